From an optimization exercise on the open Yosys and OpenROAD flow, aimed at small area, a short achievable clock period and few clock cycles per item; shortcuts taken in it are not production practice.
At most, simulation tests tie the RTL to the original design; equivalence was not proved.
The runs stand in the order in which they began. Some may have run side by side, so a run need not build on the results above it, and the first need not be the original design.
Some runs may be left out. An edit can pass the tests and still lose a function that they never use.
Only the layout flow was run in runs 2 to 12, 16, 20, 25, 26, 28 and 31; the RTL was not checked for function there.
Power figures rest on the tool's default switching activity, not on a simulated workload.

`design/flow/design.v`:
```
`timescale 1ns / 1ps
package rrts_pkg;
    localparam logic [1:0] ACT_LOAD    = 2'd0;
    localparam logic [1:0] ACT_TICK    = 2'd1;
    localparam logic [1:0] ACT_RESTART = 2'd2;
    localparam logic [15:0] TIME_MAX  = 16'hFFFF;
    localparam logic [7:0]  SLICE_MAX = 8'hFF;
endpackage
`timescale 1ns / 1ps
module rrts_ctrl (
    input  logic i_clk,
    input  logic i_rst_n,
    input  logic i_in_valid,
    output logic o_in_ready,
    output logic o_out_valid,
    input  logic i_out_ready,
    output logic o_acc,
    output logic o_head_en,
    output logic o_head_from_sk,
    output logic o_sk_en
);
    logic r_ov;
    logic r_rdy;
    logic head_free;
    logic sk;
    assign sk          = !r_rdy;
    assign head_free   = !r_ov || i_out_ready;
    assign o_acc       = i_in_valid && r_rdy;
    assign o_head_en   = head_free && (sk || o_acc);
    assign o_head_from_sk = sk;
    assign o_sk_en     = !head_free && o_acc;
    assign o_in_ready  = r_rdy;
    assign o_out_valid = r_ov;
    always_ff @(posedge i_clk) begin
        if (!i_rst_n) begin
            r_ov  <= 1'b0;
            r_rdy <= 1'b1;
        end else begin
            r_ov  <= head_free ? (sk || o_acc) : 1'b1;
            r_rdy <= head_free ? 1'b1 : !(sk || o_acc);
        end
    end
endmodule
`timescale 1ns / 1ps
module rrts_dp (
    input  logic        i_clk,
    input  logic        i_rst_n,
    input  logic        i_acc,
    input  logic [1:0]  i_action,
    input  logic [2:0]  i_slot,
    input  logic [7:0]  i_burst,
    input  logic [15:0] i_arrival,
    input  logic [7:0]  i_quantum,
    input  logic [3:0]  i_task_count,
    input  logic        i_head_en,
    input  logic        i_head_from_sk,
    input  logic        i_sk_en,
    output logic [2:0]  o_ran_slot,
    output logic        o_idle,
    output logic        o_completed,
    output logic [15:0] o_ctime,
    output logic        o_all_done
);
    logic [7:0]  r_rem   [0:7];
    logic [7:0]  r_burst [0:7];
    logic [15:0] r_arr   [0:7];
    logic [7:0]  r_ready;
    logic [7:0]  r_loaded;
    logic [15:0] r_time;
    logic [2:0]  r_ptr;
    logic [2:0]  r_run;
    logic [7:0]  r_slice;
    logic [2:0]  r_h_slot;
    logic        r_h_idle;
    logic        r_h_comp;
    logic [15:0] r_h_time;
    logic        r_h_ad;
    logic        r_s_idle;
    logic        r_s_comp;
    logic        is_load, is_tick, is_rst;
    logic [7:0]  use_m, nz, one, bnz, cand, run_oh, hi, g_hi, g_all, g, ptr_oh;
    logic [7:0]  nz_next, slot_oh;
    logic        cont, have, completed, slice_end, ge;
    logic [2:0]  p, ptr_nxt;
    logic [7:0]  slice_inc, q_eff;
    logic [15:0] time_inc, time_d;
    logic        ad_now, ad_next;
    logic        load_ready;
    assign is_load = (i_action == rrts_pkg::ACT_LOAD);
    assign is_tick = (i_action == rrts_pkg::ACT_TICK);
    assign is_rst  = (i_action == rrts_pkg::ACT_RESTART);
    always_comb begin
        for (int i = 0; i < 8; i++) begin
            use_m[i]   = (i_task_count > 4'(i));
            nz[i]      = r_loaded[i] && (r_rem[i] != 8'd0);
            one[i]     = (r_rem[i] == 8'd1);
            bnz[i]     = r_loaded[i] && (r_burst[i] != 8'd0);
            run_oh[i]  = (r_run == 3'(i));
            slot_oh[i] = (i_slot == 3'(i));
            hi[i]      = (3'(i) >= r_ptr);
        end
    end
    assign cand = r_ready & nz & use_m;
    assign cont = (r_slice != 8'd0) && ((run_oh & use_m & nz) != 8'd0);
    always_comb begin
        logic [7:0] m;
        logic       seen_hi, seen_all;
        m        = cand & hi;
        seen_hi  = 1'b0;
        seen_all = 1'b0;
        for (int i = 0; i < 8; i++) begin
            g_hi[i]  = m[i] && !seen_hi;
            g_all[i] = cand[i] && !seen_all;
            seen_hi  = seen_hi || m[i];
            seen_all = seen_all || cand[i];
        end
    end
    assign g    = cont ? run_oh : ((cand & hi) != 8'd0) ? g_hi : g_all;
    assign have = cont || (cand != 8'd0);
    always_comb begin
        p = 3'd0;
        for (int i = 0; i < 8; i++) if (g[i]) p = p | 3'(i);
    end
    assign completed = (g & one) != 8'd0;
    assign q_eff     = (i_quantum == 8'd0) ? 8'd1 : i_quantum;
    assign slice_inc = !cont ? 8'd1 : (r_slice == rrts_pkg::SLICE_MAX) ? r_slice : r_slice + 8'd1;
    assign ge        = (slice_inc >= q_eff);
    assign slice_end = completed || ge;
    assign ptr_nxt   = ((p == 3'd7) || !use_m[3'(p + 3'd1)]) ? 3'd0 : p + 3'd1;
    assign time_inc  = (r_time == rrts_pkg::TIME_MAX) ? r_time : r_time + 16'd1;
    assign time_d    = is_tick ? time_inc : is_rst ? 16'd0 : r_time;
    assign load_ready = (i_arrival <= r_time);
    always_comb begin
        for (int i = 0; i < 8; i++) begin
            if (is_tick)      nz_next[i] = nz[i] && !(g[i] && one[i]);
            else if (is_load) nz_next[i] = slot_oh[i] ? (i_burst != 8'd0) : nz[i];
            else if (is_rst)  nz_next[i] = bnz[i];
            else              nz_next[i] = nz[i];
        end
    end
    assign ad_now  = ((use_m & nz) == 8'd0);
    assign ad_next = ((use_m & nz_next) == 8'd0);
    always_ff @(posedge i_clk) begin
        if (i_acc) begin
            for (int i = 0; i < 8; i++) begin
                if (is_load && slot_oh[i]) begin
                    r_rem[i]   <= i_burst;
                    r_burst[i] <= i_burst;
                    r_arr[i]   <= i_arrival;
                    r_ready[i] <= load_ready;
                end else if (is_tick) begin
                    if (g[i]) r_rem[i] <= r_rem[i] - 8'd1;
                    if (r_arr[i] == time_inc) r_ready[i] <= 1'b1;
                end else if (is_rst) begin
                    r_rem[i]   <= r_burst[i];
                    r_ready[i] <= (r_arr[i] == 16'd0);
                end
            end
        end
    end
    always_ff @(posedge i_clk) begin
        if (!i_rst_n) begin
            r_loaded <= 8'd0;
            r_time   <= 16'd0;
            r_ptr    <= 3'd0;
            r_run    <= 3'd0;
            r_slice  <= 8'd0;
        end else if (i_acc) begin
            if (is_load) r_loaded <= r_loaded | slot_oh;
            r_time <= time_d;
            if (is_tick) begin
                if (have) begin
                    r_run   <= p;
                    r_slice <= slice_end ? 8'd0 : slice_inc;
                    if (slice_end) r_ptr <= ptr_nxt;
                end else begin
                    r_slice <= 8'd0;
                end
            end else if (is_rst) begin
                r_ptr   <= 3'd0;
                r_run   <= 3'd0;
                r_slice <= 8'd0;
            end
        end
    end
    always_ff @(posedge i_clk) begin
        if (i_head_en) begin
            if (i_head_from_sk) begin
                r_h_slot <= r_s_idle ? 3'd0 : r_run;
                r_h_idle <= r_s_idle;
                r_h_comp <= r_s_comp;
                r_h_time <= r_time;
                r_h_ad   <= ad_now;
            end else begin
                r_h_slot <= (is_tick && have) ? p : 3'd0;
                r_h_idle <= !(is_tick && have);
                r_h_comp <= is_tick && completed;
                r_h_time <= time_d;
                r_h_ad   <= ad_next;
            end
        end
        if (i_sk_en) begin
            r_s_idle <= !(is_tick && have);
            r_s_comp <= is_tick && completed;
        end
    end
    assign o_ran_slot  = r_h_slot;
    assign o_idle      = r_h_idle;
    assign o_completed = r_h_comp;
    assign o_ctime     = r_h_time;
    assign o_all_done  = r_h_ad;
endmodule
`timescale 1ns / 1ps
module round_robin_time_slice_scheduler #(
    parameter int MAX_TASKS = 8
) (
    input  logic        i_clk,
    input  logic        i_rst_n,
    input  logic        i_in_valid,
    output logic        o_in_ready,
    input  logic [1:0]  i_in_action,
    input  logic [2:0]  i_in_slot,
    input  logic [7:0]  i_in_burst,
    input  logic [15:0] i_in_arrival,
    output logic        o_out_valid,
    input  logic        i_out_ready,
    output logic [2:0]  o_out_ran_slot,
    output logic        o_out_idle,
    output logic        o_out_completed,
    output logic [15:0] o_out_completion_time,
    output logic        o_out_all_done,
    input  logic        psel,
    input  logic        penable,
    input  logic        pwrite,
    input  logic [2:0]  paddr,
    input  logic [31:0] pwdata,
    output logic [31:0] prdata,
    output logic        pready
);
    logic [7:0] r_quantum;
    logic [3:0] r_task_count;
    logic [7:0] r_prdata;
    logic       r_pready;
    logic       cfg_wr;
    logic       acc, head_en, head_from_sk, sk_en;
    assign pready = r_pready;
    assign prdata = {24'd0, r_prdata};
    assign cfg_wr = psel && penable && pwrite && r_pready;
    always_ff @(posedge i_clk) begin
        if (!i_rst_n) begin
            r_quantum    <= 8'd2;
            r_task_count <= 4'd8;
            r_pready     <= 1'b0;
        end else begin
            r_pready <= psel;
            if (cfg_wr) begin
                if (paddr[2]) r_task_count <= pwdata[3:0];
                else          r_quantum    <= pwdata[7:0];
            end
        end
    end
    always_ff @(posedge i_clk) begin
        r_prdata <= paddr[2] ? {4'd0, r_task_count} : r_quantum;
    end
    rrts_ctrl u_ctrl (
        .i_clk          (i_clk),
        .i_rst_n        (i_rst_n),
        .i_in_valid     (i_in_valid),
        .o_in_ready     (o_in_ready),
        .o_out_valid    (o_out_valid),
        .i_out_ready    (i_out_ready),
        .o_acc          (acc),
        .o_head_en      (head_en),
        .o_head_from_sk (head_from_sk),
        .o_sk_en        (sk_en)
    );
    rrts_dp u_dp (
        .i_clk          (i_clk),
        .i_rst_n        (i_rst_n),
        .i_acc          (acc),
        .i_action       (i_in_action),
        .i_slot         (i_in_slot),
        .i_burst        (i_in_burst),
        .i_arrival      (i_in_arrival),
        .i_quantum      (r_quantum),
        .i_task_count   (r_task_count),
        .i_head_en      (head_en),
        .i_head_from_sk (head_from_sk),
        .i_sk_en        (sk_en),
        .o_ran_slot     (o_out_ran_slot),
        .o_idle         (o_out_idle),
        .o_completed    (o_out_completed),
        .o_ctime        (o_out_completion_time),
        .o_all_done     (o_out_all_done)
    );
endmodule
```
`design/flow/run.sh`:
```
#!/bin/bash
# synth_recipe.tcl (not shown) runs the flow's synth.tcl, then flattens the netlist and writes it again
# the make line also repeats each setting of config.mk as NAME=value (left out here)
make -C /OpenROAD-flow-scripts/flow DESIGN_CONFIG=/design/flow/config.mk WORK_HOME=/design/flow/orfs CLKGATE_MAP_FILE= SYNTH_SCRIPT=/design/flow/synth_recipe.tcl finish
```
`design/flow/config.mk`:
```
export PLATFORM = sky130hd
export DESIGN_NAME = round_robin_time_slice_scheduler
export DESIGN_NICKNAME = round_robin_time_slice_scheduler
export VERILOG_FILES = /design/flow/design.v
export SDC_FILE = /design/flow/constraint.sdc
export NUM_CORES = 4
export LEC_CHECK = 0
export CAP_MARGIN = 20
export CORE_MARGIN = 2
export CORE_UTILIZATION = 40
export SLEW_MARGIN = 20
```
`design/flow/constraint.sdc`:
```
create_clock -name core_clock -period 10.0 [get_ports {i_clk}]
set_input_delay 2.0000 -clock core_clock [delete_from_list [all_inputs] [get_ports {i_clk}]]
set_output_delay 2.0000 -clock core_clock [all_outputs]
set_load 0.01 [all_outputs]
```
==> run_summary.xml, run 1 <==
<?xml version="1.0" encoding="UTF-8"?>
<metrics>
  <group name="detailed_routing">
    <metric name="wl_per_cell" unit="µm">20.5</metric>
    <metric name="via_cell_ratio" unit="">5.62</metric>
    <metric name="drt-initial-drc-count" unit="">1374</metric>
    <metric name="drt-pass1-iter-count" unit="">7</metric>
    <metric name="routed-via-count" unit="">13900</metric>
    <metric name="drt-total-wl" unit="µm">50700</metric>
    <metric name="detail_route.drc_violations" unit="">0</metric>
    <metric name="detail-route-antenna-nets" unit="">0</metric>
  </group>
  <group name="cts">
    <metric name="holdBufCountCts" unit="">0</metric>
    <metric name="number_of_buffers_inserted_during_clock_tree_synthesis" unit="">40</metric>
    <metric name="clock_tree.root_cell" unit="">clkbuf_16</metric>
    <metric name="cts.htree.levels" unit="">2</metric>
    <metric name="tritoncts_clock_tree" unit="">built</metric>
    <metric name="cts-root-to-sink-buffers" unit="">3</metric>
    <metric name="clock_sink_count" unit="">349</metric>
    <metric name="worst_skew_late_latency" unit="ps">590</metric>
    <metric name="clkSlewWorstSetupHoldPaths" unit="ps">60</metric>
    <metric name="cts_resized" unit="">0</metric>
    <metric name="cts_setup_buffers" unit="">0</metric>
  </group>
  <group name="outcome">
    <metric name="run_status" unit="">finished clean</metric>
  </group>
  <group name="logic_synthesis">
    <metric name="yosys_warnings" unit="">6</metric>
    <metric name="synthSimpleGateAreaFrac" unit="">0.172</metric>
    <metric name="top_ff_cell_synth" unit="">edfxtp_1</metric>
    <metric name="synth_comb_area_leader" unit="">simple AND/OR/NAND/NOR gates</metric>
    <metric name="synth_adder_area_share" unit="">0.0324</metric>
    <metric name="synthDistinctLibCells" unit="">84</metric>
    <metric name="netlist_instances" unit="">1761</metric>
    <metric name="synth-edff-count" unit="">288</metric>
    <metric name="synth_compound_gate_area_share" unit="">0.123</metric>
    <metric name="avgSynthCellArea" unit="µm²">10.5</metric>
    <metric name="synthesis.area" unit="µm²">18500</metric>
    <metric name="synthMuxAreaShare" unit="">0.0149</metric>
    <metric name="synth_seq_cells" unit="">349</metric>
    <metric name="synth_sequential_area_ratio" unit="">0.533</metric>
    <metric name="synth-async-reset-ratio" unit="">0</metric>
    <metric name="yosys.area_share.xor_xnor" unit="">0.0832</metric>
  </group>
  <group name="sta">
    <metric name="final-max-slew-violation-count" unit="">0</metric>
    <metric name="fmaxAchievable" unit="GHz">0.178</metric>
    <metric name="fin_hold_ws" unit="ps">492</metric>
    <metric name="setup_viol_count_final" unit="">0</metric>
    <metric name="skew" unit="ps">43.4</metric>
    <metric name="final_min_period_over_clock_period" unit="">0.561</metric>
    <metric name="worst_slack" unit="ps">4390</metric>
    <metric name="final-hold-violation-count" unit="">0</metric>
    <metric name="fin_crit" unit="ps">5610</metric>
    <metric name="relSlewSlack" unit="">0.336</metric>
    <metric name="worst-slew-pin-transition" unit="ps">992</metric>
    <metric name="totalNegativeSetupSlack" unit="ps">0</metric>
    <metric name="rsz0062_at_grt" unit="">false</metric>
  </group>
  <group name="cells_and_area">
    <metric name="fin_util" unit="">0.469</metric>
    <metric name="layoutNonFillerInstCount" unit="">2468</metric>
    <metric name="layout-drive-gt1-share" unit="">0.0777</metric>
    <metric name="synthToLayoutAreaGrowth" unit="%">15.4</metric>
    <metric name="final_cell_area" unit="µm²">21400</metric>
    <metric name="mostFrequentLayoutCells" unit="">288 x edfxtp_1, 177 x nand2_1, 143 x o21ai_0</metric>
    <metric name="mostFrequentLayoutCell" unit="">edfxtp_1</metric>
    <metric name="design.final.nets" unit="">1955</metric>
  </group>
  <group name="worst_hold_path">
    <metric name="timing.hold.worst.start" unit="">r_quantum[4]$_SDFFE_PN0P_</metric>
    <metric name="hp-class" unit="">reg2reg</metric>
  </group>
  <group name="critical_path">
    <metric name="timing.critical_path.max_delay_family" unit="">simple AND/OR/NAND/NOR gates</metric>
    <metric name="timing.critical_path.mode_cell" unit="">a21oi_1</metric>
    <metric name="cp_num_buf_inv" unit="">1</metric>
    <metric name="setup.worst_path.start" unit="">u_dp.r_rem[2][0]$_DFFE_PP_</metric>
    <metric name="setup.reg_to_reg.worst_slack" unit="ps">4390</metric>
    <metric name="startpoint_type" unit="">register</metric>
    <metric name="cp_slowest_cell" unit="">nor4b_2</metric>
    <metric name="crit_path_max_fanout" unit="">17</metric>
    <metric name="critPathArrivalTime" unit="ps">6100</metric>
    <metric name="cp-end-kind" unit="">register</metric>
    <metric name="worstReg2RegStart" unit="">u_dp.r_rem[2][0]$_DFFE_PP_</metric>
    <metric name="path_cells" unit="">inv_1, ha_1, nor4b_2, a211oi_1, a22o_1, or4_4, nand2_1, nor2_1, ha_1, nand2b_1, a21oi_1, nor2b_1, o21ai_0, a21oi_1, or3_1, a21oi_1, nor4b_4, o221ai_2, o22ai_1</metric>
    <metric name="worst-setup-path-type" unit="">reg2reg</metric>
    <metric name="crit_required" unit="ps">10490</metric>
    <metric name="critPathMaxStageDelay" unit="ps">610</metric>
  </group>
  <group name="floorplan">
    <metric name="io_pins" unit="">128</metric>
    <metric name="floorplan.rows" unit="">78</metric>
    <metric name="initial_core_util" unit="">0.406</metric>
    <metric name="die-height" unit="µm">219</metric>
    <metric name="die_area" unit="µm²">48000</metric>
    <metric name="core" unit="µm²">45600</metric>
    <metric name="chipWidth" unit="µm">219</metric>
  </group>
  <group name="placed_design">
    <metric name="detailedPlace.worstSlack" unit="ps">3910</metric>
    <metric name="dpl-instance-area" unit="µm²">20000</metric>
    <metric name="buffer_ports.inserted" unit="">77</metric>
    <metric name="post-dp-hpwl" unit="µm">36200</metric>
    <metric name="post-place-cells" unit="">2394</metric>
    <metric name="gp_congestion" unit="">0.903</metric>
  </group>
  <group name="power_and_ir_drop">
    <metric name="static-leakage-power" unit="nW">7.03</metric>
    <metric name="totalPowerFinal" unit="mW">3.36</metric>
    <metric name="pwrdens" unit="nW/µm²">157</metric>
    <metric name="worst_ir_drop_on_vdd" unit="µV">103</metric>
  </group>
  <group name="run">
    <metric name="max_cap_violations" unit="">0</metric>
  </group>
  <group name="global_routing">
    <metric name="largest_net_degree_at_the_start_of_global_routing" unit="">53</metric>
    <metric name="grt_util_all_layers" unit="">0.213</metric>
    <metric name="grt_pass1_wl" unit="µm">78000</metric>
    <metric name="grt_total_ovfl" unit="">0</metric>
    <metric name="first_global_vias" unit="">13400</metric>
    <metric name="grt_antenna_before_repair" unit="">2</metric>
  </group>
</metrics>
-- final cells by class --
| type | count | area [µm²] |
|---|---|---|
| Tap cell | 600 | 751 |
| Antenna cell | 1 | 2.50 |
| Inverter | 61 | 229 |
| Fill cell | 4153 | 24200 |
| Multi-Input combinational cell | 1265 | 8060 |
| Timing Repair Buffer | 119 | 1080 |
| Clock inverter | 20 | 243 |
| Sequential cell | 349 | 9870 |
| Clock buffer | 53 | 1130 |
-- synth_stat cells (13+ instances only) --
| cell type | n | share of area |
|---|---|---|
| mux2i_1 | 22 | 0.012 |
| nor3_1 | 51 | 0.014 |
| o21a_1 | 22 | 0.0089 |
| and2_1 | 18 | 0.0061 |
| a21oi_1 | 72 | 0.019 |
| nor2_1 | 111 | 0.022 |
| dfxtp_1 | 61 | 0.066 |
| nand3_1 | 43 | 0.012 |
| nor4_1 | 78 | 0.026 |
| ha_1 | 48 | 0.032 |
| nand2_1 | 177 | 0.036 |
| buf_4 | 24 | 0.0097 |
| inv_1 | 59 | 0.012 |
| xor2_1 | 75 | 0.035 |
| a32oi_1 | 13 | 0.0061 |
| edfxtp_1 | 288 | 0.47 |
| xnor2_1 | 101 | 0.048 |
| o21ai_0 | 143 | 0.039 |
| nor2b_1 | 32 | 0.011 |
| nand4_1 | 33 | 0.011 |
| or3_1 | 19 | 0.0064 |
| clkbuf_1 | 71 | 0.014 |
-- final timing paths --
path | end | cells past startpoint
setup / recovery | u_dp.r_ptr[1]$_SDFFE_PN0P_ | 19
hold / removal | r_prdata[4]$_SDFF_PP0_ | 2
setup reg to reg | u_dp.r_ptr[1]$_SDFFE_PN0P_ | 19
hold reg to reg | r_prdata[4]$_SDFF_PP0_ | 2
-- worst register-to-register path, delay by kind of cell (launching register included) --
kind	cells	cell delay, ps
simple gates	8	2950
compound gates	8	1540
fa+ha+maj	2	520
flops	1	410
buf+inv	1	100
-- kinds of logic after synthesis --
family                     after synthesis
and+or+nand+nor                        622
buffers and inverters                  170
AOI/OAI and AO/OA                      368
adders and majority gates               48
other                                    1
xor gates and xnor gates               176
DFF                                    349
muxes                                   27
-- flip-flops by register name (all words and copies together), names as in the netlist, 3 cells and up --
register / flops
u_dp.r_arr: 128
u_dp.r_burst: 64
u_dp.r_rem: 64
u_dp.r_h_time: 16
u_dp.r_time: 16
r_prdata: 8
r_quantum: 8
u_dp.r_loaded: 8
u_dp.r_ready: 8
u_dp.r_slice: 8
r_task_count: 4
u_dp.r_h_slot: 3
u_dp.r_ptr: 3
u_dp.r_run: 3
-- metal layers --
metal	share of wire	global-route usage
met5	0	0
met3	0.066	0.0326
met4	0.021	0.0642
met1	0.46	0.302
met2	0.45	0.337
-- power by group --
group / leakage (nW) / total [mW] / switching (mW) / internal, mW
registers: 3.12 / 1.62 / 0.0191 / 1.60
logic: 3.24 / 0.214 / 0.137 / 0.0773
clock network: 0.672 / 1.52 / 0.612 / 0.907
Testbench counts, summed over its fixed seeds: cycles 6,573, items 6,509.
==> inputs of run 2 (changes only) <==
--- a/design/flow/design.v
+++ b/design/flow/design.v
@@ -65,7 +65,8 @@
     logic [7:0]  r_burst [0:7];
     logic [15:0] r_arr   [0:7];
     logic [7:0]  r_ready;
-    logic [7:0]  r_loaded;
+    logic [7:0]  r_nz;
+    logic [7:0]  r_bnz;
     logic [15:0] r_time;
     logic [2:0]  r_ptr;
     logic [2:0]  r_run;
@@ -80,7 +81,9 @@
     logic        is_load, is_tick, is_rst;
     logic [7:0]  use_m, nz, one, bnz, cand, run_oh, hi, g_hi, g_all, g, ptr_oh;
     logic [7:0]  nz_next, slot_oh;
-    logic        cont, have, completed, slice_end, ge;
+    logic        cont, have, completed, slice_end, ge_c, ge_n;
+    logic [7:0]  ptr_oh_nxt;
+    logic [7:0]  slice_c;
     logic [2:0]  p, ptr_nxt;
     logic [7:0]  slice_inc, q_eff;
     logic [15:0] time_inc, time_d;
@@ -92,14 +95,14 @@
     always_comb begin
         for (int i = 0; i < 8; i++) begin
             use_m[i]   = (i_task_count > 4'(i));
-            nz[i]      = r_loaded[i] && (r_rem[i] != 8'd0);
             one[i]     = (r_rem[i] == 8'd1);
-            bnz[i]     = r_loaded[i] && (r_burst[i] != 8'd0);
             run_oh[i]  = (r_run == 3'(i));
             slot_oh[i] = (i_slot == 3'(i));
             hi[i]      = (3'(i) >= r_ptr);
         end
     end
+    assign nz   = r_nz;
+    assign bnz  = r_bnz;
     assign cand = r_ready & nz & use_m;
     assign cont = (r_slice != 8'd0) && ((run_oh & use_m & nz) != 8'd0);
     always_comb begin
@@ -121,12 +124,18 @@
         p = 3'd0;
         for (int i = 0; i < 8; i++) if (g[i]) p = p | 3'(i);
     end
-    assign completed = (g & one) != 8'd0;
     assign q_eff     = (i_quantum == 8'd0) ? 8'd1 : i_quantum;
-    assign slice_inc = !cont ? 8'd1 : (r_slice == rrts_pkg::SLICE_MAX) ? r_slice : r_slice + 8'd1;
-    assign ge        = (slice_inc >= q_eff);
-    assign slice_end = completed || ge;
-    assign ptr_nxt   = ((p == 3'd7) || !use_m[3'(p + 3'd1)]) ? 3'd0 : p + 3'd1;
+    assign slice_c   = (r_slice == rrts_pkg::SLICE_MAX) ? r_slice : r_slice + 8'd1;
+    assign ge_c      = (slice_c >= q_eff);
+    assign ge_n      = (q_eff == 8'd1);
+    assign slice_inc = cont ? slice_c : 8'd1;
+    assign completed = (g & one) != 8'd0;
+    assign slice_end = completed || (cont ? ge_c : ge_n);
+    assign ptr_oh_nxt = {g[6:0], 1'b0} & use_m;
+    always_comb begin
+        ptr_nxt = 3'd0;
+        for (int i = 0; i < 8; i++) if (ptr_oh_nxt[i]) ptr_nxt = ptr_nxt | 3'(i);
+    end
     assign time_inc  = (r_time == rrts_pkg::TIME_MAX) ? r_time : r_time + 16'd1;
     assign time_d    = is_tick ? time_inc : is_rst ? 16'd0 : r_time;
     assign load_ready = (i_arrival <= r_time);
@@ -160,13 +169,17 @@
     end
     always_ff @(posedge i_clk) begin
         if (!i_rst_n) begin
-            r_loaded <= 8'd0;
+            r_nz     <= 8'd0;
+            r_bnz    <= 8'd0;
             r_time   <= 16'd0;
             r_ptr    <= 3'd0;
             r_run    <= 3'd0;
             r_slice  <= 8'd0;
         end else if (i_acc) begin
-            if (is_load) r_loaded <= r_loaded | slot_oh;
+            r_nz <= nz_next;
+            if (is_load) begin
+                for (int i = 0; i < 8; i++) if (slot_oh[i]) r_bnz[i] <= (i_burst != 8'd0);
+            end
             r_time <= time_d;
             if (is_tick) begin
                 if (have) begin
--- a/design/flow/config.mk
+++ b/design/flow/config.mk
@@ -5,7 +5,9 @@
 export SDC_FILE = /design/flow/constraint.sdc
 export NUM_CORES = 4
 export LEC_CHECK = 0
+export ABC_CLOCK_PERIOD_IN_PS = 3000
 export CAP_MARGIN = 20
 export CORE_MARGIN = 2
 export CORE_UTILIZATION = 40
+export SETUP_SLACK_MARGIN = 5
 export SLEW_MARGIN = 20
==> run 2 against run 1 <==
Non-clock buffer count increased by 8. Final area increased by 2.1%. Utilization decreased by 0.20 points. Clock power decreased by 3%. Hold slack got worse by 11 ps. First-iteration DRC count decreased by 11%. Combinational power increased by 21%. Synthesized area increased by 2.9%. Clock skew decreased by 11 ps. Critical path type is now in2reg. Fmax increased by 17%.
==> run_summary.xml, run 2 <==
<?xml version="1.0" encoding="UTF-8"?>
<metrics>
  <group name="global_routing">
    <metric name="first_global_vias" unit="">13800</metric>
    <metric name="grt_antenna_before_repair" unit="">0</metric>
    <metric name="grt_util_all_layers" unit="">0.208</metric>
    <metric name="largest_net_degree_at_the_start_of_global_routing" unit="">88</metric>
    <metric name="grt_total_ovfl" unit="">0</metric>
    <metric name="grt_pass1_wl" unit="µm">80200</metric>
  </group>
  <group name="sta">
    <metric name="final-max-slew-violation-count" unit="">0</metric>
    <metric name="fmaxAchievable" unit="GHz">0.209</metric>
    <metric name="worst-slew-pin-transition" unit="ps">1090</metric>
    <metric name="relSlewSlack" unit="">0.274</metric>
    <metric name="worst_slack" unit="ps">5210</metric>
    <metric name="rsz0062_at_grt" unit="">false</metric>
    <metric name="totalNegativeSetupSlack" unit="ps">0</metric>
    <metric name="skew" unit="ps">32.1</metric>
    <metric name="setup_viol_count_final" unit="">0</metric>
    <metric name="final-hold-violation-count" unit="">0</metric>
    <metric name="final_min_period_over_clock_period" unit="">0.479</metric>
    <metric name="fin_crit" unit="ps">4790</metric>
  </group>
  <group name="cts">
    <metric name="number_of_buffers_inserted_during_clock_tree_synthesis" unit="">40</metric>
    <metric name="clkSlewWorstSetupHoldPaths" unit="ps">60</metric>
    <metric name="worst_skew_late_latency" unit="ps">570</metric>
    <metric name="clock_sink_count" unit="">357</metric>
    <metric name="tritoncts_clock_tree" unit="">built</metric>
    <metric name="cts.htree.levels" unit="">2</metric>
    <metric name="cts-root-to-sink-buffers" unit="">3</metric>
    <metric name="clock_tree.root_cell" unit="">clkbuf_16</metric>
  </group>
  <group name="critical_path">
    <metric name="timing.critical_path.mode_cell" unit="">nor4_1</metric>
    <metric name="setup.worst_path.start" unit="">i_in_action[0]</metric>
    <metric name="cp_slowest_cell" unit="">clkdlybuf4s50_1</metric>
    <metric name="worst-setup-path-type" unit="">in2reg</metric>
    <metric name="cp-endpoint" unit="">u_dp.r_ready[5]$_DFFE_PP_</metric>
    <metric name="worstReg2RegStart" unit="">r_task_count[3]$_SDFFE_PN1P_</metric>
    <metric name="critPathMaxStageDelay" unit="ps">530</metric>
    <metric name="worstRegToRegCells" unit="">10</metric>
    <metric name="cp-end-kind" unit="">register</metric>
    <metric name="path_cells" unit="">clkdlybuf4s50_1, ha_4, buf_8, nor2_1, nor2_4, nand4_1, nor4_1, nand3_1, nor4_1, or3_1</metric>
    <metric name="crit_path_max_fanout" unit="">87</metric>
    <metric name="startpoint_type" unit="">input port</metric>
    <metric name="worstReg2RegEnd" unit="">u_dp.r_ptr[1]$_SDFFE_PN0P_</metric>
    <metric name="critPathArrivalTime" unit="ps">5060</metric>
    <metric name="setup.reg_to_reg.worst_slack" unit="ps">5710</metric>
    <metric name="crit_required" unit="ps">10280</metric>
  </group>
  <group name="logic_synthesis">
    <metric name="top_ff_cell_synth" unit="">edfxtp_1</metric>
    <metric name="post_synth_main_area_contributors" unit="">edfxtp_1 45%, dfxtp_1 7.3%, xnor2_1 4.9%</metric>
    <metric name="synth_largest_type_area_fraction" unit="">0.454</metric>
    <metric name="avgSynthCellArea" unit="µm²">10.3</metric>
    <metric name="netlist_instances" unit="">1842</metric>
    <metric name="synth_compound_gate_area_share" unit="">0.138</metric>
    <metric name="synthMuxAreaShare" unit="">0.0131</metric>
    <metric name="synth_comb_area_leader" unit="">simple AND/OR/NAND/NOR gates</metric>
    <metric name="post_synth_most_frequent_cells" unit="">288 x edfxtp_1, 193 x nand2_1, 182 x nor2_1, 158 x o21ai_0, 106 x xnor2_1</metric>
    <metric name="yosys_warnings" unit="">6</metric>
    <metric name="yosys.area_share.xor_xnor" unit="">0.0875</metric>
    <metric name="synth_sequential_area_ratio" unit="">0.526</metric>
    <metric name="synthesis.area" unit="µm²">19100</metric>
    <metric name="synthSimpleGateAreaFrac" unit="">0.159</metric>
    <metric name="synth_seq_cells" unit="">357</metric>
    <metric name="yosysTopAreaCell" unit="">edfxtp_1</metric>
    <metric name="synth-edff-count" unit="">288</metric>
    <metric name="synth_most_common_cell" unit="">edfxtp_1</metric>
    <metric name="synth_adder_area_share" unit="">0.0302</metric>
    <metric name="synth-async-reset-ratio" unit="">0</metric>
    <metric name="synthDistinctLibCells" unit="">97</metric>
  </group>
  <group name="run">
    <metric name="max_cap_violations" unit="">0</metric>
  </group>
  <group name="placed_design">
    <metric name="detailedPlace.worstSlack" unit="ps">3790</metric>
    <metric name="buffer_ports.inserted" unit="">77</metric>
    <metric name="post-dp-hpwl" unit="µm">34900</metric>
    <metric name="gp_congestion" unit="">0.874</metric>
  </group>
  <group name="cells_and_area">
    <metric name="layout-drive-gt1-share" unit="">0.0869</metric>
    <metric name="mostFrequentLayoutCell" unit="">edfxtp_1</metric>
    <metric name="largest_register_ffs" unit="">128</metric>
    <metric name="design.final.nets" unit="">2031</metric>
    <metric name="fin_util" unit="">0.467</metric>
    <metric name="n_antenna_cell" unit="">0</metric>
    <metric name="synthToLayoutAreaGrowth" unit="%">14.5</metric>
    <metric name="mostFrequentLayoutCells" unit="">288 x edfxtp_1, 192 x nand2_1, 177 x nor2_1</metric>
    <metric name="top_register" unit="">u_dp.r_arr</metric>
    <metric name="biggestRegsByFlops" unit="">u_dp.r_arr x128, u_dp.r_burst x64, u_dp.r_rem x64</metric>
  </group>
  <group name="floorplan">
    <metric name="die-height" unit="µm">222</metric>
    <metric name="die_area" unit="µm²">49400</metric>
    <metric name="core" unit="µm²">46800</metric>
    <metric name="io_pins" unit="">128</metric>
    <metric name="initial_core_util" unit="">0.407</metric>
    <metric name="chipWidth" unit="µm">222</metric>
    <metric name="floorplan.rows" unit="">79</metric>
  </group>
  <group name="detailed_routing">
    <metric name="drt-total-wl" unit="µm">52100</metric>
    <metric name="detail_route.drc_violations" unit="">0</metric>
    <metric name="via_cell_ratio" unit="">5.64</metric>
    <metric name="drt-pass1-iter-count" unit="">5</metric>
    <metric name="wl_per_cell" unit="µm">20.4</metric>
    <metric name="drt-initial-drc-count" unit="">1223</metric>
    <metric name="routed-via-count" unit="">14400</metric>
    <metric name="detail-route-antenna-nets" unit="">0</metric>
  </group>
  <group name="worst_hold_path">
    <metric name="hp-class" unit="">reg2reg</metric>
  </group>
  <group name="power_and_ir_drop">
    <metric name="seqPwrFrac" unit="">0.488</metric>
    <metric name="switching_part_of_the_total" unit="">0.230</metric>
    <metric name="combinational_share_of_power" unit="">0.076</metric>
    <metric name="static-leakage-power" unit="nW">7.15</metric>
    <metric name="worst_ir_drop_on_vdd" unit="µV">148</metric>
    <metric name="share_clk_of_total_power" unit="">0.436</metric>
    <metric name="p_sw" unit="mW">0.783</metric>
    <metric name="p_int" unit="mW">2.62</metric>
    <metric name="pwrdens" unit="nW/µm²">156</metric>
  </group>
  <group name="outcome">
    <metric name="run_status" unit="">finished clean</metric>
  </group>
</metrics>
## run 2: cell count changes after synthesis, sizes merged, moves of 8 or more
cell / delta
a21oi: +24
a32oi: -10
and2: -9
clkbuf: +8
dfxtp: +8
nand2: +17
nor2: +72
nor2b: -23
nor4: -14
o21a: -9
o21ai: +20
or3: -11
xnor2: +9
## run 2: area by class of cell
type	count	area (µm²)
Fill cell	4339	24900
Inverter	56	210
Clock inverter	11	116
Multi-Input combinational cell	1332	8340
Tap cell	607	759
Sequential cell	357	10000
Timing Repair Buffer	127	1150
Clock buffer	62	1220
## run 2: worst min-delay path by stage
stage                                         endpoint  cells past startpoint                         start  slack (ps)
after floorplan                 r_prdata[6]$_SDFF_PP0_                      2     r_quantum[6]$_SDFFE_PN0P_         450
after global placement    u_dp.r_slice[1]$_SDFFE_PN0P_                      2  u_dp.r_slice[1]$_SDFFE_PN0P_         460
after detailed placement  u_dp.r_slice[1]$_SDFFE_PN0P_                      2  u_dp.r_slice[1]$_SDFFE_PN0P_         480
after CTS                 u_dp.r_slice[1]$_SDFFE_PN0P_                      2  u_dp.r_slice[1]$_SDFFE_PN0P_         490
after global routing      u_dp.r_slice[1]$_SDFFE_PN0P_                      2  u_dp.r_slice[1]$_SDFFE_PN0P_         510
final                     u_dp.r_slice[1]$_SDFFE_PN0P_                      2  u_dp.r_slice[1]$_SDFFE_PN0P_         480
## run 2: timing repair
action	CTS	global route
pin swaps	0	1
setup endpoints to repair	2	4
setup buffers	0	1
gates resized for setup	3	3
endpoints found under the hold margin	0	0
hold buffers	0	0
## run 2: per-layer routing
layer  track usage  vias to the layer above  wire (µm)  share of wire
met1         0.274                     6970      22200           0.43
met3        0.0365                       91       3660          0.070
met4        0.0713                        0       1550          0.030
met5             0                        -          0              0
met2         0.347                      504      24700           0.47
li1              -                     6827          -              -
## run 2: power by group through the flow
| stage | Clock (mW) | Sequential (mW) | Combinational (mW) |
|---|---|---|---|
| after global placement | 0 | 1.69 | 0.253 |
| after floorplan | 0 | 1.69 | 0.155 |
| final | 1.48 | 1.66 | 0.260 |
| after detailed placement | 0 | 1.69 | 0.257 |
| after global routing | 1.58 | 1.67 | 0.285 |
| after CTS | 1.52 | 1.66 | 0.259 |
## run 2: stage by stage
| stage | std cells | hold WS [ps] | cell area [µm²] | power [mW] |
|---|---|---|---|---|
| 6_report | 2552 | 481 | 21800 | 3.41 |
| 5_1_grt | 2552 | 511 | 21800 | 3.53 |
| 4_1_cts | 2551 | 487 | 21800 | 3.44 |
| 3_5_place_dp | 2478 | 479 | 20500 | 1.95 |
| 3_3_place_gp | 2478 | 464 | 20400 | 1.95 |
| 2_1_floorplan | 1865 | 446 | 19100 | 1.84 |
## run 2: logic make-up after synthesis
family | count (synthesis)
and+or+nand+nor | 637
AOI/OAI and AO/OA | 414
DFF | 357
xor gates and xnor gates | 187
buffers and inverters | 176
adders and majority gates | 46
muxes | 24
other | 1
## run 2: critical path, delay by kind of cell
kind          cells  cell delay [ps]
fa+ha+maj         1              230
simple gates      7             1840
buf+inv           2              970
==> inputs of run 3 (changes only) <==
--- a/design/flow/config.mk
+++ b/design/flow/config.mk
@@ -5,9 +5,7 @@
 export SDC_FILE = /design/flow/constraint.sdc
 export NUM_CORES = 4
 export LEC_CHECK = 0
-export ABC_CLOCK_PERIOD_IN_PS = 3000
 export CAP_MARGIN = 20
 export CORE_MARGIN = 2
 export CORE_UTILIZATION = 40
-export SETUP_SLACK_MARGIN = 5
 export SLEW_MARGIN = 20
==> run 3 against run 2 <==
Still clean on timing, DRC and antenna. Global-route usage rose by 0.11 points. Hold slack gained 0.93 ps. Setup slack got worse by 650 ps. Non-clock buffer count down 6. Register-to-register slack got worse by 90 ps. Cell count shrank 0.43%. Critical path type unchanged.
==> run_summary.xml, run 3 <==
<?xml version="1.0" encoding="UTF-8"?>
<metrics>
  <group name="outcome">
    <metric name="run_status" unit="">finished clean</metric>
  </group>
  <group name="cells_and_area">
    <metric name="biggestRegsByFlops" unit="">u_dp.r_arr x128, u_dp.r_burst x64, u_dp.r_rem x64</metric>
    <metric name="final_cell_area" unit="µm²">21600</metric>
    <metric name="mostFrequentLayoutCells" unit="">288 x edfxtp_1, 193 x nand2_1, 178 x nor2_1</metric>
    <metric name="n_antenna_cell" unit="">0</metric>
    <metric name="design.final.nets" unit="">2024</metric>
    <metric name="fin_util" unit="">0.463</metric>
    <metric name="mostFrequentLayoutCell" unit="">edfxtp_1</metric>
    <metric name="top_register" unit="">u_dp.r_arr</metric>
    <metric name="largest_register_ffs" unit="">128</metric>
    <metric name="layout-drive-gt1-share" unit="">0.0817</metric>
    <metric name="layoutNonFillerInstCount" unit="">2541</metric>
    <metric name="synthToLayoutAreaGrowth" unit="%">13.6</metric>
  </group>
  <group name="global_routing">
    <metric name="first_global_vias" unit="">13700</metric>
    <metric name="grt_pass1_wl" unit="µm">80100</metric>
    <metric name="grt_util_all_layers" unit="">0.209</metric>
    <metric name="grt_total_ovfl" unit="">0</metric>
    <metric name="grt_antenna_before_repair" unit="">0</metric>
    <metric name="largest_net_degree_at_the_start_of_global_routing" unit="">89</metric>
  </group>
  <group name="sta">
    <metric name="fmaxAchievable" unit="GHz">0.184</metric>
    <metric name="relSlewSlack" unit="">0.297</metric>
    <metric name="fin_crit" unit="ps">5440</metric>
    <metric name="final_min_period_over_clock_period" unit="">0.544</metric>
    <metric name="final-hold-violation-count" unit="">0</metric>
    <metric name="totalNegativeSetupSlack" unit="ps">0</metric>
    <metric name="setup_viol_count_final" unit="">0</metric>
    <metric name="worst-slew-pin-transition" unit="ps">1050</metric>
    <metric name="skew" unit="ps">9.52</metric>
    <metric name="rsz0062_at_grt" unit="">false</metric>
    <metric name="worst_slack" unit="ps">4560</metric>
    <metric name="fin_hold_ws" unit="ps">482</metric>
    <metric name="final-max-slew-violation-count" unit="">0</metric>
  </group>
  <group name="cts">
    <metric name="cts_setup_buffers" unit="">0</metric>
    <metric name="tritoncts_clock_tree" unit="">built</metric>
    <metric name="cts_resized" unit="">0</metric>
    <metric name="holdBufCountCts" unit="">0</metric>
    <metric name="clock_sink_count" unit="">357</metric>
    <metric name="clock_tree.root_cell" unit="">clkbuf_16</metric>
    <metric name="clkSlewWorstSetupHoldPaths" unit="ps">60</metric>
    <metric name="worst_skew_late_latency" unit="ps">560</metric>
    <metric name="cts.htree.levels" unit="">2</metric>
    <metric name="number_of_buffers_inserted_during_clock_tree_synthesis" unit="">39</metric>
    <metric name="cts-root-to-sink-buffers" unit="">3</metric>
  </group>
  <group name="critical_path">
    <metric name="path_cells" unit="">clkdlybuf4s50_1, inv_1, ha_4, buf_4, nand2_1, a311oi_1, o311ai_0, a2111oi_0, nand3_1, nand2_1</metric>
    <metric name="cp_slowest_cell" unit="">nand2_1</metric>
    <metric name="timing.critical_path.max_delay_family" unit="">buffers and inverters</metric>
    <metric name="critPathMaxStageDelay" unit="ps">790</metric>
    <metric name="setup.reg_to_reg.worst_slack" unit="ps">5620</metric>
    <metric name="timing.critical_path.depth" unit="">10</metric>
    <metric name="crit_required" unit="ps">10280</metric>
    <metric name="cp_num_buf_inv" unit="">3</metric>
    <metric name="worstReg2RegStart" unit="">r_task_count[2]$_SDFFE_PN0P_</metric>
    <metric name="worstRegToRegCells" unit="">10</metric>
    <metric name="worst-setup-path-type" unit="">in2reg</metric>
    <metric name="timing.critical_path.mode_cell" unit="">nand2_1</metric>
    <metric name="cp-end-kind" unit="">register</metric>
    <metric name="worstReg2RegEnd" unit="">u_dp.r_ptr[1]$_SDFFE_PN0P_</metric>
    <metric name="critPathArrivalTime" unit="ps">5720</metric>
    <metric name="crit_path_max_fanout" unit="">88</metric>
    <metric name="startpoint_type" unit="">input port</metric>
  </group>
  <group name="logic_synthesis">
    <metric name="synth-edff-count" unit="">288</metric>
    <metric name="synthDistinctLibCells" unit="">97</metric>
    <metric name="yosysTopAreaCell" unit="">edfxtp_1</metric>
    <metric name="synth-async-reset-ratio" unit="">0</metric>
    <metric name="synth_sequential_area_ratio" unit="">0.526</metric>
    <metric name="synth_largest_type_area_fraction" unit="">0.454</metric>
    <metric name="avgSynthCellArea" unit="µm²">10.3</metric>
    <metric name="synthesis.area" unit="µm²">19100</metric>
    <metric name="synth_most_common_cell" unit="">edfxtp_1</metric>
    <metric name="post_synth_most_frequent_cells" unit="">288 x edfxtp_1, 193 x nand2_1, 182 x nor2_1, 158 x o21ai_0, 106 x xnor2_1</metric>
    <metric name="top_ff_cell_synth" unit="">edfxtp_1</metric>
    <metric name="post_synth_main_area_contributors" unit="">edfxtp_1 45%, dfxtp_1 7.3%, xnor2_1 4.9%</metric>
    <metric name="synth_seq_cells" unit="">357</metric>
    <metric name="yosys_warnings" unit="">6</metric>
    <metric name="netlist_instances" unit="">1842</metric>
  </group>
  <group name="floorplan">
    <metric name="die_area" unit="µm²">49400</metric>
    <metric name="die-height" unit="µm">222</metric>
    <metric name="floorplan.rows" unit="">79</metric>
    <metric name="core" unit="µm²">46800</metric>
    <metric name="chipWidth" unit="µm">222</metric>
    <metric name="initial_core_util" unit="">0.407</metric>
    <metric name="io_pins" unit="">128</metric>
  </group>
  <group name="detailed_routing">
    <metric name="detail-route-antenna-nets" unit="">0</metric>
    <metric name="drt-pass1-iter-count" unit="">5</metric>
    <metric name="routed-via-count" unit="">14300</metric>
    <metric name="drt-total-wl" unit="µm">52400</metric>
    <metric name="detail_route.drc_violations" unit="">0</metric>
    <metric name="via_cell_ratio" unit="">5.64</metric>
    <metric name="drt-initial-drc-count" unit="">1641</metric>
    <metric name="wl_per_cell" unit="µm">20.6</metric>
  </group>
  <group name="placed_design">
    <metric name="post-place-cells" unit="">2473</metric>
    <metric name="detailedPlace.worstSlack" unit="ps">4010</metric>
    <metric name="post-dp-hpwl" unit="µm">35000</metric>
    <metric name="gp_congestion" unit="">0.903</metric>
    <metric name="buffer_ports.inserted" unit="">77</metric>
    <metric name="dpl-instance-area" unit="µm²">20400</metric>
  </group>
  <group name="power_and_ir_drop">
    <metric name="static-leakage-power" unit="nW">7.06</metric>
    <metric name="totalPowerFinal" unit="mW">3.31</metric>
    <metric name="worst_ir_drop_on_vdd" unit="µV">147</metric>
    <metric name="pwrdens" unit="nW/µm²">153</metric>
  </group>
  <group name="run">
    <metric name="max_cap_violations" unit="">0</metric>
  </group>
  <group name="worst_hold_path">
    <metric name="holdPathStages" unit="">2</metric>
    <metric name="timing.hold.worst.start" unit="">u_dp.r_slice[6]$_SDFFE_PN0P_</metric>
    <metric name="hp-class" unit="">reg2reg</metric>
    <metric name="whs_endpoint" unit="">u_dp.r_slice[6]$_SDFFE_PN0P_</metric>
  </group>
</metrics>
## run 3: cell counts after synthesis
No cell type changed its count.
## run 3: worst register-to-register path, stage by stage (launching register included)
cell and delay (ps):
dfxtp_1 940, o21ai_1 320, a21boi_0 440, a211o_1 300, o21a_4 290, o41a_1 470, o2bb2ai_2 120, nor4_4 730
a21oi_2 190, nor3b_2 210, a211o_1 260
## run 3: layout make-up
class,count,area [µm²]
multi-input combinational,1332,8320
timing repair buffer,121,1100
fill,4328,25100
clock buffer,48,1080
sequential,357,10000
inverter,56,210
clock inverter,20,130
tap,607,759
## run 3: report_power, final
part / leakage [nW] / switching [mW] / total (mW) / internal [mW]
combinational: 3.27 / 0.166 / 0.258 / 0.0920
clock: 0.595 / 0.595 / 1.39 / 0.794
sequential: 3.19 / 0.0241 / 1.66 / 1.64
total: 7.06 / 0.785 / 3.31 / 2.52
## run 3: layer usage
metal | global-route usage | part of all wire | wire length [µm] | vias up
li1 | - | - | - | 6818
met4 | 0.0713 | 0.030 | 1560 | 0
met3 | 0.0340 | 0.069 | 3590 | 106
met1 | 0.278 | 0.43 | 22400 | 6850
met5 | 0 | 0 | 0 | -
met2 | 0.349 | 0.47 | 24800 | 556
## run 3: logic make-up (layout without fill, tap and decap cells)
logic type / after synthesis / count (layout) / share of synthesized area
DFF: 357 / 357 / 0.526
adders and majority gates: 46 / 46 / 0.0302
and+or+nand+nor: 637 / 637 / 0.159
buffers and inverters: 176 / 245 / 0.0459
other: 1 / 24 / 0.000197
AOI/OAI and AO/OA: 414 / 414 / 0.138
xor gates and xnor gates: 187 / 187 / 0.0875
muxes: 24 / 24 / 0.0131
## run 3: worst max path at each step
stage                   startpoint                    endpoint  slack, ps
detailed placement  i_in_action[1]   u_dp.r_ready[4]$_DFFE_PP_       4010
global placement    i_in_action[1]   u_dp.r_ready[4]$_DFFE_PP_       4110
CTS                 i_in_action[1]   u_dp.r_ready[4]$_DFFE_PP_       4590
global route        i_in_action[1]   u_dp.r_ready[4]$_DFFE_PP_       4160
floorplan           i_in_action[0]  u_dp.r_rem[0][0]$_DFFE_PP_       4090
finish              i_in_action[1]   u_dp.r_ready[4]$_DFFE_PP_       4560
==> inputs of run 4 (changes only) <==
==> design/flow/flow/run.sh (new file) <==
#!/bin/bash
set -euo pipefail
bash standard.sh SETUP_SLACK_MARGIN=6 finish > standard_flow.log 2>&1
==> design/flow/standard.sh (new file) <==
#!/bin/bash
# synth_recipe.tcl (not shown) runs the flow's synth.tcl, then flattens the netlist and writes it again
# the make line also repeats each setting of config.mk as NAME=value (left out here)
make -C /OpenROAD-flow-scripts/flow DESIGN_CONFIG=/design/flow/config.mk WORK_HOME=/design/flow/orfs CLKGATE_MAP_FILE= SYNTH_SCRIPT=/design/flow/synth_recipe.tcl "${@:-finish}"
removed: design/flow/run.sh
==> run 4 against run 3 <==
Synthesized area did not move. Clock power hardly changed. Wire length is 2.9% higher. Critical path type unchanged. Cell count is 2.0% higher.
==> run_summary.xml, run 4 <==
<?xml version="1.0" encoding="UTF-8"?>
<metrics>
  <group name="logic_synthesis">
    <metric name="post_synth_main_area_contributors" unit="">edfxtp_1 45%, dfxtp_1 7.3%, xnor2_1 4.9%</metric>
    <metric name="synth-edff-count" unit="">288</metric>
    <metric name="top_ff_cell_synth" unit="">edfxtp_1</metric>
    <metric name="post_synth_most_frequent_cells" unit="">288 x edfxtp_1, 193 x nand2_1, 182 x nor2_1, 158 x o21ai_0, 106 x xnor2_1</metric>
    <metric name="avgSynthCellArea" unit="µm²">10.3</metric>
    <metric name="synthesis.area" unit="µm²">19100</metric>
    <metric name="synth_sequential_area_ratio" unit="">0.526</metric>
    <metric name="yosysTopAreaCell" unit="">edfxtp_1</metric>
    <metric name="yosys_warnings" unit="">6</metric>
    <metric name="netlist_instances" unit="">1842</metric>
    <metric name="synth_largest_type_area_fraction" unit="">0.454</metric>
    <metric name="synth_most_common_cell" unit="">edfxtp_1</metric>
    <metric name="synth-async-reset-ratio" unit="">0</metric>
    <metric name="synthDistinctLibCells" unit="">97</metric>
    <metric name="synth_seq_cells" unit="">357</metric>
  </group>
  <group name="cells_and_area">
    <metric name="mostFrequentLayoutCell" unit="">edfxtp_1</metric>
    <metric name="fin_util" unit="">0.478</metric>
    <metric name="biggestRegsByFlops" unit="">u_dp.r_arr x128, u_dp.r_burst x64, u_dp.r_rem x64</metric>
    <metric name="largest_register_ffs" unit="">128</metric>
    <metric name="design.final.nets" unit="">2069</metric>
    <metric name="layout-drive-gt1-share" unit="">0.121</metric>
    <metric name="top_register" unit="">u_dp.r_arr</metric>
    <metric name="final.fill_count" unit="">4265</metric>
    <metric name="synthToLayoutAreaGrowth" unit="%">17.4</metric>
    <metric name="mostFrequentLayoutCells" unit="">288 x edfxtp_1, 192 x nand2_1, 171 x nor2_1</metric>
    <metric name="final_cell_area" unit="µm²">22400</metric>
  </group>
  <group name="worst_hold_path">
    <metric name="hp-class" unit="">reg2reg</metric>
    <metric name="timing.hold.worst.start" unit="">u_dp.r_slice[1]$_SDFFE_PN0P_</metric>
  </group>
  <group name="cts">
    <metric name="number_of_buffers_inserted_during_clock_tree_synthesis" unit="">40</metric>
    <metric name="cts.htree.levels" unit="">2</metric>
    <metric name="clock_sink_count" unit="">357</metric>
    <metric name="clock_tree.root_cell" unit="">clkbuf_16</metric>
    <metric name="clkSlewWorstSetupHoldPaths" unit="ps">60</metric>
    <metric name="tritoncts_clock_tree" unit="">built</metric>
    <metric name="holdBufCountCts" unit="">0</metric>
    <metric name="cts-root-to-sink-buffers" unit="">3</metric>
    <metric name="worst_skew_late_latency" unit="ps">560</metric>
  </group>
  <group name="critical_path">
    <metric name="worst-setup-path-type" unit="">in2reg</metric>
    <metric name="startpoint_type" unit="">input port</metric>
    <metric name="crit_required" unit="ps">10410</metric>
    <metric name="critPathArrivalTime" unit="ps">4330</metric>
    <metric name="cp-end-kind" unit="">register</metric>
    <metric name="setup.reg_to_reg.worst_slack" unit="ps">6130</metric>
    <metric name="crit_path_max_fanout" unit="">10</metric>
    <metric name="setup.worst_path.start" unit="">i_in_burst[5]</metric>
    <metric name="worstReg2RegStart" unit="">r_task_count[3]$_SDFFE_PN1P_</metric>
  </group>
  <group name="placed_design">
    <metric name="gp_congestion" unit="">0.919</metric>
    <metric name="post-dp-hpwl" unit="µm">35000</metric>
    <metric name="dpl-instance-area" unit="µm²">20500</metric>
    <metric name="buffer_ports.inserted" unit="">77</metric>
  </group>
  <group name="outcome">
    <metric name="run_status" unit="">finished clean</metric>
  </group>
  <group name="sta">
    <metric name="final-hold-violation-count" unit="">0</metric>
    <metric name="setup_viol_count_final" unit="">0</metric>
    <metric name="fin_hold_ws" unit="ps">493</metric>
    <metric name="final_min_period_over_clock_period" unit="">0.392</metric>
    <metric name="fin_crit" unit="ps">3920</metric>
    <metric name="skew" unit="ps">17.4</metric>
    <metric name="totalNegativeSetupSlack" unit="ps">0</metric>
    <metric name="worst-slew-pin-transition" unit="ps">1050</metric>
    <metric name="fmaxAchievable" unit="GHz">0.255</metric>
    <metric name="final-max-slew-violation-count" unit="">0</metric>
    <metric name="rsz0062_at_grt" unit="">false</metric>
    <metric name="relSlewSlack" unit="">0.296</metric>
  </group>
  <group name="floorplan">
    <metric name="die-height" unit="µm">222</metric>
    <metric name="floorplan.rows" unit="">79</metric>
    <metric name="chipWidth" unit="µm">222</metric>
    <metric name="initial_core_util" unit="">0.407</metric>
    <metric name="die_area" unit="µm²">49400</metric>
    <metric name="io_pins" unit="">128</metric>
    <metric name="core" unit="µm²">46800</metric>
  </group>
  <group name="detailed_routing">
    <metric name="via_cell_ratio" unit="">5.66</metric>
    <metric name="drt-total-wl" unit="µm">53900</metric>
    <metric name="wl_per_cell" unit="µm">20.8</metric>
    <metric name="detail_route.drc_violations" unit="">0</metric>
    <metric name="drt-initial-drc-count" unit="">1270</metric>
    <metric name="drt-pass1-iter-count" unit="">8</metric>
    <metric name="detail-route-antenna-nets" unit="">0</metric>
    <metric name="routed-via-count" unit="">14700</metric>
  </group>
  <group name="global_routing">
    <metric name="grt_pass1_wl" unit="µm">81400</metric>
    <metric name="first_global_vias" unit="">14000</metric>
    <metric name="largest_net_degree_at_the_start_of_global_routing" unit="">85</metric>
    <metric name="grt_total_ovfl" unit="">0</metric>
    <metric name="grt_util_all_layers" unit="">0.213</metric>
    <metric name="grt_antenna_before_repair" unit="">3</metric>
  </group>
  <group name="power_and_ir_drop">
    <metric name="static-leakage-power" unit="nW">7.45</metric>
    <metric name="worst_ir_drop_on_vdd" unit="µV">178</metric>
    <metric name="pwrdens" unit="nW/µm²">149</metric>
    <metric name="totalPowerFinal" unit="mW">3.32</metric>
  </group>
  <group name="run">
    <metric name="max_cap_violations" unit="">0</metric>
  </group>
</metrics>
[run 4: cell counts after synthesis]
No cell type changed its count.
[run 4: cells by family (layout without fill, tap and decap cells)]
family / after synthesis / in the layout / synth area share
flops: 357 / 357 / 0.526
mux: 24 / 24 / 0.0131
other cells: 1 / 26 / 0.000197
simple gates: 637 / 637 / 0.159
compound gates: 414 / 414 / 0.138
buf+inv: 176 / 294 / 0.0459
fa+ha+maj: 46 / 46 / 0.0302
xor+xnor: 187 / 187 / 0.0875
[run 4: per-layer routing]
layer	GRT usage	share of wire
met5	0	0.00015
met4	0.0697	0.029
met3	0.0358	0.067
met2	0.354	0.48
met1	0.284	0.43
[run 4: repair_timing]
item	CTS	global route
setup buffers	7	28
pin swaps	5	15
resized for setup	47	47
cloned	1	2
setup endpoints to repair	135	93
[run 4: path summary, 6_finish.rpt]
path              cells past startpoint                      endpoint
setup / recovery                     12         u_dp.r_h_ad$_DFFE_PP_
hold / removal                        2  u_dp.r_slice[1]$_SDFFE_PN0P_
setup reg to reg                     11    u_dp.r_ptr[1]$_SDFFE_PN0P_
hold reg to reg                       2  u_dp.r_slice[1]$_SDFFE_PN0P_
[run 4: through the flow]
step	setup WS, ps	cells
floorplan	5830	1865
global placement	4490	2479
detailed placement	4470	2479
CTS	5980	2560
global route	5970	2591
finish	6080	2592
[run 4: final cells by class]
type,count,area (µm²),share of cell area
multi-input cells,1332,8550,0.382
flip-flops and latches,357,10000,0.449
repair buffers,165,1600,0.0714
inverters,56,213,0.00951
clock inverters,20,125,0.00559
clock buffers,53,1080,0.0483
diodes,2,5.00,0.000224
well taps,607,759,0.0340
[run 4: where the power goes]
part / switching, mW / internal [mW]
Sequential: 0.0239 / 1.64
Clock: 0.609 / 0.768
Combinational: 0.175 / 0.109
Total: 0.808 / 2.52
[run 4: critical path, cell delays in order]
cell and delay [ps]:
clkdlybuf4s50_1 440, buf_12 150, or4_1 510, nor2_1 130, buf_6 140, a211oi_1 70
a31oi_1 180, o211a_1 150, o311ai_0 120, a21oi_1 200, o211ai_1 120, o22ai_1 120
==> inputs of run 5 (changes only) <==
==> design/flow/flow/run.sh (replaced) <==
#!/bin/bash
set -euo pipefail
bash standard.sh SETUP_SLACK_MARGIN=7 finish > standard_flow.log 2>&1
==> run 5 against run 4 <==
Still clean on timing, DRC and antenna. Synthesized cell count did not move. Utilization is 6.6 points higher. Synthesized area unchanged. Clock skew is 13 ps higher. Wire length rose by 17%. Critical path type unchanged. Total power is 2.6% higher. Fmax increased by 8.2%. Die area unchanged. Sequential share of layout area shrank 5.2 points. Non-clock buffer count increased by 155. Global-route usage rose by 2.4 points. Combinational power grew 33%.
==> run_summary.xml, run 5 <==
<?xml version="1.0" encoding="UTF-8"?>
<metrics>
  <group name="critical_path">
    <metric name="timing.critical_path.mode_cell" unit="">buf_6</metric>
    <metric name="critPathArrivalTime" unit="ps">4010</metric>
    <metric name="cp_slowest_cell" unit="">or4_4</metric>
    <metric name="critPathMaxStageDelay" unit="ps">540</metric>
    <metric name="path_cells" unit="">buf_6, buf_12, or4_4, nor2_4, buf_6, buf_6, a21oi_2, o22ai_1, a31oi_1, nor2_1, nor3b_2, o22ai_2</metric>
    <metric name="startpoint_type" unit="">input port</metric>
    <metric name="crit_required" unit="ps">10390</metric>
    <metric name="crit_path_max_fanout" unit="">5</metric>
    <metric name="worstRegToRegCells" unit="">12</metric>
    <metric name="worst-setup-path-type" unit="">in2reg</metric>
    <metric name="cp-end-kind" unit="">register</metric>
  </group>
  <group name="power_and_ir_drop">
    <metric name="pwrdens" unit="nW/µm²">134</metric>
    <metric name="combinational_share_of_power" unit="">0.110</metric>
    <metric name="worst_ir_drop_on_vdd" unit="µV">143</metric>
    <metric name="p_sw" unit="mW">0.853</metric>
    <metric name="switching_part_of_the_total" unit="">0.250</metric>
    <metric name="share_clk_of_total_power" unit="">0.403</metric>
    <metric name="seqPwrFrac" unit="">0.486</metric>
    <metric name="static-leakage-power" unit="nW">8.79</metric>
    <metric name="totalPowerFinal" unit="mW">3.41</metric>
    <metric name="p_int" unit="mW">2.56</metric>
  </group>
  <group name="global_routing">
    <metric name="largest_net_degree_at_the_start_of_global_routing" unit="">47</metric>
    <metric name="first_global_vias" unit="">15000</metric>
    <metric name="grt_total_ovfl" unit="">0</metric>
    <metric name="grt_pass1_wl" unit="µm">90200</metric>
    <metric name="grt_util_all_layers" unit="">0.238</metric>
    <metric name="grt_antenna_before_repair" unit="">2</metric>
  </group>
  <group name="sta">
    <metric name="setup_viol_count_final" unit="">0</metric>
    <metric name="relSlewSlack" unit="">0.475</metric>
    <metric name="final_min_period_over_clock_period" unit="">0.362</metric>
    <metric name="skew" unit="ps">30.2</metric>
    <metric name="final-hold-violation-count" unit="">0</metric>
    <metric name="rsz0062_at_grt" unit="">true</metric>
    <metric name="fin_crit" unit="ps">3620</metric>
    <metric name="fmaxAchievable" unit="GHz">0.276</metric>
    <metric name="totalNegativeSetupSlack" unit="ps">0</metric>
    <metric name="fin_hold_ws" unit="ps">460</metric>
    <metric name="final-max-slew-violation-count" unit="">0</metric>
    <metric name="worst_slack" unit="ps">6380</metric>
    <metric name="worst-slew-pin-transition" unit="ps">787</metric>
  </group>
  <group name="logic_synthesis">
    <metric name="post_synth_main_area_contributors" unit="">edfxtp_1 45%, dfxtp_1 7.3%, xnor2_1 4.9%</metric>
    <metric name="post_synth_most_frequent_cells" unit="">288 x edfxtp_1, 193 x nand2_1, 182 x nor2_1, 158 x o21ai_0, 106 x xnor2_1</metric>
    <metric name="synth_seq_cells" unit="">357</metric>
    <metric name="synth_most_common_cell" unit="">edfxtp_1</metric>
    <metric name="avgSynthCellArea" unit="µm²">10.3</metric>
    <metric name="synthDistinctLibCells" unit="">97</metric>
    <metric name="synthesis.area" unit="µm²">19100</metric>
    <metric name="synth-async-reset-ratio" unit="">0</metric>
    <metric name="synth_sequential_area_ratio" unit="">0.526</metric>
    <metric name="synth-edff-count" unit="">288</metric>
    <metric name="synth_largest_type_area_fraction" unit="">0.454</metric>
    <metric name="yosysTopAreaCell" unit="">edfxtp_1</metric>
    <metric name="top_ff_cell_synth" unit="">edfxtp_1</metric>
    <metric name="yosys_warnings" unit="">6</metric>
    <metric name="netlist_instances" unit="">1842</metric>
  </group>
  <group name="detailed_routing">
    <metric name="drt-initial-drc-count" unit="">1676</metric>
    <metric name="drt-total-wl" unit="µm">63000</metric>
    <metric name="drt-pass1-iter-count" unit="">6</metric>
    <metric name="detail-route-antenna-nets" unit="">0</metric>
    <metric name="wl_per_cell" unit="µm">22.9</metric>
    <metric name="detail_route.drc_violations" unit="">0</metric>
    <metric name="via_cell_ratio" unit="">5.86</metric>
    <metric name="routed-via-count" unit="">16100</metric>
  </group>
  <group name="cells_and_area">
    <metric name="synthToLayoutAreaGrowth" unit="%">33.6</metric>
    <metric name="layoutNonFillerInstCount" unit="">2752</metric>
    <metric name="layout-drive-gt1-share" unit="">0.291</metric>
    <metric name="biggestRegsByFlops" unit="">u_dp.r_arr x128, u_dp.r_burst x64, u_dp.r_rem x64</metric>
    <metric name="mostFrequentLayoutCells" unit="">288 x edfxtp_1, 179 x nand2_1, 150 x nor2_1, 150 x buf_4, 137 x o21ai_0</metric>
    <metric name="final.fill_count" unit="">3862</metric>
    <metric name="final_cell_area" unit="µm²">25400</metric>
    <metric name="largest_register_ffs" unit="">128</metric>
    <metric name="fin_util" unit="">0.544</metric>
    <metric name="mostFrequentLayoutCell" unit="">edfxtp_1</metric>
    <metric name="design.final.nets" unit="">2233</metric>
    <metric name="top_register" unit="">u_dp.r_arr</metric>
  </group>
  <group name="floorplan">
    <metric name="io_pins" unit="">128</metric>
    <metric name="die_area" unit="µm²">49400</metric>
    <metric name="initial_core_util" unit="">0.407</metric>
    <metric name="chipWidth" unit="µm">222</metric>
    <metric name="core" unit="µm²">46800</metric>
    <metric name="die-height" unit="µm">222</metric>
    <metric name="floorplan.rows" unit="">79</metric>
  </group>
  <group name="cts">
    <metric name="cts-root-to-sink-buffers" unit="">3</metric>
    <metric name="holdBufCountCts" unit="">0</metric>
    <metric name="clock_tree.root_cell" unit="">clkbuf_16</metric>
    <metric name="tritoncts_clock_tree" unit="">built</metric>
    <metric name="cts.htree.levels" unit="">2</metric>
    <metric name="clock_sink_count" unit="">357</metric>
    <metric name="worst_skew_late_latency" unit="ps">580</metric>
    <metric name="number_of_buffers_inserted_during_clock_tree_synthesis" unit="">40</metric>
    <metric name="clkSlewWorstSetupHoldPaths" unit="ps">60</metric>
  </group>
  <group name="placed_design">
    <metric name="dpl-instance-area" unit="µm²">20600</metric>
    <metric name="detailedPlace.worstSlack" unit="ps">4180</metric>
    <metric name="gp_congestion" unit="">0.896</metric>
    <metric name="buffer_ports.inserted" unit="">77</metric>
    <metric name="post-place-cells" unit="">2459</metric>
    <metric name="post-dp-hpwl" unit="µm">35600</metric>
  </group>
  <group name="worst_hold_path">
    <metric name="holdPathStages" unit="">2</metric>
    <metric name="hp-class" unit="">reg2reg</metric>
  </group>
  <group name="run">
    <metric name="max_cap_violations" unit="">0</metric>
  </group>
  <group name="outcome">
    <metric name="run_status" unit="">finished clean</metric>
  </group>
</metrics>
## run 5: cell counts after synthesis
Identical to the previous run, type by type.
## run 5: final timing paths
| check | from | slack (ps) | end |
|---|---|---|---|
| setup / recovery | i_in_burst[5] | 6380 | u_dp.r_h_ad$_DFFE_PP_ |
| hold / removal | u_dp.r_slice[1]$_SDFFE_PN0P_ | 460 | u_dp.r_slice[1]$_SDFFE_PN0P_ |
| setup reg to reg | u_dp.r_run[2]$_SDFFE_PN0P_ | 6700 | u_dp.r_h_ad$_DFFE_PP_ |
| hold reg to reg | u_dp.r_slice[1]$_SDFFE_PN0P_ | 460 | u_dp.r_slice[1]$_SDFFE_PN0P_ |
## run 5: cell type report
type / count / area (µm²) / share of cell area
inverter: 56 / 235 / 0.00924
antenna: 1 / 2.50 / 0.0000983
sequential: 357 / 10100 / 0.397
clock inverter: 17 / 140 / 0.00551
timing repair buffer: 320 / 3300 / 0.130
tap: 607 / 759 / 0.0298
multi-input combinational: 1341 / 9860 / 0.387
clock buffer: 53 / 1050 / 0.0413
## run 5: repair_timing
| item | CTS | global route |
|---|---|---|
| gates cloned | 10 | 6 |
| setup buffers | 112 | 94 |
| resized for setup | 473 | 203 |
| pin swaps | 95 | 103 |
| hold endpoints to repair | 0 | 0 |
| setup endpoints to repair | 475 | 408 |
## run 5: worst max-delay path, delay by kind of cell
family                 cells  cell delay, ps
and+or+nand+nor            4             960
AOI/OAI and AO/OA          4             570
buffers and inverters      4             470
## run 5: per-layer routing
metal  part of all wire  GRT usage  vias to the layer above
li1                   -          -                     7258
met1               0.41      0.314                     7906
met2               0.48      0.397                      779
met3              0.078     0.0391                      170
met4              0.036     0.0789                        0
met5                  0          0                        -
## run 5: power groups by stage
stage               clock network [mW]  registers, mW  logic, mW
floorplan                            0           1.69      0.174
global placement                     0           1.69      0.261
detailed placement                   0           1.69      0.264
CTS                               1.40           1.66      0.323
global route                      1.46           1.66      0.399
finish                            1.38           1.66      0.377
## run 5: cell families (layout without fill, tap and decap cells)
logic type,after synthesis,in the layout,synth area share
and+or+nand+nor,637,645,0.159
AOI/OAI and AO/OA,414,415,0.138
DFF,357,357,0.526
xor gates and xnor gates,187,187,0.0875
buffers and inverters,176,446,0.0459
adders and majority gates,46,46,0.0302
muxes,24,24,0.0131
other,1,25,0.000197
==> inputs of run 6 (changes only) <==
--- a/design/flow/design.v
+++ b/design/flow/design.v
@@ -15,29 +15,38 @@
     output logic o_out_valid,
     input  logic i_out_ready,
     output logic o_acc,
+    output logic o_exec,
     output logic o_head_en,
     output logic o_head_from_sk,
     output logic o_sk_en
 );
     logic r_ov;
+    logic r_sk;
+    logic r_irv;
     logic r_rdy;
     logic head_free;
-    logic sk;
-    assign sk          = !r_rdy;
-    assign head_free   = !r_ov || i_out_ready;
-    assign o_acc       = i_in_valid && r_rdy;
-    assign o_head_en   = head_free && (sk || o_acc);
-    assign o_head_from_sk = sk;
-    assign o_sk_en     = !head_free && o_acc;
-    assign o_in_ready  = r_rdy;
-    assign o_out_valid = r_ov;
+    logic sk_n, irv_n;
+    assign head_free      = !r_ov || i_out_ready;
+    assign o_acc          = i_in_valid && r_rdy;
+    assign o_exec         = r_irv && !r_sk;
+    assign o_head_en      = head_free && (r_sk || o_exec);
+    assign o_head_from_sk = r_sk;
+    assign o_sk_en        = !head_free && o_exec;
+    assign o_in_ready     = r_rdy;
+    assign o_out_valid    = r_ov;
+    assign sk_n  = !head_free && (r_sk || o_exec);
+    assign irv_n = o_acc || (r_irv && r_sk);
     always_ff @(posedge i_clk) begin
         if (!i_rst_n) begin
             r_ov  <= 1'b0;
+            r_sk  <= 1'b0;
+            r_irv <= 1'b0;
             r_rdy <= 1'b1;
         end else begin
-            r_ov  <= head_free ? (sk || o_acc) : 1'b1;
-            r_rdy <= head_free ? 1'b1 : !(sk || o_acc);
+            r_ov  <= !head_free || r_sk || o_exec;
+            r_sk  <= sk_n;
+            r_irv <= irv_n;
+            r_rdy <= !irv_n || !sk_n;
         end
     end
 endmodule
@@ -46,6 +55,7 @@
     input  logic        i_clk,
     input  logic        i_rst_n,
     input  logic        i_acc,
+    input  logic        i_exec,
     input  logic [1:0]  i_action,
     input  logic [2:0]  i_slot,
     input  logic [7:0]  i_burst,
@@ -78,6 +88,10 @@
     logic        r_h_ad;
     logic        r_s_idle;
     logic        r_s_comp;
+    logic [1:0]  r_action;
+    logic [2:0]  r_slot;
+    logic [7:0]  r_bin;
+    logic [15:0] r_arrival;
     logic        is_load, is_tick, is_rst;
     logic [7:0]  use_m, nz, one, bnz, cand, run_oh, hi, g_hi, g_all, g, ptr_oh;
     logic [7:0]  nz_next, slot_oh;
@@ -89,15 +103,23 @@
     logic [15:0] time_inc, time_d;
     logic        ad_now, ad_next;
     logic        load_ready;
-    assign is_load = (i_action == rrts_pkg::ACT_LOAD);
-    assign is_tick = (i_action == rrts_pkg::ACT_TICK);
-    assign is_rst  = (i_action == rrts_pkg::ACT_RESTART);
+    always_ff @(posedge i_clk) begin
+        if (i_acc) begin
+            r_action  <= i_action;
+            r_slot    <= i_slot;
+            r_bin     <= i_burst;
+            r_arrival <= i_arrival;
+        end
+    end
+    assign is_load = (r_action == rrts_pkg::ACT_LOAD);
+    assign is_tick = (r_action == rrts_pkg::ACT_TICK);
+    assign is_rst  = (r_action == rrts_pkg::ACT_RESTART);
     always_comb begin
         for (int i = 0; i < 8; i++) begin
             use_m[i]   = (i_task_count > 4'(i));
             one[i]     = (r_rem[i] == 8'd1);
             run_oh[i]  = (r_run == 3'(i));
-            slot_oh[i] = (i_slot == 3'(i));
+            slot_oh[i] = (r_slot == 3'(i));
             hi[i]      = (3'(i) >= r_ptr);
         end
     end
@@ -138,11 +160,11 @@
     end
     assign time_inc  = (r_time == rrts_pkg::TIME_MAX) ? r_time : r_time + 16'd1;
     assign time_d    = is_tick ? time_inc : is_rst ? 16'd0 : r_time;
-    assign load_ready = (i_arrival <= r_time);
+    assign load_ready = (r_arrival <= r_time);
     always_comb begin
         for (int i = 0; i < 8; i++) begin
             if (is_tick)      nz_next[i] = nz[i] && !(g[i] && one[i]);
-            else if (is_load) nz_next[i] = slot_oh[i] ? (i_burst != 8'd0) : nz[i];
+            else if (is_load) nz_next[i] = slot_oh[i] ? (r_bin != 8'd0) : nz[i];
             else if (is_rst)  nz_next[i] = bnz[i];
             else              nz_next[i] = nz[i];
         end
@@ -150,12 +172,12 @@
     assign ad_now  = ((use_m & nz) == 8'd0);
     assign ad_next = ((use_m & nz_next) == 8'd0);
     always_ff @(posedge i_clk) begin
-        if (i_acc) begin
+        if (i_exec) begin
             for (int i = 0; i < 8; i++) begin
                 if (is_load && slot_oh[i]) begin
-                    r_rem[i]   <= i_burst;
-                    r_burst[i] <= i_burst;
-                    r_arr[i]   <= i_arrival;
+                    r_rem[i]   <= r_bin;
+                    r_burst[i] <= r_bin;
+                    r_arr[i]   <= r_arrival;
                     r_ready[i] <= load_ready;
                 end else if (is_tick) begin
                     if (g[i]) r_rem[i] <= r_rem[i] - 8'd1;
@@ -175,10 +197,10 @@
             r_ptr    <= 3'd0;
             r_run    <= 3'd0;
             r_slice  <= 8'd0;
-        end else if (i_acc) begin
+        end else if (i_exec) begin
             r_nz <= nz_next;
             if (is_load) begin
-                for (int i = 0; i < 8; i++) if (slot_oh[i]) r_bnz[i] <= (i_burst != 8'd0);
+                for (int i = 0; i < 8; i++) if (slot_oh[i]) r_bnz[i] <= (r_bin != 8'd0);
             end
             r_time <= time_d;
             if (is_tick) begin
@@ -255,7 +277,7 @@
     logic [7:0] r_prdata;
     logic       r_pready;
     logic       cfg_wr;
-    logic       acc, head_en, head_from_sk, sk_en;
+    logic       acc, exec, head_en, head_from_sk, sk_en;
     assign pready = r_pready;
     assign prdata = {24'd0, r_prdata};
     assign cfg_wr = psel && penable && pwrite && r_pready;
@@ -283,6 +305,7 @@
         .o_out_valid    (o_out_valid),
         .i_out_ready    (i_out_ready),
         .o_acc          (acc),
+        .o_exec         (exec),
         .o_head_en      (head_en),
         .o_head_from_sk (head_from_sk),
         .o_sk_en        (sk_en)
@@ -291,6 +314,7 @@
         .i_clk          (i_clk),
         .i_rst_n        (i_rst_n),
         .i_acc          (acc),
+        .i_exec         (exec),
         .i_action       (i_in_action),
         .i_slot         (i_in_slot),
         .i_burst        (i_in_burst),
==> run 6 against run 5 <==
Still clean on timing, DRC and antenna. Non-clock buffer count is 113 lower. Utilization shrank 4.9 points. Hold slack better by 20 ps. Wire length decreased by 14%. Critical path type is now reg2reg.
==> run_summary.xml, run 6 <==
<?xml version="1.0" encoding="UTF-8"?>
<metrics>
  <group name="sta">
    <metric name="worst-slew-pin-transition" unit="ps">873</metric>
    <metric name="final-max-slew-violation-count" unit="">0</metric>
    <metric name="relSlewSlack" unit="">0.416</metric>
    <metric name="fmaxAchievable" unit="GHz">0.309</metric>
    <metric name="worst_slack" unit="ps">6770</metric>
    <metric name="fin_hold_ws" unit="ps">480</metric>
    <metric name="final_min_period_over_clock_period" unit="">0.323</metric>
    <metric name="setup_viol_count_final" unit="">0</metric>
    <metric name="final-hold-violation-count" unit="">0</metric>
    <metric name="fin_crit" unit="ps">3230</metric>
    <metric name="rsz0062_at_grt" unit="">true</metric>
    <metric name="skew" unit="ps">13.6</metric>
    <metric name="totalNegativeSetupSlack" unit="ps">0</metric>
  </group>
  <group name="critical_path">
    <metric name="startpoint_type" unit="">register</metric>
    <metric name="setup.worst_path.start" unit="">u_dp.r_slice[1]$_SDFFE_PN0P_</metric>
    <metric name="crit_required" unit="ps">10490</metric>
    <metric name="worstReg2RegStart" unit="">u_dp.r_slice[1]$_SDFFE_PN0P_</metric>
    <metric name="critPathArrivalTime" unit="ps">3730</metric>
    <metric name="worstReg2RegEnd" unit="">u_dp.r_slice[0]$_SDFFE_PN0P_</metric>
    <metric name="worst-setup-path-type" unit="">reg2reg</metric>
    <metric name="worstRegToRegCells" unit="">13</metric>
    <metric name="cp-end-kind" unit="">register</metric>
    <metric name="crit_path_max_fanout" unit="">7</metric>
    <metric name="setup.reg_to_reg.worst_slack" unit="ps">6770</metric>
  </group>
  <group name="power_and_ir_drop">
    <metric name="pwrdens" unit="nW/µm²">145</metric>
    <metric name="static-leakage-power" unit="nW">8.26</metric>
    <metric name="worst_ir_drop_on_vdd" unit="µV">135</metric>
    <metric name="totalPowerFinal" unit="mW">3.52</metric>
  </group>
  <group name="cts">
    <metric name="clock_tree.root_cell" unit="">clkbuf_16</metric>
    <metric name="clkSlewWorstSetupHoldPaths" unit="ps">60</metric>
    <metric name="cts-root-to-sink-buffers" unit="">3</metric>
    <metric name="clock_sink_count" unit="">388</metric>
    <metric name="tritoncts_clock_tree" unit="">built</metric>
    <metric name="number_of_buffers_inserted_during_clock_tree_synthesis" unit="">43</metric>
    <metric name="worst_skew_late_latency" unit="ps">570</metric>
    <metric name="holdBufCountCts" unit="">0</metric>
    <metric name="cts.htree.levels" unit="">2</metric>
  </group>
  <group name="logic_synthesis">
    <metric name="synth_seq_cells" unit="">388</metric>
    <metric name="synthesis.area" unit="µm²">19800</metric>
    <metric name="synth_largest_type_area_fraction" unit="">0.480</metric>
    <metric name="yosys_warnings" unit="">6</metric>
    <metric name="synthDistinctLibCells" unit="">89</metric>
    <metric name="yosysTopAreaCell" unit="">edfxtp_1</metric>
    <metric name="synth_sequential_area_ratio" unit="">0.552</metric>
    <metric name="synth-edff-count" unit="">317</metric>
    <metric name="synth-async-reset-ratio" unit="">0</metric>
    <metric name="avgSynthCellArea" unit="µm²">10.7</metric>
    <metric name="netlist_instances" unit="">1856</metric>
    <metric name="synth_most_common_cell" unit="">edfxtp_1</metric>
    <metric name="top_ff_cell_synth" unit="">edfxtp_1</metric>
    <metric name="post_synth_most_frequent_cells" unit="">317 x edfxtp_1, 221 x nand2_1, 168 x nor2_1, 159 x o21ai_0, 104 x xnor2_1</metric>
    <metric name="post_synth_main_area_contributors" unit="">edfxtp_1 48%, dfxtp_1 7.2%, xnor2_1 4.6%</metric>
  </group>
  <group name="cells_and_area">
    <metric name="layout-drive-gt1-share" unit="">0.190</metric>
    <metric name="final_cell_area" unit="µm²">24300</metric>
    <metric name="fin_util" unit="">0.496</metric>
    <metric name="biggestRegsByFlops" unit="">u_dp.r_arr x128, u_dp.r_burst x64, u_dp.r_rem x64</metric>
    <metric name="largest_register_ffs" unit="">128</metric>
    <metric name="synthToLayoutAreaGrowth" unit="%">22.4</metric>
    <metric name="mostFrequentLayoutCell" unit="">edfxtp_1</metric>
    <metric name="mostFrequentLayoutCells" unit="">317 x edfxtp_1, 214 x nand2_1, 155 x o21ai_0</metric>
    <metric name="top_register" unit="">u_dp.r_arr</metric>
    <metric name="design.final.nets" unit="">2136</metric>
    <metric name="n_antenna_cell" unit="">0</metric>
    <metric name="layoutNonFillerInstCount" unit="">2717</metric>
  </group>
  <group name="detailed_routing">
    <metric name="drt-initial-drc-count" unit="">1133</metric>
    <metric name="detail_route.drc_violations" unit="">0</metric>
    <metric name="wl_per_cell" unit="µm">20.0</metric>
    <metric name="drt-pass1-iter-count" unit="">5</metric>
    <metric name="drt-total-wl" unit="µm">54300</metric>
    <metric name="via_cell_ratio" unit="">5.48</metric>
    <metric name="detail-route-antenna-nets" unit="">0</metric>
    <metric name="routed-via-count" unit="">14900</metric>
  </group>
  <group name="global_routing">
    <metric name="first_global_vias" unit="">14600</metric>
    <metric name="grt_util_all_layers" unit="">0.211</metric>
    <metric name="grt_total_ovfl" unit="">0</metric>
    <metric name="grt_antenna_before_repair" unit="">0</metric>
    <metric name="grt_pass1_wl" unit="µm">83300</metric>
    <metric name="largest_net_degree_at_the_start_of_global_routing" unit="">70</metric>
  </group>
  <group name="placed_design">
    <metric name="detailedPlace.worstSlack" unit="ps">5830</metric>
    <metric name="dpl-instance-area" unit="µm²">21300</metric>
    <metric name="gp_congestion" unit="">0.917</metric>
    <metric name="post-place-cells" unit="">2538</metric>
    <metric name="post-dp-hpwl" unit="µm">35900</metric>
    <metric name="buffer_ports.inserted" unit="">77</metric>
  </group>
  <group name="run">
    <metric name="max_cap_violations" unit="">0</metric>
  </group>
  <group name="worst_hold_path">
    <metric name="timing.hold.worst.start" unit="">r_quantum[4]$_SDFFE_PN0P_</metric>
    <metric name="holdPathStages" unit="">2</metric>
    <metric name="hp-class" unit="">reg2reg</metric>
    <metric name="whs_endpoint" unit="">r_prdata[4]$_SDFF_PP0_</metric>
  </group>
  <group name="floorplan">
    <metric name="floorplan.rows" unit="">81</metric>
    <metric name="die-height" unit="µm">227</metric>
    <metric name="core" unit="µm²">49000</metric>
    <metric name="io_pins" unit="">128</metric>
    <metric name="initial_core_util" unit="">0.405</metric>
    <metric name="chipWidth" unit="µm">227</metric>
    <metric name="die_area" unit="µm²">51400</metric>
  </group>
  <group name="outcome">
    <metric name="run_status" unit="">finished clean</metric>
  </group>
</metrics>
-- run 6: cell type report --
type / instances / area (µm²)
tap: 664 / 831
timing repair buffer: 207 / 1830
multi-input combinational: 1326 / 9100
inverter: 53 / 205
clock inverter: 20 / 129
sequential: 388 / 11000
fill: 4419 / 24700
clock buffer: 59 / 1170
-- run 6: how the worst max path moves through the flow --
stage                                         to  depth (start not counted)
floorplan              u_dp.r_ready[4]$_DFFE_PP_                         12
global placement         u_dp.r_h_comp$_DFFE_PP_                          8
finish              u_dp.r_slice[0]$_SDFFE_PN0P_                         13
global route        u_dp.r_slice[6]$_SDFFE_PN0P_                         17
detailed placement       u_dp.r_h_comp$_DFFE_PP_                          8
CTS                      u_dp.r_h_comp$_DFFE_PP_                         11
-- run 6: kinds of logic after synthesis --
kind of cell             Yosys count  synth area share
AND/OR/NAND/NOR                  652             0.155
flip-flops                       388             0.552
AO/OA/AOI/OAI                    384             0.124
XOR/XNOR                         190            0.0874
buffers and inverters            168            0.0377
adder cells (fa/ha/maj)           47            0.0295
multiplexers                      26            0.0142
other                              1          0.000189
-- run 6: metal layers --
metal / wire, µm / GRT usage
met1: 23300 / 0.271
met3: 2750 / 0.0298
met2: 26900 / 0.365
met5: 0 / 0
met4: 1300 / 0.0664
-- run 6: power breakdown --
| group | leakage, nW | internal (mW) | switching, mW |
|---|---|---|---|
| Sequential | 3.48 | 1.77 | 0.0336 |
| Combinational | 4.14 | 0.0905 | 0.142 |
| Clock | 0.637 | 0.843 | 0.638 |
-- run 6: timing repair --
action | 4_1_cts | 5_1_grt
setup buffers | 53 | 44
setup endpoints to repair | 193 | 168
pin swaps | 47 | 73
cloned | 2 | 1
gates resized for setup | 262 | 86
-- run 6: critical path: stages, from the launching register on --
cell	delay [ps]
dfxtp_2	320
inv_2	70
ha_4	120
or4b_4	470
or4_4	500
and4b_1	210
a22oi_2	370
o211ai_1	190
nor4b_4	240
buf_6	170
nand3_4	150
buf_4	180
a2bb2oi_2	120
nor2_1	70
==> inputs of run 7 (changes only) <==
--- a/design/flow/design.v
+++ b/design/flow/design.v
@@ -95,7 +95,10 @@
     logic        is_load, is_tick, is_rst;
     logic [7:0]  use_m, nz, one, bnz, cand, run_oh, hi, g_hi, g_all, g, ptr_oh;
     logic [7:0]  nz_next, slot_oh;
-    logic        cont, have, completed, slice_end, ge_c, ge_n;
+    logic        cont, have, completed, slice_end, ge_c, ge_n, ge_cc, ge_2, ge_d;
+    logic        r_ge;
+    logic [7:0]  act_m;
+    logic        a_empty, a_single, a_one;
     logic [7:0]  ptr_oh_nxt;
     logic [7:0]  slice_c;
     logic [2:0]  p, ptr_nxt;
@@ -149,10 +152,22 @@
     assign q_eff     = (i_quantum == 8'd0) ? 8'd1 : i_quantum;
     assign slice_c   = (r_slice == rrts_pkg::SLICE_MAX) ? r_slice : r_slice + 8'd1;
     assign ge_c      = (slice_c >= q_eff);
+    assign ge_cc     = (slice_c == rrts_pkg::SLICE_MAX) || ((slice_c + 8'd1) >= q_eff);
     assign ge_n      = (q_eff == 8'd1);
+    assign ge_2      = (q_eff <= 8'd2);
     assign slice_inc = cont ? slice_c : 8'd1;
     assign completed = (g & one) != 8'd0;
-    assign slice_end = completed || (cont ? ge_c : ge_n);
+    assign slice_end = completed || (cont ? r_ge : ge_n);
+    always_comb begin
+        ge_d = ge_c;
+        if (i_exec && is_tick) begin
+            if (have && !slice_end) ge_d = cont ? ge_cc : ge_2;
+            else                    ge_d = ge_n;
+        end else if (i_exec && is_rst) begin
+            ge_d = ge_n;
+        end
+    end
+    always_ff @(posedge i_clk) r_ge <= ge_d;
     assign ptr_oh_nxt = {g[6:0], 1'b0} & use_m;
     always_comb begin
         ptr_nxt = 3'd0;
@@ -161,6 +176,16 @@
     assign time_inc  = (r_time == rrts_pkg::TIME_MAX) ? r_time : r_time + 16'd1;
     assign time_d    = is_tick ? time_inc : is_rst ? 16'd0 : r_time;
     assign load_ready = (r_arrival <= r_time);
+    assign act_m    = use_m & nz;
+    assign a_empty  = (act_m == 8'd0);
+    assign a_single = $onehot(act_m);
+    assign a_one    = ((act_m & one) != 8'd0);
+    always_comb begin
+        if (is_tick)      ad_next = a_empty || (a_single && a_one && have);
+        else if (is_load) ad_next = ((act_m & ~slot_oh) == 8'd0) && ((use_m & slot_oh) == 8'd0 || r_bin == 8'd0);
+        else if (is_rst)  ad_next = ((use_m & bnz) == 8'd0);
+        else              ad_next = a_empty;
+    end
     always_comb begin
         for (int i = 0; i < 8; i++) begin
             if (is_tick)      nz_next[i] = nz[i] && !(g[i] && one[i]);
@@ -169,8 +194,7 @@
             else              nz_next[i] = nz[i];
         end
     end
-    assign ad_now  = ((use_m & nz) == 8'd0);
-    assign ad_next = ((use_m & nz_next) == 8'd0);
+    assign ad_now = a_empty;
     always_ff @(posedge i_clk) begin
         if (i_exec) begin
             for (int i = 0; i < 8; i++) begin
==> design/flow/flow/run.sh (replaced) <==
#!/bin/bash
set -euo pipefail
bash standard.sh SETUP_SLACK_MARGIN=7 "BUFFER_PORTS_ARGS=-buffer_cell sky130_fd_sc_hd__buf_2" CTS_CLUSTER_SIZE=30 CTS_CLUSTER_DIAMETER=120 finish > standard_flow.log 2>&1
==> run 7 against run 6 <==
Clock-buffer cell count down 38. Utilization down 2.7 points. Hold slack better by 30 ps. Non-clock buffer count up 3. Register-to-register slack worse by 370 ps. Cell count up 3.5%. Fmax down 10%. Critical path type unchanged. Critical endpoint is now u_dp.r_h_ad$_DFFE_PP_. Largest cell class unchanged. Highest routed layer unchanged.
==> run_summary.xml, run 7 <==
<?xml version="1.0" encoding="UTF-8"?>
<metrics>
  <group name="outcome">
    <metric name="run_status" unit="">finished clean</metric>
  </group>
  <group name="logic_synthesis">
    <metric name="synth_sequential_area_ratio" unit="">0.528</metric>
    <metric name="top_ff_cell_synth" unit="">edfxtp_1</metric>
    <metric name="netlist_instances" unit="">2004</metric>
    <metric name="synth_most_common_cell" unit="">edfxtp_1</metric>
    <metric name="synthesis.area" unit="µm²">20800</metric>
    <metric name="synth-edff-count" unit="">317</metric>
    <metric name="post_synth_main_area_contributors" unit="">edfxtp_1 46%, dfxtp_1 6.9%, o21ai_0 4.5%</metric>
    <metric name="synth_seq_cells" unit="">389</metric>
    <metric name="synthDistinctLibCells" unit="">97</metric>
    <metric name="synth_largest_type_area_fraction" unit="">0.458</metric>
    <metric name="avgSynthCellArea" unit="µm²">10.4</metric>
    <metric name="post_synth_most_frequent_cells" unit="">317 x edfxtp_1, 220 x nand2_1, 186 x o21ai_0, 183 x nor2_1, 100 x a21oi_1</metric>
    <metric name="yosys_warnings" unit="">6</metric>
    <metric name="yosysTopAreaCell" unit="">edfxtp_1</metric>
    <metric name="synth-async-reset-ratio" unit="">0</metric>
  </group>
  <group name="power_and_ir_drop">
    <metric name="p_int" unit="mW">2.17</metric>
    <metric name="seqPwrFrac" unit="">0.635</metric>
    <metric name="share_clk_of_total_power" unit="">0.294</metric>
    <metric name="combinational_share_of_power" unit="">0.072</metric>
    <metric name="static-leakage-power" unit="nW">8.22</metric>
    <metric name="worst_ir_drop_on_vdd" unit="µV">136</metric>
    <metric name="totalPowerFinal" unit="mW">2.85</metric>
    <metric name="p_sw" unit="mW">0.682</metric>
    <metric name="switching_part_of_the_total" unit="">0.239</metric>
    <metric name="pwrdens" unit="nW/µm²">119</metric>
  </group>
  <group name="cts">
    <metric name="cts.htree.levels" unit="">1</metric>
    <metric name="holdBufCountCts" unit="">0</metric>
    <metric name="number_of_buffers_inserted_during_clock_tree_synthesis" unit="">17</metric>
    <metric name="clock_tree.root_cell" unit="">clkbuf_16</metric>
    <metric name="cts-root-to-sink-buffers" unit="">3</metric>
    <metric name="clkSlewWorstSetupHoldPaths" unit="ps">120</metric>
    <metric name="worst_skew_late_latency" unit="ps">560</metric>
    <metric name="tritoncts_clock_tree" unit="">built</metric>
    <metric name="clock_sink_count" unit="">389</metric>
  </group>
  <group name="cells_and_area">
    <metric name="mostFrequentLayoutCell" unit="">edfxtp_1</metric>
    <metric name="largest_register_ffs" unit="">128</metric>
    <metric name="fin_util" unit="">0.468</metric>
    <metric name="layoutNonFillerInstCount" unit="">2813</metric>
    <metric name="layout-drive-gt1-share" unit="">0.198</metric>
    <metric name="top_register" unit="">u_dp.r_arr</metric>
    <metric name="mostFrequentLayoutCells" unit="">317 x edfxtp_1, 211 x nand2_1, 174 x o21ai_0</metric>
    <metric name="synthToLayoutAreaGrowth" unit="%">15.8</metric>
    <metric name="n_antenna_cell" unit="">0</metric>
    <metric name="design.final.nets" unit="">2260</metric>
    <metric name="final_cell_area" unit="µm²">24000</metric>
    <metric name="biggestRegsByFlops" unit="">u_dp.r_arr x128, u_dp.r_burst x64, u_dp.r_rem x64</metric>
  </group>
  <group name="critical_path">
    <metric name="critPathArrivalTime" unit="ps">4030</metric>
    <metric name="worst-setup-path-type" unit="">reg2reg</metric>
    <metric name="cp-end-kind" unit="">register</metric>
    <metric name="worstReg2RegStart" unit="">r_task_count[3]$_SDFFE_PN1P_</metric>
    <metric name="crit_path_max_fanout" unit="">7</metric>
    <metric name="startpoint_type" unit="">register</metric>
    <metric name="crit_required" unit="ps">10430</metric>
    <metric name="setup.worst_path.start" unit="">r_task_count[3]$_SDFFE_PN1P_</metric>
  </group>
  <group name="global_routing">
    <metric name="grt_total_ovfl" unit="">0</metric>
    <metric name="largest_net_degree_at_the_start_of_global_routing" unit="">85</metric>
    <metric name="grt_antenna_before_repair" unit="">0</metric>
    <metric name="grt_util_all_layers" unit="">0.217</metric>
    <metric name="first_global_vias" unit="">15100</metric>
    <metric name="grt_pass1_wl" unit="µm">90200</metric>
  </group>
  <group name="detailed_routing">
    <metric name="routed-wl-met2" unit="µm">28100</metric>
    <metric name="via_cell_ratio" unit="">5.69</metric>
    <metric name="drt-initial-drc-count" unit="">1715</metric>
    <metric name="detail_route.drc_violations" unit="">0</metric>
    <metric name="routed-via-count" unit="">16000</metric>
    <metric name="drt-total-wl" unit="µm">59600</metric>
    <metric name="routed-wl-met3" unit="µm">4180</metric>
    <metric name="dr.max_layer_used" unit="">met4</metric>
    <metric name="drt-pass1-iter-count" unit="">6</metric>
    <metric name="wire_length_on_met1" unit="µm">25200</metric>
    <metric name="wl_per_cell" unit="µm">21.2</metric>
    <metric name="detail-route-antenna-nets" unit="">0</metric>
  </group>
  <group name="floorplan">
    <metric name="floorplan.rows" unit="">83</metric>
    <metric name="io_pins" unit="">128</metric>
    <metric name="chipWidth" unit="µm">232</metric>
    <metric name="core" unit="µm²">51300</metric>
    <metric name="initial_core_util" unit="">0.405</metric>
    <metric name="die-height" unit="µm">232</metric>
    <metric name="die_area" unit="µm²">53700</metric>
  </group>
  <group name="sta">
    <metric name="rsz0062_at_grt" unit="">true</metric>
    <metric name="worst_slack" unit="ps">6390</metric>
    <metric name="totalNegativeSetupSlack" unit="ps">0</metric>
    <metric name="relSlewSlack" unit="">0.279</metric>
    <metric name="final_min_period_over_clock_period" unit="">0.361</metric>
    <metric name="fin_hold_ws" unit="ps">510</metric>
    <metric name="fmaxAchievable" unit="GHz">0.277</metric>
    <metric name="fin_crit" unit="ps">3610</metric>
    <metric name="final-hold-violation-count" unit="">0</metric>
    <metric name="skew" unit="ps">30.3</metric>
    <metric name="worst-slew-pin-transition" unit="ps">1080</metric>
    <metric name="setup_viol_count_final" unit="">0</metric>
    <metric name="final-max-slew-violation-count" unit="">0</metric>
  </group>
  <group name="placed_design">
    <metric name="dpl-instance-area" unit="µm²">22100</metric>
    <metric name="post-dp-hpwl" unit="µm">39100</metric>
    <metric name="detailedPlace.worstSlack" unit="ps">5540</metric>
    <metric name="post-place-cells" unit="">2695</metric>
    <metric name="buffer_ports.inserted" unit="">77</metric>
    <metric name="gp_congestion" unit="">0.909</metric>
  </group>
  <group name="worst_hold_path">
    <metric name="timing.hold.worst.start" unit="">u_dp.r_slice[4]$_SDFFE_PN0P_</metric>
    <metric name="hp-class" unit="">reg2reg</metric>
  </group>
  <group name="run">
    <metric name="max_cap_violations" unit="">0</metric>
  </group>
</metrics>
[run 7: cell count changes after synthesis, moves of 6 or more]
| cell | change |
|---|---|
| a2111oi_0 | +9 |
| a21oi_1 | +34 |
| a22oi_1 | +9 |
| a41o_1 | -6 |
| clkbuf_1 | +12 |
| ha_1 | +13 |
| inv_1 | +21 |
| nor2_1 | +15 |
| nor3_1 | -8 |
| o21ai_0 | +27 |
| o21ai_2 | +8 |
| xnor2_1 | -11 |
| xor2_1 | +20 |
[run 7: worst paths after layout]
kind | to | slack [ps] | cells past startpoint
hold / removal | u_dp.r_slice[4]$_SDFFE_PN0P_ | 510 | 2
setup / recovery | u_dp.r_h_ad$_DFFE_PP_ | 6390 | 15
setup reg to reg | u_dp.r_h_ad$_DFFE_PP_ | 6390 | 15
hold reg to reg | u_dp.r_slice[4]$_SDFFE_PN0P_ | 510 | 2
[run 7: layout make-up]
class,instances,area [µm²]
tap,680,851
clock buffer,21,440
inverter,76,294
sequential,389,11000
fill,4700,27300
multi-input combinational,1432,9830
timing repair buffer,210,1540
clock inverter,5,41.3
[run 7: timing repair]
item | in CTS | in global routing
setup endpoints to repair | 142 | 160
cloned | 0 | 0
resized for setup | 85 | 86
setup buffers | 53 | 39
pin swaps | 33 | 37
[run 7: power groups by stage]
stage               Clock, mW  Combinational [mW]  Sequential (mW)
floorplan                   0               0.128             1.83
global placement            0               0.182             1.85
detailed placement          0               0.186             1.85
CTS                     0.854               0.196             1.81
global route            0.904               0.225             1.81
finish                  0.838               0.205             1.81
[run 7: cell families (layout without fill, tap and decap cells)]
| group | after synthesis | count (layout) | synth area share |
|---|---|---|---|
| buffers and inverters | 206 | 312 | 0.0436 |
| and+or+nand+nor | 656 | 656 | 0.149 |
| xor gates and xnor gates | 196 | 196 | 0.0854 |
| muxes | 28 | 28 | 0.0137 |
| other | 1 | 24 | 0.000181 |
| AOI/OAI and AO/OA | 465 | 465 | 0.141 |
| adders and majority gates | 63 | 63 | 0.0394 |
| DFF | 389 | 389 | 0.528 |
[run 7: layer usage]
layer	vias up	global-route usage
li1	7466	-
met1	7778	0.296
met2	637	0.354
met3	119	0.0253
met4	0	0.0809
met5	-	0
[run 7: worst max-delay path, cell delays in order, from the launching register on]
cell and delay [ps]:
dfxtp_4 380, buf_8 130, a211o_4 330, nand2_4 110, fa_1 430, fa_1 440
inv_1 80, fa_2 210, inv_2 40, fa_2 400, a2111oi_4 190, a21oi_1 70
nor3_1 160, o211ai_1 150, a21oi_2 170, o32a_1 170
==> inputs of run 8 (changes only) <==
==> design/flow/flow/run.sh (replaced) <==
#!/bin/bash
set -euo pipefail
bash standard.sh SETUP_SLACK_MARGIN=7 finish > standard_flow.log 2>&1
==> run 8 against run 7 <==
Combinational power increased by 9%. Clock power increased by 83%. Clock skew is 3.4 ps higher. Critical path type unchanged.
==> run_summary.xml, run 8 <==
<?xml version="1.0" encoding="UTF-8"?>
<metrics>
  <group name="sta">
    <metric name="final_min_period_over_clock_period" unit="">0.354</metric>
    <metric name="fin_hold_ws" unit="ps">486</metric>
    <metric name="setup_viol_count_final" unit="">0</metric>
    <metric name="relSlewSlack" unit="">0.284</metric>
    <metric name="worst-slew-pin-transition" unit="ps">1070</metric>
    <metric name="final-max-slew-violation-count" unit="">0</metric>
    <metric name="rsz0062_at_grt" unit="">true</metric>
    <metric name="fin_crit" unit="ps">3540</metric>
    <metric name="fmaxAchievable" unit="GHz">0.282</metric>
    <metric name="final-hold-violation-count" unit="">0</metric>
    <metric name="totalNegativeSetupSlack" unit="ps">0</metric>
    <metric name="skew" unit="ps">33.7</metric>
  </group>
  <group name="critical_path">
    <metric name="startpoint_type" unit="">register</metric>
    <metric name="critPathArrivalTime" unit="ps">3870</metric>
    <metric name="worst-setup-path-type" unit="">reg2reg</metric>
    <metric name="crit_required" unit="ps">10320</metric>
    <metric name="crit_path_max_fanout" unit="">7</metric>
    <metric name="cp-end-kind" unit="">register</metric>
    <metric name="setup.reg_to_reg.worst_slack" unit="ps">6460</metric>
  </group>
  <group name="power_and_ir_drop">
    <metric name="p_sw" unit="mW">0.816</metric>
    <metric name="switching_part_of_the_total" unit="">0.229</metric>
    <metric name="share_clk_of_total_power" unit="">0.430</metric>
    <metric name="pwrdens" unit="nW/µm²">137</metric>
    <metric name="p_int" unit="mW">2.75</metric>
    <metric name="worst_ir_drop_on_vdd" unit="µV">124</metric>
    <metric name="combinational_share_of_power" unit="">0.063</metric>
    <metric name="static-leakage-power" unit="nW">9.10</metric>
    <metric name="seqPwrFrac" unit="">0.507</metric>
  </group>
  <group name="cts">
    <metric name="clkSlewWorstSetupHoldPaths" unit="ps">60</metric>
    <metric name="clock_tree.root_cell" unit="">clkbuf_16</metric>
    <metric name="tritoncts_clock_tree" unit="">built</metric>
    <metric name="worst_skew_late_latency" unit="ps">580</metric>
    <metric name="clock_sink_count" unit="">389</metric>
    <metric name="cts-root-to-sink-buffers" unit="">3</metric>
    <metric name="number_of_buffers_inserted_during_clock_tree_synthesis" unit="">42</metric>
    <metric name="holdBufCountCts" unit="">0</metric>
    <metric name="cts.htree.levels" unit="">2</metric>
  </group>
  <group name="floorplan">
    <metric name="die_area" unit="µm²">53700</metric>
    <metric name="initial_core_util" unit="">0.405</metric>
    <metric name="io_pins" unit="">128</metric>
    <metric name="floorplan.rows" unit="">83</metric>
    <metric name="core" unit="µm²">51300</metric>
    <metric name="chipWidth" unit="µm">232</metric>
    <metric name="die-height" unit="µm">232</metric>
  </group>
  <group name="placed_design">
    <metric name="post-dp-hpwl" unit="µm">39400</metric>
    <metric name="post-place-cells" unit="">2697</metric>
    <metric name="dpl-instance-area" unit="µm²">22500</metric>
    <metric name="buffer_ports.inserted" unit="">77</metric>
    <metric name="gp_congestion" unit="">0.932</metric>
  </group>
  <group name="global_routing">
    <metric name="largest_net_degree_at_the_start_of_global_routing" unit="">85</metric>
    <metric name="grt_pass1_wl" unit="µm">93300</metric>
    <metric name="grt_total_ovfl" unit="">0</metric>
    <metric name="grt_util_all_layers" unit="">0.226</metric>
    <metric name="grt_antenna_before_repair" unit="">0</metric>
    <metric name="first_global_vias" unit="">15800</metric>
  </group>
  <group name="cells_and_area">
    <metric name="mostFrequentLayoutCells" unit="">317 x edfxtp_1, 208 x nand2_1, 173 x o21ai_0</metric>
    <metric name="layoutNonFillerInstCount" unit="">2922</metric>
    <metric name="top_register" unit="">u_dp.r_arr</metric>
    <metric name="mostFrequentLayoutCell" unit="">edfxtp_1</metric>
    <metric name="biggestRegsByFlops" unit="">u_dp.r_arr x128, u_dp.r_burst x64, u_dp.r_rem x64</metric>
    <metric name="synthToLayoutAreaGrowth" unit="%">25.5</metric>
    <metric name="layout-drive-gt1-share" unit="">0.226</metric>
    <metric name="n_antenna_cell" unit="">0</metric>
    <metric name="design.final.nets" unit="">2344</metric>
    <metric name="final_cell_area" unit="µm²">26100</metric>
    <metric name="fin_util" unit="">0.508</metric>
    <metric name="final.fill_count" unit="">4497</metric>
    <metric name="largest_register_ffs" unit="">128</metric>
  </group>
  <group name="logic_synthesis">
    <metric name="synth_sequential_area_ratio" unit="">0.528</metric>
    <metric name="post_synth_most_frequent_cells" unit="">317 x edfxtp_1, 220 x nand2_1, 186 x o21ai_0, 183 x nor2_1, 100 x a21oi_1</metric>
    <metric name="netlist_instances" unit="">2004</metric>
    <metric name="synthesis.area" unit="µm²">20800</metric>
    <metric name="post_synth_main_area_contributors" unit="">edfxtp_1 46%, dfxtp_1 6.9%, o21ai_0 4.5%</metric>
    <metric name="synth_seq_cells" unit="">389</metric>
    <metric name="avgSynthCellArea" unit="µm²">10.4</metric>
    <metric name="synth_most_common_cell" unit="">edfxtp_1</metric>
    <metric name="yosysTopAreaCell" unit="">edfxtp_1</metric>
    <metric name="synthDistinctLibCells" unit="">97</metric>
    <metric name="top_ff_cell_synth" unit="">edfxtp_1</metric>
    <metric name="synth-edff-count" unit="">317</metric>
    <metric name="synth-async-reset-ratio" unit="">0</metric>
    <metric name="yosys_warnings" unit="">6</metric>
    <metric name="synth_largest_type_area_fraction" unit="">0.458</metric>
  </group>
  <group name="detailed_routing">
    <metric name="drt-initial-drc-count" unit="">1329</metric>
    <metric name="routed-wl-met3" unit="µm">4380</metric>
    <metric name="detail_route.drc_violations" unit="">0</metric>
    <metric name="dr.max_layer_used" unit="">met4</metric>
    <metric name="wl_per_cell" unit="µm">21.3</metric>
    <metric name="wire_length_on_met1" unit="µm">25400</metric>
    <metric name="routed-via-count" unit="">16500</metric>
    <metric name="drt-pass1-iter-count" unit="">6</metric>
    <metric name="via_cell_ratio" unit="">5.66</metric>
    <metric name="routed-wl-met2" unit="µm">30100</metric>
    <metric name="drt-total-wl" unit="µm">62400</metric>
    <metric name="detail-route-antenna-nets" unit="">0</metric>
  </group>
  <group name="worst_hold_path">
    <metric name="hp-class" unit="">reg2reg</metric>
  </group>
  <group name="run">
    <metric name="max_cap_violations" unit="">0</metric>
  </group>
  <group name="outcome">
    <metric name="run_status" unit="">finished clean</metric>
  </group>
</metrics>
run 8: cell counts after synthesis:
No cell type changed its count.
run 8: power groups by stage:
stage               Clock (mW)  Sequential, mW  Combinational, mW
finish                    1.53            1.81              0.223
global route              1.63            1.81              0.243
CTS                       1.56            1.81              0.210
detailed placement           0            1.85              0.202
global placement             0            1.85              0.199
floorplan                    0            1.83              0.128
run 8: worst paths after layout:
check | startpoint | endpoint | depth (start not counted)
min | u_dp.r_slice[6]$_SDFFE_PN0P_ | u_dp.r_slice[6]$_SDFFE_PN0P_ | 2
max reg2reg | r_task_count[3]$_SDFFE_PN1P_ | u_dp.r_h_ad$_DFFE_PP_ | 14
min reg2reg | u_dp.r_slice[6]$_SDFFE_PN0P_ | u_dp.r_slice[6]$_SDFFE_PN0P_ | 2
max | r_task_count[3]$_SDFFE_PN1P_ | u_dp.r_h_ad$_DFFE_PP_ | 14
run 8: what timing repair did:
item / 4_1_cts / 5_1_grt
endpoints found under the setup margin: 250 / 243
cloned: 1 / 0
gates resized for setup: 280 / 107
setup buffers: 91 / 57
pin swaps: 60 / 81
run 8: kinds of logic (layout without fill, tap and decap cells):
family,count (synthesis),in the layout,synth area share
mux,28,28,0.0137
simple gates,656,656,0.149
xor+xnor,196,196,0.0854
fa+ha+maj,63,63,0.0394
buf+inv,206,421,0.0436
compound gates,465,465,0.141
flops,389,389,0.528
other cells,1,24,0.000181
run 8: metrics by stage:
step	power, mW	setup slack (ps)
after CTS	3.58	6400
after detailed placement	2.05	5640
after global routing	3.68	6350
after floorplan	1.96	6550
final	3.56	6460
after global placement	2.05	5670
run 8: per-layer routing:
metal,track usage,up-vias
met2,0.379,670
li1,-,7671
met4,0.0964,0
met1,0.290,8062
met5,0,-
met3,0.0350,145
run 8: final cells by class:
type / instances / area, µm² / share of cell area
inverters: 76 / 294 / 0.0113
clock buffers: 50 / 1100 / 0.0423
repair buffers: 269 / 2390 / 0.0915
clock inverters: 26 / 231 / 0.00888
well taps: 680 / 851 / 0.0326
multi-input cells: 1432 / 10100 / 0.389
flip-flops and latches: 389 / 11100 / 0.425
run 8: critical path, cell delays in order, from the launching register on:
cell,delay (ps)
dfxtp_4,350
buf_12,130
a211o_4,330
nand2_4,110
fa_1,420
fa_1,490
inv_1,50
fa_2,340
inv_2,70
fa_2,420
nand2_1,80
nor3_1,50
o211ai_1,130
a21oi_1,100
o32a_1,200
==> inputs of run 9 (changes only) <==
--- a/design/flow/design.v
+++ b/design/flow/design.v
@@ -98,7 +98,8 @@
     logic        cont, have, completed, slice_end, ge_c, ge_n, ge_cc, ge_2, ge_d;
     logic        r_ge;
     logic [7:0]  act_m;
-    logic        a_empty, a_single, a_one;
+    logic        a_empty, a_last;
+    logic [7:0]  r_use;
     logic [7:0]  ptr_oh_nxt;
     logic [7:0]  slice_c;
     logic [2:0]  p, ptr_nxt;
@@ -119,13 +120,16 @@
     assign is_rst  = (r_action == rrts_pkg::ACT_RESTART);
     always_comb begin
         for (int i = 0; i < 8; i++) begin
-            use_m[i]   = (i_task_count > 4'(i));
             one[i]     = (r_rem[i] == 8'd1);
             run_oh[i]  = (r_run == 3'(i));
             slot_oh[i] = (r_slot == 3'(i));
             hi[i]      = (3'(i) >= r_ptr);
         end
     end
+    always_ff @(posedge i_clk) begin
+        for (int i = 0; i < 8; i++) r_use[i] <= (i_task_count > 4'(i));
+    end
+    assign use_m = r_use;
     assign nz   = r_nz;
     assign bnz  = r_bnz;
     assign cand = r_ready & nz & use_m;
@@ -178,10 +182,14 @@
     assign load_ready = (r_arrival <= r_time);
     assign act_m    = use_m & nz;
     assign a_empty  = (act_m == 8'd0);
-    assign a_single = $onehot(act_m);
-    assign a_one    = ((act_m & one) != 8'd0);
     always_comb begin
-        if (is_tick)      ad_next = a_empty || (a_single && a_one && have);
+        a_last = 1'b0;
+        for (int i = 0; i < 8; i++) begin
+            if (act_m[i] && one[i] && ((act_m & ~(8'd1 << i)) == 8'd0)) a_last = 1'b1;
+        end
+    end
+    always_comb begin
+        if (is_tick)      ad_next = a_empty || (a_last && have);
         else if (is_load) ad_next = ((act_m & ~slot_oh) == 8'd0) && ((use_m & slot_oh) == 8'd0 || r_bin == 8'd0);
         else if (is_rst)  ad_next = ((use_m & bnz) == 8'd0);
         else              ad_next = a_empty;
==> run 9 against run 8 <==
Still clean. Fmax is 13% higher. Sequential share of layout area grew 2.4 points. First-iteration DRC count is 12% lower. Non-clock buffer count decreased by 45. Via count fell by 5.3%. Wire length decreased by 4.9%. Hold slack lost 14 ps. Clock power grew 3%. Critical endpoint is now u_dp.r_ge$_DFF_P_.
==> run_summary.xml, run 9 <==
<?xml version="1.0" encoding="UTF-8"?>
<metrics>
  <group name="sta">
    <metric name="rsz0062_at_grt" unit="">true</metric>
    <metric name="worst-slew-pin-transition" unit="ps">854</metric>
    <metric name="worst_slack" unit="ps">6860</metric>
    <metric name="final-max-slew-violation-count" unit="">0</metric>
    <metric name="relSlewSlack" unit="">0.429</metric>
    <metric name="setup_viol_count_final" unit="">0</metric>
    <metric name="totalNegativeSetupSlack" unit="ps">0</metric>
    <metric name="fin_hold_ws" unit="ps">472</metric>
    <metric name="fin_crit" unit="ps">3140</metric>
    <metric name="skew" unit="ps">23.5</metric>
    <metric name="final_min_period_over_clock_period" unit="">0.314</metric>
    <metric name="fmaxAchievable" unit="GHz">0.319</metric>
    <metric name="final-hold-violation-count" unit="">0</metric>
  </group>
  <group name="logic_synthesis">
    <metric name="netlist_instances" unit="">1941</metric>
    <metric name="post_synth_most_frequent_cells" unit="">317 x edfxtp_1, 231 x nand2_1, 178 x o21ai_0, 150 x nor2_1, 100 x xnor2_1</metric>
    <metric name="synth_most_common_cell" unit="">edfxtp_1</metric>
    <metric name="synth_largest_type_area_fraction" unit="">0.466</metric>
    <metric name="synth_seq_cells" unit="">397</metric>
    <metric name="synthDistinctLibCells" unit="">85</metric>
    <metric name="top_ff_cell_synth" unit="">edfxtp_1</metric>
    <metric name="synth-async-reset-ratio" unit="">0</metric>
    <metric name="synth_sequential_area_ratio" unit="">0.544</metric>
    <metric name="synth-edff-count" unit="">317</metric>
    <metric name="post_synth_main_area_contributors" unit="">edfxtp_1 47%, dfxtp_1 7.8%, o21ai_0 4.4%</metric>
    <metric name="yosysTopAreaCell" unit="">edfxtp_1</metric>
    <metric name="avgSynthCellArea" unit="µm²">10.5</metric>
    <metric name="yosys_warnings" unit="">6</metric>
    <metric name="synthesis.area" unit="µm²">20400</metric>
  </group>
  <group name="floorplan">
    <metric name="floorplan.rows" unit="">82</metric>
    <metric name="io_pins" unit="">128</metric>
    <metric name="die-height" unit="µm">230</metric>
    <metric name="core" unit="µm²">50300</metric>
    <metric name="die_area" unit="µm²">52900</metric>
    <metric name="initial_core_util" unit="">0.406</metric>
    <metric name="chipWidth" unit="µm">230</metric>
  </group>
  <group name="detailed_routing">
    <metric name="via_cell_ratio" unit="">5.56</metric>
    <metric name="drt-pass1-iter-count" unit="">6</metric>
    <metric name="drt-total-wl" unit="µm">59300</metric>
    <metric name="wl_per_cell" unit="µm">21.0</metric>
    <metric name="routed-via-count" unit="">15700</metric>
    <metric name="detail_route.drc_violations" unit="">0</metric>
    <metric name="detail-route-antenna-nets" unit="">0</metric>
    <metric name="drt-initial-drc-count" unit="">1171</metric>
  </group>
  <group name="power_and_ir_drop">
    <metric name="totalPowerFinal" unit="mW">3.63</metric>
    <metric name="pwrdens" unit="nW/µm²">145</metric>
    <metric name="static-leakage-power" unit="nW">8.57</metric>
    <metric name="worst_ir_drop_on_vdd" unit="µV">134</metric>
  </group>
  <group name="cts">
    <metric name="clkSlewWorstSetupHoldPaths" unit="ps">60</metric>
    <metric name="holdBufCountCts" unit="">0</metric>
    <metric name="worst_skew_late_latency" unit="ps">570</metric>
    <metric name="clock_sink_count" unit="">397</metric>
    <metric name="cts-root-to-sink-buffers" unit="">3</metric>
    <metric name="clock_tree.root_cell" unit="">clkbuf_16</metric>
    <metric name="cts.htree.levels" unit="">2</metric>
    <metric name="tritoncts_clock_tree" unit="">built</metric>
    <metric name="number_of_buffers_inserted_during_clock_tree_synthesis" unit="">43</metric>
  </group>
  <group name="worst_hold_path">
    <metric name="timing.hold.worst.start" unit="">u_dp.r_slice[1]$_SDFFE_PN0P_</metric>
    <metric name="holdPathStages" unit="">2</metric>
    <metric name="hp-class" unit="">reg2reg</metric>
    <metric name="whs_endpoint" unit="">u_dp.r_slice[1]$_SDFFE_PN0P_</metric>
  </group>
  <group name="cells_and_area">
    <metric name="final_cell_area" unit="µm²">25000</metric>
    <metric name="mostFrequentLayoutCells" unit="">317 x edfxtp_1, 227 x nand2_1, 174 x o21ai_0</metric>
    <metric name="synthToLayoutAreaGrowth" unit="%">22.2</metric>
    <metric name="layout-drive-gt1-share" unit="">0.194</metric>
    <metric name="design.final.nets" unit="">2242</metric>
    <metric name="top_register" unit="">u_dp.r_arr</metric>
    <metric name="biggestRegsByFlops" unit="">u_dp.r_arr x128, u_dp.r_burst x64, u_dp.r_rem x64</metric>
    <metric name="mostFrequentLayoutCell" unit="">edfxtp_1</metric>
    <metric name="largest_register_ffs" unit="">128</metric>
    <metric name="n_antenna_cell" unit="">0</metric>
    <metric name="final.fill_count" unit="">4489</metric>
    <metric name="regArea" unit="µm²">11200</metric>
    <metric name="multi_input_area" unit="µm²">9390</metric>
  </group>
  <group name="critical_path">
    <metric name="setup.worst_path.start" unit="">u_dp.r_slice[0]$_SDFFE_PN0P_</metric>
    <metric name="worstRegToRegCells" unit="">13</metric>
    <metric name="worst-setup-path-type" unit="">reg2reg</metric>
    <metric name="startpoint_type" unit="">register</metric>
    <metric name="worstReg2RegEnd" unit="">u_dp.r_ge$_DFF_P_</metric>
    <metric name="cp-end-kind" unit="">register</metric>
    <metric name="critPathArrivalTime" unit="ps">3590</metric>
    <metric name="crit_path_max_fanout" unit="">6</metric>
    <metric name="crit_required" unit="ps">10450</metric>
    <metric name="setup.reg_to_reg.worst_slack" unit="ps">6860</metric>
    <metric name="worstReg2RegStart" unit="">u_dp.r_slice[0]$_SDFFE_PN0P_</metric>
  </group>
  <group name="placed_design">
    <metric name="buffer_ports.inserted" unit="">77</metric>
    <metric name="dpl-instance-area" unit="µm²">22000</metric>
    <metric name="post-dp-hpwl" unit="µm">38400</metric>
    <metric name="detailedPlace.worstSlack" unit="ps">5680</metric>
    <metric name="gp_congestion" unit="">0.928</metric>
  </group>
  <group name="run">
    <metric name="max_cap_violations" unit="">0</metric>
  </group>
  <group name="global_routing">
    <metric name="grt_util_all_layers" unit="">0.214</metric>
    <metric name="first_global_vias" unit="">15000</metric>
    <metric name="grt_antenna_before_repair" unit="">0</metric>
    <metric name="grt_pass1_wl" unit="µm">87000</metric>
    <metric name="largest_net_degree_at_the_start_of_global_routing" unit="">89</metric>
    <metric name="grt_total_ovfl" unit="">0</metric>
  </group>
  <group name="outcome">
    <metric name="run_status" unit="">finished clean</metric>
  </group>
</metrics>
[run 9: changes by cell type after synthesis, sizes merged, moves of 10 or more]
cell,previous run,this run
nand3,34,62
a21oi,100,73
nor3,53,63
o21ai,201,183
inv,76,66
xor2,97,84
nor2,184,152
nand2,221,233
[run 9: stage by stage]
step	utilization	instances
after floorplan	-	1964
after global placement	0.438	2637
after CTS	0.478	2753
final	0.497	2821
after global routing	0.497	2821
after detailed placement	0.438	2637
[run 9: layout make-up]
class,count,share of cell area
sequential,397,0.448
multi-input combinational,1382,0.376
timing repair buffer,224,0.0757
clock buffer,55,0.0486
tap,672,0.0337
inverter,67,0.0102
clock inverter,23,0.00711
timing repair inverter,1,0.000301
[run 9: logic make-up (layout without fill, tap and decap cells)]
logic type	Yosys count	in the layout	synth area share
compound gates	388	388	0.117
xor+xnor	192	192	0.0863
fa+ha+maj	55	55	0.0337
buf+inv	185	370	0.0400
flops	397	397	0.544
mux	35	35	0.0181
other cells	1	24	0.000184
simple gates	688	688	0.161
[run 9: timing repair]
item | in CTS | in global routing
pin swaps | 17 | 48
endpoints found under the hold margin | 0 | 0
setup buffers | 38 | 66
gates cloned | 0 | 2
gates resized for setup | 239 | 97
setup endpoints to repair | 218 | 197
[run 9: worst max-delay path by stage]
stage / to / slack (ps) / cells past startpoint
2_1_floorplan: u_dp.r_rem[0][0]$_DFFE_PP_ / 6820 / 6
3_3_place_gp: u_dp.r_ready[7]$_DFFE_PP_ / 5700 / 11
3_5_place_dp: u_dp.r_ready[7]$_DFFE_PP_ / 5680 / 11
4_1_cts: u_dp.r_ge$_DFF_P_ / 6820 / 15
5_1_grt: u_dp.r_ge$_DFF_P_ / 6740 / 15
6_report: u_dp.r_ge$_DFF_P_ / 6860 / 13
[run 9: report_power, final]
group	leakage (nW)	switching, mW	total (mW)	internal [mW]
combinational	4.33	0.140	0.221	0.0808
sequential	3.56	0.0308	1.84	1.81
clock	0.679	0.661	1.57	0.912
[run 9: worst max-delay path: stages (launching register included)]
cell and delay (ps):
dfxtp_2 350, inv_2 70, ha_1 190, nor4b_1 140, nand2_1 110, o211ai_1 130
buf_2 200, a211oi_1 380, a311o_1 270, nand4_1 170, or3_4 450, nor3_2 110
o221ai_1 130, a222oi_1 330
[run 9: metal layers]
layer / wire length, µm / global-route usage / up-vias
met5: 0 / 0 / -
met4: 1980 / 0.0847 / 0
met1: 24500 / 0.275 / 7573
met2: 28900 / 0.360 / 603
met3: 4000 / 0.0371 / 116
li1: - / - / 7385
==> inputs of run 10 (changes only) <==
==> design/flow/flow/run.sh (replaced) <==
#!/bin/bash
set -euo pipefail
bash standard.sh SETUP_SLACK_MARGIN=7 "BUFFER_PORTS_ARGS=-buffer_cell sky130_fd_sc_hd__buf_2" finish > standard_flow.log 2>&1
==> run 10 against run 9 <==
Flip-flop and latch count is the same. Critical path depth shrank 12. Via count is 0.29% lower. Total power decreased by 2.5%. Clock-buffer cell count grew 2. Die area unchanged. Critical path type is now reg2out. Critical endpoint is now o_out_completion_time[0].
==> run_summary.xml, run 10 <==
<?xml version="1.0" encoding="UTF-8"?>
<metrics>
  <group name="outcome">
    <metric name="run_status" unit="">finished clean</metric>
  </group>
  <group name="cells_and_area">
    <metric name="regArea" unit="µm²">11200</metric>
    <metric name="biggestRegsByFlops" unit="">u_dp.r_arr x128, u_dp.r_burst x64, u_dp.r_rem x64</metric>
    <metric name="largest_register_ffs" unit="">128</metric>
    <metric name="mostFrequentLayoutCell" unit="">edfxtp_1</metric>
    <metric name="synthToLayoutAreaGrowth" unit="%">20.5</metric>
    <metric name="n_antenna_cell" unit="">0</metric>
    <metric name="design.final.nets" unit="">2236</metric>
    <metric name="multi_input_area" unit="µm²">9330</metric>
    <metric name="layout-drive-gt1-share" unit="">0.210</metric>
    <metric name="top_register" unit="">u_dp.r_arr</metric>
    <metric name="mostFrequentLayoutCells" unit="">317 x edfxtp_1, 227 x nand2_1, 171 x o21ai_0</metric>
    <metric name="final.fill_count" unit="">4585</metric>
  </group>
  <group name="logic_synthesis">
    <metric name="avgSynthCellArea" unit="µm²">10.5</metric>
    <metric name="synth_seq_cells" unit="">397</metric>
    <metric name="synth_most_common_cell" unit="">edfxtp_1</metric>
    <metric name="top_ff_cell_synth" unit="">edfxtp_1</metric>
    <metric name="synth_sequential_area_ratio" unit="">0.544</metric>
    <metric name="synthDistinctLibCells" unit="">85</metric>
    <metric name="post_synth_most_frequent_cells" unit="">317 x edfxtp_1, 231 x nand2_1, 178 x o21ai_0, 150 x nor2_1, 100 x xnor2_1</metric>
    <metric name="netlist_instances" unit="">1941</metric>
    <metric name="synthSimpleGateAreaFrac" unit="">0.161</metric>
    <metric name="synthesis.area" unit="µm²">20400</metric>
    <metric name="synth_largest_type_area_fraction" unit="">0.466</metric>
    <metric name="synth-async-reset-ratio" unit="">0</metric>
    <metric name="synthMuxAreaShare" unit="">0.0181</metric>
    <metric name="synth-edff-count" unit="">317</metric>
    <metric name="yosys_warnings" unit="">6</metric>
    <metric name="synth_compound_gate_area_share" unit="">0.117</metric>
    <metric name="synth_comb_area_leader" unit="">simple AND/OR/NAND/NOR gates</metric>
    <metric name="yosysTopAreaCell" unit="">edfxtp_1</metric>
    <metric name="post_synth_main_area_contributors" unit="">edfxtp_1 47%, dfxtp_1 7.8%, o21ai_0 4.4%</metric>
    <metric name="synth_adder_area_share" unit="">0.0337</metric>
    <metric name="yosys.area_share.xor_xnor" unit="">0.0863</metric>
  </group>
  <group name="cts">
    <metric name="clock_tree.root_cell" unit="">clkbuf_16</metric>
    <metric name="number_of_buffers_inserted_during_clock_tree_synthesis" unit="">42</metric>
    <metric name="cts-root-to-sink-buffers" unit="">3</metric>
    <metric name="cts.htree.levels" unit="">2</metric>
    <metric name="holdBufCountCts" unit="">0</metric>
    <metric name="tritoncts_clock_tree" unit="">built</metric>
    <metric name="worst_skew_late_latency" unit="ps">570</metric>
    <metric name="clkSlewWorstSetupHoldPaths" unit="ps">60</metric>
    <metric name="clock_sink_count" unit="">397</metric>
  </group>
  <group name="sta">
    <metric name="final-hold-violation-count" unit="">0</metric>
    <metric name="relSlewSlack" unit="">0.364</metric>
    <metric name="skew" unit="ps">21.3</metric>
    <metric name="worst_slack" unit="ps">6890</metric>
    <metric name="setup_viol_count_final" unit="">0</metric>
    <metric name="worst-slew-pin-transition" unit="ps">954</metric>
    <metric name="rsz0062_at_grt" unit="">true</metric>
    <metric name="final-max-slew-violation-count" unit="">0</metric>
    <metric name="fmaxAchievable" unit="GHz">0.321</metric>
    <metric name="totalNegativeSetupSlack" unit="ps">0</metric>
    <metric name="fin_crit" unit="ps">3110</metric>
    <metric name="final_min_period_over_clock_period" unit="">0.311</metric>
  </group>
  <group name="detailed_routing">
    <metric name="wl_per_cell" unit="µm">20.8</metric>
    <metric name="wire_length_on_met1" unit="µm">24100</metric>
    <metric name="drt-pass1-iter-count" unit="">6</metric>
    <metric name="routed-wl-met2" unit="µm">28000</metric>
    <metric name="drt-initial-drc-count" unit="">1272</metric>
    <metric name="routed-via-count" unit="">15600</metric>
    <metric name="via_cell_ratio" unit="">5.55</metric>
    <metric name="routed-wl-met3" unit="µm">4160</metric>
    <metric name="detail-route-antenna-nets" unit="">0</metric>
    <metric name="detail_route.drc_violations" unit="">0</metric>
    <metric name="dr.max_layer_used" unit="">met4</metric>
    <metric name="drt-total-wl" unit="µm">58600</metric>
  </group>
  <group name="worst_hold_path">
    <metric name="whs_endpoint" unit="">u_dp.r_use[7]$_DFF_P_</metric>
    <metric name="holdPathStages" unit="">0</metric>
    <metric name="timing.hold.worst.start" unit="">r_task_count[3]$_SDFFE_PN1P_</metric>
    <metric name="hp-class" unit="">reg2reg</metric>
  </group>
  <group name="floorplan">
    <metric name="die-height" unit="µm">230</metric>
    <metric name="floorplan.rows" unit="">82</metric>
    <metric name="die_area" unit="µm²">52900</metric>
    <metric name="core" unit="µm²">50300</metric>
    <metric name="io_pins" unit="">128</metric>
    <metric name="chipWidth" unit="µm">230</metric>
    <metric name="initial_core_util" unit="">0.406</metric>
  </group>
  <group name="global_routing">
    <metric name="first_global_vias" unit="">15200</metric>
    <metric name="grt_pass1_wl" unit="µm">88300</metric>
    <metric name="grt_total_ovfl" unit="">0</metric>
    <metric name="largest_net_degree_at_the_start_of_global_routing" unit="">85</metric>
    <metric name="grt_util_all_layers" unit="">0.216</metric>
    <metric name="grt_antenna_before_repair" unit="">0</metric>
  </group>
  <group name="power_and_ir_drop">
    <metric name="combinational_share_of_power" unit="">0.059</metric>
    <metric name="switching_part_of_the_total" unit="">0.232</metric>
    <metric name="share_clk_of_total_power" unit="">0.421</metric>
    <metric name="p_int" unit="mW">2.72</metric>
    <metric name="pwrdens" unit="nW/µm²">144</metric>
    <metric name="worst_ir_drop_on_vdd" unit="µV">143</metric>
    <metric name="seqPwrFrac" unit="">0.520</metric>
    <metric name="static-leakage-power" unit="nW">8.45</metric>
    <metric name="p_sw" unit="mW">0.820</metric>
  </group>
  <group name="critical_path">
    <metric name="cp_slowest_cell" unit="">edfxtp_1</metric>
    <metric name="worst-setup-path-type" unit="">reg2out</metric>
    <metric name="setup.reg_to_reg.worst_slack" unit="ps">6920</metric>
    <metric name="crit_required" unit="ps">8000</metric>
    <metric name="cp-end-kind" unit="">output port</metric>
    <metric name="setup.worst_path.start" unit="">u_dp.r_h_time[0]$_DFFE_PP_</metric>
    <metric name="cp_num_buf_inv" unit="">1</metric>
    <metric name="worstReg2RegStart" unit="">u_dp.r_slice[5]$_SDFFE_PN0P_</metric>
    <metric name="timing.critical_path.max_delay_family" unit="">flip-flops</metric>
    <metric name="worstRegToRegCells" unit="">14</metric>
    <metric name="startpoint_type" unit="">register</metric>
    <metric name="crit_path_max_fanout" unit="">1</metric>
    <metric name="critPathArrivalTime" unit="ps">1110</metric>
    <metric name="path_cells" unit="">buf_2</metric>
    <metric name="critPathMaxStageDelay" unit="ps">390</metric>
    <metric name="worstReg2RegEnd" unit="">u_dp.r_ge$_DFF_P_</metric>
  </group>
  <group name="placed_design">
    <metric name="post-dp-hpwl" unit="µm">38100</metric>
    <metric name="buffer_ports.inserted" unit="">77</metric>
    <metric name="gp_congestion" unit="">0.941</metric>
    <metric name="detailedPlace.worstSlack" unit="ps">5580</metric>
  </group>
  <group name="run">
    <metric name="max_cap_violations" unit="">0</metric>
  </group>
</metrics>
==> run 10: per-stage QoR <==
stage	hold WS, ps	cell area, µm²	instances	util	total power, mW
3_3_place_gp	465	21600	2640	0.431	2.07
4_1_cts	461	23900	2771	0.476	3.57
5_1_grt	476	24600	2814	0.490	3.66
6_report	470	24600	2814	0.490	3.54
2_1_floorplan	457	20600	1964	-	1.99
3_5_place_dp	466	21600	2640	0.431	2.07
==> run 10: final cells by class <==
| type | count | share of cell area |
|---|---|---|
| sequential | 397 | 0.455 |
| timing repair buffer | 220 | 0.0689 |
| multi-input combinational | 1382 | 0.379 |
| inverter | 67 | 0.0104 |
| clock buffer | 57 | 0.0471 |
| clock inverter | 19 | 0.00554 |
| tap | 672 | 0.0341 |
==> run 10: worst max path at each step <==
stage / end / cells after the start
3_3_place_gp: u_dp.r_ready[7]$_DFFE_PP_ / 11
2_1_floorplan: u_dp.r_rem[0][0]$_DFFE_PP_ / 6
5_1_grt: u_dp.r_ge$_DFF_P_ / 14
4_1_cts: o_out_ran_slot[2] / 1
3_5_place_dp: u_dp.r_ready[7]$_DFFE_PP_ / 11
6_report: o_out_completion_time[0] / 1
==> run 10: routing by layer <==
metal,vias up,global-route usage
met2,601,0.354
met1,7529,0.282
li1,7352,-
met4,0,0.0911
met5,-,0
met3,149,0.0398
==> run 10: kinds of logic (layout without fill, tap and decap cells) <==
kind of cell    after synthesis  after routing
flops                       397            397
mux                          35             35
fa+ha+maj                    55             55
buf+inv                     185            363
xor+xnor                    192            192
simple gates                688            688
other cells                   1             24
compound gates              388            388
==> run 10: timing repair <==
item,CTS,global route
setup buffers,55,43
resized for setup,126,82
pin swaps,40,59
setup endpoints to repair,195,155
==> run 10: power groups by stage <==
stage / logic [mW] / registers [mW] / clock network, mW
after floorplan: 0.130 / 1.86 / 0
after global placement: 0.190 / 1.88 / 0
after detailed placement: 0.193 / 1.88 / 0
after CTS: 0.204 / 1.84 / 1.52
after global routing: 0.230 / 1.84 / 1.58
final: 0.210 / 1.84 / 1.49
==> inputs of run 11 (changes only) <==
--- a/design/flow/design.v
+++ b/design/flow/design.v
@@ -77,10 +77,15 @@
     logic [7:0]  r_ready;
     logic [7:0]  r_nz;
     logic [7:0]  r_bnz;
+    logic [7:0]  r_use;
     logic [15:0] r_time;
     logic [2:0]  r_ptr;
     logic [2:0]  r_run;
     logic [7:0]  r_slice;
+    logic        r_ge;
+    logic [1:0]  r_action;
+    logic [2:0]  r_slot;
+    logic        r_due;
     logic [2:0]  r_h_slot;
     logic        r_h_idle;
     logic        r_h_comp;
@@ -88,33 +93,49 @@
     logic        r_h_ad;
     logic        r_s_idle;
     logic        r_s_comp;
-    logic [1:0]  r_action;
-    logic [2:0]  r_slot;
-    logic [7:0]  r_bin;
-    logic [15:0] r_arrival;
     logic        is_load, is_tick, is_rst;
-    logic [7:0]  use_m, nz, one, bnz, cand, run_oh, hi, g_hi, g_all, g, ptr_oh;
-    logic [7:0]  nz_next, slot_oh;
-    logic        cont, have, completed, slice_end, ge_c, ge_n, ge_cc, ge_2, ge_d;
-    logic        r_ge;
-    logic [7:0]  act_m;
-    logic        a_empty, a_last;
-    logic [7:0]  r_use;
-    logic [7:0]  ptr_oh_nxt;
-    logic [7:0]  slice_c;
+    logic        in_load;
+    logic [7:0]  in_slot_oh;
+    logic [7:0]  one, cand, run_oh, hi, g_hi, g_all, g, slot_oh, act_m;
+    logic [7:0]  nz_next, ptr_oh_nxt;
+    logic        cont, have, completed, slice_end;
+    logic        ge_c, ge_cc, ge_n, ge_2, ge_d;
     logic [2:0]  p, ptr_nxt;
-    logic [7:0]  slice_inc, q_eff;
-    logic [15:0] time_inc, time_d;
-    logic        ad_now, ad_next;
-    logic        load_ready;
+    logic [7:0]  q_eff, slice_c, slice_inc;
+    logic [15:0] time_inc, time_d, time_now;
+    logic        a_empty, a_last, ad_next;
+    assign in_load = (i_action == rrts_pkg::ACT_LOAD);
+    always_comb begin
+        for (int i = 0; i < 8; i++) in_slot_oh[i] = (i_slot == 3'(i));
+    end
+    assign time_now = i_exec ? time_d : r_time;
     always_ff @(posedge i_clk) begin
         if (i_acc) begin
-            r_action  <= i_action;
-            r_slot    <= i_slot;
-            r_bin     <= i_burst;
-            r_arrival <= i_arrival;
+            r_action <= i_action;
+            r_slot   <= i_slot;
+            r_due    <= (i_arrival <= time_now);
+        end
+    end
+    always_ff @(posedge i_clk) begin
+        for (int i = 0; i < 8; i++) begin
+            if (i_acc && in_load && in_slot_oh[i]) begin
+                r_burst[i] <= i_burst;
+                r_arr[i]   <= i_arrival;
+            end
         end
     end
+    always_ff @(posedge i_clk) begin
+        if (!i_rst_n) begin
+            r_bnz <= 8'd0;
+        end else begin
+            for (int i = 0; i < 8; i++) begin
+                if (i_acc && in_load && in_slot_oh[i]) r_bnz[i] <= (i_burst != 8'd0);
+            end
+        end
+    end
+    always_ff @(posedge i_clk) begin
+        for (int i = 0; i < 8; i++) r_use[i] <= (i_task_count > 4'(i));
+    end
     assign is_load = (r_action == rrts_pkg::ACT_LOAD);
     assign is_tick = (r_action == rrts_pkg::ACT_TICK);
     assign is_rst  = (r_action == rrts_pkg::ACT_RESTART);
@@ -126,14 +147,9 @@
             hi[i]      = (3'(i) >= r_ptr);
         end
     end
-    always_ff @(posedge i_clk) begin
-        for (int i = 0; i < 8; i++) r_use[i] <= (i_task_count > 4'(i));
-    end
-    assign use_m = r_use;
-    assign nz   = r_nz;
-    assign bnz  = r_bnz;
-    assign cand = r_ready & nz & use_m;
-    assign cont = (r_slice != 8'd0) && ((run_oh & use_m & nz) != 8'd0);
+    assign act_m = r_use & r_nz;
+    assign cand  = r_ready & act_m;
+    assign cont  = (r_slice != 8'd0) && ((run_oh & act_m) != 8'd0);
     always_comb begin
         logic [7:0] m;
         logic       seen_hi, seen_all;
@@ -172,16 +188,14 @@
         end
     end
     always_ff @(posedge i_clk) r_ge <= ge_d;
-    assign ptr_oh_nxt = {g[6:0], 1'b0} & use_m;
+    assign ptr_oh_nxt = {g[6:0], 1'b0} & r_use;
     always_comb begin
         ptr_nxt = 3'd0;
         for (int i = 0; i < 8; i++) if (ptr_oh_nxt[i]) ptr_nxt = ptr_nxt | 3'(i);
     end
-    assign time_inc  = (r_time == rrts_pkg::TIME_MAX) ? r_time : r_time + 16'd1;
-    assign time_d    = is_tick ? time_inc : is_rst ? 16'd0 : r_time;
-    assign load_ready = (r_arrival <= r_time);
-    assign act_m    = use_m & nz;
-    assign a_empty  = (act_m == 8'd0);
+    assign time_inc = (r_time == rrts_pkg::TIME_MAX) ? r_time : r_time + 16'd1;
+    assign time_d   = is_tick ? time_inc : is_rst ? 16'd0 : r_time;
+    assign a_empty = (act_m == 8'd0);
     always_comb begin
         a_last = 1'b0;
         for (int i = 0; i < 8; i++) begin
@@ -190,50 +204,38 @@
     end
     always_comb begin
         if (is_tick)      ad_next = a_empty || (a_last && have);
-        else if (is_load) ad_next = ((act_m & ~slot_oh) == 8'd0) && ((use_m & slot_oh) == 8'd0 || r_bin == 8'd0);
-        else if (is_rst)  ad_next = ((use_m & bnz) == 8'd0);
+        else if (is_load) ad_next = ((act_m & ~slot_oh) == 8'd0) && ((r_use & r_bnz & slot_oh) == 8'd0);
+        else if (is_rst)  ad_next = ((r_use & r_bnz) == 8'd0);
         else              ad_next = a_empty;
     end
     always_comb begin
         for (int i = 0; i < 8; i++) begin
-            if (is_tick)      nz_next[i] = nz[i] && !(g[i] && one[i]);
-            else if (is_load) nz_next[i] = slot_oh[i] ? (r_bin != 8'd0) : nz[i];
-            else if (is_rst)  nz_next[i] = bnz[i];
-            else              nz_next[i] = nz[i];
+            if (is_tick)      nz_next[i] = r_nz[i] && !(g[i] && one[i]);
+            else if (is_load) nz_next[i] = slot_oh[i] ? r_bnz[i] : r_nz[i];
+            else if (is_rst)  nz_next[i] = r_bnz[i];
+            else              nz_next[i] = r_nz[i];
         end
     end
-    assign ad_now = a_empty;
     always_ff @(posedge i_clk) begin
         if (i_exec) begin
             for (int i = 0; i < 8; i++) begin
-                if (is_load && slot_oh[i]) begin
-                    r_rem[i]   <= r_bin;
-                    r_burst[i] <= r_bin;
-                    r_arr[i]   <= r_arrival;
-                    r_ready[i] <= load_ready;
-                end else if (is_tick) begin
-                    if (g[i]) r_rem[i] <= r_rem[i] - 8'd1;
-                    if (r_arr[i] == time_inc) r_ready[i] <= 1'b1;
-                end else if (is_rst) begin
-                    r_rem[i]   <= r_burst[i];
-                    r_ready[i] <= (r_arr[i] == 16'd0);
-                end
+                if ((is_load && slot_oh[i]) || is_rst) r_rem[i] <= r_burst[i];
+                else if (is_tick && g[i])              r_rem[i] <= r_rem[i] - 8'd1;
+                if (is_load && slot_oh[i])             r_ready[i] <= r_due;
+                else if (is_rst)                       r_ready[i] <= (r_arr[i] == 16'd0);
+                else if (is_tick && (r_arr[i] == time_inc)) r_ready[i] <= 1'b1;
             end
         end
     end
     always_ff @(posedge i_clk) begin
         if (!i_rst_n) begin
-            r_nz     <= 8'd0;
-            r_bnz    <= 8'd0;
-            r_time   <= 16'd0;
-            r_ptr    <= 3'd0;
-            r_run    <= 3'd0;
-            r_slice  <= 8'd0;
+            r_nz    <= 8'd0;
+            r_time  <= 16'd0;
+            r_ptr   <= 3'd0;
+            r_run   <= 3'd0;
+            r_slice <= 8'd0;
         end else if (i_exec) begin
-            r_nz <= nz_next;
-            if (is_load) begin
-                for (int i = 0; i < 8; i++) if (slot_oh[i]) r_bnz[i] <= (r_bin != 8'd0);
-            end
+            r_nz   <= nz_next;
             r_time <= time_d;
             if (is_tick) begin
                 if (have) begin
@@ -257,7 +259,7 @@
                 r_h_idle <= r_s_idle;
                 r_h_comp <= r_s_comp;
                 r_h_time <= r_time;
-                r_h_ad   <= ad_now;
+                r_h_ad   <= a_empty;
             end else begin
                 r_h_slot <= (is_tick && have) ? p : 3'd0;
                 r_h_idle <= !(is_tick && have);
==> run 11 against run 10 <==
Still clean on timing, DRC and antenna. Non-clock buffer count is 57 higher. Clock power is 17% higher. Sequential power is 7% lower. Cell count is 2.5% lower. Setup slack worse by 230 ps. Total power is 3.3% higher. Final area is 2.2% higher. Via count is 3.0% higher. Global-route usage is 3.3 points higher. Critical path type is now reg2reg.
==> run_summary.xml, run 11 <==
<?xml version="1.0" encoding="UTF-8"?>
<metrics>
  <group name="cts">
    <metric name="cts-root-to-sink-buffers" unit="">3</metric>
    <metric name="tritoncts_clock_tree" unit="">built</metric>
    <metric name="clock_tree.root_cell" unit="">clkbuf_16</metric>
    <metric name="clkSlewWorstSetupHoldPaths" unit="ps">60</metric>
    <metric name="number_of_buffers_inserted_during_clock_tree_synthesis" unit="">44</metric>
    <metric name="clock_sink_count" unit="">374</metric>
    <metric name="cts.htree.levels" unit="">2</metric>
    <metric name="worst_skew_late_latency" unit="ps">600</metric>
  </group>
  <group name="detailed_routing">
    <metric name="drt-pass1-iter-count" unit="">6</metric>
    <metric name="via_cell_ratio" unit="">5.87</metric>
    <metric name="wl_per_cell" unit="µm">23.7</metric>
    <metric name="routed-via-count" unit="">16100</metric>
    <metric name="detail_route.drc_violations" unit="">0</metric>
    <metric name="detail-route-antenna-nets" unit="">0</metric>
    <metric name="drt-total-wl" unit="µm">64900</metric>
    <metric name="drt-initial-drc-count" unit="">1762</metric>
  </group>
  <group name="cells_and_area">
    <metric name="biggestRegsByFlops" unit="">u_dp.r_arr x128, u_dp.r_burst x64, u_dp.r_rem x64</metric>
    <metric name="layout-drive-gt1-share" unit="">0.279</metric>
    <metric name="synthToLayoutAreaGrowth" unit="%">28.2</metric>
    <metric name="top_register" unit="">u_dp.r_arr</metric>
    <metric name="multi_input_area" unit="µm²">9720</metric>
    <metric name="fin_util" unit="">0.517</metric>
    <metric name="mostFrequentLayoutCell" unit="">edfxtp_1</metric>
    <metric name="design.final.nets" unit="">2212</metric>
    <metric name="n_antenna_cell" unit="">0</metric>
    <metric name="layoutNonFillerInstCount" unit="">2744</metric>
    <metric name="final.fill_count" unit="">4224</metric>
    <metric name="regArea" unit="µm²">10500</metric>
    <metric name="mostFrequentLayoutCells" unit="">294 x edfxtp_1, 160 x nand2_1, 152 x nor2_1</metric>
    <metric name="largest_register_ffs" unit="">128</metric>
  </group>
  <group name="critical_path">
    <metric name="cp-end-kind" unit="">register</metric>
    <metric name="crit_path_max_fanout" unit="">4</metric>
    <metric name="critPathArrivalTime" unit="ps">3860</metric>
    <metric name="startpoint_type" unit="">register</metric>
    <metric name="crit_required" unit="ps">10520</metric>
    <metric name="worst-setup-path-type" unit="">reg2reg</metric>
  </group>
  <group name="logic_synthesis">
    <metric name="yosys_warnings" unit="">6</metric>
    <metric name="synth_largest_type_area_fraction" unit="">0.450</metric>
    <metric name="synth_most_common_cell" unit="">edfxtp_1</metric>
    <metric name="synth-edff-count" unit="">294</metric>
    <metric name="synth_seq_cells" unit="">374</metric>
    <metric name="top_ff_cell_synth" unit="">edfxtp_1</metric>
    <metric name="avgSynthCellArea" unit="µm²">10.7</metric>
    <metric name="synthesis.area" unit="µm²">19600</metric>
    <metric name="post_synth_main_area_contributors" unit="">edfxtp_1 45%, dfxtp_1 8.2%, xnor2_1 5.0%</metric>
    <metric name="synth-async-reset-ratio" unit="">0</metric>
    <metric name="netlist_instances" unit="">1831</metric>
    <metric name="yosysTopAreaCell" unit="">edfxtp_1</metric>
    <metric name="post_synth_most_frequent_cells" unit="">294 x edfxtp_1, 176 x nor2_1, 171 x nand2_1, 113 x xnor2_1, 112 x o21ai_0</metric>
    <metric name="synthDistinctLibCells" unit="">100</metric>
    <metric name="synth_sequential_area_ratio" unit="">0.531</metric>
  </group>
  <group name="power_and_ir_drop">
    <metric name="worst_ir_drop_on_vdd" unit="µV">150</metric>
    <metric name="pwrdens" unit="nW/µm²">145</metric>
    <metric name="static-leakage-power" unit="nW">8.77</metric>
    <metric name="p_int" unit="mW">2.82</metric>
    <metric name="p_sw" unit="mW">0.834</metric>
    <metric name="share_clk_of_total_power" unit="">0.479</metric>
    <metric name="switching_part_of_the_total" unit="">0.228</metric>
    <metric name="seqPwrFrac" unit="">0.468</metric>
    <metric name="combinational_share_of_power" unit="">0.053</metric>
  </group>
  <group name="sta">
    <metric name="rsz0062_at_grt" unit="">true</metric>
    <metric name="relSlewSlack" unit="">0.311</metric>
    <metric name="fin_crit" unit="ps">3340</metric>
    <metric name="worst-slew-pin-transition" unit="ps">1030</metric>
    <metric name="final_min_period_over_clock_period" unit="">0.334</metric>
    <metric name="final-max-slew-violation-count" unit="">0</metric>
    <metric name="fin_hold_ws" unit="ps">469</metric>
    <metric name="totalNegativeSetupSlack" unit="ps">0</metric>
    <metric name="fmaxAchievable" unit="GHz">0.299</metric>
    <metric name="final-hold-violation-count" unit="">0</metric>
    <metric name="skew" unit="ps">32.4</metric>
    <metric name="setup_viol_count_final" unit="">0</metric>
  </group>
  <group name="floorplan">
    <metric name="core" unit="µm²">48600</metric>
    <metric name="die_area" unit="µm²">50900</metric>
    <metric name="io_pins" unit="">128</metric>
    <metric name="chipWidth" unit="µm">226</metric>
    <metric name="floorplan.rows" unit="">81</metric>
    <metric name="die-height" unit="µm">226</metric>
    <metric name="initial_core_util" unit="">0.403</metric>
  </group>
  <group name="run">
    <metric name="max_cap_violations" unit="">0</metric>
  </group>
  <group name="global_routing">
    <metric name="first_global_vias" unit="">15500</metric>
    <metric name="grt_pass1_wl" unit="µm">94400</metric>
    <metric name="grt_total_ovfl" unit="">0</metric>
    <metric name="grt_antenna_before_repair" unit="">1</metric>
    <metric name="grt_util_all_layers" unit="">0.249</metric>
    <metric name="largest_net_degree_at_the_start_of_global_routing" unit="">47</metric>
  </group>
  <group name="outcome">
    <metric name="run_status" unit="">finished clean</metric>
  </group>
  <group name="placed_design">
    <metric name="buffer_ports.inserted" unit="">77</metric>
    <metric name="gp_congestion" unit="">0.923</metric>
    <metric name="post-place-cells" unit="">2471</metric>
    <metric name="post-dp-hpwl" unit="µm">40500</metric>
  </group>
  <group name="worst_hold_path">
    <metric name="hp-class" unit="">reg2reg</metric>
  </group>
</metrics>
run 11: repair_timing:
action / in CTS / in global routing
setup endpoints to repair: 334 / 189
pin swaps: 66 / 76
setup buffers: 140 / 44
hold buffers: 0 / 0
resized for setup: 206 / 105
cloned: 7 / 0
run 11: through the flow:
step	setup slack [ps]	power, mW	instance area, µm²
after floorplan	6440	1.85	19900
after global placement	5610	1.91	20600
after detailed placement	5530	1.92	20600
after CTS	6680	3.67	24300
after global routing	6580	3.76	25200
final	6660	3.66	25200
run 11: final timing paths:
path,from,end,slack [ps],depth (start not counted)
worst max register to register,u_dp.r_slice[1]$_SDFFE_PN0P_,u_dp.r_slice[1]$_SDFFE_PN0P_,6660,14
worst max-delay path,u_dp.r_slice[1]$_SDFFE_PN0P_,u_dp.r_slice[1]$_SDFFE_PN0P_,6660,14
worst min-delay path,r_task_count[3]$_SDFFE_PN1P_,u_dp.r_use[7]$_DFF_P_,470,0
worst min register to register,r_task_count[3]$_SDFFE_PN1P_,u_dp.r_use[7]$_DFF_P_,470,0
run 11: routing by layer:
layer  vias up  part of all wire  track usage
li1       7266                 -            -
met1      7789              0.38        0.303
met2       816              0.48        0.425
met3       234             0.085       0.0449
met4         2             0.054        0.125
met5         -           0.00020            0
run 11: critical path, stage by stage (launching register included):
cell	delay (ps)
dfxtp_4	350
inv_4	50
ha_4	120
or4b_4	490
o21ba_4	270
buf_6	120
a2bb2oi_4	170
buf_12	140
buf_6	90
o311a_4	200
o22ai_4	80
nor4_4	330
nand3b_4	140
or4_4	550
o21ai_2	150
run 11: cell type report:
cell class | instances | area share
clock buffers | 49 | 0.0445
clock inverters | 33 | 0.0181
inverters | 54 | 0.00890
multi-input cells | 1335 | 0.387
flip-flops and latches | 374 | 0.418
well taps | 622 | 0.0309
repair buffers | 277 | 0.0926
run 11: kinds of logic (layout without fill, tap and decap cells):
kind of cell / after synthesis / in the layout / synth area share
simple gates: 647 / 653 / 0.164
compound gates: 393 / 393 / 0.132
flops: 374 / 374 / 0.531
xor+xnor: 188 / 188 / 0.0858
buf+inv: 151 / 413 / 0.0375
fa+ha+maj: 55 / 55 / 0.0351
mux: 22 / 22 / 0.0140
other cells: 1 / 24 / 0.000191
run 11: power by group through the flow:
stage	sequential, mW	combinational, mW	clock (mW)
finish	1.71	0.195	1.75
global route	1.71	0.209	1.84
CTS	1.71	0.184	1.78
detailed placement	1.75	0.170	0
global placement	1.75	0.167	0
floorplan	1.74	0.104	0
==> inputs of run 12 (changes only) <==
==> design/flow/flow/run.sh (replaced) <==
#!/bin/bash
set -euo pipefail
bash standard.sh SETUP_SLACK_MARGIN=7 "BUFFER_PORTS_ARGS=-buffer_cell sky130_fd_sc_hd__buf_2" CTS_CLUSTER_SIZE=20 CTS_CLUSTER_DIAMETER=80 finish > standard_flow.log 2>&1
==> run 12 against run 11 <==
Sequential power is essentially flat. Clock-buffer cell count shrank 10. Critical path depth shrank 2. First-iteration DRC count shrank 0.17%. Synthesized cell count is the same. Global-route usage shrank 0.72 points. Hold slack gained 3.1 ps. Total power shrank 16%. Register-to-register slack gained 30 ps.
==> run_summary.xml, run 12 <==
<?xml version="1.0" encoding="UTF-8"?>
<metrics>
  <group name="detailed_routing">
    <metric name="routed-via-count" unit="">15900</metric>
    <metric name="via_cell_ratio" unit="">5.92</metric>
    <metric name="drt-total-wl" unit="µm">63400</metric>
    <metric name="drt-pass1-iter-count" unit="">6</metric>
    <metric name="detail_route.drc_violations" unit="">0</metric>
    <metric name="detail-route-antenna-nets" unit="">0</metric>
    <metric name="wl_per_cell" unit="µm">23.5</metric>
    <metric name="drt-initial-drc-count" unit="">1759</metric>
  </group>
  <group name="sta">
    <metric name="skew" unit="ps">26.6</metric>
    <metric name="final-hold-violation-count" unit="">0</metric>
    <metric name="rsz0062_at_grt" unit="">true</metric>
    <metric name="fin_crit" unit="ps">3320</metric>
    <metric name="final_min_period_over_clock_period" unit="">0.332</metric>
    <metric name="relSlewSlack" unit="">0.309</metric>
    <metric name="fmaxAchievable" unit="GHz">0.301</metric>
    <metric name="totalNegativeSetupSlack" unit="ps">0</metric>
    <metric name="worst-slew-pin-transition" unit="ps">1030</metric>
    <metric name="final-max-slew-violation-count" unit="">0</metric>
    <metric name="setup_viol_count_final" unit="">0</metric>
  </group>
  <group name="floorplan">
    <metric name="io_pins" unit="">128</metric>
    <metric name="die_area" unit="µm²">50900</metric>
    <metric name="initial_core_util" unit="">0.403</metric>
    <metric name="die-height" unit="µm">226</metric>
    <metric name="core" unit="µm²">48600</metric>
    <metric name="floorplan.rows" unit="">81</metric>
    <metric name="chipWidth" unit="µm">226</metric>
  </group>
  <group name="placed_design">
    <metric name="dpl-instance-area" unit="µm²">20600</metric>
    <metric name="post-place-cells" unit="">2471</metric>
    <metric name="buffer_ports.inserted" unit="">77</metric>
    <metric name="post-dp-hpwl" unit="µm">40500</metric>
    <metric name="gp_congestion" unit="">0.923</metric>
  </group>
  <group name="cells_and_area">
    <metric name="final.fill_count" unit="">4340</metric>
    <metric name="design.final.nets" unit="">2174</metric>
    <metric name="layoutNonFillerInstCount" unit="">2692</metric>
    <metric name="final_cell_area" unit="µm²">24100</metric>
    <metric name="largest_register_ffs" unit="">128</metric>
    <metric name="top_register" unit="">u_dp.r_arr</metric>
    <metric name="layout-drive-gt1-share" unit="">0.253</metric>
    <metric name="mostFrequentLayoutCell" unit="">edfxtp_1</metric>
    <metric name="biggestRegsByFlops" unit="">u_dp.r_arr x128, u_dp.r_burst x64, u_dp.r_rem x64</metric>
    <metric name="n_antenna_cell" unit="">0</metric>
    <metric name="synthToLayoutAreaGrowth" unit="%">22.9</metric>
    <metric name="mostFrequentLayoutCells" unit="">294 x edfxtp_1, 165 x nand2_1, 152 x nor2_1</metric>
  </group>
  <group name="logic_synthesis">
    <metric name="post_synth_main_area_contributors" unit="">edfxtp_1 45%, dfxtp_1 8.2%, xnor2_1 5.0%</metric>
    <metric name="synthSimpleGateAreaFrac" unit="">0.164</metric>
    <metric name="synthDistinctLibCells" unit="">100</metric>
    <metric name="synth_sequential_area_ratio" unit="">0.531</metric>
    <metric name="synth_adder_area_share" unit="">0.0351</metric>
    <metric name="netlist_instances" unit="">1831</metric>
    <metric name="synth_most_common_cell" unit="">edfxtp_1</metric>
    <metric name="yosys.area_share.xor_xnor" unit="">0.0858</metric>
    <metric name="yosys_warnings" unit="">6</metric>
    <metric name="avgSynthCellArea" unit="µm²">10.7</metric>
    <metric name="synthMuxAreaShare" unit="">0.0140</metric>
    <metric name="synth-async-reset-ratio" unit="">0</metric>
    <metric name="yosysTopAreaCell" unit="">edfxtp_1</metric>
    <metric name="top_ff_cell_synth" unit="">edfxtp_1</metric>
    <metric name="synth-edff-count" unit="">294</metric>
    <metric name="synth_compound_gate_area_share" unit="">0.132</metric>
    <metric name="synthesis.area" unit="µm²">19600</metric>
    <metric name="synth_comb_area_leader" unit="">simple AND/OR/NAND/NOR gates</metric>
    <metric name="synth_largest_type_area_fraction" unit="">0.450</metric>
    <metric name="post_synth_most_frequent_cells" unit="">294 x edfxtp_1, 176 x nor2_1, 171 x nand2_1, 113 x xnor2_1, 112 x o21ai_0</metric>
    <metric name="synth_seq_cells" unit="">374</metric>
  </group>
  <group name="power_and_ir_drop">
    <metric name="static-leakage-power" unit="nW">8.28</metric>
    <metric name="totalPowerFinal" unit="mW">3.08</metric>
    <metric name="worst_ir_drop_on_vdd" unit="µV">194</metric>
    <metric name="pwrdens" unit="nW/µm²">128</metric>
  </group>
  <group name="cts">
    <metric name="tritoncts_clock_tree" unit="">built</metric>
    <metric name="clock_tree.root_cell" unit="">clkbuf_16</metric>
    <metric name="cts.htree.levels" unit="">1</metric>
    <metric name="cts-root-to-sink-buffers" unit="">3</metric>
    <metric name="worst_skew_late_latency" unit="ps">600</metric>
    <metric name="clkSlewWorstSetupHoldPaths" unit="ps">80</metric>
    <metric name="clock_sink_count" unit="">374</metric>
    <metric name="number_of_buffers_inserted_during_clock_tree_synthesis" unit="">28</metric>
  </group>
  <group name="critical_path">
    <metric name="crit_required" unit="ps">10520</metric>
    <metric name="worst-setup-path-type" unit="">reg2reg</metric>
    <metric name="worstRegToRegCells" unit="">12</metric>
    <metric name="critPathArrivalTime" unit="ps">3840</metric>
    <metric name="crit_path_max_fanout" unit="">5</metric>
    <metric name="cp-end-kind" unit="">register</metric>
    <metric name="startpoint_type" unit="">register</metric>
  </group>
  <group name="global_routing">
    <metric name="grt_antenna_before_repair" unit="">0</metric>
    <metric name="grt_total_ovfl" unit="">0</metric>
    <metric name="grt_util_all_layers" unit="">0.242</metric>
    <metric name="largest_net_degree_at_the_start_of_global_routing" unit="">47</metric>
    <metric name="first_global_vias" unit="">15000</metric>
    <metric name="grt_pass1_wl" unit="µm">92300</metric>
  </group>
  <group name="outcome">
    <metric name="run_status" unit="">finished clean</metric>
  </group>
  <group name="worst_hold_path">
    <metric name="holdPathStages" unit="">0</metric>
    <metric name="hp-class" unit="">reg2reg</metric>
  </group>
  <group name="run">
    <metric name="max_cap_violations" unit="">0</metric>
  </group>
</metrics>
==> run 12: cell counts after synthesis <==
No cell type changed its count.
==> run 12: kinds of logic after synthesis <==
logic type / Yosys count
flops: 374
buf+inv: 151
xor+xnor: 188
other cells: 1
compound gates: 393
simple gates: 647
mux: 22
fa+ha+maj: 55
==> run 12: per-layer routing <==
metal / track usage / vias to the layer above / wire length, µm
li1: - / 7177 / -
met1: 0.301 / 7709 / 24200
met2: 0.416 / 849 / 30700
met3: 0.0344 / 212 / 5180
met4: 0.111 / 0 / 3290
met5: 0 / - / 0
==> run 12: cell type report <==
| cell class | count | area [µm²] | share of cell area |
|---|---|---|---|
| Clock buffer | 39 | 783 | 0.0325 |
| Clock inverter | 13 | 148 | 0.00612 |
| Inverter | 54 | 218 | 0.00903 |
| Multi-Input combinational cell | 1336 | 9640 | 0.400 |
| Sequential cell | 374 | 10500 | 0.436 |
| Tap cell | 622 | 778 | 0.0323 |
| Timing Repair Buffer | 254 | 2040 | 0.0847 |
==> run 12: timing repair <==
item / in CTS / in global routing
gates resized for setup: 178 / 87
setup endpoints to repair: 326 / 239
cloned: 8 / 0
hold buffers: 0 / 0
pin swaps: 54 / 56
setup buffers: 108 / 53
==> run 12: worst paths after layout <==
kind                                                   start                           end  slack, ps
worst min register to register  r_task_count[3]$_SDFFE_PN1P_         u_dp.r_use[7]$_DFF_P_        470
worst max-delay path            u_dp.r_slice[1]$_SDFFE_PN0P_  u_dp.r_slice[1]$_SDFFE_PN0P_       6680
worst min-delay path            r_task_count[3]$_SDFFE_PN1P_         u_dp.r_use[7]$_DFF_P_        470
worst max register to register  u_dp.r_slice[1]$_SDFFE_PN0P_  u_dp.r_slice[1]$_SDFFE_PN0P_       6680
==> run 12: report_power, final <==
part           leakage [nW]  internal, mW  switching, mW
Clock                 0.456         0.575          0.607
Combinational          4.50        0.0573          0.135
Sequential             3.33          1.69         0.0175
==> run 12: worst max-delay path, cell delays in order (launching register included) <==
cell       delay (ps)
dfxtp_4           350
inv_2              60
ha_4              120
or4b_4            500
o21ba_4           250
buf_6             120
a2bb2oi_4         260
o311a_4           290
o22ai_4            80
nor4_4            390
nand3b_4          130
or4_4             550
o21ai_2           150
==> run 12: metrics by stage <==
step           hold WS [ps]  worst slack (ps)  utilization
5_1_grt                 485              6580        0.496
3_5_place_dp            471              5530        0.424
3_3_place_gp            457              5610        0.424
4_1_cts                 479              6680        0.478
6_report                472              6680        0.496
2_1_floorplan           458              6440            -
==> inputs of run 13 (changes only) <==
--- a/design/flow/design.v
+++ b/design/flow/design.v
@@ -83,6 +83,7 @@
     logic [2:0]  r_run;
     logic [7:0]  r_slice;
     logic        r_ge;
+    logic        r_open;
     logic [1:0]  r_action;
     logic [2:0]  r_slot;
     logic        r_due;
@@ -149,7 +150,7 @@
     end
     assign act_m = r_use & r_nz;
     assign cand  = r_ready & act_m;
-    assign cont  = (r_slice != 8'd0) && ((run_oh & act_m) != 8'd0);
+    assign cont  = r_open && ((run_oh & act_m) != 8'd0);
     always_comb begin
         logic [7:0] m;
         logic       seen_hi, seen_all;
@@ -234,6 +235,7 @@
             r_ptr   <= 3'd0;
             r_run   <= 3'd0;
             r_slice <= 8'd0;
+            r_open  <= 1'b0;
         end else if (i_exec) begin
             r_nz   <= nz_next;
             r_time <= time_d;
@@ -241,14 +243,17 @@
                 if (have) begin
                     r_run   <= p;
                     r_slice <= slice_end ? 8'd0 : slice_inc;
+                    r_open  <= !slice_end;
                     if (slice_end) r_ptr <= ptr_nxt;
                 end else begin
                     r_slice <= 8'd0;
+                    r_open  <= 1'b0;
                 end
             end else if (is_rst) begin
                 r_ptr   <= 3'd0;
                 r_run   <= 3'd0;
                 r_slice <= 8'd0;
+                r_open  <= 1'b0;
             end
         end
     end
==> design/flow/flow/run.sh (replaced) <==
#!/bin/bash
set -euo pipefail
bash standard.sh SETUP_SLACK_MARGIN=7 "BUFFER_PORTS_ARGS=-buffer_cell sky130_fd_sc_hd__buf_2" CTS_CLUSTER_SIZE=20 CTS_CLUSTER_DIAMETER=80 ABC_AREA=1 finish > standard_flow.log 2>&1
==> run 13 against run 12 <==
Clock skew rose by 7.3 ps. Wire length is 14% lower. Sequential share of layout area rose by 3.7 points. Via count fell by 4.9%. Fmax is 5.6% higher. Global-route usage is 3.1 points lower. Utilization down 3.1 points. Synthesized area down 1.7%. First-iteration DRC count decreased by 23%. Total power down 0.94%. Hold slack worse by 45 ps. Flip-flop and latch count grew 1. Largest power group unchanged. Highest routed layer unchanged.
==> run_summary.xml, run 13 <==
<?xml version="1.0" encoding="UTF-8"?>
<metrics>
  <group name="cts">
    <metric name="clock_tree.root_cell" unit="">clkbuf_16</metric>
    <metric name="holdBufCountCts" unit="">0</metric>
    <metric name="clkSlewWorstSetupHoldPaths" unit="ps">90</metric>
    <metric name="worst_skew_late_latency" unit="ps">580</metric>
    <metric name="cts.htree.levels" unit="">1</metric>
    <metric name="tritoncts_clock_tree" unit="">built</metric>
    <metric name="clock_sink_count" unit="">375</metric>
    <metric name="cts-root-to-sink-buffers" unit="">3</metric>
    <metric name="number_of_buffers_inserted_during_clock_tree_synthesis" unit="">25</metric>
  </group>
  <group name="logic_synthesis">
    <metric name="synthDistinctLibCells" unit="">60</metric>
    <metric name="post_synth_main_area_contributors" unit="">edfxtp_1 46%, dfxtp_1 8.4%, nand2_1 8.3%</metric>
    <metric name="synth_largest_type_area_fraction" unit="">0.458</metric>
    <metric name="synth-async-reset-ratio" unit="">0</metric>
    <metric name="synth-edff-count" unit="">294</metric>
    <metric name="synth_seq_cells" unit="">375</metric>
    <metric name="post_synth_most_frequent_cells" unit="">426 x nand2_1, 294 x edfxtp_1, 207 x nor2_1, 200 x inv_1, 140 x o21ai_0</metric>
    <metric name="netlist_instances" unit="">2069</metric>
    <metric name="synth_sequential_area_ratio" unit="">0.542</metric>
    <metric name="top_ff_cell_synth" unit="">edfxtp_1</metric>
    <metric name="avgSynthCellArea" unit="µm²">9.32</metric>
    <metric name="synth_most_common_cell" unit="">nand2_1</metric>
    <metric name="synthesis.area" unit="µm²">19300</metric>
    <metric name="yosys_warnings" unit="">6</metric>
    <metric name="yosysTopAreaCell" unit="">edfxtp_1</metric>
  </group>
  <group name="global_routing">
    <metric name="grt_total_ovfl" unit="">0</metric>
    <metric name="groute.layer.met2.usage" unit="">0.352</metric>
    <metric name="grt.met3_usage" unit="">0.0268</metric>
    <metric name="largest_net_degree_at_the_start_of_global_routing" unit="">39</metric>
    <metric name="groute.layer.met1.usage" unit="">0.290</metric>
    <metric name="grt.busiest_layer" unit="">met2</metric>
    <metric name="grt_util_all_layers" unit="">0.211</metric>
    <metric name="grt_pass1_wl" unit="µm">81900</metric>
    <metric name="grt_antenna_before_repair" unit="">2</metric>
    <metric name="first_global_vias" unit="">14500</metric>
  </group>
  <group name="cells_and_area">
    <metric name="layout-drive-gt1-share" unit="">0.151</metric>
    <metric name="final.fill_count" unit="">4467</metric>
    <metric name="final_cell_area" unit="µm²">22200</metric>
    <metric name="top_register" unit="">u_dp.r_arr</metric>
    <metric name="mostFrequentLayoutCells" unit="">418 x nand2_1, 294 x edfxtp_1, 190 x nor2_1</metric>
    <metric name="design.final.nets" unit="">2312</metric>
    <metric name="n_antenna_cell" unit="">0</metric>
    <metric name="multi_input_area" unit="µm²">8370</metric>
    <metric name="synthToLayoutAreaGrowth" unit="%">14.9</metric>
    <metric name="largest_register_ffs" unit="">128</metric>
    <metric name="regArea" unit="µm²">10500</metric>
    <metric name="biggestRegsByFlops" unit="">u_dp.r_arr x128, u_dp.r_burst x64, u_dp.r_rem x64</metric>
    <metric name="mostFrequentLayoutCell" unit="">nand2_1</metric>
  </group>
  <group name="power_and_ir_drop">
    <metric name="worst_ir_drop_on_vdd" unit="µV">177</metric>
    <metric name="static-leakage-power" unit="nW">8.43</metric>
    <metric name="pwrdens" unit="nW/µm²">138</metric>
  </group>
  <group name="critical_path">
    <metric name="crit_path_max_fanout" unit="">21</metric>
    <metric name="critPathArrivalTime" unit="ps">3540</metric>
    <metric name="startpoint_type" unit="">register</metric>
    <metric name="cp_slowest_cell" unit="">edfxtp_1</metric>
    <metric name="critPathMaxStageDelay" unit="ps">410</metric>
    <metric name="path_cells" unit="">inv_1, ha_2, buf_8, nor2_2, inv_2, o22ai_2, o21ai_2, ha_1, nand2_1, inv_1, a221oi_2, o221ai_1, nand2_1, o2111ai_2, o21ai_1</metric>
    <metric name="worst-setup-path-type" unit="">reg2reg</metric>
    <metric name="cp-end-kind" unit="">register</metric>
    <metric name="crit_required" unit="ps">10400</metric>
  </group>
  <group name="sta">
    <metric name="final-hold-violation-count" unit="">0</metric>
    <metric name="rsz0062_at_grt" unit="">true</metric>
    <metric name="skew" unit="ps">33.9</metric>
    <metric name="totalNegativeSetupSlack" unit="ps">0</metric>
    <metric name="setup_viol_count_final" unit="">0</metric>
    <metric name="fmaxAchievable" unit="GHz">0.318</metric>
    <metric name="worst_slack" unit="ps">6860</metric>
    <metric name="final_min_period_over_clock_period" unit="">0.314</metric>
    <metric name="relSlewSlack" unit="">0.367</metric>
    <metric name="worst-slew-pin-transition" unit="ps">950</metric>
    <metric name="fin_crit" unit="ps">3140</metric>
    <metric name="final-max-slew-violation-count" unit="">0</metric>
  </group>
  <group name="detailed_routing">
    <metric name="detail_route.drc_violations" unit="">0</metric>
    <metric name="via_cell_ratio" unit="">5.38</metric>
    <metric name="drt-initial-drc-count" unit="">1359</metric>
    <metric name="drt-total-wl" unit="µm">54300</metric>
    <metric name="routed-via-count" unit="">15200</metric>
    <metric name="wl_per_cell" unit="µm">19.2</metric>
    <metric name="drt-pass1-iter-count" unit="">5</metric>
    <metric name="detail-route-antenna-nets" unit="">0</metric>
  </group>
  <group name="placed_design">
    <metric name="detailedPlace.worstSlack" unit="ps">5750</metric>
    <metric name="dpl-instance-area" unit="µm²">20400</metric>
    <metric name="gp_congestion" unit="">0.938</metric>
    <metric name="buffer_ports.inserted" unit="">77</metric>
    <metric name="post-dp-hpwl" unit="µm">38500</metric>
  </group>
  <group name="floorplan">
    <metric name="die_area" unit="µm²">50000</metric>
    <metric name="die-height" unit="µm">224</metric>
    <metric name="chipWidth" unit="µm">224</metric>
    <metric name="core" unit="µm²">47600</metric>
    <metric name="floorplan.rows" unit="">80</metric>
    <metric name="initial_core_util" unit="">0.405</metric>
    <metric name="io_pins" unit="">128</metric>
  </group>
  <group name="worst_hold_path">
    <metric name="hp-class" unit="">reg2reg</metric>
  </group>
  <group name="outcome">
    <metric name="run_status" unit="">finished clean</metric>
  </group>
  <group name="run">
    <metric name="max_cap_violations" unit="">0</metric>
  </group>
</metrics>
run 13: cell types whose count changed in the layout (fill, tap and decap cells not counted), moves of 17 or more:
cell / delta
nand2b_1: -20
nand2_1: +253
nand3_1: +64
inv_1: +141
o21ai_0: +19
a21oi_1: -17
a31oi_1: +17
nor2_1: +38
xnor2_1: -61
buf_4: -98
run 13: kinds of logic after synthesis:
kind of cell | Yosys count | share of synthesized area
and+or+nand+nor | 926 | 0.216
DFF | 375 | 0.542
AOI/OAI and AO/OA | 315 | 0.0915
buffers and inverters | 279 | 0.0615
xor gates and xnor gates | 119 | 0.0544
adders and majority gates | 54 | 0.0350
other | 1 | 0.000194
run 13: routing by layer:
layer	up-vias	part of all wire	wire length [µm]
met1	7241	0.45	24300
met3	98	0.057	3110
met4	0	0.029	1560
met5	-	0	0
li1	7322	-	-
met2	504	0.47	25400
run 13: final timing paths:
check                                             startpoint                     to  slack [ps]  cells after the start
worst max-delay path              u_dp.r_action[1]$_DFFE_PP_   u_dp.r_due$_DFFE_PP_        6860                     15
worst min-delay path            r_task_count[3]$_SDFFE_PN1P_  u_dp.r_use[7]$_DFF_P_         430                      0
worst min register to register  r_task_count[3]$_SDFFE_PN1P_  u_dp.r_use[7]$_DFF_P_         430                      0
worst max register to register    u_dp.r_action[1]$_DFFE_PP_   u_dp.r_due$_DFFE_PP_        6860                     15
run 13: area by class of cell:
class	count	share of cell area
clock buffers	36	0.0305
clock inverters	10	0.00519
inverters	210	0.0388
multi-input cells	1446	0.378
flip-flops and latches	375	0.473
well taps	615	0.0347
repair buffers	127	0.0396
repair inverters	2	0.000734
run 13: critical path, delay by kind of cell, from the launching register on:
family                     cells  cell delay, ps
AOI/OAI and AO/OA              6            1000
adders and majority gates      2             590
buffers and inverters          4             630
DFF                            1             410
and+or+nand+nor                3             320
run 13: repair_timing:
item,in CTS,in global routing
cloned,6,4
setup endpoints to repair,180,155
pin swaps,25,23
setup buffers,30,11
resized for setup,102,39
run 13: where the power goes:
| group | internal [mW] | switching (mW) |
|---|---|---|
| sequential | 1.71 | 0.0177 |
| clock | 0.513 | 0.561 |
| combinational | 0.0779 | 0.179 |
| total | 2.30 | 0.758 |
run 13: stage by stage:
stage / instances / total power, mW / hold slack [ps] / util
detailed placement: 2724 / 1.99 / 427 / 0.427
floorplan: 2092 / 1.91 / 448 / -
finish: 2821 / 3.05 / 427 / 0.465
CTS: 2806 / 3.07 / 418 / 0.459
global route: 2821 / 3.16 / 436 / 0.465
global placement: 2724 / 1.99 / 414 / 0.427
Testbench counts for the RTL of run 13, summed over its fixed seeds: cycles 6,637, items 6,509.
==> inputs of run 14 (changes only) <==
==> design/flow/flow/run.sh (replaced) <==
#!/bin/bash
set -euo pipefail
bash standard.sh SETUP_SLACK_MARGIN=7 "BUFFER_PORTS_ARGS=-buffer_cell sky130_fd_sc_hd__buf_2" CTS_CLUSTER_SIZE=20 CTS_CLUSTER_DIAMETER=80 finish > standard_flow.log 2>&1
==> run 14 against run 13 <==
Wire length grew 11%. Critical path type unchanged. Clock skew down 13 ps. Die area grew 0.46%. Largest cell class unchanged. Critical endpoint unchanged.
==> run_summary.xml, run 14 <==
<?xml version="1.0" encoding="UTF-8"?>
<metrics>
  <group name="outcome">
    <metric name="run_status" unit="">finished clean</metric>
  </group>
  <group name="detailed_routing">
    <metric name="drt-initial-drc-count" unit="">1344</metric>
    <metric name="detail_route.drc_violations" unit="">0</metric>
    <metric name="via_cell_ratio" unit="">5.82</metric>
    <metric name="dr.max_layer_used" unit="">met4</metric>
    <metric name="drt-total-wl" unit="µm">60200</metric>
    <metric name="drt-pass1-iter-count" unit="">6</metric>
    <metric name="routed-via-count" unit="">15100</metric>
    <metric name="wire_length_on_met1" unit="µm">25000</metric>
    <metric name="detail-route-antenna-nets" unit="">0</metric>
    <metric name="wl_per_cell" unit="µm">23.2</metric>
    <metric name="routed-wl-met3" unit="µm">3900</metric>
    <metric name="routed-wl-met2" unit="µm">29200</metric>
  </group>
  <group name="floorplan">
    <metric name="initial_core_util" unit="">0.406</metric>
    <metric name="die-height" unit="µm">224</metric>
    <metric name="core" unit="µm²">47700</metric>
    <metric name="chipWidth" unit="µm">224</metric>
    <metric name="floorplan.rows" unit="">80</metric>
    <metric name="io_pins" unit="">128</metric>
    <metric name="die_area" unit="µm²">50200</metric>
  </group>
  <group name="cts">
    <metric name="worst_skew_late_latency" unit="ps">580</metric>
    <metric name="cts-root-to-sink-buffers" unit="">3</metric>
    <metric name="number_of_buffers_inserted_during_clock_tree_synthesis" unit="">26</metric>
    <metric name="clkSlewWorstSetupHoldPaths" unit="ps">90</metric>
    <metric name="holdBufCountCts" unit="">0</metric>
    <metric name="tritoncts_clock_tree" unit="">built</metric>
    <metric name="clock_tree.root_cell" unit="">clkbuf_16</metric>
    <metric name="cts.htree.levels" unit="">1</metric>
    <metric name="clock_sink_count" unit="">375</metric>
  </group>
  <group name="logic_synthesis">
    <metric name="post_synth_most_frequent_cells" unit="">294 x edfxtp_1, 177 x nor2_1, 142 x nand2_1, 109 x a21oi_1, 96 x xnor2_1</metric>
    <metric name="top_ff_cell_synth" unit="">edfxtp_1</metric>
    <metric name="netlist_instances" unit="">1796</metric>
    <metric name="avgSynthCellArea" unit="µm²">10.8</metric>
    <metric name="synth_sequential_area_ratio" unit="">0.539</metric>
    <metric name="synth_most_common_cell" unit="">edfxtp_1</metric>
    <metric name="synth-edff-count" unit="">294</metric>
    <metric name="synth-async-reset-ratio" unit="">0</metric>
    <metric name="post_synth_main_area_contributors" unit="">edfxtp_1 46%, dfxtp_1 8.4%, xnor2_1 4.3%</metric>
    <metric name="yosysTopAreaCell" unit="">edfxtp_1</metric>
    <metric name="synth_seq_cells" unit="">375</metric>
    <metric name="yosys_warnings" unit="">6</metric>
    <metric name="synthDistinctLibCells" unit="">90</metric>
    <metric name="synth_largest_type_area_fraction" unit="">0.456</metric>
    <metric name="synthesis.area" unit="µm²">19400</metric>
  </group>
  <group name="critical_path">
    <metric name="setup.reg_to_reg.worst_slack" unit="ps">6530</metric>
    <metric name="crit_path_max_fanout" unit="">8</metric>
    <metric name="cp-end-kind" unit="">register</metric>
    <metric name="startpoint_type" unit="">register</metric>
    <metric name="worst-setup-path-type" unit="">reg2reg</metric>
    <metric name="critPathArrivalTime" unit="ps">3890</metric>
    <metric name="crit_required" unit="ps">10420</metric>
  </group>
  <group name="sta">
    <metric name="worst-slew-pin-transition" unit="ps">1150</metric>
    <metric name="final_min_period_over_clock_period" unit="">0.347</metric>
    <metric name="rsz0062_at_grt" unit="">true</metric>
    <metric name="final-hold-violation-count" unit="">0</metric>
    <metric name="skew" unit="ps">21.1</metric>
    <metric name="fin_crit" unit="ps">3470</metric>
    <metric name="final-max-slew-violation-count" unit="">0</metric>
    <metric name="relSlewSlack" unit="">0.233</metric>
    <metric name="setup_viol_count_final" unit="">0</metric>
    <metric name="totalNegativeSetupSlack" unit="ps">0</metric>
    <metric name="fmaxAchievable" unit="GHz">0.288</metric>
  </group>
  <group name="placed_design">
    <metric name="buffer_ports.inserted" unit="">77</metric>
    <metric name="post-dp-hpwl" unit="µm">40100</metric>
    <metric name="gp_congestion" unit="">0.951</metric>
  </group>
  <group name="run">
    <metric name="max_cap_violations" unit="">0</metric>
  </group>
  <group name="global_routing">
    <metric name="grt_antenna_before_repair" unit="">0</metric>
    <metric name="grt_total_ovfl" unit="">0</metric>
    <metric name="grt_util_all_layers" unit="">0.235</metric>
    <metric name="first_global_vias" unit="">14400</metric>
    <metric name="largest_net_degree_at_the_start_of_global_routing" unit="">48</metric>
    <metric name="grt_pass1_wl" unit="µm">89300</metric>
  </group>
  <group name="cells_and_area">
    <metric name="synthToLayoutAreaGrowth" unit="%">19.9</metric>
    <metric name="largest_register_ffs" unit="">128</metric>
    <metric name="design.final.nets" unit="">2087</metric>
    <metric name="biggestRegsByFlops" unit="">u_dp.r_arr x128, u_dp.r_burst x64, u_dp.r_rem x64</metric>
    <metric name="layout-drive-gt1-share" unit="">0.228</metric>
    <metric name="mostFrequentLayoutCell" unit="">edfxtp_1</metric>
    <metric name="top_register" unit="">u_dp.r_arr</metric>
    <metric name="mostFrequentLayoutCells" unit="">294 x edfxtp_1, 158 x nor2_1, 136 x nand2_1</metric>
    <metric name="n_antenna_cell" unit="">0</metric>
  </group>
  <group name="power_and_ir_drop">
    <metric name="pwrdens" unit="nW/µm²">130</metric>
    <metric name="static-leakage-power" unit="nW">7.91</metric>
    <metric name="worst_ir_drop_on_vdd" unit="µV">121</metric>
    <metric name="totalPowerFinal" unit="mW">3.03</metric>
  </group>
  <group name="worst_hold_path">
    <metric name="hp-class" unit="">reg2reg</metric>
  </group>
</metrics>
==> run 14: cell families (layout without fill, tap and decap cells) <==
group,after synthesis,after routing,synth area share
adders and majority gates,54,54,0.0349
AOI/OAI and AO/OA,376,376,0.125
other,1,24,0.000193
buffers and inverters,151,308,0.0362
muxes,23,23,0.0137
xor gates and xnor gates,186,186,0.0877
DFF,375,375,0.539
and+or+nand+nor,630,636,0.163
==> run 14: critical path: stages (launching register included) <==
cell and delay [ps]:
dfxtp_4 400, ha_4 150, nand2_4 60, buf_12 130
a211oi_4 400, and3_2 420, a31oi_2 210, ha_1 230
a21o_1 180, a21o_1 170, a21oi_1 130, nor2b_1 60
o21ai_0 180, nand2_1 90, a21oi_1 220, a21boi_1 100
o21ai_1 180
==> run 14: final timing paths <==
check                               start                    end  cells after the start
min          r_task_count[3]$_SDFFE_PN1P_  u_dp.r_use[7]$_DFF_P_                      0
max reg2reg     u_dp.r_time[0]$_SDFF_PN0_   u_dp.r_due$_DFFE_PP_                     16
min reg2reg  r_task_count[3]$_SDFFE_PN1P_  u_dp.r_use[7]$_DFF_P_                      0
max             u_dp.r_time[0]$_SDFF_PN0_   u_dp.r_due$_DFFE_PP_                     16
==> run 14: repair_timing <==
action / CTS / global route
gates cloned: 7 / 0
setup buffers: 65 / 43
endpoints found under the setup margin: 323 / 258
pin swaps: 46 / 32
resized for setup: 154 / 68
==> run 14: area by class of cell <==
class	count	area [µm²]
multi-input cells	1299	9260
fillers	4258	24500
clock inverters	6	88.8
inverters	53	204
flip-flops and latches	375	10600
clock buffers	42	753
repair buffers	207	1620
well taps	615	769
==> run 14: where the power goes <==
part / internal, mW / switching (mW)
clock network: 0.537 / 0.574
registers: 1.70 / 0.0174
logic: 0.0637 / 0.137
==> run 14: stage by stage <==
stage	cell area, µm²	utilization	setup WS, ps	instances	hold slack, ps
2_1_floorplan	19700	-	6430	1819	460
3_3_place_gp	20500	0.429	5410	2433	465
3_5_place_dp	20500	0.429	5370	2433	466
4_1_cts	22600	0.473	6630	2553	467
5_1_grt	23200	0.487	6420	2597	480
6_report	23200	0.487	6530	2597	466
==> run 14: per-layer routing <==
layer	track usage	vias to the layer above
met3	0.0240	128
met1	0.309	7434
met4	0.0845	0
met5	0	-
li1	-	6942
met2	0.404	604
==> inputs of run 15 (changes only) <==
==> design/flow/flow/run.sh (replaced) <==
#!/bin/bash
set -euo pipefail
bash standard.sh SETUP_SLACK_MARGIN=7 "BUFFER_PORTS_ARGS=-buffer_cell sky130_fd_sc_hd__buf_2" finish > standard_flow.log 2>&1
--- a/design/flow/config.mk
+++ b/design/flow/config.mk
@@ -5,7 +5,10 @@
 export SDC_FILE = /design/flow/constraint.sdc
 export NUM_CORES = 4
 export LEC_CHECK = 0
+export ABC_AREA = 1
 export CAP_MARGIN = 20
 export CORE_MARGIN = 2
 export CORE_UTILIZATION = 40
+export CTS_CLUSTER_DIAMETER = 80
+export CTS_CLUSTER_SIZE = 20
 export SLEW_MARGIN = 20
==> run 15 against run 14 <==
Die area fell by 0.46%. Critical path depth is 1 lower. Clock skew up 13 ps. Global-route usage fell by 2.4 points. Sequential share of layout area increased by 1.9 points. Clock power shrank 4%. Still clean. Largest cell class unchanged.
==> run_summary.xml, run 15 <==
<?xml version="1.0" encoding="UTF-8"?>
<metrics>
  <group name="outcome">
    <metric name="run_status" unit="">finished clean</metric>
  </group>
  <group name="critical_path">
    <metric name="setup.worst_path.start" unit="">u_dp.r_action[1]$_DFFE_PP_</metric>
    <metric name="worstRegToRegCells" unit="">15</metric>
    <metric name="startpoint_type" unit="">register</metric>
    <metric name="crit_required" unit="ps">10400</metric>
    <metric name="worstReg2RegStart" unit="">u_dp.r_action[1]$_DFFE_PP_</metric>
    <metric name="cp-end-kind" unit="">register</metric>
    <metric name="critPathArrivalTime" unit="ps">3540</metric>
    <metric name="cp-endpoint" unit="">u_dp.r_due$_DFFE_PP_</metric>
    <metric name="crit_path_max_fanout" unit="">21</metric>
    <metric name="worstReg2RegEnd" unit="">u_dp.r_due$_DFFE_PP_</metric>
    <metric name="setup.reg_to_reg.worst_slack" unit="ps">6860</metric>
    <metric name="worst-setup-path-type" unit="">reg2reg</metric>
  </group>
  <group name="cells_and_area">
    <metric name="mostFrequentLayoutCells" unit="">418 x nand2_1, 294 x edfxtp_1, 190 x nor2_1</metric>
    <metric name="design.final.nets" unit="">2312</metric>
    <metric name="final.fill_count" unit="">4467</metric>
    <metric name="largest_register_ffs" unit="">128</metric>
    <metric name="biggestRegsByFlops" unit="">u_dp.r_arr x128, u_dp.r_burst x64, u_dp.r_rem x64</metric>
    <metric name="synthToLayoutAreaGrowth" unit="%">14.9</metric>
    <metric name="regArea" unit="µm²">10500</metric>
    <metric name="multi_input_area" unit="µm²">8370</metric>
    <metric name="top_register" unit="">u_dp.r_arr</metric>
    <metric name="n_antenna_cell" unit="">0</metric>
    <metric name="layout-drive-gt1-share" unit="">0.151</metric>
    <metric name="layoutNonFillerInstCount" unit="">2821</metric>
    <metric name="mostFrequentLayoutCell" unit="">nand2_1</metric>
  </group>
  <group name="logic_synthesis">
    <metric name="yosysTopAreaCell" unit="">edfxtp_1</metric>
    <metric name="yosys_warnings" unit="">6</metric>
    <metric name="post_synth_main_area_contributors" unit="">edfxtp_1 46%, dfxtp_1 8.4%, nand2_1 8.3%</metric>
    <metric name="synth_largest_type_area_fraction" unit="">0.458</metric>
    <metric name="netlist_instances" unit="">2069</metric>
    <metric name="synth_seq_cells" unit="">375</metric>
    <metric name="post_synth_most_frequent_cells" unit="">426 x nand2_1, 294 x edfxtp_1, 207 x nor2_1, 200 x inv_1, 140 x o21ai_0</metric>
    <metric name="synthesis.area" unit="µm²">19300</metric>
    <metric name="synth_sequential_area_ratio" unit="">0.542</metric>
    <metric name="top_ff_cell_synth" unit="">edfxtp_1</metric>
    <metric name="synth_most_common_cell" unit="">nand2_1</metric>
    <metric name="synthDistinctLibCells" unit="">60</metric>
    <metric name="avgSynthCellArea" unit="µm²">9.32</metric>
    <metric name="synth-async-reset-ratio" unit="">0</metric>
    <metric name="synth-edff-count" unit="">294</metric>
  </group>
  <group name="run">
    <metric name="max_cap_violations" unit="">0</metric>
  </group>
  <group name="detailed_routing">
    <metric name="detail_route.drc_violations" unit="">0</metric>
    <metric name="wl_per_cell" unit="µm">19.2</metric>
    <metric name="drt-total-wl" unit="µm">54300</metric>
    <metric name="drt-pass1-iter-count" unit="">5</metric>
    <metric name="via_cell_ratio" unit="">5.38</metric>
    <metric name="routed-via-count" unit="">15200</metric>
    <metric name="drt-initial-drc-count" unit="">1359</metric>
    <metric name="detail-route-antenna-nets" unit="">0</metric>
  </group>
  <group name="floorplan">
    <metric name="die-height" unit="µm">224</metric>
    <metric name="core" unit="µm²">47600</metric>
    <metric name="chipWidth" unit="µm">224</metric>
    <metric name="die_area" unit="µm²">50000</metric>
    <metric name="floorplan.rows" unit="">80</metric>
    <metric name="io_pins" unit="">128</metric>
    <metric name="initial_core_util" unit="">0.405</metric>
  </group>
  <group name="sta">
    <metric name="fin_crit" unit="ps">3140</metric>
    <metric name="relSlewSlack" unit="">0.367</metric>
    <metric name="final-hold-violation-count" unit="">0</metric>
    <metric name="final_min_period_over_clock_period" unit="">0.314</metric>
    <metric name="totalNegativeSetupSlack" unit="ps">0</metric>
    <metric name="final-max-slew-violation-count" unit="">0</metric>
    <metric name="skew" unit="ps">33.9</metric>
    <metric name="setup_viol_count_final" unit="">0</metric>
    <metric name="fmaxAchievable" unit="GHz">0.318</metric>
    <metric name="worst-slew-pin-transition" unit="ps">950</metric>
    <metric name="rsz0062_at_grt" unit="">true</metric>
  </group>
  <group name="cts">
    <metric name="number_of_buffers_inserted_during_clock_tree_synthesis" unit="">25</metric>
    <metric name="clock_tree.root_cell" unit="">clkbuf_16</metric>
    <metric name="cts.htree.levels" unit="">1</metric>
    <metric name="tritoncts_clock_tree" unit="">built</metric>
    <metric name="cts-root-to-sink-buffers" unit="">3</metric>
    <metric name="holdBufCountCts" unit="">0</metric>
    <metric name="worst_skew_late_latency" unit="ps">580</metric>
    <metric name="clock_sink_count" unit="">375</metric>
    <metric name="clkSlewWorstSetupHoldPaths" unit="ps">90</metric>
  </group>
  <group name="worst_hold_path">
    <metric name="hp-class" unit="">reg2reg</metric>
  </group>
  <group name="global_routing">
    <metric name="grt_pass1_wl" unit="µm">81900</metric>
    <metric name="grt_total_ovfl" unit="">0</metric>
    <metric name="grt_antenna_before_repair" unit="">2</metric>
    <metric name="largest_net_degree_at_the_start_of_global_routing" unit="">39</metric>
    <metric name="first_global_vias" unit="">14500</metric>
    <metric name="grt_util_all_layers" unit="">0.211</metric>
  </group>
  <group name="placed_design">
    <metric name="gp_congestion" unit="">0.938</metric>
    <metric name="post-place-cells" unit="">2724</metric>
    <metric name="buffer_ports.inserted" unit="">77</metric>
    <metric name="post-dp-hpwl" unit="µm">38500</metric>
  </group>
  <group name="power_and_ir_drop">
    <metric name="pwrdens" unit="nW/µm²">138</metric>
    <metric name="worst_ir_drop_on_vdd" unit="µV">177</metric>
    <metric name="static-leakage-power" unit="nW">8.43</metric>
  </group>
</metrics>
run 15: cell type report:
class | instances | area share
flip-flops and latches | 375 | 0.473
multi-input cells | 1446 | 0.378
repair buffers | 127 | 0.0396
inverters | 210 | 0.0388
well taps | 615 | 0.0347
clock buffers | 36 | 0.0305
clock inverters | 10 | 0.00519
repair inverters | 2 | 0.000734
run 15: metrics by stage:
step           worst slack, ps  total power [mW]  instance area [µm²]  hold slack [ps]  utilization
3_5_place_dp              5750              1.99                20400              427        0.427
4_1_cts                   6850              3.07                21900              418        0.459
3_3_place_gp              5780              1.99                20400              414        0.427
2_1_floorplan             6790              1.91                19500              448            -
5_1_grt                   6690              3.16                22200              436        0.465
6_report                  6860              3.05                22200              427        0.465
run 15: cells by family (layout without fill, tap and decap cells):
logic type	after synthesis	count (layout)	share of synthesized area
and+or+nand+nor	926	934	0.216
DFF	375	375	0.542
buffers and inverters	279	385	0.0615
other	1	24	0.000194
xor gates and xnor gates	119	119	0.0544
adders and majority gates	54	54	0.0350
AOI/OAI and AO/OA	315	315	0.0915
run 15: worst min-delay path by stage:
stage	from	to	slack (ps)	depth (start not counted)
global route	r_task_count[3]$_SDFFE_PN1P_	u_dp.r_use[7]$_DFF_P_	440	0
detailed placement	r_task_count[3]$_SDFFE_PN1P_	u_dp.r_use[7]$_DFF_P_	430	0
floorplan	r_task_count[2]$_SDFFE_PN0P_	r_prdata[2]$_DFF_P_	450	2
global placement	r_task_count[3]$_SDFFE_PN1P_	u_dp.r_use[7]$_DFF_P_	410	0
CTS	r_task_count[3]$_SDFFE_PN1P_	u_dp.r_use[7]$_DFF_P_	420	0
finish	r_task_count[3]$_SDFFE_PN1P_	u_dp.r_use[7]$_DFF_P_	430	0
run 15: worst max-delay path: stages (launching register included):
cell and delay [ps]:
edfxtp_1 410, inv_1 110, ha_2 290, buf_8 250, nor2_2 110, inv_2 220
o22ai_2 120, o21ai_2 190, ha_1 300, nand2_1 80, inv_1 50, a221oi_2 230
o221ai_1 170, nand2_1 130, o2111ai_2 120, o21ai_1 170
run 15: power by group:
part	total (mW)	internal, mW	switching [mW]	leakage, nW
logic	0.257	0.0779	0.179	4.72
clock network	1.07	0.513	0.561	0.378
registers	1.72	1.71	0.0177	3.33
total	3.05	2.30	0.758	8.43
run 15: timing repair:
action	CTS	global route
gates resized for setup	102	39
gates cloned	6	4
pin swaps	25	23
endpoints found under the setup margin	180	155
setup buffers	30	11
run 15: routing by layer:
layer | track usage | up-vias | part of all wire | wire, µm
li1 | - | 7322 | - | -
met5 | 0 | - | 0 | 0
met2 | 0.352 | 504 | 0.47 | 25400
met3 | 0.0268 | 98 | 0.057 | 3110
met1 | 0.290 | 7241 | 0.45 | 24300
met4 | 0.0604 | 0 | 0.029 | 1560
==> inputs of run 16 (changes only) <==
--- a/design/flow/design.v
+++ b/design/flow/design.v
@@ -103,18 +103,21 @@
     logic        ge_c, ge_cc, ge_n, ge_2, ge_d;
     logic [2:0]  p, ptr_nxt;
     logic [7:0]  q_eff, slice_c, slice_inc;
-    logic [15:0] time_inc, time_d, time_now;
+    logic [15:0] time_inc, time_d;
+    logic        due_same, due_inc, due_zero;
     logic        a_empty, a_last, ad_next;
     assign in_load = (i_action == rrts_pkg::ACT_LOAD);
     always_comb begin
         for (int i = 0; i < 8; i++) in_slot_oh[i] = (i_slot == 3'(i));
     end
-    assign time_now = i_exec ? time_d : r_time;
+    assign due_same = (i_arrival <= r_time);
+    assign due_inc  = (i_arrival <= time_inc);
+    assign due_zero = (i_arrival == 16'd0);
     always_ff @(posedge i_clk) begin
         if (i_acc) begin
             r_action <= i_action;
             r_slot   <= i_slot;
-            r_due    <= (i_arrival <= time_now);
+            r_due    <= (i_exec && is_tick) ? due_inc : (i_exec && is_rst) ? due_zero : due_same;
         end
     end
     always_ff @(posedge i_clk) begin
==> run 16 against run 15 <==
Flip-flop and latch count unchanged. Die area increased by 3.4%. Wire length increased by 9.2%. Synthesized area increased by 3.5%. Setup slack got worse by 150 ps. Register-to-register slack got worse by 150 ps.
==> run_summary.xml, run 16 <==
<?xml version="1.0" encoding="UTF-8"?>
<metrics>
  <group name="outcome">
    <metric name="run_status" unit="">finished clean</metric>
  </group>
  <group name="logic_synthesis">
    <metric name="synth_most_common_cell" unit="">nand2_1</metric>
    <metric name="synthesis.area" unit="µm²">20000</metric>
    <metric name="post_synth_most_frequent_cells" unit="">448 x nand2_1, 294 x edfxtp_1, 241 x inv_1, 230 x nor2_1, 135 x o21ai_0</metric>
    <metric name="yosysTopAreaCell" unit="">edfxtp_1</metric>
    <metric name="top_ff_cell_synth" unit="">edfxtp_1</metric>
    <metric name="yosys_warnings" unit="">6</metric>
    <metric name="synth-edff-count" unit="">294</metric>
    <metric name="post_synth_main_area_contributors" unit="">edfxtp_1 44%, nand2_1 8.4%, dfxtp_1 8.1%</metric>
    <metric name="synth_largest_type_area_fraction" unit="">0.442</metric>
    <metric name="avgSynthCellArea" unit="µm²">9.02</metric>
    <metric name="synth_sequential_area_ratio" unit="">0.523</metric>
    <metric name="synthDistinctLibCells" unit="">53</metric>
    <metric name="netlist_instances" unit="">2213</metric>
    <metric name="synth_seq_cells" unit="">375</metric>
    <metric name="synth-async-reset-ratio" unit="">0</metric>
  </group>
  <group name="cts">
    <metric name="holdBufCountCts" unit="">0</metric>
    <metric name="number_of_buffers_inserted_during_clock_tree_synthesis" unit="">25</metric>
    <metric name="cts.htree.levels" unit="">1</metric>
    <metric name="clock_tree.root_cell" unit="">clkbuf_16</metric>
    <metric name="cts-root-to-sink-buffers" unit="">3</metric>
    <metric name="worst_skew_late_latency" unit="ps">570</metric>
    <metric name="clock_sink_count" unit="">375</metric>
    <metric name="tritoncts_clock_tree" unit="">built</metric>
    <metric name="clkSlewWorstSetupHoldPaths" unit="ps">90</metric>
  </group>
  <group name="global_routing">
    <metric name="largest_net_degree_at_the_start_of_global_routing" unit="">32</metric>
    <metric name="grt_antenna_before_repair" unit="">2</metric>
    <metric name="first_global_vias" unit="">15200</metric>
    <metric name="grt_util_all_layers" unit="">0.221</metric>
    <metric name="grt_pass1_wl" unit="µm">86900</metric>
    <metric name="grt_total_ovfl" unit="">0</metric>
  </group>
  <group name="detailed_routing">
    <metric name="drt-pass1-iter-count" unit="">6</metric>
    <metric name="drt-initial-drc-count" unit="">1372</metric>
    <metric name="wl_per_cell" unit="µm">19.6</metric>
    <metric name="detail_route.drc_violations" unit="">0</metric>
    <metric name="routed-via-count" unit="">16200</metric>
    <metric name="detail-route-antenna-nets" unit="">0</metric>
    <metric name="drt-total-wl" unit="µm">59300</metric>
    <metric name="via_cell_ratio" unit="">5.38</metric>
  </group>
  <group name="placed_design">
    <metric name="buffer_ports.inserted" unit="">77</metric>
    <metric name="post-dp-hpwl" unit="µm">41100</metric>
    <metric name="gp_congestion" unit="">0.925</metric>
    <metric name="post-place-cells" unit="">2917</metric>
    <metric name="dpl-instance-area" unit="µm²">21100</metric>
  </group>
  <group name="critical_path">
    <metric name="worstReg2RegStart" unit="">u_dp.r_slice[0]$_SDFFE_PN0P_</metric>
    <metric name="crit_required" unit="ps">10450</metric>
    <metric name="cp-end-kind" unit="">register</metric>
    <metric name="startpoint_type" unit="">register</metric>
    <metric name="worstRegToRegCells" unit="">24</metric>
    <metric name="worstReg2RegEnd" unit="">u_dp.r_ge$_DFF_P_</metric>
    <metric name="setup.reg_to_reg.worst_slack" unit="ps">6700</metric>
    <metric name="crit_path_max_fanout" unit="">5</metric>
    <metric name="critPathArrivalTime" unit="ps">3740</metric>
    <metric name="setup.worst_path.start" unit="">u_dp.r_slice[0]$_SDFFE_PN0P_</metric>
    <metric name="cp-endpoint" unit="">u_dp.r_ge$_DFF_P_</metric>
    <metric name="worst-setup-path-type" unit="">reg2reg</metric>
  </group>
  <group name="cells_and_area">
    <metric name="n_antenna_cell" unit="">0</metric>
    <metric name="layout-drive-gt1-share" unit="">0.144</metric>
    <metric name="layoutNonFillerInstCount" unit="">3020</metric>
    <metric name="design.final.nets" unit="">2479</metric>
    <metric name="mostFrequentLayoutCell" unit="">nand2_1</metric>
    <metric name="biggestRegsByFlops" unit="">u_dp.r_arr x128, u_dp.r_burst x64, u_dp.r_rem x64</metric>
    <metric name="mostFrequentLayoutCells" unit="">437 x nand2_1, 294 x edfxtp_1, 233 x inv_1</metric>
    <metric name="top_register" unit="">u_dp.r_arr</metric>
    <metric name="final.fill_count" unit="">4579</metric>
    <metric name="final_cell_area" unit="µm²">23100</metric>
    <metric name="synthToLayoutAreaGrowth" unit="%">15.9</metric>
    <metric name="largest_register_ffs" unit="">128</metric>
  </group>
  <group name="sta">
    <metric name="worst-slew-pin-transition" unit="ps">971</metric>
    <metric name="rsz0062_at_grt" unit="">true</metric>
    <metric name="final_min_period_over_clock_period" unit="">0.330</metric>
    <metric name="fmaxAchievable" unit="GHz">0.303</metric>
    <metric name="fin_crit" unit="ps">3300</metric>
    <metric name="setup_viol_count_final" unit="">0</metric>
    <metric name="final-max-slew-violation-count" unit="">0</metric>
    <metric name="totalNegativeSetupSlack" unit="ps">0</metric>
    <metric name="final-hold-violation-count" unit="">0</metric>
    <metric name="relSlewSlack" unit="">0.347</metric>
    <metric name="skew" unit="ps">24.6</metric>
  </group>
  <group name="floorplan">
    <metric name="chipWidth" unit="µm">227</metric>
    <metric name="die_area" unit="µm²">51700</metric>
    <metric name="core" unit="µm²">49200</metric>
    <metric name="die-height" unit="µm">227</metric>
    <metric name="io_pins" unit="">128</metric>
    <metric name="floorplan.rows" unit="">81</metric>
    <metric name="initial_core_util" unit="">0.406</metric>
  </group>
  <group name="run">
    <metric name="max_cap_violations" unit="">0</metric>
  </group>
  <group name="power_and_ir_drop">
    <metric name="pwrdens" unit="nW/µm²">132</metric>
    <metric name="totalPowerFinal" unit="mW">3.06</metric>
    <metric name="worst_ir_drop_on_vdd" unit="µV">133</metric>
    <metric name="static-leakage-power" unit="nW">9.05</metric>
  </group>
  <group name="worst_hold_path">
    <metric name="hp-class" unit="">reg2reg</metric>
  </group>
</metrics>
## run 16: changes by cell type after synthesis, moves of 21 or more
cell     change
nor2_1      +23
nand3_1     +21
nand2_1     +22
a21oi_1     +25
inv_1       +41
## run 16: cell families after synthesis
kind of cell / count (synthesis) / share of synthesized area
AND/OR/NAND/NOR: 999 / 0.224
flip-flops: 375 / 0.523
buffers and inverters: 328 / 0.0675
AO/OA/AOI/OAI: 324 / 0.0890
XOR/XNOR: 116 / 0.0518
adder cells (fa/ha/maj): 70 / 0.0439
other: 1 / 0.000188
## run 16: final cells by class
class	instances	area [µm²]	share of cell area
clock buffers	36	667	0.0288
clock inverters	9	80.1	0.00346
inverters	262	1010	0.0435
multi-input cells	1542	9040	0.390
flip-flops and latches	375	10500	0.453
well taps	664	831	0.0359
repair buffers	132	1050	0.0452
## run 16: how the worst min path moves through the flow
| stage | start | to | slack (ps) | cells past startpoint |
|---|---|---|---|---|
| after floorplan | r_task_count[3]$_SDFFE_PN1P_ | u_dp.r_use[7]$_DFF_P_ | 440 | 1 |
| after global placement | r_task_count[3]$_SDFFE_PN1P_ | u_dp.r_use[7]$_DFF_P_ | 390 | 0 |
| after detailed placement | r_task_count[3]$_SDFFE_PN1P_ | u_dp.r_use[7]$_DFF_P_ | 390 | 0 |
| after CTS | r_task_count[3]$_SDFFE_PN1P_ | u_dp.r_use[7]$_DFF_P_ | 400 | 0 |
| after global routing | r_task_count[3]$_SDFFE_PN1P_ | u_dp.r_use[7]$_DFF_P_ | 430 | 0 |
| final | r_task_count[3]$_SDFFE_PN1P_ | u_dp.r_use[7]$_DFF_P_ | 400 | 0 |
## run 16: critical path, stage by stage, from the launching register on
cell and delay, ps:
dfxtp_4 380, ha_4 140, nand2_2 60, nor2_4 130, nand2_2 70, nor2_4 140, nand3_4 140, o21a_1 260
inv_2 90, ha_4 140, nand4_1 110, nor2_2 160, xor2_1 210, inv_1 110, ha_4 220, nand2_2 70
nor2_2 40, nand4_1 100, o2111ai_2 130, nor2_1 130, nand2_1 60, o21ai_1 70, nand3_1 80, nand3_1 80
nand2_1 50
## run 16: metal layers
layer | share of wire | up-vias | track usage | routed length, µm
li1 | - | 7769 | - | -
met1 | 0.43 | 7794 | 0.292 | 25400
met2 | 0.48 | 579 | 0.376 | 28200
met3 | 0.065 | 95 | 0.0310 | 3840
met4 | 0.030 | 4 | 0.0660 | 1780
met5 | 0.00035 | - | 0 | 21
## run 16: report_power, final
group / leakage, nW / internal (mW) / total (mW) / switching, mW
Clock: 0.367 / 0.479 / 1.03 / 0.550
Combinational: 5.36 / 0.0964 / 0.306 / 0.209
Sequential: 3.33 / 1.71 / 1.73 / 0.0198
Total: 9.05 / 2.28 / 3.06 / 0.780
## run 16: metrics by stage
step	worst slack [ps]	hold slack (ps)	util
floorplan	6750	438	-
global placement	6050	391	0.430
detailed placement	5980	391	0.430
CTS	6780	400	0.458
global route	6480	426	0.471
finish	6700	404	0.471
## run 16: what timing repair did
item / in CTS / in global routing
setup buffers: 26 / 21
pin swaps: 16 / 33
endpoints found under the setup margin: 311 / 246
cloned: 5 / 6
gates resized for setup: 85 / 64
==> inputs of run 17 (changes only) <==
--- a/design/flow/design.v
+++ b/design/flow/design.v
@@ -82,7 +82,6 @@
     logic [2:0]  r_ptr;
     logic [2:0]  r_run;
     logic [7:0]  r_slice;
-    logic        r_ge;
     logic        r_open;
     logic [1:0]  r_action;
     logic [2:0]  r_slot;
@@ -100,9 +99,9 @@
     logic [7:0]  one, cand, run_oh, hi, g_hi, g_all, g, slot_oh, act_m;
     logic [7:0]  nz_next, ptr_oh_nxt;
     logic        cont, have, completed, slice_end;
-    logic        ge_c, ge_cc, ge_n, ge_2, ge_d;
+    logic        ge_c, ge_n;
     logic [2:0]  p, ptr_nxt;
-    logic [7:0]  q_eff, slice_c, slice_inc;
+    logic [7:0]  q_eff, qm1, slice_c, slice_inc;
     logic [15:0] time_inc, time_d;
     logic        due_same, due_inc, due_zero;
     logic        a_empty, a_last, ad_next;
@@ -174,24 +173,13 @@
         for (int i = 0; i < 8; i++) if (g[i]) p = p | 3'(i);
     end
     assign q_eff     = (i_quantum == 8'd0) ? 8'd1 : i_quantum;
+    assign qm1       = q_eff - 8'd1;
     assign slice_c   = (r_slice == rrts_pkg::SLICE_MAX) ? r_slice : r_slice + 8'd1;
-    assign ge_c      = (slice_c >= q_eff);
-    assign ge_cc     = (slice_c == rrts_pkg::SLICE_MAX) || ((slice_c + 8'd1) >= q_eff);
+    assign ge_c      = (r_slice >= qm1);
     assign ge_n      = (q_eff == 8'd1);
-    assign ge_2      = (q_eff <= 8'd2);
     assign slice_inc = cont ? slice_c : 8'd1;
     assign completed = (g & one) != 8'd0;
-    assign slice_end = completed || (cont ? r_ge : ge_n);
-    always_comb begin
-        ge_d = ge_c;
-        if (i_exec && is_tick) begin
-            if (have && !slice_end) ge_d = cont ? ge_cc : ge_2;
-            else                    ge_d = ge_n;
-        end else if (i_exec && is_rst) begin
-            ge_d = ge_n;
-        end
-    end
-    always_ff @(posedge i_clk) r_ge <= ge_d;
+    assign slice_end = completed || (cont ? ge_c : ge_n);
     assign ptr_oh_nxt = {g[6:0], 1'b0} & r_use;
     always_comb begin
         ptr_nxt = 3'd0;
==> run 17 against run 16 <==
Total power grew 4.4%. Non-clock buffer count grew 12. First-iteration DRC count grew 6.9%. Clock-buffer cell count shrank 4. Die area shrank 2.8%. Sequential share of layout area grew 0.74 points. Flip-flop and latch count shrank 1. Cell count shrank 4.6%. Still clean.
==> run_summary.xml, run 17 <==
<?xml version="1.0" encoding="UTF-8"?>
<metrics>
  <group name="power_and_ir_drop">
    <metric name="static-leakage-power" unit="nW">8.77</metric>
    <metric name="totalPowerFinal" unit="mW">3.20</metric>
    <metric name="worst_ir_drop_on_vdd" unit="µV">173</metric>
    <metric name="pwrdens" unit="nW/µm²">140</metric>
  </group>
  <group name="logic_synthesis">
    <metric name="synthesis.area" unit="µm²">19400</metric>
    <metric name="synthDistinctLibCells" unit="">51</metric>
    <metric name="yosys_warnings" unit="">6</metric>
    <metric name="post_synth_most_frequent_cells" unit="">412 x nand2_1, 294 x edfxtp_1, 225 x nor2_1, 216 x inv_1, 139 x o21ai_0</metric>
    <metric name="top_ff_cell_synth" unit="">edfxtp_1</metric>
    <metric name="netlist_instances" unit="">2110</metric>
    <metric name="yosysTopAreaCell" unit="">edfxtp_1</metric>
    <metric name="post_synth_main_area_contributors" unit="">edfxtp_1 45%, dfxtp_1 8.3%, nand2_1 8.0%</metric>
    <metric name="synth-edff-count" unit="">294</metric>
    <metric name="synth_seq_cells" unit="">374</metric>
    <metric name="synth_most_common_cell" unit="">nand2_1</metric>
    <metric name="avgSynthCellArea" unit="µm²">9.20</metric>
    <metric name="synth_largest_type_area_fraction" unit="">0.455</metric>
    <metric name="synth-async-reset-ratio" unit="">0</metric>
    <metric name="synth_sequential_area_ratio" unit="">0.537</metric>
  </group>
  <group name="placed_design">
    <metric name="gp_congestion" unit="">0.942</metric>
    <metric name="post-dp-hpwl" unit="µm">39300</metric>
    <metric name="buffer_ports.inserted" unit="">77</metric>
  </group>
  <group name="worst_hold_path">
    <metric name="timing.hold.worst.start" unit="">r_task_count[3]$_SDFFE_PN1P_</metric>
    <metric name="hp-class" unit="">reg2reg</metric>
  </group>
  <group name="critical_path">
    <metric name="startpoint_type" unit="">input port</metric>
    <metric name="crit_required" unit="ps">10330</metric>
    <metric name="worst-setup-path-type" unit="">in2reg</metric>
    <metric name="setup.worst_path.start" unit="">i_in_arrival[7]</metric>
    <metric name="critPathArrivalTime" unit="ps">3490</metric>
    <metric name="worstReg2RegStart" unit="">u_dp.r_time[1]$_SDFFE_PN0P_</metric>
    <metric name="cp-end-kind" unit="">register</metric>
    <metric name="crit_path_max_fanout" unit="">11</metric>
  </group>
  <group name="cells_and_area">
    <metric name="layout-drive-gt1-share" unit="">0.168</metric>
    <metric name="design.final.nets" unit="">2383</metric>
    <metric name="top_register" unit="">u_dp.r_arr</metric>
    <metric name="mostFrequentLayoutCell" unit="">nand2_1</metric>
    <metric name="mostFrequentLayoutCells" unit="">392 x nand2_1, 294 x edfxtp_1, 207 x nor2_1</metric>
    <metric name="fin_util" unit="">0.476</metric>
    <metric name="biggestRegsByFlops" unit="">u_dp.r_arr x128, u_dp.r_burst x64, u_dp.r_rem x64</metric>
    <metric name="largest_register_ffs" unit="">128</metric>
    <metric name="n_antenna_cell" unit="">0</metric>
    <metric name="synthToLayoutAreaGrowth" unit="%">17.3</metric>
  </group>
  <group name="detailed_routing">
    <metric name="detail_route.drc_violations" unit="">0</metric>
    <metric name="wl_per_cell" unit="µm">20.0</metric>
    <metric name="drt-total-wl" unit="µm">57700</metric>
    <metric name="drt-initial-drc-count" unit="">1467</metric>
    <metric name="drt-pass1-iter-count" unit="">6</metric>
    <metric name="via_cell_ratio" unit="">5.46</metric>
    <metric name="routed-via-count" unit="">15700</metric>
    <metric name="detail-route-antenna-nets" unit="">0</metric>
  </group>
  <group name="sta">
    <metric name="worst-slew-pin-transition" unit="ps">863</metric>
    <metric name="setup_viol_count_final" unit="">0</metric>
    <metric name="final-max-slew-violation-count" unit="">0</metric>
    <metric name="totalNegativeSetupSlack" unit="ps">0</metric>
    <metric name="skew" unit="ps">21.1</metric>
    <metric name="rsz0062_at_grt" unit="">true</metric>
    <metric name="fin_crit" unit="ps">3160</metric>
    <metric name="final-hold-violation-count" unit="">0</metric>
    <metric name="fmaxAchievable" unit="GHz">0.316</metric>
    <metric name="final_min_period_over_clock_period" unit="">0.316</metric>
    <metric name="relSlewSlack" unit="">0.417</metric>
  </group>
  <group name="floorplan">
    <metric name="core" unit="µm²">47800</metric>
    <metric name="die_area" unit="µm²">50300</metric>
    <metric name="io_pins" unit="">128</metric>
    <metric name="die-height" unit="µm">224</metric>
    <metric name="floorplan.rows" unit="">80</metric>
    <metric name="chipWidth" unit="µm">224</metric>
    <metric name="initial_core_util" unit="">0.406</metric>
  </group>
  <group name="cts">
    <metric name="clkSlewWorstSetupHoldPaths" unit="ps">90</metric>
    <metric name="cts-root-to-sink-buffers" unit="">3</metric>
    <metric name="number_of_buffers_inserted_during_clock_tree_synthesis" unit="">26</metric>
    <metric name="tritoncts_clock_tree" unit="">built</metric>
    <metric name="worst_skew_late_latency" unit="ps">580</metric>
    <metric name="cts.htree.levels" unit="">1</metric>
    <metric name="holdBufCountCts" unit="">0</metric>
    <metric name="clock_sink_count" unit="">374</metric>
    <metric name="clock_tree.root_cell" unit="">clkbuf_16</metric>
  </group>
  <group name="global_routing">
    <metric name="grt_antenna_before_repair" unit="">2</metric>
    <metric name="grt_total_ovfl" unit="">0</metric>
    <metric name="grt_pass1_wl" unit="µm">85000</metric>
    <metric name="largest_net_degree_at_the_start_of_global_routing" unit="">43</metric>
    <metric name="first_global_vias" unit="">14800</metric>
    <metric name="grt_util_all_layers" unit="">0.222</metric>
  </group>
  <group name="run">
    <metric name="max_cap_violations" unit="">0</metric>
  </group>
  <group name="outcome">
    <metric name="run_status" unit="">finished clean</metric>
  </group>
</metrics>
==> run 17: cell count changes in the layout (fill, tap and decap cells not counted), moves of 8 or more <==
cell | before | now
nand3_1 | 131 | 111
nand3b_1 | 21 | 3
nand2_1 | 437 | 392
a21oi_1 | 99 | 79
inv_1 | 233 | 202
buf_4 | 47 | 56
dfxtp_1 | 66 | 58
==> run 17: layer usage <==
metal,vias up,part of all wire,GRT usage
met5,-,0.00043,0
met4,4,0.035,0.0761
met3,113,0.072,0.0351
met2,567,0.47,0.373
met1,7531,0.42,0.291
li1,7505,-,-
==> run 17: worst paths after layout <==
kind              cells past startpoint                    end  slack [ps]
hold reg to reg                       0  u_dp.r_use[7]$_DFF_P_         440
setup / recovery                      8   u_dp.r_due$_DFFE_PP_        6840
setup reg to reg                     16   u_dp.r_due$_DFFE_PP_        6940
hold / removal                        0  u_dp.r_use[7]$_DFF_P_         440
==> run 17: logic make-up after synthesis <==
family	share of synthesized area
compound gates	0.0893
buf+inv	0.0647
fa+ha+maj	0.0406
xor+xnor	0.0515
flops	0.537
other cells	0.000193
simple gates	0.216
==> run 17: where the power goes <==
group          switching, mW  total, mW  internal [mW]
Sequential            0.0237       1.73           1.71
Clock                  0.567       1.13          0.561
Combinational          0.231      0.338          0.107
==> run 17: final cells by class <==
cell class                 instances  area, µm²
clock buffer                      32        716
clock inverter                    12        146
fill                            4485      25100
inverter                         235        962
multi-input combinational       1466       8610
sequential                       374      10500
tap                              615        769
timing repair buffer             144       1070
timing repair inverter             2       12.5
==> run 17: critical path, cell delays in order <==
cell and delay [ps]:
clkbuf_4 220, ha_1 370, nand4_1 170, o221ai_1 240, nand2_1 70, a31oi_1 180
o31ai_1 110, o21a_1 130
==> run 17: timing repair <==
| item | 4_1_cts | 5_1_grt |
|---|---|---|
| gates cloned | 5 | 6 |
| pin swaps | 8 | 56 |
| setup buffers | 12 | 47 |
| resized for setup | 55 | 155 |
| endpoints found under the setup margin | 226 | 140 |
==> run 17: through the flow <==
| stage | cells | worst slack (ps) | area (µm²) | hold slack, ps |
|---|---|---|---|---|
| 6_report | 2880 | 6840 | 22800 | 443 |
| 5_1_grt | 2880 | 6730 | 22800 | 450 |
| 4_1_cts | 2827 | 6780 | 21700 | 436 |
| 3_5_place_dp | 2766 | 6050 | 20500 | 421 |
| 3_3_place_gp | 2766 | 6060 | 20500 | 413 |
| 2_1_floorplan | 2133 | 6740 | 19600 | 433 |
Testbench counts for the RTL of run 17, summed over its fixed seeds: cycles 6,637, items 6,509.
==> inputs of run 18 (changes only) <==
--- a/design/flow/config.mk
+++ b/design/flow/config.mk
@@ -8,7 +8,7 @@
 export ABC_AREA = 1
 export CAP_MARGIN = 20
 export CORE_MARGIN = 2
-export CORE_UTILIZATION = 40
+export CORE_UTILIZATION = 62
 export CTS_CLUSTER_DIAMETER = 80
 export CTS_CLUSTER_SIZE = 20
 export SLEW_MARGIN = 20
==> run 18 against run 17 <==
Still clean on timing, DRC and antenna. Clock skew increased by 1.2 ps. Sequential power about the same. Register-to-register slack got worse by 30 ps. Die area decreased by 35%.
==> run_summary.xml, run 18 <==
<?xml version="1.0" encoding="UTF-8"?>
<metrics>
  <group name="cts">
    <metric name="cts-root-to-sink-buffers" unit="">3</metric>
    <metric name="clkSlewWorstSetupHoldPaths" unit="ps">90</metric>
    <metric name="clock_tree.root_cell" unit="">clkbuf_16</metric>
    <metric name="cts.htree.levels" unit="">1</metric>
    <metric name="holdBufCountCts" unit="">0</metric>
    <metric name="worst_skew_late_latency" unit="ps">560</metric>
    <metric name="number_of_buffers_inserted_during_clock_tree_synthesis" unit="">22</metric>
    <metric name="tritoncts_clock_tree" unit="">built</metric>
    <metric name="clock_sink_count" unit="">374</metric>
  </group>
  <group name="critical_path">
    <metric name="worstReg2RegEnd" unit="">u_dp.r_due$_DFFE_PP_</metric>
    <metric name="crit_required" unit="ps">10410</metric>
    <metric name="cp-end-kind" unit="">register</metric>
    <metric name="worst-setup-path-type" unit="">in2reg</metric>
    <metric name="worstRegToRegCells" unit="">16</metric>
    <metric name="worstReg2RegStart" unit="">u_dp.r_time[0]$_SDFFE_PN0P_</metric>
    <metric name="crit_path_max_fanout" unit="">11</metric>
    <metric name="startpoint_type" unit="">input port</metric>
    <metric name="setup.reg_to_reg.worst_slack" unit="ps">6910</metric>
    <metric name="critPathArrivalTime" unit="ps">3540</metric>
  </group>
  <group name="detailed_routing">
    <metric name="drt-total-wl" unit="µm">55700</metric>
    <metric name="drt-pass1-iter-count" unit="">7</metric>
    <metric name="via_cell_ratio" unit="">6.08</metric>
    <metric name="detail-route-antenna-nets" unit="">0</metric>
    <metric name="drt-initial-drc-count" unit="">1827</metric>
    <metric name="wl_per_cell" unit="µm">20.9</metric>
    <metric name="detail_route.drc_violations" unit="">0</metric>
    <metric name="routed-via-count" unit="">16200</metric>
  </group>
  <group name="cells_and_area">
    <metric name="final.fill_count" unit="">2203</metric>
    <metric name="largest_register_ffs" unit="">128</metric>
    <metric name="multi_input_area" unit="µm²">8630</metric>
    <metric name="top_register" unit="">u_dp.r_arr</metric>
    <metric name="regArea" unit="µm²">10500</metric>
    <metric name="synthToLayoutAreaGrowth" unit="%">15.2</metric>
    <metric name="biggestRegsByFlops" unit="">u_dp.r_arr x128, u_dp.r_burst x64, u_dp.r_rem x64</metric>
    <metric name="n_antenna_cell" unit="">0</metric>
    <metric name="layout-drive-gt1-share" unit="">0.162</metric>
    <metric name="mostFrequentLayoutCell" unit="">nand2_1</metric>
    <metric name="design.final.nets" unit="">2384</metric>
    <metric name="mostFrequentLayoutCells" unit="">395 x nand2_1, 294 x edfxtp_1, 208 x nor2_1</metric>
    <metric name="fin_util" unit="">0.729</metric>
  </group>
  <group name="power_and_ir_drop">
    <metric name="static-leakage-power" unit="nW">8.67</metric>
    <metric name="totalPowerFinal" unit="mW">3.01</metric>
    <metric name="pwrdens" unit="nW/µm²">135</metric>
    <metric name="worst_ir_drop_on_vdd" unit="µV">164</metric>
  </group>
  <group name="floorplan">
    <metric name="core" unit="µm²">30700</metric>
    <metric name="chipWidth" unit="µm">181</metric>
    <metric name="io_pins" unit="">128</metric>
    <metric name="die_area" unit="µm²">32700</metric>
    <metric name="floorplan.rows" unit="">64</metric>
    <metric name="initial_core_util" unit="">0.633</metric>
    <metric name="die-height" unit="µm">181</metric>
  </group>
  <group name="logic_synthesis">
    <metric name="synth-async-reset-ratio" unit="">0</metric>
    <metric name="synthDistinctLibCells" unit="">51</metric>
    <metric name="post_synth_main_area_contributors" unit="">edfxtp_1 45%, dfxtp_1 8.3%, nand2_1 8.0%</metric>
    <metric name="avgSynthCellArea" unit="µm²">9.20</metric>
    <metric name="synth_largest_type_area_fraction" unit="">0.455</metric>
    <metric name="synth_sequential_area_ratio" unit="">0.537</metric>
    <metric name="synth_most_common_cell" unit="">nand2_1</metric>
    <metric name="synthSimpleGateAreaFrac" unit="">0.216</metric>
    <metric name="synth_adder_area_share" unit="">0.0406</metric>
    <metric name="top_ff_cell_synth" unit="">edfxtp_1</metric>
    <metric name="synth-edff-count" unit="">294</metric>
    <metric name="synth_seq_cells" unit="">374</metric>
    <metric name="yosys.area_share.xor_xnor" unit="">0.0515</metric>
    <metric name="synth_compound_gate_area_share" unit="">0.0893</metric>
    <metric name="synth_comb_area_leader" unit="">simple AND/OR/NAND/NOR gates</metric>
    <metric name="synthesis.area" unit="µm²">19400</metric>
    <metric name="yosysTopAreaCell" unit="">edfxtp_1</metric>
    <metric name="netlist_instances" unit="">2110</metric>
    <metric name="yosys_warnings" unit="">6</metric>
    <metric name="synthMuxAreaShare" unit="">0</metric>
    <metric name="post_synth_most_frequent_cells" unit="">412 x nand2_1, 294 x edfxtp_1, 225 x nor2_1, 216 x inv_1, 139 x o21ai_0</metric>
  </group>
  <group name="placed_design">
    <metric name="detailedPlace.worstSlack" unit="ps">5480</metric>
    <metric name="gp_congestion" unit="">0.966</metric>
    <metric name="buffer_ports.inserted" unit="">77</metric>
    <metric name="post-dp-hpwl" unit="µm">37700</metric>
  </group>
  <group name="sta">
    <metric name="relSlewSlack" unit="">0.405</metric>
    <metric name="rsz0062_at_grt" unit="">true</metric>
    <metric name="final-hold-violation-count" unit="">0</metric>
    <metric name="skew" unit="ps">22.3</metric>
    <metric name="setup_viol_count_final" unit="">0</metric>
    <metric name="fmaxAchievable" unit="GHz">0.320</metric>
    <metric name="worst_slack" unit="ps">6870</metric>
    <metric name="fin_crit" unit="ps">3130</metric>
    <metric name="worst-slew-pin-transition" unit="ps">892</metric>
    <metric name="final_min_period_over_clock_period" unit="">0.313</metric>
    <metric name="totalNegativeSetupSlack" unit="ps">0</metric>
    <metric name="final-max-slew-violation-count" unit="">0</metric>
  </group>
  <group name="global_routing">
    <metric name="grt_util_all_layers" unit="">0.322</metric>
    <metric name="grt_antenna_before_repair" unit="">1</metric>
    <metric name="grt_total_ovfl" unit="">0</metric>
    <metric name="largest_net_degree_at_the_start_of_global_routing" unit="">43</metric>
    <metric name="first_global_vias" unit="">14900</metric>
    <metric name="grt_pass1_wl" unit="µm">81400</metric>
  </group>
  <group name="worst_hold_path">
    <metric name="whs_endpoint" unit="">u_dp.r_use[7]$_DFF_P_</metric>
    <metric name="holdPathStages" unit="">0</metric>
    <metric name="timing.hold.worst.start" unit="">r_task_count[3]$_SDFFE_PN1P_</metric>
    <metric name="hp-class" unit="">reg2reg</metric>
  </group>
  <group name="outcome">
    <metric name="run_status" unit="">finished clean</metric>
  </group>
  <group name="run">
    <metric name="max_cap_violations" unit="">0</metric>
  </group>
</metrics>
[run 18: worst max-delay path by stage]
stage,slack [ps],to,from
finish,6870,u_dp.r_due$_DFFE_PP_,i_in_arrival[4]
global route,6800,u_dp.r_bnz[1]$_SDFFE_PN0P_,i_in_action[1]
CTS,6860,o_out_completion_time[10],u_dp.r_h_time[10]$_DFFE_PP_
detailed placement,5480,u_dp.r_rem[3][3]$_DFFE_PP_,u_dp.r_action[1]$_DFFE_PP_
global placement,5530,u_dp.r_rem[2][6]$_DFFE_PP_,u_dp.r_action[1]$_DFFE_PP_
floorplan,6740,u_dp.r_due$_DFFE_PP_,i_in_arrival[1]
[run 18: cell type report]
class / count / area share
Tap cell: 396 / 0.0222
Sequential cell: 374 / 0.469
Inverter: 235 / 0.0432
Multi-Input combinational cell: 1462 / 0.386
Clock buffer: 39 / 0.0284
Clock inverter: 1 / 0.000280
Timing Repair inverter: 2 / 0.000560
Timing Repair Buffer: 153 / 0.0503
[run 18: cells by family after synthesis]
kind of cell | count (synthesis)
and+or+nand+nor | 944
buffers and inverters | 302
AOI/OAI and AO/OA | 312
xor gates and xnor gates | 114
other | 1
DFF | 374
adders and majority gates | 63
[run 18: timing repair]
item / 4_1_cts / 5_1_grt
cloned: 4 / 3
setup buffers: 19 / 51
pin swaps: 18 / 54
gates resized for setup: 90 / 127
setup endpoints to repair: 182 / 194
endpoints found under the hold margin: 0 / 0
[run 18: through the flow]
stage	instance area [µm²]	hold WS [ps]	std cells
detailed placement	20200	403	2545
global route	22400	434	2662
finish	22400	410	2662
CTS	21300	415	2608
floorplan	19600	433	2133
global placement	20200	406	2544
[run 18: metal layers]
layer  vias to the layer above  wire (µm)  track usage
met5                         -         13            0
met4                         2       2800        0.136
met3                       187       5080       0.0365
met2                       892      26700        0.543
met1                      7602      21100        0.424
li1                       7491          -            -
[run 18: critical path, stage by stage]
cell	delay [ps]
buf_2	240
ha_1	340
nand4_1	140
buf_4	170
nor4_2	270
a21oi_1	110
o31ai_1	90
o21a_1	180
[run 18: power by group]
part | total, mW | internal (mW) | switching [mW]
clock | 0.927 | 0.433 | 0.494
combinational | 0.350 | 0.115 | 0.234
sequential | 1.73 | 1.71 | 0.0237
total | 3.01 | 2.25 | 0.752
==> inputs of run 19 (changes only) <==
--- a/design/flow/config.mk
+++ b/design/flow/config.mk
@@ -8,7 +8,7 @@
 export ABC_AREA = 1
 export CAP_MARGIN = 20
 export CORE_MARGIN = 2
-export CORE_UTILIZATION = 62
+export CORE_UTILIZATION = 70
 export CTS_CLUSTER_DIAMETER = 80
 export CTS_CLUSTER_SIZE = 20
 export SLEW_MARGIN = 20
==> run 19 against run 18 <==
Cell count down 2.1%. Register-to-register slack lost 20 ps. Critical path depth is 4 lower. Flip-flop and latch count did not move. Synthesized cell count is the same. Wire length is 0.87% higher.
==> run_summary.xml, run 19 <==
<?xml version="1.0" encoding="UTF-8"?>
<metrics>
  <group name="cts">
    <metric name="holdBufCountCts" unit="">0</metric>
    <metric name="clock_sink_count" unit="">374</metric>
    <metric name="tritoncts_clock_tree" unit="">built</metric>
    <metric name="cts.htree.levels" unit="">1</metric>
    <metric name="clock_tree.root_cell" unit="">clkbuf_16</metric>
    <metric name="number_of_buffers_inserted_during_clock_tree_synthesis" unit="">23</metric>
    <metric name="clkSlewWorstSetupHoldPaths" unit="ps">80</metric>
    <metric name="worst_skew_late_latency" unit="ps">560</metric>
    <metric name="cts-root-to-sink-buffers" unit="">3</metric>
  </group>
  <group name="critical_path">
    <metric name="worstRegToRegCells" unit="">22</metric>
    <metric name="cp-end-kind" unit="">register</metric>
    <metric name="startpoint_type" unit="">input port</metric>
    <metric name="worst-setup-path-type" unit="">in2reg</metric>
    <metric name="crit_required" unit="ps">10190</metric>
    <metric name="crit_path_max_fanout" unit="">13</metric>
    <metric name="critPathArrivalTime" unit="ps">3400</metric>
  </group>
  <group name="global_routing">
    <metric name="first_global_vias" unit="">15200</metric>
    <metric name="grt_total_ovfl" unit="">0</metric>
    <metric name="grt_pass1_wl" unit="µm">81900</metric>
    <metric name="largest_net_degree_at_the_start_of_global_routing" unit="">43</metric>
    <metric name="grt_util_all_layers" unit="">0.371</metric>
    <metric name="grt_antenna_before_repair" unit="">1</metric>
  </group>
  <group name="placed_design">
    <metric name="gp_congestion" unit="">0.996</metric>
    <metric name="buffer_ports.inserted" unit="">77</metric>
    <metric name="post-dp-hpwl" unit="µm">37600</metric>
    <metric name="dpl-instance-area" unit="µm²">20200</metric>
  </group>
  <group name="detailed_routing">
    <metric name="drt-pass1-iter-count" unit="">8</metric>
    <metric name="via_cell_ratio" unit="">6.31</metric>
    <metric name="wl_per_cell" unit="µm">21.5</metric>
    <metric name="routed-via-count" unit="">16400</metric>
    <metric name="detail_route.drc_violations" unit="">0</metric>
    <metric name="detail-route-antenna-nets" unit="">0</metric>
    <metric name="drt-initial-drc-count" unit="">2243</metric>
    <metric name="drt-total-wl" unit="µm">56100</metric>
  </group>
  <group name="floorplan">
    <metric name="floorplan.rows" unit="">60</metric>
    <metric name="initial_core_util" unit="">0.716</metric>
    <metric name="chipWidth" unit="µm">170</metric>
    <metric name="die-height" unit="µm">170</metric>
    <metric name="die_area" unit="µm²">29100</metric>
    <metric name="io_pins" unit="">128</metric>
    <metric name="core" unit="µm²">27100</metric>
  </group>
  <group name="logic_synthesis">
    <metric name="top_ff_cell_synth" unit="">edfxtp_1</metric>
    <metric name="post_synth_most_frequent_cells" unit="">412 x nand2_1, 294 x edfxtp_1, 225 x nor2_1, 216 x inv_1, 139 x o21ai_0</metric>
    <metric name="synth_sequential_area_ratio" unit="">0.537</metric>
    <metric name="synth-async-reset-ratio" unit="">0</metric>
    <metric name="yosysTopAreaCell" unit="">edfxtp_1</metric>
    <metric name="netlist_instances" unit="">2110</metric>
    <metric name="synth_seq_cells" unit="">374</metric>
    <metric name="synth-edff-count" unit="">294</metric>
    <metric name="synth_largest_type_area_fraction" unit="">0.455</metric>
    <metric name="synthDistinctLibCells" unit="">51</metric>
    <metric name="synthesis.area" unit="µm²">19400</metric>
    <metric name="yosys_warnings" unit="">6</metric>
    <metric name="post_synth_main_area_contributors" unit="">edfxtp_1 45%, dfxtp_1 8.3%, nand2_1 8.0%</metric>
    <metric name="synth_most_common_cell" unit="">nand2_1</metric>
    <metric name="avgSynthCellArea" unit="µm²">9.20</metric>
  </group>
  <group name="power_and_ir_drop">
    <metric name="worst_ir_drop_on_vdd" unit="µV">273</metric>
    <metric name="static-leakage-power" unit="nW">8.44</metric>
    <metric name="pwrdens" unit="nW/µm²">138</metric>
  </group>
  <group name="sta">
    <metric name="final-hold-violation-count" unit="">0</metric>
    <metric name="fin_crit" unit="ps">3210</metric>
    <metric name="totalNegativeSetupSlack" unit="ps">0</metric>
    <metric name="worst-slew-pin-transition" unit="ps">831</metric>
    <metric name="setup_viol_count_final" unit="">0</metric>
    <metric name="skew" unit="ps">27.3</metric>
    <metric name="relSlewSlack" unit="">0.438</metric>
    <metric name="fmaxAchievable" unit="GHz">0.312</metric>
    <metric name="rsz0062_at_grt" unit="">true</metric>
    <metric name="final_min_period_over_clock_period" unit="">0.321</metric>
    <metric name="final-max-slew-violation-count" unit="">0</metric>
  </group>
  <group name="worst_hold_path">
    <metric name="holdPathStages" unit="">0</metric>
    <metric name="hp-class" unit="">reg2reg</metric>
  </group>
  <group name="cells_and_area">
    <metric name="layout-drive-gt1-share" unit="">0.142</metric>
    <metric name="fin_util" unit="">0.808</metric>
    <metric name="largest_register_ffs" unit="">128</metric>
    <metric name="top_register" unit="">u_dp.r_arr</metric>
    <metric name="final_cell_area" unit="µm²">21900</metric>
    <metric name="mostFrequentLayoutCells" unit="">399 x nand2_1, 294 x edfxtp_1, 211 x nor2_1</metric>
    <metric name="synthToLayoutAreaGrowth" unit="%">12.8</metric>
    <metric name="n_antenna_cell" unit="">0</metric>
    <metric name="biggestRegsByFlops" unit="">u_dp.r_arr x128, u_dp.r_burst x64, u_dp.r_rem x64</metric>
    <metric name="design.final.nets" unit="">2351</metric>
    <metric name="mostFrequentLayoutCell" unit="">nand2_1</metric>
  </group>
  <group name="run">
    <metric name="max_cap_violations" unit="">0</metric>
  </group>
  <group name="outcome">
    <metric name="run_status" unit="">finished clean</metric>
  </group>
</metrics>
## run 19: per-layer routing
metal | vias up | global-route usage | share of wire
met5 | - | 0 | 0.00020
met4 | 2 | 0.159 | 0.051
met3 | 212 | 0.0576 | 0.11
met2 | 1123 | 0.627 | 0.48
met1 | 7680 | 0.480 | 0.36
li1 | 7419 | - | -
## run 19: cell families (layout without fill, tap and decap cells)
kind of cell / after synthesis / after routing / share of synthesized area
compound gates: 312 / 312 / 0.0893
xor+xnor: 114 / 114 / 0.0515
fa+ha+maj: 63 / 63 / 0.0406
buf+inv: 302 / 396 / 0.0647
flops: 374 / 374 / 0.537
other cells: 1 / 24 / 0.000193
simple gates: 944 / 951 / 0.216
## run 19: area by class of cell
type,instances,area (µm²)
fillers,1659,5210
inverters,235,938
clock buffers,39,636
repair buffers,118,823
well taps,372,465
multi-input cells,1464,8530
clock inverters,3,37.5
repair inverters,1,5.00
flip-flops and latches,374,10500
## run 19: through the flow
stage / hold slack, ps / cells / setup WS [ps] / total power, mW
2_1_floorplan: 433 / 2133 / 6740 / 1.95
3_3_place_gp: 400 / 2520 / 5630 / 2.04
3_5_place_dp: 414 / 2520 / 5710 / 2.05
4_1_cts: 426 / 2580 / 6880 / 2.99
5_1_grt: 453 / 2606 / 6720 / 3.11
6_report: 429 / 2606 / 6790 / 3.03
## run 19: critical path: stages
cell	delay, ps
buf_2	160
nor4_4	320
inv_2	220
nor2_2	700
## run 19: report_power, final
group / total [mW] / switching [mW] / internal, mW
clock: 0.960 / 0.517 / 0.443
combinational: 0.339 / 0.232 / 0.107
sequential: 1.73 / 0.0233 / 1.71
## run 19: worst paths after layout
path | from | endpoint | slack (ps)
min | r_task_count[3]$_SDFFE_PN1P_ | u_dp.r_use[7]$_DFF_P_ | 430
min reg2reg | r_task_count[3]$_SDFFE_PN1P_ | u_dp.r_use[7]$_DFF_P_ | 430
max | i_in_action[1] | u_dp.r_arr[2][0]$_DFFE_PP_ | 6790
max reg2reg | r_quantum[5]$_SDFFE_PN0P_ | u_dp.r_ptr[2]$_SDFFE_PN0P_ | 6890
## run 19: what timing repair did
item                                   in CTS  in global routing
pin swaps                                  22                 32
setup buffers                              14                 22
cloned                                      4                  4
endpoints found under the hold margin       0                  0
setup endpoints to repair                 223                212
resized for setup                         105                 58
==> inputs of run 20 (changes only) <==
--- a/design/flow/design.v
+++ b/design/flow/design.v
@@ -104,13 +104,15 @@
     logic [7:0]  q_eff, qm1, slice_c, slice_inc;
     logic [15:0] time_inc, time_d;
     logic        due_same, due_inc, due_zero;
+    logic [15:0] arr_m1;
     logic        a_empty, a_last, ad_next;
     assign in_load = (i_action == rrts_pkg::ACT_LOAD);
     always_comb begin
         for (int i = 0; i < 8; i++) in_slot_oh[i] = (i_slot == 3'(i));
     end
+    assign arr_m1 = i_arrival - 16'd1;
     assign due_same = (i_arrival <= r_time);
-    assign due_inc  = (i_arrival <= time_inc);
+    assign due_inc  = due_zero || (arr_m1 <= r_time);
     assign due_zero = (i_arrival == 16'd0);
     always_ff @(posedge i_clk) begin
         if (i_acc) begin
@@ -123,7 +125,7 @@
         for (int i = 0; i < 8; i++) begin
             if (i_acc && in_load && in_slot_oh[i]) begin
                 r_burst[i] <= i_burst;
-                r_arr[i]   <= i_arrival;
+                r_arr[i]   <= arr_m1;
             end
         end
     end
@@ -214,8 +216,8 @@
                 if ((is_load && slot_oh[i]) || is_rst) r_rem[i] <= r_burst[i];
                 else if (is_tick && g[i])              r_rem[i] <= r_rem[i] - 8'd1;
                 if (is_load && slot_oh[i])             r_ready[i] <= r_due;
-                else if (is_rst)                       r_ready[i] <= (r_arr[i] == 16'd0);
-                else if (is_tick && (r_arr[i] == time_inc)) r_ready[i] <= 1'b1;
+                else if (is_rst)                       r_ready[i] <= (r_arr[i] == 16'hFFFF);
+                else if (is_tick && (r_arr[i] == r_time)) r_ready[i] <= 1'b1;
             end
         end
     end
--- a/design/flow/config.mk
+++ b/design/flow/config.mk
@@ -8,7 +8,7 @@
 export ABC_AREA = 1
 export CAP_MARGIN = 20
 export CORE_MARGIN = 2
-export CORE_UTILIZATION = 70
+export CORE_UTILIZATION = 55
 export CTS_CLUSTER_DIAMETER = 80
 export CTS_CLUSTER_SIZE = 20
 export SLEW_MARGIN = 20
==> run 20 against run 19 <==
Hold slack got worse by 0.97 ps. Clock-buffer cell count is 3 lower. Synthesized cell count fell by 3.5%. Largest power group unchanged. Highest routed layer is now met4. First-iteration DRC count is 28% lower. Critical endpoint is now u_dp.r_due$_DFFE_PP_. Combinational power fell by 7.1%. Cell count grew 1.5%. Still clean on timing, DRC and antenna. Wire length increased by 0.25%. Via count is 4.6% lower. Clock power increased by 3.2%. Final area up 1.3%. Fmax is 26% lower. Largest cell class unchanged. Setup slack worse by 1100 ps.
==> run_summary.xml, run 20 <==
<?xml version="1.0" encoding="UTF-8"?>
<metrics>
  <group name="detailed_routing">
    <metric name="drt-pass1-iter-count" unit="">6</metric>
    <metric name="routed-via-count" unit="">15700</metric>
    <metric name="drt-total-wl" unit="µm">56300</metric>
    <metric name="via_cell_ratio" unit="">5.93</metric>
    <metric name="detail-route-antenna-nets" unit="">0</metric>
    <metric name="wl_per_cell" unit="µm">21.3</metric>
    <metric name="detail_route.drc_violations" unit="">0</metric>
    <metric name="drt-initial-drc-count" unit="">1620</metric>
  </group>
  <group name="cells_and_area">
    <metric name="n_antenna_cell" unit="">0</metric>
    <metric name="final.fill_count" unit="">2783</metric>
    <metric name="mostFrequentLayoutCells" unit="">362 x nand2_1, 294 x edfxtp_1, 179 x nor2_1</metric>
    <metric name="top_register" unit="">u_dp.r_arr</metric>
    <metric name="largest_register_ffs" unit="">128</metric>
    <metric name="synthToLayoutAreaGrowth" unit="%">15.7</metric>
    <metric name="biggestRegsByFlops" unit="">u_dp.r_arr x128, u_dp.r_burst x64, u_dp.r_rem x64</metric>
    <metric name="multi_input_area" unit="µm²">8410</metric>
    <metric name="regArea" unit="µm²">10500</metric>
    <metric name="mostFrequentLayoutCell" unit="">nand2_1</metric>
    <metric name="design.final.nets" unit="">2308</metric>
    <metric name="layout-drive-gt1-share" unit="">0.161</metric>
  </group>
  <group name="floorplan">
    <metric name="io_pins" unit="">128</metric>
    <metric name="core" unit="µm²">34500</metric>
    <metric name="floorplan.rows" unit="">68</metric>
    <metric name="chipWidth" unit="µm">191</metric>
    <metric name="die-height" unit="µm">191</metric>
    <metric name="die_area" unit="µm²">36400</metric>
    <metric name="initial_core_util" unit="">0.556</metric>
  </group>
  <group name="critical_path">
    <metric name="timing.critical_path.mode_cell" unit="">nand2_1</metric>
    <metric name="startpoint_type" unit="">input port</metric>
    <metric name="worstReg2RegStart" unit="">u_dp.r_time[6]$_SDFFE_PN0P_</metric>
    <metric name="setup.reg_to_reg.worst_slack" unit="ps">6980</metric>
    <metric name="worst-setup-path-type" unit="">in2reg</metric>
    <metric name="cp-end-kind" unit="">register</metric>
    <metric name="path_cells" unit="">buf_8, clkinvlp_4, ha_4, nand2_4, nor3_4, nor3b_4, nand4_1, nor2_1, nand2_1, a21oi_2, inv_2, ha_1, nand4_1, nor3_2, nand2_1, a32o_1, nand2_1, nand3_2</metric>
    <metric name="crit_required" unit="ps">10310</metric>
    <metric name="critPathArrivalTime" unit="ps">4660</metric>
    <metric name="cp_slowest_cell" unit="">ha_1</metric>
    <metric name="cp_num_buf_inv" unit="">3</metric>
    <metric name="worstRegToRegCells" unit="">8</metric>
    <metric name="timing.critical_path.depth" unit="">18</metric>
    <metric name="crit_path_max_fanout" unit="">3</metric>
    <metric name="critPathMaxStageDelay" unit="ps">310</metric>
    <metric name="timing.critical_path.max_delay_family" unit="">simple AND/OR/NAND/NOR gates</metric>
    <metric name="worstReg2RegEnd" unit="">u_dp.r_ready[3]$_DFFE_PP_</metric>
  </group>
  <group name="logic_synthesis">
    <metric name="yosysTopAreaCell" unit="">edfxtp_1</metric>
    <metric name="synthDistinctLibCells" unit="">58</metric>
    <metric name="post_synth_main_area_contributors" unit="">edfxtp_1 46%, dfxtp_1 8.4%, nand2_1 7.4%</metric>
    <metric name="post_synth_most_frequent_cells" unit="">379 x nand2_1, 294 x edfxtp_1, 199 x nor2_1, 188 x inv_1, 158 x o21ai_0</metric>
    <metric name="netlist_instances" unit="">2037</metric>
    <metric name="synth_sequential_area_ratio" unit="">0.544</metric>
    <metric name="avgSynthCellArea" unit="µm²">9.41</metric>
    <metric name="synth_seq_cells" unit="">374</metric>
    <metric name="top_ff_cell_synth" unit="">edfxtp_1</metric>
    <metric name="synth-edff-count" unit="">294</metric>
    <metric name="synth_most_common_cell" unit="">nand2_1</metric>
    <metric name="synth-async-reset-ratio" unit="">0</metric>
    <metric name="synth_largest_type_area_fraction" unit="">0.461</metric>
    <metric name="synthesis.area" unit="µm²">19200</metric>
    <metric name="yosys_warnings" unit="">6</metric>
  </group>
  <group name="global_routing">
    <metric name="grt_antenna_before_repair" unit="">0</metric>
    <metric name="grt_util_all_layers" unit="">0.303</metric>
    <metric name="first_global_vias" unit="">14400</metric>
    <metric name="grt_pass1_wl" unit="µm">83300</metric>
    <metric name="grt_total_ovfl" unit="">0</metric>
    <metric name="largest_net_degree_at_the_start_of_global_routing" unit="">42</metric>
  </group>
  <group name="run">
    <metric name="max_cap_violations" unit="">0</metric>
  </group>
  <group name="cts">
    <metric name="clkSlewWorstSetupHoldPaths" unit="ps">90</metric>
    <metric name="tritoncts_clock_tree" unit="">built</metric>
    <metric name="holdBufCountCts" unit="">0</metric>
    <metric name="cts-root-to-sink-buffers" unit="">3</metric>
    <metric name="clock_sink_count" unit="">374</metric>
    <metric name="number_of_buffers_inserted_during_clock_tree_synthesis" unit="">23</metric>
    <metric name="cts.htree.levels" unit="">1</metric>
    <metric name="clock_tree.root_cell" unit="">clkbuf_16</metric>
    <metric name="worst_skew_late_latency" unit="ps">570</metric>
  </group>
  <group name="sta">
    <metric name="worst-slew-pin-transition" unit="ps">1030</metric>
    <metric name="totalNegativeSetupSlack" unit="ps">0</metric>
    <metric name="relSlewSlack" unit="">0.309</metric>
    <metric name="fin_crit" unit="ps">4350</metric>
    <metric name="fmaxAchievable" unit="GHz">0.230</metric>
    <metric name="setup_viol_count_final" unit="">0</metric>
    <metric name="fin_hold_ws" unit="ps">428</metric>
    <metric name="final_min_period_over_clock_period" unit="">0.435</metric>
    <metric name="skew" unit="ps">14.9</metric>
    <metric name="final-hold-violation-count" unit="">0</metric>
    <metric name="final-max-slew-violation-count" unit="">0</metric>
    <metric name="rsz0062_at_grt" unit="">true</metric>
  </group>
  <group name="worst_hold_path">
    <metric name="whs_endpoint" unit="">u_dp.r_use[7]$_DFF_P_</metric>
    <metric name="timing.hold.worst.start" unit="">r_task_count[3]$_SDFFE_PN1P_</metric>
    <metric name="holdPathStages" unit="">0</metric>
    <metric name="hp-class" unit="">reg2reg</metric>
  </group>
  <group name="outcome">
    <metric name="run_status" unit="">finished clean</metric>
  </group>
  <group name="placed_design">
    <metric name="buffer_ports.inserted" unit="">77</metric>
    <metric name="post-dp-hpwl" unit="µm">39000</metric>
    <metric name="gp_congestion" unit="">0.911</metric>
  </group>
  <group name="power_and_ir_drop">
    <metric name="static-leakage-power" unit="nW">8.34</metric>
    <metric name="pwrdens" unit="nW/µm²">137</metric>
    <metric name="worst_ir_drop_on_vdd" unit="µV">160</metric>
  </group>
</metrics>
## run 20: changes by cell type after synthesis, moves of 11 or more
cell      delta
o21ai_0     +19
xor2_1      -19
nand2_1     -33
nand3_1     -21
clkbuf_1    +14
nor4_1      -26
nor2_1      -26
nand4_1     +22
xnor2_1     +11
inv_1       -28
## run 20: through the flow
step / utilization / cell area [µm²] / power [mW] / setup slack, ps / instances
after floorplan: - / 19500 / 1.95 / 5510 / 2060
after global placement: 0.582 / 20000 / 2.04 / 4470 / 2517
after detailed placement: 0.582 / 20000 / 2.04 / 4430 / 2517
after CTS: 0.621 / 21400 / 3.04 / 5760 / 2596
after global routing: 0.644 / 22200 / 3.15 / 5520 / 2645
final: 0.644 / 22200 / 3.05 / 5650 / 2645
## run 20: power by group
group	switching [mW]	internal (mW)	leakage [nW]
clock	0.526	0.466	0.344
sequential	0.0336	1.71	3.33
combinational	0.209	0.106	4.67
total	0.768	2.28	8.34
## run 20: worst register-to-register path, cell delays in order (launching register included)
cell	delay [ps]
dfxtp_1	820
inv_1	450
nand2_1	150
o21ai_0	90
nor2_1	90
nand2_1	60
a2111oi_1	580
nand3_1	310
o21ai_0	170
## run 20: timing repair
action                                  4_1_cts  5_1_grt
setup buffers                                32       43
cloned                                        5        6
pin swaps                                    14       38
resized for setup                            88       83
endpoints found under the setup margin      335      372
## run 20: cell families after synthesis
group	Yosys count	share of synthesized area
xor gates and xnor gates	106	0.0484
and+or+nand+nor	849	0.196
other	1	0.000196
AOI/OAI and AO/OA	364	0.109
adders and majority gates	64	0.0418
buffers and inverters	279	0.0610
DFF	374	0.544
## run 20: layout make-up
type | instances | share of cell area
Tap cell | 455 | 0.0257
Sequential cell | 374 | 0.471
Clock buffer | 36 | 0.0291
Clock inverter | 6 | 0.00248
Inverter | 199 | 0.0358
Multi-Input combinational cell | 1416 | 0.379
Timing Repair inverter | 2 | 0.000564
Timing Repair Buffer | 157 | 0.0560
## run 20: per-layer routing
layer | routed length, µm | track usage | up-vias
met5 | 0 | 0 | -
met3 | 4160 | 0.0385 | 132
li1 | - | - | 7360
met1 | 23000 | 0.405 | 7492
met2 | 26900 | 0.510 | 697
met4 | 2130 | 0.111 | 0
## run 20: worst max-delay path by stage
stage / from / to / slack, ps
2_1_floorplan: i_in_arrival[0] / u_dp.r_due$_DFFE_PP_ / 5510
3_3_place_gp: i_in_arrival[0] / u_dp.r_due$_DFFE_PP_ / 4470
3_5_place_dp: i_in_arrival[0] / u_dp.r_due$_DFFE_PP_ / 4430
4_1_cts: i_in_arrival[0] / u_dp.r_due$_DFFE_PP_ / 5760
5_1_grt: i_in_arrival[1] / u_dp.r_due$_DFFE_PP_ / 5520
6_report: i_in_arrival[0] / u_dp.r_due$_DFFE_PP_ / 5650
==> inputs of run 21 (changes only) <==
--- a/design/flow/design.v
+++ b/design/flow/design.v
@@ -104,15 +104,13 @@
     logic [7:0]  q_eff, qm1, slice_c, slice_inc;
     logic [15:0] time_inc, time_d;
     logic        due_same, due_inc, due_zero;
-    logic [15:0] arr_m1;
     logic        a_empty, a_last, ad_next;
     assign in_load = (i_action == rrts_pkg::ACT_LOAD);
     always_comb begin
         for (int i = 0; i < 8; i++) in_slot_oh[i] = (i_slot == 3'(i));
     end
-    assign arr_m1 = i_arrival - 16'd1;
     assign due_same = (i_arrival <= r_time);
-    assign due_inc  = due_zero || (arr_m1 <= r_time);
+    assign due_inc  = (i_arrival <= time_inc);
     assign due_zero = (i_arrival == 16'd0);
     always_ff @(posedge i_clk) begin
         if (i_acc) begin
@@ -125,7 +123,7 @@
         for (int i = 0; i < 8; i++) begin
             if (i_acc && in_load && in_slot_oh[i]) begin
                 r_burst[i] <= i_burst;
-                r_arr[i]   <= arr_m1;
+                r_arr[i]   <= i_arrival;
             end
         end
     end
@@ -216,8 +214,8 @@
                 if ((is_load && slot_oh[i]) || is_rst) r_rem[i] <= r_burst[i];
                 else if (is_tick && g[i])              r_rem[i] <= r_rem[i] - 8'd1;
                 if (is_load && slot_oh[i])             r_ready[i] <= r_due;
-                else if (is_rst)                       r_ready[i] <= (r_arr[i] == 16'hFFFF);
-                else if (is_tick && (r_arr[i] == r_time)) r_ready[i] <= 1'b1;
+                else if (is_rst)                       r_ready[i] <= (r_arr[i] == 16'd0);
+                else if (is_tick && (r_arr[i] == time_inc)) r_ready[i] <= 1'b1;
             end
         end
     end
==> run 21 against run 20 <==
Critical path type unchanged. Highest routed layer is now met5. Utilization is 0.86 points lower. Hold slack better by 1.7 ps. Setup slack better by 1200 ps.
==> run_summary.xml, run 21 <==
<?xml version="1.0" encoding="UTF-8"?>
<metrics>
  <group name="outcome">
    <metric name="run_status" unit="">finished clean</metric>
  </group>
  <group name="detailed_routing">
    <metric name="drt-pass1-iter-count" unit="">6</metric>
    <metric name="detail-route-antenna-nets" unit="">0</metric>
    <metric name="wl_per_cell" unit="µm">20.9</metric>
    <metric name="drt-total-wl" unit="µm">56100</metric>
    <metric name="detail_route.drc_violations" unit="">0</metric>
    <metric name="routed-via-count" unit="">15600</metric>
    <metric name="drt-initial-drc-count" unit="">1410</metric>
    <metric name="via_cell_ratio" unit="">5.82</metric>
  </group>
  <group name="logic_synthesis">
    <metric name="synth_seq_cells" unit="">374</metric>
    <metric name="post_synth_main_area_contributors" unit="">edfxtp_1 45%, dfxtp_1 8.3%, nand2_1 8.0%</metric>
    <metric name="netlist_instances" unit="">2110</metric>
    <metric name="yosys.area_share.xor_xnor" unit="">0.0515</metric>
    <metric name="synth_comb_area_leader" unit="">simple AND/OR/NAND/NOR gates</metric>
    <metric name="synth_most_common_cell" unit="">nand2_1</metric>
    <metric name="synthesis.area" unit="µm²">19400</metric>
    <metric name="top_ff_cell_synth" unit="">edfxtp_1</metric>
    <metric name="synthDistinctLibCells" unit="">51</metric>
    <metric name="synth_largest_type_area_fraction" unit="">0.455</metric>
    <metric name="synthMuxAreaShare" unit="">0</metric>
    <metric name="synth-edff-count" unit="">294</metric>
    <metric name="yosysTopAreaCell" unit="">edfxtp_1</metric>
    <metric name="synth_compound_gate_area_share" unit="">0.0893</metric>
    <metric name="synth_adder_area_share" unit="">0.0406</metric>
    <metric name="yosys_warnings" unit="">6</metric>
    <metric name="avgSynthCellArea" unit="µm²">9.20</metric>
    <metric name="post_synth_most_frequent_cells" unit="">412 x nand2_1, 294 x edfxtp_1, 225 x nor2_1, 216 x inv_1, 139 x o21ai_0</metric>
    <metric name="synth-async-reset-ratio" unit="">0</metric>
    <metric name="synthSimpleGateAreaFrac" unit="">0.216</metric>
    <metric name="synth_sequential_area_ratio" unit="">0.537</metric>
  </group>
  <group name="cts">
    <metric name="cts.htree.levels" unit="">1</metric>
    <metric name="clock_sink_count" unit="">374</metric>
    <metric name="clock_tree.root_cell" unit="">clkbuf_16</metric>
    <metric name="cts-root-to-sink-buffers" unit="">3</metric>
    <metric name="clkSlewWorstSetupHoldPaths" unit="ps">90</metric>
    <metric name="worst_skew_late_latency" unit="ps">570</metric>
    <metric name="tritoncts_clock_tree" unit="">built</metric>
    <metric name="number_of_buffers_inserted_during_clock_tree_synthesis" unit="">24</metric>
  </group>
  <group name="global_routing">
    <metric name="grt_total_ovfl" unit="">0</metric>
    <metric name="largest_net_degree_at_the_start_of_global_routing" unit="">43</metric>
    <metric name="grt_antenna_before_repair" unit="">1</metric>
    <metric name="first_global_vias" unit="">14400</metric>
    <metric name="grt_pass1_wl" unit="µm">82300</metric>
    <metric name="grt_util_all_layers" unit="">0.296</metric>
  </group>
  <group name="cells_and_area">
    <metric name="final_cell_area" unit="µm²">22000</metric>
    <metric name="design.final.nets" unit="">2349</metric>
    <metric name="biggestRegsByFlops" unit="">u_dp.r_arr x128, u_dp.r_burst x64, u_dp.r_rem x64</metric>
    <metric name="mostFrequentLayoutCells" unit="">391 x nand2_1, 294 x edfxtp_1, 207 x nor2_1</metric>
    <metric name="synthToLayoutAreaGrowth" unit="%">13.3</metric>
    <metric name="mostFrequentLayoutCell" unit="">nand2_1</metric>
    <metric name="largest_register_ffs" unit="">128</metric>
    <metric name="n_antenna_cell" unit="">0</metric>
    <metric name="layout-drive-gt1-share" unit="">0.148</metric>
    <metric name="top_register" unit="">u_dp.r_arr</metric>
    <metric name="final.fill_count" unit="">2890</metric>
  </group>
  <group name="floorplan">
    <metric name="floorplan.rows" unit="">68</metric>
    <metric name="chipWidth" unit="µm">192</metric>
    <metric name="initial_core_util" unit="">0.560</metric>
    <metric name="core" unit="µm²">34600</metric>
    <metric name="io_pins" unit="">128</metric>
    <metric name="die_area" unit="µm²">36800</metric>
    <metric name="die-height" unit="µm">192</metric>
  </group>
  <group name="power_and_ir_drop">
    <metric name="pwrdens" unit="nW/µm²">140</metric>
    <metric name="totalPowerFinal" unit="mW">3.07</metric>
    <metric name="static-leakage-power" unit="nW">8.46</metric>
    <metric name="worst_ir_drop_on_vdd" unit="µV">169</metric>
  </group>
  <group name="critical_path">
    <metric name="crit_path_max_fanout" unit="">26</metric>
    <metric name="worst-setup-path-type" unit="">in2reg</metric>
    <metric name="cp-end-kind" unit="">register</metric>
    <metric name="critPathArrivalTime" unit="ps">3310</metric>
    <metric name="startpoint_type" unit="">input port</metric>
    <metric name="crit_required" unit="ps">10190</metric>
  </group>
  <group name="placed_design">
    <metric name="gp_congestion" unit="">0.982</metric>
    <metric name="post-dp-hpwl" unit="µm">38300</metric>
    <metric name="dpl-instance-area" unit="µm²">20300</metric>
    <metric name="buffer_ports.inserted" unit="">77</metric>
  </group>
  <group name="sta">
    <metric name="rsz0062_at_grt" unit="">true</metric>
    <metric name="final-hold-violation-count" unit="">0</metric>
    <metric name="totalNegativeSetupSlack" unit="ps">0</metric>
    <metric name="final-max-slew-violation-count" unit="">0</metric>
    <metric name="fmaxAchievable" unit="GHz">0.320</metric>
    <metric name="final_min_period_over_clock_period" unit="">0.312</metric>
    <metric name="worst-slew-pin-transition" unit="ps">932</metric>
    <metric name="setup_viol_count_final" unit="">0</metric>
    <metric name="fin_crit" unit="ps">3120</metric>
    <metric name="relSlewSlack" unit="">0.370</metric>
    <metric name="skew" unit="ps">22.9</metric>
  </group>
  <group name="run">
    <metric name="max_cap_violations" unit="">0</metric>
  </group>
  <group name="worst_hold_path">
    <metric name="hp-class" unit="">reg2reg</metric>
  </group>
</metrics>
==> run 21: where the power goes <==
part           internal, mW  switching (mW)  leakage [nW]  total, mW
registers              1.71          0.0229          3.33       1.73
clock network         0.470           0.543         0.362       1.01
logic                 0.104           0.228          4.77      0.333
total                  2.28           0.794          8.46       3.07
==> run 21: kinds of logic after synthesis <==
family	Yosys count
other	1
buffers and inverters	302
AOI/OAI and AO/OA	312
DFF	374
xor gates and xnor gates	114
and+or+nand+nor	944
adders and majority gates	63
==> run 21: worst paths after layout <==
kind	start	to	slack [ps]	depth (start not counted)
worst min register to register	r_task_count[3]$_SDFFE_PN1P_	u_dp.r_use[7]$_DFF_P_	430	0
worst max register to register	u_dp.r_time[0]$_SDFFE_PN0P_	u_dp.r_due$_DFFE_PP_	6920	15
worst max-delay path	i_in_action[1]	u_dp.r_arr[1][15]$_DFFE_PP_	6880	4
worst min-delay path	r_task_count[3]$_SDFFE_PN1P_	u_dp.r_use[7]$_DFF_P_	430	0
==> run 21: metal layers <==
metal  global-route usage  share of wire
met2                0.516           0.49
met3               0.0287          0.065
met4               0.0888          0.029
met5                    0        0.00025
met1                0.392           0.41
==> run 21: metrics by stage <==
step	utilization	hold WS, ps	setup slack, ps	std cells
after floorplan	-	433	6740	2133
after global placement	0.586	410	5030	2607
after detailed placement	0.586	414	4990	2607
after CTS	0.623	427	6880	2672
after global routing	0.635	442	6760	2688
final	0.635	430	6880	2688
==> run 21: area by class of cell <==
type,instances,area (µm²),share of cell area
sequential,374,10500,0.476
multi-input combinational,1461,8440,0.384
inverter,235,957,0.0435
timing repair buffer,118,806,0.0366
clock buffer,36,656,0.0298
tap,455,569,0.0259
clock inverter,8,91.3,0.00415
timing repair inverter,1,7.51,0.000341
==> run 21: repair_timing <==
action / in CTS / in global routing
setup buffers: 19 / 13
endpoints found under the setup margin: 258 / 147
hold buffers: 0 / 0
resized for setup: 89 / 83
pin swaps: 16 / 44
gates cloned: 2 / 3
==> run 21: worst max-delay path, cell delays in order <==
cell and delay [ps]:
buf_2 150, nor4_4 300, inv_2 170, nor2_4 680
Testbench counts for the RTL of run 21, summed over its fixed seeds: cycles 6,637, items 6,509.
==> inputs of run 22 (changes only) <==
--- a/design/flow/config.mk
+++ b/design/flow/config.mk
@@ -9,6 +9,6 @@
 export CAP_MARGIN = 20
 export CORE_MARGIN = 2
 export CORE_UTILIZATION = 55
-export CTS_CLUSTER_DIAMETER = 80
-export CTS_CLUSTER_SIZE = 20
+export CTS_CLUSTER_DIAMETER = 100
+export CTS_CLUSTER_SIZE = 25
 export SLEW_MARGIN = 20
==> run 22 against run 21 <==
Sequential share of layout area fell by 0.28 points. Total power fell by 3.6%. Clock skew is 0.75 ps lower. Via count rose by 0.49%. Critical path type unchanged. Critical path depth increased by 6. Setup slack better by 34 ps. Highest routed layer unchanged. Synthesized area unchanged. Still clean. Clock-buffer cell count decreased by 4. Die area is the same. Critical endpoint is now u_dp.r_due$_DFFE_PP_. Wire length increased by 1.7%. Synthesized cell count unchanged.
==> run_summary.xml, run 22 <==
<?xml version="1.0" encoding="UTF-8"?>
<metrics>
  <group name="sta">
    <metric name="final-hold-violation-count" unit="">0</metric>
    <metric name="skew" unit="ps">22.1</metric>
    <metric name="worst-slew-pin-transition" unit="ps">849</metric>
    <metric name="final_min_period_over_clock_period" unit="">0.309</metric>
    <metric name="fin_crit" unit="ps">3090</metric>
    <metric name="fmaxAchievable" unit="GHz">0.324</metric>
    <metric name="setup_viol_count_final" unit="">0</metric>
    <metric name="final-max-slew-violation-count" unit="">0</metric>
    <metric name="totalNegativeSetupSlack" unit="ps">0</metric>
    <metric name="relSlewSlack" unit="">0.433</metric>
    <metric name="rsz0062_at_grt" unit="">true</metric>
  </group>
  <group name="cells_and_area">
    <metric name="mostFrequentLayoutCell" unit="">nand2_1</metric>
    <metric name="multi_input_area" unit="µm²">8630</metric>
    <metric name="design.final.nets" unit="">2356</metric>
    <metric name="synthToLayoutAreaGrowth" unit="%">14.0</metric>
    <metric name="final.fill_count" unit="">2862</metric>
    <metric name="biggestRegsByFlops" unit="">u_dp.r_arr x128, u_dp.r_burst x64, u_dp.r_rem x64</metric>
    <metric name="largest_register_ffs" unit="">128</metric>
    <metric name="regArea" unit="µm²">10500</metric>
    <metric name="mostFrequentLayoutCells" unit="">389 x nand2_1, 294 x edfxtp_1, 206 x nor2_1</metric>
    <metric name="layout-drive-gt1-share" unit="">0.154</metric>
    <metric name="top_register" unit="">u_dp.r_arr</metric>
    <metric name="n_antenna_cell" unit="">0</metric>
  </group>
  <group name="critical_path">
    <metric name="crit_path_max_fanout" unit="">11</metric>
    <metric name="startpoint_type" unit="">input port</metric>
    <metric name="critPathMaxStageDelay" unit="ps">270</metric>
    <metric name="cp-end-kind" unit="">register</metric>
    <metric name="critPathArrivalTime" unit="ps">3400</metric>
    <metric name="cp_slowest_cell" unit="">ha_4</metric>
    <metric name="worst-setup-path-type" unit="">in2reg</metric>
    <metric name="path_cells" unit="">buf_8, ha_4, inv_1, o21bai_1, a221oi_2, o221ai_2, nand2_1, nand3_1, a21oi_1, o21a_1</metric>
    <metric name="crit_required" unit="ps">10310</metric>
    <metric name="worstRegToRegCells" unit="">16</metric>
  </group>
  <group name="logic_synthesis">
    <metric name="synth_most_common_cell" unit="">nand2_1</metric>
    <metric name="synth_sequential_area_ratio" unit="">0.537</metric>
    <metric name="netlist_instances" unit="">2110</metric>
    <metric name="synth-async-reset-ratio" unit="">0</metric>
    <metric name="yosysTopAreaCell" unit="">edfxtp_1</metric>
    <metric name="top_ff_cell_synth" unit="">edfxtp_1</metric>
    <metric name="yosys_warnings" unit="">6</metric>
    <metric name="post_synth_most_frequent_cells" unit="">412 x nand2_1, 294 x edfxtp_1, 225 x nor2_1, 216 x inv_1, 139 x o21ai_0</metric>
    <metric name="synth_seq_cells" unit="">374</metric>
    <metric name="avgSynthCellArea" unit="µm²">9.20</metric>
    <metric name="synthesis.area" unit="µm²">19400</metric>
    <metric name="synthDistinctLibCells" unit="">51</metric>
    <metric name="synth-edff-count" unit="">294</metric>
    <metric name="synth_largest_type_area_fraction" unit="">0.455</metric>
    <metric name="post_synth_main_area_contributors" unit="">edfxtp_1 45%, dfxtp_1 8.3%, nand2_1 8.0%</metric>
  </group>
  <group name="power_and_ir_drop">
    <metric name="static-leakage-power" unit="nW">8.45</metric>
    <metric name="totalPowerFinal" unit="mW">2.96</metric>
    <metric name="pwrdens" unit="nW/µm²">134</metric>
    <metric name="worst_ir_drop_on_vdd" unit="µV">221</metric>
  </group>
  <group name="placed_design">
    <metric name="gp_congestion" unit="">0.982</metric>
    <metric name="buffer_ports.inserted" unit="">77</metric>
    <metric name="post-dp-hpwl" unit="µm">38300</metric>
  </group>
  <group name="global_routing">
    <metric name="grt_total_ovfl" unit="">0</metric>
    <metric name="first_global_vias" unit="">14300</metric>
    <metric name="grt_util_all_layers" unit="">0.299</metric>
    <metric name="grt_antenna_before_repair" unit="">1</metric>
    <metric name="largest_net_degree_at_the_start_of_global_routing" unit="">43</metric>
    <metric name="grt_pass1_wl" unit="µm">83000</metric>
  </group>
  <group name="worst_hold_path">
    <metric name="holdPathStages" unit="">0</metric>
    <metric name="hp-class" unit="">reg2reg</metric>
  </group>
  <group name="cts">
    <metric name="clock_sink_count" unit="">374</metric>
    <metric name="worst_skew_late_latency" unit="ps">540</metric>
    <metric name="tritoncts_clock_tree" unit="">built</metric>
    <metric name="cts-root-to-sink-buffers" unit="">3</metric>
    <metric name="clkSlewWorstSetupHoldPaths" unit="ps">110</metric>
    <metric name="clock_tree.root_cell" unit="">clkbuf_16</metric>
    <metric name="cts.htree.levels" unit="">1</metric>
    <metric name="number_of_buffers_inserted_during_clock_tree_synthesis" unit="">19</metric>
  </group>
  <group name="floorplan">
    <metric name="die-height" unit="µm">192</metric>
    <metric name="chipWidth" unit="µm">192</metric>
    <metric name="floorplan.rows" unit="">68</metric>
    <metric name="die_area" unit="µm²">36800</metric>
    <metric name="core" unit="µm²">34600</metric>
    <metric name="initial_core_util" unit="">0.560</metric>
    <metric name="io_pins" unit="">128</metric>
  </group>
  <group name="detailed_routing">
    <metric name="wl_per_cell" unit="µm">21.2</metric>
    <metric name="drt-pass1-iter-count" unit="">5</metric>
    <metric name="routed-via-count" unit="">15700</metric>
    <metric name="drt-total-wl" unit="µm">57000</metric>
    <metric name="via_cell_ratio" unit="">5.84</metric>
    <metric name="detail_route.drc_violations" unit="">0</metric>
    <metric name="drt-initial-drc-count" unit="">1450</metric>
    <metric name="detail-route-antenna-nets" unit="">0</metric>
  </group>
  <group name="run">
    <metric name="max_cap_violations" unit="">0</metric>
  </group>
  <group name="outcome">
    <metric name="run_status" unit="">finished clean</metric>
  </group>
</metrics>
==> run 22: cell types whose count changed in the layout (fill, tap and decap cells not counted), moves of 3 or more <==
cell and delta:
nor2_4 +8, clkbuf_16 -4, nand2_8 +3, buf_12 +4, nor3_1 -3, clkinv_2 -4
==> run 22: metal layers <==
| layer | vias up | wire (µm) | GRT usage | part of all wire |
|---|---|---|---|---|
| li1 | 7445 | - | - | - |
| met1 | 7476 | 23300 | 0.394 | 0.41 |
| met2 | 674 | 27700 | 0.516 | 0.49 |
| met3 | 116 | 4160 | 0.0409 | 0.073 |
| met4 | 2 | 1790 | 0.0882 | 0.031 |
| met5 | - | 13 | 0 | 0.00023 |
==> run 22: final timing paths <==
path | start | end | slack (ps)
setup / recovery | i_in_arrival[1] | u_dp.r_due$_DFFE_PP_ | 6910
hold / removal | r_task_count[3]$_SDFFE_PN1P_ | u_dp.r_use[7]$_DFF_P_ | 430
setup reg to reg | u_dp.r_time[0]$_SDFFE_PN0P_ | u_dp.r_due$_DFFE_PP_ | 6910
hold reg to reg | r_task_count[3]$_SDFFE_PN1P_ | u_dp.r_use[7]$_DFF_P_ | 430
==> run 22: final cells by class <==
class | instances | area share
Tap cell | 455 | 0.0257
Sequential cell | 374 | 0.473
Timing Repair Buffer | 123 | 0.0405
Multi-Input combinational cell | 1466 | 0.390
Clock inverter | 1 | 0.000905
Clock buffer | 32 | 0.0251
Inverter | 235 | 0.0436
Timing Repair inverter | 3 | 0.000962
==> run 22: power by group <==
part | total, mW | internal, mW | switching, mW
clock | 0.892 | 0.390 | 0.502
sequential | 1.73 | 1.71 | 0.0234
combinational | 0.343 | 0.109 | 0.234
total | 2.96 | 2.20 | 0.759
==> run 22: worst max-delay path: cells and delay by family <==
family	cells	cell delay, ps
simple gates	2	170
compound gates	5	780
buf+inv	2	170
fa+ha+maj	1	270
==> run 22: repair_timing <==
| action | 4_1_cts | 5_1_grt |
|---|---|---|
| gates resized for setup | 103 | 106 |
| hold buffers | 0 | 0 |
| pin swaps | 19 | 47 |
| setup buffers | 15 | 22 |
| setup endpoints to repair | 252 | 179 |
| endpoints found under the hold margin | 0 | 0 |
| cloned | 6 | 6 |
==> run 22: cells by family (layout without fill, tap and decap cells) <==
group / after synthesis / after routing / synth area share
buf+inv: 302 / 394 / 0.0647
other cells: 1 / 24 / 0.000193
fa+ha+maj: 63 / 63 / 0.0406
compound gates: 312 / 312 / 0.0893
xor+xnor: 114 / 114 / 0.0515
flops: 374 / 374 / 0.537
simple gates: 944 / 953 / 0.216
==> run 22: through the flow <==
step	area (µm²)	hold slack, ps	setup slack, ps	utilization	instances
floorplan	19600	433	6740	-	2133
global placement	20300	410	5030	0.586	2607
detailed placement	20300	414	4990	0.586	2607
CTS	21500	429	6910	0.620	2661
global route	22100	444	6760	0.639	2689
finish	22100	429	6910	0.639	2689
==> inputs of run 23 (changes only) <==
--- a/design/flow/design.v
+++ b/design/flow/design.v
@@ -78,7 +78,6 @@
     logic [7:0]  r_nz;
     logic [7:0]  r_bnz;
     logic [7:0]  r_use;
-    logic [15:0] r_time;
     logic [2:0]  r_ptr;
     logic [2:0]  r_run;
     logic [7:0]  r_slice;
@@ -93,6 +92,9 @@
     logic        r_h_ad;
     logic        r_s_idle;
     logic        r_s_comp;
+    logic        r_s_tinc;
+    logic        r_s_tzero;
+    logic [15:0] cur_time;
     logic        is_load, is_tick, is_rst;
     logic        in_load;
     logic [7:0]  in_slot_oh;
@@ -103,20 +105,25 @@
     logic [2:0]  p, ptr_nxt;
     logic [7:0]  q_eff, qm1, slice_c, slice_inc;
     logic [15:0] time_inc, time_d;
-    logic        due_same, due_inc, due_zero;
+    logic        due_same, due_inc, due_zero, due_d;
     logic        a_empty, a_last, ad_next;
     assign in_load = (i_action == rrts_pkg::ACT_LOAD);
     always_comb begin
         for (int i = 0; i < 8; i++) in_slot_oh[i] = (i_slot == 3'(i));
     end
-    assign due_same = (i_arrival <= r_time);
+    assign due_same = (i_arrival <= cur_time);
     assign due_inc  = (i_arrival <= time_inc);
     assign due_zero = (i_arrival == 16'd0);
+    always_comb begin
+        if (i_exec)              due_d = is_tick ? due_inc : is_rst ? due_zero : due_same;
+        else if (i_head_from_sk) due_d = r_s_tinc ? due_inc : r_s_tzero ? due_zero : due_same;
+        else                     due_d = due_same;
+    end
     always_ff @(posedge i_clk) begin
         if (i_acc) begin
             r_action <= i_action;
             r_slot   <= i_slot;
-            r_due    <= (i_exec && is_tick) ? due_inc : (i_exec && is_rst) ? due_zero : due_same;
+            r_due    <= due_d;
         end
     end
     always_ff @(posedge i_clk) begin
@@ -185,8 +192,8 @@
         ptr_nxt = 3'd0;
         for (int i = 0; i < 8; i++) if (ptr_oh_nxt[i]) ptr_nxt = ptr_nxt | 3'(i);
     end
-    assign time_inc = (r_time == rrts_pkg::TIME_MAX) ? r_time : r_time + 16'd1;
-    assign time_d   = is_tick ? time_inc : is_rst ? 16'd0 : r_time;
+    assign time_inc = (cur_time == rrts_pkg::TIME_MAX) ? cur_time : cur_time + 16'd1;
+    assign time_d   = is_tick ? time_inc : is_rst ? 16'd0 : cur_time;
     assign a_empty = (act_m == 8'd0);
     always_comb begin
         a_last = 1'b0;
@@ -222,14 +229,12 @@
     always_ff @(posedge i_clk) begin
         if (!i_rst_n) begin
             r_nz    <= 8'd0;
-            r_time  <= 16'd0;
             r_ptr   <= 3'd0;
             r_run   <= 3'd0;
             r_slice <= 8'd0;
             r_open  <= 1'b0;
         end else if (i_exec) begin
             r_nz   <= nz_next;
-            r_time <= time_d;
             if (is_tick) begin
                 if (have) begin
                     r_run   <= p;
@@ -248,25 +253,34 @@
             end
         end
     end
+    assign cur_time = r_h_time;
+    always_ff @(posedge i_clk) begin
+        if (!i_rst_n) begin
+            r_h_time <= 16'd0;
+        end else if (i_head_en) begin
+            if (i_head_from_sk) r_h_time <= r_s_tinc ? time_inc : r_s_tzero ? 16'd0 : r_h_time;
+            else                r_h_time <= time_d;
+        end
+    end
     always_ff @(posedge i_clk) begin
         if (i_head_en) begin
             if (i_head_from_sk) begin
                 r_h_slot <= r_s_idle ? 3'd0 : r_run;
                 r_h_idle <= r_s_idle;
                 r_h_comp <= r_s_comp;
-                r_h_time <= r_time;
                 r_h_ad   <= a_empty;
             end else begin
                 r_h_slot <= (is_tick && have) ? p : 3'd0;
                 r_h_idle <= !(is_tick && have);
                 r_h_comp <= is_tick && completed;
-                r_h_time <= time_d;
                 r_h_ad   <= ad_next;
             end
         end
         if (i_sk_en) begin
-            r_s_idle <= !(is_tick && have);
-            r_s_comp <= is_tick && completed;
+            r_s_idle  <= !(is_tick && have);
+            r_s_comp  <= is_tick && completed;
+            r_s_tinc  <= is_tick;
+            r_s_tzero <= is_rst;
         end
     end
     assign o_ran_slot  = r_h_slot;
==> design/flow/flow/run.sh (replaced) <==
#!/bin/bash
set -euo pipefail
bash standard.sh SETUP_SLACK_MARGIN=6.85 "BUFFER_PORTS_ARGS=-buffer_cell sky130_fd_sc_hd__buf_2" finish > standard_flow.log 2>&1
--- a/design/flow/config.mk
+++ b/design/flow/config.mk
@@ -9,6 +9,6 @@
 export CAP_MARGIN = 20
 export CORE_MARGIN = 2
 export CORE_UTILIZATION = 55
-export CTS_CLUSTER_DIAMETER = 100
-export CTS_CLUSTER_SIZE = 25
+export CTS_CLUSTER_DIAMETER = 80
+export CTS_CLUSTER_SIZE = 20
 export SLEW_MARGIN = 20
==> run 23 against run 22 <==
First-iteration DRC count is 16% lower. Die area is 2.9% lower. Sequential power is 5% lower. Flip-flop and latch count is 14 lower. Still clean. Cell count is 3.3% lower. Wire length is 6.9% lower. Total power is 3.5% lower. Via count is 5.0% lower.
==> run_summary.xml, run 23 <==
<?xml version="1.0" encoding="UTF-8"?>
<metrics>
  <group name="detailed_routing">
    <metric name="wl_per_cell" unit="µm">20.4</metric>
    <metric name="drt-total-wl" unit="µm">53100</metric>
    <metric name="detail_route.drc_violations" unit="">0</metric>
    <metric name="drt-pass1-iter-count" unit="">6</metric>
    <metric name="routed-via-count" unit="">14900</metric>
    <metric name="detail-route-antenna-nets" unit="">0</metric>
    <metric name="drt-initial-drc-count" unit="">1224</metric>
    <metric name="via_cell_ratio" unit="">5.74</metric>
  </group>
  <group name="worst_hold_path">
    <metric name="holdPathStages" unit="">0</metric>
    <metric name="hp-class" unit="">reg2reg</metric>
    <metric name="timing.hold.worst.start" unit="">r_task_count[3]$_SDFFE_PN1P_</metric>
    <metric name="whs_endpoint" unit="">u_dp.r_use[7]$_DFF_P_</metric>
  </group>
  <group name="critical_path">
    <metric name="cp_slowest_cell" unit="">ha_1</metric>
    <metric name="worst-setup-path-type" unit="">in2reg</metric>
    <metric name="timing.critical_path.max_delay_family" unit="">compound AO/OA/AOI/OAI gates</metric>
    <metric name="critPathMaxStageDelay" unit="ps">310</metric>
    <metric name="critPathArrivalTime" unit="ps">3630</metric>
    <metric name="startpoint_type" unit="">input port</metric>
    <metric name="worstReg2RegEnd" unit="">u_dp.r_due$_DFFE_PP_</metric>
    <metric name="worstReg2RegStart" unit="">u_dp.r_h_time[4]$_SDFFE_PN0P_</metric>
    <metric name="crit_path_max_fanout" unit="">11</metric>
    <metric name="path_cells" unit="">buf_2, ha_1, inv_1, o21bai_1, a221oi_2, nor2_1, o21ai_1, o2111ai_1, o21ai_1, nand2_1, nand3_1</metric>
    <metric name="worstRegToRegCells" unit="">15</metric>
    <metric name="cp-end-kind" unit="">register</metric>
    <metric name="crit_required" unit="ps">10420</metric>
    <metric name="cp_num_buf_inv" unit="">2</metric>
    <metric name="setup.reg_to_reg.worst_slack" unit="ps">6880</metric>
    <metric name="timing.critical_path.mode_cell" unit="">o21ai_1</metric>
  </group>
  <group name="global_routing">
    <metric name="grt_pass1_wl" unit="µm">79200</metric>
    <metric name="grt_antenna_before_repair" unit="">3</metric>
    <metric name="first_global_vias" unit="">14200</metric>
    <metric name="largest_net_degree_at_the_start_of_global_routing" unit="">32</metric>
    <metric name="grt_total_ovfl" unit="">0</metric>
    <metric name="grt_util_all_layers" unit="">0.289</metric>
  </group>
  <group name="logic_synthesis">
    <metric name="yosys_warnings" unit="">6</metric>
    <metric name="synthDistinctLibCells" unit="">60</metric>
    <metric name="synth_seq_cells" unit="">360</metric>
    <metric name="post_synth_most_frequent_cells" unit="">435 x nand2_1, 280 x edfxtp_1, 211 x nor2_1, 184 x inv_1, 114 x nand3_1</metric>
    <metric name="top_ff_cell_synth" unit="">edfxtp_1</metric>
    <metric name="post_synth_main_area_contributors" unit="">edfxtp_1 45%, nand2_1 8.7%, dfxtp_1 8.5%</metric>
    <metric name="synth-edff-count" unit="">280</metric>
    <metric name="yosysTopAreaCell" unit="">edfxtp_1</metric>
    <metric name="synth-async-reset-ratio" unit="">0</metric>
    <metric name="netlist_instances" unit="">2040</metric>
    <metric name="synthesis.area" unit="µm²">18800</metric>
    <metric name="avgSynthCellArea" unit="µm²">9.23</metric>
    <metric name="synth_most_common_cell" unit="">nand2_1</metric>
    <metric name="synth_largest_type_area_fraction" unit="">0.446</metric>
    <metric name="synth_sequential_area_ratio" unit="">0.531</metric>
  </group>
  <group name="floorplan">
    <metric name="chipWidth" unit="µm">189</metric>
    <metric name="die_area" unit="µm²">35700</metric>
    <metric name="core" unit="µm²">33600</metric>
    <metric name="io_pins" unit="">128</metric>
    <metric name="die-height" unit="µm">189</metric>
    <metric name="initial_core_util" unit="">0.560</metric>
    <metric name="floorplan.rows" unit="">67</metric>
  </group>
  <group name="cts">
    <metric name="clock_sink_count" unit="">360</metric>
    <metric name="number_of_buffers_inserted_during_clock_tree_synthesis" unit="">25</metric>
    <metric name="cts.htree.levels" unit="">1</metric>
    <metric name="cts-root-to-sink-buffers" unit="">3</metric>
    <metric name="clkSlewWorstSetupHoldPaths" unit="ps">80</metric>
    <metric name="clock_tree.root_cell" unit="">clkbuf_16</metric>
    <metric name="tritoncts_clock_tree" unit="">built</metric>
    <metric name="worst_skew_late_latency" unit="ps">570</metric>
  </group>
  <group name="sta">
    <metric name="final-max-slew-violation-count" unit="">0</metric>
    <metric name="fmaxAchievable" unit="GHz">0.311</metric>
    <metric name="totalNegativeSetupSlack" unit="ps">0</metric>
    <metric name="worst-slew-pin-transition" unit="ps">935</metric>
    <metric name="skew" unit="ps">32.6</metric>
    <metric name="final_min_period_over_clock_period" unit="">0.322</metric>
    <metric name="fin_crit" unit="ps">3220</metric>
    <metric name="rsz0062_at_grt" unit="">true</metric>
    <metric name="final-hold-violation-count" unit="">0</metric>
    <metric name="setup_viol_count_final" unit="">0</metric>
    <metric name="relSlewSlack" unit="">0.376</metric>
    <metric name="fin_hold_ws" unit="ps">414</metric>
  </group>
  <group name="cells_and_area">
    <metric name="layout-drive-gt1-share" unit="">0.134</metric>
    <metric name="final_cell_area" unit="µm²">21000</metric>
    <metric name="mostFrequentLayoutCell" unit="">nand2_1</metric>
    <metric name="synthToLayoutAreaGrowth" unit="%">11.3</metric>
    <metric name="mostFrequentLayoutCells" unit="">430 x nand2_1, 280 x edfxtp_1, 196 x nor2_1</metric>
    <metric name="biggestRegsByFlops" unit="">u_dp.r_arr x128, u_dp.r_burst x64, u_dp.r_rem x64</metric>
    <metric name="top_register" unit="">u_dp.r_arr</metric>
    <metric name="largest_register_ffs" unit="">128</metric>
    <metric name="design.final.nets" unit="">2266</metric>
  </group>
  <group name="placed_design">
    <metric name="buffer_ports.inserted" unit="">77</metric>
    <metric name="post-dp-hpwl" unit="µm">36900</metric>
    <metric name="gp_congestion" unit="">0.919</metric>
    <metric name="dpl-instance-area" unit="µm²">19700</metric>
  </group>
  <group name="power_and_ir_drop">
    <metric name="worst_ir_drop_on_vdd" unit="µV">138</metric>
    <metric name="pwrdens" unit="nW/µm²">136</metric>
    <metric name="static-leakage-power" unit="nW">8.08</metric>
  </group>
  <group name="outcome">
    <metric name="run_status" unit="">finished clean</metric>
  </group>
  <group name="run">
    <metric name="max_cap_violations" unit="">0</metric>
  </group>
</metrics>
==> run 23: stage by stage <==
stage | setup slack [ps] | power [mW] | std cells | util
after floorplan | 6790 | 1.79 | 2063 | -
after global placement | 6220 | 1.85 | 2533 | 0.586
after detailed placement | 6250 | 1.86 | 2533 | 0.586
after CTS | 6810 | 2.87 | 2585 | 0.614
after global routing | 6690 | 2.95 | 2601 | 0.624
final | 6780 | 2.86 | 2601 | 0.624
==> run 23: power breakdown <==
group,internal [mW],total (mW),switching (mW)
clock network,0.485,1.03,0.545
registers,1.63,1.65,0.0158
logic,0.0528,0.184,0.131
total,2.17,2.86,0.693
==> run 23: worst register-to-register path, cell delays in order (launching register included) <==
cell and delay [ps]:
dfxtp_2 390, nand2_1 130, nor2_4 190, nand4_4 160, nor2_4 230, inv_4 150, nand2_2 400, inv_1 100
ha_1 290, nand2_1 70, o21ai_0 210, nand4_1 110, o2111ai_1 110, o21ai_1 150, nand2_1 90, nand3_1 80
==> run 23: layer usage <==
metal | vias to the layer above | GRT usage | share of wire
li1 | 7164 | - | -
met1 | 7080 | 0.390 | 0.42
met2 | 565 | 0.482 | 0.47
met3 | 116 | 0.0358 | 0.068
met4 | 2 | 0.106 | 0.039
met5 | - | 0 | 0.00021
==> run 23: worst max-delay path by stage <==
stage	cells past startpoint	start	endpoint	slack, ps
5_1_grt	11	i_in_arrival[0]	u_dp.r_due$_DFFE_PP_	6690
2_1_floorplan	3	i_in_action[1]	u_dp.r_arr[0][0]$_DFFE_PP_	6790
3_5_place_dp	6	i_in_action[1]	u_dp.r_bnz[0]$_SDFFE_PN0P_	6250
3_3_place_gp	7	u_ctrl.r_irv$_SDFF_PN0_	u_dp.r_rem[1][2]$_DFFE_PP_	6220
4_1_cts	7	u_ctrl.r_irv$_SDFF_PN0_	u_dp.r_rem[7][3]$_DFFE_PP_	6810
6_report	11	i_in_arrival[1]	u_dp.r_due$_DFFE_PP_	6780
==> run 23: layout make-up <==
class | instances | area, µm²
Tap cell | 448 | 561
Clock buffer | 36 | 667
Clock inverter | 10 | 114
Antenna cell | 2 | 5.00
Timing Repair Buffer | 101 | 616
Inverter | 204 | 777
Multi-Input combinational cell | 1440 | 8190
Fill cell | 2802 | 12600
Sequential cell | 360 | 10000
==> run 23: repair_timing <==
action	in CTS	in global routing
cloned	0	5
setup buffers	6	9
gates resized for setup	31	46
hold buffers	0	0
setup endpoints to repair	87	130
pin swaps	4	24
==> run 23: cells by family (layout without fill, tap and decap cells) <==
kind of cell	Yosys count	after routing	share of synthesized area
simple gates	961	966	0.230
flops	360	360	0.531
compound gates	272	272	0.0809
buf+inv	268	351	0.0612
xor+xnor	115	115	0.0539
fa+ha+maj	63	63	0.0419
other cells	1	26	0.000199
Testbench counts for the RTL of run 23, summed over its fixed seeds: cycles 6,637, items 6,509.
==> inputs of run 24 (changes only) <==
==> design/flow/flow/run.sh (replaced) <==
#!/bin/bash
set -euo pipefail
bash standard.sh SETUP_SLACK_MARGIN=7 "BUFFER_PORTS_ARGS=-buffer_cell sky130_fd_sc_hd__buf_2" finish > standard_flow.log 2>&1
==> run 24 against run 23 <==
Still clean on timing, DRC and antenna. Synthesized cell count unchanged. Global-route usage rose by 0.62 points. Non-clock buffer count rose by 25. Critical path depth is 10 lower. Clock-buffer cell count shrank 2. Flip-flop and latch count is the same. Total power is 0.67% lower. Critical endpoint is now o_out_completed. Highest routed layer is now met4.
==> run_summary.xml, run 24 <==
<?xml version="1.0" encoding="UTF-8"?>
<metrics>
  <group name="global_routing">
    <metric name="grt_antenna_before_repair" unit="">2</metric>
    <metric name="grt_pass1_wl" unit="µm">81000</metric>
    <metric name="grt_total_ovfl" unit="">0</metric>
    <metric name="largest_net_degree_at_the_start_of_global_routing" unit="">34</metric>
    <metric name="first_global_vias" unit="">14300</metric>
    <metric name="grt_util_all_layers" unit="">0.295</metric>
  </group>
  <group name="floorplan">
    <metric name="chipWidth" unit="µm">189</metric>
    <metric name="die-height" unit="µm">189</metric>
    <metric name="core" unit="µm²">33600</metric>
    <metric name="floorplan.rows" unit="">67</metric>
    <metric name="die_area" unit="µm²">35700</metric>
    <metric name="initial_core_util" unit="">0.560</metric>
    <metric name="io_pins" unit="">128</metric>
  </group>
  <group name="cells_and_area">
    <metric name="largest_register_ffs" unit="">128</metric>
    <metric name="multi_input_area" unit="µm²">8430</metric>
    <metric name="top_register" unit="">u_dp.r_arr</metric>
    <metric name="synthToLayoutAreaGrowth" unit="%">14.6</metric>
    <metric name="final.fill_count" unit="">2816</metric>
    <metric name="regArea" unit="µm²">10100</metric>
    <metric name="mostFrequentLayoutCells" unit="">428 x nand2_1, 280 x edfxtp_1, 196 x nor2_1</metric>
    <metric name="fin_util" unit="">0.642</metric>
    <metric name="design.final.nets" unit="">2293</metric>
    <metric name="biggestRegsByFlops" unit="">u_dp.r_arr x128, u_dp.r_burst x64, u_dp.r_rem x64</metric>
    <metric name="mostFrequentLayoutCell" unit="">nand2_1</metric>
    <metric name="layout-drive-gt1-share" unit="">0.159</metric>
  </group>
  <group name="detailed_routing">
    <metric name="routed-via-count" unit="">15100</metric>
    <metric name="detail_route.drc_violations" unit="">0</metric>
    <metric name="detail-route-antenna-nets" unit="">0</metric>
    <metric name="wl_per_cell" unit="µm">20.6</metric>
    <metric name="drt-pass1-iter-count" unit="">6</metric>
    <metric name="via_cell_ratio" unit="">5.76</metric>
    <metric name="drt-total-wl" unit="µm">54200</metric>
    <metric name="drt-initial-drc-count" unit="">1145</metric>
  </group>
  <group name="sta">
    <metric name="rsz0062_at_grt" unit="">true</metric>
    <metric name="final-max-slew-violation-count" unit="">0</metric>
    <metric name="totalNegativeSetupSlack" unit="ps">0</metric>
    <metric name="relSlewSlack" unit="">0.426</metric>
    <metric name="final_min_period_over_clock_period" unit="">0.312</metric>
    <metric name="setup_viol_count_final" unit="">0</metric>
    <metric name="final-hold-violation-count" unit="">0</metric>
    <metric name="worst_slack" unit="ps">6880</metric>
    <metric name="fmaxAchievable" unit="GHz">0.321</metric>
    <metric name="skew" unit="ps">26.6</metric>
    <metric name="worst-slew-pin-transition" unit="ps">855</metric>
    <metric name="fin_hold_ws" unit="ps">413</metric>
    <metric name="fin_crit" unit="ps">3120</metric>
  </group>
  <group name="critical_path">
    <metric name="timing.critical_path.depth" unit="">1</metric>
    <metric name="crit_required" unit="ps">8000</metric>
    <metric name="critPathMaxStageDelay" unit="ps">390</metric>
    <metric name="cp-end-kind" unit="">output port</metric>
    <metric name="setup.reg_to_reg.worst_slack" unit="ps">6990</metric>
    <metric name="crit_path_max_fanout" unit="">1</metric>
    <metric name="cp_slowest_cell" unit="">edfxtp_1</metric>
    <metric name="path_cells" unit="">buf_2</metric>
    <metric name="cp_num_buf_inv" unit="">1</metric>
    <metric name="cp-endpoint" unit="">o_out_completed</metric>
    <metric name="worstReg2RegEnd" unit="">u_dp.r_slice[0]$_SDFFE_PN0P_</metric>
    <metric name="timing.critical_path.max_delay_family" unit="">flip-flops</metric>
    <metric name="worstRegToRegCells" unit="">22</metric>
    <metric name="worstReg2RegStart" unit="">r_quantum[6]$_SDFFE_PN0P_</metric>
    <metric name="startpoint_type" unit="">register</metric>
    <metric name="setup.worst_path.start" unit="">u_dp.r_h_comp$_DFFE_PP_</metric>
    <metric name="critPathArrivalTime" unit="ps">1120</metric>
    <metric name="worst-setup-path-type" unit="">reg2out</metric>
  </group>
  <group name="logic_synthesis">
    <metric name="yosys_warnings" unit="">6</metric>
    <metric name="synthDistinctLibCells" unit="">60</metric>
    <metric name="synth-edff-count" unit="">280</metric>
    <metric name="synth_seq_cells" unit="">360</metric>
    <metric name="top_ff_cell_synth" unit="">edfxtp_1</metric>
    <metric name="netlist_instances" unit="">2040</metric>
    <metric name="yosysTopAreaCell" unit="">edfxtp_1</metric>
    <metric name="synth_sequential_area_ratio" unit="">0.531</metric>
    <metric name="synth_most_common_cell" unit="">nand2_1</metric>
    <metric name="synthesis.area" unit="µm²">18800</metric>
    <metric name="avgSynthCellArea" unit="µm²">9.23</metric>
    <metric name="post_synth_main_area_contributors" unit="">edfxtp_1 45%, nand2_1 8.7%, dfxtp_1 8.5%</metric>
    <metric name="synth-async-reset-ratio" unit="">0</metric>
    <metric name="synth_largest_type_area_fraction" unit="">0.446</metric>
    <metric name="post_synth_most_frequent_cells" unit="">435 x nand2_1, 280 x edfxtp_1, 211 x nor2_1, 184 x inv_1, 114 x nand3_1</metric>
  </group>
  <group name="placed_design">
    <metric name="buffer_ports.inserted" unit="">77</metric>
    <metric name="gp_congestion" unit="">0.973</metric>
    <metric name="post-dp-hpwl" unit="µm">36900</metric>
    <metric name="detailedPlace.worstSlack" unit="ps">6190</metric>
  </group>
  <group name="cts">
    <metric name="tritoncts_clock_tree" unit="">built</metric>
    <metric name="cts.htree.levels" unit="">1</metric>
    <metric name="worst_skew_late_latency" unit="ps">580</metric>
    <metric name="cts-root-to-sink-buffers" unit="">3</metric>
    <metric name="clock_tree.root_cell" unit="">clkbuf_16</metric>
    <metric name="clock_sink_count" unit="">360</metric>
    <metric name="number_of_buffers_inserted_during_clock_tree_synthesis" unit="">24</metric>
    <metric name="clkSlewWorstSetupHoldPaths" unit="ps">90</metric>
  </group>
  <group name="power_and_ir_drop">
    <metric name="worst_ir_drop_on_vdd" unit="µV">152</metric>
    <metric name="totalPowerFinal" unit="mW">2.84</metric>
    <metric name="pwrdens" unit="nW/µm²">132</metric>
    <metric name="static-leakage-power" unit="nW">8.27</metric>
  </group>
  <group name="run">
    <metric name="max_cap_violations" unit="">0</metric>
  </group>
  <group name="worst_hold_path">
    <metric name="hp-class" unit="">reg2reg</metric>
    <metric name="holdPathStages" unit="">0</metric>
  </group>
  <group name="outcome">
    <metric name="run_status" unit="">finished clean</metric>
  </group>
</metrics>
[run 24: changes by cell type in the layout (fill, tap and decap cells not counted), moves of 5 or more]
cell	delta
dfxtp_1	-9
buf_6	+27
buf_2	-27
nand3_1	-6
nor2_2	-6
dfxtp_2	-5
buf_4	+24
dfxtp_4	+14
nor2_4	+8
[run 24: cell families after synthesis]
kind of cell             synth area share
AO/OA/AOI/OAI                      0.0809
AND/OR/NAND/NOR                     0.230
flip-flops                          0.531
buffers and inverters              0.0612
XOR/XNOR                           0.0539
adder cells (fa/ha/maj)            0.0419
other                            0.000199
[run 24: worst min-delay path by stage]
| stage | start | end | slack, ps |
|---|---|---|---|
| 2_1_floorplan | r_task_count[0]$_SDFFE_PN0P_ | u_dp.r_use[0]$_DFF_P_ | 430 |
| 6_report | r_task_count[3]$_SDFFE_PN1P_ | u_dp.r_use[7]$_DFF_P_ | 410 |
| 3_5_place_dp | r_task_count[3]$_SDFFE_PN1P_ | u_dp.r_use[7]$_DFF_P_ | 380 |
| 3_3_place_gp | r_task_count[3]$_SDFFE_PN1P_ | u_dp.r_use[7]$_DFF_P_ | 400 |
| 5_1_grt | r_task_count[3]$_SDFFE_PN1P_ | u_dp.r_use[7]$_DFF_P_ | 430 |
| 4_1_cts | r_task_count[3]$_SDFFE_PN1P_ | u_dp.r_use[7]$_DFF_P_ | 410 |
[run 24: repair_timing]
action                                  CTS  global route
gates resized for setup                  96            75
hold buffers                              0             0
setup buffers                            22            18
endpoints found under the setup margin  173           154
cloned                                    4             4
pin swaps                                14            40
[run 24: final cells by class]
cell class | count | share of cell area
diodes | 1 | 0.000116
clock buffers | 34 | 0.0301
clock inverters | 8 | 0.00475
inverters | 204 | 0.0366
multi-input cells | 1443 | 0.390
flip-flops and latches | 360 | 0.467
well taps | 448 | 0.0260
repair buffers | 126 | 0.0450
[run 24: layer usage]
layer	vias up	wire, µm	global-route usage
met5	-	0	0
met4	0	1720	0.0907
met3	111	3260	0.0315
met2	527	26400	0.517
met1	7250	22800	0.388
li1	7221	-	-
[run 24: per-stage QoR]
step	instances	instance area, µm²
after global placement	2532	19700
after CTS	2601	21000
after global routing	2623	21600
final	2624	21600
after floorplan	2063	19100
after detailed placement	2533	19700
[run 24: where the power goes]
part / leakage (nW) / total, mW / internal (mW) / switching [mW]
clock network: 0.365 / 1.01 / 0.470 / 0.538
logic: 4.71 / 0.191 / 0.0562 / 0.135
registers: 3.20 / 1.64 / 1.63 / 0.0159
==> inputs of run 25 (changes only) <==
--- a/design/flow/design.v
+++ b/design/flow/design.v
@@ -112,7 +112,7 @@
         for (int i = 0; i < 8; i++) in_slot_oh[i] = (i_slot == 3'(i));
     end
     assign due_same = (i_arrival <= cur_time);
-    assign due_inc  = (i_arrival <= time_inc);
+    assign due_inc  = due_same || (i_arrival == time_inc);
     assign due_zero = (i_arrival == 16'd0);
     always_comb begin
         if (i_exec)              due_d = is_tick ? due_inc : is_rst ? due_zero : due_same;
==> run 25 against run 24 <==
Still clean. Clock skew shrank 4.5 ps. Sequential share of layout area shrank 0.29 points. Hold slack gained 21 ps. Global-route usage shrank 1.4 points. Synthesized area shrank 0.66%. Setup slack lost 39 ps. Final area grew 0.57%. Critical path type is now in2reg.
==> run_summary.xml, run 25 <==
<?xml version="1.0" encoding="UTF-8"?>
<metrics>
  <group name="sta">
    <metric name="final-max-slew-violation-count" unit="">0</metric>
    <metric name="worst-slew-pin-transition" unit="ps">994</metric>
    <metric name="setup_viol_count_final" unit="">0</metric>
    <metric name="relSlewSlack" unit="">0.328</metric>
    <metric name="skew" unit="ps">22.1</metric>
    <metric name="totalNegativeSetupSlack" unit="ps">0</metric>
    <metric name="fmaxAchievable" unit="GHz">0.317</metric>
    <metric name="fin_crit" unit="ps">3160</metric>
    <metric name="final_min_period_over_clock_period" unit="">0.316</metric>
    <metric name="final-hold-violation-count" unit="">0</metric>
    <metric name="rsz0062_at_grt" unit="">true</metric>
  </group>
  <group name="cells_and_area">
    <metric name="mostFrequentLayoutCells" unit="">368 x nand2_1, 280 x edfxtp_1, 202 x nor2_1</metric>
    <metric name="largest_register_ffs" unit="">128</metric>
    <metric name="synthToLayoutAreaGrowth" unit="%">16.0</metric>
    <metric name="final.fill_count" unit="">2765</metric>
    <metric name="multi_input_area" unit="µm²">8370</metric>
    <metric name="top_register" unit="">u_dp.r_arr</metric>
    <metric name="design.final.nets" unit="">2268</metric>
    <metric name="regArea" unit="µm²">10100</metric>
    <metric name="mostFrequentLayoutCell" unit="">nand2_1</metric>
    <metric name="final_cell_area" unit="µm²">21700</metric>
    <metric name="biggestRegsByFlops" unit="">u_dp.r_arr x128, u_dp.r_burst x64, u_dp.r_rem x64</metric>
    <metric name="layout-drive-gt1-share" unit="">0.182</metric>
  </group>
  <group name="cts">
    <metric name="cts-root-to-sink-buffers" unit="">3</metric>
    <metric name="clock_sink_count" unit="">360</metric>
    <metric name="number_of_buffers_inserted_during_clock_tree_synthesis" unit="">23</metric>
    <metric name="holdBufCountCts" unit="">0</metric>
    <metric name="worst_skew_late_latency" unit="ps">560</metric>
    <metric name="tritoncts_clock_tree" unit="">built</metric>
    <metric name="clock_tree.root_cell" unit="">clkbuf_16</metric>
    <metric name="clkSlewWorstSetupHoldPaths" unit="ps">90</metric>
    <metric name="cts.htree.levels" unit="">1</metric>
  </group>
  <group name="critical_path">
    <metric name="crit_path_max_fanout" unit="">13</metric>
    <metric name="path_cells" unit="">buf_2, nor4_4, inv_2, nor2_2</metric>
    <metric name="worst-setup-path-type" unit="">in2reg</metric>
    <metric name="critPathArrivalTime" unit="ps">3350</metric>
    <metric name="cp_num_buf_inv" unit="">2</metric>
    <metric name="crit_required" unit="ps">10190</metric>
    <metric name="cp-end-kind" unit="">register</metric>
    <metric name="timing.critical_path.max_delay_family" unit="">simple AND/OR/NAND/NOR gates</metric>
    <metric name="cp_slowest_cell" unit="">nor2_2</metric>
    <metric name="critPathMaxStageDelay" unit="ps">720</metric>
    <metric name="startpoint_type" unit="">input port</metric>
  </group>
  <group name="outcome">
    <metric name="run_status" unit="">finished clean</metric>
  </group>
  <group name="detailed_routing">
    <metric name="drt-total-wl" unit="µm">52200</metric>
    <metric name="via_cell_ratio" unit="">5.61</metric>
    <metric name="drt-initial-drc-count" unit="">1365</metric>
    <metric name="detail-route-antenna-nets" unit="">0</metric>
    <metric name="wl_per_cell" unit="µm">20.0</metric>
    <metric name="detail_route.drc_violations" unit="">0</metric>
    <metric name="routed-via-count" unit="">14600</metric>
    <metric name="drt-pass1-iter-count" unit="">5</metric>
  </group>
  <group name="global_routing">
    <metric name="grt_antenna_before_repair" unit="">2</metric>
    <metric name="grt_util_all_layers" unit="">0.281</metric>
    <metric name="grt_pass1_wl" unit="µm">76400</metric>
    <metric name="grt_total_ovfl" unit="">0</metric>
    <metric name="largest_net_degree_at_the_start_of_global_routing" unit="">43</metric>
    <metric name="first_global_vias" unit="">13700</metric>
  </group>
  <group name="logic_synthesis">
    <metric name="post_synth_main_area_contributors" unit="">edfxtp_1 45%, dfxtp_1 8.6%, nand2_1 7.7%</metric>
    <metric name="yosysTopAreaCell" unit="">edfxtp_1</metric>
    <metric name="synth_largest_type_area_fraction" unit="">0.449</metric>
    <metric name="synth_seq_cells" unit="">360</metric>
    <metric name="synth_most_common_cell" unit="">nand2_1</metric>
    <metric name="netlist_instances" unit="">2016</metric>
    <metric name="synth-edff-count" unit="">280</metric>
    <metric name="yosys_warnings" unit="">6</metric>
    <metric name="synthDistinctLibCells" unit="">57</metric>
    <metric name="synthesis.area" unit="µm²">18700</metric>
    <metric name="synth_sequential_area_ratio" unit="">0.535</metric>
    <metric name="synth-async-reset-ratio" unit="">0</metric>
    <metric name="avgSynthCellArea" unit="µm²">9.28</metric>
    <metric name="top_ff_cell_synth" unit="">edfxtp_1</metric>
    <metric name="post_synth_most_frequent_cells" unit="">385 x nand2_1, 280 x edfxtp_1, 219 x nor2_1, 199 x inv_1, 127 x nand3_1</metric>
  </group>
  <group name="power_and_ir_drop">
    <metric name="worst_ir_drop_on_vdd" unit="µV">161</metric>
    <metric name="pwrdens" unit="nW/µm²">129</metric>
    <metric name="totalPowerFinal" unit="mW">2.79</metric>
    <metric name="static-leakage-power" unit="nW">8.17</metric>
  </group>
  <group name="placed_design">
    <metric name="buffer_ports.inserted" unit="">77</metric>
    <metric name="gp_congestion" unit="">0.901</metric>
    <metric name="post-dp-hpwl" unit="µm">35000</metric>
    <metric name="dpl-instance-area" unit="µm²">19600</metric>
  </group>
  <group name="floorplan">
    <metric name="io_pins" unit="">128</metric>
    <metric name="die_area" unit="µm²">35500</metric>
    <metric name="core" unit="µm²">33500</metric>
    <metric name="die-height" unit="µm">188</metric>
    <metric name="floorplan.rows" unit="">67</metric>
    <metric name="chipWidth" unit="µm">188</metric>
    <metric name="initial_core_util" unit="">0.558</metric>
  </group>
  <group name="run">
    <metric name="max_cap_violations" unit="">0</metric>
  </group>
  <group name="worst_hold_path">
    <metric name="hp-class" unit="">reg2reg</metric>
  </group>
</metrics>
==> run 25: cell count changes in the layout (fill, tap and decap cells not counted), moves of 8 or more <==
cell / change
o21ai_1: -8
buf_2: -11
or2_2: +9
nand3_1: +18
o22ai_1: -8
xor2_1: +12
a21oi_2: +9
nor3_1: -10
ha_1: -22
xnor2_1: +23
nand2_1: -60
buf_4: +13
nand2_2: +14
==> run 25: cells by family after synthesis <==
family / Yosys count / synth area share
other cells: 1 / 0.000200
compound gates: 246 / 0.0724
simple gates: 938 / 0.228
xor+xnor: 149 / 0.0698
flops: 360 / 0.535
fa+ha+maj: 47 / 0.0314
buf+inv: 275 / 0.0627
==> run 25: metrics by stage <==
step / instances / hold WS (ps) / worst slack, ps / utilization
2_1_floorplan: 2039 / 433 / 6660 / -
3_3_place_gp: 2504 / 424 / 6120 / 0.584
3_5_place_dp: 2504 / 414 / 6090 / 0.584
4_1_cts: 2571 / 432 / 6890 / 0.628
5_1_grt: 2610 / 452 / 6740 / 0.647
6_report: 2610 / 434 / 6840 / 0.647
==> run 25: report_power, final <==
group / internal [mW] / switching [mW]
registers: 1.63 / 0.0174
logic: 0.0682 / 0.142
clock network: 0.428 / 0.505
total: 2.13 / 0.664
==> run 25: layout make-up <==
class | count | share of cell area
flip-flops and latches | 360 | 0.464
clock inverters | 8 | 0.00271
repair inverters | 3 | 0.000807
diodes | 2 | 0.000231
multi-input cells | 1411 | 0.386
clock buffers | 27 | 0.0272
inverters | 212 | 0.0390
well taps | 448 | 0.0258
repair buffers | 139 | 0.0545
==> run 25: repair_timing <==
item | in CTS | in global routing
setup endpoints to repair | 215 | 234
resized for setup | 146 | 82
pin swaps | 26 | 54
cloned | 2 | 8
setup buffers | 30 | 29
==> run 25: metal layers <==
layer	part of all wire	GRT usage	up-vias
li1	-	-	7090
met1	0.44	0.391	6991
met2	0.47	0.469	471
met3	0.057	0.0302	94
met4	0.029	0.0868	0
met5	0	0	-
==> run 25: final timing paths <==
kind | startpoint | cells past startpoint | slack [ps] | to
hold / removal | r_task_count[3]$_SDFFE_PN1P_ | 0 | 430 | u_dp.r_use[7]$_DFF_P_
hold reg to reg | r_task_count[3]$_SDFFE_PN1P_ | 0 | 430 | u_dp.r_use[7]$_DFF_P_
setup / recovery | i_in_action[1] | 4 | 6840 | u_dp.r_arr[2][9]$_DFFE_PP_
setup reg to reg | r_quantum[5]$_SDFFE_PN0P_ | 22 | 7030 | u_dp.r_ptr[0]$_SDFFE_PN0P_
==> inputs of run 26 (changes only) <==
--- a/design/flow/config.mk
+++ b/design/flow/config.mk
@@ -9,6 +9,7 @@
 export CAP_MARGIN = 20
 export CORE_MARGIN = 2
 export CORE_UTILIZATION = 55
-export CTS_CLUSTER_DIAMETER = 80
-export CTS_CLUSTER_SIZE = 20
+export CTS_BUF_LIST = sky130_fd_sc_hd__clkbuf_8
+export CTS_CLUSTER_DIAMETER = 60
+export CTS_CLUSTER_SIZE = 14
 export SLEW_MARGIN = 20
==> run 26 against run 25 <==
Cell count is 1.0% higher. Global-route usage increased by 0.81 points. Sequential share of layout area is 0.077 points lower. Clock power grew 9%. Sequential power barely moved. Synthesized area stayed put. Utilization is 0.12 points higher. Clock-buffer cell count increased by 14. Largest cell class unchanged. Largest power group unchanged. Highest routed layer unchanged.
==> run_summary.xml, run 26 <==
<?xml version="1.0" encoding="UTF-8"?>
<metrics>
  <group name="floorplan">
    <metric name="initial_core_util" unit="">0.558</metric>
    <metric name="die_area" unit="µm²">35500</metric>
    <metric name="chipWidth" unit="µm">188</metric>
    <metric name="floorplan.rows" unit="">67</metric>
    <metric name="die-height" unit="µm">188</metric>
    <metric name="core" unit="µm²">33500</metric>
    <metric name="io_pins" unit="">128</metric>
  </group>
  <group name="sta">
    <metric name="fmaxAchievable" unit="GHz">0.321</metric>
    <metric name="worst_slack" unit="ps">6890</metric>
    <metric name="final_min_period_over_clock_period" unit="">0.311</metric>
    <metric name="relSlewSlack" unit="">0.338</metric>
    <metric name="setup_viol_count_final" unit="">0</metric>
    <metric name="final-max-slew-violation-count" unit="">0</metric>
    <metric name="totalNegativeSetupSlack" unit="ps">0</metric>
    <metric name="final-hold-violation-count" unit="">0</metric>
    <metric name="rsz0062_at_grt" unit="">true</metric>
    <metric name="worst-slew-pin-transition" unit="ps">979</metric>
    <metric name="fin_crit" unit="ps">3110</metric>
    <metric name="skew" unit="ps">35.3</metric>
  </group>
  <group name="detailed_routing">
    <metric name="via_cell_ratio" unit="">5.62</metric>
    <metric name="drt-total-wl" unit="µm">52700</metric>
    <metric name="routed-via-count" unit="">14800</metric>
    <metric name="detail-route-antenna-nets" unit="">0</metric>
    <metric name="drt-initial-drc-count" unit="">1407</metric>
    <metric name="wl_per_cell" unit="µm">20.0</metric>
    <metric name="detail_route.drc_violations" unit="">0</metric>
    <metric name="drt-pass1-iter-count" unit="">5</metric>
  </group>
  <group name="critical_path">
    <metric name="worstRegToRegCells" unit="">15</metric>
    <metric name="critPathArrivalTime" unit="ps">3350</metric>
    <metric name="setup.reg_to_reg.worst_slack" unit="ps">6980</metric>
    <metric name="cp-end-kind" unit="">register</metric>
    <metric name="crit_required" unit="ps">10230</metric>
    <metric name="worstReg2RegEnd" unit="">u_dp.r_ready[5]$_DFFE_PP_</metric>
    <metric name="worst-setup-path-type" unit="">in2reg</metric>
    <metric name="crit_path_max_fanout" unit="">13</metric>
    <metric name="startpoint_type" unit="">input port</metric>
    <metric name="worstReg2RegStart" unit="">u_dp.r_h_time[13]$_SDFFE_PN0P_</metric>
  </group>
  <group name="global_routing">
    <metric name="grt_antenna_before_repair" unit="">1</metric>
    <metric name="grt_total_ovfl" unit="">0</metric>
    <metric name="grt_util_all_layers" unit="">0.290</metric>
    <metric name="grt_pass1_wl" unit="µm">77800</metric>
    <metric name="largest_net_degree_at_the_start_of_global_routing" unit="">43</metric>
    <metric name="first_global_vias" unit="">13900</metric>
  </group>
  <group name="placed_design">
    <metric name="post-dp-hpwl" unit="µm">35000</metric>
    <metric name="detailedPlace.worstSlack" unit="ps">6090</metric>
    <metric name="buffer_ports.inserted" unit="">77</metric>
    <metric name="gp_congestion" unit="">0.901</metric>
  </group>
  <group name="cts">
    <metric name="cts.htree.levels" unit="">2</metric>
    <metric name="holdBufCountCts" unit="">0</metric>
    <metric name="clock_sink_count" unit="">360</metric>
    <metric name="cts-root-to-sink-buffers" unit="">3</metric>
    <metric name="tritoncts_clock_tree" unit="">built</metric>
    <metric name="worst_skew_late_latency" unit="ps">600</metric>
    <metric name="clkSlewWorstSetupHoldPaths" unit="ps">90</metric>
    <metric name="clock_tree.root_cell" unit="">clkbuf_8</metric>
    <metric name="number_of_buffers_inserted_during_clock_tree_synthesis" unit="">38</metric>
  </group>
  <group name="cells_and_area">
    <metric name="mostFrequentLayoutCells" unit="">364 x nand2_1, 280 x edfxtp_1, 203 x nor2_1</metric>
    <metric name="biggestRegsByFlops" unit="">u_dp.r_arr x128, u_dp.r_burst x64, u_dp.r_rem x64</metric>
    <metric name="regArea" unit="µm²">10100</metric>
    <metric name="synthToLayoutAreaGrowth" unit="%">16.3</metric>
    <metric name="top_register" unit="">u_dp.r_arr</metric>
    <metric name="final.fill_count" unit="">2774</metric>
    <metric name="fin_util" unit="">0.649</metric>
    <metric name="mostFrequentLayoutCell" unit="">nand2_1</metric>
    <metric name="multi_input_area" unit="µm²">8280</metric>
    <metric name="design.final.nets" unit="">2284</metric>
    <metric name="largest_register_ffs" unit="">128</metric>
    <metric name="layout-drive-gt1-share" unit="">0.187</metric>
  </group>
  <group name="outcome">
    <metric name="run_status" unit="">finished clean</metric>
  </group>
  <group name="worst_hold_path">
    <metric name="holdPathStages" unit="">0</metric>
    <metric name="timing.hold.worst.start" unit="">r_task_count[3]$_SDFFE_PN1P_</metric>
    <metric name="whs_endpoint" unit="">u_dp.r_use[7]$_DFF_P_</metric>
    <metric name="hp-class" unit="">reg2reg</metric>
  </group>
  <group name="logic_synthesis">
    <metric name="netlist_instances" unit="">2016</metric>
    <metric name="yosys_warnings" unit="">6</metric>
    <metric name="post_synth_main_area_contributors" unit="">edfxtp_1 45%, dfxtp_1 8.6%, nand2_1 7.7%</metric>
    <metric name="synth_most_common_cell" unit="">nand2_1</metric>
    <metric name="synthesis.area" unit="µm²">18700</metric>
    <metric name="post_synth_most_frequent_cells" unit="">385 x nand2_1, 280 x edfxtp_1, 219 x nor2_1, 199 x inv_1, 127 x nand3_1</metric>
    <metric name="yosysTopAreaCell" unit="">edfxtp_1</metric>
    <metric name="synth_sequential_area_ratio" unit="">0.535</metric>
    <metric name="synth-async-reset-ratio" unit="">0</metric>
    <metric name="avgSynthCellArea" unit="µm²">9.28</metric>
    <metric name="synth_seq_cells" unit="">360</metric>
    <metric name="synthDistinctLibCells" unit="">57</metric>
    <metric name="synth-edff-count" unit="">280</metric>
    <metric name="top_ff_cell_synth" unit="">edfxtp_1</metric>
    <metric name="synth_largest_type_area_fraction" unit="">0.449</metric>
  </group>
  <group name="power_and_ir_drop">
    <metric name="totalPowerFinal" unit="mW">2.87</metric>
    <metric name="worst_ir_drop_on_vdd" unit="µV">130</metric>
    <metric name="pwrdens" unit="nW/µm²">132</metric>
    <metric name="static-leakage-power" unit="nW">8.26</metric>
  </group>
  <group name="run">
    <metric name="max_cap_violations" unit="">0</metric>
  </group>
</metrics>
run 26: cell counts after synthesis:
Identical to the previous run, type by type.
run 26: report_power, final:
part	internal (mW)	switching, mW	total (mW)
registers	1.63	0.0171	1.65
logic	0.0683	0.142	0.210
clock network	0.470	0.548	1.02
total	2.17	0.706	2.87
run 26: critical path: stages:
cell and delay (ps):
buf_2 150, nor4_4 300, inv_2 210, nor2_2 680
run 26: final cells by class:
cell class | instances | area share
sequential | 360 | 0.463
multi-input combinational | 1411 | 0.381
timing repair buffer | 141 | 0.0544
inverter | 212 | 0.0391
clock buffer | 41 | 0.0259
tap | 448 | 0.0258
clock inverter | 20 | 0.00990
timing repair inverter | 2 | 0.000575
antenna | 2 | 0.000230
run 26: per-stage QoR:
step	instance area, µm²	hold slack, ps	std cells
after global routing	21700	430	2636
after CTS	21200	420	2599
final	21700	410	2637
after detailed placement	19600	414	2504
after floorplan	19000	433	2039
after global placement	19600	424	2504
run 26: cells by family after synthesis:
kind of cell | share of synthesized area
AOI/OAI and AO/OA | 0.0724
xor gates and xnor gates | 0.0698
adders and majority gates | 0.0314
buffers and inverters | 0.0627
DFF | 0.535
other | 0.000200
and+or+nand+nor | 0.228
run 26: how the worst max path moves through the flow:
| stage | endpoint | depth (start not counted) | slack (ps) | from |
|---|---|---|---|---|
| 4_1_cts | u_ctrl.r_rdy$_SDFF_PN1_ | 4 | 6800 | i_rst_n |
| 3_5_place_dp | u_dp.r_due$_DFFE_PP_ | 10 | 6090 | i_in_arrival[15] |
| 3_3_place_gp | u_dp.r_due$_DFFE_PP_ | 10 | 6120 | i_in_arrival[15] |
| 2_1_floorplan | u_dp.r_due$_DFFE_PP_ | 13 | 6660 | i_in_arrival[1] |
| 6_report | u_dp.r_arr[1][3]$_DFFE_PP_ | 4 | 6890 | i_in_action[1] |
| 5_1_grt | u_dp.r_slice[2]$_SDFFE_PN0P_ | 21 | 6790 | r_quantum[5]$_SDFFE_PN0P_ |
run 26: routing by layer:
metal | vias up | part of all wire | GRT usage
met5 | - | 0 | 0
li1 | 7141 | - | -
met2 | 511 | 0.47 | 0.480
met4 | 0 | 0.029 | 0.0989
met1 | 7077 | 0.43 | 0.395
met3 | 102 | 0.064 | 0.0380
run 26: what timing repair did:
item,CTS,global route
cloned,4,5
resized for setup,138,81
setup buffers,30,31
pin swaps,29,49
setup endpoints to repair,172,170
==> inputs of run 27 (changes only) <==
--- a/design/flow/design.v
+++ b/design/flow/design.v
@@ -112,7 +112,7 @@
         for (int i = 0; i < 8; i++) in_slot_oh[i] = (i_slot == 3'(i));
     end
     assign due_same = (i_arrival <= cur_time);
-    assign due_inc  = due_same || (i_arrival == time_inc);
+    assign due_inc  = (i_arrival <= time_inc);
     assign due_zero = (i_arrival == 16'd0);
     always_comb begin
         if (i_exec)              due_d = is_tick ? due_inc : is_rst ? due_zero : due_same;
==> design/flow/flow/run.sh (replaced) <==
#!/bin/bash
set -euo pipefail
bash standard.sh SETUP_SLACK_MARGIN=7.2 "BUFFER_PORTS_ARGS=-buffer_cell sky130_fd_sc_hd__buf_2" finish > standard_flow.log 2>&1
--- a/design/flow/config.mk
+++ b/design/flow/config.mk
@@ -9,7 +9,6 @@
 export CAP_MARGIN = 20
 export CORE_MARGIN = 2
 export CORE_UTILIZATION = 55
-export CTS_BUF_LIST = sky130_fd_sc_hd__clkbuf_8
-export CTS_CLUSTER_DIAMETER = 60
-export CTS_CLUSTER_SIZE = 14
+export CTS_CLUSTER_DIAMETER = 80
+export CTS_CLUSTER_SIZE = 20
 export SLEW_MARGIN = 20
==> run 27 against run 26 <==
Still clean on timing, DRC and antenna. Setup slack worse by 11 ps. Synthesized area rose by 0.67%. Total power fell by 0.17%. Fmax is 0.34% lower. Hold slack lost 17 ps. Combinational power shrank 3%. Via count up 3.5%. Utilization up 2.0 points. Non-clock buffer count grew 39. Wire length increased by 5.3%. Largest power group unchanged.
==> run_summary.xml, run 27 <==
<?xml version="1.0" encoding="UTF-8"?>
<metrics>
  <group name="detailed_routing">
    <metric name="drt-total-wl" unit="µm">55500</metric>
    <metric name="detail-route-antenna-nets" unit="">0</metric>
    <metric name="via_cell_ratio" unit="">5.73</metric>
    <metric name="drt-pass1-iter-count" unit="">6</metric>
    <metric name="drt-initial-drc-count" unit="">1295</metric>
    <metric name="detail_route.drc_violations" unit="">0</metric>
    <metric name="wl_per_cell" unit="µm">20.7</metric>
    <metric name="routed-via-count" unit="">15400</metric>
  </group>
  <group name="cells_and_area">
    <metric name="layout-drive-gt1-share" unit="">0.194</metric>
    <metric name="mostFrequentLayoutCell" unit="">nand2_1</metric>
    <metric name="largest_register_ffs" unit="">128</metric>
    <metric name="top_register" unit="">u_dp.r_arr</metric>
    <metric name="biggestRegsByFlops" unit="">u_dp.r_arr x128, u_dp.r_burst x64, u_dp.r_rem x64</metric>
    <metric name="design.final.nets" unit="">2348</metric>
    <metric name="final.fill_count" unit="">2663</metric>
    <metric name="synthToLayoutAreaGrowth" unit="%">19.4</metric>
    <metric name="mostFrequentLayoutCells" unit="">426 x nand2_1, 280 x edfxtp_1, 192 x nor2_1</metric>
    <metric name="layoutNonFillerInstCount" unit="">2681</metric>
  </group>
  <group name="logic_synthesis">
    <metric name="synth_most_common_cell" unit="">nand2_1</metric>
    <metric name="synth_seq_cells" unit="">360</metric>
    <metric name="netlist_instances" unit="">2040</metric>
    <metric name="synth_adder_area_share" unit="">0.0419</metric>
    <metric name="synth-edff-count" unit="">280</metric>
    <metric name="synth_compound_gate_area_share" unit="">0.0809</metric>
    <metric name="synth_largest_type_area_fraction" unit="">0.446</metric>
    <metric name="synthMuxAreaShare" unit="">0</metric>
    <metric name="post_synth_most_frequent_cells" unit="">435 x nand2_1, 280 x edfxtp_1, 211 x nor2_1, 184 x inv_1, 114 x nand3_1</metric>
    <metric name="synthSimpleGateAreaFrac" unit="">0.230</metric>
    <metric name="top_ff_cell_synth" unit="">edfxtp_1</metric>
    <metric name="synth_comb_area_leader" unit="">simple AND/OR/NAND/NOR gates</metric>
    <metric name="synthDistinctLibCells" unit="">60</metric>
    <metric name="post_synth_main_area_contributors" unit="">edfxtp_1 45%, nand2_1 8.7%, dfxtp_1 8.5%</metric>
    <metric name="synth_sequential_area_ratio" unit="">0.531</metric>
    <metric name="synthesis.area" unit="µm²">18800</metric>
    <metric name="synth-async-reset-ratio" unit="">0</metric>
    <metric name="yosysTopAreaCell" unit="">edfxtp_1</metric>
    <metric name="yosys_warnings" unit="">6</metric>
    <metric name="avgSynthCellArea" unit="µm²">9.23</metric>
    <metric name="yosys.area_share.xor_xnor" unit="">0.0539</metric>
  </group>
  <group name="floorplan">
    <metric name="floorplan.rows" unit="">67</metric>
    <metric name="die-height" unit="µm">189</metric>
    <metric name="chipWidth" unit="µm">189</metric>
    <metric name="io_pins" unit="">128</metric>
    <metric name="die_area" unit="µm²">35700</metric>
    <metric name="core" unit="µm²">33600</metric>
    <metric name="initial_core_util" unit="">0.560</metric>
  </group>
  <group name="global_routing">
    <metric name="grt_antenna_before_repair" unit="">3</metric>
    <metric name="grt_pass1_wl" unit="µm">82400</metric>
    <metric name="first_global_vias" unit="">14600</metric>
    <metric name="largest_net_degree_at_the_start_of_global_routing" unit="">34</metric>
    <metric name="grt_total_ovfl" unit="">0</metric>
    <metric name="grt_util_all_layers" unit="">0.303</metric>
  </group>
  <group name="critical_path">
    <metric name="crit_path_max_fanout" unit="">1</metric>
    <metric name="critPathArrivalTime" unit="ps">1120</metric>
    <metric name="critPathMaxStageDelay" unit="ps">400</metric>
    <metric name="cp_slowest_cell" unit="">edfxtp_1</metric>
    <metric name="worst-setup-path-type" unit="">reg2out</metric>
    <metric name="cp-endpoint" unit="">o_out_completed</metric>
    <metric name="setup.worst_path.start" unit="">u_dp.r_h_comp$_DFFE_PP_</metric>
    <metric name="cp-end-kind" unit="">output port</metric>
    <metric name="cp_num_buf_inv" unit="">1</metric>
    <metric name="crit_required" unit="ps">8000</metric>
    <metric name="startpoint_type" unit="">register</metric>
    <metric name="path_cells" unit="">buf_2</metric>
    <metric name="timing.critical_path.max_delay_family" unit="">flip-flops</metric>
    <metric name="timing.critical_path.depth" unit="">1</metric>
    <metric name="worstReg2RegEnd" unit="">u_dp.r_due$_DFFE_PP_</metric>
    <metric name="setup.reg_to_reg.worst_slack" unit="ps">7030</metric>
    <metric name="worstReg2RegStart" unit="">u_dp.r_h_time[4]$_SDFFE_PN0P_</metric>
    <metric name="worstRegToRegCells" unit="">17</metric>
  </group>
  <group name="sta">
    <metric name="relSlewSlack" unit="">0.375</metric>
    <metric name="rsz0062_at_grt" unit="">true</metric>
    <metric name="skew" unit="ps">17.7</metric>
    <metric name="final_min_period_over_clock_period" unit="">0.312</metric>
    <metric name="final-max-slew-violation-count" unit="">0</metric>
    <metric name="fmaxAchievable" unit="GHz">0.320</metric>
    <metric name="setup_viol_count_final" unit="">0</metric>
    <metric name="fin_crit" unit="ps">3120</metric>
    <metric name="worst-slew-pin-transition" unit="ps">931</metric>
    <metric name="totalNegativeSetupSlack" unit="ps">0</metric>
    <metric name="final-hold-violation-count" unit="">0</metric>
  </group>
  <group name="cts">
    <metric name="cts.htree.levels" unit="">1</metric>
    <metric name="number_of_buffers_inserted_during_clock_tree_synthesis" unit="">24</metric>
    <metric name="clock_tree.root_cell" unit="">clkbuf_16</metric>
    <metric name="tritoncts_clock_tree" unit="">built</metric>
    <metric name="holdBufCountCts" unit="">0</metric>
    <metric name="clock_sink_count" unit="">360</metric>
    <metric name="cts-root-to-sink-buffers" unit="">3</metric>
    <metric name="worst_skew_late_latency" unit="ps">570</metric>
    <metric name="clkSlewWorstSetupHoldPaths" unit="ps">90</metric>
  </group>
  <group name="power_and_ir_drop">
    <metric name="worst_ir_drop_on_vdd" unit="µV">180</metric>
    <metric name="static-leakage-power" unit="nW">8.63</metric>
    <metric name="pwrdens" unit="nW/µm²">128</metric>
  </group>
  <group name="placed_design">
    <metric name="post-dp-hpwl" unit="µm">37100</metric>
    <metric name="gp_congestion" unit="">0.959</metric>
    <metric name="buffer_ports.inserted" unit="">77</metric>
    <metric name="post-place-cells" unit="">2533</metric>
  </group>
  <group name="outcome">
    <metric name="run_status" unit="">finished clean</metric>
  </group>
  <group name="run">
    <metric name="max_cap_violations" unit="">0</metric>
  </group>
  <group name="worst_hold_path">
    <metric name="hp-class" unit="">reg2reg</metric>
  </group>
</metrics>
[run 27: cell count changes in the layout (fill, tap and decap cells not counted), moves of 15 or more]
cell and delta:
xnor2_1 -23, clkbuf_8 -41, nand3_1 -27, nand2_1 +62, nand2_2 -19, ha_1 +20
clkbuf_16 +26, xor2_1 -15
[run 27: how the worst min path moves through the flow]
stage	startpoint	to	slack (ps)	cells after the start
after floorplan	r_task_count[0]$_SDFFE_PN0P_	u_dp.r_use[0]$_DFF_P_	430	2
after global placement	r_task_count[3]$_SDFFE_PN1P_	u_dp.r_use[7]$_DFF_P_	390	0
after detailed placement	r_task_count[3]$_SDFFE_PN1P_	u_dp.r_use[7]$_DFF_P_	390	0
after CTS	r_task_count[3]$_SDFFE_PN1P_	u_dp.r_use[7]$_DFF_P_	400	0
after global routing	r_task_count[3]$_SDFFE_PN1P_	u_dp.r_use[7]$_DFF_P_	400	0
final	r_task_count[3]$_SDFFE_PN1P_	u_dp.r_use[7]$_DFF_P_	390	0
[run 27: repair_timing]
item                                    4_1_cts  5_1_grt
setup buffers                                62       32
endpoints found under the hold margin         0        0
pin swaps                                    36       52
cloned                                        9        0
endpoints found under the setup margin      335      150
gates resized for setup                     134       95
[run 27: area by class of cell]
cell class,instances,area [µm²],area share
diodes,1,2.50,0.000111
clock buffers,36,688,0.0306
clock inverters,8,86.3,0.00384
inverters,204,805,0.0358
multi-input cells,1444,8610,0.383
flip-flops and latches,360,10100,0.449
well taps,448,561,0.0249
repair buffers,180,1630,0.0725
[run 27: kinds of logic (layout without fill, tap and decap cells)]
logic type,Yosys count,count (layout)
adder cells (fa/ha/maj),63,63
AO/OA/AOI/OAI,272,272
flip-flops,360,360
other,1,25
XOR/XNOR,115,115
buffers and inverters,268,428
AND/OR/NAND/NOR,961,970
[run 27: worst register-to-register path, stage by stage (launching register included)]
cell and delay (ps):
dfxtp_4 390, nand2_4 60, nor2_4 190, nand4_4 160, nor2_2 160, nand2_2 120, o21ai_4 260, nand2_8 170
ha_1 310, nand2_1 60, inv_1 70, nand3_1 80, nor3_2 210, o21ai_1 100, o2111ai_1 80, o21ai_1 140
nand2_1 100, nand3_2 80
[run 27: routing by layer]
metal	wire, µm	global-route usage	vias to the layer above
li1	-	-	7332
met1	22600	0.390	7338
met5	11	0	-
met3	3830	0.0510	137
met2	26500	0.514	546
met4	2630	0.117	2
[run 27: through the flow]
step / worst slack (ps) / power (mW) / hold WS [ps] / utilization / cell area (µm²)
6_report: 6880 / 2.87 / 393 / 0.669 / 22500
5_1_grt: 6800 / 2.96 / 404 / 0.669 / 22500
4_1_cts: 6860 / 2.87 / 405 / 0.647 / 21700
3_5_place_dp: 6240 / 1.86 / 391 / 0.588 / 19800
3_3_place_gp: 6230 / 1.85 / 390 / 0.588 / 19800
2_1_floorplan: 6790 / 1.79 / 428 / - / 19200
[run 27: where the power goes]
group | internal [mW] | switching (mW) | total [mW]
Sequential | 1.63 | 0.0159 | 1.64
Clock | 0.492 | 0.530 | 1.02
Combinational | 0.0645 | 0.140 | 0.204
Total | 2.18 | 0.686 | 2.87
Testbench counts for the RTL of run 27, summed over its fixed seeds: cycles 6,637, items 6,509.
==> inputs of run 28 (changes only) <==
--- a/design/flow/design.v
+++ b/design/flow/design.v
@@ -15,38 +15,29 @@
     output logic o_out_valid,
     input  logic i_out_ready,
     output logic o_acc,
-    output logic o_exec,
     output logic o_head_en,
     output logic o_head_from_sk,
     output logic o_sk_en
 );
     logic r_ov;
-    logic r_sk;
-    logic r_irv;
     logic r_rdy;
     logic head_free;
-    logic sk_n, irv_n;
-    assign head_free      = !r_ov || i_out_ready;
-    assign o_acc          = i_in_valid && r_rdy;
-    assign o_exec         = r_irv && !r_sk;
-    assign o_head_en      = head_free && (r_sk || o_exec);
-    assign o_head_from_sk = r_sk;
-    assign o_sk_en        = !head_free && o_exec;
-    assign o_in_ready     = r_rdy;
-    assign o_out_valid    = r_ov;
-    assign sk_n  = !head_free && (r_sk || o_exec);
-    assign irv_n = o_acc || (r_irv && r_sk);
+    logic sk;
+    assign sk          = !r_rdy;
+    assign head_free   = !r_ov || i_out_ready;
+    assign o_acc       = i_in_valid && r_rdy;
+    assign o_head_en   = head_free && (sk || o_acc);
+    assign o_head_from_sk = sk;
+    assign o_sk_en     = !head_free && o_acc;
+    assign o_in_ready  = r_rdy;
+    assign o_out_valid = r_ov;
     always_ff @(posedge i_clk) begin
         if (!i_rst_n) begin
             r_ov  <= 1'b0;
-            r_sk  <= 1'b0;
-            r_irv <= 1'b0;
             r_rdy <= 1'b1;
         end else begin
-            r_ov  <= !head_free || r_sk || o_exec;
-            r_sk  <= sk_n;
-            r_irv <= irv_n;
-            r_rdy <= !irv_n || !sk_n;
+            r_ov  <= head_free ? (sk || o_acc) : 1'b1;
+            r_rdy <= head_free ? 1'b1 : !(sk || o_acc);
         end
     end
 endmodule
@@ -54,14 +45,13 @@
 module rrts_dp (
     input  logic        i_clk,
     input  logic        i_rst_n,
-    input  logic        i_acc,
     input  logic        i_exec,
     input  logic [1:0]  i_action,
     input  logic [2:0]  i_slot,
     input  logic [7:0]  i_burst,
     input  logic [15:0] i_arrival,
     input  logic [7:0]  i_quantum,
-    input  logic [3:0]  i_task_count,
+    input  logic [3:0]  i_task_count_d,
     input  logic        i_head_en,
     input  logic        i_head_from_sk,
     input  logic        i_sk_en,
@@ -82,9 +72,6 @@
     logic [2:0]  r_run;
     logic [7:0]  r_slice;
     logic        r_open;
-    logic [1:0]  r_action;
-    logic [2:0]  r_slot;
-    logic        r_due;
     logic [2:0]  r_h_slot;
     logic        r_h_idle;
     logic        r_h_comp;
@@ -96,8 +83,6 @@
     logic        r_s_tzero;
     logic [15:0] cur_time;
     logic        is_load, is_tick, is_rst;
-    logic        in_load;
-    logic [7:0]  in_slot_oh;
     logic [7:0]  one, cand, run_oh, hi, g_hi, g_all, g, slot_oh, act_m;
     logic [7:0]  nz_next, ptr_oh_nxt;
     logic        cont, have, completed, slice_end;
@@ -105,30 +90,15 @@
     logic [2:0]  p, ptr_nxt;
     logic [7:0]  q_eff, qm1, slice_c, slice_inc;
     logic [15:0] time_inc, time_d;
-    logic        due_same, due_inc, due_zero, due_d;
+    logic        due;
     logic        a_empty, a_last, ad_next;
-    assign in_load = (i_action == rrts_pkg::ACT_LOAD);
-    always_comb begin
-        for (int i = 0; i < 8; i++) in_slot_oh[i] = (i_slot == 3'(i));
-    end
-    assign due_same = (i_arrival <= cur_time);
-    assign due_inc  = (i_arrival <= time_inc);
-    assign due_zero = (i_arrival == 16'd0);
-    always_comb begin
-        if (i_exec)              due_d = is_tick ? due_inc : is_rst ? due_zero : due_same;
-        else if (i_head_from_sk) due_d = r_s_tinc ? due_inc : r_s_tzero ? due_zero : due_same;
-        else                     due_d = due_same;
-    end
-    always_ff @(posedge i_clk) begin
-        if (i_acc) begin
-            r_action <= i_action;
-            r_slot   <= i_slot;
-            r_due    <= due_d;
-        end
-    end
+    assign is_load = (i_action == rrts_pkg::ACT_LOAD);
+    assign is_tick = (i_action == rrts_pkg::ACT_TICK);
+    assign is_rst  = (i_action == rrts_pkg::ACT_RESTART);
+    assign due = (i_arrival <= cur_time);
     always_ff @(posedge i_clk) begin
         for (int i = 0; i < 8; i++) begin
-            if (i_acc && in_load && in_slot_oh[i]) begin
+            if (i_exec && is_load && slot_oh[i]) begin
                 r_burst[i] <= i_burst;
                 r_arr[i]   <= i_arrival;
             end
@@ -139,21 +109,18 @@
             r_bnz <= 8'd0;
         end else begin
             for (int i = 0; i < 8; i++) begin
-                if (i_acc && in_load && in_slot_oh[i]) r_bnz[i] <= (i_burst != 8'd0);
+                if (i_exec && is_load && slot_oh[i]) r_bnz[i] <= (i_burst != 8'd0);
             end
         end
     end
     always_ff @(posedge i_clk) begin
-        for (int i = 0; i < 8; i++) r_use[i] <= (i_task_count > 4'(i));
+        for (int i = 0; i < 8; i++) r_use[i] <= (i_task_count_d > 4'(i));
     end
-    assign is_load = (r_action == rrts_pkg::ACT_LOAD);
-    assign is_tick = (r_action == rrts_pkg::ACT_TICK);
-    assign is_rst  = (r_action == rrts_pkg::ACT_RESTART);
     always_comb begin
         for (int i = 0; i < 8; i++) begin
             one[i]     = (r_rem[i] == 8'd1);
             run_oh[i]  = (r_run == 3'(i));
-            slot_oh[i] = (r_slot == 3'(i));
+            slot_oh[i] = (i_slot == 3'(i));
             hi[i]      = (3'(i) >= r_ptr);
         end
     end
@@ -203,14 +170,14 @@
     end
     always_comb begin
         if (is_tick)      ad_next = a_empty || (a_last && have);
-        else if (is_load) ad_next = ((act_m & ~slot_oh) == 8'd0) && ((r_use & r_bnz & slot_oh) == 8'd0);
+        else if (is_load) ad_next = ((act_m & ~slot_oh) == 8'd0) && ((r_use & slot_oh) == 8'd0 || i_burst == 8'd0);
         else if (is_rst)  ad_next = ((r_use & r_bnz) == 8'd0);
         else              ad_next = a_empty;
     end
     always_comb begin
         for (int i = 0; i < 8; i++) begin
             if (is_tick)      nz_next[i] = r_nz[i] && !(g[i] && one[i]);
-            else if (is_load) nz_next[i] = slot_oh[i] ? r_bnz[i] : r_nz[i];
+            else if (is_load) nz_next[i] = slot_oh[i] ? (i_burst != 8'd0) : r_nz[i];
             else if (is_rst)  nz_next[i] = r_bnz[i];
             else              nz_next[i] = r_nz[i];
         end
@@ -218,9 +185,10 @@
     always_ff @(posedge i_clk) begin
         if (i_exec) begin
             for (int i = 0; i < 8; i++) begin
-                if ((is_load && slot_oh[i]) || is_rst) r_rem[i] <= r_burst[i];
+                if (is_load && slot_oh[i])             r_rem[i] <= i_burst;
+                else if (is_rst)                       r_rem[i] <= r_burst[i];
                 else if (is_tick && g[i])              r_rem[i] <= r_rem[i] - 8'd1;
-                if (is_load && slot_oh[i])             r_ready[i] <= r_due;
+                if (is_load && slot_oh[i])             r_ready[i] <= due;
                 else if (is_rst)                       r_ready[i] <= (r_arr[i] == 16'd0);
                 else if (is_tick && (r_arr[i] == time_inc)) r_ready[i] <= 1'b1;
             end
@@ -321,10 +289,12 @@
     logic [7:0] r_prdata;
     logic       r_pready;
     logic       cfg_wr;
-    logic       acc, exec, head_en, head_from_sk, sk_en;
+    logic [3:0] task_count_d;
+    logic       exec, head_en, head_from_sk, sk_en;
     assign pready = r_pready;
     assign prdata = {24'd0, r_prdata};
     assign cfg_wr = psel && penable && pwrite && r_pready;
+    assign task_count_d = !i_rst_n ? 4'd8 : (cfg_wr && paddr[2]) ? pwdata[3:0] : r_task_count;
     always_ff @(posedge i_clk) begin
         if (!i_rst_n) begin
             r_quantum    <= 8'd2;
@@ -348,8 +318,7 @@
         .o_in_ready     (o_in_ready),
         .o_out_valid    (o_out_valid),
         .i_out_ready    (i_out_ready),
-        .o_acc          (acc),
-        .o_exec         (exec),
+        .o_acc          (exec),
         .o_head_en      (head_en),
         .o_head_from_sk (head_from_sk),
         .o_sk_en        (sk_en)
@@ -357,14 +326,13 @@
     rrts_dp u_dp (
         .i_clk          (i_clk),
         .i_rst_n        (i_rst_n),
-        .i_acc          (acc),
         .i_exec         (exec),
         .i_action       (i_in_action),
         .i_slot         (i_in_slot),
         .i_burst        (i_in_burst),
         .i_arrival      (i_in_arrival),
         .i_quantum      (r_quantum),
-        .i_task_count   (r_task_count),
+        .i_task_count_d (task_count_d),
         .i_head_en      (head_en),
         .i_head_from_sk (head_from_sk),
         .i_sk_en        (sk_en),
==> design/flow/flow/run.sh (replaced) <==
#!/bin/bash
set -euo pipefail
bash standard.sh SETUP_SLACK_MARGIN=7 "BUFFER_PORTS_ARGS=-buffer_cell sky130_fd_sc_hd__buf_2" finish > standard_flow.log 2>&1
==> run 28 against run 27 <==
Highest routed layer is now met4. Cell count rose by 3.0%. Still clean. Largest cell class unchanged. Flip-flop and latch count fell by 8. Setup slack got worse by 55 ps. Non-clock buffer count rose by 38. Utilization rose by 3.0 points. Total power rose by 3.6%. First-iteration DRC count rose by 35%.
==> run_summary.xml, run 28 <==
<?xml version="1.0" encoding="UTF-8"?>
<metrics>
  <group name="global_routing">
    <metric name="first_global_vias" unit="">15100</metric>
    <metric name="grt.met3_usage" unit="">0.0567</metric>
    <metric name="grt_util_all_layers" unit="">0.322</metric>
    <metric name="grt_pass1_wl" unit="µm">87200</metric>
    <metric name="groute.layer.met2.usage" unit="">0.509</metric>
    <metric name="largest_net_degree_at_the_start_of_global_routing" unit="">42</metric>
    <metric name="grt_total_ovfl" unit="">0</metric>
    <metric name="grt_antenna_before_repair" unit="">0</metric>
    <metric name="grt.busiest_layer" unit="">met2</metric>
    <metric name="groute.layer.met1.usage" unit="">0.445</metric>
  </group>
  <group name="sta">
    <metric name="relSlewSlack" unit="">0.305</metric>
    <metric name="fin_hold_ws" unit="ps">458</metric>
    <metric name="final_min_period_over_clock_period" unit="">0.318</metric>
    <metric name="rsz0062_at_grt" unit="">true</metric>
    <metric name="fin_crit" unit="ps">3180</metric>
    <metric name="setup_viol_count_final" unit="">0</metric>
    <metric name="final-max-slew-violation-count" unit="">0</metric>
    <metric name="worst-slew-pin-transition" unit="ps">1030</metric>
    <metric name="fmaxAchievable" unit="GHz">0.315</metric>
    <metric name="totalNegativeSetupSlack" unit="ps">0</metric>
    <metric name="final-hold-violation-count" unit="">0</metric>
    <metric name="skew" unit="ps">38.8</metric>
  </group>
  <group name="critical_path">
    <metric name="cp-end-kind" unit="">register</metric>
    <metric name="crit_required" unit="ps">10320</metric>
    <metric name="critPathMaxStageDelay" unit="ps">260</metric>
    <metric name="path_cells" unit="">buf_12, ha_4, inv_2, nor2_2, nor2_1, o21a_1, o221ai_2, nand2_2, o2111ai_4, nand2_4, a21o_1</metric>
    <metric name="timing.critical_path.max_delay_family" unit="">compound AO/OA/AOI/OAI gates</metric>
    <metric name="startpoint_type" unit="">input port</metric>
    <metric name="setup.reg_to_reg.worst_slack" unit="ps">7070</metric>
    <metric name="critPathArrivalTime" unit="ps">3500</metric>
    <metric name="worst-setup-path-type" unit="">in2reg</metric>
    <metric name="cp_slowest_cell" unit="">ha_4</metric>
    <metric name="cp_num_buf_inv" unit="">2</metric>
    <metric name="crit_path_max_fanout" unit="">8</metric>
  </group>
  <group name="floorplan">
    <metric name="initial_core_util" unit="">0.561</metric>
    <metric name="floorplan.rows" unit="">67</metric>
    <metric name="die-height" unit="µm">189</metric>
    <metric name="chipWidth" unit="µm">189</metric>
    <metric name="io_pins" unit="">128</metric>
    <metric name="core" unit="µm²">33700</metric>
    <metric name="die_area" unit="µm²">35800</metric>
  </group>
  <group name="logic_synthesis">
    <metric name="synth-edff-count" unit="">274</metric>
    <metric name="synthMuxAreaShare" unit="">0</metric>
    <metric name="synth_most_common_cell" unit="">nand2_1</metric>
    <metric name="post_synth_most_frequent_cells" unit="">388 x nand2_1, 274 x edfxtp_1, 228 x nor2_1, 208 x inv_1, 141 x nand3_1</metric>
    <metric name="synth_seq_cells" unit="">352</metric>
    <metric name="synthDistinctLibCells" unit="">57</metric>
    <metric name="top_ff_cell_synth" unit="">edfxtp_1</metric>
    <metric name="synth_sequential_area_ratio" unit="">0.518</metric>
    <metric name="yosys_warnings" unit="">6</metric>
    <metric name="synth-async-reset-ratio" unit="">0</metric>
    <metric name="netlist_instances" unit="">2090</metric>
    <metric name="synthSimpleGateAreaFrac" unit="">0.221</metric>
    <metric name="avgSynthCellArea" unit="µm²">9.04</metric>
    <metric name="yosys.area_share.xor_xnor" unit="">0.0603</metric>
    <metric name="synth_largest_type_area_fraction" unit="">0.435</metric>
    <metric name="synth_adder_area_share" unit="">0.0311</metric>
    <metric name="yosysTopAreaCell" unit="">edfxtp_1</metric>
    <metric name="synth_compound_gate_area_share" unit="">0.100</metric>
    <metric name="synth_comb_area_leader" unit="">simple AND/OR/NAND/NOR gates</metric>
    <metric name="synthesis.area" unit="µm²">18900</metric>
    <metric name="post_synth_main_area_contributors" unit="">edfxtp_1 44%, dfxtp_1 8.3%, nand2_1 7.7%</metric>
  </group>
  <group name="detailed_routing">
    <metric name="routed-via-count" unit="">16100</metric>
    <metric name="wl_per_cell" unit="µm">21.7</metric>
    <metric name="detail_route.drc_violations" unit="">0</metric>
    <metric name="drt-initial-drc-count" unit="">1754</metric>
    <metric name="drt-pass1-iter-count" unit="">6</metric>
    <metric name="detail-route-antenna-nets" unit="">0</metric>
    <metric name="drt-total-wl" unit="µm">60000</metric>
    <metric name="via_cell_ratio" unit="">5.84</metric>
  </group>
  <group name="cells_and_area">
    <metric name="layout-drive-gt1-share" unit="">0.229</metric>
    <metric name="largest_register_ffs" unit="">128</metric>
    <metric name="synthToLayoutAreaGrowth" unit="%">24.7</metric>
    <metric name="mostFrequentLayoutCells" unit="">367 x nand2_1, 274 x edfxtp_1, 186 x inv_1</metric>
    <metric name="biggestRegsByFlops" unit="">u_dp.r_arr x128, u_dp.r_burst x64, u_dp.r_rem x64</metric>
    <metric name="fin_util" unit="">0.699</metric>
    <metric name="mostFrequentLayoutCell" unit="">nand2_1</metric>
    <metric name="design.final.nets" unit="">2415</metric>
    <metric name="n_antenna_cell" unit="">0</metric>
    <metric name="top_register" unit="">u_dp.r_arr</metric>
  </group>
  <group name="run">
    <metric name="max_cap_violations" unit="">0</metric>
  </group>
  <group name="power_and_ir_drop">
    <metric name="worst_ir_drop_on_vdd" unit="µV">150</metric>
    <metric name="pwrdens" unit="nW/µm²">126</metric>
    <metric name="static-leakage-power" unit="nW">9.18</metric>
  </group>
  <group name="cts">
    <metric name="clock_sink_count" unit="">352</metric>
    <metric name="number_of_buffers_inserted_during_clock_tree_synthesis" unit="">23</metric>
    <metric name="tritoncts_clock_tree" unit="">built</metric>
    <metric name="cts.htree.levels" unit="">1</metric>
    <metric name="clock_tree.root_cell" unit="">clkbuf_16</metric>
    <metric name="cts-root-to-sink-buffers" unit="">3</metric>
    <metric name="worst_skew_late_latency" unit="ps">580</metric>
    <metric name="clkSlewWorstSetupHoldPaths" unit="ps">80</metric>
  </group>
  <group name="placed_design">
    <metric name="buffer_ports.inserted" unit="">77</metric>
    <metric name="gp_congestion" unit="">0.954</metric>
    <metric name="post-dp-hpwl" unit="µm">36900</metric>
  </group>
  <group name="outcome">
    <metric name="run_status" unit="">finished clean</metric>
  </group>
  <group name="worst_hold_path">
    <metric name="hp-class" unit="">reg2reg</metric>
  </group>
</metrics>
run 28: changes by cell type in the layout (fill, tap and decap cells not counted), sizes merged, moves of 20 or more:
cell / previous run / this run
nand2: 451 / 408
inv: 201 / 222
o211ai: 5 / 41
nand3: 123 / 152
buf: 177 / 215
xor2: 67 / 87
o21ai: 112 / 136
run 28: timing repair:
| action | 4_1_cts | 5_1_grt |
|---|---|---|
| gates resized for setup | 129 | 124 |
| pin swaps | 50 | 66 |
| hold buffers | 0 | 0 |
| setup buffers | 89 | 45 |
| gates cloned | 14 | 5 |
| endpoints found under the setup margin | 417 | 203 |
run 28: report_power, final:
part	switching [mW]	total [mW]	internal, mW
clock	0.530	0.974	0.445
combinational	0.236	0.370	0.134
sequential	0.0227	1.63	1.61
run 28: kinds of logic (layout without fill, tap and decap cells):
logic type | count (synthesis) | count (layout)
compound gates | 329 | 329
xor+xnor | 130 | 130
fa+ha+maj | 47 | 47
buf+inv | 305 | 496
flops | 352 | 352
other cells | 1 | 24
simple gates | 926 | 936
run 28: final cells by class:
cell class,count,area (µm²)
repair inverters,7,76.3
inverters,229,1040
fillers,2527,10100
clock inverters,8,87.6
repair buffers,218,2250
multi-input cells,1466,9070
well taps,448,561
clock buffers,34,617
flip-flops and latches,352,9850
run 28: tightest hold or removal path: stages (launching register included):
cell	delay, ps
dfxtp_1	320
nand2_1	60
nand2_1	50
run 28: final timing paths:
path	startpoint	end	depth (start not counted)
max	i_in_arrival[1]	u_dp.r_ready[4]$_DFFE_PP_	11
min	r_task_count[2]$_SDFFE_PN0P_	r_prdata[2]$_DFF_P_	2
max reg2reg	u_dp.r_h_time[13]$_SDFFE_PN0P_	u_dp.r_ready[1]$_DFFE_PP_	13
min reg2reg	r_task_count[2]$_SDFFE_PN0P_	r_prdata[2]$_DFF_P_	2
run 28: metrics by stage:
| stage | cells | total power [mW] | instance area, µm² | setup WS (ps) |
|---|---|---|---|---|
| 3_3_place_gp | 2566 | 1.95 | 20100 | 5310 |
| 5_1_grt | 2762 | 3.07 | 23600 | 6760 |
| 2_1_floorplan | 2113 | 1.87 | 19800 | 6580 |
| 4_1_cts | 2712 | 2.94 | 22500 | 6860 |
| 6_report | 2762 | 2.97 | 23600 | 6820 |
| 3_5_place_dp | 2567 | 1.96 | 20100 | 5320 |
run 28: routing by layer:
layer / share of wire / up-vias
met5: 0 / -
met4: 0.046 / 0
met3: 0.092 / 154
met2: 0.46 / 768
met1: 0.41 / 7666
li1: - / 7544
==> inputs of run 29 (changes only) <==
==> design/flow/design.v: back to that of run 23 <==
--- a/design/flow/config.mk
+++ b/design/flow/config.mk
@@ -12,3 +12,4 @@
 export CTS_CLUSTER_DIAMETER = 80
 export CTS_CLUSTER_SIZE = 20
 export SLEW_MARGIN = 20
+export TNS_END_PERCENT = 30
==> run 29 against run 28 <==
Setup slack gained 36 ps. Synthesized area shrank 0.32%. First-iteration DRC count shrank 27%. Global-route usage shrank 3.2 points. Sequential share of layout area grew 3.2 points. Highest routed layer unchanged. Final area shrank 5.0%. Cell count shrank 3.3%. Hold slack lost 52 ps.
==> run_summary.xml, run 29 <==
<?xml version="1.0" encoding="UTF-8"?>
<metrics>
  <group name="outcome">
    <metric name="run_status" unit="">finished clean</metric>
  </group>
  <group name="logic_synthesis">
    <metric name="synth_most_common_cell" unit="">nand2_1</metric>
    <metric name="synth_largest_type_area_fraction" unit="">0.446</metric>
    <metric name="yosysTopAreaCell" unit="">edfxtp_1</metric>
    <metric name="synthesis.area" unit="µm²">18800</metric>
    <metric name="synthDistinctLibCells" unit="">60</metric>
    <metric name="yosys_warnings" unit="">6</metric>
    <metric name="synth-edff-count" unit="">280</metric>
    <metric name="synth-async-reset-ratio" unit="">0</metric>
    <metric name="post_synth_main_area_contributors" unit="">edfxtp_1 45%, nand2_1 8.7%, dfxtp_1 8.5%</metric>
    <metric name="synth_sequential_area_ratio" unit="">0.531</metric>
    <metric name="top_ff_cell_synth" unit="">edfxtp_1</metric>
    <metric name="avgSynthCellArea" unit="µm²">9.23</metric>
    <metric name="post_synth_most_frequent_cells" unit="">435 x nand2_1, 280 x edfxtp_1, 211 x nor2_1, 184 x inv_1, 114 x nand3_1</metric>
    <metric name="synth_seq_cells" unit="">360</metric>
    <metric name="netlist_instances" unit="">2040</metric>
  </group>
  <group name="cells_and_area">
    <metric name="layout-drive-gt1-share" unit="">0.183</metric>
    <metric name="synthToLayoutAreaGrowth" unit="%">18.8</metric>
    <metric name="top_register" unit="">u_dp.r_arr</metric>
    <metric name="mostFrequentLayoutCell" unit="">nand2_1</metric>
    <metric name="biggestRegsByFlops" unit="">u_dp.r_arr x128, u_dp.r_burst x64, u_dp.r_rem x64</metric>
    <metric name="design.final.nets" unit="">2336</metric>
    <metric name="largest_register_ffs" unit="">128</metric>
    <metric name="mostFrequentLayoutCells" unit="">423 x nand2_1, 280 x edfxtp_1, 197 x nor2_1</metric>
    <metric name="final_cell_area" unit="µm²">22400</metric>
  </group>
  <group name="worst_hold_path">
    <metric name="holdPathStages" unit="">0</metric>
    <metric name="hp-class" unit="">reg2reg</metric>
  </group>
  <group name="critical_path">
    <metric name="critPathMaxStageDelay" unit="ps">680</metric>
    <metric name="crit_required" unit="ps">10210</metric>
    <metric name="critPathArrivalTime" unit="ps">3360</metric>
    <metric name="path_cells" unit="">buf_2, nor4_4, inv_2, nor2_2</metric>
    <metric name="crit_path_max_fanout" unit="">13</metric>
    <metric name="cp-end-kind" unit="">register</metric>
    <metric name="setup.reg_to_reg.worst_slack" unit="ps">6880</metric>
    <metric name="worstRegToRegCells" unit="">18</metric>
    <metric name="startpoint_type" unit="">input port</metric>
    <metric name="cp_slowest_cell" unit="">nor2_2</metric>
    <metric name="worst-setup-path-type" unit="">in2reg</metric>
  </group>
  <group name="global_routing">
    <metric name="grt_antenna_before_repair" unit="">1</metric>
    <metric name="grt_pass1_wl" unit="µm">79500</metric>
    <metric name="first_global_vias" unit="">14200</metric>
    <metric name="grt_util_all_layers" unit="">0.290</metric>
    <metric name="grt_total_ovfl" unit="">0</metric>
    <metric name="largest_net_degree_at_the_start_of_global_routing" unit="">34</metric>
  </group>
  <group name="cts">
    <metric name="clkSlewWorstSetupHoldPaths" unit="ps">80</metric>
    <metric name="cts.htree.levels" unit="">1</metric>
    <metric name="clock_tree.root_cell" unit="">clkbuf_16</metric>
    <metric name="worst_skew_late_latency" unit="ps">590</metric>
    <metric name="clock_sink_count" unit="">360</metric>
    <metric name="cts-root-to-sink-buffers" unit="">3</metric>
    <metric name="number_of_buffers_inserted_during_clock_tree_synthesis" unit="">26</metric>
    <metric name="tritoncts_clock_tree" unit="">built</metric>
    <metric name="holdBufCountCts" unit="">0</metric>
  </group>
  <group name="floorplan">
    <metric name="io_pins" unit="">128</metric>
    <metric name="chipWidth" unit="µm">189</metric>
    <metric name="die-height" unit="µm">189</metric>
    <metric name="core" unit="µm²">33600</metric>
    <metric name="floorplan.rows" unit="">67</metric>
    <metric name="initial_core_util" unit="">0.560</metric>
    <metric name="die_area" unit="µm²">35700</metric>
  </group>
  <group name="sta">
    <metric name="skew" unit="ps">41.7</metric>
    <metric name="fin_hold_ws" unit="ps">407</metric>
    <metric name="final_min_period_over_clock_period" unit="">0.314</metric>
    <metric name="relSlewSlack" unit="">0.393</metric>
    <metric name="final-max-slew-violation-count" unit="">0</metric>
    <metric name="fin_crit" unit="ps">3140</metric>
    <metric name="fmaxAchievable" unit="GHz">0.318</metric>
    <metric name="totalNegativeSetupSlack" unit="ps">0</metric>
    <metric name="rsz0062_at_grt" unit="">true</metric>
    <metric name="worst_slack" unit="ps">6860</metric>
    <metric name="worst-slew-pin-transition" unit="ps">904</metric>
    <metric name="setup_viol_count_final" unit="">0</metric>
    <metric name="final-hold-violation-count" unit="">0</metric>
  </group>
  <group name="placed_design">
    <metric name="dpl-instance-area" unit="µm²">19700</metric>
    <metric name="gp_congestion" unit="">0.971</metric>
    <metric name="post-dp-hpwl" unit="µm">36800</metric>
    <metric name="detailedPlace.worstSlack" unit="ps">5990</metric>
    <metric name="buffer_ports.inserted" unit="">77</metric>
  </group>
  <group name="power_and_ir_drop">
    <metric name="static-leakage-power" unit="nW">8.65</metric>
    <metric name="worst_ir_drop_on_vdd" unit="µV">178</metric>
    <metric name="totalPowerFinal" unit="mW">2.92</metric>
    <metric name="pwrdens" unit="nW/µm²">131</metric>
  </group>
  <group name="detailed_routing">
    <metric name="detail-route-antenna-nets" unit="">0</metric>
    <metric name="drt-pass1-iter-count" unit="">6</metric>
    <metric name="wl_per_cell" unit="µm">20.6</metric>
    <metric name="via_cell_ratio" unit="">5.78</metric>
    <metric name="detail_route.drc_violations" unit="">0</metric>
    <metric name="drt-initial-drc-count" unit="">1284</metric>
    <metric name="drt-total-wl" unit="µm">55100</metric>
    <metric name="routed-via-count" unit="">15400</metric>
  </group>
  <group name="run">
    <metric name="max_cap_violations" unit="">0</metric>
  </group>
</metrics>
-- run 29: changes by cell type after synthesis, moves of 21 or more --
cell and change:
inv_1 -24, nand2_1 +47, nand3_1 -27, o211ai_1 -36
o21ai_0 -33, xor2_1 -21
-- run 29: logic make-up after synthesis --
family / Yosys count / synth area share
XOR/XNOR: 115 / 0.0539
other: 1 / 0.000199
AND/OR/NAND/NOR: 961 / 0.230
buffers and inverters: 268 / 0.0612
flip-flops: 360 / 0.531
AO/OA/AOI/OAI: 272 / 0.0809
adder cells (fa/ha/maj): 63 / 0.0419
-- run 29: path summary, 6_finish.rpt --
kind                                 startpoint                          end
setup reg to reg  u_dp.r_h_time[6]$_SDFFE_PN0P_         u_dp.r_due$_DFFE_PP_
setup / recovery                 i_in_action[1]  u_dp.r_arr[0][15]$_DFFE_PP_
hold reg to reg    r_task_count[3]$_SDFFE_PN1P_        u_dp.r_use[7]$_DFF_P_
hold / removal     r_task_count[3]$_SDFFE_PN1P_        u_dp.r_use[7]$_DFF_P_
-- run 29: final cells by class --
cell class	instances	area, µm²
Antenna cell	1	2.50
Clock buffer	37	702
Clock inverter	11	131
Fill cell	2615	11200
Inverter	204	822
Multi-Input combinational cell	1440	8640
Sequential cell	360	10100
Tap cell	448	561
Timing Repair Buffer	170	1440
-- run 29: what timing repair did --
action,4_1_cts,5_1_grt
gates resized for setup,66,189
cloned,1,5
endpoints found under the hold margin,0,0
setup endpoints to repair,218,233
pin swaps,14,50
setup buffers,16,68
-- run 29: metal layers --
metal | routed length, µm | track usage | vias to the layer above
met5 | 0 | 0 | -
met4 | 1900 | 0.0892 | 0
met3 | 3330 | 0.0304 | 132
met2 | 27200 | 0.507 | 593
met1 | 22600 | 0.381 | 7411
li1 | - | - | 7308
-- run 29: worst max-delay path: cells and delay by family --
family	cells	cell delay, ps
buf+inv	2	350
simple gates	2	1000
-- run 29: report_power, final --
part           internal [mW]  switching, mW
logic                 0.0641          0.138
clock network          0.515          0.564
registers               1.63         0.0155
total                   2.21          0.718
-- run 29: through the flow --
step,utilization,std cells
final,0.666,2671
after global routing,0.666,2670
after CTS,0.623,2597
after detailed placement,0.586,2532
after global placement,0.585,2531
after floorplan,-,2063
Testbench counts for the RTL of run 29, summed over its fixed seeds: cycles 6,637, items 6,509.
==> inputs of run 30 (changes only) <==
--- a/design/flow/config.mk
+++ b/design/flow/config.mk
@@ -12,4 +12,4 @@
 export CTS_CLUSTER_DIAMETER = 80
 export CTS_CLUSTER_SIZE = 20
 export SLEW_MARGIN = 20
-export TNS_END_PERCENT = 30
+export TNS_END_PERCENT = 10
==> run 30 against run 29 <==
Die area unchanged. Utilization down 3.1 points. Fmax down 0.55%. Global-route usage down 0.23 points. Still clean. Wire length down 4.0%. Critical path type is now reg2out.
==> run_summary.xml, run 30 <==
<?xml version="1.0" encoding="UTF-8"?>
<metrics>
  <group name="logic_synthesis">
    <metric name="synth_compound_gate_area_share" unit="">0.0809</metric>
    <metric name="synthesis.area" unit="µm²">18800</metric>
    <metric name="synth_seq_cells" unit="">360</metric>
    <metric name="avgSynthCellArea" unit="µm²">9.23</metric>
    <metric name="synth-async-reset-ratio" unit="">0</metric>
    <metric name="post_synth_most_frequent_cells" unit="">435 x nand2_1, 280 x edfxtp_1, 211 x nor2_1, 184 x inv_1, 114 x nand3_1</metric>
    <metric name="synthMuxAreaShare" unit="">0</metric>
    <metric name="yosys_warnings" unit="">6</metric>
    <metric name="synth_sequential_area_ratio" unit="">0.531</metric>
    <metric name="synth_most_common_cell" unit="">nand2_1</metric>
    <metric name="yosysTopAreaCell" unit="">edfxtp_1</metric>
    <metric name="post_synth_main_area_contributors" unit="">edfxtp_1 45%, nand2_1 8.7%, dfxtp_1 8.5%</metric>
    <metric name="synth_largest_type_area_fraction" unit="">0.446</metric>
    <metric name="synth_comb_area_leader" unit="">simple AND/OR/NAND/NOR gates</metric>
    <metric name="yosys.area_share.xor_xnor" unit="">0.0539</metric>
    <metric name="netlist_instances" unit="">2040</metric>
    <metric name="synthDistinctLibCells" unit="">60</metric>
    <metric name="synth_adder_area_share" unit="">0.0419</metric>
    <metric name="synthSimpleGateAreaFrac" unit="">0.230</metric>
    <metric name="synth-edff-count" unit="">280</metric>
    <metric name="top_ff_cell_synth" unit="">edfxtp_1</metric>
  </group>
  <group name="critical_path">
    <metric name="critPathArrivalTime" unit="ps">1160</metric>
    <metric name="worstRegToRegCells" unit="">14</metric>
    <metric name="setup.reg_to_reg.worst_slack" unit="ps">6950</metric>
    <metric name="cp_num_buf_inv" unit="">1</metric>
    <metric name="timing.critical_path.depth" unit="">1</metric>
    <metric name="crit_required" unit="ps">8000</metric>
    <metric name="cp_slowest_cell" unit="">dfxtp_4</metric>
    <metric name="worst-setup-path-type" unit="">reg2out</metric>
    <metric name="critPathMaxStageDelay" unit="ps">440</metric>
    <metric name="path_cells" unit="">buf_2</metric>
    <metric name="cp-end-kind" unit="">output port</metric>
    <metric name="setup.worst_path.start" unit="">u_dp.r_h_time[0]$_SDFFE_PN0P_</metric>
    <metric name="startpoint_type" unit="">register</metric>
    <metric name="crit_path_max_fanout" unit="">6</metric>
    <metric name="cp-endpoint" unit="">o_out_completion_time[0]</metric>
    <metric name="worstReg2RegStart" unit="">u_dp.r_h_time[0]$_SDFFE_PN0P_</metric>
    <metric name="worstReg2RegEnd" unit="">u_dp.r_ready[2]$_DFFE_PP_</metric>
    <metric name="timing.critical_path.max_delay_family" unit="">flip-flops</metric>
  </group>
  <group name="sta">
    <metric name="final-max-slew-violation-count" unit="">0</metric>
    <metric name="final-hold-violation-count" unit="">0</metric>
    <metric name="skew" unit="ps">22.2</metric>
    <metric name="relSlewSlack" unit="">0.408</metric>
    <metric name="fin_hold_ws" unit="ps">404</metric>
    <metric name="rsz0062_at_grt" unit="">true</metric>
    <metric name="fmaxAchievable" unit="GHz">0.316</metric>
    <metric name="worst-slew-pin-transition" unit="ps">887</metric>
    <metric name="fin_crit" unit="ps">3160</metric>
    <metric name="totalNegativeSetupSlack" unit="ps">0</metric>
    <metric name="final_min_period_over_clock_period" unit="">0.316</metric>
    <metric name="setup_viol_count_final" unit="">0</metric>
  </group>
  <group name="cells_and_area">
    <metric name="layout-drive-gt1-share" unit="">0.152</metric>
    <metric name="n_antenna_cell" unit="">0</metric>
    <metric name="layoutNonFillerInstCount" unit="">2611</metric>
    <metric name="final_cell_area" unit="µm²">21300</metric>
    <metric name="synthToLayoutAreaGrowth" unit="%">13.3</metric>
    <metric name="top_register" unit="">u_dp.r_arr</metric>
    <metric name="mostFrequentLayoutCell" unit="">nand2_1</metric>
    <metric name="mostFrequentLayoutCells" unit="">429 x nand2_1, 280 x edfxtp_1, 193 x nor2_1</metric>
    <metric name="design.final.nets" unit="">2284</metric>
    <metric name="biggestRegsByFlops" unit="">u_dp.r_arr x128, u_dp.r_burst x64, u_dp.r_rem x64</metric>
    <metric name="largest_register_ffs" unit="">128</metric>
  </group>
  <group name="detailed_routing">
    <metric name="routed-via-count" unit="">14900</metric>
    <metric name="drt-initial-drc-count" unit="">1401</metric>
    <metric name="wl_per_cell" unit="µm">20.3</metric>
    <metric name="drt-pass1-iter-count" unit="">5</metric>
    <metric name="via_cell_ratio" unit="">5.72</metric>
    <metric name="detail_route.drc_violations" unit="">0</metric>
    <metric name="detail-route-antenna-nets" unit="">0</metric>
    <metric name="drt-total-wl" unit="µm">52900</metric>
  </group>
  <group name="floorplan">
    <metric name="die-height" unit="µm">189</metric>
    <metric name="die_area" unit="µm²">35700</metric>
    <metric name="core" unit="µm²">33600</metric>
    <metric name="floorplan.rows" unit="">67</metric>
    <metric name="initial_core_util" unit="">0.560</metric>
    <metric name="chipWidth" unit="µm">189</metric>
    <metric name="io_pins" unit="">128</metric>
  </group>
  <group name="power_and_ir_drop">
    <metric name="totalPowerFinal" unit="mW">2.86</metric>
    <metric name="worst_ir_drop_on_vdd" unit="µV">164</metric>
    <metric name="pwrdens" unit="nW/µm²">134</metric>
    <metric name="static-leakage-power" unit="nW">8.21</metric>
  </group>
  <group name="outcome">
    <metric name="run_status" unit="">finished clean</metric>
  </group>
  <group name="cts">
    <metric name="holdBufCountCts" unit="">0</metric>
    <metric name="clock_tree.root_cell" unit="">clkbuf_16</metric>
    <metric name="clkSlewWorstSetupHoldPaths" unit="ps">70</metric>
    <metric name="worst_skew_late_latency" unit="ps">570</metric>
    <metric name="cts.htree.levels" unit="">1</metric>
    <metric name="tritoncts_clock_tree" unit="">built</metric>
    <metric name="clock_sink_count" unit="">360</metric>
    <metric name="number_of_buffers_inserted_during_clock_tree_synthesis" unit="">25</metric>
    <metric name="cts-root-to-sink-buffers" unit="">3</metric>
  </group>
  <group name="placed_design">
    <metric name="gp_congestion" unit="">0.975</metric>
    <metric name="post-place-cells" unit="">2531</metric>
    <metric name="buffer_ports.inserted" unit="">77</metric>
    <metric name="dpl-instance-area" unit="µm²">19700</metric>
    <metric name="post-dp-hpwl" unit="µm">36900</metric>
  </group>
  <group name="global_routing">
    <metric name="grt_antenna_before_repair" unit="">0</metric>
    <metric name="grt_util_all_layers" unit="">0.288</metric>
    <metric name="grt_total_ovfl" unit="">0</metric>
    <metric name="grt_pass1_wl" unit="µm">78200</metric>
    <metric name="first_global_vias" unit="">14000</metric>
    <metric name="largest_net_degree_at_the_start_of_global_routing" unit="">34</metric>
  </group>
  <group name="worst_hold_path">
    <metric name="hp-class" unit="">reg2reg</metric>
  </group>
  <group name="run">
    <metric name="max_cap_violations" unit="">0</metric>
  </group>
</metrics>
## run 30: how the worst min path moves through the flow
| stage | end | cells after the start | slack, ps | from |
|---|---|---|---|---|
| floorplan | u_dp.r_use[0]$_DFF_P_ | 2 | 430 | r_task_count[0]$_SDFFE_PN0P_ |
| global placement | u_dp.r_use[7]$_DFF_P_ | 0 | 390 | r_task_count[3]$_SDFFE_PN1P_ |
| detailed placement | u_dp.r_use[7]$_DFF_P_ | 0 | 390 | r_task_count[3]$_SDFFE_PN1P_ |
| CTS | u_dp.r_use[7]$_DFF_P_ | 0 | 400 | r_task_count[3]$_SDFFE_PN1P_ |
| global route | u_dp.r_use[7]$_DFF_P_ | 0 | 430 | r_task_count[3]$_SDFFE_PN1P_ |
| finish | u_dp.r_use[7]$_DFF_P_ | 0 | 400 | r_task_count[3]$_SDFFE_PN1P_ |
## run 30: repair_timing
| action | CTS | global route |
|---|---|---|
| resized for setup | 47 | 88 |
| gates cloned | 0 | 2 |
| pin swaps | 10 | 30 |
| endpoints found under the setup margin | 178 | 240 |
| setup buffers | 9 | 29 |
## run 30: final cells by class
class                           count  area [µm²]
Fill cell                        2818       12300
Sequential cell                   360       10000
Multi-Input combinational cell   1437        8380
Timing Repair Buffer              122         801
Inverter                          204         787
Clock buffer                       30         644
Tap cell                          448         561
Clock inverter                     10         121
## run 30: logic make-up after synthesis
family                     Yosys count
AOI/OAI and AO/OA                  272
xor gates and xnor gates           115
adders and majority gates           63
buffers and inverters              268
DFF                                360
other                                1
and+or+nand+nor                    961
## run 30: power by group
group / internal (mW) / switching [mW] / total [mW]
registers: 1.63 / 0.0155 / 1.65
logic: 0.0551 / 0.132 / 0.188
clock network: 0.478 / 0.545 / 1.02
## run 30: metal layers
metal / global-route usage / up-vias / part of all wire
met5: 0 / - / 0
met4: 0.109 / 0 / 0.034
met3: 0.0248 / 108 / 0.055
met2: 0.492 / 507 / 0.49
met1: 0.382 / 7129 / 0.42
li1: - / 7192 / -
## run 30: per-stage QoR
stage          worst slack [ps]   util
6_report                   6840  0.635
4_1_cts                    6820  0.616
3_5_place_dp               5990  0.586
2_1_floorplan              6790      -
5_1_grt                    6780  0.635
3_3_place_gp               6010  0.585
==> inputs of run 31 (changes only) <==
--- a/design/flow/design.v
+++ b/design/flow/design.v
@@ -112,7 +112,7 @@
         for (int i = 0; i < 8; i++) in_slot_oh[i] = (i_slot == 3'(i));
     end
     assign due_same = (i_arrival <= cur_time);
-    assign due_inc  = (i_arrival <= time_inc);
+    assign due_inc  = due_same || (i_arrival == time_inc);
     assign due_zero = (i_arrival == 16'd0);
     always_comb begin
         if (i_exec)              due_d = is_tick ? due_inc : is_rst ? due_zero : due_same;
==> run 31 against run 30 <==
Still clean on timing, DRC and antenna. Clock-buffer cell count up 6. Die area fell by 0.65%. Total power decreased by 0.29%. Global-route usage down 0.77 points. Clock power about the same. Clock skew is essentially flat. Non-clock buffer count increased by 11. Sequential power about the same. Wire length decreased by 2.8%. Critical endpoint is now o_out_completion_time[7].
==> run_summary.xml, run 31 <==
<?xml version="1.0" encoding="UTF-8"?>
<metrics>
  <group name="detailed_routing">
    <metric name="drt-initial-drc-count" unit="">1267</metric>
    <metric name="via_cell_ratio" unit="">5.57</metric>
    <metric name="drt-total-wl" unit="µm">51400</metric>
    <metric name="detail_route.drc_violations" unit="">0</metric>
    <metric name="routed-via-count" unit="">14500</metric>
    <metric name="wl_per_cell" unit="µm">19.7</metric>
    <metric name="drt-pass1-iter-count" unit="">6</metric>
    <metric name="detail-route-antenna-nets" unit="">0</metric>
  </group>
  <group name="run">
    <metric name="max_cap_violations" unit="">0</metric>
  </group>
  <group name="logic_synthesis">
    <metric name="netlist_instances" unit="">2016</metric>
    <metric name="post_synth_main_area_contributors" unit="">edfxtp_1 45%, dfxtp_1 8.6%, nand2_1 7.7%</metric>
    <metric name="synth_sequential_area_ratio" unit="">0.535</metric>
    <metric name="synth-async-reset-ratio" unit="">0</metric>
    <metric name="synth_seq_cells" unit="">360</metric>
    <metric name="synth_largest_type_area_fraction" unit="">0.449</metric>
    <metric name="top_ff_cell_synth" unit="">edfxtp_1</metric>
    <metric name="synthDistinctLibCells" unit="">57</metric>
    <metric name="yosys_warnings" unit="">6</metric>
    <metric name="synth-edff-count" unit="">280</metric>
    <metric name="synth_most_common_cell" unit="">nand2_1</metric>
    <metric name="avgSynthCellArea" unit="µm²">9.28</metric>
    <metric name="synthesis.area" unit="µm²">18700</metric>
    <metric name="post_synth_most_frequent_cells" unit="">385 x nand2_1, 280 x edfxtp_1, 219 x nor2_1, 199 x inv_1, 127 x nand3_1</metric>
    <metric name="yosysTopAreaCell" unit="">edfxtp_1</metric>
  </group>
  <group name="sta">
    <metric name="fin_crit" unit="ps">3170</metric>
    <metric name="final-hold-violation-count" unit="">0</metric>
    <metric name="totalNegativeSetupSlack" unit="ps">0</metric>
    <metric name="final_min_period_over_clock_period" unit="">0.317</metric>
    <metric name="fmaxAchievable" unit="GHz">0.315</metric>
    <metric name="worst-slew-pin-transition" unit="ps">976</metric>
    <metric name="final-max-slew-violation-count" unit="">0</metric>
    <metric name="rsz0062_at_grt" unit="">true</metric>
    <metric name="skew" unit="ps">22.3</metric>
    <metric name="relSlewSlack" unit="">0.340</metric>
    <metric name="setup_viol_count_final" unit="">0</metric>
  </group>
  <group name="floorplan">
    <metric name="die-height" unit="µm">188</metric>
    <metric name="core" unit="µm²">33500</metric>
    <metric name="die_area" unit="µm²">35500</metric>
    <metric name="chipWidth" unit="µm">188</metric>
    <metric name="initial_core_util" unit="">0.558</metric>
    <metric name="io_pins" unit="">128</metric>
    <metric name="floorplan.rows" unit="">67</metric>
  </group>
  <group name="critical_path">
    <metric name="cp_slowest_cell" unit="">dfxtp_1</metric>
    <metric name="crit_required" unit="ps">8000</metric>
    <metric name="timing.critical_path.max_delay_family" unit="">flip-flops</metric>
    <metric name="cp-end-kind" unit="">output port</metric>
    <metric name="critPathMaxStageDelay" unit="ps">450</metric>
    <metric name="startpoint_type" unit="">register</metric>
    <metric name="setup.reg_to_reg.worst_slack" unit="ps">7010</metric>
    <metric name="critPathArrivalTime" unit="ps">1170</metric>
    <metric name="cp_num_buf_inv" unit="">1</metric>
    <metric name="crit_path_max_fanout" unit="">6</metric>
    <metric name="worst-setup-path-type" unit="">reg2out</metric>
    <metric name="path_cells" unit="">buf_2</metric>
  </group>
  <group name="cells_and_area">
    <metric name="final_cell_area" unit="µm²">21500</metric>
    <metric name="design.final.nets" unit="">2260</metric>
    <metric name="top_register" unit="">u_dp.r_arr</metric>
    <metric name="mostFrequentLayoutCells" unit="">371 x nand2_1, 280 x edfxtp_1, 204 x nor2_1</metric>
    <metric name="largest_register_ffs" unit="">128</metric>
    <metric name="synthToLayoutAreaGrowth" unit="%">14.7</metric>
    <metric name="biggestRegsByFlops" unit="">u_dp.r_arr x128, u_dp.r_burst x64, u_dp.r_rem x64</metric>
    <metric name="mostFrequentLayoutCell" unit="">nand2_1</metric>
    <metric name="layout-drive-gt1-share" unit="">0.156</metric>
  </group>
  <group name="power_and_ir_drop">
    <metric name="worst_ir_drop_on_vdd" unit="µV">152</metric>
    <metric name="static-leakage-power" unit="nW">8.16</metric>
    <metric name="p_int" unit="mW">2.17</metric>
    <metric name="p_sw" unit="mW">0.676</metric>
    <metric name="switching_part_of_the_total" unit="">0.237</metric>
    <metric name="pwrdens" unit="nW/µm²">133</metric>
    <metric name="share_clk_of_total_power" unit="">0.349</metric>
    <metric name="totalPowerFinal" unit="mW">2.85</metric>
    <metric name="combinational_share_of_power" unit="">0.072</metric>
    <metric name="seqPwrFrac" unit="">0.579</metric>
  </group>
  <group name="outcome">
    <metric name="run_status" unit="">finished clean</metric>
  </group>
  <group name="placed_design">
    <metric name="dpl-instance-area" unit="µm²">19600</metric>
    <metric name="gp_congestion" unit="">0.941</metric>
    <metric name="buffer_ports.inserted" unit="">77</metric>
    <metric name="post-dp-hpwl" unit="µm">35300</metric>
  </group>
  <group name="cts">
    <metric name="holdBufCountCts" unit="">0</metric>
    <metric name="number_of_buffers_inserted_during_clock_tree_synthesis" unit="">24</metric>
    <metric name="clock_tree.root_cell" unit="">clkbuf_16</metric>
    <metric name="clock_sink_count" unit="">360</metric>
    <metric name="tritoncts_clock_tree" unit="">built</metric>
    <metric name="cts-root-to-sink-buffers" unit="">3</metric>
    <metric name="clkSlewWorstSetupHoldPaths" unit="ps">80</metric>
    <metric name="worst_skew_late_latency" unit="ps">550</metric>
    <metric name="cts.htree.levels" unit="">1</metric>
  </group>
  <group name="global_routing">
    <metric name="grt_pass1_wl" unit="µm">76200</metric>
    <metric name="grt_total_ovfl" unit="">0</metric>
    <metric name="first_global_vias" unit="">13400</metric>
    <metric name="grt_util_all_layers" unit="">0.280</metric>
    <metric name="grt_antenna_before_repair" unit="">3</metric>
    <metric name="largest_net_degree_at_the_start_of_global_routing" unit="">42</metric>
  </group>
  <group name="worst_hold_path">
    <metric name="hp-class" unit="">reg2reg</metric>
  </group>
</metrics>
[run 31: through the flow]
step	utilization	cells	hold WS (ps)	setup WS [ps]
after floorplan	-	2039	433	6620
after global placement	0.583	2508	421	5760
after detailed placement	0.583	2508	428	5750
after CTS	0.610	2559	449	6740
after global routing	0.640	2609	466	6740
final	0.640	2609	436	6830
[run 31: layer usage]
metal | vias to the layer above | track usage | share of wire
met1 | 6842 | 0.391 | 0.43
met5 | - | 0 | 0.00025
li1 | 7086 | - | -
met4 | 2 | 0.0838 | 0.034
met2 | 503 | 0.458 | 0.47
met3 | 93 | 0.0378 | 0.069
[run 31: cell families after synthesis]
| family | after synthesis | share of synthesized area |
|---|---|---|
| buf+inv | 275 | 0.0627 |
| other cells | 1 | 0.000200 |
| xor+xnor | 149 | 0.0698 |
| fa+ha+maj | 47 | 0.0314 |
| simple gates | 938 | 0.228 |
| compound gates | 246 | 0.0724 |
| flops | 360 | 0.535 |
[run 31: final cells by class]
cell class,count,area [µm²]
inverters,212,838
clock buffers,36,667
fillers,2828,12100
diodes,1,2.50
repair buffers,133,1070
flip-flops and latches,360,10000
multi-input cells,1410,8220
clock inverters,8,68.8
well taps,448,561
repair inverters,1,7.51
[run 31: path summary, 6_finish.rpt]
kind,from,endpoint,cells past startpoint
setup / recovery,u_dp.r_h_time[7]$_SDFFE_PN0P_,o_out_completion_time[7],1
setup reg to reg,r_quantum[5]$_SDFFE_PN0P_,u_dp.r_ptr[0]$_SDFFE_PN0P_,23
hold reg to reg,r_task_count[3]$_SDFFE_PN1P_,u_dp.r_use[7]$_DFF_P_,0
hold / removal,r_task_count[3]$_SDFFE_PN1P_,u_dp.r_use[7]$_DFF_P_,0
[run 31: power groups by stage]
| stage | sequential, mW | combinational (mW) | clock, mW |
|---|---|---|---|
| after floorplan | 1.68 | 0.117 | 0 |
| after global placement | 1.68 | 0.175 | 0 |
| after detailed placement | 1.68 | 0.179 | 0 |
| after CTS | 1.65 | 0.182 | 1.01 |
| after global routing | 1.65 | 0.227 | 1.06 |
| final | 1.65 | 0.204 | 0.995 |
[run 31: timing repair]
action,in CTS,in global routing
resized for setup,30,129
setup buffers,5,44
pin swaps,2,48
gates cloned,2,5
endpoints found under the setup margin,175,259
==> inputs of run 32 (changes only) <==
--- a/design/flow/design.v
+++ b/design/flow/design.v
@@ -71,8 +71,8 @@
     output logic [15:0] o_ctime,
     output logic        o_all_done
 );
-    logic [7:0]  r_rem   [0:7];
-    logic [7:0]  r_burst [0:7];
+    logic [7:0]  r_nrem   [0:7];     
+    logic [7:0]  r_nburst [0:7];     
     logic [15:0] r_arr   [0:7];
     logic [7:0]  r_ready;
     logic [7:0]  r_nz;
@@ -129,7 +129,7 @@
     always_ff @(posedge i_clk) begin
         for (int i = 0; i < 8; i++) begin
             if (i_acc && in_load && in_slot_oh[i]) begin
-                r_burst[i] <= i_burst;
+                r_nburst[i] <= ~i_burst;
                 r_arr[i]   <= i_arrival;
             end
         end
@@ -151,7 +151,7 @@
     assign is_rst  = (r_action == rrts_pkg::ACT_RESTART);
     always_comb begin
         for (int i = 0; i < 8; i++) begin
-            one[i]     = (r_rem[i] == 8'd1);
+            one[i]     = (r_nrem[i] == 8'hFE);
             run_oh[i]  = (r_run == 3'(i));
             slot_oh[i] = (r_slot == 3'(i));
             hi[i]      = (3'(i) >= r_ptr);
@@ -218,8 +218,8 @@
     always_ff @(posedge i_clk) begin
         if (i_exec) begin
             for (int i = 0; i < 8; i++) begin
-                if ((is_load && slot_oh[i]) || is_rst) r_rem[i] <= r_burst[i];
-                else if (is_tick && g[i])              r_rem[i] <= r_rem[i] - 8'd1;
+                if ((is_load && slot_oh[i]) || is_rst) r_nrem[i] <= r_nburst[i];
+                else if (is_tick && g[i])              r_nrem[i] <= r_nrem[i] + 8'd1;
                 if (is_load && slot_oh[i])             r_ready[i] <= r_due;
                 else if (is_rst)                       r_ready[i] <= (r_arr[i] == 16'd0);
                 else if (is_tick && (r_arr[i] == time_inc)) r_ready[i] <= 1'b1;
==> run 32 against run 31 <==
Combinational power increased by 2%. Flip-flop and latch count unchanged. Hold slack got worse by 12 ps. Clock-buffer cell count increased by 2. First-iteration DRC count increased by 0.47%. Critical endpoint is now o_out_completion_time[8]. Largest power group unchanged. Highest routed layer is now met4.
==> run_summary.xml, run 32 <==
<?xml version="1.0" encoding="UTF-8"?>
<metrics>
  <group name="logic_synthesis">
    <metric name="synth_most_common_cell" unit="">nand2_1</metric>
    <metric name="synth-async-reset-ratio" unit="">0</metric>
    <metric name="synthesis.area" unit="µm²">18700</metric>
    <metric name="synth_seq_cells" unit="">360</metric>
    <metric name="post_synth_most_frequent_cells" unit="">428 x nand2_1, 280 x edfxtp_1, 194 x inv_1, 177 x nor2_1, 134 x nand3_1</metric>
    <metric name="yosysTopAreaCell" unit="">edfxtp_1</metric>
    <metric name="netlist_instances" unit="">2022</metric>
    <metric name="synth-edff-count" unit="">280</metric>
    <metric name="post_synth_main_area_contributors" unit="">edfxtp_1 45%, nand2_1 8.6%, dfxtp_1 8.6%</metric>
    <metric name="top_ff_cell_synth" unit="">edfxtp_1</metric>
    <metric name="yosys_warnings" unit="">6</metric>
    <metric name="avgSynthCellArea" unit="µm²">9.22</metric>
    <metric name="synth_largest_type_area_fraction" unit="">0.451</metric>
    <metric name="synthDistinctLibCells" unit="">58</metric>
    <metric name="synth_sequential_area_ratio" unit="">0.537</metric>
  </group>
  <group name="outcome">
    <metric name="run_status" unit="">finished clean</metric>
  </group>
  <group name="cts">
    <metric name="cts-root-to-sink-buffers" unit="">3</metric>
    <metric name="clock_tree.root_cell" unit="">clkbuf_16</metric>
    <metric name="cts.htree.levels" unit="">1</metric>
    <metric name="worst_skew_late_latency" unit="ps">550</metric>
    <metric name="holdBufCountCts" unit="">0</metric>
    <metric name="clock_sink_count" unit="">360</metric>
    <metric name="number_of_buffers_inserted_during_clock_tree_synthesis" unit="">23</metric>
    <metric name="clkSlewWorstSetupHoldPaths" unit="ps">80</metric>
    <metric name="tritoncts_clock_tree" unit="">built</metric>
  </group>
  <group name="critical_path">
    <metric name="worst-setup-path-type" unit="">reg2out</metric>
    <metric name="cp_num_buf_inv" unit="">1</metric>
    <metric name="crit_path_max_fanout" unit="">5</metric>
    <metric name="critPathMaxStageDelay" unit="ps">470</metric>
    <metric name="startpoint_type" unit="">register</metric>
    <metric name="path_cells" unit="">buf_2</metric>
    <metric name="timing.critical_path.max_delay_family" unit="">flip-flops</metric>
    <metric name="cp_slowest_cell" unit="">dfxtp_1</metric>
    <metric name="critPathArrivalTime" unit="ps">1190</metric>
    <metric name="crit_required" unit="ps">8000</metric>
    <metric name="cp-end-kind" unit="">output port</metric>
  </group>
  <group name="placed_design">
    <metric name="dpl-instance-area" unit="µm²">19500</metric>
    <metric name="buffer_ports.inserted" unit="">77</metric>
    <metric name="post-dp-hpwl" unit="µm">36300</metric>
    <metric name="gp_congestion" unit="">0.932</metric>
  </group>
  <group name="power_and_ir_drop">
    <metric name="share_clk_of_total_power" unit="">0.344</metric>
    <metric name="worst_ir_drop_on_vdd" unit="µV">165</metric>
    <metric name="seqPwrFrac" unit="">0.582</metric>
    <metric name="p_sw" unit="mW">0.673</metric>
    <metric name="totalPowerFinal" unit="mW">2.83</metric>
    <metric name="combinational_share_of_power" unit="">0.073</metric>
    <metric name="static-leakage-power" unit="nW">8.01</metric>
    <metric name="switching_part_of_the_total" unit="">0.237</metric>
    <metric name="pwrdens" unit="nW/µm²">134</metric>
    <metric name="p_int" unit="mW">2.16</metric>
  </group>
  <group name="sta">
    <metric name="final-hold-violation-count" unit="">0</metric>
    <metric name="final-max-slew-violation-count" unit="">0</metric>
    <metric name="worst-slew-pin-transition" unit="ps">932</metric>
    <metric name="totalNegativeSetupSlack" unit="ps">0</metric>
    <metric name="skew" unit="ps">24.9</metric>
    <metric name="fin_hold_ws" unit="ps">423</metric>
    <metric name="final_min_period_over_clock_period" unit="">0.319</metric>
    <metric name="fin_crit" unit="ps">3190</metric>
    <metric name="rsz0062_at_grt" unit="">true</metric>
    <metric name="setup_viol_count_final" unit="">0</metric>
    <metric name="fmaxAchievable" unit="GHz">0.314</metric>
    <metric name="relSlewSlack" unit="">0.378</metric>
  </group>
  <group name="cells_and_area">
    <metric name="top_register" unit="">u_dp.r_arr</metric>
    <metric name="final.fill_count" unit="">2782</metric>
    <metric name="fin_util" unit="">0.633</metric>
    <metric name="design.final.nets" unit="">2236</metric>
    <metric name="mostFrequentLayoutCell" unit="">nand2_1</metric>
    <metric name="layout-drive-gt1-share" unit="">0.148</metric>
    <metric name="synthToLayoutAreaGrowth" unit="%">13.5</metric>
    <metric name="multi_input_area" unit="µm²">8210</metric>
    <metric name="n_antenna_cell" unit="">0</metric>
    <metric name="final_cell_area" unit="µm²">21200</metric>
    <metric name="mostFrequentLayoutCells" unit="">417 x nand2_1, 280 x edfxtp_1, 184 x inv_1</metric>
    <metric name="regArea" unit="µm²">10000</metric>
    <metric name="biggestRegsByFlops" unit="">u_dp.r_arr x128, u_dp.r_nburst x64, u_dp.r_nrem x64</metric>
    <metric name="largest_register_ffs" unit="">128</metric>
  </group>
  <group name="floorplan">
    <metric name="io_pins" unit="">128</metric>
    <metric name="core" unit="µm²">33400</metric>
    <metric name="die-height" unit="µm">188</metric>
    <metric name="floorplan.rows" unit="">67</metric>
    <metric name="initial_core_util" unit="">0.558</metric>
    <metric name="die_area" unit="µm²">35400</metric>
    <metric name="chipWidth" unit="µm">188</metric>
  </group>
  <group name="detailed_routing">
    <metric name="routed-via-count" unit="">14800</metric>
    <metric name="detail_route.drc_violations" unit="">0</metric>
    <metric name="drt-pass1-iter-count" unit="">6</metric>
    <metric name="via_cell_ratio" unit="">5.74</metric>
    <metric name="wl_per_cell" unit="µm">20.5</metric>
    <metric name="drt-total-wl" unit="µm">52900</metric>
    <metric name="drt-initial-drc-count" unit="">1273</metric>
    <metric name="detail-route-antenna-nets" unit="">0</metric>
  </group>
  <group name="global_routing">
    <metric name="grt_pass1_wl" unit="µm">79300</metric>
    <metric name="first_global_vias" unit="">14000</metric>
    <metric name="grt_util_all_layers" unit="">0.292</metric>
    <metric name="grt_total_ovfl" unit="">0</metric>
    <metric name="grt_antenna_before_repair" unit="">0</metric>
    <metric name="largest_net_degree_at_the_start_of_global_routing" unit="">41</metric>
  </group>
  <group name="run">
    <metric name="max_cap_violations" unit="">0</metric>
  </group>
  <group name="worst_hold_path">
    <metric name="hp-class" unit="">reg2reg</metric>
  </group>
</metrics>
[run 32: kinds of logic after synthesis]
family	count (synthesis)	synth area share
flip-flops	360	0.537
AO/OA/AOI/OAI	294	0.0865
AND/OR/NAND/NOR	926	0.225
XOR/XNOR	121	0.0568
buffers and inverters	273	0.0633
other	1	0.000201
adder cells (fa/ha/maj)	47	0.0315
[run 32: layout make-up]
type / count / area share
clock buffer: 38 / 0.0311
clock inverter: 3 / 0.00195
inverter: 209 / 0.0391
multi-input combinational: 1413 / 0.388
sequential: 360 / 0.474
tap: 448 / 0.0265
timing repair buffer: 111 / 0.0400
[run 32: timing repair]
item | 4_1_cts | 5_1_grt
gates cloned | 1 | 0
resized for setup | 44 | 131
setup endpoints to repair | 163 | 240
pin swaps | 5 | 37
setup buffers | 9 | 18
endpoints found under the hold margin | 0 | 0
[run 32: worst paths after layout]
path	cells past startpoint	slack, ps	endpoint	from
setup / recovery	1	6810	o_out_completion_time[8]	u_dp.r_h_time[8]$_SDFFE_PN0P_
hold / removal	0	420	u_dp.r_use[7]$_DFF_P_	r_task_count[3]$_SDFFE_PN1P_
setup reg to reg	20	6990	u_dp.r_slice[1]$_SDFFE_PN0P_	r_quantum[5]$_SDFFE_PN0P_
hold reg to reg	0	420	u_dp.r_use[7]$_DFF_P_	r_task_count[3]$_SDFFE_PN1P_
[run 32: per-layer routing]
layer,track usage,vias to the layer above,share of wire
li1,-,7088,-
met2,0.507,541,0.49
met1,0.392,7092,0.42
met3,0.0234,100,0.055
met5,0,-,0
met4,0.0896,0,0.031
[run 32: power by group through the flow]
stage                     Sequential, mW  Combinational, mW  Clock (mW)
after floorplan                     1.68              0.116           0
after global placement              1.68              0.175           0
after detailed placement            1.68              0.180           0
after CTS                           1.65              0.184       0.988
after global routing                1.65              0.230        1.04
final                               1.65              0.208       0.976
[run 32: through the flow]
step	setup slack (ps)	std cells
after CTS	6830	2564
after global routing	6760	2582
after detailed placement	6010	2513
final	6810	2582
after floorplan	6730	2045
after global placement	6060	2513
Testbench counts for the RTL of run 32, summed over its fixed seeds: cycles 6,637, items 6,509.
==> inputs of run 33 (changes only) <==
--- a/design/flow/config.mk
+++ b/design/flow/config.mk
@@ -12,4 +12,3 @@
 export CTS_CLUSTER_DIAMETER = 80
 export CTS_CLUSTER_SIZE = 20
 export SLEW_MARGIN = 20
-export TNS_END_PERCENT = 10
==> run 33 against run 32 <==
Register-to-register slack better by 70 ps. Critical path type is now in2reg. Hold slack better by 4.6 ps. Largest cell class unchanged. Still clean. Sequential share of layout area fell by 0.51 points. Global-route usage grew 0.099 points. Critical path depth up 9.
==> run_summary.xml, run 33 <==
<?xml version="1.0" encoding="UTF-8"?>
<metrics>
  <group name="outcome">
    <metric name="run_status" unit="">finished clean</metric>
  </group>
  <group name="sta">
    <metric name="final-max-slew-violation-count" unit="">0</metric>
    <metric name="fin_crit" unit="ps">3090</metric>
    <metric name="fmaxAchievable" unit="GHz">0.323</metric>
    <metric name="rsz0062_at_grt" unit="">true</metric>
    <metric name="totalNegativeSetupSlack" unit="ps">0</metric>
    <metric name="setup_viol_count_final" unit="">0</metric>
    <metric name="relSlewSlack" unit="">0.380</metric>
    <metric name="skew" unit="ps">25.0</metric>
    <metric name="final_min_period_over_clock_period" unit="">0.309</metric>
    <metric name="worst-slew-pin-transition" unit="ps">930</metric>
    <metric name="final-hold-violation-count" unit="">0</metric>
  </group>
  <group name="placed_design">
    <metric name="gp_congestion" unit="">0.933</metric>
    <metric name="post-place-cells" unit="">2514</metric>
    <metric name="dpl-instance-area" unit="µm²">19500</metric>
    <metric name="buffer_ports.inserted" unit="">77</metric>
    <metric name="post-dp-hpwl" unit="µm">36400</metric>
  </group>
  <group name="cells_and_area">
    <metric name="design.final.nets" unit="">2257</metric>
    <metric name="biggestRegsByFlops" unit="">u_dp.r_arr x128, u_dp.r_nburst x64, u_dp.r_nrem x64</metric>
    <metric name="layout-drive-gt1-share" unit="">0.160</metric>
    <metric name="mostFrequentLayoutCells" unit="">418 x nand2_1, 280 x edfxtp_1, 186 x inv_1</metric>
    <metric name="synthToLayoutAreaGrowth" unit="%">15.3</metric>
    <metric name="final_cell_area" unit="µm²">21500</metric>
    <metric name="mostFrequentLayoutCell" unit="">nand2_1</metric>
    <metric name="largest_register_ffs" unit="">128</metric>
    <metric name="layoutNonFillerInstCount" unit="">2608</metric>
    <metric name="top_register" unit="">u_dp.r_arr</metric>
    <metric name="fin_util" unit="">0.643</metric>
  </group>
  <group name="power_and_ir_drop">
    <metric name="static-leakage-power" unit="nW">8.16</metric>
    <metric name="totalPowerFinal" unit="mW">2.90</metric>
    <metric name="share_clk_of_total_power" unit="">0.362</metric>
    <metric name="worst_ir_drop_on_vdd" unit="µV">179</metric>
    <metric name="seqPwrFrac" unit="">0.567</metric>
    <metric name="p_int" unit="mW">2.19</metric>
    <metric name="pwrdens" unit="nW/µm²">135</metric>
    <metric name="combinational_share_of_power" unit="">0.071</metric>
    <metric name="p_sw" unit="mW">0.709</metric>
    <metric name="switching_part_of_the_total" unit="">0.244</metric>
  </group>
  <group name="critical_path">
    <metric name="crit_required" unit="ps">10420</metric>
    <metric name="startpoint_type" unit="">input port</metric>
    <metric name="worst-setup-path-type" unit="">in2reg</metric>
    <metric name="worstRegToRegCells" unit="">21</metric>
    <metric name="critPathArrivalTime" unit="ps">3520</metric>
    <metric name="cp-end-kind" unit="">register</metric>
    <metric name="crit_path_max_fanout" unit="">11</metric>
  </group>
  <group name="logic_synthesis">
    <metric name="avgSynthCellArea" unit="µm²">9.22</metric>
    <metric name="synth_seq_cells" unit="">360</metric>
    <metric name="post_synth_main_area_contributors" unit="">edfxtp_1 45%, nand2_1 8.6%, dfxtp_1 8.6%</metric>
    <metric name="post_synth_most_frequent_cells" unit="">428 x nand2_1, 280 x edfxtp_1, 194 x inv_1, 177 x nor2_1, 134 x nand3_1</metric>
    <metric name="yosys_warnings" unit="">6</metric>
    <metric name="top_ff_cell_synth" unit="">edfxtp_1</metric>
    <metric name="synth_sequential_area_ratio" unit="">0.537</metric>
    <metric name="netlist_instances" unit="">2022</metric>
    <metric name="synth_largest_type_area_fraction" unit="">0.451</metric>
    <metric name="synth-async-reset-ratio" unit="">0</metric>
    <metric name="yosysTopAreaCell" unit="">edfxtp_1</metric>
    <metric name="synth_most_common_cell" unit="">nand2_1</metric>
    <metric name="synthDistinctLibCells" unit="">58</metric>
    <metric name="synthesis.area" unit="µm²">18700</metric>
    <metric name="synth-edff-count" unit="">280</metric>
  </group>
  <group name="cts">
    <metric name="holdBufCountCts" unit="">0</metric>
    <metric name="cts.htree.levels" unit="">1</metric>
    <metric name="clock_sink_count" unit="">360</metric>
    <metric name="tritoncts_clock_tree" unit="">built</metric>
    <metric name="clock_tree.root_cell" unit="">clkbuf_16</metric>
    <metric name="clkSlewWorstSetupHoldPaths" unit="ps">80</metric>
    <metric name="number_of_buffers_inserted_during_clock_tree_synthesis" unit="">25</metric>
    <metric name="cts-root-to-sink-buffers" unit="">3</metric>
    <metric name="worst_skew_late_latency" unit="ps">570</metric>
  </group>
  <group name="global_routing">
    <metric name="grt_util_all_layers" unit="">0.293</metric>
    <metric name="first_global_vias" unit="">14100</metric>
    <metric name="largest_net_degree_at_the_start_of_global_routing" unit="">33</metric>
    <metric name="grt_pass1_wl" unit="µm">79700</metric>
    <metric name="grt_antenna_before_repair" unit="">2</metric>
    <metric name="grt_total_ovfl" unit="">0</metric>
  </group>
  <group name="floorplan">
    <metric name="io_pins" unit="">128</metric>
    <metric name="chipWidth" unit="µm">188</metric>
    <metric name="die-height" unit="µm">188</metric>
    <metric name="core" unit="µm²">33400</metric>
    <metric name="floorplan.rows" unit="">67</metric>
    <metric name="die_area" unit="µm²">35400</metric>
    <metric name="initial_core_util" unit="">0.558</metric>
  </group>
  <group name="run">
    <metric name="max_cap_violations" unit="">0</metric>
  </group>
  <group name="worst_hold_path">
    <metric name="holdPathStages" unit="">0</metric>
    <metric name="hp-class" unit="">reg2reg</metric>
  </group>
  <group name="detailed_routing">
    <metric name="routed-via-count" unit="">15000</metric>
    <metric name="detail_route.drc_violations" unit="">0</metric>
    <metric name="drt-initial-drc-count" unit="">1261</metric>
    <metric name="detail-route-antenna-nets" unit="">0</metric>
    <metric name="drt-total-wl" unit="µm">53500</metric>
    <metric name="via_cell_ratio" unit="">5.75</metric>
    <metric name="wl_per_cell" unit="µm">20.5</metric>
    <metric name="drt-pass1-iter-count" unit="">6</metric>
  </group>
</metrics>
run 33: what timing repair did:
item | 4_1_cts | 5_1_grt
pin swaps | 16 | 36
setup buffers | 32 | 11
endpoints found under the setup margin | 157 | 238
gates cloned | 1 | 2
resized for setup | 112 | 79
run 33: stage by stage:
stage                     worst slack (ps)  hold slack (ps)
after floorplan                       6730              434
after global placement                6070              412
after detailed placement              6080              414
after CTS                             6910              431
after global routing                  6830              442
final                                 6910              428
run 33: path summary, 6_finish.rpt:
path | from | end | slack [ps]
max reg2reg | r_quantum[5]$_SDFFE_PN0P_ | u_dp.r_ptr[0]$_SDFFE_PN0P_ | 7060
max | i_in_arrival[15] | u_dp.r_due$_DFFE_PP_ | 6910
min reg2reg | r_task_count[3]$_SDFFE_PN1P_ | u_dp.r_use[7]$_DFF_P_ | 430
min | r_task_count[3]$_SDFFE_PN1P_ | u_dp.r_use[7]$_DFF_P_ | 430
run 33: final cells by class:
cell class | instances | area, µm²
diodes | 2 | 5.00
clock buffers | 36 | 687
clock inverters | 10 | 100
fillers | 2706 | 12000
inverters | 209 | 815
multi-input cells | 1415 | 8180
flip-flops and latches | 360 | 10100
well taps | 448 | 561
repair buffers | 128 | 1070
run 33: cell families (layout without fill, tap and decap cells):
group / Yosys count / after routing / share of synthesized area
DFF: 360 / 360 / 0.537
AOI/OAI and AO/OA: 294 / 294 / 0.0865
other: 1 / 26 / 0.000201
and+or+nand+nor: 926 / 929 / 0.225
adders and majority gates: 47 / 47 / 0.0315
xor gates and xnor gates: 121 / 121 / 0.0568
buffers and inverters: 273 / 383 / 0.0633
run 33: critical path, cell delays in order:
cell	delay [ps]
buf_4	230
ha_4	250
nand4_1	150
a21oi_2	70
nor4_2	330
a32o_2	230
nand2_1	60
nand2_1	60
nand2_1	60
a21oi_2	90
run 33: metal layers:
layer	global-route usage	wire length (µm)
met1	0.384	22100
met2	0.507	26200
met3	0.0294	3280
met4	0.106	1940
met5	0	0
run 33: power groups by stage:
stage,clock [mW],sequential (mW),combinational (mW)
CTS,1.06,1.65,0.191
global route,1.11,1.65,0.226
finish,1.05,1.65,0.206
floorplan,0,1.68,0.117
detailed placement,0,1.68,0.180
global placement,0,1.68,0.177
==> inputs of run 34 (changes only) <==
--- a/design/flow/config.mk
+++ b/design/flow/config.mk
@@ -8,7 +8,7 @@
 export ABC_AREA = 1
 export CAP_MARGIN = 20
 export CORE_MARGIN = 2
-export CORE_UTILIZATION = 55
+export CORE_UTILIZATION = 60
 export CTS_CLUSTER_DIAMETER = 80
 export CTS_CLUSTER_SIZE = 20
 export SLEW_MARGIN = 20
==> run 34 against run 33 <==
Highest routed layer unchanged. Final area rose by 0.37%. First-iteration DRC count up 19%. Setup slack worse by 5.7 ps. Clock-buffer cell count rose by 1. Via count rose by 2.5%. Global-route usage rose by 1.8 points. Register-to-register slack worse by 110 ps. Flip-flop and latch count stayed put. Total power shrank 1.1%. Critical path type unchanged. Synthesized area unchanged. Clock power decreased by 4%. Combinational power rose by 3%.
==> run_summary.xml, run 34 <==
<?xml version="1.0" encoding="UTF-8"?>
<metrics>
  <group name="outcome">
    <metric name="run_status" unit="">finished clean</metric>
  </group>
  <group name="cells_and_area">
    <metric name="design.final.nets" unit="">2276</metric>
    <metric name="mostFrequentLayoutCells" unit="">418 x nand2_1, 280 x edfxtp_1, 186 x inv_1</metric>
    <metric name="layout-drive-gt1-share" unit="">0.162</metric>
    <metric name="top_register" unit="">u_dp.r_arr</metric>
    <metric name="final_cell_area" unit="µm²">21600</metric>
    <metric name="mostFrequentLayoutCell" unit="">nand2_1</metric>
    <metric name="biggestRegsByFlops" unit="">u_dp.r_arr x128, u_dp.r_nburst x64, u_dp.r_nrem x64</metric>
    <metric name="largest_register_ffs" unit="">128</metric>
    <metric name="synthToLayoutAreaGrowth" unit="%">15.7</metric>
    <metric name="final.fill_count" unit="">2297</metric>
    <metric name="layoutNonFillerInstCount" unit="">2573</metric>
  </group>
  <group name="critical_path">
    <metric name="setup.reg_to_reg.worst_slack" unit="ps">6950</metric>
    <metric name="cp-end-kind" unit="">register</metric>
    <metric name="worstReg2RegEnd" unit="">u_dp.r_slice[0]$_SDFFE_PN0P_</metric>
    <metric name="critPathArrivalTime" unit="ps">3410</metric>
    <metric name="worst-setup-path-type" unit="">in2reg</metric>
    <metric name="crit_path_max_fanout" unit="">11</metric>
    <metric name="crit_required" unit="ps">10310</metric>
    <metric name="worstRegToRegCells" unit="">22</metric>
    <metric name="startpoint_type" unit="">input port</metric>
    <metric name="worstReg2RegStart" unit="">r_quantum[5]$_SDFFE_PN0P_</metric>
  </group>
  <group name="floorplan">
    <metric name="core" unit="µm²">30600</metric>
    <metric name="io_pins" unit="">128</metric>
    <metric name="die-height" unit="µm">180</metric>
    <metric name="chipWidth" unit="µm">180</metric>
    <metric name="floorplan.rows" unit="">64</metric>
    <metric name="die_area" unit="µm²">32500</metric>
    <metric name="initial_core_util" unit="">0.610</metric>
  </group>
  <group name="logic_synthesis">
    <metric name="yosysTopAreaCell" unit="">edfxtp_1</metric>
    <metric name="synthesis.area" unit="µm²">18700</metric>
    <metric name="synth_seq_cells" unit="">360</metric>
    <metric name="post_synth_most_frequent_cells" unit="">428 x nand2_1, 280 x edfxtp_1, 194 x inv_1, 177 x nor2_1, 134 x nand3_1</metric>
    <metric name="avgSynthCellArea" unit="µm²">9.22</metric>
    <metric name="synthDistinctLibCells" unit="">58</metric>
    <metric name="yosys_warnings" unit="">6</metric>
    <metric name="synth_most_common_cell" unit="">nand2_1</metric>
    <metric name="post_synth_main_area_contributors" unit="">edfxtp_1 45%, nand2_1 8.6%, dfxtp_1 8.6%</metric>
    <metric name="synth-edff-count" unit="">280</metric>
    <metric name="synth-async-reset-ratio" unit="">0</metric>
    <metric name="top_ff_cell_synth" unit="">edfxtp_1</metric>
    <metric name="synth_sequential_area_ratio" unit="">0.537</metric>
    <metric name="synth_largest_type_area_fraction" unit="">0.451</metric>
    <metric name="netlist_instances" unit="">2022</metric>
  </group>
  <group name="cts">
    <metric name="worst_skew_late_latency" unit="ps">560</metric>
    <metric name="cts-root-to-sink-buffers" unit="">3</metric>
    <metric name="clock_sink_count" unit="">360</metric>
    <metric name="clkSlewWorstSetupHoldPaths" unit="ps">80</metric>
    <metric name="cts.htree.levels" unit="">1</metric>
    <metric name="tritoncts_clock_tree" unit="">built</metric>
    <metric name="clock_tree.root_cell" unit="">clkbuf_16</metric>
    <metric name="holdBufCountCts" unit="">0</metric>
    <metric name="number_of_buffers_inserted_during_clock_tree_synthesis" unit="">24</metric>
  </group>
  <group name="worst_hold_path">
    <metric name="timing.hold.worst.start" unit="">r_task_count[3]$_SDFFE_PN1P_</metric>
    <metric name="whs_endpoint" unit="">u_dp.r_use[7]$_DFF_P_</metric>
    <metric name="hp-class" unit="">reg2reg</metric>
    <metric name="holdPathStages" unit="">0</metric>
  </group>
  <group name="placed_design">
    <metric name="detailedPlace.worstSlack" unit="ps">6120</metric>
    <metric name="post-dp-hpwl" unit="µm">35700</metric>
    <metric name="gp_congestion" unit="">0.940</metric>
    <metric name="post-place-cells" unit="">2460</metric>
    <metric name="dpl-instance-area" unit="µm²">19400</metric>
    <metric name="buffer_ports.inserted" unit="">77</metric>
  </group>
  <group name="sta">
    <metric name="rsz0062_at_grt" unit="">true</metric>
    <metric name="final-hold-violation-count" unit="">0</metric>
    <metric name="setup_viol_count_final" unit="">0</metric>
    <metric name="final_min_period_over_clock_period" unit="">0.310</metric>
    <metric name="worst-slew-pin-transition" unit="ps">866</metric>
    <metric name="skew" unit="ps">18.3</metric>
    <metric name="worst_slack" unit="ps">6900</metric>
    <metric name="relSlewSlack" unit="">0.423</metric>
    <metric name="totalNegativeSetupSlack" unit="ps">0</metric>
    <metric name="fin_hold_ws" unit="ps">433</metric>
    <metric name="final-max-slew-violation-count" unit="">0</metric>
    <metric name="fmaxAchievable" unit="GHz">0.323</metric>
    <metric name="fin_crit" unit="ps">3100</metric>
  </group>
  <group name="detailed_routing">
    <metric name="dr.max_layer_used" unit="">met4</metric>
    <metric name="drt-total-wl" unit="µm">53900</metric>
    <metric name="drt-pass1-iter-count" unit="">6</metric>
    <metric name="detail-route-antenna-nets" unit="">0</metric>
    <metric name="routed-wl-met2" unit="µm">26100</metric>
    <metric name="drt-initial-drc-count" unit="">1496</metric>
    <metric name="routed-wl-met3" unit="µm">4500</metric>
    <metric name="detail_route.drc_violations" unit="">0</metric>
    <metric name="routed-via-count" unit="">15400</metric>
    <metric name="via_cell_ratio" unit="">5.97</metric>
    <metric name="wl_per_cell" unit="µm">20.9</metric>
    <metric name="wire_length_on_met1" unit="µm">21200</metric>
  </group>
  <group name="global_routing">
    <metric name="first_global_vias" unit="">14200</metric>
    <metric name="grt_util_all_layers" unit="">0.311</metric>
    <metric name="grt_antenna_before_repair" unit="">1</metric>
    <metric name="grt_total_ovfl" unit="">0</metric>
    <metric name="grt_pass1_wl" unit="µm">78600</metric>
    <metric name="largest_net_degree_at_the_start_of_global_routing" unit="">32</metric>
  </group>
  <group name="power_and_ir_drop">
    <metric name="combinational_share_of_power" unit="">0.074</metric>
    <metric name="switching_part_of_the_total" unit="">0.241</metric>
    <metric name="seqPwrFrac" unit="">0.574</metric>
    <metric name="p_int" unit="mW">2.18</metric>
    <metric name="static-leakage-power" unit="nW">8.23</metric>
    <metric name="pwrdens" unit="nW/µm²">133</metric>
    <metric name="share_clk_of_total_power" unit="">0.352</metric>
    <metric name="p_sw" unit="mW">0.692</metric>
    <metric name="worst_ir_drop_on_vdd" unit="µV">195</metric>
  </group>
  <group name="run">
    <metric name="max_cap_violations" unit="">0</metric>
  </group>
</metrics>
-- run 34: cell counts after synthesis --
No cell type changed its count.
-- run 34: worst max-delay path: stages --
cell and delay, ps:
buf_12 130, inv_2 60, ha_1 190, inv_1 70
a21oi_1 90, nor2_2 110, a211oi_2 50, o21ai_1 140
nand2_1 70, a32o_2 260, buf_4 140, inv_1 60
a21oi_2 50
-- run 34: logic make-up after synthesis --
kind of cell	Yosys count	share of synthesized area
fa+ha+maj	47	0.0315
flops	360	0.537
compound gates	294	0.0865
simple gates	926	0.225
xor+xnor	121	0.0568
buf+inv	273	0.0633
other cells	1	0.000201
-- run 34: power groups by stage --
stage | clock (mW) | combinational (mW) | sequential, mW
floorplan | 0 | 0.117 | 1.68
global placement | 0 | 0.174 | 1.68
detailed placement | 0 | 0.177 | 1.68
CTS | 1.02 | 0.188 | 1.65
global route | 1.07 | 0.232 | 1.65
finish | 1.01 | 0.212 | 1.65
-- run 34: what timing repair did --
item / in CTS / in global routing
gates resized for setup: 110 / 85
pin swaps: 12 / 39
endpoints found under the setup margin: 146 / 226
setup buffers: 34 / 24
gates cloned: 2 / 8
-- run 34: through the flow --
stage                util  total power, mW
CTS                 0.684             2.85
finish              0.705             2.87
global route        0.705             2.95
floorplan               -             1.80
global placement    0.636             1.86
detailed placement  0.636             1.86
-- run 34: worst max-delay path by stage --
stage | startpoint | end | slack, ps
2_1_floorplan | i_in_arrival[1] | u_dp.r_due$_DFFE_PP_ | 6730
3_3_place_gp | i_in_arrival[9] | u_dp.r_due$_DFFE_PP_ | 6090
3_5_place_dp | i_in_arrival[9] | u_dp.r_due$_DFFE_PP_ | 6120
4_1_cts | u_dp.r_h_comp$_DFFE_PP_ | o_out_completed | 6920
5_1_grt | r_quantum[5]$_SDFFE_PN0P_ | u_dp.r_slice[1]$_SDFFE_PN0P_ | 6750
6_report | i_in_arrival[0] | u_dp.r_due$_DFFE_PP_ | 6900
-- run 34: metal layers --
layer / track usage / up-vias
li1: - / 7177
met1: 0.414 / 7290
met2: 0.533 / 761
met3: 0.0342 / 141
met4: 0.109 / 0
met5: 0 / -
-- run 34: layout make-up --
type                    instances  area [µm²]  share of cell area
clock inverters                 7        71.3             0.00331
flip-flops and latches        360       10100               0.467
multi-input cells            1421        8230               0.381
clock buffers                  37         671              0.0311
repair buffers                142        1220              0.0567
diodes                          1        2.50            0.000116
well taps                     396         495              0.0230
inverters                     209         818              0.0379
==> inputs of run 35 (changes only) <==
--- a/design/flow/config.mk
+++ b/design/flow/config.mk
@@ -8,7 +8,7 @@
 export ABC_AREA = 1
 export CAP_MARGIN = 20
 export CORE_MARGIN = 2
-export CORE_UTILIZATION = 60
+export CORE_UTILIZATION = 50
 export CTS_CLUSTER_DIAMETER = 80
 export CTS_CLUSTER_SIZE = 20
 export SLEW_MARGIN = 20
==> run 35 against run 34 <==
Setup slack got worse by 32 ps. Flip-flop and latch count did not move. Utilization fell by 11 points. Cell count rose by 3.0%. Synthesized area did not move. Clock-buffer cell count did not move. Final area rose by 1.5%. Synthesized cell count did not move. Fmax fell by 1.0%. Critical endpoint is now u_dp.r_arr[3][10]$_DFFE_PP_. Largest power group unchanged.
==> run_summary.xml, run 35 <==
<?xml version="1.0" encoding="UTF-8"?>
<metrics>
  <group name="outcome">
    <metric name="run_status" unit="">finished clean</metric>
  </group>
  <group name="critical_path">
    <metric name="crit_path_max_fanout" unit="">25</metric>
    <metric name="cp_slowest_cell" unit="">nor2_4</metric>
    <metric name="path_cells" unit="">buf_2, nor4_4, inv_2, nor2_4</metric>
    <metric name="worstReg2RegStart" unit="">r_quantum[6]$_SDFFE_PN0P_</metric>
    <metric name="worst-setup-path-type" unit="">in2reg</metric>
    <metric name="setup.reg_to_reg.worst_slack" unit="ps">6980</metric>
    <metric name="worstRegToRegCells" unit="">20</metric>
    <metric name="critPathMaxStageDelay" unit="ps">670</metric>
    <metric name="cp-end-kind" unit="">register</metric>
    <metric name="timing.critical_path.max_delay_family" unit="">simple AND/OR/NAND/NOR gates</metric>
    <metric name="critPathArrivalTime" unit="ps">3330</metric>
    <metric name="startpoint_type" unit="">input port</metric>
    <metric name="worstReg2RegEnd" unit="">u_dp.r_slice[0]$_SDFFE_PN0P_</metric>
    <metric name="cp_num_buf_inv" unit="">2</metric>
    <metric name="crit_required" unit="ps">10200</metric>
    <metric name="timing.critical_path.depth" unit="">4</metric>
  </group>
  <group name="cells_and_area">
    <metric name="design.final.nets" unit="">2284</metric>
    <metric name="layoutNonFillerInstCount" unit="">2651</metric>
    <metric name="n_antenna_cell" unit="">0</metric>
    <metric name="regArea" unit="µm²">10100</metric>
    <metric name="top_register" unit="">u_dp.r_arr</metric>
    <metric name="mostFrequentLayoutCell" unit="">nand2_1</metric>
    <metric name="mostFrequentLayoutCells" unit="">414 x nand2_1, 280 x edfxtp_1, 184 x inv_1</metric>
    <metric name="final.fill_count" unit="">3078</metric>
    <metric name="layout-drive-gt1-share" unit="">0.182</metric>
    <metric name="biggestRegsByFlops" unit="">u_dp.r_arr x128, u_dp.r_nburst x64, u_dp.r_nrem x64</metric>
    <metric name="synthToLayoutAreaGrowth" unit="%">17.5</metric>
    <metric name="largest_register_ffs" unit="">128</metric>
    <metric name="multi_input_area" unit="µm²">8400</metric>
  </group>
  <group name="cts">
    <metric name="tritoncts_clock_tree" unit="">built</metric>
    <metric name="clock_tree.root_cell" unit="">clkbuf_16</metric>
    <metric name="number_of_buffers_inserted_during_clock_tree_synthesis" unit="">23</metric>
    <metric name="cts-root-to-sink-buffers" unit="">3</metric>
    <metric name="clock_sink_count" unit="">360</metric>
    <metric name="worst_skew_late_latency" unit="ps">580</metric>
    <metric name="cts.htree.levels" unit="">1</metric>
    <metric name="clkSlewWorstSetupHoldPaths" unit="ps">80</metric>
    <metric name="holdBufCountCts" unit="">0</metric>
  </group>
  <group name="global_routing">
    <metric name="grt_pass1_wl" unit="µm">81200</metric>
    <metric name="grt_util_all_layers" unit="">0.275</metric>
    <metric name="largest_net_degree_at_the_start_of_global_routing" unit="">37</metric>
    <metric name="grt_total_ovfl" unit="">0</metric>
    <metric name="first_global_vias" unit="">14200</metric>
    <metric name="grt_antenna_before_repair" unit="">0</metric>
  </group>
  <group name="floorplan">
    <metric name="die_area" unit="µm²">38900</metric>
    <metric name="initial_core_util" unit="">0.508</metric>
    <metric name="core" unit="µm²">36700</metric>
    <metric name="io_pins" unit="">128</metric>
    <metric name="die-height" unit="µm">197</metric>
    <metric name="floorplan.rows" unit="">70</metric>
    <metric name="chipWidth" unit="µm">197</metric>
  </group>
  <group name="sta">
    <metric name="final-hold-violation-count" unit="">0</metric>
    <metric name="fin_hold_ws" unit="ps">437</metric>
    <metric name="skew" unit="ps">35.1</metric>
    <metric name="worst-slew-pin-transition" unit="ps">833</metric>
    <metric name="relSlewSlack" unit="">0.445</metric>
    <metric name="setup_viol_count_final" unit="">0</metric>
    <metric name="totalNegativeSetupSlack" unit="ps">0</metric>
    <metric name="rsz0062_at_grt" unit="">true</metric>
    <metric name="final-max-slew-violation-count" unit="">0</metric>
    <metric name="final_min_period_over_clock_period" unit="">0.313</metric>
    <metric name="fin_crit" unit="ps">3130</metric>
    <metric name="fmaxAchievable" unit="GHz">0.319</metric>
  </group>
  <group name="worst_hold_path">
    <metric name="holdPathStages" unit="">0</metric>
    <metric name="timing.hold.worst.start" unit="">r_task_count[3]$_SDFFE_PN1P_</metric>
    <metric name="hp-class" unit="">reg2reg</metric>
    <metric name="whs_endpoint" unit="">u_dp.r_use[7]$_DFF_P_</metric>
  </group>
  <group name="placed_design">
    <metric name="post-dp-hpwl" unit="µm">37200</metric>
    <metric name="buffer_ports.inserted" unit="">77</metric>
    <metric name="post-place-cells" unit="">2530</metric>
    <metric name="gp_congestion" unit="">0.954</metric>
  </group>
  <group name="logic_synthesis">
    <metric name="post_synth_most_frequent_cells" unit="">428 x nand2_1, 280 x edfxtp_1, 194 x inv_1, 177 x nor2_1, 134 x nand3_1</metric>
    <metric name="synthesis.area" unit="µm²">18700</metric>
    <metric name="synthDistinctLibCells" unit="">58</metric>
    <metric name="netlist_instances" unit="">2022</metric>
    <metric name="synth_largest_type_area_fraction" unit="">0.451</metric>
    <metric name="yosys_warnings" unit="">6</metric>
    <metric name="synth_sequential_area_ratio" unit="">0.537</metric>
    <metric name="synth-edff-count" unit="">280</metric>
    <metric name="post_synth_main_area_contributors" unit="">edfxtp_1 45%, nand2_1 8.6%, dfxtp_1 8.6%</metric>
    <metric name="top_ff_cell_synth" unit="">edfxtp_1</metric>
    <metric name="avgSynthCellArea" unit="µm²">9.22</metric>
    <metric name="synth-async-reset-ratio" unit="">0</metric>
    <metric name="synth_seq_cells" unit="">360</metric>
    <metric name="yosysTopAreaCell" unit="">edfxtp_1</metric>
    <metric name="synth_most_common_cell" unit="">nand2_1</metric>
  </group>
  <group name="power_and_ir_drop">
    <metric name="totalPowerFinal" unit="mW">2.85</metric>
    <metric name="pwrdens" unit="nW/µm²">130</metric>
    <metric name="static-leakage-power" unit="nW">8.29</metric>
    <metric name="worst_ir_drop_on_vdd" unit="µV">164</metric>
  </group>
  <group name="detailed_routing">
    <metric name="routed-via-count" unit="">15200</metric>
    <metric name="detail_route.drc_violations" unit="">0</metric>
    <metric name="drt-initial-drc-count" unit="">1247</metric>
    <metric name="via_cell_ratio" unit="">5.72</metric>
    <metric name="drt-total-wl" unit="µm">56000</metric>
    <metric name="detail-route-antenna-nets" unit="">0</metric>
    <metric name="wl_per_cell" unit="µm">21.1</metric>
    <metric name="drt-pass1-iter-count" unit="">5</metric>
  </group>
  <group name="run">
    <metric name="max_cap_violations" unit="">0</metric>
  </group>
</metrics>
==> run 35: cell types whose count changed in the layout (fill, tap and decap cells not counted), moves of 3 or more <==
cell	change
buf_8	-3
nand3_2	+4
nand2_1	-4
nor2_4	-3
buf_6	+5
buf_4	+9
xor2_2	+4
dfxtp_1	-3
nand3_1	-5
a21oi_2	+13
xor2_1	-5
a21oi_1	-12
dfxtp_4	+4
==> run 35: worst max-delay path by stage <==
| stage | start | end | slack [ps] |
|---|---|---|---|
| final | i_in_action[1] | u_dp.r_arr[3][10]$_DFFE_PP_ | 6870 |
| after global routing | r_quantum[6]$_SDFFE_PN0P_ | u_dp.r_slice[0]$_SDFFE_PN0P_ | 6790 |
| after CTS | i_in_action[1] | u_dp.r_arr[1][6]$_DFFE_PP_ | 6900 |
| after detailed placement | i_in_arrival[9] | u_dp.r_due$_DFFE_PP_ | 6060 |
| after global placement | i_in_arrival[9] | u_dp.r_due$_DFFE_PP_ | 6050 |
| after floorplan | i_in_arrival[1] | u_dp.r_due$_DFFE_PP_ | 6730 |
==> run 35: report_power, final <==
part	total [mW]	switching, mW	internal [mW]	leakage, nW
Clock	0.990	0.520	0.470	0.349
Combinational	0.209	0.143	0.0665	4.75
Sequential	1.65	0.0179	1.63	3.20
==> run 35: cell families (layout without fill, tap and decap cells) <==
family / after synthesis / in the layout / share of synthesized area
simple gates: 926 / 930 / 0.225
flops: 360 / 360 / 0.537
compound gates: 294 / 296 / 0.0865
buf+inv: 273 / 405 / 0.0633
xor+xnor: 121 / 121 / 0.0568
fa+ha+maj: 47 / 47 / 0.0315
other cells: 1 / 24 / 0.000201
==> run 35: area by class of cell <==
| cell class | instances | share of cell area |
|---|---|---|
| clock buffer | 37 | 0.0306 |
| clock inverter | 5 | 0.00228 |
| inverter | 209 | 0.0377 |
| multi-input combinational | 1418 | 0.384 |
| sequential | 360 | 0.460 |
| tap | 468 | 0.0267 |
| timing repair buffer | 152 | 0.0584 |
| timing repair inverter | 2 | 0.000628 |
==> run 35: per-layer routing <==
layer  vias up  GRT usage  share of wire
li1       7196          -              -
met1      7307      0.364           0.41
met2       543      0.473           0.49
met3       127     0.0248          0.054
met4         0     0.0994          0.042
met5         -          0              0
==> run 35: what timing repair did <==
action,CTS,global route
cloned,2,7
pin swaps,12,52
endpoints found under the setup margin,212,233
setup buffers,34,36
resized for setup,126,112
==> run 35: through the flow <==
| step | setup slack (ps) | area [µm²] | util |
|---|---|---|---|
| floorplan | 6730 | 18900 | - |
| detailed placement | 6060 | 19500 | 0.532 |
| global placement | 6050 | 19500 | 0.532 |
| CTS | 6900 | 21000 | 0.573 |
| finish | 6870 | 21900 | 0.597 |
| global route | 6790 | 21900 | 0.597 |

-- re-timing with driven ports --
How much do the figures lean on ideal ports? The routed layouts below were timed once more, with nothing changed but the port constraints.
Step 1 sets driving cells, clkbuf_16 on the clock port and buf_2 on the other inputs (assumed; they add their load-dependent delay and slew).
Step 2 adds t to the input delays and takes it off the output delays; t is the mean of the earliest and latest rising clock arrival at the registers after step 1. Input paths then give back, and output paths get back, about the clock's delay inside the block.
Three values: ideal, step 1, step 2; two values: the first two.
run | t, ns | slack for setup (ns) | latest minus earliest clock arrival (ns) | slew at the worst register clock pin (ns) | worst data-port slew with drivers (ns)
run 1 | 0.627 | 4.390 / 4.390 / 3.879 | 0.044 / 0.043 | 0.06 / 0.06 | 0.07
run 2 | 0.600 | 5.214 / 5.226 / 4.626 | 0.038 / 0.038 | 0.06 / 0.06 | 0.07
run 3 | 0.609 | 4.559 / 4.570 / 3.960 | 0.011 / 0.011 | 0.06 / 0.06 | 0.08
run 4 | 0.608 | 6.085 / 6.106 / 5.498 | 0.019 / 0.020 | 0.06 / 0.06 | 0.11
run 5 | 0.615 | 6.381 / 6.402 / 5.787 | 0.031 / 0.030 | 0.06 / 0.06 | 0.09
run 6 | 0.621 | 6.766 / 6.766 / 6.537 | 0.014 / 0.013 | 0.06 / 0.06 | 0.04
run 7 | 0.598 | 6.393 / 6.393 / 6.393 | 0.032 / 0.032 | 0.12 / 0.12 | 0.04
run 8 | 0.622 | 6.459 / 6.459 / 6.399 | 0.035 / 0.034 | 0.07 / 0.07 | 0.04
run 9 | 0.613 | 6.863 / 6.840 / 6.432 | 0.023 / 0.023 | 0.07 / 0.07 | 0.05
run 10 | 0.620 | 6.885 / 6.828 / 6.643 | 0.022 / 0.022 | 0.06 / 0.06 | 0.03
run 11 | 0.645 | 6.656 / 6.656 / 6.087 | 0.035 / 0.035 | 0.06 / 0.06 | 0.06
run 12 | 0.645 | 6.683 / 6.683 / 6.131 | 0.026 / 0.026 | 0.09 / 0.09 | 0.06
run 13 | 0.619 | 6.858 / 6.837 / 6.317 | 0.034 / 0.034 | 0.09 / 0.09 | 0.09
run 14 | 0.628 | 6.532 / 6.532 / 6.020 | 0.022 / 0.022 | 0.09 / 0.09 | 0.07
run 15 | 0.619 | 6.858 / 6.837 / 6.317 | 0.034 / 0.034 | 0.09 / 0.09 | 0.09
run 16 | 0.613 | 6.703 / 6.703 / 6.339 | 0.031 / 0.031 | 0.09 / 0.09 | 0.15
run 17 | 0.624 | 6.839 / 6.802 / 6.246 | 0.022 / 0.022 | 0.09 / 0.09 | 0.04
run 18 | 0.597 | 6.870 / 6.842 / 6.308 | 0.024 / 0.023 | 0.09 / 0.09 | 0.08
run 19 | 0.605 | 6.793 / 6.826 / 6.221 | 0.028 / 0.028 | 0.09 / 0.09 | 0.04
run 20 | 0.613 | 5.652 / 5.669 / 5.056 | 0.017 / 0.017 | 0.09 / 0.09 | 0.05
run 21 | 0.615 | 6.876 / 6.853 / 6.295 | 0.022 / 0.023 | 0.09 / 0.09 | 0.08
run 22 | 0.585 | 6.910 / 6.861 / 6.338 | 0.031 / 0.031 | 0.11 / 0.11 | 0.08
run 23 | 0.603 | 6.784 / 6.795 / 6.192 | 0.037 / 0.037 | 0.09 / 0.09 | 0.08
run 24 | 0.625 | 6.882 / 6.826 / 6.320 | 0.031 / 0.031 | 0.09 / 0.09 | 0.08
run 25 | 0.601 | 6.842 / 6.857 / 6.273 | 0.023 / 0.023 | 0.09 / 0.09 | 0.09
run 26 | 0.631 | 6.886 / 6.860 / 6.283 | 0.038 / 0.037 | 0.09 / 0.09 | 0.09
run 27 | 0.611 | 6.876 / 6.821 / 6.347 | 0.019 / 0.019 | 0.09 / 0.09 | 0.09
run 28 | 0.615 | 6.821 / 6.821 / 6.205 | 0.039 / 0.039 | 0.09 / 0.09 | 0.10
run 29 | 0.617 | 6.856 / 6.828 / 6.252 | 0.042 / 0.042 | 0.09 / 0.09 | 0.09
run 30 | 0.611 | 6.839 / 6.788 / 6.247 | 0.027 / 0.027 | 0.09 / 0.09 | 0.08
run 31 | 0.598 | 6.826 / 6.771 / 6.347 | 0.022 / 0.022 | 0.09 / 0.09 | 0.08
run 32 | 0.599 | 6.812 / 6.757 / 6.269 | 0.029 / 0.029 | 0.09 / 0.09 | 0.09
run 33 | 0.611 | 6.908 / 6.875 / 6.304 | 0.029 / 0.028 | 0.09 / 0.09 | 0.08
run 34 | 0.603 | 6.902 / 6.881 / 6.294 | 0.021 / 0.022 | 0.09 / 0.09 | 0.07
run 35 | 0.613 | 6.870 / 6.851 / 6.293 | 0.035 / 0.035 | 0.09 / 0.09 | 0.06
After both steps every run listed still meets setup and hold. For run 28, which loses most, drivers alone change the setup slack by 0.000 ns; drivers and shift together by -0.616 ns.
